This is an optimization exercise on Yosys and OpenROAD, whose aim is small area, a short achievable clock period and few clock cycles, not a production implementation. At most, simulation tests tie the RTL to the original design; equivalence was not proved. Runs are listed by start time; runs that overlapped did not see each other's results, and the first one shown may already differ from the original design. Not every run is shown, and edits may drop behaviour that the tests do not exercise. The RTL of runs 3 to 5, 13 to 15 and 20 to 23 was laid out without a check of its function.

<file path="constraint.sdc">
create_clock -name core_clock -period 5.0 [get_ports {i_clk}]
set_input_delay 1.0000 -clock core_clock [delete_from_list [all_inputs] [get_ports {i_clk}]]
set_output_delay 1.0000 -clock core_clock [all_outputs]
set_load 0.01 [all_outputs]
</file>
<file path="design.v">
package sbsp_pkg;
    localparam int MAX_PARAMS = 48;
    localparam int BYTE_W     = 8;
    localparam int PAR_W      = 6;
    localparam int LEN_W      = 6;
    localparam int CFG_IDX_W  = 1;
    localparam int CFG_DATA_W = 8;
    localparam logic [BYTE_W-1:0] HDR_BYTE       = 8'hFF;
    localparam logic [BYTE_W-1:0] SCAN_MAX       = 8'hFF;
    localparam logic [BYTE_W-1:0] MIN_LENGTH     = 8'd2;
    localparam logic [BYTE_W-1:0] MAX_FRAME_LEN  = BYTE_W'(MAX_PARAMS + 2);
    localparam logic [BYTE_W-1:0] SCAN_LIMIT_RST = 8'd50;
    localparam logic [LEN_W-1:0]  MAX_LENGTH_RST = 6'd50;
    localparam logic [CFG_IDX_W-1:0] CFG_SCAN_LIMIT = 1'b0;
    localparam logic [CFG_IDX_W-1:0] CFG_MAX_LENGTH = 1'b1;
    typedef enum logic [1:0] {
        ST_OK     = 2'd0,
        ST_NOHDR  = 2'd1,
        ST_BADLEN = 2'd2,
        ST_BADSUM = 2'd3
    } t_status;
    typedef enum logic [6:0] {
        PH_HUNT  = 7'b0000001,
        PH_ID    = 7'b0000010,
        PH_LEN   = 7'b0000100,
        PH_ERR   = 7'b0001000,
        PH_PARAM = 7'b0010000,
        PH_CHK   = 7'b0100000,
        PH_DRAIN = 7'b1000000
    } t_phase;
    typedef struct packed {
        logic              we;
        logic [PAR_W-1:0]  waddr;
        logic [BYTE_W-1:0] wdata;
        logic              re;
        logic [PAR_W-1:0]  raddr;
    } t_buf_req;
endpackage
import sbsp_pkg::*;
module sbsp_param_buf (
    input  logic                      i_clk,
    input  sbsp_pkg::t_buf_req        i_req,
    output logic [sbsp_pkg::BYTE_W-1:0] o_rdata
);
    logic [BYTE_W-1:0] mem [MAX_PARAMS];
    logic [BYTE_W-1:0] r_rdata;
    always_ff @(posedge i_clk) begin
        if (i_req.we) begin
            mem[i_req.waddr] <= i_req.wdata;
        end
    end
    always_ff @(posedge i_clk) begin
        if (i_req.re) begin
            r_rdata <= mem[i_req.raddr];
        end
    end
    assign o_rdata = r_rdata;
endmodule
import sbsp_pkg::*;
module servo_bus_status_frame_parser_core (
    input  logic                            i_clk,
    input  logic                            i_rst_n,
    input  logic                            i_cfg_we,
    input  logic [sbsp_pkg::CFG_IDX_W-1:0]  i_cfg_idx,
    input  logic [sbsp_pkg::CFG_DATA_W-1:0] i_cfg_data,
    input  logic                            i_rx_valid,
    output logic                            o_rx_ready,
    input  logic [sbsp_pkg::BYTE_W-1:0]     i_rx_byte,
    output logic                            o_res_valid,
    input  logic                            i_res_ready,
    output logic [1:0]                      o_res_status,
    output logic [sbsp_pkg::BYTE_W-1:0]     o_res_servo_id,
    output logic [sbsp_pkg::BYTE_W-1:0]     o_res_error_byte,
    output logic                            o_res_data_valid,
    output logic [sbsp_pkg::BYTE_W-1:0]     o_res_data_byte,
    output logic [sbsp_pkg::PAR_W-1:0]      o_res_data_index,
    output logic                            o_res_last
);
    logic [BYTE_W-1:0] r_scan_limit;
    logic [LEN_W-1:0]  r_max_length;
    sbsp_pkg::t_phase r_phase;
    sbsp_pkg::t_phase n_phase;
    logic [1:0]        r_header_run,   n_header_run;
    logic [BYTE_W-1:0] r_scan_count,   n_scan_count;
    logic [BYTE_W-1:0] r_frame_id,     n_frame_id;
    logic [LEN_W-1:0]  r_frame_length, n_frame_length;
    logic [BYTE_W-1:0] r_frame_error,  n_frame_error;
    logic [BYTE_W-1:0] r_running_sum,  n_running_sum;
    logic [PAR_W-1:0]  r_param_count,  n_param_count;
    logic [PAR_W-1:0]  r_rd_idx,       n_rd_idx;
    logic              r_rd_pend,      n_rd_pend;
    logic              r_out_valid,    n_out_valid;
    sbsp_pkg::t_status r_out_status;
    sbsp_pkg::t_status n_out_status;
    logic [BYTE_W-1:0] r_out_id,       n_out_id;
    logic [BYTE_W-1:0] r_out_err,      n_out_err;
    logic              r_out_dv,       n_out_dv;
    logic [BYTE_W-1:0] r_out_byte,     n_out_byte;
    logic [PAR_W-1:0]  r_out_idx,      n_out_idx;
    logic              r_out_last,     n_out_last;
    sbsp_pkg::t_buf_req buf_req;
    logic [BYTE_W-1:0] buf_rdata;
    logic              out_free;
    logic              in_accept;
    logic              drain_load;
    logic              drain_last;
    logic [BYTE_W-1:0] rx_b;
    logic [BYTE_W-1:0] scan_inc;
    logic [1:0]        run_inc;
    logic [PAR_W-1:0]  count_inc;
    logic              emit;
    sbsp_pkg::t_status emit_status;
    sbsp_param_buf u_param_buf (
        .i_clk   (i_clk),
        .i_req   (buf_req),
        .o_rdata (buf_rdata)
    );
    assign out_free   = !r_out_valid || i_res_ready;
    assign o_rx_ready = (r_phase != PH_DRAIN) && out_free;
    assign in_accept  = i_rx_valid && o_rx_ready;
    assign rx_b       = i_rx_byte;
    assign drain_load = (r_phase == PH_DRAIN) && r_rd_pend && out_free;
    assign drain_last = (r_rd_idx + 6'd1) == r_param_count;
    assign scan_inc   = (r_scan_count != SCAN_MAX) ? r_scan_count + 8'd1 : r_scan_count;
    assign run_inc    = (r_header_run == 2'd0) ? 2'd1 : 2'd2;
    assign count_inc  = r_param_count + 6'd1;
    always_comb begin
        n_phase        = r_phase;
        n_header_run   = r_header_run;
        n_scan_count   = r_scan_count;
        n_frame_id     = r_frame_id;
        n_frame_length = r_frame_length;
        n_frame_error  = r_frame_error;
        n_running_sum  = r_running_sum;
        n_param_count  = r_param_count;
        n_rd_idx       = r_rd_idx;
        n_rd_pend      = r_rd_pend;
        emit           = 1'b0;
        emit_status    = ST_OK;
        buf_req        = '0;
        buf_req.waddr  = r_param_count;
        buf_req.wdata  = rx_b;
        buf_req.raddr  = r_rd_idx;
        if (in_accept) begin
            case (r_phase)
                PH_HUNT: begin
                    n_scan_count = scan_inc;
                    n_header_run = (rx_b == HDR_BYTE) ? run_inc : 2'd0;
                    if (n_header_run == 2'd2) begin
                        n_phase      = PH_ID;
                        n_header_run = 2'd0;
                        n_scan_count = '0;
                    end else if (scan_inc >= r_scan_limit) begin
                        n_frame_id    = '0;
                        n_frame_error = '0;
                        emit          = 1'b1;
                        emit_status   = ST_NOHDR;
                        n_header_run  = 2'd0;
                        n_scan_count  = '0;
                    end
                end
                PH_ID: begin
                    n_frame_id = rx_b;
                    n_phase    = PH_LEN;
                end
                PH_LEN: begin
                    if (rx_b >= MIN_LENGTH && rx_b <= {2'b00, r_max_length}
                            && rx_b <= MAX_FRAME_LEN) begin
                        n_frame_length = rx_b[LEN_W-1:0];
                    end else begin
                        n_frame_length = '0;
                    end
                    n_running_sum = r_frame_id + rx_b;
                    n_phase       = PH_ERR;
                end
                PH_ERR: begin
                    n_frame_error = rx_b;
                    n_running_sum = r_running_sum + rx_b;
                    n_param_count = '0;
                    if (r_frame_length < LEN_W'(MIN_LENGTH)) begin
                        emit        = 1'b1;
                        emit_status = ST_BADLEN;
                        n_phase     = PH_HUNT;
                        n_header_run = 2'd0;
                        n_scan_count = '0;
                    end else if (r_frame_length == LEN_W'(MIN_LENGTH)) begin
                        n_phase = PH_CHK;
                    end else begin
                        n_phase = PH_PARAM;
                    end
                end
                PH_PARAM: begin
                    buf_req.we    = 1'b1;
                    n_param_count = count_inc;
                    n_running_sum = r_running_sum + rx_b;
                    if (({1'b0, count_inc} + 7'd2) >= {1'b0, r_frame_length}) begin
                        n_phase = PH_CHK;
                    end
                end
                PH_CHK: begin
                    n_header_run = 2'd0;
                    n_scan_count = '0;
                    if (rx_b != ~r_running_sum) begin
                        emit        = 1'b1;
                        emit_status = ST_BADSUM;
                        n_phase     = PH_HUNT;
                    end else if (r_param_count == '0) begin
                        emit        = 1'b1;
                        emit_status = ST_OK;
                        n_phase     = PH_HUNT;
                    end else begin
                        n_phase   = PH_DRAIN;
                        n_rd_idx  = '0;
                        n_rd_pend = 1'b0;
                    end
                end
                default: begin
                    n_phase      = PH_HUNT;
                    n_header_run = 2'd0;
                    n_scan_count = '0;
                end
            endcase
        end else if (r_phase == PH_DRAIN) begin
            if (!r_rd_pend) begin
                buf_req.re = 1'b1;
                n_rd_pend  = 1'b1;
            end else if (drain_load) begin
                n_rd_idx = r_rd_idx + 6'd1;
                if (drain_last) begin
                    n_rd_pend = 1'b0;
                    n_phase   = PH_HUNT;
                end else begin
                    buf_req.re    = 1'b1;
                    buf_req.raddr = r_rd_idx + 6'd1;
                    n_rd_pend     = 1'b1;
                end
            end
        end
    end
    always_comb begin
        n_out_valid  = r_out_valid && !i_res_ready;
        n_out_status = r_out_status;
        n_out_id     = r_out_id;
        n_out_err    = r_out_err;
        n_out_dv     = r_out_dv;
        n_out_byte   = r_out_byte;
        n_out_idx    = r_out_idx;
        n_out_last   = r_out_last;
        if (emit) begin
            n_out_valid  = 1'b1;
            n_out_status = emit_status;
            n_out_id     = n_frame_id;
            n_out_err    = n_frame_error;
            n_out_dv     = 1'b0;
            n_out_byte   = '0;
            n_out_idx    = '0;
            n_out_last   = 1'b1;
        end else if (drain_load) begin
            n_out_valid  = 1'b1;
            n_out_status = ST_OK;
            n_out_id     = r_frame_id;
            n_out_err    = r_frame_error;
            n_out_dv     = 1'b1;
            n_out_byte   = buf_rdata;
            n_out_idx    = r_rd_idx;
            n_out_last   = drain_last;
        end
    end
    always_ff @(posedge i_clk) begin
        if (!i_rst_n) begin
            r_scan_limit <= SCAN_LIMIT_RST;
            r_max_length <= MAX_LENGTH_RST;
        end else if (i_cfg_we) begin
            case (i_cfg_idx)
                CFG_SCAN_LIMIT: r_scan_limit <= i_cfg_data;
                CFG_MAX_LENGTH: r_max_length <= i_cfg_data[LEN_W-1:0];
                default: begin
                end
            endcase
        end
    end
    always_ff @(posedge i_clk) begin
        if (!i_rst_n) begin
            r_phase        <= PH_HUNT;
            r_header_run   <= '0;
            r_scan_count   <= '0;
            r_frame_id     <= '0;
            r_frame_length <= '0;
            r_frame_error  <= '0;
            r_running_sum  <= '0;
            r_param_count  <= '0;
            r_rd_idx       <= '0;
            r_rd_pend      <= 1'b0;
            r_out_valid    <= 1'b0;
        end else begin
            r_phase        <= n_phase;
            r_header_run   <= n_header_run;
            r_scan_count   <= n_scan_count;
            r_frame_id     <= n_frame_id;
            r_frame_length <= n_frame_length;
            r_frame_error  <= n_frame_error;
            r_running_sum  <= n_running_sum;
            r_param_count  <= n_param_count;
            r_rd_idx       <= n_rd_idx;
            r_rd_pend      <= n_rd_pend;
            r_out_valid    <= n_out_valid;
        end
    end
    always_ff @(posedge i_clk) begin
        r_out_status <= n_out_status;
        r_out_id     <= n_out_id;
        r_out_err    <= n_out_err;
        r_out_dv     <= n_out_dv;
        r_out_byte   <= n_out_byte;
        r_out_idx    <= n_out_idx;
        r_out_last   <= n_out_last;
    end
    assign o_res_valid      = r_out_valid;
    assign o_res_status     = r_out_status;
    assign o_res_servo_id   = r_out_id;
    assign o_res_error_byte = r_out_err;
    assign o_res_data_valid = r_out_dv;
    assign o_res_data_byte  = r_out_byte;
    assign o_res_data_index = r_out_idx;
    assign o_res_last       = r_out_last;
endmodule
</file>
<file path="config.mk">
export PLATFORM = sky130hd
export DESIGN_NAME = servo_bus_status_frame_parser_core
export DESIGN_NICKNAME = servo_bus_status_frame_parser_core
export VERILOG_FILES = /design/flow/design.v
export SDC_FILE = /design/flow/constraint.sdc
export NUM_CORES = 4
export LEC_CHECK = 0
export CAP_MARGIN = 20
export CORE_MARGIN = 2
export CORE_UTILIZATION = 40
export PLACE_DENSITY = 0.6
export SLEW_MARGIN = 20
</file>
<file path="run.sh">
#!/bin/bash
# synth_recipe.tcl (not shown) runs the flow's synth.tcl, then flattens the netlist and writes it again
# the make line also repeats each setting of config.mk as NAME=value (left out here)
make -C /OpenROAD-flow-scripts/flow DESIGN_CONFIG=/design/flow/config.mk WORK_HOME=/design/flow/orfs CLKGATE_MAP_FILE= SYNTH_SCRIPT=/design/flow/synth_recipe.tcl finish
</file>
==> implementation parameters, run 1 <==
Parameter                              Value

Clock tree
  Post-CTS sizing ... 0
  Clock slew seen by the registers of the worst setup and hold paths ... 60 ps
  Post-CTS setup-driven buffer insertion count ... 0
  Hold-fix buffer count after cts ... 0
  Clk sink count ... 501
  Clock Root Buffer ... sky130_fd_sc_hd__clkbuf_16
  TritonCTS buffer count ... 51
  Maximum level of the CTS H-tree ... 2
  TritonCTS clock tree ... done
  CTS Buffer Depth ... 3
  Worst-Skew Late Latency ... 610 ps

Critical path
  Startpoint of the lowest-slack register-to-register path ... r_rd_idx[1]$_SDFFE_PN0P_
  Critical path data required time ... 5490 ps
  Flop2flop setup slack ... roughly 730 ps
  Logic depth of the worst register-to-register path ... 12
  Startpoint types ... flip-flop
  Max FO, Critical Path ... 21
  Type of the worst setup path ... flip-flop to flip-flop
  Critical path arrival ... 4760 ps
  CP Capture Type ... flip-flop
  Slowest stage cell, crit path ... sky130_fd_sc_hd__nor4_1
  Buffering stage count on the worst path with inverters included ... 1
  RR Endpoint ... u_param_buf.r_rdata[3]$_DFFE_PP_
  Slowest Stage Delay on Critical Path ... 740 ps
  Critical path, cell by cell ... ha_1 > nand3b_1 > a22oi_1 > o2111a_2 > a21oi_4 > xnor2_4 > nor2_1 > buf_4 > a32oi_1 > nand4_1 > nor4_1 > o211a_1
  Family of cells with the greatest summed delay on the critical path ... compound AO/OA/AOI/OAI gates
  Crit path launch ... r_rd_idx[1]$_SDFFE_PN0P_

Yosys
  Top post-synthesis cells by area ... sky130_fd_sc_hd__edfxtp_1 (56%), sky130_fd_sc_hd__dfxtp_1 (8.3%), sky130_fd_sc_hd__nand2_1 (7.0%)
  Post-synth top area share ... 56.0%
  Sequential area share after synthesis ... 64.3%
  Post-synth top cells ... sky130_fd_sc_hd__edfxtp_1 (410), sky130_fd_sc_hd__nand2_1 (410), sky130_fd_sc_hd__nand3_1 (203), sky130_fd_sc_hd__dfxtp_1 (91), sky130_fd_sc_hd__nor2_1 (90)
  Synthesis warning total ... 2
  #FFs+latches synth ... about 500
  Post-synthesis instance total ... roughly 1.9k
  Cell type with the largest total area after synthesis ... sky130_fd_sc_hd__edfxtp_1
  Synthesized net count ... 1961
  Mapped cell area ... 22000 um2
  Main flop type after synthesis ... sky130_fd_sc_hd__edfxtp_1
  Count of cell types in the netlist ... 77
  Mean cell area of the mapped netlist ... 11.5 um2
  Async SR Flop Fraction ... 0%
  Number of flops mapped to enable cells by yosys ... 410

Final layout
  Share of final-layout standard cells stronger than drive strength 1 ... 9.71%
  Area grow syn2layout ... 14.6%
  Reg area ... 14100 um2
  Fillers ... approximately 4.9k
  Count of antenna diodes in the layout ... 0
  Total area of multi-input combinational cells ... 7290 um2
  Total number of nets in the final design ... ~2.0k

Timing
  Post-route clock skew ... 32.5 ps
  Final Hold Viols ... 0
  Aggregate negative setup slack ... 0 ps
  RSZ-0062 raised after global routing ... false
  Slew at the pin with the worst max-slew slack ... ~880 ps
  Final period utilization ... 85.4%
  Total setup violations reported at the end of the flow ... 0
  Peak Freq ... 0.234 GHz
  Count of pins over their slew limit ... 0
  Worst rel slew slack ... 41.0%
  Minimum clock period ... 4270 ps

Global routing
  Via count of the first global-routing pass ... 14.7k
  GRT Resource Usage Total ... between 20% and 30%
  Gr ovfl total ... 0
  Number of antenna violations at the first check in global routing ... 1
  Pin count of the biggest net entering global routing ... 76
  Global-route wire length before repair ... 89.3 mm

Worst hold path
  Class of the tightest hold or removal check ... flip-flop to flip-flop
  Hold path startpoint ... r_out_byte[2]$_SDFFE_PN0N_
  End of the worst hold path ... r_out_byte[2]$_SDFFE_PN0N_
  WHS Path Cells ... 2

Run status
  Result of the run ... complete, no violations

Floorplan
  Number of placement rows ... 85
  Die outline area ... 56900 um2
  Die X ... 238 um
  I/O pin count ... 58
  Effective utilization at floorplan ... approximately two fifths
  Area of the core ... 54100 um2
  Die Ht ... 238 um

Routing
  Vias after detailed routing ... approximately 15k
  Number of DRC violations after detailed routing ... 0
  Detail Route Antenna Nets ... 0
  Post-DR wirelength/cell ... 21.5 um
  Number of iterations in the first detailed-routing pass ... 7
  Detailed-route wire length ... slightly below 60 mm
  DRT iter0 DRCs ... 1513
  Via density per instance ... 5.58

Job
  Max-cap violations ... 0

Placed design
  Final GP Congestion ... roughly 0.87
  Total half-perimeter wirelength after legalization and detailed placement ... 37.9 mm
  Buffers added on ports ... 57
per-stage QoR:
stage | setup WS, ps | instance area, um2 | hold WS (ps) | util [%] | cells
after CTS | 791 | 25200 | 459 | 46.5 | 2715
after floorplan | 972 | 22000 | 441 | - | 1906
after detailed placement | 498 | 23600 | 449 | 43.6 | 2622
after global routing | 448 | 25200 | 480 | 46.5 | 2715
after global placement | 484 | 23600 | 448 | 43.6 | 2622
final | 731 | 25200 | 455 | 46.5 | 2715
registers in the layout, indices dropped and copies added (netlist names), 7 cells and up:
signal               flops
u_param_buf.mem        384
r_out_err                8
r_scan_limit             8
r_scan_count             8
r_out_id                 8
r_out_byte               8
r_frame_error            8
u_param_buf.r_rdata      8
r_phase                  7
r_frame_id               8
r_running_sum            8
area by class of cell:
type	instances	share of cell area [%]
flip-flops and latches	501	56.1
multi-input cells	1256	28.9
clock buffers	63	5.36
repair buffers	135	4.66
well taps	696	3.46
clock inverters	30	0.973
inverters	34	0.507
how the worst max path moves through the flow:
stage                                             endpoint  slack [ps]  cells after the start
final                     u_param_buf.r_rdata[3]$_DFFE_PP_         730                     12
after global routing         r_running_sum[7]$_SDFFE_PN0P_         450                     15
after global placement    u_param_buf.r_rdata[4]$_DFFE_PP_         480                     11
after floorplan                     r_out_err[0]$_DFFE_PP_         970                     15
after CTS                 u_param_buf.r_rdata[0]$_DFFE_PP_         790                     13
after detailed placement  u_param_buf.r_rdata[3]$_DFFE_PP_         500                     12
layout by cell type (no fill, tap or decap), drive strengths merged, types with 13 or more instances in the layout:
cell type	n
nand2	411
edfxtp	410
nand3	204
dfxtp	91
nor2	91
buf	87
a21oi	73
clkbuf	63
clkdlybuf4s50	48
mux2i	43
inv	34
a21boi	34
nor2b	33
ha	32
o21ai	28
xnor2	27
and2	24
clkinv	23
a22oi	22
nand4	19
nor4	17
a32oi	16
nor3	13
worst reg2reg max path, delay by kind of cell (launching register included):
kind                       cells  cell delay [ps]
DFF                            1              530
AOI/OAI and AO/OA              5             1250
and+or+nand+nor                4             1120
xor gates and xnor gates       1              660
buffers and inverters          1              220
adders and majority gates      1              380
cells by family after synthesis:
group / share of synthesized area, %
compound gates: 8.62
xor+xnor: 1.86
fa+ha+maj: 1.91
buf+inv: 2.86
flops: 64.3
mux: 2.47
simple gates: 18.0
layer usage:
metal / track usage (%) / routed length, um / vias up / part of all wire [%]
met4: 7.22 / 1820 / 0 / 3.1
met5: 0 / 0 / - / 0
met3: 2.42 / 3460 / 98 / 5.9
met2: 33.9 / 27800 / 556 / 48
li1: - / - / 7076 / -
met1: 28.4 / 25300 / 7426 / 43
Testbench counts, summed over its fixed seeds: cycles 66,740.
Power of run 1 is not shown: the default activity estimate is doubtful for this run.
==> inputs of run 2 (changes only) <==
==> design.v (replaced) <==
package sbsp_pkg;
    localparam int MAX_PARAMS = 48;
    localparam int BYTE_W     = 8;
    localparam int PAR_W      = 6;
    localparam int LEN_W      = 6;
    localparam int CFG_IDX_W  = 1;
    localparam int CFG_DATA_W = 8;
    localparam logic [BYTE_W-1:0] HDR_BYTE       = 8'hFF;
    localparam logic [BYTE_W-1:0] SCAN_MAX       = 8'hFF;
    localparam logic [BYTE_W-1:0] MIN_LENGTH     = 8'd2;
    localparam logic [BYTE_W-1:0] MAX_FRAME_LEN  = BYTE_W'(MAX_PARAMS + 2);
    localparam logic [BYTE_W-1:0] SCAN_LIMIT_RST = 8'd50;
    localparam logic [LEN_W-1:0]  MAX_LENGTH_RST = 6'd50;
    localparam logic [CFG_IDX_W-1:0] CFG_SCAN_LIMIT = 1'b0;
    localparam logic [CFG_IDX_W-1:0] CFG_MAX_LENGTH = 1'b1;
    typedef enum logic [1:0] {
        ST_OK     = 2'd0,
        ST_NOHDR  = 2'd1,
        ST_BADLEN = 2'd2,
        ST_BADSUM = 2'd3
    } t_status;
    typedef enum logic [6:0] {
        PH_HUNT  = 7'b0000001,
        PH_ID    = 7'b0000010,
        PH_LEN   = 7'b0000100,
        PH_ERR   = 7'b0001000,
        PH_PARAM = 7'b0010000,
        PH_CHK   = 7'b0100000,
        PH_DRAIN = 7'b1000000
    } t_phase;
    typedef struct packed {
        logic              we;
        logic [PAR_W-1:0]  waddr;
        logic [BYTE_W-1:0] wdata;
        logic              re;
        logic [PAR_W-1:0]  raddr;
    } t_buf_req;
endpackage
import sbsp_pkg::*;
module sbsp_param_buf (
    input  logic                        i_clk,
    input  logic                        i_we,
    input  logic [sbsp_pkg::PAR_W-1:0]  i_waddr,
    input  logic [sbsp_pkg::BYTE_W-1:0] i_wdata,
    input  logic [sbsp_pkg::PAR_W-1:0]  i_raddr,
    output logic [sbsp_pkg::BYTE_W-1:0] o_rdata
);
    logic [BYTE_W-1:0] mem [MAX_PARAMS];
    always_ff @(posedge i_clk) begin
        if (i_we) begin
            mem[i_waddr] <= i_wdata;
        end
    end
    assign o_rdata = mem[i_raddr];
endmodule
import sbsp_pkg::*;
module servo_bus_status_frame_parser_core (
    input  logic                            i_clk,
    input  logic                            i_rst_n,
    input  logic                            i_cfg_we,
    input  logic [sbsp_pkg::CFG_IDX_W-1:0]  i_cfg_idx,
    input  logic [sbsp_pkg::CFG_DATA_W-1:0] i_cfg_data,
    input  logic                            i_rx_valid,
    output logic                            o_rx_ready,
    input  logic [sbsp_pkg::BYTE_W-1:0]     i_rx_byte,
    output logic                            o_res_valid,
    input  logic                            i_res_ready,
    output logic [1:0]                      o_res_status,
    output logic [sbsp_pkg::BYTE_W-1:0]     o_res_servo_id,
    output logic [sbsp_pkg::BYTE_W-1:0]     o_res_error_byte,
    output logic                            o_res_data_valid,
    output logic [sbsp_pkg::BYTE_W-1:0]     o_res_data_byte,
    output logic [sbsp_pkg::PAR_W-1:0]      o_res_data_index,
    output logic                            o_res_last
);
    localparam int QD = 4;                  
    localparam int QW = 2;
    localparam logic [PAR_W-1:0] LAST_ADDR = PAR_W'(MAX_PARAMS - 1);
    logic [BYTE_W-1:0] r_scan_limit;
    logic [LEN_W-1:0]  r_max_length;
    always_ff @(posedge i_clk) begin
        if (!i_rst_n) begin
            r_scan_limit <= SCAN_LIMIT_RST;
            r_max_length <= MAX_LENGTH_RST;
        end else if (i_cfg_we) begin
            if (i_cfg_idx == CFG_SCAN_LIMIT) r_scan_limit <= i_cfg_data;
            else                             r_max_length <= i_cfg_data[LEN_W-1:0];
        end
    end
    logic              r_rdy;
    logic              r_bv;
    logic [BYTE_W-1:0] r_b;
    assign o_rx_ready = r_rdy;
    always_ff @(posedge i_clk) begin
        r_b <= i_rx_byte;
        if (!i_rst_n) r_bv <= 1'b0;
        else          r_bv <= i_rx_valid && r_rdy;
    end
    logic r_ph_h, r_ph_i, r_ph_l, r_ph_e, r_ph_p, r_ph_c;
    logic n_ph_h, n_ph_i, n_ph_l, n_ph_e, n_ph_p, n_ph_c;
    logic              r_pff,   n_pff;       
    logic [BYTE_W-1:0] r_sc,    n_sc;        
    logic [BYTE_W-1:0] r_id,    n_id;
    logic [BYTE_W-1:0] r_er,    n_er;
    logic [BYTE_W-1:0] r_sum,   n_sum;
    logic              r_lbad,  n_lbad;      
    logic              r_l2,    n_l2;        
    logic [PAR_W-1:0]  r_cnt,   n_cnt;       
    logic              r_cz,    n_cz;        
    logic [PAR_W-1:0]  r_lix,   n_lix;       
    logic [PAR_W-1:0]  r_wp,    n_wp;        
    logic [PAR_W-1:0]  r_fsp,   n_fsp;       
    logic [PAR_W-1:0]  r_occ,   n_occ;       
    logic              buf_we;
    logic              is_ff;
    logic              hit;
    logic              len_ok;
    logic              sum_ok;
    logic              push;
    logic [1:0]        push_st;
    logic              push_dv;
    logic [BYTE_W-1:0] push_id;
    logic [BYTE_W-1:0] push_er;
    logic              disc;
    assign is_ff  = &r_b;
    assign hit    = r_sc >= r_scan_limit;
    assign len_ok = (r_b >= MIN_LENGTH) && (r_b[7:6] == 2'b00)
                 && (r_b[5:0] <= r_max_length) && (r_b <= MAX_FRAME_LEN);
    assign sum_ok = &(r_b ^ r_sum);
    always_comb begin
        n_ph_h = r_ph_h; n_ph_i = r_ph_i; n_ph_l = r_ph_l;
        n_ph_e = r_ph_e; n_ph_p = r_ph_p; n_ph_c = r_ph_c;
        n_pff  = r_pff;
        n_sc   = r_sc;
        n_id   = r_id;
        n_er   = r_er;
        n_sum  = r_sum;
        n_lbad = r_lbad;
        n_l2   = r_l2;
        n_cnt  = r_cnt;
        n_cz   = r_cz;
        n_lix  = r_lix;
        n_wp   = r_wp;
        n_fsp  = r_fsp;
        buf_we = 1'b0;
        push    = 1'b0;
        push_st = ST_OK;
        push_dv = 1'b0;
        push_id = r_id;
        push_er = r_er;
        disc    = 1'b0;
        if (r_bv) begin
            if (r_ph_h) begin
                if (r_pff && is_ff) begin
                    n_ph_h = 1'b0; n_ph_i = 1'b1;
                    n_pff  = 1'b0;
                    n_sc   = 8'd1;
                end else if (hit) begin
                    push    = 1'b1;
                    push_st = ST_NOHDR;
                    push_id = '0;
                    push_er = '0;
                    n_id    = '0;
                    n_er    = '0;
                    n_pff   = 1'b0;
                    n_sc    = 8'd1;
                end else begin
                    n_pff = is_ff;
                    n_sc  = (r_sc != SCAN_MAX) ? r_sc + 8'd1 : r_sc;
                end
            end
            if (r_ph_i) begin
                n_id   = r_b;
                n_sum  = r_b;
                n_ph_i = 1'b0; n_ph_l = 1'b1;
            end
            if (r_ph_l) begin
                n_lbad = !len_ok;
                n_l2   = (r_b == MIN_LENGTH);
                n_cnt  = r_b[5:0] - 6'd3;
                n_lix  = r_b[5:0] - 6'd3;
                n_cz   = (r_b[5:0] == 6'd3);
                n_sum  = r_sum + r_b;
                n_ph_l = 1'b0; n_ph_e = 1'b1;
            end
            if (r_ph_e) begin
                n_er   = r_b;
                n_sum  = r_sum + r_b;
                n_ph_e = 1'b0;
                if (r_lbad) begin
                    push    = 1'b1;
                    push_st = ST_BADLEN;
                    push_er = r_b;
                    n_ph_h  = 1'b1;
                end else if (r_l2) begin
                    n_ph_c = 1'b1;
                end else begin
                    n_ph_p = 1'b1;
                end
            end
            if (r_ph_p) begin
                buf_we = 1'b1;
                n_wp   = (r_wp == LAST_ADDR) ? '0 : r_wp + 6'd1;
                n_sum  = r_sum + r_b;
                n_cnt  = r_cnt - 6'd1;
                n_cz   = (r_cnt == 6'd1);
                if (r_cz) begin
                    n_ph_p = 1'b0; n_ph_c = 1'b1;
                end
            end
            if (r_ph_c) begin
                push    = 1'b1;
                n_ph_c  = 1'b0; n_ph_h = 1'b1;
                if (!sum_ok) begin
                    push_st = ST_BADSUM;
                    n_wp    = r_fsp;
                    disc    = !r_l2;
                end else begin
                    push_dv = !r_l2;
                    n_fsp   = r_wp;
                end
            end
        end
    end
    always_ff @(posedge i_clk) begin
        if (!i_rst_n) begin
            r_ph_h <= 1'b1; r_ph_i <= 1'b0; r_ph_l <= 1'b0;
            r_ph_e <= 1'b0; r_ph_p <= 1'b0; r_ph_c <= 1'b0;
            r_pff  <= 1'b0;
            r_sc   <= 8'd1;
            r_wp   <= '0;
            r_fsp  <= '0;
        end else begin
            r_ph_h <= n_ph_h; r_ph_i <= n_ph_i; r_ph_l <= n_ph_l;
            r_ph_e <= n_ph_e; r_ph_p <= n_ph_p; r_ph_c <= n_ph_c;
            r_pff  <= n_pff;
            r_sc   <= n_sc;
            r_wp   <= n_wp;
            r_fsp  <= n_fsp;
        end
    end
    always_ff @(posedge i_clk) begin
        r_id   <= n_id;
        r_er   <= n_er;
        r_sum  <= n_sum;
        r_lbad <= n_lbad;
        r_l2   <= n_l2;
        r_cnt  <= n_cnt;
        r_cz   <= n_cz;
        r_lix  <= n_lix;
    end
    logic [PAR_W-1:0]  r_rp, n_rp;
    logic [BYTE_W-1:0] buf_rdata;
    sbsp_param_buf u_param_buf (
        .i_clk   (i_clk),
        .i_we    (buf_we),
        .i_waddr (r_wp),
        .i_wdata (r_b),
        .i_raddr (r_rp),
        .o_rdata (buf_rdata)
    );
    logic [1:0]        q_st  [QD];
    logic              q_dv  [QD];
    logic [BYTE_W-1:0] q_id  [QD];
    logic [BYTE_W-1:0] q_er  [QD];
    logic [PAR_W-1:0]  q_lix [QD];
    logic [QW-1:0]     r_qh, r_qt;
    logic [QW:0]       r_qn, n_qn;
    logic              pop;
    always_ff @(posedge i_clk) begin
        if (push) begin
            q_st[r_qt]  <= push_st;
            q_dv[r_qt]  <= push_dv;
            q_id[r_qt]  <= push_id;
            q_er[r_qt]  <= push_er;
            q_lix[r_qt] <= r_lix;
        end
    end
    logic              r_ov;
    logic [1:0]        r_ost;
    logic [BYTE_W-1:0] r_oid;
    logic [BYTE_W-1:0] r_oer;
    logic              r_odv;
    logic [BYTE_W-1:0] r_obyte;
    logic [PAR_W-1:0]  r_oidx;
    logic              r_olast;
    logic [PAR_W-1:0]  r_rk;
    logic              ld;
    logic              h_dv;
    logic              h_last;
    logic              rd;
    assign ld     = !r_ov || i_res_ready;
    assign h_dv   = q_dv[r_qh];
    assign h_last = !h_dv || (r_rk == q_lix[r_qh]);
    assign pop    = ld && (r_qn != '0) && h_last;
    assign rd     = ld && (r_qn != '0) && h_dv;
    assign n_rp   = rd ? ((r_rp == LAST_ADDR) ? '0 : r_rp + 6'd1) : r_rp;
    assign n_qn   = r_qn + {2'b00, push} - {2'b00, pop};
    always_ff @(posedge i_clk) begin
        if (!i_rst_n) begin
            r_ov <= 1'b0;
            r_qh <= '0;
            r_qt <= '0;
            r_qn <= '0;
            r_rk <= '0;
            r_rp <= '0;
        end else begin
            if (ld) r_ov <= (r_qn != '0);
            if (push) r_qt <= r_qt + 1'b1;
            if (pop)  r_qh <= r_qh + 1'b1;
            r_qn <= n_qn;
            if (ld && (r_qn != '0)) r_rk <= h_last ? '0 : r_rk + 6'd1;
            r_rp <= n_rp;
        end
    end
    always_ff @(posedge i_clk) begin
        if (ld) begin
            r_ost   <= q_st[r_qh];
            r_oid   <= q_id[r_qh];
            r_oer   <= q_er[r_qh];
            r_odv   <= h_dv;
            r_obyte <= h_dv ? buf_rdata : '0;
            r_oidx  <= h_dv ? r_rk : '0;
            r_olast <= h_last;
        end
    end
    assign o_res_valid      = r_ov;
    assign o_res_status     = r_ost;
    assign o_res_servo_id   = r_oid;
    assign o_res_error_byte = r_oer;
    assign o_res_data_valid = r_odv;
    assign o_res_data_byte  = r_obyte;
    assign o_res_data_index = r_oidx;
    assign o_res_last       = r_olast;
    always_comb begin
        n_occ = r_occ + {5'd0, buf_we} - {5'd0, rd};
        if (disc) n_occ = n_occ - (r_lix + 6'd1);
    end
    always_ff @(posedge i_clk) begin
        if (!i_rst_n) r_occ <= '0;
        else          r_occ <= n_occ;
    end
    logic       b1;
    logic       e1, e2, w1, w2;
    logic       h1, h2;       
    logic       le1;          
    logic [2:0] need_q;
    logic [1:0] need_b;
    assign b1  = r_rdy;
    assign le1 = (r_scan_limit <= 8'd1);
    assign h1  = (n_sc >= r_scan_limit);
    assign h2  = ({1'b0, n_sc} + 9'd1 >= {1'b0, r_scan_limit}) || le1;
    assign e1  = b1 && (n_ph_c || (n_ph_e && n_lbad) || (n_ph_h && h1));
    assign w1  = b1 && n_ph_p;
    always_comb begin
        if (b1) begin
            e2 = (n_ph_h && h2) || n_ph_l
              || (n_ph_e && ((n_lbad && le1) || (!n_lbad && n_l2)))
              || (n_ph_p && n_cz) || (n_ph_c && le1);
            w2 = (n_ph_e && !n_lbad && !n_l2) || (n_ph_p && !n_cz);
        end else begin
            e2 = n_ph_c || (n_ph_e && n_lbad) || (n_ph_h && h1);
            w2 = n_ph_p;
        end
    end
    assign need_q = n_qn + {2'b00, e1} + {2'b00, e2};
    assign need_b = {1'b0, w1} + {1'b0, w2};
    always_ff @(posedge i_clk) begin
        if (!i_rst_n) r_rdy <= 1'b0;
        else          r_rdy <= (need_q <= 3'(QD)) && ({1'b0, n_occ} + {5'd0, need_b} <= 7'(MAX_PARAMS));
    end
endmodule
==> run 2 against run 1 <==
  * Critical path type unchanged
  * Highest routed layer unchanged
  * Synthesized area grew 22%
  * Largest cell class unchanged
  * Flip-flop and latch count grew 135
  * Utilization down 0.70 points
==> implementation parameters, run 2 <==
Parameter                              Value

Run status
  Result of the run ... complete, no violations

Timing
  Final period utilization ... roughly 93%
  Post-route clock skew ... 38.8 ps
  Final Hold Viols ... 0
  Slew at the pin with the worst max-slew slack ... 1070 ps
  RSZ-0062 raised after global routing ... false
  Aggregate negative setup slack ... 0 ps
  Total setup violations reported at the end of the flow ... 0
  Minimum clock period ... 4630 ps
  Peak Freq ... 0.216 GHz
  Count of pins over their slew limit ... 0
  Worst rel slew slack ... 28.4%

Routing
  Post-DR wirelength/cell ... about 22 um
  DRT iter0 DRCs ... 1172
  Detailed-route wire length ... slightly below 60 mm
  Vias after detailed routing ... approximately 14k
  Number of DRC violations after detailed routing ... 0
  Detail Route Antenna Nets ... 0
  Via density per instance ... 5.44
  Number of iterations in the first detailed-routing pass ... 5

Yosys
  Sequential area share after synthesis ... 68.0%
  Mapped cell area ... about 27000 um2
  Number of flops mapped to enable cells by yosys ... 554
  Library cell with the highest instance count after synthesis ... sky130_fd_sc_hd__edfxtp_1
  Compound-cell area share of the yosys netlist ... ~4.5%
  Cell type with the largest total area after synthesis ... sky130_fd_sc_hd__edfxtp_1
  Synthesized-area fraction occupied by adder cells ... 3.47%
  Main combinational cell family by area after synthesis ... multiplexers
  Async SR Flop Fraction ... 0%
  Synthesized net count ... approximately 1.7k
  Synthesis warning total ... 2
  Count of cell types in the netlist ... between 80 and 90
  Fraction of the mapped netlist area in simple logic gates ... 6.98%
  Post-synth top cells ... sky130_fd_sc_hd__edfxtp_1 (554), sky130_fd_sc_hd__mux4_2 (144), sky130_fd_sc_hd__nand2_1 (121), sky130_fd_sc_hd__nor2_1 (110), sky130_fd_sc_hd__dfxtp_1 (82)
  Post-synthesis instance total ... 1644
  #FFs+latches synth ... 636
  Top post-synthesis cells by area ... sky130_fd_sc_hd__edfxtp_1 (62%), sky130_fd_sc_hd__mux4_2 (12%), sky130_fd_sc_hd__dfxtp_1 (6.1%)
  Post-synth top area share ... 61.9%
  Mean cell area of the mapped netlist ... 16.4 um2
  Main flop type after synthesis ... sky130_fd_sc_hd__edfxtp_1
  Proportion of synthesized area in mux cells ... 13.4%
  Share of the synthesized netlist area taken by xor and xnor gates ... around 1.6%

Critical path
  Buffering stage count on the worst path with inverters included ... 2
  Critical path data required time ... 5530 ps
  Max FO, Critical Path ... 3
  Type of the worst setup path ... flip-flop to flip-flop
  Slowest Stage Delay on Critical Path ... between 400 and 500 ps
  Slowest stage cell, crit path ... sky130_fd_sc_hd__fa_1
  CP Capture Type ... flip-flop
  Family of cells with the greatest summed delay on the critical path ... compound AO/OA/AOI/OAI gates
  Critical path arrival ... 5160 ps
  Startpoint types ... flip-flop

Final layout
  Number of flip-flops in the largest register ... ~380
  Most frequent standard cell in the layout excluding fill and tap cells ... sky130_fd_sc_hd__edfxtp_1
  Area grow syn2layout ... 13.9%
  Fillers ... 5735
  Largest Register ... u_param_buf.mem
  Share of final-layout standard cells stronger than drive strength 1 ... 18.3%
  Commonest cells after routing, fill and taps aside ... sky130_fd_sc_hd__edfxtp_1 (554), sky130_fd_sc_hd__mux4_2 (144), sky130_fd_sc_hd__nand2_1 (119)
  Core Util, Final ... 45.8%
  Total number of nets in the final design ... 1821
  Count of antenna diodes in the layout ... 0
  Regs by FF count ... u_param_buf.mem: 384 flops, q_er: 32 flops, q_id: 32 flops

Global routing
  Number of antenna violations at the first check in global routing ... 0
  Gr ovfl total ... 0
  GRT Resource Usage Total ... 17.2%
  Via count of the first global-routing pass ... 14.6k
  Pin count of the biggest net entering global routing ... 60
  Global-route wire length before repair ... ~90 mm

Placed design
  Total half-perimeter wirelength after legalization and detailed placement ... 37.4 mm
  Final GP Congestion ... 0.788
  Buffers added on ports ... 57

Clock tree
  Maximum level of the CTS H-tree ... 2
  Clock slew seen by the registers of the worst setup and hold paths ... ~60 ps
  Clk sink count ... ~640
  Clock Root Buffer ... sky130_fd_sc_hd__clkbuf_16
  CTS Buffer Depth ... 3
  TritonCTS clock tree ... done
  Worst-Skew Late Latency ... 640 ps
  TritonCTS buffer count ... 61

Floorplan
  Number of placement rows ... between 90 and 100
  Effective utilization at floorplan ... a little over 40%
  Die X ... approximately 260 um
  Die Ht ... 263 um
  Die outline area ... 69300 um2
  I/O pin count ... 58
  Area of the core ... 66800 um2

Job
  Max-cap violations ... 0

Worst hold path
  Class of the tightest hold or removal check ... flip-flop to flip-flop
[run 2: cell types whose count changed in the layout (fill, tap and decap cells not counted), moves of 23 or more]
cell,delta
sky130_fd_sc_hd__nand3_1,-169
sky130_fd_sc_hd__ha_1,+31
sky130_fd_sc_hd__edfxtp_1,+144
sky130_fd_sc_hd__a21boi_0,-25
sky130_fd_sc_hd__buf_4,-36
sky130_fd_sc_hd__nand2_1,-291
sky130_fd_sc_hd__mux4_2,+144
sky130_fd_sc_hd__dfxtp_1,-23
[run 2: final cells by class]
cell class | instances | area, um2 | area share [%]
inverter | 55 | 206 | 0.674
tap | 873 | 1090 | 3.57
sequential | 636 | 18300 | 59.8
clock inverter | 27 | 319 | 1.04
clock buffer | 88 | 1690 | 5.51
timing repair buffer | 97 | 916 | 2.99
multi-input combinational | 877 | 8100 | 26.5
[run 2: cells by family after synthesis]
| logic type | count (synthesis) |
|---|---|
| compound gates | 181 |
| xor+xnor | 50 |
| fa+ha+maj | 71 |
| buf+inv | 131 |
| flops | 636 |
| mux | 179 |
| simple gates | 396 |
[run 2: final timing paths]
check,slack (ps),end,start,depth (start not counted)
setup reg to reg,370,r_rdy$_SDFF_PN0_,r_scan_limit[2]$_SDFFE_PN0P_,25
hold reg to reg,460,r_wp[0]$_SDFFE_PN0P_,r_fsp[0]$_SDFFE_PN0P_,2
setup / recovery,370,r_rdy$_SDFF_PN0_,r_scan_limit[2]$_SDFFE_PN0P_,25
hold / removal,460,r_wp[0]$_SDFFE_PN0P_,r_fsp[0]$_SDFFE_PN0P_,2
[run 2: what timing repair did]
action	4_1_cts	5_1_grt
endpoints found under the setup margin	0	1
gates resized for setup	0	13
hold buffers	0	0
setup buffers	0	1
[run 2: stage by stage]
stage | hold WS [ps] | worst slack, ps | std cells | cell area (um2)
2_1_floorplan | 436 | 6.86 | 1644 | 26900
3_3_place_gp | 450 | 227 | 2536 | 28500
3_5_place_dp | 460 | 130 | 2537 | 28600
4_1_cts | 468 | 91.8 | 2652 | 30600
5_1_grt | 482 | 27.6 | 2653 | 30600
6_report | 464 | 369 | 2653 | 30600
[run 2: metal layers]
| metal | share of wire [%] | track usage [%] | vias up |
|---|---|---|---|
| met4 | 2.3 | 4.76 | 0 |
| met5 | 0 | 0 | - |
| met3 | 5.5 | 2.97 | 86 |
| met2 | 48 | 28.0 | 409 |
| met1 | 44 | 23.9 | 7406 |
| li1 | - | - | 6539 |
[run 2: worst register-to-register path, delay by kind of cell (launching register included)]
family	cells	cell delay (ps)
AOI/OAI and AO/OA	14	2210
adders and majority gates	5	1470
DFF	1	360
and+or+nand+nor	3	280
buffers and inverters	2	150
xor gates and xnor gates	1	80
Testbench counts for the RTL of run 2, summed over its fixed seeds: cycles 43,204.
Power of run 2 is not shown: the default activity estimate is doubtful for this run.
==> inputs of run 3 (changes only) <==
--- a/design.v
+++ b/design.v
@@ -107,6 +107,8 @@
     logic              r_l2,    n_l2;        
     logic [PAR_W-1:0]  r_cnt,   n_cnt;       
     logic              r_cz,    n_cz;        
+    logic              r_c1,    n_c1;        
+    logic              r_lge4,  n_lge4;      
     logic [PAR_W-1:0]  r_lix,   n_lix;       
     logic [PAR_W-1:0]  r_wp,    n_wp;        
     logic [PAR_W-1:0]  r_fsp,   n_fsp;       
@@ -139,6 +141,8 @@
         n_l2   = r_l2;
         n_cnt  = r_cnt;
         n_cz   = r_cz;
+        n_c1   = r_c1;
+        n_lge4 = r_lge4;
         n_lix  = r_lix;
         n_wp   = r_wp;
         n_fsp  = r_fsp;
@@ -180,6 +184,8 @@
                 n_cnt  = r_b[5:0] - 6'd3;
                 n_lix  = r_b[5:0] - 6'd3;
                 n_cz   = (r_b[5:0] == 6'd3);
+                n_c1   = (r_b[5:0] == 6'd4);
+                n_lge4 = (r_b[5:0] >= 6'd4);
                 n_sum  = r_sum + r_b;
                 n_ph_l = 1'b0; n_ph_e = 1'b1;
             end
@@ -204,6 +210,7 @@
                 n_sum  = r_sum + r_b;
                 n_cnt  = r_cnt - 6'd1;
                 n_cz   = (r_cnt == 6'd1);
+                n_c1   = (r_cnt == 6'd2);
                 if (r_cz) begin
                     n_ph_p = 1'b0; n_ph_c = 1'b1;
                 end
@@ -247,6 +254,8 @@
         r_l2   <= n_l2;
         r_cnt  <= n_cnt;
         r_cz   <= n_cz;
+        r_c1   <= n_c1;
+        r_lge4 <= n_lge4;
         r_lix  <= n_lix;
     end
     logic [PAR_W-1:0]  r_rp, n_rp;
@@ -340,33 +349,43 @@
         if (!i_rst_n) r_occ <= '0;
         else          r_occ <= n_occ;
     end
-    logic       b1;
-    logic       e1, e2, w1, w2;
-    logic       h1, h2;       
-    logic       le1;          
-    logic [2:0] need_q;
-    logic [1:0] need_b;
-    assign b1  = r_rdy;
-    assign le1 = (r_scan_limit <= 8'd1);
-    assign h1  = (n_sc >= r_scan_limit);
-    assign h2  = ({1'b0, n_sc} + 9'd1 >= {1'b0, r_scan_limit}) || le1;
-    assign e1  = b1 && (n_ph_c || (n_ph_e && n_lbad) || (n_ph_h && h1));
-    assign w1  = b1 && n_ph_p;
+    logic       quiet;        
+    logic       far;          
+    logic       lim_small;
+    logic       q_ok;
+    logic       b_ok;
+    logic [1:0] wsum;         
+    assign far       = ({1'b0, r_sc} + 9'd2) < {1'b0, r_scan_limit};
+    assign lim_small = (r_scan_limit <= 8'd2) || i_cfg_we;
+    assign quiet = !i_cfg_we && ((r_ph_p && !r_cz && (!r_c1 || !r_bv))
+                              || (r_ph_e && !r_lbad && r_lge4)
+                              || (r_ph_h && far));
     always_comb begin
-        if (b1) begin
-            e2 = (n_ph_h && h2) || n_ph_l
-              || (n_ph_e && ((n_lbad && le1) || (!n_lbad && n_l2)))
-              || (n_ph_p && n_cz) || (n_ph_c && le1);
-            w2 = (n_ph_e && !n_lbad && !n_l2) || (n_ph_p && !n_cz);
-        end else begin
-            e2 = n_ph_c || (n_ph_e && n_lbad) || (n_ph_h && h1);
-            w2 = n_ph_p;
+        if (lim_small) q_ok = (r_qn <= (QW+1)'(QD - 3)) || (pop && r_qn <= (QW+1)'(QD - 2));
+        else           q_ok = (r_qn <= (QW+1)'(QD - 1)) || pop;
+    end
+    always_comb begin
+        wsum = 2'd0;
+        if (r_ph_p) begin
+            if (r_cz)                  wsum = 2'd1;
+            else if (r_c1 || !r_bv)    wsum = 2'd2;
+            else                       wsum = 2'd3;
+        end else if (r_ph_e && !r_lbad) begin
+            wsum = {1'b0, !r_l2} + {1'b0, r_lge4};
+        end else if (r_ph_l) begin
+            wsum = 2'd1;
         end
     end
-    assign need_q = n_qn + {2'b00, e1} + {2'b00, e2};
-    assign need_b = {1'b0, w1} + {1'b0, w2};
+    always_comb begin
+        case (wsum)
+            2'd0:    b_ok = 1'b1;
+            2'd1:    b_ok = (r_occ <= 6'd47) || rd;
+            2'd2:    b_ok = (r_occ <= 6'd46) || (rd && r_occ <= 6'd47);
+            default: b_ok = (r_occ <= 6'd45) || (rd && r_occ <= 6'd46);
+        endcase
+    end
     always_ff @(posedge i_clk) begin
         if (!i_rst_n) r_rdy <= 1'b0;
-        else          r_rdy <= (need_q <= 3'(QD)) && ({1'b0, n_occ} + {5'd0, need_b} <= 7'(MAX_PARAMS));
+        else          r_rdy <= (quiet || q_ok) && b_ok;
     end
 endmodule
==> run 3 against run 2 <==
  * Critical path depth is 8 lower
  * Synthesized cell count shrank 1.9%
  * Non-clock buffer count is 9 lower
==> implementation parameters, run 3 <==
Parameter                              Value

Routing
  Detailed-route wire length ... 57.6 mm
  Number of DRC violations after detailed routing ... 0
  Post-DR wirelength/cell ... 22.1 um
  Vias after detailed routing ... 14.2k
  Detail Route Antenna Nets ... 0
  Number of iterations in the first detailed-routing pass ... 5
  Via density per instance ... 5.46
  DRT iter0 DRCs ... 1211

Floorplan
  I/O pin count ... 58
  Area of the core ... 65900 um2
  Die X ... 262 um
  Number of placement rows ... 94
  Die Ht ... 262 um
  Die outline area ... 68800 um2
  Effective utilization at floorplan ... just over 40%

Critical path
  Family of cells with the greatest summed delay on the critical path ... adder cells
  CP Capture Type ... flip-flop
  Slowest Stage Delay on Critical Path ... between 500 and 600 ps
  Max FO, Critical Path ... 9
  Critical path arrival ... 4540 ps
  Critical path, cell by cell ... mux2i_1 > mux2_2 > inv_2 > nand2_1 > inv_2 > ha_1 > inv_1 > ha_1 > fa_1 > ha_1 > a21o_1 > a21oi_1 > o21bai_1 > a21oi_1 > xor2_1 > a21oi_1 > o21a_1
  Startpoint types ... flip-flop
  Slowest stage cell, crit path ... sky130_fd_sc_hd__dfxtp_1
  Type of the worst setup path ... flip-flop to flip-flop
  Buffering stage count on the worst path with inverters included ... 3
  Critical path data required time ... 5490 ps

Clock tree
  Post-CTS sizing ... 0
  TritonCTS clock tree ... done
  TritonCTS buffer count ... 68
  CTS Buffer Depth ... 3
  Maximum level of the CTS H-tree ... 3
  Clock slew seen by the registers of the worst setup and hold paths ... 60 ps
  Clk sink count ... 638
  Worst-Skew Late Latency ... 610 ps
  Clock Root Buffer ... sky130_fd_sc_hd__clkbuf_16
  Post-CTS setup-driven buffer insertion count ... 0
  Hold-fix buffer count after cts ... 0

Yosys
  Compound-cell area share of the yosys netlist ... roughly 4.5%
  Post-synthesis instance total ... 1613
  Post-synth top area share ... 62.9%
  Main combinational cell family by area after synthesis ... multiplexers
  Proportion of synthesized area in mux cells ... 13.3%
  Synthesis warning total ... 2
  Library cell with the highest instance count after synthesis ... sky130_fd_sc_hd__edfxtp_1
  Cell type with the largest total area after synthesis ... sky130_fd_sc_hd__edfxtp_1
  Fraction of the mapped netlist area in simple logic gates ... around 6.6%
  Sequential area share after synthesis ... 68.8%
  Main flop type after synthesis ... sky130_fd_sc_hd__edfxtp_1
  Number of flops mapped to enable cells by yosys ... 559
  Top post-synthesis cells by area ... sky130_fd_sc_hd__edfxtp_1 (63%), sky130_fd_sc_hd__mux4_2 (12%), sky130_fd_sc_hd__dfxtp_1 (5.9%)
  Synthesized net count ... around 1.7k
  Async SR Flop Fraction ... 0%
  Synthesized-area fraction occupied by adder cells ... 3.25%
  Post-synth top cells ... sky130_fd_sc_hd__edfxtp_1 (559), sky130_fd_sc_hd__mux4_2 (143), sky130_fd_sc_hd__nor2_1 (118), sky130_fd_sc_hd__nand2_1 (80), sky130_fd_sc_hd__dfxtp_1 (79)
  Count of cell types in the netlist ... 60
  #FFs+latches synth ... 638
  Share of the synthesized netlist area taken by xor and xnor gates ... 1.38%
  Mean cell area of the mapped netlist ... ~17 um2
  Mapped cell area ... 26700 um2

Global routing
  Number of antenna violations at the first check in global routing ... 0
  Gr ovfl total ... 0
  Pin count of the biggest net entering global routing ... 60
  Via count of the first global-routing pass ... 14.3k
  Global-route wire length before repair ... 88.2 mm
  GRT Resource Usage Total ... 16.9%

Placed design
  Buffers added on ports ... 57
  Final GP Congestion ... 0.785
  Cell count after placement ... around 2.5k
  Total half-perimeter wirelength after legalization and detailed placement ... 36.0 mm

Final layout
  Commonest cells after routing, fill and taps aside ... sky130_fd_sc_hd__edfxtp_1 (559), sky130_fd_sc_hd__mux4_2 (143), sky130_fd_sc_hd__nor2_1 (118)
  Most frequent standard cell in the layout excluding fill and tap cells ... sky130_fd_sc_hd__edfxtp_1
  Area grow syn2layout ... 13.9%
  Largest Register ... u_param_buf.mem
  Count of antenna diodes in the layout ... 0
  Total number of nets in the final design ... ~1.8k
  Share of final-layout standard cells stronger than drive strength 1 ... 17.5%
  Number of flip-flops in the largest register ... 384
  Number of standard cells in the final layout excluding fillers ... 2603
  Fillers ... 5652
  Regs by FF count ... u_param_buf.mem: 384 flops, q_er: 32 flops, q_id: 32 flops

Timing
  Final period utilization ... 80.9%
  Count of pins over their slew limit ... 0
  Minimum clock period ... 4040 ps
  Final Hold Viols ... 0
  Aggregate negative setup slack ... 0 ps
  Peak Freq ... 0.247 GHz
  Worst rel slew slack ... 32.5%
  Total setup violations reported at the end of the flow ... 0
  Hold_ws ... 461 ps
  RSZ-0062 raised after global routing ... false
  Post-route clock skew ... ~21 ps
  Slew at the pin with the worst max-slew slack ... 1010 ps

Job
  Max-cap violations ... 0

Worst hold path
  Class of the tightest hold or removal check ... flip-flop to flip-flop

Run status
  Result of the run ... complete, no violations
run 3: cell types whose count changed after synthesis, sizes merged, moves of 7 or more:
cell | previous run | this run
a22o | 9 | 17
a22oi | 1 | 11
and2 | 39 | 31
clkbuf | 51 | 59
nand2 | 121 | 80
nor2 | 111 | 118
nor2b | 21 | 8
or2 | 2 | 9
run 3: worst reg2reg max path: stages, from the launching register on:
cell                       delay (ps)
sky130_fd_sc_hd__dfxtp_1          550
sky130_fd_sc_hd__mux2i_1          240
sky130_fd_sc_hd__mux2_2           340
sky130_fd_sc_hd__inv_2            150
sky130_fd_sc_hd__nand2_1          130
sky130_fd_sc_hd__inv_2             80
sky130_fd_sc_hd__ha_1             280
sky130_fd_sc_hd__inv_1             40
sky130_fd_sc_hd__ha_1             200
sky130_fd_sc_hd__fa_1             480
sky130_fd_sc_hd__ha_1             290
sky130_fd_sc_hd__a21o_1           180
sky130_fd_sc_hd__a21oi_1          230
sky130_fd_sc_hd__o21bai_1          90
sky130_fd_sc_hd__a21oi_1          180
sky130_fd_sc_hd__xor2_1           190
sky130_fd_sc_hd__a21oi_1           90
sky130_fd_sc_hd__o21a_1           200
run 3: logic make-up after synthesis:
kind of cell               count (synthesis)
DFF                                      638
and+or+nand+nor                          368
AOI/OAI and AO/OA                        187
muxes                                    174
buffers and inverters                    137
adders and majority gates                 67
xor gates and xnor gates                  42
run 3: path summary, 6_finish.rpt:
kind,start,end,slack (ps),depth (start not counted)
min,r_max_length[3]$_SDFFE_PN0P_,r_max_length[3]$_SDFFE_PN0P_,460,2
max,flip-flop,r_occ[5]$_SDFF_PN0_,960,17
min reg2reg,r_max_length[3]$_SDFFE_PN0P_,r_max_length[3]$_SDFFE_PN0P_,460,2
max reg2reg,flip-flop,r_occ[5]$_SDFF_PN0_,960,17
run 3: through the flow:
step	util, %	cell area [um2]	worst slack (ps)
2_1_floorplan	-	26700	163
3_3_place_gp	42.9	28300	479
6_report	46.2	30400	955
5_1_grt	46.2	30400	656
3_5_place_dp	42.9	28300	471
4_1_cts	46.2	30400	919
run 3: final cells by class:
type / count / area, um2 / share of cell area [%]
Clock buffer: 82 / 1810 / 5.94
Sequential cell: 638 / 18400 / 60.5
Clock inverter: 37 / 307 / 1.01
Tap cell: 864 / 1080 / 3.56
Timing Repair Buffer: 88 / 841 / 2.77
Inverter: 56 / 210 / 0.692
Multi-Input combinational cell: 838 / 7760 / 25.5
run 3: routing by layer:
layer / track usage [%] / vias to the layer above / routed length, um
met1: 24.3 / 7379 / 26100
met4: 4.98 / 0 / 1130
met2: 26.5 / 326 / 27500
met5: 0 / - / 0
li1: - / 6438 / -
met3: 2.70 / 78 / 2880
Power of run 3 is not shown: the default activity estimate is doubtful for this run.
==> inputs of run 4 (changes only) <==
--- a/design.v
+++ b/design.v
@@ -76,16 +76,17 @@
     localparam int QD = 4;                  
     localparam int QW = 2;
     localparam logic [PAR_W-1:0] LAST_ADDR = PAR_W'(MAX_PARAMS - 1);
-    logic [BYTE_W-1:0] r_scan_limit;
+    logic [BYTE_W-1:0] r_scan_limit, n_scan_limit;
     logic [LEN_W-1:0]  r_max_length;
+    always_comb begin
+        n_scan_limit = r_scan_limit;
+        if (!i_rst_n)                                     n_scan_limit = SCAN_LIMIT_RST;
+        else if (i_cfg_we && i_cfg_idx == CFG_SCAN_LIMIT) n_scan_limit = i_cfg_data;
+    end
     always_ff @(posedge i_clk) begin
-        if (!i_rst_n) begin
-            r_scan_limit <= SCAN_LIMIT_RST;
-            r_max_length <= MAX_LENGTH_RST;
-        end else if (i_cfg_we) begin
-            if (i_cfg_idx == CFG_SCAN_LIMIT) r_scan_limit <= i_cfg_data;
-            else                             r_max_length <= i_cfg_data[LEN_W-1:0];
-        end
+        r_scan_limit <= n_scan_limit;
+        if (!i_rst_n)                                     r_max_length <= MAX_LENGTH_RST;
+        else if (i_cfg_we && i_cfg_idx == CFG_MAX_LENGTH) r_max_length <= i_cfg_data[LEN_W-1:0];
     end
     logic              r_rdy;
     logic              r_bv;
@@ -100,6 +101,7 @@
     logic n_ph_h, n_ph_i, n_ph_l, n_ph_e, n_ph_p, n_ph_c;
     logic              r_pff,   n_pff;       
     logic [BYTE_W-1:0] r_sc,    n_sc;        
+    logic              r_hit;                
     logic [BYTE_W-1:0] r_id,    n_id;
     logic [BYTE_W-1:0] r_er,    n_er;
     logic [BYTE_W-1:0] r_sum,   n_sum;
@@ -110,12 +112,11 @@
     logic              r_c1,    n_c1;        
     logic              r_lge4,  n_lge4;      
     logic [PAR_W-1:0]  r_lix,   n_lix;       
-    logic [PAR_W-1:0]  r_wp,    n_wp;        
-    logic [PAR_W-1:0]  r_fsp,   n_fsp;       
-    logic [PAR_W-1:0]  r_occ,   n_occ;       
+    logic [PAR_W-1:0]  r_wp;                 
+    logic [PAR_W-1:0]  r_fsp;                
+    logic              r_disc;               
     logic              buf_we;
     logic              is_ff;
-    logic              hit;
     logic              len_ok;
     logic              sum_ok;
     logic              push;
@@ -125,10 +126,10 @@
     logic [BYTE_W-1:0] push_er;
     logic              disc;
     assign is_ff  = &r_b;
-    assign hit    = r_sc >= r_scan_limit;
     assign len_ok = (r_b >= MIN_LENGTH) && (r_b[7:6] == 2'b00)
                  && (r_b[5:0] <= r_max_length) && (r_b <= MAX_FRAME_LEN);
     assign sum_ok = &(r_b ^ r_sum);
+    assign buf_we = r_bv && r_ph_p;
     always_comb begin
         n_ph_h = r_ph_h; n_ph_i = r_ph_i; n_ph_l = r_ph_l;
         n_ph_e = r_ph_e; n_ph_p = r_ph_p; n_ph_c = r_ph_c;
@@ -136,7 +137,7 @@
         n_sc   = r_sc;
         n_id   = r_id;
         n_er   = r_er;
-        n_sum  = r_sum;
+        n_sum  = r_bv ? r_sum + r_b : r_sum;
         n_lbad = r_lbad;
         n_l2   = r_l2;
         n_cnt  = r_cnt;
@@ -144,9 +145,6 @@
         n_c1   = r_c1;
         n_lge4 = r_lge4;
         n_lix  = r_lix;
-        n_wp   = r_wp;
-        n_fsp  = r_fsp;
-        buf_we = 1'b0;
         push    = 1'b0;
         push_st = ST_OK;
         push_dv = 1'b0;
@@ -159,7 +157,7 @@
                     n_ph_h = 1'b0; n_ph_i = 1'b1;
                     n_pff  = 1'b0;
                     n_sc   = 8'd1;
-                end else if (hit) begin
+                end else if (r_hit) begin
                     push    = 1'b1;
                     push_st = ST_NOHDR;
                     push_id = '0;
@@ -180,18 +178,16 @@
             end
             if (r_ph_l) begin
                 n_lbad = !len_ok;
-                n_l2   = (r_b == MIN_LENGTH);
+                n_l2   = (r_b[5:0] == 6'd2);
                 n_cnt  = r_b[5:0] - 6'd3;
                 n_lix  = r_b[5:0] - 6'd3;
                 n_cz   = (r_b[5:0] == 6'd3);
                 n_c1   = (r_b[5:0] == 6'd4);
                 n_lge4 = (r_b[5:0] >= 6'd4);
-                n_sum  = r_sum + r_b;
                 n_ph_l = 1'b0; n_ph_e = 1'b1;
             end
             if (r_ph_e) begin
                 n_er   = r_b;
-                n_sum  = r_sum + r_b;
                 n_ph_e = 1'b0;
                 if (r_lbad) begin
                     push    = 1'b1;
@@ -205,11 +201,8 @@
                 end
             end
             if (r_ph_p) begin
-                buf_we = 1'b1;
-                n_wp   = (r_wp == LAST_ADDR) ? '0 : r_wp + 6'd1;
-                n_sum  = r_sum + r_b;
                 n_cnt  = r_cnt - 6'd1;
-                n_cz   = (r_cnt == 6'd1);
+                n_cz   = r_c1;
                 n_c1   = (r_cnt == 6'd2);
                 if (r_cz) begin
                     n_ph_p = 1'b0; n_ph_c = 1'b1;
@@ -220,13 +213,15 @@
                 n_ph_c  = 1'b0; n_ph_h = 1'b1;
                 if (!sum_ok) begin
                     push_st = ST_BADSUM;
-                    n_wp    = r_fsp;
                     disc    = !r_l2;
                 end else begin
                     push_dv = !r_l2;
-                    n_fsp   = r_wp;
                 end
             end
+            if (!r_ph_h && !r_ph_c && !(r_ph_e && r_lbad)) begin
+                n_pff = 1'b0;
+                n_sc  = 8'd1;
+            end
         end
     end
     always_ff @(posedge i_clk) begin
@@ -235,15 +230,20 @@
             r_ph_e <= 1'b0; r_ph_p <= 1'b0; r_ph_c <= 1'b0;
             r_pff  <= 1'b0;
             r_sc   <= 8'd1;
+            r_hit  <= 1'b0;
             r_wp   <= '0;
             r_fsp  <= '0;
+            r_disc <= 1'b0;
         end else begin
             r_ph_h <= n_ph_h; r_ph_i <= n_ph_i; r_ph_l <= n_ph_l;
             r_ph_e <= n_ph_e; r_ph_p <= n_ph_p; r_ph_c <= n_ph_c;
             r_pff  <= n_pff;
             r_sc   <= n_sc;
-            r_wp   <= n_wp;
-            r_fsp  <= n_fsp;
+            r_hit  <= n_sc >= n_scan_limit;
+            if (r_disc)      r_wp <= r_fsp;
+            else if (buf_we) r_wp <= (r_wp == LAST_ADDR) ? '0 : r_wp + 6'd1;
+            if (r_ph_i) r_fsp <= r_wp;
+            r_disc <= disc;
         end
     end
     always_ff @(posedge i_clk) begin
@@ -258,7 +258,7 @@
         r_lge4 <= n_lge4;
         r_lix  <= n_lix;
     end
-    logic [PAR_W-1:0]  r_rp, n_rp;
+    logic [PAR_W-1:0]  r_rp;
     logic [BYTE_W-1:0] buf_rdata;
     sbsp_param_buf u_param_buf (
         .i_clk   (i_clk),
@@ -274,10 +274,13 @@
     logic [BYTE_W-1:0] q_er  [QD];
     logic [PAR_W-1:0]  q_lix [QD];
     logic [QW-1:0]     r_qh, r_qt;
-    logic [QW:0]       r_qn, n_qn;
+    logic [QW:0]       r_qn;
+    logic              r_pushd;
+    logic              q_full;
     logic              pop;
+    assign q_full = (r_qn == (QW+1)'(QD)) || (r_pushd && r_qn == (QW+1)'(QD - 1));
     always_ff @(posedge i_clk) begin
-        if (push) begin
+        if (r_bv && !q_full) begin
             q_st[r_qt]  <= push_st;
             q_dv[r_qt]  <= push_dv;
             q_id[r_qt]  <= push_id;
@@ -294,32 +297,37 @@
     logic [PAR_W-1:0]  r_oidx;
     logic              r_olast;
     logic [PAR_W-1:0]  r_rk;
+    logic              r_rd;
     logic              ld;
+    logic              qne;
     logic              h_dv;
     logic              h_last;
     logic              rd;
     assign ld     = !r_ov || i_res_ready;
+    assign qne    = (r_qn != '0);
     assign h_dv   = q_dv[r_qh];
     assign h_last = !h_dv || (r_rk == q_lix[r_qh]);
-    assign pop    = ld && (r_qn != '0) && h_last;
-    assign rd     = ld && (r_qn != '0) && h_dv;
-    assign n_rp   = rd ? ((r_rp == LAST_ADDR) ? '0 : r_rp + 6'd1) : r_rp;
-    assign n_qn   = r_qn + {2'b00, push} - {2'b00, pop};
+    assign pop    = ld && qne && h_last;
+    assign rd     = ld && qne && h_dv;
     always_ff @(posedge i_clk) begin
         if (!i_rst_n) begin
-            r_ov <= 1'b0;
-            r_qh <= '0;
-            r_qt <= '0;
-            r_qn <= '0;
-            r_rk <= '0;
-            r_rp <= '0;
+            r_ov    <= 1'b0;
+            r_qh    <= '0;
+            r_qt    <= '0;
+            r_qn    <= '0;
+            r_pushd <= 1'b0;
+            r_rk    <= '0;
+            r_rp    <= '0;
+            r_rd    <= 1'b0;
         end else begin
-            if (ld) r_ov <= (r_qn != '0);
+            if (ld) r_ov <= qne;
             if (push) r_qt <= r_qt + 1'b1;
             if (pop)  r_qh <= r_qh + 1'b1;
-            r_qn <= n_qn;
-            if (ld && (r_qn != '0)) r_rk <= h_last ? '0 : r_rk + 6'd1;
-            r_rp <= n_rp;
+            r_pushd <= push;
+            r_qn    <= r_qn + {{QW{1'b0}}, r_pushd} - {{QW{1'b0}}, pop};
+            if (ld && qne) r_rk <= h_last ? '0 : r_rk + 6'd1;
+            if (rd) r_rp <= (r_rp == LAST_ADDR) ? '0 : r_rp + 6'd1;
+            r_rd <= rd;
         end
     end
     always_ff @(posedge i_clk) begin
@@ -341,13 +349,11 @@
     assign o_res_data_byte  = r_obyte;
     assign o_res_data_index = r_oidx;
     assign o_res_last       = r_olast;
-    always_comb begin
-        n_occ = r_occ + {5'd0, buf_we} - {5'd0, rd};
-        if (disc) n_occ = n_occ - (r_lix + 6'd1);
-    end
+    logic [PAR_W-1:0] r_occ;
     always_ff @(posedge i_clk) begin
-        if (!i_rst_n) r_occ <= '0;
-        else          r_occ <= n_occ;
+        if (!i_rst_n)    r_occ <= '0;
+        else if (r_disc) r_occ <= r_occ + ~r_lix - {5'd0, r_rd};
+        else             r_occ <= r_occ + {5'd0, buf_we} - {5'd0, r_rd};
     end
     logic       quiet;        
     logic       far;          
@@ -361,8 +367,10 @@
                               || (r_ph_e && !r_lbad && r_lge4)
                               || (r_ph_h && far));
     always_comb begin
-        if (lim_small) q_ok = (r_qn <= (QW+1)'(QD - 3)) || (pop && r_qn <= (QW+1)'(QD - 2));
-        else           q_ok = (r_qn <= (QW+1)'(QD - 1)) || pop;
+        if (lim_small) q_ok = (r_qn <= (QW+1)'(QD - 3)) && !r_pushd
+                           || (r_qn <= (QW+1)'(QD - 4)) || (pop && r_qn <= (QW+1)'(QD - 2)) && !r_pushd;
+        else           q_ok = (r_qn <= (QW+1)'(QD - 1)) && !r_pushd
+                           || (r_qn <= (QW+1)'(QD - 2)) || pop;
     end
     always_comb begin
         wsum = 2'd0;
@@ -379,9 +387,9 @@
     always_comb begin
         case (wsum)
             2'd0:    b_ok = 1'b1;
-            2'd1:    b_ok = (r_occ <= 6'd47) || rd;
-            2'd2:    b_ok = (r_occ <= 6'd46) || (rd && r_occ <= 6'd47);
-            default: b_ok = (r_occ <= 6'd45) || (rd && r_occ <= 6'd46);
+            2'd1:    b_ok = (r_occ <= 6'd47);
+            2'd2:    b_ok = (r_occ <= 6'd46);
+            default: b_ok = (r_occ <= 6'd45);
         endcase
     end
     always_ff @(posedge i_clk) begin
==> run 4 against run 3 <==
  * Still clean on timing, DRC and antenna
  * Synthesized cell count increased by 3.1%
  * Non-clock buffer count fell by 4
  * Final area rose by 0.93%
  * Fmax increased by 25%
  * Global-route usage rose by 0.17 points
  * Synthesized area is 0.82% higher
  * Clock skew grew 6.4 ps
  * Worst hold slack improved by 10 ps
  * Final cell count grew 2.4%
  * Die area increased by 0.81%
  * Sequential share of layout area shrank 0.56 points
  * Clock-buffer cell count grew 6
==> implementation parameters, run 4 <==
Parameter                              Value

Yosys
  Top post-synthesis cells by area ... sky130_fd_sc_hd__edfxtp_1 (62%), sky130_fd_sc_hd__mux4_2 (12%), sky130_fd_sc_hd__dfxtp_1 (6.8%)
  Mean cell area of the mapped netlist ... 16.2 um2
  Count of cell types in the netlist ... 64
  Post-synth top cells ... sky130_fd_sc_hd__edfxtp_1 (551), sky130_fd_sc_hd__mux4_2 (142), sky130_fd_sc_hd__nor2_1 (132), sky130_fd_sc_hd__dfxtp_1 (91), sky130_fd_sc_hd__nand2_1 (83)
  Number of flops mapped to enable cells by yosys ... 551
  Synthesis warning total ... 2
  Mapped cell area ... about 27000 um2
  Sequential area share after synthesis ... between 60 and 70%
  Library cell with the highest instance count after synthesis ... sky130_fd_sc_hd__edfxtp_1
  Post-synthesis instance total ... around 1.7k
  #FFs+latches synth ... 642
  Synthesized net count ... 1756
  Async SR Flop Fraction ... 0%
  Main flop type after synthesis ... sky130_fd_sc_hd__edfxtp_1
  Post-synth top area share ... 61.5%
  Cell type with the largest total area after synthesis ... sky130_fd_sc_hd__edfxtp_1

Timing
  Total setup violations reported at the end of the flow ... 0
  Minimum clock period ... 3250 ps
  Worst rel slew slack ... about 28%
  Peak Freq ... 0.308 GHz
  Final period utilization ... approximately 65%
  RSZ-0062 raised after global routing ... false
  Aggregate negative setup slack ... 0 ps
  Final Hold Viols ... 0
  Post-route clock skew ... 26.9 ps
  Slew at the pin with the worst max-slew slack ... roughly 1100 ps
  Count of pins over their slew limit ... 0

Final layout
  Area grow syn2layout ... 14.1%
  Commonest cells after routing, fill and taps aside ... sky130_fd_sc_hd__edfxtp_1 (551), sky130_fd_sc_hd__mux4_2 (142), sky130_fd_sc_hd__nor2_1 (132)
  Share of final-layout standard cells stronger than drive strength 1 ... 16.1%
  Total number of nets in the final design ... about 1.8k
  Fillers ... 5619
  Most frequent standard cell in the layout excluding fill and tap cells ... sky130_fd_sc_hd__edfxtp_1
  Count of antenna diodes in the layout ... 0
  Largest Register ... u_param_buf.mem
  Regs by FF count ... u_param_buf.mem: 384 flops, q_er: 32 flops, q_id: 32 flops
  Number of flip-flops in the largest register ... 384

Clock tree
  Clock Root Buffer ... sky130_fd_sc_hd__clkbuf_16
  Hold-fix buffer count after cts ... 0
  Worst-Skew Late Latency ... 620 ps
  TritonCTS buffer count ... 69
  Post-CTS setup-driven buffer insertion count ... 0
  Clock slew seen by the registers of the worst setup and hold paths ... approximately 60 ps
  CTS Buffer Depth ... 3
  Post-CTS sizing ... 0
  TritonCTS clock tree ... done
  Clk sink count ... between 600 and 700
  Maximum level of the CTS H-tree ... 3

Global routing
  Gr ovfl total ... 0
  Via count of the first global-routing pass ... 14.6k
  Pin count of the biggest net entering global routing ... just under 60
  Global-route wire length before repair ... 89.5 mm
  Number of antenna violations at the first check in global routing ... 0
  GRT Resource Usage Total ... 17.0%

Placed design
  Total half-perimeter wirelength after legalization and detailed placement ... 36.2 mm
  Final GP Congestion ... 0.780
  Buffers added on ports ... 57

Routing
  Via density per instance ... 5.42
  Detail Route Antenna Nets ... 0
  DRT iter0 DRCs ... 1273
  Vias after detailed routing ... 14.4k
  Number of iterations in the first detailed-routing pass ... 5
  Detailed-route wire length ... 58.7 mm
  Number of DRC violations after detailed routing ... 0
  Post-DR wirelength/cell ... around 22 um

Floorplan
  Area of the core ... between 60000 and 70000 um2
  I/O pin count ... 58
  Die Ht ... 263 um
  Effective utilization at floorplan ... 40.2%
  Die X ... 263 um
  Number of placement rows ... 95
  Die outline area ... slightly below 70000 um2

Job
  Max-cap violations ... 0

Critical path
  Type of the worst setup path ... flip-flop to flip-flop
  Critical path arrival ... 3740 ps
  Startpoint types ... flip-flop
  CP Capture Type ... flip-flop
  Flop2flop setup slack ... 1750 ps
  Critical path data required time ... between 5000 and 6000 ps
  Max FO, Critical Path ... 10

Run status
  Result of the run ... complete, no violations

Worst hold path
  Class of the tightest hold or removal check ... flip-flop to flip-flop
==> run 4: cell count changes after synthesis, moves of 7 or more <==
cell                       delta
sky130_fd_sc_hd__o21ai_0      +8
sky130_fd_sc_hd__nor2_1      +14
sky130_fd_sc_hd__or2_2        -7
sky130_fd_sc_hd__edfxtp_1     -8
sky130_fd_sc_hd__nand3_1     +13
sky130_fd_sc_hd__mux2i_1     +10
sky130_fd_sc_hd__dfxtp_1     +12
sky130_fd_sc_hd__a22oi_1      -8
sky130_fd_sc_hd__nor3_1       -7
sky130_fd_sc_hd__a22o_1       -7
sky130_fd_sc_hd__nand4_1      -9
sky130_fd_sc_hd__and3_1       +7
sky130_fd_sc_hd__inv_1       +16
==> run 4: metal layers <==
metal	global-route usage, %	share of wire (%)	vias to the layer above
met5	0	0	-
li1	-	-	6575
met2	28.0	49	389
met3	2.96	5.3	74
met1	23.3	44	7402
met4	5.07	1.9	0
==> run 4: layout make-up <==
| class | count | area, um2 | share of cell area [%] |
|---|---|---|---|
| Inverter | 71 | 267 | 0.869 |
| Multi-Input combinational cell | 870 | 7900 | 25.7 |
| Clock buffer | 88 | 1860 | 6.06 |
| Timing Repair Buffer | 84 | 798 | 2.60 |
| Sequential cell | 642 | 18400 | 59.9 |
| Clock inverter | 38 | 375 | 1.22 |
| Tap cell | 873 | 1090 | 3.56 |
==> run 4: final timing paths <==
path | to | cells after the start | start
min reg2reg | r_sum[4]$_DFF_P_ | 1 | r_sum[4]$_DFF_P_
max | r_qn[2]$_SDFF_PN0_ | 12 | flip-flop
min | r_sum[4]$_DFF_P_ | 1 | r_sum[4]$_DFF_P_
max reg2reg | r_qn[2]$_SDFF_PN0_ | 12 | flip-flop
==> run 4: kinds of logic after synthesis <==
logic type / Yosys count / synth area share (%)
flip-flops: 642 / 68.3
AND/OR/NAND/NOR: 391 / 6.95
AO/OA/AOI/OAI: 185 / 4.25
multiplexers: 183 / 13.4
buffers and inverters: 151 / 2.35
adder cells (fa/ha/maj): 72 / 3.45
XOR/XNOR: 39 / 1.27
==> run 4: critical path, stage by stage (launching register included) <==
cell and delay [ps]:
sky130_fd_sc_hd__dfxtp_1 670, sky130_fd_sc_hd__mux2_2 420, sky130_fd_sc_hd__and3_1 180, sky130_fd_sc_hd__o21ai_0 210, sky130_fd_sc_hd__a21oi_2 150, sky130_fd_sc_hd__nand2b_1 210
sky130_fd_sc_hd__and2_1 200, sky130_fd_sc_hd__ha_1 270, sky130_fd_sc_hd__inv_1 40, sky130_fd_sc_hd__ha_1 180, sky130_fd_sc_hd__fa_1 370, sky130_fd_sc_hd__xor2_1 170
sky130_fd_sc_hd__nor2_1 60
==> run 4: metrics by stage <==
step | instances | hold slack, ps | setup WS (ps) | util, % | area, um2
after floorplan | 1663 | 432 | 1310 | - | 26900
after global placement | 2540 | 441 | 1450 | 42.5 | 28400
after detailed placement | 2540 | 459 | 1450 | 42.5 | 28400
after CTS | 2666 | 472 | 1740 | 45.8 | 30700
after global routing | 2666 | 481 | 1480 | 45.8 | 30700
final | 2666 | 471 | 1750 | 45.8 | 30700
Power of run 4 is not shown: the default activity estimate is doubtful for this run.
==> inputs of run 5 (changes only) <==
--- a/config.mk
+++ b/config.mk
@@ -9,4 +9,5 @@
 export CORE_MARGIN = 2
 export CORE_UTILIZATION = 40
 export PLACE_DENSITY = 0.6
+export SETUP_SLACK_MARGIN = 2.6
 export SLEW_MARGIN = 20
==> run 5 against run 4 <==
  * Flip-flop and latch count unchanged
  * Via count rose by 3.3%
  * Utilization rose by 2.4 points
  * Highest routed layer unchanged
==> implementation parameters, run 5 <==
Parameter                              Value

Run status
  Result of the run ... complete, no violations

Global routing
  Pin count of the biggest net entering global routing ... 58
  Number of antenna violations at the first check in global routing ... 1
  Via count of the first global-routing pass ... 14.8k
  Global-route wire length before repair ... 94.2 mm
  Gr ovfl total ... 0
  GRT Resource Usage Total ... a little under a fifth

Timing
  Slew at the pin with the worst max-slew slack ... 1280 ps
  RSZ-0062 raised after global routing ... true
  Final period utilization ... 55.1%
  Aggregate negative setup slack ... 0 ps
  Post-route clock skew ... 22.3 ps
  Minimum clock period ... ~2800 ps
  Final Hold Viols ... 0
  Worst rel slew slack ... 14.3%
  Peak Freq ... 0.363 GHz
  Count of pins over their slew limit ... 0
  Total setup violations reported at the end of the flow ... 0

Worst hold path
  Class of the tightest hold or removal check ... flip-flop to flip-flop
  WHS Path Cells ... 2

Final layout
  Number of flip-flops in the largest register ... 384
  Fillers ... 5530
  Largest Register ... u_param_buf.mem
  Total number of nets in the final design ... 1895
  Share of final-layout standard cells stronger than drive strength 1 ... 24.7%
  Count of antenna diodes in the layout ... 0
  Total area of multi-input combinational cells ... 8470 um2
  Commonest cells after routing, fill and taps aside ... sky130_fd_sc_hd__edfxtp_1 (551), sky130_fd_sc_hd__mux4_2 (142), sky130_fd_sc_hd__nor2_1 (84)
  Area grow syn2layout ... 20.1%
  Regs by FF count ... u_param_buf.mem: 384 flops, q_er: 32 flops, q_id: 32 flops
  Number of standard cells in the final layout excluding fillers ... approximately 2.7k
  Most frequent standard cell in the layout excluding fill and tap cells ... sky130_fd_sc_hd__edfxtp_1
  Reg area ... 18400 um2

Critical path
  Slowest Stage Delay on Critical Path ... 560 ps
  Startpoint types ... flip-flop
  Max FO, Critical Path ... 6
  CP Capture Type ... flip-flop
  Slowest stage cell, crit path ... sky130_fd_sc_hd__mux4_2
  Critical path data required time ... 5510 ps
  Logic depth of the worst path, buffers included ... 11
  Critical path, cell by cell ... mux4_2 > xnor2_2 > nand4_1 > a21oi_4 > nand2b_4 > and2_4 > ha_4 > inv_2 > ha_4 > fa_2 > and2_4
  Family of cells with the greatest summed delay on the critical path ... adder cells
  Buffering stage count on the worst path with inverters included ... 1
  Type of the worst setup path ... flip-flop to flip-flop
  Logic depth of the worst register-to-register path ... 11
  Critical path arrival ... roughly 3300 ps

Routing
  Vias after detailed routing ... 14.9k
  Post-DR wirelength/cell ... about 23 um
  Detail Route Antenna Nets ... 0
  DRT iter0 DRCs ... approximately 1.2k
  Number of iterations in the first detailed-routing pass ... 6
  Detailed-route wire length ... 63.4 mm
  Number of DRC violations after detailed routing ... 0
  Via density per instance ... 5.46

Clock tree
  Clk sink count ... between 600 and 700
  TritonCTS clock tree ... done
  Hold-fix buffer count after cts ... 0
  Clock Root Buffer ... sky130_fd_sc_hd__clkbuf_16
  CTS Buffer Depth ... 3
  TritonCTS buffer count ... between 60 and 70
  Clock slew seen by the registers of the worst setup and hold paths ... 50 ps
  Maximum level of the CTS H-tree ... 3
  Worst-Skew Late Latency ... 620 ps

Yosys
  Count of cell types in the netlist ... 64
  Sequential area share after synthesis ... 68.3%
  Synthesis warning total ... 2
  Post-synth top cells ... sky130_fd_sc_hd__edfxtp_1 (551), sky130_fd_sc_hd__mux4_2 (142), sky130_fd_sc_hd__nor2_1 (132), sky130_fd_sc_hd__dfxtp_1 (91), sky130_fd_sc_hd__nand2_1 (83)
  Mean cell area of the mapped netlist ... 16.2 um2
  Async SR Flop Fraction ... 0%
  Number of flops mapped to enable cells by yosys ... 551
  Synthesized net count ... 1756
  #FFs+latches synth ... 642
  Main flop type after synthesis ... sky130_fd_sc_hd__edfxtp_1
  Mapped cell area ... 26900 um2
  Post-synth top area share ... 61.5%
  Top post-synthesis cells by area ... sky130_fd_sc_hd__edfxtp_1 (62%), sky130_fd_sc_hd__mux4_2 (12%), sky130_fd_sc_hd__dfxtp_1 (6.8%)
  Post-synthesis instance total ... 1663
  Cell type with the largest total area after synthesis ... sky130_fd_sc_hd__edfxtp_1
  Library cell with the highest instance count after synthesis ... sky130_fd_sc_hd__edfxtp_1

Placed design
  Buffers added on ports ... between 50 and 60
  Final GP Congestion ... 0.787
  Total half-perimeter wirelength after legalization and detailed placement ... 36.3 mm
  Cell count after placement ... between 2k and 3k

Floorplan
  Die outline area ... 69300 um2
  Die X ... around 260 um
  Number of placement rows ... 95
  Area of the core ... 66900 um2
  Die Ht ... 263 um
  Effective utilization at floorplan ... between 40% and 50%
  I/O pin count ... between 50 and 60

Job
  Max-cap violations ... 0
run 5: cell types whose count changed in the layout (fill, tap and decap cells not counted), sizes merged, moves of 6 or more:
cell           previous run  this run
buf                      27        86
clkdlybuf4s50            57        19
dlygate4sd2               0        35
clkbuf                   88        82
clkinv                   28        34
run 5: through the flow:
| stage | hold slack (ps) | setup WS, ps | utilization, % | area [um2] |
|---|---|---|---|---|
| detailed placement | 451 | 1350 | 42.6 | 28500 |
| global route | 487 | 2140 | 48.3 | 32300 |
| CTS | 459 | 2180 | 47.8 | 32000 |
| floorplan | 432 | 2070 | - | 27000 |
| finish | 457 | 2240 | 48.3 | 32300 |
| global placement | 446 | 1330 | 42.6 | 28500 |
run 5: layout make-up:
| type | count | share of cell area, % |
|---|---|---|
| repair buffers | 147 | 5.57 |
| multi-input cells | 871 | 26.2 |
| clock inverters | 46 | 1.46 |
| well taps | 873 | 3.38 |
| clock buffers | 80 | 5.47 |
| inverters | 71 | 0.829 |
| flip-flops and latches | 642 | 57.1 |
run 5: per-layer routing:
layer / vias up / wire length (um) / GRT usage [%]
li1: 6704 / - / -
met1: 7651 / 26300 / 23.8
met2: 469 / 31600 / 30.6
met3: 95 / 3690 / 3.91
met4: 0 / 1810 / 6.33
met5: - / 0 / 0
run 5: worst min-delay path, delay by kind of cell (launching register included):
family / cells / cell delay, ps
flops: 1 / 310
simple gates: 1 / 50
compound gates: 1 / 50
run 5: final timing paths:
path	startpoint	endpoint	slack, ps
setup reg to reg	flip-flop	r_qn[1]$_SDFF_PN0_	2240
hold / removal	r_max_length[2]$_SDFFE_PN0P_	r_max_length[2]$_SDFFE_PN0P_	460
hold reg to reg	r_max_length[2]$_SDFFE_PN0P_	r_max_length[2]$_SDFFE_PN0P_	460
setup / recovery	flip-flop	r_qn[1]$_SDFF_PN0_	2240
run 5: what timing repair did:
| action | CTS | global route |
|---|---|---|
| gates cloned | 11 | 2 |
| resized for setup | 177 | 42 |
| setup endpoints to repair | 476 | 177 |
| setup buffers | 40 | 12 |
| pin swaps | 14 | 15 |
run 5: cells by family (layout without fill, tap and decap cells):
logic type / count (synthesis) / count (layout) / synth area share [%]
xor gates and xnor gates: 39 / 39 / 1.27
buffers and inverters: 151 / 344 / 2.35
AOI/OAI and AO/OA: 185 / 185 / 4.25
muxes: 183 / 183 / 13.4
adders and majority gates: 72 / 72 / 3.45
and+or+nand+nor: 391 / 392 / 6.95
DFF: 642 / 642 / 68.3
Power of run 5 is not shown: the default activity estimate is doubtful for this run.
==> inputs of run 6 (changes only) <==
--- a/design.v
+++ b/design.v
@@ -40,18 +40,32 @@
 module sbsp_param_buf (
     input  logic                        i_clk,
     input  logic                        i_we,
-    input  logic [sbsp_pkg::PAR_W-1:0]  i_waddr,
+    input  logic [5:0]                  i_whi,
+    input  logic [7:0]                  i_wlo,
     input  logic [sbsp_pkg::BYTE_W-1:0] i_wdata,
-    input  logic [sbsp_pkg::PAR_W-1:0]  i_raddr,
+    input  logic [5:0]                  i_rhi,
+    input  logic [7:0]                  i_rlo,
     output logic [sbsp_pkg::BYTE_W-1:0] o_rdata
 );
     logic [BYTE_W-1:0] mem [MAX_PARAMS];
+    logic [BYTE_W-1:0] grp [6];
     always_ff @(posedge i_clk) begin
-        if (i_we) begin
-            mem[i_waddr] <= i_wdata;
+        for (int g = 0; g < 6; g++) begin
+            for (int j = 0; j < 8; j++) begin
+                if (i_we && i_whi[g] && i_wlo[j]) mem[g*8+j] <= i_wdata;
+            end
+        end
+    end
+    always_comb begin
+        o_rdata = '0;
+        for (int g = 0; g < 6; g++) begin
+            grp[g] = '0;
+            for (int j = 0; j < 8; j++) begin
+                grp[g] = grp[g] | (mem[g*8+j] & {BYTE_W{i_rlo[j]}});
+            end
+            o_rdata = o_rdata | (grp[g] & {BYTE_W{i_rhi[g]}});
         end
     end
-    assign o_rdata = mem[i_raddr];
 endmodule
 import sbsp_pkg::*;
 module servo_bus_status_frame_parser_core (
@@ -75,7 +89,6 @@
 );
     localparam int QD = 4;                  
     localparam int QW = 2;
-    localparam logic [PAR_W-1:0] LAST_ADDR = PAR_W'(MAX_PARAMS - 1);
     logic [BYTE_W-1:0] r_scan_limit, n_scan_limit;
     logic [LEN_W-1:0]  r_max_length;
     always_comb begin
@@ -101,7 +114,7 @@
     logic n_ph_h, n_ph_i, n_ph_l, n_ph_e, n_ph_p, n_ph_c;
     logic              r_pff,   n_pff;       
     logic [BYTE_W-1:0] r_sc,    n_sc;        
-    logic              r_hit;                
+    logic              hit;                  
     logic [BYTE_W-1:0] r_id,    n_id;
     logic [BYTE_W-1:0] r_er,    n_er;
     logic [BYTE_W-1:0] r_sum,   n_sum;
@@ -112,8 +125,10 @@
     logic              r_c1,    n_c1;        
     logic              r_lge4,  n_lge4;      
     logic [PAR_W-1:0]  r_lix,   n_lix;       
-    logic [PAR_W-1:0]  r_wp;                 
-    logic [PAR_W-1:0]  r_fsp;                
+    logic [5:0]        r_wh;                 
+    logic [7:0]        r_wl;                 
+    logic [5:0]        r_fh;                 
+    logic [7:0]        r_fl;
     logic              r_disc;               
     logic              buf_we;
     logic              is_ff;
@@ -126,6 +141,7 @@
     logic [BYTE_W-1:0] push_er;
     logic              disc;
     assign is_ff  = &r_b;
+    assign hit    = r_sc >= r_scan_limit;
     assign len_ok = (r_b >= MIN_LENGTH) && (r_b[7:6] == 2'b00)
                  && (r_b[5:0] <= r_max_length) && (r_b <= MAX_FRAME_LEN);
     assign sum_ok = &(r_b ^ r_sum);
@@ -157,7 +173,7 @@
                     n_ph_h = 1'b0; n_ph_i = 1'b1;
                     n_pff  = 1'b0;
                     n_sc   = 8'd1;
-                end else if (r_hit) begin
+                end else if (hit) begin
                     push    = 1'b1;
                     push_st = ST_NOHDR;
                     push_id = '0;
@@ -230,19 +246,27 @@
             r_ph_e <= 1'b0; r_ph_p <= 1'b0; r_ph_c <= 1'b0;
             r_pff  <= 1'b0;
             r_sc   <= 8'd1;
-            r_hit  <= 1'b0;
-            r_wp   <= '0;
-            r_fsp  <= '0;
+            r_wh   <= 6'd1;
+            r_wl   <= 8'd1;
+            r_fh   <= 6'd1;
+            r_fl   <= 8'd1;
             r_disc <= 1'b0;
         end else begin
             r_ph_h <= n_ph_h; r_ph_i <= n_ph_i; r_ph_l <= n_ph_l;
             r_ph_e <= n_ph_e; r_ph_p <= n_ph_p; r_ph_c <= n_ph_c;
             r_pff  <= n_pff;
             r_sc   <= n_sc;
-            r_hit  <= n_sc >= n_scan_limit;
-            if (r_disc)      r_wp <= r_fsp;
-            else if (buf_we) r_wp <= (r_wp == LAST_ADDR) ? '0 : r_wp + 6'd1;
-            if (r_ph_i) r_fsp <= r_wp;
+            if (r_disc) begin
+                r_wh <= r_fh;
+                r_wl <= r_fl;
+            end else if (buf_we) begin
+                r_wl <= {r_wl[6:0], r_wl[7]};
+                if (r_wl[7]) r_wh <= {r_wh[4:0], r_wh[5]};
+            end
+            if (r_ph_i) begin
+                r_fh <= r_wh;
+                r_fl <= r_wl;
+            end
             r_disc <= disc;
         end
     end
@@ -258,14 +282,17 @@
         r_lge4 <= n_lge4;
         r_lix  <= n_lix;
     end
-    logic [PAR_W-1:0]  r_rp;
+    logic [5:0]        r_rh;                 
+    logic [7:0]        r_rl;                 
     logic [BYTE_W-1:0] buf_rdata;
     sbsp_param_buf u_param_buf (
         .i_clk   (i_clk),
         .i_we    (buf_we),
-        .i_waddr (r_wp),
+        .i_whi   (r_wh),
+        .i_wlo   (r_wl),
         .i_wdata (r_b),
-        .i_raddr (r_rp),
+        .i_rhi   (r_rh),
+        .i_rlo   (r_rl),
         .o_rdata (buf_rdata)
     );
     logic [1:0]        q_st  [QD];
@@ -273,6 +300,7 @@
     logic [BYTE_W-1:0] q_id  [QD];
     logic [BYTE_W-1:0] q_er  [QD];
     logic [PAR_W-1:0]  q_lix [QD];
+    logic              q_s   [QD];           
     logic [QW-1:0]     r_qh, r_qt;
     logic [QW:0]       r_qn;
     logic              r_pushd;
@@ -286,6 +314,7 @@
             q_id[r_qt]  <= push_id;
             q_er[r_qt]  <= push_er;
             q_lix[r_qt] <= r_lix;
+            q_s[r_qt]   <= !push_dv || (r_lix == '0);
         end
     end
     logic              r_ov;
@@ -298,17 +327,19 @@
     logic              r_olast;
     logic [PAR_W-1:0]  r_rk;
     logic              r_rd;
+    logic              r_hl;                 
+    logic              r_hdv;                
     logic              ld;
     logic              qne;
-    logic              h_dv;
-    logic              h_last;
+    logic              take;
     logic              rd;
-    assign ld     = !r_ov || i_res_ready;
-    assign qne    = (r_qn != '0);
-    assign h_dv   = q_dv[r_qh];
-    assign h_last = !h_dv || (r_rk == q_lix[r_qh]);
-    assign pop    = ld && qne && h_last;
-    assign rd     = ld && qne && h_dv;
+    logic [QW-1:0]     qh1;
+    assign ld   = !r_ov || i_res_ready;
+    assign qne  = (r_qn != '0);
+    assign take = ld && qne;
+    assign pop  = take && r_hl;
+    assign rd   = take && r_hdv;
+    assign qh1  = r_qh + 1'b1;
     always_ff @(posedge i_clk) begin
         if (!i_rst_n) begin
             r_ov    <= 1'b0;
@@ -317,28 +348,45 @@
             r_qn    <= '0;
             r_pushd <= 1'b0;
             r_rk    <= '0;
-            r_rp    <= '0;
+            r_rh    <= 6'd1;
+            r_rl    <= 8'd1;
             r_rd    <= 1'b0;
         end else begin
             if (ld) r_ov <= qne;
             if (push) r_qt <= r_qt + 1'b1;
-            if (pop)  r_qh <= r_qh + 1'b1;
+            if (pop)  r_qh <= qh1;
             r_pushd <= push;
             r_qn    <= r_qn + {{QW{1'b0}}, r_pushd} - {{QW{1'b0}}, pop};
-            if (ld && qne) r_rk <= h_last ? '0 : r_rk + 6'd1;
-            if (rd) r_rp <= (r_rp == LAST_ADDR) ? '0 : r_rp + 6'd1;
+            if (take) r_rk <= r_hl ? '0 : r_rk + 6'd1;
+            if (rd) begin
+                r_rl <= {r_rl[6:0], r_rl[7]};
+                if (r_rl[7]) r_rh <= {r_rh[4:0], r_rh[5]};
+            end
             r_rd <= rd;
         end
     end
     always_ff @(posedge i_clk) begin
+        if (!qne) begin
+            r_hl  <= q_s[r_qh];
+            r_hdv <= q_dv[r_qh];
+        end else if (take) begin
+            if (r_hl) begin
+                r_hl  <= q_s[qh1];
+                r_hdv <= q_dv[qh1];
+            end else begin
+                r_hl  <= (r_rk + 6'd1) == q_lix[r_qh];
+            end
+        end
+    end
+    always_ff @(posedge i_clk) begin
         if (ld) begin
             r_ost   <= q_st[r_qh];
             r_oid   <= q_id[r_qh];
             r_oer   <= q_er[r_qh];
-            r_odv   <= h_dv;
-            r_obyte <= h_dv ? buf_rdata : '0;
-            r_oidx  <= h_dv ? r_rk : '0;
-            r_olast <= h_last;
+            r_odv   <= r_hdv;
+            r_obyte <= r_hdv ? buf_rdata : '0;
+            r_oidx  <= r_hdv ? r_rk : '0;
+            r_olast <= r_hl;
         end
     end
     assign o_res_valid      = r_ov;
==> run 6 against run 5 <==
  * Still clean
  * Flip-flop and latch count increased by 29
  * Global-route usage increased by 0.13 points
  * Die area increased by 1.2%
  * Final area decreased by 3.3%
  * Worst setup slack improved by 460 ps
  * Sequential share of layout area increased by 4.0 points
  * Critical path type unchanged
  * Critical endpoint is now q_er[1][0]$_DFFE_PP_
  * Highest routed layer unchanged
==> implementation parameters, run 6 <==
Parameter                              Value

Run status
  Result of the run ... complete, no violations

Critical path
  Logic depth of the worst register-to-register path ... 9
  Type of the worst setup path ... flip-flop to flip-flop
  Startpoint types ... flip-flop
  Slowest stage cell, crit path ... sky130_fd_sc_hd__dfxtp_2
  Crit path capture ... q_er[1][0]$_DFFE_PP_
  Logic depth of the worst path, buffers included ... 9
  Max FO, Critical Path ... 8
  Family of cells with the greatest summed delay on the critical path ... compound AO/OA/AOI/OAI gates
  Slowest Stage Delay on Critical Path ... ~410 ps
  RR Endpoint ... q_er[1][0]$_DFFE_PP_
  Cell seen most often among critical-path stages ... sky130_fd_sc_hd__buf_4
  Critical path, cell by cell ... inv_1 > ha_1 > o21ai_2 > a21oi_2 > buf_4 > and4bb_4 > o21ai_4 > buf_4 > a22o_4
  Flop2flop setup slack ... between 2000 and 3000 ps
  CP Capture Type ... flip-flop
  Buffering stage count on the worst path with inverters included ... 3
  Crit path launch ... r_sc[1]$_SDFFE_PN0P_
  Startpoint of the lowest-slack register-to-register path ... r_sc[1]$_SDFFE_PN0P_
  Critical path arrival ... 2650 ps
  Critical path data required time ... 5360 ps

Yosys
  Number of flops mapped to enable cells by yosys ... 557
  Proportion of synthesized area in mux cells ... around 4.2%
  Post-synth top area share ... 61.4%
  Fraction of the mapped netlist area in simple logic gates ... roughly 8.3%
  Count of cell types in the netlist ... 69
  Synthesis warning total ... 4
  Synthesized net count ... between 1.5k and 2k
  Post-synthesis instance total ... between 1.5k and 2k
  Synthesized-area fraction occupied by adder cells ... 3.28%
  Main flop type after synthesis ... sky130_fd_sc_hd__edfxtp_1
  Sequential area share after synthesis ... 69.8%
  Top post-synthesis cells by area ... sky130_fd_sc_hd__edfxtp_1 (61%), sky130_fd_sc_hd__dfxtp_1 (8.4%), sky130_fd_sc_hd__a22oi_1 (6.0%)
  Main combinational cell family by area after synthesis ... compound AO/OA/AOI/OAI gates
  Cell type with the largest total area after synthesis ... sky130_fd_sc_hd__edfxtp_1
  Share of the synthesized netlist area taken by xor and xnor gates ... 1.22%
  Mean cell area of the mapped netlist ... 14.7 um2
  Mapped cell area ... 27200 um2
  #FFs+latches synth ... 671
  Library cell with the highest instance count after synthesis ... sky130_fd_sc_hd__edfxtp_1
  Compound-cell area share of the yosys netlist ... 10.6%
  Async SR Flop Fraction ... 0%
  Post-synth top cells ... sky130_fd_sc_hd__edfxtp_1 (557), sky130_fd_sc_hd__a22oi_1 (218), sky130_fd_sc_hd__dfxtp_1 (114), sky130_fd_sc_hd__clkbuf_1 (95), sky130_fd_sc_hd__nand2_1 (84)

Routing
  Vias after detailed routing ... 16.1k
  Post-DR wirelength/cell ... 22.9 um
  DRT iter0 DRCs ... 1493
  Number of iterations in the first detailed-routing pass ... 5
  Via density per instance ... 5.69
  Detailed-route wire length ... 64.8 mm
  Detail Route Antenna Nets ... 0
  Number of DRC violations after detailed routing ... 0

Timing
  Aggregate negative setup slack ... 0 ps
  Post-route clock skew ... 20.6 ps
  Final Hold Viols ... 0
  Count of pins over their slew limit ... 0
  Slew at the pin with the worst max-slew slack ... ~1100 ps
  Final period utilization ... 45.9%
  Peak Freq ... 0.436 GHz
  Minimum clock period ... 2290 ps
  Total setup violations reported at the end of the flow ... 0
  Worst rel slew slack ... 28.3%
  RSZ-0062 raised after global routing ... true

Floorplan
  Number of placement rows ... 95
  Effective utilization at floorplan ... 40.5%
  I/O pin count ... 58
  Die Ht ... 265 um
  Die outline area ... approximately 70000 um2
  Die X ... 265 um
  Area of the core ... 67300 um2

Placed design
  Total half-perimeter wirelength after legalization and detailed placement ... 38.5 mm
  Final GP Congestion ... 0.795
  Buffers added on ports ... 57

Final layout
  Total number of nets in the final design ... 1984
  Area grow syn2layout ... 14.8%
  Count of antenna diodes in the layout ... 0
  Number of flip-flops in the largest register ... 384
  Most frequent standard cell in the layout excluding fill and tap cells ... sky130_fd_sc_hd__edfxtp_1
  Fillers ... ~5.8k
  Core Util, Final ... 46.4%
  Commonest cells after routing, fill and taps aside ... sky130_fd_sc_hd__edfxtp_1 (557), sky130_fd_sc_hd__a22oi_1 (218), sky130_fd_sc_hd__dfxtp_1 (85)
  Share of final-layout standard cells stronger than drive strength 1 ... 13.1%
  Largest Register ... u_param_buf.mem
  Regs by FF count ... u_param_buf.mem: 384 flops, q_er: 32 flops, q_id: 32 flops

Clock tree
  Maximum level of the CTS H-tree ... 3
  Clk sink count ... 671
  Clock Root Buffer ... sky130_fd_sc_hd__clkbuf_16
  CTS Buffer Depth ... 3
  TritonCTS buffer count ... 72
  Hold-fix buffer count after cts ... 0
  Worst-Skew Late Latency ... about 610 ps
  TritonCTS clock tree ... done
  Clock slew seen by the registers of the worst setup and hold paths ... 60 ps

Global routing
  Pin count of the biggest net entering global routing ... 105
  Via count of the first global-routing pass ... 16.1k
  Gr ovfl total ... 0
  Global-route wire length before repair ... about 100 mm
  Number of antenna violations at the first check in global routing ... 0
  GRT Resource Usage Total ... approximately 18%

Worst hold path
  Class of the tightest hold or removal check ... flip-flop to flip-flop

Job
  Max-cap violations ... 0
run 6: worst min-delay path by stage:
stage	start	to	slack [ps]	cells past startpoint
3_5_place_dp	r_fl[0]$_SDFFE_PN1P_	r_wl[0]$_SDFFE_PN1P_	460	2
6_report	r_sum[4]$_DFF_P_	r_sum[4]$_DFF_P_	470	1
5_1_grt	r_sum[4]$_DFF_P_	r_sum[4]$_DFF_P_	490	1
3_3_place_gp	r_sum[4]$_DFF_P_	r_sum[4]$_DFF_P_	440	1
2_1_floorplan	r_hdv$_DFFE_PP_	r_odv$_DFFE_PP_	420	0
4_1_cts	r_sum[4]$_DFF_P_	r_sum[4]$_DFF_P_	470	1
run 6: cell type report:
cell class                      count  area, um2  area share [%]
Multi-Input combinational cell    997       7740            24.8
Inverter                           62        233           0.745
Timing Repair Buffer               89        808            2.59
Clock inverter                     42        402            1.29
Sequential cell                   671      19100            61.0
Tap cell                          873       1090            3.50
Clock buffer                       89       1900            6.07
run 6: timing repair:
action	in CTS	in global routing
resized for setup	88	47
setup buffers	6	4
endpoints found under the setup margin	617	82
pin swaps	4	2
run 6: cells by family after synthesis:
family | after synthesis
simple gates | 412
compound gates | 401
mux | 77
fa+ha+maj | 69
flops | 671
buf+inv | 178
xor+xnor | 38
run 6: per-stage QoR:
step | hold slack, ps | cells | setup WS [ps] | cell area [um2]
floorplan | 424 | 1846 | 2130 | 27300
global placement | 442 | 2682 | 1610 | 28600
detailed placement | 458 | 2682 | 1610 | 28600
CTS | 472 | 2819 | 2500 | 31000
global route | 491 | 2823 | 2580 | 31200
finish | 468 | 2823 | 2710 | 31200
run 6: layer usage:
layer	track usage (%)	part of all wire (%)	vias up
met3	2.97	5.8	98
met4	5.24	2.2	0
met2	31.5	50	512
met1	24.4	42	8133
met5	0	0	-
li1	-	-	7307
Testbench counts for the RTL of run 6, summed over its fixed seeds: cycles 43,404.
Power of run 6 is not shown: the default activity estimate is doubtful for this run.
==> inputs of run 7 (changes only) <==
--- a/config.mk
+++ b/config.mk
@@ -9,5 +9,5 @@
 export CORE_MARGIN = 2
 export CORE_UTILIZATION = 40
 export PLACE_DENSITY = 0.6
-export SETUP_SLACK_MARGIN = 2.6
+export SETUP_SLACK_MARGIN = 3.0
 export SLEW_MARGIN = 20
==> run 7 against run 6 <==
  * Still clean on timing, DRC and antenna
  * Flip-flop and latch count is the same
  * Final cell count grew 2.6%
  * Via count grew 3.5%
  * Global-route usage grew 2.1 points
  * Clock-buffer cell count grew 6
  * Worst hold slack lost 3.3 ps
  * First-iteration DRC count grew 7.8%
==> implementation parameters, run 7 <==
Parameter                              Value

Run status
  Result of the run ... complete, no violations

Final layout
  Share of final-layout standard cells stronger than drive strength 1 ... roughly a fifth
  Area grow syn2layout ... 18.5%
  Commonest cells after routing, fill and taps aside ... sky130_fd_sc_hd__edfxtp_1 (557), sky130_fd_sc_hd__a22oi_1 (214), sky130_fd_sc_hd__nand2_1 (82)
  Number of flip-flops in the largest register ... between 300 and 400
  Fillers ... 5734
  Most frequent standard cell in the layout excluding fill and tap cells ... sky130_fd_sc_hd__edfxtp_1
  Regs by FF count ... u_param_buf.mem: 384 flops, q_er: 32 flops, q_id: 32 flops
  Core Util, Final ... 47.9%
  Largest Register ... u_param_buf.mem
  Total number of nets in the final design ... 2055

Yosys
  Post-synth top area share ... 61.4%
  Sequential area share after synthesis ... 69.8%
  Mean cell area of the mapped netlist ... 14.7 um2
  Synthesis warning total ... 4
  Number of flops mapped to enable cells by yosys ... around 560
  Post-synthesis instance total ... between 1.5k and 2k
  Main flop type after synthesis ... sky130_fd_sc_hd__edfxtp_1
  #FFs+latches synth ... 671
  Top post-synthesis cells by area ... sky130_fd_sc_hd__edfxtp_1 (61%), sky130_fd_sc_hd__dfxtp_1 (8.4%), sky130_fd_sc_hd__a22oi_1 (6.0%)
  Library cell with the highest instance count after synthesis ... sky130_fd_sc_hd__edfxtp_1
  Cell type with the largest total area after synthesis ... sky130_fd_sc_hd__edfxtp_1
  Post-synth top cells ... sky130_fd_sc_hd__edfxtp_1 (557), sky130_fd_sc_hd__a22oi_1 (218), sky130_fd_sc_hd__dfxtp_1 (114), sky130_fd_sc_hd__clkbuf_1 (95), sky130_fd_sc_hd__nand2_1 (84)
  Synthesized net count ... 1937
  Mapped cell area ... 27200 um2
  Count of cell types in the netlist ... 69
  Async SR Flop Fraction ... 0%

Placed design
  Worst setup slack after placement ... 1560 ps
  Total half-perimeter wirelength after legalization and detailed placement ... 37.8 mm
  Final GP Congestion ... 0.818
  Buffers added on ports ... 57

Critical path
  Max FO, Critical Path ... 1
  Slowest Stage Delay on Critical Path ... between 300 and 400 ps
  Critical path, cell by cell ... buf_2
  CP Capture Type ... output pin
  Flop2flop setup slack ... approximately 2900 ps
  RR Endpoint ... r_rdy$_SDFF_PN0_
  Type of the worst setup path ... flip-flop to output pin
  Critical path arrival ... between 1000 and 1500 ps
  Logic depth of the worst register-to-register path ... 9
  Startpoint types ... flip-flop
  Slowest stage cell, crit path ... sky130_fd_sc_hd__edfxtp_1
  Startpoint of the lowest-slack register-to-register path ... r_sc[4]$_SDFFE_PN0P_
  Buffering stage count on the worst path with inverters included ... 1
  Family of cells with the greatest summed delay on the critical path ... flip-flops
  Critical path data required time ... 4000 ps

Global routing
  Met2 usage ... 34.2%
  Most used routing layer in global routing ... met2
  Global-route wire length before repair ... roughly 110 mm
  Pin count of the biggest net entering global routing ... 61
  Met1 demand-to-capacity share in global routing ... 27.4%
  Number of antenna violations at the first check in global routing ... 6
  Via count of the first global-routing pass ... 16.7k
  Gr ovfl total ... 0
  Fraction of met3 tracks used by global routing ... under 10%
  GRT Resource Usage Total ... 20.6%

Timing
  Peak Freq ... 0.463 GHz
  Final Hold Viols ... 0
  Final period utilization ... 43.2%
  Slew at the pin with the worst max-slew slack ... 743 ps
  Post-route clock skew ... 41.6 ps
  Aggregate negative setup slack ... 0 ps
  Hold_ws ... 465 ps
  RSZ-0062 raised after global routing ... true
  Final worst setup slack ... 2840 ps
  Worst rel slew slack ... 50.5%
  Count of pins over their slew limit ... 0
  Minimum clock period ... 2160 ps
  Total setup violations reported at the end of the flow ... 0

Clock tree
  Maximum level of the CTS H-tree ... 3
  CTS Buffer Depth ... 3
  TritonCTS clock tree ... done
  TritonCTS buffer count ... 74
  Clk sink count ... 671
  Hold-fix buffer count after cts ... 0
  Clock Root Buffer ... sky130_fd_sc_hd__clkbuf_16
  Clock slew seen by the registers of the worst setup and hold paths ... 60 ps
  Worst-Skew Late Latency ... 640 ps

Routing
  Post-DR wirelength/cell ... about 25 um
  Number of DRC violations after detailed routing ... 0
  Via density per instance ... 5.73
  DRT iter0 DRCs ... 1610
  Vias after detailed routing ... 16.6k
  Detailed-route wire length ... just over 70 mm
  Number of iterations in the first detailed-routing pass ... 5
  Detail Route Antenna Nets ... 0

Job
  Max-cap violations ... 0

Floorplan
  Effective utilization at floorplan ... between 40 and 50%
  Area of the core ... 67300 um2
  I/O pin count ... 58
  Die outline area ... 70200 um2
  Number of placement rows ... 95
  Die X ... 265 um
  Die Ht ... 265 um

Worst hold path
  WHS Path Cells ... 2
  Class of the tightest hold or removal check ... flip-flop to flip-flop
  Hold path startpoint ... r_max_length[3]$_SDFFE_PN0P_
  End of the worst hold path ... r_max_length[3]$_SDFFE_PN0P_
[run 7: kinds of logic (layout without fill, tap and decap cells)]
group | after synthesis | after routing | share of synthesized area, %
AOI/OAI and AO/OA | 401 | 401 | 10.6
xor gates and xnor gates | 38 | 38 | 1.22
adders and majority gates | 69 | 69 | 3.28
buffers and inverters | 178 | 349 | 2.55
DFF | 671 | 671 | 69.8
muxes | 77 | 77 | 4.25
other | 0 | 1 | 0
and+or+nand+nor | 412 | 418 | 8.25
[run 7: layout make-up]
| type | count | area (um2) | share of cell area [%] |
|---|---|---|---|
| Antenna cell | 1 | 2.50 | 0.00776 |
| Clock buffer | 95 | 1950 | 6.05 |
| Clock inverter | 40 | 390 | 1.21 |
| Inverter | 62 | 238 | 0.737 |
| Multi-Input combinational cell | 1003 | 8020 | 24.9 |
| Sequential cell | 671 | 19100 | 59.3 |
| Tap cell | 873 | 1090 | 3.39 |
| Timing Repair Buffer | 152 | 1430 | 4.44 |
[run 7: per-stage QoR]
step / cells / instance area, um2
2_1_floorplan: 1846 / 27400
3_3_place_gp: 2675 / 28700
6_report: 2897 / 32300
5_1_grt: 2896 / 32300
4_1_cts: 2883 / 32000
3_5_place_dp: 2675 / 28700
[run 7: worst max-delay path by stage]
stage | endpoint | slack, ps | start | cells after the start
2_1_floorplan | r_qn[2]$_SDFF_PN0_ | 2130 | i_res_ready | 11
5_1_grt | r_rdy$_SDFF_PN0_ | 2770 | r_sc[4]$_SDFFE_PN0P_ | 10
6_report | o_res_error_byte[1] | 2840 | r_oer[1]$_DFFE_PP_ | 1
4_1_cts | o_res_error_byte[1] | 2800 | r_oer[1]$_DFFE_PP_ | 1
3_5_place_dp | r_qn[2]$_SDFF_PN0_ | 1560 | i_res_ready | 12
3_3_place_gp | r_qn[2]$_SDFF_PN0_ | 1590 | i_res_ready | 12
[run 7: repair_timing]
item / 4_1_cts / 5_1_grt
hold endpoints to repair: 0 / 0
pin swaps: 52 / 29
setup buffers: 67 / 13
gates cloned: 6 / 0
setup endpoints to repair: 707 / 185
gates resized for setup: 254 / 44
[run 7: routing by layer]
metal | share of wire [%] | vias up
li1 | - | 7447
met5 | 0.018 | -
met4 | 3.0 | 2
met1 | 41 | 8374
met2 | 48 | 651
met3 | 7.5 | 139
Power of run 7 is not shown: the default activity estimate is doubtful for this run.
==> inputs of run 8 (changes only) <==
--- a/config.mk
+++ b/config.mk
@@ -8,6 +8,8 @@
 export CAP_MARGIN = 20
 export CORE_MARGIN = 2
 export CORE_UTILIZATION = 40
+export CTS_BUF_LIST = sky130_fd_sc_hd__clkbuf_8
+export CTS_CLUSTER_SIZE = 30
 export PLACE_DENSITY = 0.6
 export SETUP_SLACK_MARGIN = 3.0
 export SLEW_MARGIN = 20
==> run 8 against run 7 <==
  * Still clean
  * Final area shrank 0.43%
  * Via count grew 1.8%
  * Register-to-register slack lost 120 ps
  * Sequential share of layout area grew 0.26 points
  * Fmax shrank 4.5%
  * Clock-buffer cell count grew 17
  * Critical endpoint is now r_rdy$_SDFF_PN0_
==> implementation parameters, run 8 <==
Parameter                              Value

Yosys
  Proportion of synthesized area in mux cells ... under 10%
  Mapped cell area ... 27200 um2
  Fraction of the mapped netlist area in simple logic gates ... 8.25%
  Number of flops mapped to enable cells by yosys ... 557
  Post-synth top area share ... 61.4%
  Async SR Flop Fraction ... 0%
  Compound-cell area share of the yosys netlist ... between 10% and 20%
  Post-synthesis instance total ... 1846
  Count of cell types in the netlist ... 69
  Main flop type after synthesis ... sky130_fd_sc_hd__edfxtp_1
  Main combinational cell family by area after synthesis ... compound AO/OA/AOI/OAI gates
  Library cell with the highest instance count after synthesis ... sky130_fd_sc_hd__edfxtp_1
  Top post-synthesis cells by area ... sky130_fd_sc_hd__edfxtp_1 (61%), sky130_fd_sc_hd__dfxtp_1 (8.4%), sky130_fd_sc_hd__a22oi_1 (6.0%)
  #FFs+latches synth ... 671
  Mean cell area of the mapped netlist ... 14.7 um2
  Synthesized-area fraction occupied by adder cells ... about 3.3%
  Synthesized net count ... 1937
  Share of the synthesized netlist area taken by xor and xnor gates ... 1.22%
  Synthesis warning total ... 4
  Sequential area share after synthesis ... between 60% and 70%
  Post-synth top cells ... sky130_fd_sc_hd__edfxtp_1 (557), sky130_fd_sc_hd__a22oi_1 (218), sky130_fd_sc_hd__dfxtp_1 (114), sky130_fd_sc_hd__clkbuf_1 (95), sky130_fd_sc_hd__nand2_1 (84)
  Cell type with the largest total area after synthesis ... sky130_fd_sc_hd__edfxtp_1

Routing
  Number of DRC violations after detailed routing ... 0
  Post-DR wirelength/cell ... 24.7 um
  Detailed-route wire length ... ~73 mm
  Number of iterations in the first detailed-routing pass ... 5
  Detail Route Antenna Nets ... 0
  DRT iter0 DRCs ... 1647
  Vias after detailed routing ... 16.9k
  Via density per instance ... 5.70

Global routing
  Global-route wire length before repair ... 109 mm
  Via count of the first global-routing pass ... around 17k
  Number of antenna violations at the first check in global routing ... 7
  Pin count of the biggest net entering global routing ... 61
  GRT Resource Usage Total ... 20.7%
  Gr ovfl total ... 0

Timing
  Minimum clock period ... 2260 ps
  Total setup violations reported at the end of the flow ... 0
  Aggregate negative setup slack ... 0 ps
  Slew at the pin with the worst max-slew slack ... ~720 ps
  Post-route clock skew ... around 46 ps
  Worst rel slew slack ... 52.1%
  Peak Freq ... 0.442 GHz
  Count of pins over their slew limit ... 0
  Final Hold Viols ... 0
  Final period utilization ... 45.2%
  RSZ-0062 raised after global routing ... true

Floorplan
  I/O pin count ... 58
  Effective utilization at floorplan ... approximately two fifths
  Die outline area ... between 70000 and 80000 um2
  Die X ... around 260 um
  Area of the core ... 67300 um2
  Die Ht ... 265 um
  Number of placement rows ... 95

Clock tree
  Clock slew seen by the registers of the worst setup and hold paths ... 60 ps
  Maximum level of the CTS H-tree ... 3
  TritonCTS clock tree ... done
  CTS Buffer Depth ... 3
  TritonCTS buffer count ... 107
  Clock Root Buffer ... sky130_fd_sc_hd__clkbuf_8
  Worst-Skew Late Latency ... 730 ps
  Clk sink count ... 671

Worst hold path
  Class of the tightest hold or removal check ... flip-flop to flip-flop

Critical path
  CP Capture Type ... flip-flop
  Startpoint types ... flip-flop
  Family of cells with the greatest summed delay on the critical path ... compound AO/OA/AOI/OAI gates
  Buffering stage count on the worst path with inverters included ... 2
  Slowest Stage Delay on Critical Path ... 420 ps
  Slowest stage cell, crit path ... sky130_fd_sc_hd__a221o_1
  Critical path data required time ... about 5600 ps
  Critical path, cell by cell ... buf_4 > and2_4 > buf_6 > nand2_4 > xnor2_2 > ha_1 > o21a_1 > nor2_2 > a21oi_2 > a221o_1 > a221oi_2
  Type of the worst setup path ... flip-flop to flip-flop
  Critical path arrival ... 2880 ps
  Max FO, Critical Path ... 3

Final layout
  Regs by FF count ... u_param_buf.mem: 384 flops, q_er: 32 flops, q_id: 32 flops
  Core Util, Final ... 47.7%
  Area grow syn2layout ... 18.0%
  Commonest cells after routing, fill and taps aside ... sky130_fd_sc_hd__edfxtp_1 (557), sky130_fd_sc_hd__a22oi_1 (214), sky130_fd_sc_hd__clkbuf_8 (112)
  Share of final-layout standard cells stronger than drive strength 1 ... 21.8%
  Number of flip-flops in the largest register ... about 380
  Largest Register ... u_param_buf.mem
  Most frequent standard cell in the layout excluding fill and tap cells ... sky130_fd_sc_hd__edfxtp_1
  Total number of nets in the final design ... 2097

Job
  Max-cap violations ... 0

Run status
  Result of the run ... complete, no violations

Placed design
  Total half-perimeter wirelength after legalization and detailed placement ... 37.8 mm
  Buffers added on ports ... 57
  Final GP Congestion ... between 0.8 and 0.9
## run 8: cell counts after synthesis
Identical to the previous run, type by type.
## run 8: final cells by class
type | count | area, um2
diodes | 4 | 10.0
clock buffers | 112 | 1540
clock inverters | 80 | 424
fillers | 5821 | 35200
inverters | 62 | 235
multi-input cells | 1003 | 8180
flip-flops and latches | 671 | 19100
well taps | 873 | 1090
repair buffers | 161 | 1510
## run 8: repair_timing
item                       CTS  global route
hold buffers                 0             0
resized for setup          261            70
setup buffers               64            24
cloned                       7             0
pin swaps                   47            53
setup endpoints to repair  698           196
## run 8: metrics by stage
stage / hold WS [ps] / area (um2) / setup slack, ps / std cells
after floorplan: 424 / 27400 / 2130 / 1846
after global placement: 443 / 28700 / 1590 / 2675
after detailed placement: 455 / 28700 / 1560 / 2675
after CTS: 470 / 31700 / 2670 / 2938
after global routing: 510 / 32100 / 2670 / 2965
final: 466 / 32100 / 2740 / 2966
## run 8: worst register-to-register path: cells and delay by family, from the launching register on
kind / cells / cell delay [ps]
flip-flops: 1 / 340
AO/OA/AOI/OAI: 4 / 870
adder cells (fa/ha/maj): 1 / 290
AND/OR/NAND/NOR: 3 / 330
XOR/XNOR: 1 / 130
buffers and inverters: 2 / 200
## run 8: kinds of logic after synthesis
group / after synthesis
AOI/OAI and AO/OA: 401
xor gates and xnor gates: 38
adders and majority gates: 69
buffers and inverters: 178
DFF: 671
muxes: 77
and+or+nand+nor: 412
## run 8: worst paths after layout
kind / from / to / slack (ps) / depth (start not counted)
hold reg to reg: r_max_length[3]$_SDFFE_PN0P_ / r_max_length[3]$_SDFFE_PN0P_ / 470 / 2
setup / recovery: r_sc[3]$_SDFFE_PN0P_ / r_rdy$_SDFF_PN0_ / 2740 / 11
hold / removal: r_max_length[3]$_SDFFE_PN0P_ / r_max_length[3]$_SDFFE_PN0P_ / 470 / 2
setup reg to reg: r_sc[3]$_SDFFE_PN0P_ / r_rdy$_SDFF_PN0_ / 2740 / 11
## run 8: layer usage
metal  track usage, %  wire, um  part of all wire, %  vias up
met1             27.3     30400                   41     8552
met2             34.6     35600                   49      654
met3             3.79      5010                  6.8      145
li1                 -         -                    -     7554
met5                0         0                    0        -
met4             7.02      2310                  3.1        0
Power of run 8 is not shown: the default activity estimate is doubtful for this run.
==> inputs of run 9 (changes only) <==
==> flow/run.sh (new file) <==
#!/bin/bash
# The standard layout, with the port buffers made from buf_2 cells instead of the
# slower cells buffer_ports picks by itself. Each tool's full output goes to its own log.
set -euo pipefail
bash standard.sh BUFFER_PORTS_ARGS="-buffer_cell sky130_fd_sc_hd__buf_2" finish > standard_flow.log 2>&1
==> standard.sh (new file) <==
#!/bin/bash
# synth_recipe.tcl (not shown) runs the flow's synth.tcl, then flattens the netlist and writes it again
# the make line also repeats each setting of config.mk as NAME=value (left out here)
make -C /OpenROAD-flow-scripts/flow DESIGN_CONFIG=/design/flow/config.mk WORK_HOME=/design/flow/orfs CLKGATE_MAP_FILE= SYNTH_SCRIPT=/design/flow/synth_recipe.tcl "${@:-finish}"
--- a/config.mk
+++ b/config.mk
@@ -8,8 +8,6 @@
 export CAP_MARGIN = 20
 export CORE_MARGIN = 2
 export CORE_UTILIZATION = 40
-export CTS_BUF_LIST = sky130_fd_sc_hd__clkbuf_8
-export CTS_CLUSTER_SIZE = 30
 export PLACE_DENSITY = 0.6
 export SETUP_SLACK_MARGIN = 3.0
 export SLEW_MARGIN = 20
removed: run.sh
==> run 9 against run 8 <==
  * Still clean on timing, DRC and antenna
  * Flip-flop and latch count did not move
  * Synthesized area did not move
  * Fmax rose by 3.3%
  * Clock-buffer cell count fell by 19
  * Final area rose by 0.36%
  * Via count fell by 1.3%
  * Register-to-register slack improved by 70 ps
  * Die area did not move
  * Non-clock buffer count rose by 4
  * First-iteration DRC count fell by 8.1%
  * Clock skew fell by 31 ps
  * Highest routed layer unchanged
==> implementation parameters, run 9 <==
Parameter                              Value

Critical path
  RR Endpoint ... r_rdy$_SDFF_PN0_
  Startpoint of the lowest-slack register-to-register path ... r_sc[3]$_SDFFE_PN0P_
  Logic depth of the worst register-to-register path ... 9
  Flop2flop setup slack ... 2810 ps
  Slowest stage cell, crit path ... sky130_fd_sc_hd__a221o_1
  Family of cells with the greatest summed delay on the critical path ... compound AO/OA/AOI/OAI gates
  Critical path arrival ... ~2700 ps
  Max FO, Critical Path ... 7
  Critical path, cell by cell ... and2_4 > and3_4 > nand2_4 > xnor2_2 > ha_1 > nand2_1 > nand4b_1 > a221o_1 > a221oi_2
  Critical path data required time ... 5500 ps
  Slowest Stage Delay on Critical Path ... 450 ps
  Startpoint types ... flip-flop
  Type of the worst setup path ... flip-flop to flip-flop
  Buffering stage count on the worst path with inverters included ... 0
  CP Capture Type ... flip-flop

Final layout
  Reg area ... around 19000 um2
  Number of flip-flops in the largest register ... 384
  Share of final-layout standard cells stronger than drive strength 1 ... 22.7%
  Regs by FF count ... u_param_buf.mem: 384 flops, q_er: 32 flops, q_id: 32 flops
  Largest Register ... u_param_buf.mem
  Area grow syn2layout ... 18.4%
  Fillers ... 5764
  Total number of nets in the final design ... 2065
  Final instance area ... 32200 um2
  Total area of multi-input combinational cells ... 8140 um2
  Most frequent standard cell in the layout excluding fill and tap cells ... sky130_fd_sc_hd__edfxtp_1
  Commonest cells after routing, fill and taps aside ... sky130_fd_sc_hd__edfxtp_1 (557), sky130_fd_sc_hd__a22oi_1 (211), sky130_fd_sc_hd__nand2_1 (82)
  Count of antenna diodes in the layout ... 0

Floorplan
  I/O pin count ... 58
  Effective utilization at floorplan ... between 40% and 50%
  Number of placement rows ... 95
  Die Ht ... 265 um
  Die outline area ... 70200 um2
  Area of the core ... 67300 um2
  Die X ... 265 um

Clock tree
  TritonCTS clock tree ... done
  Maximum level of the CTS H-tree ... 3
  CTS Buffer Depth ... 3
  Clk sink count ... 671
  Worst-Skew Late Latency ... 610 ps
  Hold-fix buffer count after cts ... 0
  TritonCTS buffer count ... 72
  Clock slew seen by the registers of the worst setup and hold paths ... 60 ps
  Clock Root Buffer ... sky130_fd_sc_hd__clkbuf_16

Global routing
  GRT Resource Usage Total ... approximately 20%
  Number of antenna violations at the first check in global routing ... 1
  Global-route wire length before repair ... 107 mm
  Pin count of the biggest net entering global routing ... 45
  Gr ovfl total ... 0
  Via count of the first global-routing pass ... ~17k

Yosys
  Count of cell types in the netlist ... 69
  Sequential area share after synthesis ... between 60% and 70%
  Post-synth top cells ... sky130_fd_sc_hd__edfxtp_1 (557), sky130_fd_sc_hd__a22oi_1 (218), sky130_fd_sc_hd__dfxtp_1 (114), sky130_fd_sc_hd__clkbuf_1 (95), sky130_fd_sc_hd__nand2_1 (84)
  Cell type with the largest total area after synthesis ... sky130_fd_sc_hd__edfxtp_1
  #FFs+latches synth ... 671
  Top post-synthesis cells by area ... sky130_fd_sc_hd__edfxtp_1 (61%), sky130_fd_sc_hd__dfxtp_1 (8.4%), sky130_fd_sc_hd__a22oi_1 (6.0%)
  Post-synthesis instance total ... between 1.5k and 2k
  Library cell with the highest instance count after synthesis ... sky130_fd_sc_hd__edfxtp_1
  Mapped cell area ... 27200 um2
  Async SR Flop Fraction ... 0%
  Main flop type after synthesis ... sky130_fd_sc_hd__edfxtp_1
  Mean cell area of the mapped netlist ... 14.7 um2
  Number of flops mapped to enable cells by yosys ... 557
  Synthesis warning total ... 4
  Post-synth top area share ... 61.4%
  Synthesized net count ... 1937

Routing
  Post-DR wirelength/cell ... 24.9 um
  DRT iter0 DRCs ... 1513
  Number of DRC violations after detailed routing ... 0
  Detail Route Antenna Nets ... 0
  Vias after detailed routing ... 16.7k
  Detailed-route wire length ... 72.2 mm
  Number of iterations in the first detailed-routing pass ... 5
  Via density per instance ... 5.75

Timing
  Peak Freq ... 0.457 GHz
  Final period utilization ... 43.8%
  RSZ-0062 raised after global routing ... true
  Worst rel slew slack ... between 20% and 30%
  Minimum clock period ... 2190 ps
  Total setup violations reported at the end of the flow ... 0
  Count of pins over their slew limit ... 0
  Post-route clock skew ... 15.0 ps
  Final Hold Viols ... 0
  Slew at the pin with the worst max-slew slack ... between 1000 and 1500 ps
  Aggregate negative setup slack ... 0 ps

Worst hold path
  Class of the tightest hold or removal check ... flip-flop to flip-flop
  Hold path startpoint ... r_sum[4]$_DFF_P_
  WHS Path Cells ... 1
  End of the worst hold path ... r_sum[4]$_DFF_P_

Placed design
  Total half-perimeter wirelength after legalization and detailed placement ... 38.2 mm
  Final GP Congestion ... between 0.7 and 0.8
  Placed cell area ... 28400 um2
  Buffers added on ports ... 57

Run status
  Result of the run ... complete, no violations

Job
  Max-cap violations ... 0
[run 9: cell counts after synthesis]
Identical to the previous run, type by type.
[run 9: worst reg2reg max path, cell delays in order, from the launching register on]
cell and delay [ps]:
sky130_fd_sc_hd__dfxtp_4 380, sky130_fd_sc_hd__and2_4 150, sky130_fd_sc_hd__and3_4 200, sky130_fd_sc_hd__nand2_4 50
sky130_fd_sc_hd__xnor2_2 120, sky130_fd_sc_hd__ha_1 300, sky130_fd_sc_hd__nand2_1 70, sky130_fd_sc_hd__nand4b_1 90
sky130_fd_sc_hd__a221o_1 450, sky130_fd_sc_hd__a221oi_2 290
[run 9: cells by family after synthesis]
family                     Yosys count  synth area share (%)
adders and majority gates           69                  3.28
muxes                               77                  4.25
and+or+nand+nor                    412                  8.25
AOI/OAI and AO/OA                  401                  10.6
DFF                                671                  69.8
xor gates and xnor gates            38                  1.22
buffers and inverters              178                  2.55
[run 9: cell type report]
class	count	area share, %
clock inverters	34	0.807
flip-flops and latches	671	59.4
clock buffers	93	6.00
repair buffers	165	4.44
well taps	873	3.39
multi-input cells	1002	25.3
inverters	62	0.737
[run 9: stage by stage]
| step | std cells | worst slack [ps] | util (%) | hold slack (ps) |
|---|---|---|---|---|
| floorplan | 1846 | 2130 | - | 424 |
| global placement | 2675 | 1520 | 42.2 | 444 |
| detailed placement | 2675 | 1460 | 42.2 | 455 |
| CTS | 2870 | 2820 | 47.3 | 467 |
| global route | 2900 | 2720 | 47.9 | 474 |
| finish | 2900 | 2810 | 47.9 | 464 |
[run 9: per-layer routing]
metal	global-route usage (%)	up-vias	routed length [um]	part of all wire (%)
li1	-	7460	-	-
met1	27.2	8543	31000	43
met2	34.2	558	35200	49
met3	3.00	118	4180	5.8
met4	6.44	0	1800	2.5
met5	0	-	0	0
[run 9: how the worst max path moves through the flow]
stage | from | to | slack (ps) | cells past startpoint
floorplan | i_res_ready | r_qn[2]$_SDFF_PN0_ | 2130 | 11
global placement | i_res_ready | r_qn[2]$_SDFF_PN0_ | 1520 | 12
detailed placement | i_res_ready | r_qn[2]$_SDFF_PN0_ | 1460 | 12
CTS | r_oer[6]$_DFFE_PP_ | o_res_error_byte[6] | 2820 | 1
global route | r_lix[0]$_DFFE_PP_ | r_occ[4]$_SDFF_PN0_ | 2720 | 11
finish | r_sc[3]$_SDFFE_PN0P_ | r_rdy$_SDFF_PN0_ | 2810 | 9
[run 9: timing repair]
item	4_1_cts	5_1_grt
pin swaps	37	46
cloned	4	1
resized for setup	150	46
setup buffers	64	29
setup endpoints to repair	694	291
Power of run 9 is not shown: the default activity estimate is doubtful for this run.
==> inputs of run 10 (changes only) <==
--- a/design.v
+++ b/design.v
@@ -162,10 +162,6 @@
         n_lge4 = r_lge4;
         n_lix  = r_lix;
         push    = 1'b0;
-        push_st = ST_OK;
-        push_dv = 1'b0;
-        push_id = r_id;
-        push_er = r_er;
         disc    = 1'b0;
         if (r_bv) begin
             if (r_ph_h) begin
@@ -175,11 +171,6 @@
                     n_sc   = 8'd1;
                 end else if (hit) begin
                     push    = 1'b1;
-                    push_st = ST_NOHDR;
-                    push_id = '0;
-                    push_er = '0;
-                    n_id    = '0;
-                    n_er    = '0;
                     n_pff   = 1'b0;
                     n_sc    = 8'd1;
                 end else begin
@@ -207,8 +198,6 @@
                 n_ph_e = 1'b0;
                 if (r_lbad) begin
                     push    = 1'b1;
-                    push_st = ST_BADLEN;
-                    push_er = r_b;
                     n_ph_h  = 1'b1;
                 end else if (r_l2) begin
                     n_ph_c = 1'b1;
@@ -227,12 +216,7 @@
             if (r_ph_c) begin
                 push    = 1'b1;
                 n_ph_c  = 1'b0; n_ph_h = 1'b1;
-                if (!sum_ok) begin
-                    push_st = ST_BADSUM;
-                    disc    = !r_l2;
-                end else begin
-                    push_dv = !r_l2;
-                end
+                disc    = !sum_ok && !r_l2;
             end
             if (!r_ph_h && !r_ph_c && !(r_ph_e && r_lbad)) begin
                 n_pff = 1'b0;
@@ -240,6 +224,24 @@
             end
         end
     end
+    always_comb begin
+        if (r_ph_h) begin
+            push_st = ST_NOHDR;
+            push_dv = 1'b0;
+            push_id = '0;
+            push_er = '0;
+        end else if (r_ph_e) begin
+            push_st = ST_BADLEN;
+            push_dv = 1'b0;
+            push_id = r_id;
+            push_er = r_b;
+        end else begin
+            push_st = sum_ok ? ST_OK : ST_BADSUM;
+            push_dv = sum_ok && !r_l2;
+            push_id = r_id;
+            push_er = r_er;
+        end
+    end
     always_ff @(posedge i_clk) begin
         if (!i_rst_n) begin
             r_ph_h <= 1'b1; r_ph_i <= 1'b0; r_ph_l <= 1'b0;
@@ -340,6 +342,9 @@
     assign pop  = take && r_hl;
     assign rd   = take && r_hdv;
     assign qh1  = r_qh + 1'b1;
+    logic [QW:0] qn_pop, qn_keep;
+    assign qn_pop  = r_pushd ? r_qn : r_qn - 1'b1;
+    assign qn_keep = r_pushd ? r_qn + 1'b1 : r_qn;
     always_ff @(posedge i_clk) begin
         if (!i_rst_n) begin
             r_ov    <= 1'b0;
@@ -356,7 +361,7 @@
             if (push) r_qt <= r_qt + 1'b1;
             if (pop)  r_qh <= qh1;
             r_pushd <= push;
-            r_qn    <= r_qn + {{QW{1'b0}}, r_pushd} - {{QW{1'b0}}, pop};
+            r_qn    <= pop ? qn_pop : qn_keep;
             if (take) r_rk <= r_hl ? '0 : r_rk + 6'd1;
             if (rd) begin
                 r_rl <= {r_rl[6:0], r_rl[7]};
@@ -409,7 +414,12 @@
     logic       q_ok;
     logic       b_ok;
     logic [1:0] wsum;         
-    assign far       = ({1'b0, r_sc} + 9'd2) < {1'b0, r_scan_limit};
+    logic r_far;
+    always_ff @(posedge i_clk) begin
+        if (!i_rst_n) r_far <= 1'b0;
+        else          r_far <= !i_cfg_we && (({1'b0, r_sc} + 9'd3) < {1'b0, r_scan_limit});
+    end
+    assign far = r_far;
     assign lim_small = (r_scan_limit <= 8'd2) || i_cfg_we;
     assign quiet = !i_cfg_we && ((r_ph_p && !r_cz && (!r_c1 || !r_bv))
                               || (r_ph_e && !r_lbad && r_lge4)
--- a/config.mk
+++ b/config.mk
@@ -8,6 +8,8 @@
 export CAP_MARGIN = 20
 export CORE_MARGIN = 2
 export CORE_UTILIZATION = 40
+export CTS_CLUSTER_DIAMETER = 80
+export CTS_CLUSTER_SIZE = 30
 export PLACE_DENSITY = 0.6
 export SETUP_SLACK_MARGIN = 3.0
 export SLEW_MARGIN = 20
==> run 10 against run 9 <==
  * Register-to-register slack improved by 200 ps
  * Via count is 2.3% lower
  * Worst hold slack got worse by 0.84 ps
  * Fmax down 3.5%
  * Synthesized area shrank 0.74%
  * Global-route usage down 0.73 points
  * Non-clock buffer count decreased by 14
  * Synthesized cell count is 0.60% lower
  * Flip-flop and latch count is 1 higher
  * Routed wire length decreased by 2.2%
  * Final area shrank 4.6%
  * Final cell count fell by 3.3%
==> implementation parameters, run 10 <==
Parameter                              Value

Yosys
  Mean cell area of the mapped netlist ... 14.7 um2
  Async SR Flop Fraction ... 0%
  Library cell with the highest instance count after synthesis ... sky130_fd_sc_hd__edfxtp_1
  Post-synth top area share ... 61.9%
  Mapped cell area ... around 27000 um2
  Top post-synthesis cells by area ... sky130_fd_sc_hd__edfxtp_1 (62%), sky130_fd_sc_hd__dfxtp_1 (8.5%), sky130_fd_sc_hd__a22oi_1 (6.1%)
  Synthesis warning total ... 4
  Number of flops mapped to enable cells by yosys ... roughly 560
  Cell type with the largest total area after synthesis ... sky130_fd_sc_hd__edfxtp_1
  Post-synthesis instance total ... 1835
  #FFs+latches synth ... ~670
  Sequential area share after synthesis ... 70.4%
  Post-synth top cells ... sky130_fd_sc_hd__edfxtp_1 (557), sky130_fd_sc_hd__a22oi_1 (220), sky130_fd_sc_hd__dfxtp_1 (115), sky130_fd_sc_hd__clkbuf_1 (95), sky130_fd_sc_hd__nor2_1 (90)
  Main flop type after synthesis ... sky130_fd_sc_hd__edfxtp_1
  Synthesized net count ... 1927
  Count of cell types in the netlist ... 67

Global routing
  Gr ovfl total ... 0
  GRT Resource Usage Total ... 19.6%
  Global-route wire length before repair ... 103 mm
  Number of antenna violations at the first check in global routing ... 2
  Pin count of the biggest net entering global routing ... 54
  Via count of the first global-routing pass ... between 15k and 20k

Final layout
  Total number of nets in the final design ... 1999
  Number of flip-flops in the largest register ... roughly 380
  Regs by FF count ... u_param_buf.mem: 384 flops, q_er: 32 flops, q_id: 32 flops
  Final instance area ... 30800 um2
  Fillers ... 5864
  Largest Register ... u_param_buf.mem
  Share of final-layout standard cells stronger than drive strength 1 ... 20.2%
  Most frequent standard cell in the layout excluding fill and tap cells ... sky130_fd_sc_hd__edfxtp_1
  Area grow syn2layout ... 13.9%
  Count of antenna diodes in the layout ... 0
  Commonest cells after routing, fill and taps aside ... sky130_fd_sc_hd__edfxtp_1 (557), sky130_fd_sc_hd__a22oi_1 (214), sky130_fd_sc_hd__nor2_1 (89)

Placed design
  Placed cell area ... 28100 um2
  Buffers added on ports ... 57
  Total half-perimeter wirelength after legalization and detailed placement ... 38.0 mm
  Final GP Congestion ... approximately 0.79

Clock tree
  CTS Buffer Depth ... 3
  TritonCTS clock tree ... done
  Maximum level of the CTS H-tree ... 1
  Worst-Skew Late Latency ... 630 ps
  TritonCTS buffer count ... 31
  Hold-fix buffer count after cts ... 0
  Clk sink count ... 672
  Clock Root Buffer ... sky130_fd_sc_hd__clkbuf_16
  Clock slew seen by the registers of the worst setup and hold paths ... 110 ps

Timing
  Count of pins over their slew limit ... 0
  Aggregate negative setup slack ... 0 ps
  Minimum clock period ... 2270 ps
  Post-route clock skew ... 37.4 ps
  Total setup violations reported at the end of the flow ... 0
  Worst rel slew slack ... 47.7%
  RSZ-0062 raised after global routing ... true
  Final Hold Viols ... 0
  Peak Freq ... ~0.44 GHz
  Slew at the pin with the worst max-slew slack ... 783 ps
  Final period utilization ... 45.4%

Critical path
  Slowest stage cell, crit path ... sky130_fd_sc_hd__edfxtp_1
  Logic depth of the worst path, buffers included ... 1
  Logic depth of the worst register-to-register path ... 11
  Family of cells with the greatest summed delay on the critical path ... flip-flops
  Critical path data required time ... 4000 ps
  Startpoint types ... flip-flop
  Critical path arrival ... 1270 ps
  Type of the worst setup path ... flip-flop to output pin
  CP Capture Type ... output pin
  Max FO, Critical Path ... 1
  Slowest Stage Delay on Critical Path ... 460 ps
  Critical path, cell by cell ... buf_2
  Buffering stage count on the worst path with inverters included ... 1

Run status
  Result of the run ... complete, no violations

Routing
  Number of iterations in the first detailed-routing pass ... 5
  Detailed-route wire length ... 70.6 mm
  Detail Route Antenna Nets ... 0
  Vias after detailed routing ... around 16k
  DRT iter0 DRCs ... 1559
  Via density per instance ... 5.81
  Post-DR wirelength/cell ... 25.2 um
  Number of DRC violations after detailed routing ... 0

Worst hold path
  WHS Path Cells ... 2
  Class of the tightest hold or removal check ... flip-flop to flip-flop

Floorplan
  Number of placement rows ... 95
  Die outline area ... 69700 um2
  Area of the core ... 67000 um2
  I/O pin count ... 58
  Die X ... 264 um
  Die Ht ... ~260 um
  Effective utilization at floorplan ... roughly two fifths

Job
  Max-cap violations ... 0
## run 10: cell types whose count changed after synthesis, moves of 9 or more
cell	before	now
sky130_fd_sc_hd__nor2_1	44	90
sky130_fd_sc_hd__and2_1	36	10
sky130_fd_sc_hd__mux4_2	19	28
sky130_fd_sc_hd__a22o_1	25	0
sky130_fd_sc_hd__a21boi_0	19	0
sky130_fd_sc_hd__o21ai_0	35	17
sky130_fd_sc_hd__nor2b_1	46	28
sky130_fd_sc_hd__nand2_1	84	73
sky130_fd_sc_hd__a21oi_1	38	72
## run 10: routing by layer
layer / global-route usage (%) / routed length, um / vias up
met5: 0 / 0 / -
met4: 4.84 / 1310 / 0
met3: 2.88 / 5120 / 77
met2: 32.8 / 34700 / 572
met1: 26.8 / 29500 / 8369
li1: - / - / 7274
## run 10: kinds of logic (layout without fill, tap and decap cells)
group | count (synthesis) | after routing | share of synthesized area [%]
flops | 672 | 672 | 70.4
fa+ha+maj | 70 | 70 | 3.32
compound gates | 388 | 388 | 10.2
mux | 81 | 81 | 4.34
xor+xnor | 44 | 44 | 1.43
simple gates | 403 | 410 | 7.72
buf+inv | 177 | 266 | 2.57
## run 10: worst reg2reg max path: stages (launching register included)
cell and delay (ps):
sky130_fd_sc_hd__edfxtp_1 450, sky130_fd_sc_hd__ha_4 250, sky130_fd_sc_hd__inv_4 50, sky130_fd_sc_hd__ha_4 120
sky130_fd_sc_hd__inv_2 40, sky130_fd_sc_hd__fa_2 410, sky130_fd_sc_hd__inv_2 60, sky130_fd_sc_hd__a21o_1 110
sky130_fd_sc_hd__a21oi_2 60, sky130_fd_sc_hd__xnor2_1 160, sky130_fd_sc_hd__nand2_1 70, sky130_fd_sc_hd__a21oi_1 160
## run 10: area by class of cell
class                      count  area [um2]  share of cell area [%]
timing repair buffer         151        1330                    4.32
inverter                      57         248                   0.805
timing repair inverter         1        8.76                  0.0285
clock inverter                14         216                   0.704
sequential                   672       19200                    62.2
multi-input combinational    993        7900                    25.7
clock buffer                  43         821                    2.67
tap                          873        1090                    3.55
## run 10: path summary, 6_finish.rpt
path / from / slack, ps / end
worst max-delay path: r_obyte[3]$_SDFFCE_PN0P_ / 2730 / o_res_data_byte[3]
worst max register to register: r_lix[0]$_DFFE_PP_ / 3010 / r_occ[4]$_SDFF_PN0_
worst min register to register: r_max_length[2]$_SDFFE_PN0P_ / 460 / r_max_length[2]$_SDFFE_PN0P_
worst min-delay path: r_max_length[2]$_SDFFE_PN0P_ / 460 / r_max_length[2]$_SDFFE_PN0P_
## run 10: per-stage QoR
stage / util [%] / hold WS, ps / std cells / setup slack, ps
2_1_floorplan: - / 424 / 1835 / 2240
3_3_place_gp: 41.9 / 453 / 2662 / 2050
3_5_place_dp: 41.9 / 457 / 2662 / 2020
4_1_cts: 44.9 / 435 / 2772 / 2710
5_1_grt: 45.9 / 449 / 2804 / 2720
6_report: 45.9 / 464 / 2804 / 2730
## run 10: timing repair
action                                  4_1_cts  5_1_grt
endpoints found under the setup margin      647      187
gates resized for setup                     104       86
pin swaps                                    17       38
setup buffers                                48       29
cloned                                        5        3
Testbench counts for the RTL of run 10, summed over its fixed seeds: cycles 43,404.
Power of run 10 is not shown: the default activity estimate is doubtful for this run.
==> inputs of run 11 (changes only) <==
--- a/config.mk
+++ b/config.mk
@@ -8,8 +8,8 @@
 export CAP_MARGIN = 20
 export CORE_MARGIN = 2
 export CORE_UTILIZATION = 40
-export CTS_CLUSTER_DIAMETER = 80
-export CTS_CLUSTER_SIZE = 30
+export CTS_CLUSTER_DIAMETER = 100
+export CTS_CLUSTER_SIZE = 24
 export PLACE_DENSITY = 0.6
 export SETUP_SLACK_MARGIN = 3.0
 export SLEW_MARGIN = 20
==> run 11 against run 10 <==
  * Still clean on timing, DRC and antenna
  * Non-clock buffer count is 4 lower
  * Utilization down 0.13 points
  * Die area stayed put
  * Flip-flop and latch count unchanged
  * Worst hold slack is essentially flat
  * Final area down 0.29%
  * Via count increased by 1.1%
  * Final cell count barely moved
  * Register-to-register slack got worse by 30 ps
  * Clock-buffer cell count grew 17
  * Clock skew increased by 2.3 ps
  * Largest cell class unchanged
  * Highest routed layer is now met5
==> implementation parameters, run 11 <==
Parameter                              Value

Yosys
  Number of flops mapped to enable cells by yosys ... between 500 and 600
  Post-synth top cells ... sky130_fd_sc_hd__edfxtp_1 (557), sky130_fd_sc_hd__a22oi_1 (220), sky130_fd_sc_hd__dfxtp_1 (115), sky130_fd_sc_hd__clkbuf_1 (95), sky130_fd_sc_hd__nor2_1 (90)
  Count of cell types in the netlist ... 67
  Top post-synthesis cells by area ... sky130_fd_sc_hd__edfxtp_1 (62%), sky130_fd_sc_hd__dfxtp_1 (8.5%), sky130_fd_sc_hd__a22oi_1 (6.1%)
  #FFs+latches synth ... 672
  Sequential area share after synthesis ... a little over two thirds
  Post-synthesis instance total ... 1835
  Main flop type after synthesis ... sky130_fd_sc_hd__edfxtp_1
  Cell type with the largest total area after synthesis ... sky130_fd_sc_hd__edfxtp_1
  Mapped cell area ... 27000 um2
  Post-synth top area share ... 61.9%
  Synthesis warning total ... 4
  Library cell with the highest instance count after synthesis ... sky130_fd_sc_hd__edfxtp_1
  Async SR Flop Fraction ... 0%
  Mean cell area of the mapped netlist ... 14.7 um2
  Synthesized net count ... 1927

Global routing
  Global-route wire length before repair ... 104 mm
  GRT Resource Usage Total ... 19.8%
  Number of antenna violations at the first check in global routing ... 2
  Via count of the first global-routing pass ... 16.0k
  Gr ovfl total ... 0
  Pin count of the biggest net entering global routing ... 54

Clock tree
  TritonCTS buffer count ... 34
  Worst-Skew Late Latency ... 590 ps
  Clock Root Buffer ... sky130_fd_sc_hd__clkbuf_16
  Clock slew seen by the registers of the worst setup and hold paths ... 90 ps
  Clk sink count ... 672
  CTS Buffer Depth ... 3
  Maximum level of the CTS H-tree ... 2
  Hold-fix buffer count after cts ... 0
  TritonCTS clock tree ... done

Routing
  Via density per instance ... 5.87
  Number of iterations in the first detailed-routing pass ... 5
  Detail Route Antenna Nets ... 0
  Post-DR wirelength/cell ... 25.4 um
  Detailed-route wire length ... 71.4 mm
  DRT iter0 DRCs ... 1575
  Vias after detailed routing ... between 15k and 20k
  Number of DRC violations after detailed routing ... 0

Timing
  Slew at the pin with the worst max-slew slack ... about 800 ps
  Peak Freq ... 0.454 GHz
  Worst rel slew slack ... 47.0%
  Count of pins over their slew limit ... 0
  Aggregate negative setup slack ... 0 ps
  RSZ-0062 raised after global routing ... true
  Total setup violations reported at the end of the flow ... 0
  Minimum clock period ... 2200 ps
  Post-route clock skew ... 39.6 ps
  Final period utilization ... 44.0%
  Final Hold Viols ... 0
  Final worst setup slack ... 2800 ps

Floorplan
  Area of the core ... around 67000 um2
  Effective utilization at floorplan ... 40.3%
  Die Ht ... roughly 260 um
  Die X ... between 200 and 300 um
  Number of placement rows ... 95
  I/O pin count ... between 50 and 60
  Die outline area ... ~70000 um2

Critical path
  Logic depth of the worst register-to-register path ... 12
  Slowest Stage Delay on Critical Path ... around 450 ps
  Max FO, Critical Path ... 1
  Critical path, cell by cell ... buf_2
  Buffering stage count on the worst path with inverters included ... 1
  Startpoint types ... flip-flop
  Family of cells with the greatest summed delay on the critical path ... flip-flops
  Critical path arrival ... between 1000 and 1500 ps
  Type of the worst setup path ... flip-flop to output pin
  Critical path data required time ... roughly 4000 ps
  Slowest stage cell, crit path ... sky130_fd_sc_hd__edfxtp_1
  CP Capture Type ... output pin
  Logic depth of the worst path, buffers included ... 1

Final layout
  Share of final-layout standard cells stronger than drive strength 1 ... 19.7%
  Count of antenna diodes in the layout ... 0
  Most frequent standard cell in the layout excluding fill and tap cells ... sky130_fd_sc_hd__edfxtp_1
  Regs by FF count ... u_param_buf.mem: 384 flops, q_er: 32 flops, q_id: 32 flops
  Number of flip-flops in the largest register ... 384
  Largest Register ... u_param_buf.mem
  Commonest cells after routing, fill and taps aside ... sky130_fd_sc_hd__edfxtp_1 (557), sky130_fd_sc_hd__a22oi_1 (214), sky130_fd_sc_hd__nor2_1 (90)
  Area grow syn2layout ... 13.5%
  Total number of nets in the final design ... 1999
  Number of standard cells in the final layout excluding fillers ... 2806

Job
  Max-cap violations ... 0

Placed design
  Total half-perimeter wirelength after legalization and detailed placement ... 38.0 mm
  Final GP Congestion ... 0.794
  Worst setup slack after placement ... 2020 ps
  Cell count after placement ... 2662
  Buffers added on ports ... 57

Run status
  Result of the run ... complete, no violations

Worst hold path
  WHS Path Cells ... 2
  Class of the tightest hold or removal check ... flip-flop to flip-flop
-- run 11: cell types whose count changed in the layout (fill, tap and decap cells not counted), moves of 3 or more --
cell	before	now
sky130_fd_sc_hd__and3_1	44	31
sky130_fd_sc_hd__and3_2	4	18
sky130_fd_sc_hd__buf_4	66	63
sky130_fd_sc_hd__buf_6	12	15
sky130_fd_sc_hd__clkbuf_1	12	23
sky130_fd_sc_hd__clkbuf_16	31	37
sky130_fd_sc_hd__ha_4	16	13
sky130_fd_sc_hd__inv_1	43	50
sky130_fd_sc_hd__inv_12	3	0
sky130_fd_sc_hd__inv_2	11	5
-- run 11: layout make-up --
| class | count | area, um2 |
|---|---|---|
| fillers | 5894 | 36400 |
| flip-flops and latches | 672 | 19200 |
| multi-input cells | 994 | 7890 |
| repair buffers | 147 | 1240 |
| well taps | 873 | 1090 |
| clock buffers | 60 | 1010 |
| inverters | 57 | 243 |
| clock inverters | 2 | 35.0 |
| repair inverters | 1 | 8.76 |
-- run 11: layer usage --
metal / global-route usage (%) / share of wire, % / up-vias
met3: 3.43 / 7.7 / 118
met4: 6.13 / 3.2 / 4
li1: - / - / 7270
met5: 0 / 0.032 / -
met2: 32.8 / 48 / 646
met1: 26.8 / 41 / 8433
-- run 11: what timing repair did --
action,CTS,global route
endpoints found under the setup margin,649,287
pin swaps,12,27
setup buffers,44,29
resized for setup,111,75
cloned,6,3
endpoints found under the hold margin,0,0
-- run 11: worst min-delay path: cells and delay by family, from the launching register on --
family / cells / cell delay [ps]
flip-flops: 1 / 320
AO/OA/AOI/OAI: 1 / 50
AND/OR/NAND/NOR: 1 / 50
-- run 11: worst paths after layout --
check | endpoint | slack [ps] | from
min | r_max_length[2]$_SDFFE_PN0P_ | 460 | r_max_length[2]$_SDFFE_PN0P_
min reg2reg | r_max_length[2]$_SDFFE_PN0P_ | 460 | r_max_length[2]$_SDFFE_PN0P_
max reg2reg | r_occ[4]$_SDFF_PN0_ | 2980 | r_occ[0]$_SDFF_PN0_
max | o_res_data_byte[3] | 2800 | r_obyte[3]$_SDFFCE_PN0P_
-- run 11: cells by family (layout without fill, tap and decap cells) --
group,after synthesis,after routing,share of synthesized area (%)
AO/OA/AOI/OAI,388,388,10.2
XOR/XNOR,44,44,1.43
AND/OR/NAND/NOR,403,411,7.72
multiplexers,81,81,4.34
buffers and inverters,177,267,2.57
adder cells (fa/ha/maj),70,70,3.32
flip-flops,672,672,70.4
-- run 11: per-stage QoR --
step | util [%] | hold slack (ps) | cell area [um2]
after global placement | 41.9 | 453 | 28100
after global routing | 45.8 | 492 | 30700
after detailed placement | 41.9 | 457 | 28100
after floorplan | - | 424 | 27100
final | 45.8 | 463 | 30700
after CTS | 44.8 | 472 | 30000
Power of run 11 is not shown: the default activity estimate is doubtful for this run.
==> inputs of run 12 (changes only) <==
--- a/config.mk
+++ b/config.mk
@@ -11,5 +11,5 @@
 export CTS_CLUSTER_DIAMETER = 100
 export CTS_CLUSTER_SIZE = 24
 export PLACE_DENSITY = 0.6
-export SETUP_SLACK_MARGIN = 3.0
+export SETUP_SLACK_MARGIN = 3.25
 export SLEW_MARGIN = 20
==> run 12 against run 11 <==
  * Synthesized area unchanged
  * Critical endpoint is now o_res_data_byte[5]
  * Clock skew decreased by 13 ps
  * Still clean on timing, DRC and antenna
  * Clock-buffer cell count decreased by 2
  * Highest routed layer is now met4
  * Largest cell class unchanged
  * Sequential share of layout area decreased by 3.4 points
==> implementation parameters, run 12 <==
Parameter                              Value

Run status
  Result of the run ... complete, no violations

Global routing
  Via count of the first global-routing pass ... 16.7k
  Gr ovfl total ... 0
  Global-route wire length before repair ... ~110 mm
  GRT Resource Usage Total ... 20.7%
  Pin count of the biggest net entering global routing ... 51
  Number of antenna violations at the first check in global routing ... 1

Timing
  Post-route clock skew ... approximately 27 ps
  Final period utilization ... between 40% and 50%
  Count of pins over their slew limit ... 0
  RSZ-0062 raised after global routing ... true
  Final Hold Viols ... 0
  Minimum clock period ... 2250 ps
  Slew at the pin with the worst max-slew slack ... 711 ps
  Worst rel slew slack ... a little over half
  Aggregate negative setup slack ... 0 ps
  Final worst setup slack ... 2750 ps
  Peak Freq ... 0.444 GHz
  Total setup violations reported at the end of the flow ... 0

Clock tree
  Hold-fix buffer count after cts ... 0
  Clock Root Buffer ... sky130_fd_sc_hd__clkbuf_16
  Clk sink count ... 672
  Clock slew seen by the registers of the worst setup and hold paths ... 100 ps
  CTS Buffer Depth ... 3
  Worst-Skew Late Latency ... 590 ps
  TritonCTS buffer count ... 34
  Maximum level of the CTS H-tree ... 2
  TritonCTS clock tree ... done

Yosys
  Async SR Flop Fraction ... 0%
  Synthesized net count ... 1927
  Count of cell types in the netlist ... 67
  Mapped cell area ... ~27000 um2
  Sequential area share after synthesis ... 70.4%
  Post-synth top area share ... 61.9%
  Mean cell area of the mapped netlist ... around 15 um2
  Post-synthesis instance total ... 1835
  Number of flops mapped to enable cells by yosys ... between 500 and 600
  Top post-synthesis cells by area ... sky130_fd_sc_hd__edfxtp_1 (62%), sky130_fd_sc_hd__dfxtp_1 (8.5%), sky130_fd_sc_hd__a22oi_1 (6.1%)
  Library cell with the highest instance count after synthesis ... sky130_fd_sc_hd__edfxtp_1
  Main flop type after synthesis ... sky130_fd_sc_hd__edfxtp_1
  Post-synth top cells ... sky130_fd_sc_hd__edfxtp_1 (557), sky130_fd_sc_hd__a22oi_1 (220), sky130_fd_sc_hd__dfxtp_1 (115), sky130_fd_sc_hd__clkbuf_1 (95), sky130_fd_sc_hd__nor2_1 (90)
  Cell type with the largest total area after synthesis ... sky130_fd_sc_hd__edfxtp_1
  #FFs+latches synth ... 672
  Synthesis warning total ... 4

Critical path
  Buffering stage count on the worst path with inverters included ... 1
  Critical path arrival ... 1250 ps
  Logic depth of the worst register-to-register path ... 11
  Max FO, Critical Path ... 1
  Critical path data required time ... 4000 ps
  Flop2flop setup slack ... 3010 ps
  Startpoint of the lowest-slack register-to-register path ... r_lix[0]$_DFFE_PP_
  RR Endpoint ... r_occ[4]$_SDFF_PN0_
  Critical path, cell by cell ... buf_2
  Slowest Stage Delay on Critical Path ... 480 ps
  Type of the worst setup path ... flip-flop to output pin
  CP Capture Type ... output pin
  Startpoint types ... flip-flop
  Family of cells with the greatest summed delay on the critical path ... flip-flops
  Slowest stage cell, crit path ... sky130_fd_sc_hd__edfxtp_1

Routing
  Vias after detailed routing ... 16.9k
  Number of DRC violations after detailed routing ... 0
  Detail Route Antenna Nets ... 0
  Number of iterations in the first detailed-routing pass ... 5
  DRT iter0 DRCs ... 1631
  Detailed-route wire length ... 75.0 mm
  Post-DR wirelength/cell ... 25.8 um
  Via density per instance ... between 5 and 6

Final layout
  Share of final-layout standard cells stronger than drive strength 1 ... 29.0%
  Largest Register ... u_param_buf.mem
  Total number of nets in the final design ... 2107
  Commonest cells after routing, fill and taps aside ... sky130_fd_sc_hd__edfxtp_1 (557), sky130_fd_sc_hd__a22oi_1 (200), sky130_fd_sc_hd__buf_4 (116)
  Total area of multi-input combinational cells ... 8530 um2
  Count of antenna diodes in the layout ... 0
  Number of flip-flops in the largest register ... 384
  Area grow syn2layout ... 20.3%
  Regs by FF count ... u_param_buf.mem: 384 flops, q_er: 32 flops, q_id: 32 flops
  Fillers ... 5723
  Reg area ... ~19000 um2
  Most frequent standard cell in the layout excluding fill and tap cells ... sky130_fd_sc_hd__edfxtp_1

Job
  Max-cap violations ... 0

Worst hold path
  End of the worst hold path ... r_max_length[2]$_SDFFE_PN0P_
  Class of the tightest hold or removal check ... flip-flop to flip-flop
  Hold path startpoint ... r_max_length[2]$_SDFFE_PN0P_
  WHS Path Cells ... 2

Floorplan
  Area of the core ... 67000 um2
  Effective utilization at floorplan ... 40.3%
  I/O pin count ... 58
  Die outline area ... about 70000 um2
  Die X ... 264 um
  Die Ht ... 264 um
  Number of placement rows ... 95

Placed design
  Final GP Congestion ... 0.822
  Total half-perimeter wirelength after legalization and detailed placement ... 38.6 mm
  Worst setup slack after placement ... 2130 ps
  Buffers added on ports ... 57
run 12: cell counts after synthesis:
No cell type changed its count.
run 12: kinds of logic (layout without fill, tap and decap cells):
group                    after synthesis  after routing  share of synthesized area [%]
multiplexers                          81             81                           4.34
buffers and inverters                177            370                           2.57
AO/OA/AOI/OAI                        388            388                           10.2
AND/OR/NAND/NOR                      403            415                           7.72
XOR/XNOR                              44             44                           1.43
adder cells (fa/ha/maj)               70             70                           3.32
flip-flops                           672            672                           70.4
run 12: through the flow:
step	cells	util [%]	hold slack, ps	instance area [um2]
after CTS	2848	47.0	475	31500
after detailed placement	2663	42.4	460	28400
final	2913	48.5	473	32500
after floorplan	1835	-	424	27500
after global placement	2663	42.4	450	28400
after global routing	2913	48.5	490	32500
run 12: worst register-to-register path: cells and delay by family (launching register included):
kind / cells / cell delay (ps)
xor gates and xnor gates: 1 / 140
and+or+nand+nor: 1 / 70
AOI/OAI and AO/OA: 3 / 340
adders and majority gates: 3 / 780
DFF: 1 / 420
buffers and inverters: 3 / 170
run 12: routing by layer:
layer,share of wire [%],routed length [um],vias up,global-route usage [%]
li1,-,-,7494,-
met1,41,30800,8668,27.9
met2,49,36400,654,34.9
met3,7.3,5450,117,3.34
met4,3.2,2370,0,5.91
met5,0,0,-,0
run 12: area by class of cell:
class	count	share of cell area [%]
well taps	873	3.36
inverters	57	0.720
flip-flops and latches	672	59.0
multi-input cells	998	26.3
repair buffers	252	7.58
clock inverters	3	0.112
clock buffers	58	2.99
run 12: worst max-delay path by stage:
stage / start / slack (ps) / cells after the start / end
6_report: r_obyte[5]$_SDFFCE_PN0P_ / 2750 / 1 / o_res_data_byte[5]
5_1_grt: r_obyte[5]$_SDFFCE_PN0P_ / 2720 / 1 / o_res_data_byte[5]
2_1_floorplan: i_res_ready / 2290 / 8 / r_qn[2]$_SDFFE_PN0P_
3_3_place_gp: i_rst_n / 2250 / 5 / r_far$_SDFF_PN0_
3_5_place_dp: i_rst_n / 2130 / 5 / r_far$_SDFF_PN0_
4_1_cts: r_obyte[5]$_SDFFCE_PN0P_ / 2720 / 1 / o_res_data_byte[5]
run 12: timing repair:
action / in CTS / in global routing
setup buffers: 114 / 58
hold endpoints to repair: 0 / 0
pin swaps: 63 / 52
gates resized for setup: 212 / 93
gates cloned: 10 / 7
setup endpoints to repair: 665 / 450
Power of run 12 is not shown: the default activity estimate is doubtful for this run.
==> inputs of run 13 (changes only) <==
--- a/design.v
+++ b/design.v
@@ -127,8 +127,19 @@
     logic [PAR_W-1:0]  r_lix,   n_lix;       
     logic [5:0]        r_wh;                 
     logic [7:0]        r_wl;                 
-    logic [5:0]        r_fh;                 
-    logic [7:0]        r_fl;
+    logic [2:0]        r_fh;                 
+    logic [2:0]        r_fl;                 
+    logic [2:0]        wh_enc, wl_enc;
+    logic [5:0]        fh_dec;
+    logic [7:0]        fl_dec;
+    always_comb begin
+        wh_enc = '0;
+        wl_enc = '0;
+        for (int g = 0; g < 6; g++) if (r_wh[g]) wh_enc = wh_enc | 3'(g);
+        for (int j = 0; j < 8; j++) if (r_wl[j]) wl_enc = wl_enc | 3'(j);
+        for (int g = 0; g < 6; g++) fh_dec[g] = (r_fh == 3'(g));
+        for (int j = 0; j < 8; j++) fl_dec[j] = (r_fl == 3'(j));
+    end
     logic              r_disc;               
     logic              buf_we;
     logic              is_ff;
@@ -250,8 +261,8 @@
             r_sc   <= 8'd1;
             r_wh   <= 6'd1;
             r_wl   <= 8'd1;
-            r_fh   <= 6'd1;
-            r_fl   <= 8'd1;
+            r_fh   <= '0;
+            r_fl   <= '0;
             r_disc <= 1'b0;
         end else begin
             r_ph_h <= n_ph_h; r_ph_i <= n_ph_i; r_ph_l <= n_ph_l;
@@ -259,15 +270,15 @@
             r_pff  <= n_pff;
             r_sc   <= n_sc;
             if (r_disc) begin
-                r_wh <= r_fh;
-                r_wl <= r_fl;
+                r_wh <= fh_dec;
+                r_wl <= fl_dec;
             end else if (buf_we) begin
                 r_wl <= {r_wl[6:0], r_wl[7]};
                 if (r_wl[7]) r_wh <= {r_wh[4:0], r_wh[5]};
             end
             if (r_ph_i) begin
-                r_fh <= r_wh;
-                r_fl <= r_wl;
+                r_fh <= wh_enc;
+                r_fl <= wl_enc;
             end
             r_disc <= disc;
         end
@@ -298,11 +309,9 @@
         .o_rdata (buf_rdata)
     );
     logic [1:0]        q_st  [QD];
-    logic              q_dv  [QD];
     logic [BYTE_W-1:0] q_id  [QD];
     logic [BYTE_W-1:0] q_er  [QD];
     logic [PAR_W-1:0]  q_lix [QD];
-    logic              q_s   [QD];           
     logic [QW-1:0]     r_qh, r_qt;
     logic [QW:0]       r_qn;
     logic              r_pushd;
@@ -312,11 +321,9 @@
     always_ff @(posedge i_clk) begin
         if (r_bv && !q_full) begin
             q_st[r_qt]  <= push_st;
-            q_dv[r_qt]  <= push_dv;
             q_id[r_qt]  <= push_id;
             q_er[r_qt]  <= push_er;
             q_lix[r_qt] <= r_lix;
-            q_s[r_qt]   <= !push_dv || (r_lix == '0);
         end
     end
     logic              r_ov;
@@ -327,7 +334,8 @@
     logic [BYTE_W-1:0] r_obyte;
     logic [PAR_W-1:0]  r_oidx;
     logic              r_olast;
-    logic [PAR_W-1:0]  r_rk;
+    logic              r_first;              
+    logic [PAR_W-1:0]  nidx;                 
     logic              r_rd;
     logic              r_hl;                 
     logic              r_hdv;                
@@ -342,6 +350,12 @@
     assign pop  = take && r_hl;
     assign rd   = take && r_hdv;
     assign qh1  = r_qh + 1'b1;
+    assign nidx = r_first ? '0 : r_oidx + 6'd1;
+    logic dv_h, dv_h1, s_h, s_h1;
+    assign dv_h  = (q_st[r_qh] == ST_OK) && !(q_lix[r_qh][5] && q_lix[r_qh][4]);
+    assign dv_h1 = (q_st[qh1] == ST_OK) && !(q_lix[qh1][5] && q_lix[qh1][4]);
+    assign s_h   = !dv_h  || (q_lix[r_qh] == '0);
+    assign s_h1  = !dv_h1 || (q_lix[qh1] == '0);
     logic [QW:0] qn_pop, qn_keep;
     assign qn_pop  = r_pushd ? r_qn : r_qn - 1'b1;
     assign qn_keep = r_pushd ? r_qn + 1'b1 : r_qn;
@@ -352,7 +366,7 @@
             r_qt    <= '0;
             r_qn    <= '0;
             r_pushd <= 1'b0;
-            r_rk    <= '0;
+            r_first <= 1'b1;
             r_rh    <= 6'd1;
             r_rl    <= 8'd1;
             r_rd    <= 1'b0;
@@ -362,7 +376,7 @@
             if (pop)  r_qh <= qh1;
             r_pushd <= push;
             r_qn    <= pop ? qn_pop : qn_keep;
-            if (take) r_rk <= r_hl ? '0 : r_rk + 6'd1;
+            if (take) r_first <= r_hl;
             if (rd) begin
                 r_rl <= {r_rl[6:0], r_rl[7]};
                 if (r_rl[7]) r_rh <= {r_rh[4:0], r_rh[5]};
@@ -372,14 +386,14 @@
     end
     always_ff @(posedge i_clk) begin
         if (!qne) begin
-            r_hl  <= q_s[r_qh];
-            r_hdv <= q_dv[r_qh];
+            r_hl  <= s_h;
+            r_hdv <= dv_h;
         end else if (take) begin
             if (r_hl) begin
-                r_hl  <= q_s[qh1];
-                r_hdv <= q_dv[qh1];
+                r_hl  <= s_h1;
+                r_hdv <= dv_h1;
             end else begin
-                r_hl  <= (r_rk + 6'd1) == q_lix[r_qh];
+                r_hl  <= (nidx + 6'd1) == q_lix[r_qh];
             end
         end
     end
@@ -390,7 +404,7 @@
             r_oer   <= q_er[r_qh];
             r_odv   <= r_hdv;
             r_obyte <= r_hdv ? buf_rdata : '0;
-            r_oidx  <= r_hdv ? r_rk : '0;
+            r_oidx  <= r_hdv ? nidx : '0;
             r_olast <= r_hl;
         end
     end
--- a/config.mk
+++ b/config.mk
@@ -11,5 +11,5 @@
 export CTS_CLUSTER_DIAMETER = 100
 export CTS_CLUSTER_SIZE = 24
 export PLACE_DENSITY = 0.6
-export SETUP_SLACK_MARGIN = 3.25
+export SETUP_SLACK_MARGIN = 3.0
 export SLEW_MARGIN = 20
==> run 13 against run 12 <==
  * Still clean on timing, DRC and antenna
  * Global-route usage fell by 1.2 points
  * Critical path depth up 7
  * Fmax down 0.92%
  * Flip-flop and latch count down 21
  * Synthesized area is 2.5% lower
  * Routed wire length fell by 7.5%
  * Final area shrank 7.3%
  * Non-clock buffer count shrank 83
  * Sequential share of layout area up 2.9 points
  * Utilization is 2.5 points lower
  * Register-to-register slack got worse by 280 ps
  * Critical path type is now flip-flop to flip-flop
  * Highest routed layer unchanged
==> implementation parameters, run 13 <==
Parameter                              Value

Routing
  Number of iterations in the first detailed-routing pass ... 6
  DRT iter0 DRCs ... 1543
  Detail Route Antenna Nets ... 0
  Via density per instance ... 5.78
  Detailed-route wire length ... 69.4 mm
  Vias after detailed routing ... approximately 16k
  Number of DRC violations after detailed routing ... 0
  Post-DR wirelength/cell ... 24.9 um

Timing
  Minimum clock period ... approximately 2300 ps
  Final Hold Viols ... 0
  Post-route clock skew ... 25.6 ps
  Worst rel slew slack ... 49.4%
  Aggregate negative setup slack ... 0 ps
  Count of pins over their slew limit ... 0
  Final period utilization ... 45.5%
  RSZ-0062 raised after global routing ... true
  Total setup violations reported at the end of the flow ... 0
  Peak Freq ... 0.440 GHz
  Final worst setup slack ... between 2000 and 3000 ps
  Slew at the pin with the worst max-slew slack ... about 760 ps

Final layout
  Total number of nets in the final design ... 1992
  Final instance area ... 30100 um2
  Core Util, Final ... 46.0%
  Largest Register ... u_param_buf.mem
  Most frequent standard cell in the layout excluding fill and tap cells ... sky130_fd_sc_hd__edfxtp_1
  Regs by FF count ... u_param_buf.mem: 384 flops, q_er: 32 flops, q_id: 32 flops
  Area grow syn2layout ... 14.4%
  Count of antenna diodes in the layout ... 0
  Number of flip-flops in the largest register ... 384
  Share of final-layout standard cells stronger than drive strength 1 ... 19.8%
  Commonest cells after routing, fill and taps aside ... sky130_fd_sc_hd__edfxtp_1 (549), sky130_fd_sc_hd__a22oi_1 (218), sky130_fd_sc_hd__nor2_1 (98)

Floorplan
  Area of the core ... 65500 um2
  Effective utilization at floorplan ... 40.2%
  Number of placement rows ... 94
  Die outline area ... 67900 um2
  I/O pin count ... 58
  Die X ... roughly 260 um
  Die Ht ... 261 um

Yosys
  Async SR Flop Fraction ... 0%
  Sequential area share after synthesis ... 70.3%
  Synthesis warning total ... 4
  #FFs+latches synth ... 651
  Main flop type after synthesis ... sky130_fd_sc_hd__edfxtp_1
  Count of cell types in the netlist ... 59
  Top post-synthesis cells by area ... sky130_fd_sc_hd__edfxtp_1 (63%), sky130_fd_sc_hd__dfxtp_1 (7.8%), sky130_fd_sc_hd__a22oi_1 (6.3%)
  Cell type with the largest total area after synthesis ... sky130_fd_sc_hd__edfxtp_1
  Mapped cell area ... 26300 um2
  Post-synthesis instance total ... 1802
  Post-synth top area share ... 62.6%
  Post-synth top cells ... sky130_fd_sc_hd__edfxtp_1 (549), sky130_fd_sc_hd__a22oi_1 (222), sky130_fd_sc_hd__dfxtp_1 (102), sky130_fd_sc_hd__nor2_1 (99), sky130_fd_sc_hd__clkbuf_1 (95)
  Synthesized net count ... 1894
  Mean cell area of the mapped netlist ... roughly 15 um2
  Number of flops mapped to enable cells by yosys ... 549
  Library cell with the highest instance count after synthesis ... sky130_fd_sc_hd__edfxtp_1

Clock tree
  Maximum level of the CTS H-tree ... 1
  Hold-fix buffer count after cts ... 0
  Clock slew seen by the registers of the worst setup and hold paths ... approximately 100 ps
  TritonCTS buffer count ... 31
  TritonCTS clock tree ... done
  Clk sink count ... 651
  Clock Root Buffer ... sky130_fd_sc_hd__clkbuf_16
  Worst-Skew Late Latency ... roughly 630 ps
  CTS Buffer Depth ... 3

Critical path
  CP Capture Type ... flip-flop
  Startpoint of the lowest-slack register-to-register path ... r_oidx[1]$_SDFFCE_PN0P_
  Startpoint types ... flip-flop
  Type of the worst setup path ... flip-flop to flip-flop
  Flop2flop setup slack ... 2730 ps
  Max FO, Critical Path ... 3
  RR Endpoint ... r_hl$_DFFE_PP_
  Logic depth of the worst register-to-register path ... 8
  Critical path arrival ... 2730 ps
  Critical path data required time ... ~5500 ps

Global routing
  Gr ovfl total ... 0
  Most used routing layer in global routing ... met2
  Global-route wire length before repair ... around 99 mm
  Pin count of the biggest net entering global routing ... between 50 and 60
  Met1 demand-to-capacity share in global routing ... between 20% and 30%
  Met2 usage ... 33.5%
  Fraction of met3 tracks used by global routing ... 2.15%
  Via count of the first global-routing pass ... approximately 16k
  Number of antenna violations at the first check in global routing ... 0
  GRT Resource Usage Total ... 19.5%

Worst hold path
  End of the worst hold path ... r_max_length[2]$_SDFFE_PN0P_
  WHS Path Cells ... 2
  Hold path startpoint ... r_max_length[2]$_SDFFE_PN0P_
  Class of the tightest hold or removal check ... flip-flop to flip-flop

Job
  Max-cap violations ... 0

Placed design
  Buffers added on ports ... 57
  Final GP Congestion ... 0.805
  Total half-perimeter wirelength after legalization and detailed placement ... about 38 mm
  Worst setup slack after placement ... around 2000 ps
  Placed cell area ... approximately 28000 um2

Run status
  Result of the run ... complete, no violations
## run 13: cell types whose count changed after synthesis, moves of 10 or more
cell and change:
sky130_fd_sc_hd__a21oi_1 -11, sky130_fd_sc_hd__o21ai_0 +11, sky130_fd_sc_hd__mux2i_1 -10, sky130_fd_sc_hd__dfxtp_1 -13
sky130_fd_sc_hd__nand3_1 -13, sky130_fd_sc_hd__buf_2 -11
## run 13: metrics by stage
step                      instances  hold WS [ps]
after floorplan                1802           436
after global placement         2630           451
after detailed placement       2630           458
after CTS                      2749           452
after global routing           2789           458
final                          2789           469
## run 13: per-layer routing
| metal | part of all wire [%] | routed length (um) |
|---|---|---|
| met5 | 0 | 0 |
| met3 | 6.0 | 4180 |
| met2 | 49 | 34200 |
| met4 | 1.9 | 1290 |
| met1 | 43 | 29700 |
## run 13: repair_timing
item | 4_1_cts | 5_1_grt
setup endpoints to repair | 596 | 190
cloned | 6 | 3
pin swaps | 32 | 49
setup buffers | 55 | 37
resized for setup | 82 | 92
## run 13: cell families (layout without fill, tap and decap cells)
| logic type | count (synthesis) | count (layout) | share of synthesized area (%) |
|---|---|---|---|
| AO/OA/AOI/OAI | 392 | 393 | 10.4 |
| XOR/XNOR | 46 | 46 | 1.53 |
| adder cells (fa/ha/maj) | 70 | 70 | 3.41 |
| buffers and inverters | 173 | 289 | 2.55 |
| flip-flops | 651 | 651 | 70.3 |
| multiplexers | 68 | 68 | 3.93 |
| AND/OR/NAND/NOR | 402 | 408 | 7.82 |
## run 13: worst max-delay path, stage by stage (launching register included)
cell and delay (ps):
sky130_fd_sc_hd__edfxtp_1 430, sky130_fd_sc_hd__ha_1 330, sky130_fd_sc_hd__inv_1 80, sky130_fd_sc_hd__nor2_1 50, sky130_fd_sc_hd__ha_1 300, sky130_fd_sc_hd__xnor2_1 150, sky130_fd_sc_hd__nand2_1 70, sky130_fd_sc_hd__or4_1 520
sky130_fd_sc_hd__o32ai_2 200
## run 13: final cells by class
cell class	count	area [um2]
multi-input cells	985	7780
inverters	61	270
clock buffers	55	866
repair buffers	169	1420
repair inverters	1	11.3
fillers	5658	35400
well taps	864	1080
clock inverters	3	36.3
flip-flops and latches	651	18700
## run 13: how the worst max path moves through the flow
stage / cells after the start / slack (ps) / from / endpoint
detailed placement: 5 / 1950 / i_rst_n / r_sc[4]$_SDFFE_PN0P_
floorplan: 8 / 2810 / r_oidx[0]$_SDFFCE_PN0P_ / r_hl$_DFFE_PP_
global placement: 5 / 1990 / i_rst_n / r_sc[4]$_SDFFE_PN0P_
global route: 8 / 2660 / r_oidx[1]$_SDFFCE_PN0P_ / r_hl$_DFFE_PP_
finish: 8 / 2730 / r_oidx[1]$_SDFFCE_PN0P_ / r_hl$_DFFE_PP_
CTS: 5 / 2720 / flip-flop / r_hl$_DFFE_PP_
Power of run 13 is not shown: the default activity estimate is doubtful for this run.
==> inputs of run 14 (changes only) <==
--- a/config.mk
+++ b/config.mk
@@ -7,9 +7,9 @@
 export LEC_CHECK = 0
 export CAP_MARGIN = 20
 export CORE_MARGIN = 2
-export CORE_UTILIZATION = 40
+export CORE_UTILIZATION = 55
 export CTS_CLUSTER_DIAMETER = 100
 export CTS_CLUSTER_SIZE = 24
-export PLACE_DENSITY = 0.6
+export PLACE_DENSITY = 0.7
 export SETUP_SLACK_MARGIN = 3.0
 export SLEW_MARGIN = 20
==> run 14 against run 13 <==
  * Register-to-register slack worse by 30 ps
  * Clock-buffer cell count stayed put
  * Synthesized cell count stayed put
  * Worst setup slack worse by 110 ps
  * First-iteration DRC count is 32% higher
  * Non-clock buffer count is 18 lower
==> implementation parameters, run 14 <==
Parameter                              Value

Final layout
  Share of final-layout standard cells stronger than drive strength 1 ... 18.0%
  Area grow syn2layout ... 12.5%
  Total area of multi-input combinational cells ... 7730 um2
  Number of standard cells in the final layout excluding fillers ... 2521
  Fillers ... 3439
  Total number of nets in the final design ... between 1.5k and 2k
  Count of antenna diodes in the layout ... 0
  Core Util, Final ... 62.3%
  Regs by FF count ... u_param_buf.mem: 384 flops, q_er: 32 flops, q_id: 32 flops
  Reg area ... 18600 um2
  Largest Register ... u_param_buf.mem
  Commonest cells after routing, fill and taps aside ... sky130_fd_sc_hd__edfxtp_1 (549), sky130_fd_sc_hd__a22oi_1 (216), sky130_fd_sc_hd__nor2_1 (98)
  Most frequent standard cell in the layout excluding fill and tap cells ... sky130_fd_sc_hd__edfxtp_1
  Number of flip-flops in the largest register ... 384

Critical path
  CP Capture Type ... output pin
  Critical path arrival ... 1390 ps
  RR Endpoint ... r_hl$_DFFE_PP_
  Startpoint types ... flip-flop
  Family of cells with the greatest summed delay on the critical path ... flip-flops
  Max FO, Critical Path ... 3
  Critical path data required time ... 4000 ps
  Logic depth of the worst register-to-register path ... 5
  Type of the worst setup path ... flip-flop to output pin
  Slowest Stage Delay on Critical Path ... 500 ps
  Slowest stage cell, crit path ... sky130_fd_sc_hd__edfxtp_1
  Buffering stage count on the worst path with inverters included ... 2
  Flop2flop setup slack ... ~2700 ps
  Critical path, cell by cell ... buf_6 > buf_6
  Cell seen most often among critical-path stages ... sky130_fd_sc_hd__buf_6

Yosys
  Post-synth top area share ... 62.6%
  Main flop type after synthesis ... sky130_fd_sc_hd__edfxtp_1
  Async SR Flop Fraction ... 0%
  Sequential area share after synthesis ... ~70%
  Synthesized net count ... 1894
  Post-synthesis instance total ... roughly 1.8k
  Top post-synthesis cells by area ... sky130_fd_sc_hd__edfxtp_1 (63%), sky130_fd_sc_hd__dfxtp_1 (7.8%), sky130_fd_sc_hd__a22oi_1 (6.3%)
  #FFs+latches synth ... 651
  Number of flops mapped to enable cells by yosys ... 549
  Library cell with the highest instance count after synthesis ... sky130_fd_sc_hd__edfxtp_1
  Count of cell types in the netlist ... 59
  Mean cell area of the mapped netlist ... roughly 15 um2
  Mapped cell area ... 26300 um2
  Synthesis warning total ... 4
  Post-synth top cells ... sky130_fd_sc_hd__edfxtp_1 (549), sky130_fd_sc_hd__a22oi_1 (222), sky130_fd_sc_hd__dfxtp_1 (102), sky130_fd_sc_hd__nor2_1 (99), sky130_fd_sc_hd__clkbuf_1 (95)
  Cell type with the largest total area after synthesis ... sky130_fd_sc_hd__edfxtp_1

Placed design
  Final GP Congestion ... 0.819
  Total half-perimeter wirelength after legalization and detailed placement ... 36.9 mm
  Cell count after placement ... between 2k and 2.5k
  Buffers added on ports ... 57

Timing
  Count of pins over their slew limit ... 0
  Slew at the pin with the worst max-slew slack ... about 730 ps
  Final Hold Viols ... 0
  Minimum clock period ... 2390 ps
  Peak Freq ... 0.419 GHz
  RSZ-0062 raised after global routing ... true
  Worst rel slew slack ... between 50% and 60%
  Post-route clock skew ... 33.7 ps
  Final period utilization ... 47.8%
  Aggregate negative setup slack ... 0 ps
  Total setup violations reported at the end of the flow ... 0

Clock tree
  Clk sink count ... approximately 650
  TritonCTS buffer count ... 31
  Maximum level of the CTS H-tree ... 1
  CTS Buffer Depth ... 3
  TritonCTS clock tree ... done
  Hold-fix buffer count after cts ... 0
  Clock slew seen by the registers of the worst setup and hold paths ... 90 ps
  Clock Root Buffer ... sky130_fd_sc_hd__clkbuf_16
  Worst-Skew Late Latency ... 650 ps

Run status
  Result of the run ... complete, no violations

Routing
  Vias after detailed routing ... about 16k
  Via density per instance ... between 6 and 7
  Post-DR wirelength/cell ... ~27 um
  Detailed-route wire length ... roughly 67 mm
  Number of iterations in the first detailed-routing pass ... 6
  DRT iter0 DRCs ... around 2k
  Detail Route Antenna Nets ... 0
  Number of DRC violations after detailed routing ... 0

Worst hold path
  Class of the tightest hold or removal check ... input pin to flip-flop
  Hold path startpoint ... i_rx_byte[2]
  WHS Path Cells ... 1
  End of the worst hold path ... r_b[2]$_DFF_P_

Global routing
  Number of antenna violations at the first check in global routing ... 1
  GRT Resource Usage Total ... 25.5%
  Via count of the first global-routing pass ... 15.6k
  Gr ovfl total ... 0
  Pin count of the biggest net entering global routing ... 59
  Global-route wire length before repair ... ~95 mm

Job
  Max-cap violations ... 0

Floorplan
  Die Ht ... 223 um
  Number of placement rows ... 80
  Effective utilization at floorplan ... a little under three fifths
  Die X ... 223 um
  I/O pin count ... 58
  Die outline area ... 49700 um2
  Area of the core ... 47500 um2
[run 14: cell types whose count changed in the layout (fill, tap and decap cells not counted), moves of 3 or more]
cell                      delta
sky130_fd_sc_hd__buf_4      -21
sky130_fd_sc_hd__inv_1       +9
sky130_fd_sc_hd__dfxtp_1     +8
sky130_fd_sc_hd__dfxtp_2     -5
sky130_fd_sc_hd__inv_2       -5
sky130_fd_sc_hd__a21oi_1     +3
sky130_fd_sc_hd__a21oi_2     -3
sky130_fd_sc_hd__buf_6       +3
sky130_fd_sc_hd__dfxtp_4     -3
[run 14: worst max-delay path by stage]
| stage | from | end | slack, ps | depth (start not counted) |
|---|---|---|---|---|
| after detailed placement | i_rst_n | r_sc[4]$_SDFFE_PN0P_ | 2100 | 5 |
| after global routing | r_oidx[0]$_SDFFCE_PN0P_ | o_res_data_index[0] | 2570 | 2 |
| after CTS | r_oidx[0]$_SDFFCE_PN0P_ | r_hl$_DFFE_PP_ | 2710 | 8 |
| after floorplan | r_oidx[0]$_SDFFCE_PN0P_ | r_hl$_DFFE_PP_ | 2810 | 8 |
| after global placement | i_rst_n | r_sc[4]$_SDFFE_PN0P_ | 2120 | 5 |
| final | r_oidx[0]$_SDFFCE_PN0P_ | o_res_data_index[0] | 2610 | 2 |
[run 14: per-layer routing]
layer | up-vias | GRT usage (%) | share of wire [%]
met2 | 804 | 41.6 | 48
met4 | 0 | 7.10 | 2.9
met5 | - | 0 | 0
met3 | 113 | 4.07 | 9.3
li1 | 7149 | - | -
met1 | 8227 | 36.1 | 40
[run 14: final cells by class]
| cell class | instances | share of cell area, % |
|---|---|---|
| clock buffer | 55 | 2.92 |
| clock inverter | 3 | 0.152 |
| inverter | 61 | 0.870 |
| multi-input combinational | 984 | 26.1 |
| sequential | 651 | 62.9 |
| tap | 615 | 2.60 |
| timing repair buffer | 151 | 4.43 |
| timing repair inverter | 1 | 0.0380 |
[run 14: cells by family (layout without fill, tap and decap cells)]
logic type / Yosys count / in the layout / share of synthesized area (%)
compound gates: 392 / 392 / 10.4
xor+xnor: 46 / 46 / 1.53
fa+ha+maj: 70 / 70 / 3.41
buf+inv: 173 / 271 / 2.55
flops: 651 / 651 / 70.3
mux: 68 / 68 / 3.93
simple gates: 402 / 408 / 7.82
[run 14: what timing repair did]
item,in CTS,in global routing
cloned,0,9
setup buffers,46,29
setup endpoints to repair,581,170
gates resized for setup,79,67
hold endpoints to repair,0,0
pin swaps,33,33
[run 14: worst register-to-register path, stage by stage (launching register included)]
cell and delay (ps):
sky130_fd_sc_hd__dfxtp_4 430, sky130_fd_sc_hd__mux4_2 580, sky130_fd_sc_hd__nor4_4 310, sky130_fd_sc_hd__a21oi_2 100, sky130_fd_sc_hd__or4_4 510, sky130_fd_sc_hd__o32ai_2 200
[run 14: stage by stage]
stage	setup slack, ps	instance area, um2	hold WS (ps)
final	2610	29600	448
after global routing	2570	29600	438
after CTS	2710	29000	439
after detailed placement	2100	27300	455
after global placement	2120	27300	448
after floorplan	2810	26600	436
Power of run 14 is not shown: the default activity estimate is doubtful for this run.
==> inputs of run 15 (changes only) <==
--- a/design.v
+++ b/design.v
@@ -334,8 +334,7 @@
     logic [BYTE_W-1:0] r_obyte;
     logic [PAR_W-1:0]  r_oidx;
     logic              r_olast;
-    logic              r_first;              
-    logic [PAR_W-1:0]  nidx;                 
+    logic [PAR_W-1:0]  r_rk;                 
     logic              r_rd;
     logic              r_hl;                 
     logic              r_hdv;                
@@ -350,7 +349,6 @@
     assign pop  = take && r_hl;
     assign rd   = take && r_hdv;
     assign qh1  = r_qh + 1'b1;
-    assign nidx = r_first ? '0 : r_oidx + 6'd1;
     logic dv_h, dv_h1, s_h, s_h1;
     assign dv_h  = (q_st[r_qh] == ST_OK) && !(q_lix[r_qh][5] && q_lix[r_qh][4]);
     assign dv_h1 = (q_st[qh1] == ST_OK) && !(q_lix[qh1][5] && q_lix[qh1][4]);
@@ -366,7 +364,7 @@
             r_qt    <= '0;
             r_qn    <= '0;
             r_pushd <= 1'b0;
-            r_first <= 1'b1;
+            r_rk    <= '0;
             r_rh    <= 6'd1;
             r_rl    <= 8'd1;
             r_rd    <= 1'b0;
@@ -376,7 +374,7 @@
             if (pop)  r_qh <= qh1;
             r_pushd <= push;
             r_qn    <= pop ? qn_pop : qn_keep;
-            if (take) r_first <= r_hl;
+            if (take) r_rk <= r_hl ? '0 : r_rk + 6'd1;
             if (rd) begin
                 r_rl <= {r_rl[6:0], r_rl[7]};
                 if (r_rl[7]) r_rh <= {r_rh[4:0], r_rh[5]};
@@ -393,7 +391,7 @@
                 r_hl  <= s_h1;
                 r_hdv <= dv_h1;
             end else begin
-                r_hl  <= (nidx + 6'd1) == q_lix[r_qh];
+                r_hl  <= (r_rk + 6'd1) == q_lix[r_qh];
             end
         end
     end
@@ -404,7 +402,7 @@
             r_oer   <= q_er[r_qh];
             r_odv   <= r_hdv;
             r_obyte <= r_hdv ? buf_rdata : '0;
-            r_oidx  <= r_hdv ? nidx : '0;
+            r_oidx  <= r_hdv ? r_rk : '0;
             r_olast <= r_hl;
         end
     end
--- a/config.mk
+++ b/config.mk
@@ -7,9 +7,9 @@
 export LEC_CHECK = 0
 export CAP_MARGIN = 20
 export CORE_MARGIN = 2
-export CORE_UTILIZATION = 55
+export CORE_UTILIZATION = 40
 export CTS_CLUSTER_DIAMETER = 100
 export CTS_CLUSTER_SIZE = 24
-export PLACE_DENSITY = 0.7
+export PLACE_DENSITY = 0.6
 export SETUP_SLACK_MARGIN = 3.0
 export SLEW_MARGIN = 20
==> run 15 against run 14 <==
  * Via count down 1.4%
  * Global-route usage shrank 5.9 points
  * Flip-flop and latch count increased by 5
  * Die area up 38%
  * Register-to-register slack gained 140 ps
  * First-iteration DRC count fell by 27%
  * Synthesized area rose by 1.1%
  * Non-clock buffer count down 20
  * Critical path depth decreased by 1
  * Routed wire length rose by 2.0%
  * Largest cell class unchanged
==> implementation parameters, run 15 <==
Parameter                              Value

Clock tree
  CTS Buffer Depth ... 3
  Clock Root Buffer ... sky130_fd_sc_hd__clkbuf_16
  Clk sink count ... 656
  Hold-fix buffer count after cts ... 0
  Worst-Skew Late Latency ... roughly 630 ps
  Maximum level of the CTS H-tree ... 1
  TritonCTS buffer count ... 31
  TritonCTS clock tree ... done
  Clock slew seen by the registers of the worst setup and hold paths ... 100 ps

Final layout
  Core Util, Final ... 45.5%
  Total area of multi-input combinational cells ... 7870 um2
  Reg area ... ~19000 um2
  Total number of nets in the final design ... 1973
  Commonest cells after routing, fill and taps aside ... sky130_fd_sc_hd__edfxtp_1 (549), sky130_fd_sc_hd__a22oi_1 (217), sky130_fd_sc_hd__nand2_1 (78)
  Largest Register ... u_param_buf.mem
  Number of standard cells in the final layout excluding fillers ... 2772
  Area grow syn2layout ... 12.5%
  Number of flip-flops in the largest register ... roughly 380
  Share of final-layout standard cells stronger than drive strength 1 ... around 17%
  Most frequent standard cell in the layout excluding fill and tap cells ... sky130_fd_sc_hd__edfxtp_1
  Fillers ... 5803
  Regs by FF count ... u_param_buf.mem: 384 flops, q_er: 32 flops, q_id: 32 flops

Timing
  Slew at the pin with the worst max-slew slack ... 904 ps
  Minimum clock period ... 2260 ps
  Final Hold Viols ... 0
  Count of pins over their slew limit ... 0
  Final period utilization ... around 45%
  Aggregate negative setup slack ... 0 ps
  Post-route clock skew ... ~32 ps
  Final worst setup slack ... 2740 ps
  Worst rel slew slack ... 39.2%
  Peak Freq ... 0.443 GHz
  RSZ-0062 raised after global routing ... true
  Total setup violations reported at the end of the flow ... 0

Critical path
  Startpoint types ... flip-flop
  Type of the worst setup path ... flip-flop to output pin
  Buffering stage count on the worst path with inverters included ... 1
  Max FO, Critical Path ... 1
  Critical path, cell by cell ... buf_2
  Critical path data required time ... ~4000 ps
  Startpoint of the lowest-slack register-to-register path ... r_lix[0]$_DFFE_PP_
  Slowest Stage Delay on Critical Path ... 460 ps
  Slowest stage cell, crit path ... sky130_fd_sc_hd__edfxtp_1
  Crit path launch ... r_obyte[3]$_SDFFCE_PN0P_
  CP Capture Type ... output pin
  Critical path arrival ... 1260 ps
  Family of cells with the greatest summed delay on the critical path ... flip-flops

Routing
  Vias after detailed routing ... 16.1k
  Number of DRC violations after detailed routing ... 0
  Detail Route Antenna Nets ... 0
  Via density per instance ... 5.79
  Number of iterations in the first detailed-routing pass ... 5
  Detailed-route wire length ... ~68 mm
  DRT iter0 DRCs ... 1487
  Post-DR wirelength/cell ... 24.6 um

Placed design
  Worst setup slack after placement ... 1870 ps
  Total half-perimeter wirelength after legalization and detailed placement ... 38.4 mm
  Buffers added on ports ... 57
  Final GP Congestion ... 0.809
  Cell count after placement ... 2652

Global routing
  Global-route wire length before repair ... about 100 mm
  Pin count of the biggest net entering global routing ... 51
  Number of antenna violations at the first check in global routing ... 1
  GRT Resource Usage Total ... 19.7%
  Via count of the first global-routing pass ... 15.9k
  Gr ovfl total ... 0

Yosys
  Sequential area share after synthesis ... 69.9%
  Post-synth top cells ... sky130_fd_sc_hd__edfxtp_1 (549), sky130_fd_sc_hd__a22oi_1 (220), sky130_fd_sc_hd__dfxtp_1 (107), sky130_fd_sc_hd__clkbuf_1 (102), sky130_fd_sc_hd__nand2_1 (84)
  Library cell with the highest instance count after synthesis ... sky130_fd_sc_hd__edfxtp_1
  #FFs+latches synth ... 656
  Main flop type after synthesis ... sky130_fd_sc_hd__edfxtp_1
  Post-synthesis instance total ... between 1.5k and 2k
  Cell type with the largest total area after synthesis ... sky130_fd_sc_hd__edfxtp_1
  Synthesized net count ... 1922
  Async SR Flop Fraction ... 0%
  Count of cell types in the netlist ... 62
  Synthesis warning total ... 4
  Number of flops mapped to enable cells by yosys ... around 550
  Top post-synthesis cells by area ... sky130_fd_sc_hd__edfxtp_1 (62%), sky130_fd_sc_hd__dfxtp_1 (8.0%), sky130_fd_sc_hd__a22oi_1 (6.2%)
  Post-synth top area share ... around three fifths
  Mapped cell area ... 26600 um2
  Mean cell area of the mapped netlist ... 14.5 um2

Floorplan
  I/O pin count ... 58
  Die X ... approximately 260 um
  Number of placement rows ... 94
  Effective utilization at floorplan ... 40.4%
  Area of the core ... 65900 um2
  Die outline area ... slightly below 70000 um2
  Die Ht ... around 260 um

Run status
  Result of the run ... complete, no violations

Worst hold path
  Hold path startpoint ... i_rx_byte[1]
  Class of the tightest hold or removal check ... input pin to flip-flop

Job
  Max-cap violations ... 0
run 15: cell count changes after synthesis, moves of 6 or more:
cell                       delta
sky130_fd_sc_hd__mux2i_1     -10
sky130_fd_sc_hd__a21boi_0    +22
sky130_fd_sc_hd__nor2b_1      +9
sky130_fd_sc_hd__xor2_1       -6
sky130_fd_sc_hd__o211a_1      +6
sky130_fd_sc_hd__nand2_1     +12
sky130_fd_sc_hd__and2_1      +28
sky130_fd_sc_hd__clkbuf_1     +7
sky130_fd_sc_hd__buf_1        -6
sky130_fd_sc_hd__nand2b_1     -6
sky130_fd_sc_hd__o22ai_1      +8
sky130_fd_sc_hd__nand3_1     +12
sky130_fd_sc_hd__o22a_1       -6
sky130_fd_sc_hd__nor2_1      -54
run 15: area by class of cell:
| cell class | instances | area share (%) |
|---|---|---|
| Multi-Input combinational cell | 998 | 26.3 |
| Timing Repair inverter | 1 | 0.0251 |
| Clock inverter | 4 | 0.100 |
| Antenna cell | 1 | 0.00835 |
| Timing Repair Buffer | 131 | 3.67 |
| Inverter | 63 | 0.910 |
| Clock buffer | 54 | 2.88 |
| Tap cell | 864 | 3.61 |
| Sequential cell | 656 | 62.5 |
run 15: cells by family after synthesis:
| family | count (synthesis) | share of synthesized area, % |
|---|---|---|
| mux | 61 | 3.58 |
| fa+ha+maj | 70 | 3.36 |
| buf+inv | 181 | 2.61 |
| simple gates | 406 | 8.15 |
| compound gates | 413 | 10.9 |
| xor+xnor | 44 | 1.45 |
| flops | 656 | 69.9 |
run 15: path summary, 6_finish.rpt:
| check | to | slack (ps) | cells after the start |
|---|---|---|---|
| max | o_res_data_byte[3] | 2740 | 1 |
| min reg2reg | r_max_length[2]$_SDFFE_PN0P_ | 470 | 2 |
| max reg2reg | r_occ[4]$_SDFF_PN0_ | 2840 | 12 |
| min | r_b[1]$_DFF_P_ | 470 | 1 |
run 15: what timing repair did:
item | in CTS | in global routing
setup buffers | 37 | 18
cloned | 6 | 0
endpoints found under the setup margin | 598 | 118
pin swaps | 11 | 20
resized for setup | 69 | 82
run 15: routing by layer:
layer,vias to the layer above,track usage (%),wire length [um]
li1,7200,-,-
met1,8267,27.4,29700
met2,509,32.0,32500
met3,80,3.00,4360
met4,2,6.01,1750
met5,-,0,14
run 15: stage by stage:
step | cell area, um2 | hold WS [ps]
2_1_floorplan | 26800 | 424
3_3_place_gp | 27800 | 460
3_5_place_dp | 27800 | 464
4_1_cts | 29400 | 440
5_1_grt | 30000 | 444
6_report | 30000 | 470
Power of run 15 is not shown: the default activity estimate is doubtful for this run.
==> inputs of run 16 (changes only) <==
--- a/design.v
+++ b/design.v
@@ -87,7 +87,7 @@
     output logic [sbsp_pkg::PAR_W-1:0]      o_res_data_index,
     output logic                            o_res_last
 );
-    localparam int QD = 4;                  
+    localparam int QD = 3;                  
     localparam int QW = 2;
     logic [BYTE_W-1:0] r_scan_limit, n_scan_limit;
     logic [LEN_W-1:0]  r_max_length;
@@ -334,10 +334,13 @@
     logic [BYTE_W-1:0] r_obyte;
     logic [PAR_W-1:0]  r_oidx;
     logic              r_olast;
-    logic [PAR_W-1:0]  r_rk;                 
     logic              r_rd;
-    logic              r_hl;                 
+    logic              r_act;                
+    logic [PAR_W-1:0]  r_alix;               
+    logic [PAR_W-1:0]  r_rk;                 
+    logic              r_al;                 
     logic              r_hdv;                
+    logic              r_hs;                 
     logic              ld;
     logic              qne;
     logic              take;
@@ -345,10 +348,10 @@
     logic [QW-1:0]     qh1;
     assign ld   = !r_ov || i_res_ready;
     assign qne  = (r_qn != '0);
-    assign take = ld && qne;
-    assign pop  = take && r_hl;
-    assign rd   = take && r_hdv;
-    assign qh1  = r_qh + 1'b1;
+    assign take = ld && (r_act || qne);
+    assign pop  = take && !r_act;
+    assign rd   = take && (r_act || r_hdv);
+    assign qh1  = (r_qh == QW'(QD - 1)) ? '0 : r_qh + 1'b1;
     logic dv_h, dv_h1, s_h, s_h1;
     assign dv_h  = (q_st[r_qh] == ST_OK) && !(q_lix[r_qh][5] && q_lix[r_qh][4]);
     assign dv_h1 = (q_st[qh1] == ST_OK) && !(q_lix[qh1][5] && q_lix[qh1][4]);
@@ -364,17 +367,17 @@
             r_qt    <= '0;
             r_qn    <= '0;
             r_pushd <= 1'b0;
-            r_rk    <= '0;
+            r_act   <= 1'b0;
             r_rh    <= 6'd1;
             r_rl    <= 8'd1;
             r_rd    <= 1'b0;
         end else begin
-            if (ld) r_ov <= qne;
-            if (push) r_qt <= r_qt + 1'b1;
+            if (ld) r_ov <= r_act || qne;
+            if (push) r_qt <= (r_qt == QW'(QD - 1)) ? '0 : r_qt + 1'b1;
             if (pop)  r_qh <= qh1;
             r_pushd <= push;
             r_qn    <= pop ? qn_pop : qn_keep;
-            if (take) r_rk <= r_hl ? '0 : r_rk + 6'd1;
+            if (take) r_act <= r_act ? !r_al : (r_hdv && !r_hs);
             if (rd) begin
                 r_rl <= {r_rl[6:0], r_rl[7]};
                 if (r_rl[7]) r_rh <= {r_rh[4:0], r_rh[5]};
@@ -384,26 +387,33 @@
     end
     always_ff @(posedge i_clk) begin
         if (!qne) begin
-            r_hl  <= s_h;
             r_hdv <= dv_h;
-        end else if (take) begin
-            if (r_hl) begin
-                r_hl  <= s_h1;
-                r_hdv <= dv_h1;
-            end else begin
-                r_hl  <= (r_rk + 6'd1) == q_lix[r_qh];
-            end
+            r_hs  <= s_h;
+        end else if (pop) begin
+            r_hdv <= dv_h1;
+            r_hs  <= s_h1;
         end
+        if (take) begin
+            r_rk <= r_act ? r_rk + 6'd1 : 6'd1;
+            r_al <= r_act ? ((r_rk + 6'd1) == r_alix) : (q_lix[r_qh] == 6'd1);
+        end
+        if (pop) r_alix <= q_lix[r_qh];
     end
     always_ff @(posedge i_clk) begin
         if (ld) begin
-            r_ost   <= q_st[r_qh];
-            r_oid   <= q_id[r_qh];
-            r_oer   <= q_er[r_qh];
-            r_odv   <= r_hdv;
-            r_obyte <= r_hdv ? buf_rdata : '0;
-            r_oidx  <= r_hdv ? r_rk : '0;
-            r_olast <= r_hl;
+            if (r_act) begin
+                r_obyte <= buf_rdata;
+                r_oidx  <= r_rk;
+                r_olast <= r_al;
+            end else begin
+                r_ost   <= q_st[r_qh];
+                r_oid   <= q_id[r_qh];
+                r_oer   <= q_er[r_qh];
+                r_odv   <= r_hdv;
+                r_obyte <= r_hdv ? buf_rdata : '0;
+                r_oidx  <= '0;
+                r_olast <= r_hs;
+            end
         end
     end
     assign o_res_valid      = r_ov;
@@ -436,11 +446,11 @@
     assign quiet = !i_cfg_we && ((r_ph_p && !r_cz && (!r_c1 || !r_bv))
                               || (r_ph_e && !r_lbad && r_lge4)
                               || (r_ph_h && far));
+    logic [QW:0] q_cnt;
+    assign q_cnt = r_qn + {{QW{1'b0}}, r_pushd};
     always_comb begin
-        if (lim_small) q_ok = (r_qn <= (QW+1)'(QD - 3)) && !r_pushd
-                           || (r_qn <= (QW+1)'(QD - 4)) || (pop && r_qn <= (QW+1)'(QD - 2)) && !r_pushd;
-        else           q_ok = (r_qn <= (QW+1)'(QD - 1)) && !r_pushd
-                           || (r_qn <= (QW+1)'(QD - 2)) || pop;
+        if (lim_small) q_ok = (q_cnt <= (QW+1)'(QD - 3)) || (pop && q_cnt <= (QW+1)'(QD - 2));
+        else           q_ok = (q_cnt <= (QW+1)'(QD - 1)) || pop;
     end
     always_comb begin
         wsum = 2'd0;
--- a/config.mk
+++ b/config.mk
@@ -11,5 +11,5 @@
 export CTS_CLUSTER_DIAMETER = 100
 export CTS_CLUSTER_SIZE = 24
 export PLACE_DENSITY = 0.6
-export SETUP_SLACK_MARGIN = 3.0
+export SETUP_SLACK_MARGIN = 3.1
 export SLEW_MARGIN = 20
==> run 16 against run 15 <==
  * Clock skew is 8.5 ps higher
  * Largest cell class unchanged
  * Register-to-register slack improved by 60 ps
  * Routed wire length up 1.5%
  * Flip-flop and latch count shrank 16
  * Synthesized area is 3.1% lower
  * Sequential share of layout area is 0.85 points lower
  * Clock-buffer cell count down 1
  * Final area is 0.86% lower
  * Global-route usage up 0.53 points
  * Final cell count rose by 1.2%
  * Critical path type unchanged
==> implementation parameters, run 16 <==
Parameter                              Value

Run status
  Result of the run ... complete, no violations

Routing
  Via density per instance ... 5.73
  Vias after detailed routing ... 16.1k
  DRT iter0 DRCs ... 1628
  Number of DRC violations after detailed routing ... 0
  Detailed-route wire length ... 69.3 mm
  Post-DR wirelength/cell ... 24.7 um
  Number of iterations in the first detailed-routing pass ... 6
  Detail Route Antenna Nets ... 0

Timing
  Count of pins over their slew limit ... 0
  Slew at the pin with the worst max-slew slack ... approximately 790 ps
  Final period utilization ... roughly 45%
  Peak Freq ... 0.440 GHz
  Minimum clock period ... approximately 2300 ps
  Post-route clock skew ... 40.9 ps
  Final Hold Viols ... 0
  Total setup violations reported at the end of the flow ... 0
  Aggregate negative setup slack ... 0 ps
  Worst rel slew slack ... 47.4%
  RSZ-0062 raised after global routing ... true

Global routing
  Number of antenna violations at the first check in global routing ... 3
  Gr ovfl total ... 0
  GRT Resource Usage Total ... roughly 20%
  Via count of the first global-routing pass ... 15.8k
  Global-route wire length before repair ... between 100 and 150 mm
  Pin count of the biggest net entering global routing ... 55

Critical path
  Max FO, Critical Path ... 1
  Buffering stage count on the worst path with inverters included ... 1
  Critical path arrival ... approximately 1300 ps
  Slowest stage cell, crit path ... sky130_fd_sc_hd__edfxtp_1
  Logic depth of the worst path, buffers included ... 1
  CP Capture Type ... output pin
  Slowest Stage Delay on Critical Path ... 450 ps
  Critical path, cell by cell ... buf_2
  Type of the worst setup path ... flip-flop to output pin
  Critical path data required time ... 4000 ps
  Startpoint types ... flip-flop
  Logic depth of the worst register-to-register path ... 7
  Family of cells with the greatest summed delay on the critical path ... flip-flops

Floorplan
  Die X ... 258 um
  Die outline area ... 66600 um2
  I/O pin count ... 58
  Effective utilization at floorplan ... between 40% and 50%
  Die Ht ... 258 um
  Area of the core ... 64100 um2
  Number of placement rows ... 93

Yosys
  Main flop type after synthesis ... sky130_fd_sc_hd__edfxtp_1
  Number of flops mapped to enable cells by yosys ... between 500 and 600
  Post-synthesis instance total ... 1838
  Mapped cell area ... 25800 um2
  Mean cell area of the mapped netlist ... 14.0 um2
  Library cell with the highest instance count after synthesis ... sky130_fd_sc_hd__edfxtp_1
  Post-synth top cells ... sky130_fd_sc_hd__edfxtp_1 (538), sky130_fd_sc_hd__a22oi_1 (221), sky130_fd_sc_hd__dfxtp_1 (102), sky130_fd_sc_hd__nand2_1 (96), sky130_fd_sc_hd__clkbuf_1 (95)
  Synthesized net count ... 1923
  Cell type with the largest total area after synthesis ... sky130_fd_sc_hd__edfxtp_1
  Top post-synthesis cells by area ... sky130_fd_sc_hd__edfxtp_1 (63%), sky130_fd_sc_hd__dfxtp_1 (7.9%), sky130_fd_sc_hd__a22oi_1 (6.4%)
  #FFs+latches synth ... 640
  Sequential area share after synthesis ... 70.5%
  Async SR Flop Fraction ... 0%
  Synthesis warning total ... 4
  Post-synth top area share ... roughly 63%
  Count of cell types in the netlist ... 67

Final layout
  Regs by FF count ... u_param_buf.mem: 384 flops, q_er: 24 flops, q_id: 24 flops
  Reg area ... 18300 um2
  Largest Register ... u_param_buf.mem
  Share of final-layout standard cells stronger than drive strength 1 ... 19.4%
  Commonest cells after routing, fill and taps aside ... sky130_fd_sc_hd__edfxtp_1 (538), sky130_fd_sc_hd__a22oi_1 (210), sky130_fd_sc_hd__nand2_1 (93)
  Total area of multi-input combinational cells ... 7630 um2
  Number of standard cells in the final layout excluding fillers ... 2804
  Area grow syn2layout ... 15.1%
  Total number of nets in the final design ... 2008
  Number of flip-flops in the largest register ... between 300 and 400
  Most frequent standard cell in the layout excluding fill and tap cells ... sky130_fd_sc_hd__edfxtp_1
  Fillers ... 5554

Clock tree
  Hold-fix buffer count after cts ... 0
  Clock Root Buffer ... sky130_fd_sc_hd__clkbuf_16
  Clock slew seen by the registers of the worst setup and hold paths ... around 100 ps
  Clk sink count ... 640
  Maximum level of the CTS H-tree ... 1
  TritonCTS buffer count ... 31
  Worst-Skew Late Latency ... ~650 ps
  CTS Buffer Depth ... 3
  TritonCTS clock tree ... done

Worst hold path
  WHS Path Cells ... 2
  Class of the tightest hold or removal check ... flip-flop to flip-flop

Placed design
  Final GP Congestion ... 0.797
  Buffers added on ports ... 57
  Cell count after placement ... roughly 2.7k
  Total half-perimeter wirelength after legalization and detailed placement ... 36.9 mm

Job
  Max-cap violations ... 0
run 16: routing by layer:
layer	GRT usage (%)	wire, um	share of wire, %	up-vias
met5	0	13	0.019	-
met4	6.17	1950	2.8	2
met3	3.68	4760	6.9	110
met2	33.6	33300	48	564
met1	27.0	29200	42	8139
li1	-	-	-	7255
run 16: final timing paths:
check / slack (ps) / to / from
worst min-delay path: 460 / r_max_length[2]$_SDFFE_PN0P_ / r_max_length[2]$_SDFFE_PN0P_
worst min register to register: 460 / r_max_length[2]$_SDFFE_PN0P_ / r_max_length[2]$_SDFFE_PN0P_
worst max-delay path: 2730 / o_res_data_byte[5] / r_obyte[5]$_DFFE_PN_
worst max register to register: 2900 / r_qt[1]$_SDFFE_PN0P_ / r_sc[3]$_SDFFE_PN0P_
run 16: final cells by class:
cell class	instances	share of cell area, %
sequential	640	61.7
clock buffer	53	2.89
clock inverter	5	0.299
antenna	1	0.00842
inverter	58	0.800
tap	855	3.60
timing repair buffer	168	5.04
multi-input combinational	1024	25.7
run 16: repair_timing:
action | in CTS | in global routing
endpoints found under the hold margin | 0 | 0
gates cloned | 2 | 1
endpoints found under the setup margin | 513 | 93
pin swaps | 25 | 44
gates resized for setup | 100 | 75
setup buffers | 54 | 36
run 16: cells by family after synthesis:
group | count (synthesis) | synth area share (%)
AO/OA/AOI/OAI | 435 | 11.5
XOR/XNOR | 41 | 1.39
adder cells (fa/ha/maj) | 63 | 3.17
buffers and inverters | 175 | 2.63
flip-flops | 640 | 70.5
multiplexers | 55 | 2.19
AND/OR/NAND/NOR | 429 | 8.65
run 16: through the flow:
step	util [%]	cell area, um2	hold slack [ps]	worst slack [ps]
final	46.3	29700	464	2730
after global routing	46.3	29700	444	2710
after CTS	45.3	29100	444	2730
after detailed placement	42.3	27100	451	2150
after global placement	42.3	27100	451	2190
after floorplan	-	26100	436	2570
Testbench counts for the RTL of run 16, summed over its fixed seeds: cycles 43,520.
Power of run 16 is not shown: the default activity estimate is doubtful for this run.
==> inputs of run 17 (changes only) <==
--- a/config.mk
+++ b/config.mk
@@ -11,5 +11,5 @@
 export CTS_CLUSTER_DIAMETER = 100
 export CTS_CLUSTER_SIZE = 24
 export PLACE_DENSITY = 0.6
-export SETUP_SLACK_MARGIN = 3.1
+export SETUP_SLACK_MARGIN = 3.0
 export SLEW_MARGIN = 20
==> run 17 against run 16 <==
  * Still clean
  * Fmax rose by 4.1%
  * Sequential share of layout area rose by 1.1 points
  * Non-clock buffer count fell by 30
  * Critical path depth did not move
  * Synthesized area did not move
  * Clock skew fell by 4.2 ps
  * Routed wire length fell by 3.3%
  * Synthesized cell count did not move
  * First-iteration DRC count rose by 0.37%
  * Largest cell class unchanged
==> implementation parameters, run 17 <==
Parameter                              Value

Yosys
  Top post-synthesis cells by area ... sky130_fd_sc_hd__edfxtp_1 (63%), sky130_fd_sc_hd__dfxtp_1 (7.9%), sky130_fd_sc_hd__a22oi_1 (6.4%)
  Post-synthesis instance total ... between 1.5k and 2k
  Post-synth top area share ... 62.6%
  #FFs+latches synth ... between 600 and 700
  Post-synth top cells ... sky130_fd_sc_hd__edfxtp_1 (538), sky130_fd_sc_hd__a22oi_1 (221), sky130_fd_sc_hd__dfxtp_1 (102), sky130_fd_sc_hd__nand2_1 (96), sky130_fd_sc_hd__clkbuf_1 (95)
  Mapped cell area ... 25800 um2
  Library cell with the highest instance count after synthesis ... sky130_fd_sc_hd__edfxtp_1
  Cell type with the largest total area after synthesis ... sky130_fd_sc_hd__edfxtp_1
  Mean cell area of the mapped netlist ... 14.0 um2
  Number of flops mapped to enable cells by yosys ... 538
  Async SR Flop Fraction ... 0%
  Count of cell types in the netlist ... 67
  Synthesized net count ... 1923
  Sequential area share after synthesis ... 70.5%
  Main flop type after synthesis ... sky130_fd_sc_hd__edfxtp_1
  Synthesis warning total ... 4

Run status
  Result of the run ... complete, no violations

Routing
  Detail Route Antenna Nets ... 0
  Via density per instance ... between 5 and 6
  Vias after detailed routing ... 15.9k
  Number of DRC violations after detailed routing ... 0
  Post-DR wirelength/cell ... about 24 um
  DRT iter0 DRCs ... 1634
  Detailed-route wire length ... 67.0 mm
  Number of iterations in the first detailed-routing pass ... 6

Floorplan
  Die outline area ... roughly 67000 um2
  Number of placement rows ... 93
  Effective utilization at floorplan ... between 40% and 50%
  Die Ht ... 258 um
  Die X ... 258 um
  I/O pin count ... 58
  Area of the core ... 64100 um2

Final layout
  Regs by FF count ... u_param_buf.mem: 384 flops, q_er: 24 flops, q_id: 24 flops
  Number of standard cells in the final layout excluding fillers ... 2773
  Most frequent standard cell in the layout excluding fill and tap cells ... sky130_fd_sc_hd__edfxtp_1
  Area grow syn2layout ... 13.0%
  Count of antenna diodes in the layout ... 0
  Number of flip-flops in the largest register ... 384
  Commonest cells after routing, fill and taps aside ... sky130_fd_sc_hd__edfxtp_1 (538), sky130_fd_sc_hd__a22oi_1 (210), sky130_fd_sc_hd__nand2_1 (94)
  Share of final-layout standard cells stronger than drive strength 1 ... 16.3%
  Largest Register ... u_param_buf.mem
  Total number of nets in the final design ... 1978

Global routing
  GRT Resource Usage Total ... about a fifth
  Number of antenna violations at the first check in global routing ... 3
  Gr ovfl total ... 0
  Via count of the first global-routing pass ... roughly 16k
  Global-route wire length before repair ... 98.3 mm
  Pin count of the biggest net entering global routing ... 57

Critical path
  Crit path launch ... r_obyte[5]$_DFFE_PN_
  Family of cells with the greatest summed delay on the critical path ... flip-flops
  Buffering stage count on the worst path with inverters included ... 1
  Critical path arrival ... approximately 1200 ps
  Slowest Stage Delay on Critical Path ... approximately 400 ps
  CP Capture Type ... output pin
  Max FO, Critical Path ... 1
  Slowest stage cell, crit path ... sky130_fd_sc_hd__edfxtp_1
  Logic depth of the worst register-to-register path ... 8
  Critical path data required time ... approximately 4000 ps
  Critical path, cell by cell ... buf_2
  Startpoint of the lowest-slack register-to-register path ... r_sc[0]$_SDFFE_PN1P_
  Logic depth of the worst path, buffers included ... 1
  Startpoint types ... flip-flop
  Type of the worst setup path ... flip-flop to output pin

Timing
  Final period utilization ... between 40% and 50%
  Peak Freq ... 0.458 GHz
  Aggregate negative setup slack ... 0 ps
  RSZ-0062 raised after global routing ... true
  Count of pins over their slew limit ... 0
  Slew at the pin with the worst max-slew slack ... 927 ps
  Hold_ws ... 472 ps
  Minimum clock period ... 2180 ps
  Worst rel slew slack ... 38.1%
  Final Hold Viols ... 0
  Total setup violations reported at the end of the flow ... 0
  Post-route clock skew ... 36.7 ps

Clock tree
  TritonCTS clock tree ... done
  Clock slew seen by the registers of the worst setup and hold paths ... 100 ps
  Worst-Skew Late Latency ... 630 ps
  TritonCTS buffer count ... 31
  Clock Root Buffer ... sky130_fd_sc_hd__clkbuf_16
  Clk sink count ... 640
  CTS Buffer Depth ... 3
  Hold-fix buffer count after cts ... 0
  Maximum level of the CTS H-tree ... 1

Worst hold path
  Class of the tightest hold or removal check ... input pin to flip-flop
  WHS Path Cells ... 1
  Hold path startpoint ... i_rx_byte[1]

Placed design
  Cell count after placement ... 2654
  Final GP Congestion ... 0.794
  Buffers added on ports ... 57
  Total half-perimeter wirelength after legalization and detailed placement ... 37.1 mm

Job
  Max-cap violations ... 0
run 17: cell counts after synthesis:
No cell type changed its count.
run 17: cell families after synthesis:
kind of cell | share of synthesized area [%]
AOI/OAI and AO/OA | 11.5
and+or+nand+nor | 8.65
buffers and inverters | 2.63
DFF | 70.5
adders and majority gates | 3.17
xor gates and xnor gates | 1.39
muxes | 2.19
run 17: worst paths after layout:
| kind | slack [ps] | endpoint |
|---|---|---|
| worst max-delay path | 2820 | o_res_data_byte[5] |
| worst min-delay path | 470 | r_b[1]$_DFF_P_ |
| worst max register to register | 2830 | r_qt[1]$_SDFFE_PN0P_ |
| worst min register to register | 480 | r_max_length[0]$_SDFFE_PN0P_ |
run 17: metal layers:
layer	wire, um	vias to the layer above	part of all wire (%)	GRT usage (%)
li1	-	7191	-	-
met1	27700	8066	41	26.2
met2	33100	562	49	33.2
met3	4610	78	6.9	2.71
met4	1650	0	2.5	4.72
met5	0	-	0	0
run 17: stage by stage:
step                utilization, %  worst slack [ps]  cell area [um2]
CTS                           44.6              2790            28600
global placement              42.1              2170            27000
global route                  45.5              2760            29200
finish                        45.5              2820            29200
detailed placement            42.1              2140            27000
floorplan                        -              2570            25900
run 17: area by class of cell:
class	count	area (um2)
clock inverter	5	50.0
clock buffer	53	858
timing repair buffer	138	1190
fill	5632	35000
tap	855	1070
multi-input combinational	1024	7430
sequential	640	18300
inverter	58	246
run 17: repair_timing:
action | in CTS | in global routing
pin swaps | 11 | 32
resized for setup | 61 | 84
cloned | 1 | 0
setup endpoints to repair | 476 | 128
setup buffers | 42 | 18
Power of run 17 is not shown: the default activity estimate is doubtful for this run.
==> inputs of run 18 (changes only) <==
--- a/config.mk
+++ b/config.mk
@@ -5,6 +5,7 @@
 export SDC_FILE = /design/flow/constraint.sdc
 export NUM_CORES = 4
 export LEC_CHECK = 0
+export ABC_AREA = 1
 export CAP_MARGIN = 20
 export CORE_MARGIN = 2
 export CORE_UTILIZATION = 40
==> run 18 against run 17 <==
  * Global-route usage is 0.052 points lower
  * Register-to-register slack lost 60 ps
  * Fmax shrank 2.1%
  * Routed wire length barely moved
  * Clock skew decreased by 8.7 ps
  * Clock-buffer cell count unchanged
  * Worst hold slack worse by 5.3 ps
  * Flip-flop and latch count stayed put
  * Synthesized cell count is 26% higher
  * Die area rose by 1.8%
  * Synthesized area grew 1.8%
  * Critical path type is now flip-flop to flip-flop
  * Largest cell class unchanged
==> implementation parameters, run 18 <==
Parameter                              Value

Yosys
  Main flop type after synthesis ... sky130_fd_sc_hd__edfxtp_1
  Sequential area share after synthesis ... 69.2%
  Cell type with the largest total area after synthesis ... sky130_fd_sc_hd__edfxtp_1
  Post-synth top cells ... sky130_fd_sc_hd__nand2_1 (660), sky130_fd_sc_hd__edfxtp_1 (538), sky130_fd_sc_hd__inv_1 (163), sky130_fd_sc_hd__nor2_1 (162), sky130_fd_sc_hd__o21ai_0 (113)
  Mean cell area of the mapped netlist ... around 11 um2
  Mapped cell area ... between 20000 and 30000 um2
  Library cell with the highest instance count after synthesis ... sky130_fd_sc_hd__nand2_1
  Synthesis warning total ... 4
  Async SR Flop Fraction ... 0%
  Number of flops mapped to enable cells by yosys ... 538
  #FFs+latches synth ... 640
  Synthesized net count ... 2406
  Count of cell types in the netlist ... 52
  Post-synthesis instance total ... 2321
  Post-synth top area share ... roughly 60%
  Top post-synthesis cells by area ... sky130_fd_sc_hd__edfxtp_1 (61%), sky130_fd_sc_hd__nand2_1 (9.4%), sky130_fd_sc_hd__dfxtp_1 (7.8%)

Final layout
  Count of antenna diodes in the layout ... 0
  Fillers ... 5854
  Regs by FF count ... u_param_buf.mem: 384 flops, q_er: 24 flops, q_id: 24 flops
  Commonest cells after routing, fill and taps aside ... sky130_fd_sc_hd__nand2_1 (656), sky130_fd_sc_hd__edfxtp_1 (538), sky130_fd_sc_hd__inv_1 (154)
  Total number of nets in the final design ... around 2.5k
  Share of final-layout standard cells stronger than drive strength 1 ... 13.9%
  Largest Register ... u_param_buf.mem
  Number of flip-flops in the largest register ... between 300 and 400
  Core Util, Final ... a little under half
  Area grow syn2layout ... 13.7%
  Most frequent standard cell in the layout excluding fill and tap cells ... sky130_fd_sc_hd__nand2_1

Critical path
  Critical path arrival ... 2510 ps
  Type of the worst setup path ... flip-flop to flip-flop
  Startpoint types ... flip-flop
  Max FO, Critical Path ... 14
  Critical path data required time ... 5280 ps
  CP Capture Type ... flip-flop

Floorplan
  Die Ht ... 260 um
  I/O pin count ... 58
  Effective utilization at floorplan ... approximately two fifths
  Die X ... 260 um
  Area of the core ... 64700 um2
  Die outline area ... 67800 um2
  Number of placement rows ... 93

Global routing
  Global-route wire length before repair ... about 100 mm
  Gr ovfl total ... 0
  Via count of the first global-routing pass ... 16.5k
  GRT Resource Usage Total ... between 10% and 20%
  Pin count of the biggest net entering global routing ... 68
  Number of antenna violations at the first check in global routing ... 2

Routing
  Number of DRC violations after detailed routing ... 0
  Vias after detailed routing ... approximately 17k
  Detail Route Antenna Nets ... 0
  Number of iterations in the first detailed-routing pass ... 6
  DRT iter0 DRCs ... about 1.6k
  Via density per instance ... 5.30
  Detailed-route wire length ... 67.1 mm
  Post-DR wirelength/cell ... 20.4 um

Clock tree
  Clock Root Buffer ... sky130_fd_sc_hd__clkbuf_16
  TritonCTS buffer count ... 30
  Worst-Skew Late Latency ... 640 ps
  Clk sink count ... 640
  Clock slew seen by the registers of the worst setup and hold paths ... approximately 100 ps
  CTS Buffer Depth ... 3
  TritonCTS clock tree ... done
  Maximum level of the CTS H-tree ... 1
  Hold-fix buffer count after cts ... 0

Job
  Max-cap violations ... 0

Timing
  Count of pins over their slew limit ... 0
  Final Hold Viols ... 0
  Total setup violations reported at the end of the flow ... 0
  Final period utilization ... 44.6%
  Peak Freq ... 0.449 GHz
  Aggregate negative setup slack ... 0 ps
  Minimum clock period ... 2230 ps
  Post-route clock skew ... 27.9 ps
  Worst rel slew slack ... 37.1%
  RSZ-0062 raised after global routing ... true
  Slew at the pin with the worst max-slew slack ... ~940 ps

Placed design
  Final GP Congestion ... 0.823
  Buffers added on ports ... 57
  Total half-perimeter wirelength after legalization and detailed placement ... 39.8 mm

Worst hold path
  Class of the tightest hold or removal check ... flip-flop to flip-flop

Run status
  Result of the run ... complete, no violations
[run 18: worst paths after layout]
path,startpoint,to,slack [ps],depth (start not counted)
worst min-delay path,r_rdy$_SDFF_PN0_,r_bv$_SDFF_PN0_,470,2
worst max-delay path,r_bv$_SDFF_PN0_,u_param_buf.mem[6][1]$_DFFE_PP_,2770,4
worst min register to register,r_rdy$_SDFF_PN0_,r_bv$_SDFF_PN0_,470,2
worst max register to register,r_bv$_SDFF_PN0_,u_param_buf.mem[6][1]$_DFFE_PP_,2770,4
[run 18: cell families after synthesis]
logic type               count (synthesis)  share of synthesized area (%)
flip-flops                             640                           69.2
adder cells (fa/ha/maj)                 63                           3.11
AO/OA/AOI/OAI                          290                           6.13
XOR/XNOR                                28                          0.933
buffers and inverters                  260                           3.88
AND/OR/NAND/NOR                       1040                           16.7
[run 18: timing repair]
| action | 4_1_cts | 5_1_grt |
|---|---|---|
| setup buffers | 22 | 41 |
| gates cloned | 2 | 1 |
| gates resized for setup | 112 | 97 |
| setup endpoints to repair | 501 | 426 |
| pin swaps | 6 | 28 |
[run 18: critical path, stage by stage (launching register included)]
cell and delay (ps):
sky130_fd_sc_hd__dfxtp_4 500, sky130_fd_sc_hd__nand2_1 160, sky130_fd_sc_hd__inv_4 180, sky130_fd_sc_hd__nand2_1 430, sky130_fd_sc_hd__nor2_2 610
[run 18: final cells by class]
cell class / count / area [um2] / share of cell area [%]
inverters: 176 / 694 / 2.33
well taps: 855 / 1070 / 3.58
clock buffers: 53 / 837 / 2.80
multi-input cells: 1422 / 7650 / 25.6
flip-flops and latches: 640 / 18300 / 61.2
repair buffers: 138 / 1300 / 4.36
clock inverters: 3 / 25.0 / 0.0838
repair inverters: 1 / 7.51 / 0.0251
[run 18: metal layers]
metal	vias to the layer above	global-route usage, %	share of wire, %
li1	8220	-	-
met1	8466	27.3	43
met2	647	30.9	46
met3	93	3.18	7.5
met4	0	5.89	2.8
met5	-	0	0
[run 18: per-stage QoR]
stage / setup WS (ps) / cells / hold slack, ps / cell area [um2]
floorplan: 2580 / 2321 / 427 / 26400
global placement: 2060 / 3166 / 458 / 27500
detailed placement: 2080 / 3166 / 464 / 27500
CTS: 2760 / 3246 / 445 / 28900
global route: 2670 / 3288 / 452 / 29900
finish: 2770 / 3288 / 467 / 29900
Power of run 18 is not shown: the default activity estimate is doubtful for this run.
==> inputs of run 19 (changes only) <==
--- a/config.mk
+++ b/config.mk
@@ -5,7 +5,7 @@
 export SDC_FILE = /design/flow/constraint.sdc
 export NUM_CORES = 4
 export LEC_CHECK = 0
-export ABC_AREA = 1
+export ABC_CLOCK_PERIOD_IN_PS = 2000
 export CAP_MARGIN = 20
 export CORE_MARGIN = 2
 export CORE_UTILIZATION = 40
==> run 19 against run 18 <==
  * Still clean on timing, DRC and antenna
  * First-iteration DRC count is 2.1% higher
  * Worst setup slack improved by 47 ps
  * Non-clock buffer count unchanged
  * Clock skew grew 8.7 ps
  * Sequential share of layout area increased by 1.6 points
  * Via count shrank 8.8%
  * Global-route usage up 0.052 points
  * Utilization decreased by 0.69 points
  * Synthesized cell count fell by 21%
==> implementation parameters, run 19 <==
Parameter                              Value

Yosys
  Post-synthesis instance total ... 1838
  Main flop type after synthesis ... sky130_fd_sc_hd__edfxtp_1
  Post-synth top area share ... between 60% and 70%
  Synthesized net count ... 1923
  #FFs+latches synth ... 640
  Mapped cell area ... 25800 um2
  Count of cell types in the netlist ... 67
  Post-synth top cells ... sky130_fd_sc_hd__edfxtp_1 (538), sky130_fd_sc_hd__a22oi_1 (221), sky130_fd_sc_hd__dfxtp_1 (102), sky130_fd_sc_hd__nand2_1 (96), sky130_fd_sc_hd__clkbuf_1 (95)
  Cell type with the largest total area after synthesis ... sky130_fd_sc_hd__edfxtp_1
  Async SR Flop Fraction ... 0%
  Synthesis warning total ... 4
  Sequential area share after synthesis ... between 70% and 80%
  Number of flops mapped to enable cells by yosys ... 538
  Top post-synthesis cells by area ... sky130_fd_sc_hd__edfxtp_1 (63%), sky130_fd_sc_hd__dfxtp_1 (7.9%), sky130_fd_sc_hd__a22oi_1 (6.4%)
  Mean cell area of the mapped netlist ... 14.0 um2
  Library cell with the highest instance count after synthesis ... sky130_fd_sc_hd__edfxtp_1

Floorplan
  I/O pin count ... 58
  Die X ... 258 um
  Number of placement rows ... 93
  Area of the core ... 64100 um2
  Effective utilization at floorplan ... 40.3%
  Die Ht ... between 200 and 300 um
  Die outline area ... between 60000 and 70000 um2

Critical path
  Max FO, Critical Path ... 1
  Buffering stage count on the worst path with inverters included ... 1
  Slowest stage cell, crit path ... sky130_fd_sc_hd__edfxtp_1
  Family of cells with the greatest summed delay on the critical path ... flip-flops
  Critical path, cell by cell ... buf_2
  Slowest Stage Delay on Critical Path ... about 400 ps
  CP Capture Type ... output pin
  Type of the worst setup path ... flip-flop to output pin
  Startpoint types ... flip-flop
  Critical path data required time ... 4000 ps
  Critical path arrival ... 1180 ps

Timing
  Count of pins over their slew limit ... 0
  Minimum clock period ... approximately 2200 ps
  Final Hold Viols ... 0
  Hold_ws ... 472 ps
  Peak Freq ... 0.458 GHz
  Slew at the pin with the worst max-slew slack ... between 900 and 1000 ps
  Total setup violations reported at the end of the flow ... 0
  Post-route clock skew ... between 30 and 40 ps
  Final worst setup slack ... ~2800 ps
  Aggregate negative setup slack ... 0 ps
  Worst rel slew slack ... 38.1%
  RSZ-0062 raised after global routing ... true
  Final period utilization ... 43.6%

Run status
  Result of the run ... complete, no violations

Clock tree
  Clock slew seen by the registers of the worst setup and hold paths ... approximately 100 ps
  Maximum level of the CTS H-tree ... 1
  Clk sink count ... 640
  Worst-Skew Late Latency ... between 600 and 700 ps
  Clock Root Buffer ... sky130_fd_sc_hd__clkbuf_16
  TritonCTS buffer count ... 31
  CTS Buffer Depth ... 3
  Hold-fix buffer count after cts ... 0
  TritonCTS clock tree ... done

Job
  Max-cap violations ... 0

Final layout
  Number of standard cells in the final layout excluding fillers ... 2773
  Fillers ... 5632
  Number of flip-flops in the largest register ... 384
  Commonest cells after routing, fill and taps aside ... sky130_fd_sc_hd__edfxtp_1 (538), sky130_fd_sc_hd__a22oi_1 (210), sky130_fd_sc_hd__nand2_1 (94)
  Total number of nets in the final design ... 1978
  Most frequent standard cell in the layout excluding fill and tap cells ... sky130_fd_sc_hd__edfxtp_1
  Count of antenna diodes in the layout ... 0
  Area grow syn2layout ... 13.0%
  Share of final-layout standard cells stronger than drive strength 1 ... 16.3%
  Largest Register ... u_param_buf.mem
  Regs by FF count ... u_param_buf.mem: 384 flops, q_er: 24 flops, q_id: 24 flops

Global routing
  Most used routing layer in global routing ... met2
  GRT Resource Usage Total ... between 10% and 20%
  Number of antenna violations at the first check in global routing ... 3
  Via count of the first global-routing pass ... between 15k and 20k
  Met2 usage ... 33.2%
  Met1 demand-to-capacity share in global routing ... 26.2%
  Global-route wire length before repair ... 98.3 mm
  Pin count of the biggest net entering global routing ... 57
  Fraction of met3 tracks used by global routing ... approximately 2.7%
  Gr ovfl total ... 0

Placed design
  Cell count after placement ... around 2.7k
  Buffers added on ports ... 57
  Worst setup slack after placement ... ~2100 ps
  Final GP Congestion ... 0.794
  Total half-perimeter wirelength after legalization and detailed placement ... roughly 37 mm

Routing
  Number of iterations in the first detailed-routing pass ... 6
  Post-DR wirelength/cell ... about 24 um
  DRT iter0 DRCs ... approximately 1.6k
  Vias after detailed routing ... 15.9k
  Detail Route Antenna Nets ... 0
  Number of DRC violations after detailed routing ... 0
  Via density per instance ... ~5.7
  Detailed-route wire length ... 67.0 mm

Worst hold path
  Class of the tightest hold or removal check ... input pin to flip-flop
## run 19: changes by cell type after synthesis, sizes merged, moves of 44 or more
cell and change:
a22oi +220, and3 +52, inv -114, mux2i +44, nand2 -566, nand4 -45
nor2 -98, o21ai -73
## run 19: stage by stage
stage,cell area [um2],utilization (%)
after floorplan,25900,-
after global placement,27000,42.1
after detailed placement,27000,42.1
after CTS,28600,44.6
after global routing,29200,45.5
final,29200,45.5
## run 19: routing by layer
metal,vias up,part of all wire [%]
met5,-,0
met4,0,2.5
met3,78,6.9
met2,562,49
met1,8066,41
li1,7191,-
## run 19: kinds of logic (layout without fill, tap and decap cells)
group | Yosys count | count (layout) | share of synthesized area, %
DFF | 640 | 640 | 70.5
adders and majority gates | 63 | 63 | 3.17
and+or+nand+nor | 429 | 430 | 8.65
buffers and inverters | 175 | 254 | 2.63
AOI/OAI and AO/OA | 435 | 435 | 11.5
muxes | 55 | 55 | 2.19
xor gates and xnor gates | 41 | 41 | 1.39
## run 19: final timing paths
path              depth (start not counted)  slack, ps                         start                           end
setup / recovery                          1       2820          r_obyte[5]$_DFFE_PN_            o_res_data_byte[5]
hold / removal                            1        470                  i_rx_byte[1]                r_b[1]$_DFF_P_
setup reg to reg                          8       2830          r_sc[0]$_SDFFE_PN1P_          r_qt[1]$_SDFFE_PN0P_
hold reg to reg                           2        480  r_max_length[0]$_SDFFE_PN0P_  r_max_length[0]$_SDFFE_PN0P_
## run 19: cell type report
cell class	count	area, um2	share of cell area, %
Clock inverter	5	50.0	0.172
Inverter	58	246	0.845
Multi-Input combinational cell	1024	7430	25.5
Timing Repair Buffer	138	1190	4.09
Clock buffer	53	858	2.94
Sequential cell	640	18300	62.8
Tap cell	855	1070	3.67
## run 19: repair_timing
item,4_1_cts,5_1_grt
setup buffers,42,18
gates resized for setup,61,84
hold endpoints to repair,0,0
cloned,1,0
endpoints found under the setup margin,476,128
pin swaps,11,32
Power of run 19 is not shown: the default activity estimate is doubtful for this run.
==> inputs of run 20 (changes only) <==
--- a/design.v
+++ b/design.v
@@ -336,8 +336,7 @@
     logic              r_olast;
     logic              r_rd;
     logic              r_act;                
-    logic [PAR_W-1:0]  r_alix;               
-    logic [PAR_W-1:0]  r_rk;                 
+    logic [PAR_W-1:0]  r_arem;               
     logic              r_al;                 
     logic              r_hdv;                
     logic              r_hs;                 
@@ -394,16 +393,15 @@
             r_hs  <= s_h1;
         end
         if (take) begin
-            r_rk <= r_act ? r_rk + 6'd1 : 6'd1;
-            r_al <= r_act ? ((r_rk + 6'd1) == r_alix) : (q_lix[r_qh] == 6'd1);
+            r_arem <= r_act ? r_arem - 6'd1 : q_lix[r_qh] - 6'd1;
+            r_al   <= r_act ? (r_arem == 6'd1) : (q_lix[r_qh] == 6'd1);
         end
-        if (pop) r_alix <= q_lix[r_qh];
     end
     always_ff @(posedge i_clk) begin
         if (ld) begin
             if (r_act) begin
                 r_obyte <= buf_rdata;
-                r_oidx  <= r_rk;
+                r_oidx  <= r_oidx + 6'd1;
                 r_olast <= r_al;
             end else begin
                 r_ost   <= q_st[r_qh];
--- a/config.mk
+++ b/config.mk
@@ -5,7 +5,6 @@
 export SDC_FILE = /design/flow/constraint.sdc
 export NUM_CORES = 4
 export LEC_CHECK = 0
-export ABC_CLOCK_PERIOD_IN_PS = 2000
 export CAP_MARGIN = 20
 export CORE_MARGIN = 2
 export CORE_UTILIZATION = 40
==> run 20 against run 19 <==
  * Final cell count rose by 1.2%
  * Final area rose by 0.60%
  * Critical path depth did not move
  * Fmax fell by 1.7%
  * Still clean on timing, DRC and antenna
  * Worst hold slack got worse by 6.1 ps
  * Die area fell by 0.13%
==> implementation parameters, run 20 <==
Parameter                              Value

Run status
  Result of the run ... complete, no violations

Yosys
  Post-synth top cells ... sky130_fd_sc_hd__edfxtp_1 (532), sky130_fd_sc_hd__a22oi_1 (220), sky130_fd_sc_hd__dfxtp_1 (102), sky130_fd_sc_hd__nand2_1 (101), sky130_fd_sc_hd__clkbuf_1 (93)
  Library cell with the highest instance count after synthesis ... sky130_fd_sc_hd__edfxtp_1
  Post-synth top area share ... 62.0%
  Main flop type after synthesis ... sky130_fd_sc_hd__edfxtp_1
  Synthesis warning total ... 4
  Top post-synthesis cells by area ... sky130_fd_sc_hd__edfxtp_1 (62%), sky130_fd_sc_hd__dfxtp_1 (7.9%), sky130_fd_sc_hd__a22oi_1 (6.4%)
  Async SR Flop Fraction ... 0%
  Cell type with the largest total area after synthesis ... sky130_fd_sc_hd__edfxtp_1
  Synthesized net count ... a little under 2k
  Number of flops mapped to enable cells by yosys ... 532
  Sequential area share after synthesis ... between 60% and 70%
  Mean cell area of the mapped netlist ... about 14 um2
  Mapped cell area ... roughly 26000 um2
  Post-synthesis instance total ... about 1.9k
  #FFs+latches synth ... 634
  Count of cell types in the netlist ... 70

Routing
  Detailed-route wire length ... 69.7 mm
  Number of iterations in the first detailed-routing pass ... 6
  Vias after detailed routing ... 15.9k
  DRT iter0 DRCs ... 1421
  Detail Route Antenna Nets ... 0
  Post-DR wirelength/cell ... approximately 25 um
  Number of DRC violations after detailed routing ... 0
  Via density per instance ... 5.68

Timing
  Minimum clock period ... between 2000 and 2500 ps
  Worst rel slew slack ... a little under a third
  Final period utilization ... 44.4%
  Final Hold Viols ... 0
  Count of pins over their slew limit ... 0
  Post-route clock skew ... 29.4 ps
  Peak Freq ... 0.451 GHz
  Total setup violations reported at the end of the flow ... 0
  RSZ-0062 raised after global routing ... true
  Slew at the pin with the worst max-slew slack ... between 1000 and 1500 ps
  Aggregate negative setup slack ... 0 ps

Clock tree
  Maximum level of the CTS H-tree ... 1
  Worst-Skew Late Latency ... ~640 ps
  Clock slew seen by the registers of the worst setup and hold paths ... 100 ps
  Clk sink count ... 634
  CTS Buffer Depth ... 3
  Clock Root Buffer ... sky130_fd_sc_hd__clkbuf_16
  TritonCTS buffer count ... 31
  TritonCTS clock tree ... done

Final layout
  Number of standard cells in the final layout excluding fillers ... 2805
  Largest Register ... u_param_buf.mem
  Total number of nets in the final design ... between 2k and 2.5k
  Area grow syn2layout ... 13.8%
  Regs by FF count ... u_param_buf.mem: 384 flops, q_er: 24 flops, q_id: 24 flops
  Most frequent standard cell in the layout excluding fill and tap cells ... sky130_fd_sc_hd__edfxtp_1
  Number of flip-flops in the largest register ... 384
  Share of final-layout standard cells stronger than drive strength 1 ... 17.3%
  Commonest cells after routing, fill and taps aside ... sky130_fd_sc_hd__edfxtp_1 (532), sky130_fd_sc_hd__a22oi_1 (207), sky130_fd_sc_hd__nand2_1 (101)
  Count of antenna diodes in the layout ... 0
  Final instance area ... 29300 um2

Placed design
  Buffers added on ports ... 57
  Final GP Congestion ... 0.809
  Total half-perimeter wirelength after legalization and detailed placement ... around 37 mm
  Cell count after placement ... 2663
  Placed cell area ... 26900 um2

Job
  Max-cap violations ... 0

Critical path
  RR Endpoint ... r_occ[4]$_SDFF_PN0_
  CP Capture Type ... output pin
  Critical path data required time ... approximately 4000 ps
  Critical path arrival ... around 1200 ps
  Slowest stage cell, crit path ... sky130_fd_sc_hd__edfxtp_1
  Slowest Stage Delay on Critical Path ... 430 ps
  Startpoint types ... flip-flop
  Buffering stage count on the worst path with inverters included ... 1
  Type of the worst setup path ... flip-flop to output pin
  Max FO, Critical Path ... 1
  Logic depth of the worst register-to-register path ... 11
  Family of cells with the greatest summed delay on the critical path ... flip-flops
  Flop2flop setup slack ... roughly 2900 ps
  Critical path, cell by cell ... buf_6
  Startpoint of the lowest-slack register-to-register path ... r_lix[0]$_DFFE_PP_

Worst hold path
  WHS Path Cells ... 2
  End of the worst hold path ... r_max_length[2]$_SDFFE_PN0P_
  Class of the tightest hold or removal check ... flip-flop to flip-flop
  Hold path startpoint ... r_max_length[2]$_SDFFE_PN0P_

Floorplan
  Area of the core ... 64100 um2
  Number of placement rows ... 93
  Die outline area ... roughly 66000 um2
  I/O pin count ... just under 60
  Effective utilization at floorplan ... 40.2%
  Die X ... 258 um
  Die Ht ... around 260 um

Global routing
  Gr ovfl total ... 0
  Global-route wire length before repair ... between 100 and 150 mm
  Number of antenna violations at the first check in global routing ... 2
  Via count of the first global-routing pass ... approximately 16k
  Pin count of the biggest net entering global routing ... between 50 and 60
  GRT Resource Usage Total ... 20.2%
[run 20: cells by family (layout without fill, tap and decap cells)]
family                     Yosys count  in the layout  share of synthesized area, %
DFF                                634            634                          69.9
adders and majority gates           69             69                          3.46
xor gates and xnor gates            43             43                          1.46
and+or+nand+nor                    431            431                          8.61
AOI/OAI and AO/OA                  441            441                          11.6
buffers and inverters              179            275                          2.69
muxes                               57             57                          2.30
[run 20: final cells by class]
cell class	instances	area, um2
inverter	59	244
multi-input combinational	1041	7570
sequential	634	18100
tap	855	1070
fill	5620	34800
timing repair buffer	158	1390
clock buffer	53	858
clock inverter	5	56.3
[run 20: worst max-delay path by stage]
stage	from	end	depth (start not counted)
2_1_floorplan	i_res_ready	r_qn[2]$_SDFFE_PN0P_	8
3_3_place_gp	i_rst_n	r_wl[0]$_SDFFE_PN1P_	4
3_5_place_dp	i_rst_n	r_wl[0]$_SDFFE_PN1P_	4
4_1_cts	r_oidx[0]$_SDFFCE_PN0N_	o_res_data_index[0]	1
5_1_grt	r_oidx[0]$_SDFFCE_PN0N_	o_res_data_index[0]	1
6_report	r_obyte[6]$_DFFE_PN_	o_res_data_byte[6]	1
[run 20: through the flow]
| step | setup WS (ps) | util [%] | hold slack (ps) |
|---|---|---|---|
| 2_1_floorplan | 2660 | - | 436 |
| 3_3_place_gp | 2280 | 42.0 | 453 |
| 3_5_place_dp | 2250 | 42.0 | 453 |
| 4_1_cts | 2730 | 44.8 | 448 |
| 5_1_grt | 2750 | 45.7 | 458 |
| 6_report | 2780 | 45.7 | 466 |
[run 20: per-layer routing]
metal / wire (um) / track usage (%)
met1: 29100 / 27.3
met2: 34200 / 34.8
met3: 4360 / 2.55
met4: 2070 / 5.01
met5: 0 / 0
[run 20: timing repair]
item,4_1_cts,5_1_grt
hold buffers,0,0
setup buffers,53,31
setup endpoints to repair,484,91
resized for setup,80,68
pin swaps,10,30
[run 20: worst register-to-register path: stages, from the launching register on]
cell	delay, ps
sky130_fd_sc_hd__edfxtp_1	450
sky130_fd_sc_hd__ha_1	300
sky130_fd_sc_hd__inv_1	40
sky130_fd_sc_hd__ha_1	180
sky130_fd_sc_hd__inv_1	70
sky130_fd_sc_hd__fa_2	210
sky130_fd_sc_hd__inv_1	50
sky130_fd_sc_hd__a21o_1	170
sky130_fd_sc_hd__a21oi_1	180
sky130_fd_sc_hd__xnor2_1	140
sky130_fd_sc_hd__nand2_1	70
sky130_fd_sc_hd__a21oi_1	140
Power of run 20 is not shown: the default activity estimate is doubtful for this run.
==> inputs of run 21 (changes only) <==
--- a/design.v
+++ b/design.v
@@ -102,14 +102,11 @@
         else if (i_cfg_we && i_cfg_idx == CFG_MAX_LENGTH) r_max_length <= i_cfg_data[LEN_W-1:0];
     end
     logic              r_rdy;
-    logic              r_bv;
-    logic [BYTE_W-1:0] r_b;
+    logic              acc;                  
+    logic [BYTE_W-1:0] rxb;
     assign o_rx_ready = r_rdy;
-    always_ff @(posedge i_clk) begin
-        r_b <= i_rx_byte;
-        if (!i_rst_n) r_bv <= 1'b0;
-        else          r_bv <= i_rx_valid && r_rdy;
-    end
+    assign acc        = i_rx_valid && r_rdy;
+    assign rxb        = i_rx_byte;
     logic r_ph_h, r_ph_i, r_ph_l, r_ph_e, r_ph_p, r_ph_c;
     logic n_ph_h, n_ph_i, n_ph_l, n_ph_e, n_ph_p, n_ph_c;
     logic              r_pff,   n_pff;       
@@ -151,12 +148,12 @@
     logic [BYTE_W-1:0] push_id;
     logic [BYTE_W-1:0] push_er;
     logic              disc;
-    assign is_ff  = &r_b;
+    assign is_ff  = &rxb;
     assign hit    = r_sc >= r_scan_limit;
-    assign len_ok = (r_b >= MIN_LENGTH) && (r_b[7:6] == 2'b00)
-                 && (r_b[5:0] <= r_max_length) && (r_b <= MAX_FRAME_LEN);
-    assign sum_ok = &(r_b ^ r_sum);
-    assign buf_we = r_bv && r_ph_p;
+    assign len_ok = (rxb >= MIN_LENGTH) && (rxb[7:6] == 2'b00)
+                 && (rxb[5:0] <= r_max_length) && (rxb <= MAX_FRAME_LEN);
+    assign sum_ok = &(rxb ^ r_sum);
+    assign buf_we = acc && r_ph_p;
     always_comb begin
         n_ph_h = r_ph_h; n_ph_i = r_ph_i; n_ph_l = r_ph_l;
         n_ph_e = r_ph_e; n_ph_p = r_ph_p; n_ph_c = r_ph_c;
@@ -164,7 +161,7 @@
         n_sc   = r_sc;
         n_id   = r_id;
         n_er   = r_er;
-        n_sum  = r_bv ? r_sum + r_b : r_sum;
+        n_sum  = acc ? r_sum + rxb : r_sum;
         n_lbad = r_lbad;
         n_l2   = r_l2;
         n_cnt  = r_cnt;
@@ -174,7 +171,7 @@
         n_lix  = r_lix;
         push    = 1'b0;
         disc    = 1'b0;
-        if (r_bv) begin
+        if (acc) begin
             if (r_ph_h) begin
                 if (r_pff && is_ff) begin
                     n_ph_h = 1'b0; n_ph_i = 1'b1;
@@ -190,22 +187,22 @@
                 end
             end
             if (r_ph_i) begin
-                n_id   = r_b;
-                n_sum  = r_b;
+                n_id   = rxb;
+                n_sum  = rxb;
                 n_ph_i = 1'b0; n_ph_l = 1'b1;
             end
             if (r_ph_l) begin
                 n_lbad = !len_ok;
-                n_l2   = (r_b[5:0] == 6'd2);
-                n_cnt  = r_b[5:0] - 6'd3;
-                n_lix  = r_b[5:0] - 6'd3;
-                n_cz   = (r_b[5:0] == 6'd3);
-                n_c1   = (r_b[5:0] == 6'd4);
-                n_lge4 = (r_b[5:0] >= 6'd4);
+                n_l2   = (rxb[5:0] == 6'd2);
+                n_cnt  = rxb[5:0] - 6'd3;
+                n_lix  = rxb[5:0] - 6'd3;
+                n_cz   = (rxb[5:0] == 6'd3);
+                n_c1   = (rxb[5:0] == 6'd4);
+                n_lge4 = (rxb[5:0] >= 6'd4);
                 n_ph_l = 1'b0; n_ph_e = 1'b1;
             end
             if (r_ph_e) begin
-                n_er   = r_b;
+                n_er   = rxb;
                 n_ph_e = 1'b0;
                 if (r_lbad) begin
                     push    = 1'b1;
@@ -245,7 +242,7 @@
             push_st = ST_BADLEN;
             push_dv = 1'b0;
             push_id = r_id;
-            push_er = r_b;
+            push_er = rxb;
         end else begin
             push_st = sum_ok ? ST_OK : ST_BADSUM;
             push_dv = sum_ok && !r_l2;
@@ -303,7 +300,7 @@
         .i_we    (buf_we),
         .i_whi   (r_wh),
         .i_wlo   (r_wl),
-        .i_wdata (r_b),
+        .i_wdata (rxb),
         .i_rhi   (r_rh),
         .i_rlo   (r_rl),
         .o_rdata (buf_rdata)
@@ -319,7 +316,7 @@
     logic              pop;
     assign q_full = (r_qn == (QW+1)'(QD)) || (r_pushd && r_qn == (QW+1)'(QD - 1));
     always_ff @(posedge i_clk) begin
-        if (r_bv && !q_full) begin
+        if (acc && !q_full) begin
             q_st[r_qt]  <= push_st;
             q_id[r_qt]  <= push_id;
             q_er[r_qt]  <= push_er;
@@ -336,7 +333,8 @@
     logic              r_olast;
     logic              r_rd;
     logic              r_act;                
-    logic [PAR_W-1:0]  r_arem;               
+    logic [PAR_W-1:0]  r_alix;               
+    logic [PAR_W-1:0]  r_rk;                 
     logic              r_al;                 
     logic              r_hdv;                
     logic              r_hs;                 
@@ -393,15 +391,16 @@
             r_hs  <= s_h1;
         end
         if (take) begin
-            r_arem <= r_act ? r_arem - 6'd1 : q_lix[r_qh] - 6'd1;
-            r_al   <= r_act ? (r_arem == 6'd1) : (q_lix[r_qh] == 6'd1);
+            r_rk <= r_act ? r_rk + 6'd1 : 6'd1;
+            r_al <= r_act ? ((r_rk + 6'd1) == r_alix) : (q_lix[r_qh] == 6'd1);
         end
+        if (pop) r_alix <= q_lix[r_qh];
     end
     always_ff @(posedge i_clk) begin
         if (ld) begin
             if (r_act) begin
                 r_obyte <= buf_rdata;
-                r_oidx  <= r_oidx + 6'd1;
+                r_oidx  <= r_rk;
                 r_olast <= r_al;
             end else begin
                 r_ost   <= q_st[r_qh];
@@ -428,50 +427,33 @@
         else if (r_disc) r_occ <= r_occ + ~r_lix - {5'd0, r_rd};
         else             r_occ <= r_occ + {5'd0, buf_we} - {5'd0, r_rd};
     end
-    logic       quiet;        
-    logic       far;          
-    logic       lim_small;
-    logic       q_ok;
-    logic       b_ok;
-    logic [1:0] wsum;         
-    logic r_far;
-    always_ff @(posedge i_clk) begin
-        if (!i_rst_n) r_far <= 1'b0;
-        else          r_far <= !i_cfg_we && (({1'b0, r_sc} + 9'd3) < {1'b0, r_scan_limit});
-    end
-    assign far = r_far;
-    assign lim_small = (r_scan_limit <= 8'd2) || i_cfg_we;
-    assign quiet = !i_cfg_we && ((r_ph_p && !r_cz && (!r_c1 || !r_bv))
-                              || (r_ph_e && !r_lbad && r_lge4)
-                              || (r_ph_h && far));
-    logic [QW:0] q_cnt;
-    assign q_cnt = r_qn + {{QW{1'b0}}, r_pushd};
+    logic          e0, e1;    
+    logic          w0, w1;    
+    logic          hit1;      
+    logic          lim_small;
+    logic          q_ok;
+    logic          b_ok;
+    logic [QW+1:0] q_need;
+    assign hit1      = ({1'b0, r_sc} + 9'd1) >= {1'b0, r_scan_limit};
+    assign lim_small = (r_scan_limit <= 8'd1) || i_cfg_we;
+    assign e0        = acc && (r_ph_c || (r_ph_e && r_lbad) || (r_ph_h && hit));
+    assign w0        = buf_we;
     always_comb begin
-        if (lim_small) q_ok = (q_cnt <= (QW+1)'(QD - 3)) || (pop && q_cnt <= (QW+1)'(QD - 2));
-        else           q_ok = (q_cnt <= (QW+1)'(QD - 1)) || pop;
-    end
-    always_comb begin
-        wsum = 2'd0;
-        if (r_ph_p) begin
-            if (r_cz)                  wsum = 2'd1;
-            else if (r_c1 || !r_bv)    wsum = 2'd2;
-            else                       wsum = 2'd3;
-        end else if (r_ph_e && !r_lbad) begin
-            wsum = {1'b0, !r_l2} + {1'b0, r_lge4};
-        end else if (r_ph_l) begin
-            wsum = 2'd1;
+        if (acc) begin
+            e1 = (r_ph_p && r_cz) || (r_ph_e && !r_lbad && r_l2) || r_ph_l || (r_ph_h && hit1);
+            w1 = (r_ph_p && !r_cz) || (r_ph_e && !r_lbad && !r_l2);
+        end else begin
+            e1 = r_ph_c || (r_ph_e && r_lbad) || (r_ph_h && hit);
+            w1 = r_ph_p;
         end
     end
-    always_comb begin
-        case (wsum)
-            2'd0:    b_ok = 1'b1;
-            2'd1:    b_ok = (r_occ <= 6'd47);
-            2'd2:    b_ok = (r_occ <= 6'd46);
-            default: b_ok = (r_occ <= 6'd45);
-        endcase
-    end
+    logic [QW:0] q_cnt;
+    assign q_cnt  = r_qn + {{QW{1'b0}}, r_pushd};
+    assign q_need = {1'b0, q_cnt} + (lim_small ? (QW+2)'(2) : (QW+2)'(e0) + (QW+2)'(e1));
+    assign q_ok   = q_need <= (QW+2)'(QD) + (QW+2)'(pop);
+    assign b_ok   = ({1'b0, r_occ} + 7'(w0) + 7'(w1)) <= 7'(MAX_PARAMS);
     always_ff @(posedge i_clk) begin
         if (!i_rst_n) r_rdy <= 1'b0;
-        else          r_rdy <= (quiet || q_ok) && b_ok;
+        else          r_rdy <= q_ok && b_ok;
     end
 endmodule
==> run 21 against run 20 <==
  * Final area up 2.0%
  * Via count up 1.5%
  * Worst setup slack worse by 1700 ps
  * Global-route usage down 1.0 points
  * Clock skew up 4.7 ps
  * Critical path depth up 32
  * Synthesized area about the same
  * Critical path type is now flip-flop to flip-flop
==> implementation parameters, run 21 <==
Parameter                              Value

Critical path
  Slowest stage cell, crit path ... sky130_fd_sc_hd__dfxtp_4
  Max FO, Critical Path ... 4
  Cell seen most often among critical-path stages ... sky130_fd_sc_hd__buf_6
  Type of the worst setup path ... flip-flop to flip-flop
  CP Capture Type ... flip-flop
  Slowest Stage Delay on Critical Path ... ~390 ps
  Flop2flop setup slack ... 1060 ps
  Critical path arrival ... 4510 ps
  Startpoint types ... flip-flop
  Critical path data required time ... between 5000 and 6000 ps

Final layout
  Share of final-layout standard cells stronger than drive strength 1 ... 19.8%
  Regs by FF count ... u_param_buf.mem: 384 flops, q_er: 24 flops, q_id: 24 flops
  Area grow syn2layout ... 16.0%
  Fillers ... 5521
  Total number of nets in the final design ... roughly 2.0k
  Commonest cells after routing, fill and taps aside ... sky130_fd_sc_hd__edfxtp_1 (537), sky130_fd_sc_hd__a22oi_1 (209), sky130_fd_sc_hd__nand2_1 (109)
  Most frequent standard cell in the layout excluding fill and tap cells ... sky130_fd_sc_hd__edfxtp_1
  Largest Register ... u_param_buf.mem
  Count of antenna diodes in the layout ... 0
  Number of flip-flops in the largest register ... 384

Yosys
  Count of cell types in the netlist ... 70
  Library cell with the highest instance count after synthesis ... sky130_fd_sc_hd__edfxtp_1
  Async SR Flop Fraction ... 0%
  Cell type with the largest total area after synthesis ... sky130_fd_sc_hd__edfxtp_1
  Number of flops mapped to enable cells by yosys ... 537
  #FFs+latches synth ... roughly 630
  Post-synth top cells ... sky130_fd_sc_hd__edfxtp_1 (537), sky130_fd_sc_hd__a22oi_1 (216), sky130_fd_sc_hd__nand2_1 (112), sky130_fd_sc_hd__clkbuf_1 (94), sky130_fd_sc_hd__dfxtp_1 (92)
  Top post-synthesis cells by area ... sky130_fd_sc_hd__edfxtp_1 (63%), sky130_fd_sc_hd__dfxtp_1 (7.1%), sky130_fd_sc_hd__a22oi_1 (6.3%)
  Post-synthesis instance total ... roughly 1.9k
  Synthesized net count ... 1956
  Sequential area share after synthesis ... 69.7%
  Mapped cell area ... 25800 um2
  Main flop type after synthesis ... sky130_fd_sc_hd__edfxtp_1
  Synthesis warning total ... 4
  Post-synth top area share ... ~63%
  Mean cell area of the mapped netlist ... 13.8 um2

Floorplan
  Die outline area ... around 67000 um2
  Die Ht ... between 200 and 300 um
  I/O pin count ... 58
  Die X ... between 200 and 300 um
  Area of the core ... about 64000 um2
  Number of placement rows ... 93
  Effective utilization at floorplan ... between 40% and 50%

Job
  Max-cap violations ... 0

Timing
  Slew at the pin with the worst max-slew slack ... just under 900 ps
  Final period utilization ... between 70% and 80%
  Post-route clock skew ... 34.1 ps
  Count of pins over their slew limit ... 0
  Minimum clock period ... 3940 ps
  Worst rel slew slack ... around 40%
  Final Hold Viols ... 0
  RSZ-0062 raised after global routing ... true
  Aggregate negative setup slack ... 0 ps
  Total setup violations reported at the end of the flow ... 0
  Peak Freq ... between 0.2 and 0.3 GHz

Placed design
  Buffers added on ports ... 57
  Final GP Congestion ... 0.821
  Total half-perimeter wirelength after legalization and detailed placement ... 39.0 mm

Routing
  Via density per instance ... 5.71
  DRT iter0 DRCs ... 1518
  Detailed-route wire length ... 67.4 mm
  Vias after detailed routing ... 16.2k
  Number of iterations in the first detailed-routing pass ... 5
  Detail Route Antenna Nets ... 0
  Post-DR wirelength/cell ... 23.8 um
  Number of DRC violations after detailed routing ... 0

Clock tree
  CTS Buffer Depth ... 3
  TritonCTS clock tree ... done
  Worst-Skew Late Latency ... 630 ps
  Maximum level of the CTS H-tree ... 1
  Clock slew seen by the registers of the worst setup and hold paths ... ~100 ps
  TritonCTS buffer count ... 31
  Clk sink count ... ~630
  Clock Root Buffer ... sky130_fd_sc_hd__clkbuf_16

Worst hold path
  Class of the tightest hold or removal check ... flip-flop to flip-flop

Global routing
  Pin count of the biggest net entering global routing ... 59
  Gr ovfl total ... 0
  Via count of the first global-routing pass ... 15.8k
  Number of antenna violations at the first check in global routing ... 1
  Global-route wire length before repair ... 98.2 mm
  GRT Resource Usage Total ... 19.2%

Run status
  Result of the run ... complete, no violations
## run 21: cell types whose count changed after synthesis, sizes merged, moves of 7 or more
cell,delta
and2,+15
dfxtp,-10
mux2i,-7
nand2,+13
nor2b,-13
inv,+10
a21oi,-8
o21a,+7
## run 21: kinds of logic after synthesis
group | synth area share (%)
flip-flops | 69.7
buffers and inverters | 2.81
XOR/XNOR | 1.36
adder cells (fa/ha/maj) | 3.62
multiplexers | 1.97
AO/OA/AOI/OAI | 11.8
AND/OR/NAND/NOR | 8.75
## run 21: per-stage QoR
| step | setup slack, ps | hold WS [ps] | util, % | cell area [um2] | std cells |
|---|---|---|---|---|---|
| 2_1_floorplan | 1380 | 436 | - | 26400 | 1863 |
| 3_3_place_gp | 957 | 449 | 42.8 | 27400 | 2685 |
| 3_5_place_dp | 901 | 451 | 42.8 | 27400 | 2685 |
| 4_1_cts | 1160 | 466 | 45.3 | 29100 | 2784 |
| 5_1_grt | 943 | 496 | 46.7 | 29900 | 2830 |
| 6_report | 1060 | 467 | 46.7 | 29900 | 2830 |
## run 21: area by class of cell
class	count	area, um2	share of cell area, %
Clock buffer	54	862	2.88
Tap cell	855	1070	3.58
Sequential cell	629	18000	60.3
Multi-Input combinational cell	1052	7960	26.6
Timing Repair inverter	2	22.5	0.0753
Timing Repair Buffer	165	1610	5.38
Inverter	69	305	1.02
Clock inverter	4	61.3	0.205
## run 21: repair_timing
action                     4_1_cts  5_1_grt
pin swaps                       29       35
setup endpoints to repair      487      510
hold buffers                     0        0
setup buffers                   40       36
gates cloned                     1       10
resized for setup               96      103
## run 21: worst paths after layout
path,endpoint,from,cells after the start
max reg2reg,r_sc[4]$_SDFFE_PN0P_,r_sc[1]$_SDFFE_PN0P_,33
min,r_scan_limit[3]$_SDFFE_PN0P_,r_scan_limit[3]$_SDFFE_PN0P_,2
max,r_sc[4]$_SDFFE_PN0P_,r_sc[1]$_SDFFE_PN0P_,33
min reg2reg,r_scan_limit[3]$_SDFFE_PN0P_,r_scan_limit[3]$_SDFFE_PN0P_,2
## run 21: layer usage
metal | wire length, um | part of all wire (%) | up-vias | track usage (%)
li1 | - | - | 7321 | -
met1 | 28700 | 43 | 8199 | 25.8
met2 | 33300 | 49 | 540 | 33.8
met3 | 3880 | 5.8 | 94 | 2.13
met4 | 1490 | 2.2 | 0 | 4.05
met5 | 0 | 0 | - | 0
## run 21: critical path: cells and delay by family (launching register included)
| kind | cells | cell delay, ps |
|---|---|---|
| AO/OA/AOI/OAI | 2 | 200 |
| adder cells (fa/ha/maj) | 1 | 150 |
| flip-flops | 1 | 390 |
| buffers and inverters | 28 | 2950 |
| AND/OR/NAND/NOR | 2 | 160 |
Power of run 21 is not shown: the default activity estimate is doubtful for this run.
==> inputs of run 22 (changes only) <==
--- a/design.v
+++ b/design.v
@@ -87,8 +87,8 @@
     output logic [sbsp_pkg::PAR_W-1:0]      o_res_data_index,
     output logic                            o_res_last
 );
-    localparam int QD = 3;                  
-    localparam int QW = 2;
+    localparam int QD = 2;                  
+    localparam int QW = 1;
     logic [BYTE_W-1:0] r_scan_limit, n_scan_limit;
     logic [LEN_W-1:0]  r_max_length;
     always_comb begin
==> run 22 against run 21 <==
  * Still clean
  * Global-route usage decreased by 0.36 points
  * Die area decreased by 4.9%
  * Sequential share of layout area increased by 2.0 points
  * Synthesized area decreased by 4.9%
  * Flip-flop and latch count decreased by 28
  * Utilization decreased by 0.92 points
  * Register-to-register slack improved by 460 ps
  * Worst hold slack got worse by 5.6 ps
  * Critical path depth decreased by 17
  * Fmax increased by 13%
  * Final cell count decreased by 9.9%
  * Critical path type unchanged
  * Largest cell class unchanged
==> implementation parameters, run 22 <==
Parameter                              Value

Clock tree
  TritonCTS clock tree ... done
  Clock slew seen by the registers of the worst setup and hold paths ... 100 ps
  TritonCTS buffer count ... 29
  Clk sink count ... 601
  Worst-Skew Late Latency ... 620 ps
  Clock Root Buffer ... sky130_fd_sc_hd__clkbuf_16
  CTS Buffer Depth ... 3
  Maximum level of the CTS H-tree ... 1
  Hold-fix buffer count after cts ... 0

Timing
  Peak Freq ... 0.287 GHz
  Slew at the pin with the worst max-slew slack ... between 900 and 1000 ps
  Worst rel slew slack ... 35.9%
  Final period utilization ... 69.7%
  Count of pins over their slew limit ... 0
  RSZ-0062 raised after global routing ... true
  Aggregate negative setup slack ... 0 ps
  Total setup violations reported at the end of the flow ... 0
  Post-route clock skew ... 32.6 ps
  Final Hold Viols ... 0
  Minimum clock period ... between 3000 and 4000 ps

Critical path
  Critical path, cell by cell ... ha_4 > and4_4 > nand2_2 > xnor2_1 > ha_1 > nand3_1 > o21ai_2 > a31oi_1 > a31oi_1 > ha_1 > and2_1 > ha_1 > inv_1 > fa_1 > o311ai_2 > a311oi_2
  Type of the worst setup path ... flip-flop to flip-flop
  Startpoint types ... flip-flop
  Cell seen most often among critical-path stages ... sky130_fd_sc_hd__ha_1
  CP Capture Type ... flip-flop
  Critical path data required time ... 5470 ps
  Critical path arrival ... 3950 ps
  Max FO, Critical Path ... 4
  Slowest Stage Delay on Critical Path ... around 400 ps
  Slowest stage cell, crit path ... sky130_fd_sc_hd__fa_1

Yosys
  Post-synth top cells ... sky130_fd_sc_hd__edfxtp_1 (513), sky130_fd_sc_hd__a22oi_1 (217), sky130_fd_sc_hd__clkbuf_1 (93), sky130_fd_sc_hd__dfxtp_1 (88), sky130_fd_sc_hd__nor2_1 (76)
  Top post-synthesis cells by area ... sky130_fd_sc_hd__edfxtp_1 (63%), sky130_fd_sc_hd__dfxtp_1 (7.2%), sky130_fd_sc_hd__a22oi_1 (6.6%)
  Cell type with the largest total area after synthesis ... sky130_fd_sc_hd__edfxtp_1
  Synthesized net count ... 1805
  #FFs+latches synth ... 601
  Synthesis warning total ... 4
  Post-synthesis instance total ... roughly 1.7k
  Count of cell types in the netlist ... 70
  Mean cell area of the mapped netlist ... 14.3 um2
  Library cell with the highest instance count after synthesis ... sky130_fd_sc_hd__edfxtp_1
  Post-synth top area share ... a little over three fifths
  Number of flops mapped to enable cells by yosys ... 513
  Async SR Flop Fraction ... 0%
  Mapped cell area ... 24500 um2
  Main flop type after synthesis ... sky130_fd_sc_hd__edfxtp_1
  Sequential area share after synthesis ... between 70% and 80%

Final layout
  Area grow syn2layout ... 12.9%
  Fillers ... 5275
  Reg area ... 17200 um2
  Total number of nets in the final design ... 1836
  Total area of multi-input combinational cells ... about 7500 um2
  Commonest cells after routing, fill and taps aside ... sky130_fd_sc_hd__edfxtp_1 (513), sky130_fd_sc_hd__a22oi_1 (210), sky130_fd_sc_hd__nor2_1 (72)
  Regs by FF count ... u_param_buf.mem: 384 flops, q_er: 16 flops, q_id: 16 flops
  Share of final-layout standard cells stronger than drive strength 1 ... 19.3%
  Number of flip-flops in the largest register ... 384
  Count of antenna diodes in the layout ... 0
  Most frequent standard cell in the layout excluding fill and tap cells ... sky130_fd_sc_hd__edfxtp_1
  Largest Register ... u_param_buf.mem

Routing
  Post-DR wirelength/cell ... 24.0 um
  Vias after detailed routing ... about 15k
  DRT iter0 DRCs ... 1525
  Number of iterations in the first detailed-routing pass ... 5
  Via density per instance ... ~5.8
  Number of DRC violations after detailed routing ... 0
  Detail Route Antenna Nets ... 0
  Detailed-route wire length ... 61.2 mm

Placed design
  Final GP Congestion ... ~0.83
  Buffers added on ports ... 57
  Total half-perimeter wirelength after legalization and detailed placement ... approximately 37 mm

Global routing
  Gr ovfl total ... 0
  Via count of the first global-routing pass ... 14.6k
  Global-route wire length before repair ... 90.6 mm
  GRT Resource Usage Total ... 18.9%
  Pin count of the biggest net entering global routing ... 57
  Number of antenna violations at the first check in global routing ... 1

Floorplan
  Die outline area ... ~63000 um2
  Area of the core ... 60500 um2
  Effective utilization at floorplan ... 40.5%
  Die X ... around 250 um
  Number of placement rows ... 90
  I/O pin count ... 58
  Die Ht ... 252 um

Worst hold path
  Class of the tightest hold or removal check ... flip-flop to flip-flop

Job
  Max-cap violations ... 0

Run status
  Result of the run ... complete, no violations
==> run 22: changes by cell type in the layout (fill, tap and decap cells not counted), moves of 8 or more <==
cell,before,now
sky130_fd_sc_hd__edfxtp_1,537,513
sky130_fd_sc_hd__dfxtp_1,68,60
sky130_fd_sc_hd__a21oi_1,73,54
sky130_fd_sc_hd__inv_1,59,51
sky130_fd_sc_hd__nand2_1,109,61
sky130_fd_sc_hd__mux2_2,11,31
sky130_fd_sc_hd__buf_4,48,32
sky130_fd_sc_hd__mux2i_1,36,23
sky130_fd_sc_hd__and3_4,54,43
sky130_fd_sc_hd__buf_6,45,11
sky130_fd_sc_hd__o21ai_0,42,26
sky130_fd_sc_hd__and2_1,22,10
==> run 22: per-stage QoR <==
step | setup WS (ps) | std cells | hold slack [ps] | area (um2) | util [%]
global placement | 1470 | 2462 | 453 | 25900 | 42.9
CTS | 1610 | 2537 | 463 | 27300 | 45.2
global route | 1320 | 2550 | 479 | 27700 | 45.7
floorplan | 1780 | 1714 | 427 | 25100 | -
detailed placement | 1370 | 2462 | 451 | 25900 | 42.9
finish | 1520 | 2550 | 461 | 27700 | 45.7
==> run 22: layout make-up <==
class                      count  area share [%]
inverter                      59           0.887
sequential                   601            62.3
multi-input combinational    948            27.0
timing repair buffer         105            3.14
timing repair inverter         1          0.0317
clock buffer                  49            2.90
tap                          782            3.54
clock inverter                 5           0.181
==> run 22: critical path: cells and delay by family (launching register included) <==
kind	cells	cell delay (ps)
compound gates	5	840
xor+xnor	1	150
fa+ha+maj	5	1320
buf+inv	1	70
flops	1	390
simple gates	4	560
==> run 22: path summary, 6_finish.rpt <==
check	start	to	slack, ps	cells after the start
worst min register to register	r_scan_limit[2]$_SDFFE_PN0P_	r_scan_limit[2]$_SDFFE_PN0P_	460	2
worst max register to register	r_sc[1]$_SDFFE_PN0P_	r_rdy$_SDFF_PN0_	1520	16
worst min-delay path	r_scan_limit[2]$_SDFFE_PN0P_	r_scan_limit[2]$_SDFFE_PN0P_	460	2
worst max-delay path	r_sc[1]$_SDFFE_PN0P_	r_rdy$_SDFF_PN0_	1520	16
==> run 22: what timing repair did <==
| item | 4_1_cts | 5_1_grt |
|---|---|---|
| gates resized for setup | 93 | 49 |
| pin swaps | 14 | 20 |
| setup buffers | 18 | 13 |
| setup endpoints to repair | 524 | 113 |
| cloned | 3 | 0 |
==> run 22: cells by family (layout without fill, tap and decap cells) <==
kind of cell,count (synthesis),after routing,share of synthesized area [%]
AND/OR/NAND/NOR,380,382,8.11
AO/OA/AOI/OAI,400,400,11.6
multiplexers,55,55,2.42
XOR/XNOR,42,42,1.50
buffers and inverters,167,219,2.63
flip-flops,601,601,70.0
adder cells (fa/ha/maj),69,69,3.68
==> run 22: per-layer routing <==
metal	wire [um]	global-route usage (%)
met5	0	0
met4	1300	4.76
met3	3550	2.85
met2	30300	32.1
met1	26100	25.4
Power of run 22 is not shown: the default activity estimate is doubtful for this run.
==> inputs of run 23 (changes only) <==
--- a/design.v
+++ b/design.v
@@ -433,8 +433,12 @@
     logic          lim_small;
     logic          q_ok;
     logic          b_ok;
-    logic [QW+1:0] q_need;
-    assign hit1      = ({1'b0, r_sc} + 9'd1) >= {1'b0, r_scan_limit};
+    logic r_near;
+    always_ff @(posedge i_clk) begin
+        if (!i_rst_n) r_near <= 1'b1;
+        else          r_near <= i_cfg_we || (({1'b0, r_sc} + 9'd2) >= {1'b0, r_scan_limit});
+    end
+    assign hit1      = r_near;
     assign lim_small = (r_scan_limit <= 8'd1) || i_cfg_we;
     assign e0        = acc && (r_ph_c || (r_ph_e && r_lbad) || (r_ph_h && hit));
     assign w0        = buf_we;
@@ -449,9 +453,17 @@
     end
     logic [QW:0] q_cnt;
     assign q_cnt  = r_qn + {{QW{1'b0}}, r_pushd};
-    assign q_need = {1'b0, q_cnt} + (lim_small ? (QW+2)'(2) : (QW+2)'(e0) + (QW+2)'(e1));
-    assign q_ok   = q_need <= (QW+2)'(QD) + (QW+2)'(pop);
-    assign b_ok   = ({1'b0, r_occ} + 7'(w0) + 7'(w1)) <= 7'(MAX_PARAMS);
+    logic q_le1, q_le2;       
+    assign q_le1 = (q_cnt <= (QW+1)'(QD - 1)) || pop;
+    assign q_le2 = (q_cnt <= (QW+1)'(QD - 2)) || (pop && q_cnt <= (QW+1)'(QD - 1));
+    always_comb begin
+        if (lim_small || (e0 && e1)) q_ok = q_le2;
+        else if (e0 || e1)           q_ok = q_le1;
+        else                         q_ok = 1'b1;
+        if (w0 && w1)                b_ok = (r_occ <= 6'd46);
+        else if (w0 || w1)           b_ok = (r_occ <= 6'd47);
+        else                         b_ok = 1'b1;
+    end
     always_ff @(posedge i_clk) begin
         if (!i_rst_n) r_rdy <= 1'b0;
         else          r_rdy <= q_ok && b_ok;
==> run 23 against run 22 <==
  * Final cell count is 1.3% higher
  * Critical path depth is 15 lower
  * Routed wire length is 3.3% higher
  * Final area is 1.1% higher
  * Register-to-register slack better by 1200 ps
  * Utilization is 0.61 points higher
  * Fmax is 54% higher
  * Synthesized area is 0.25% lower
  * Clock-buffer cell count is 3 higher
  * Critical endpoint is now o_rx_ready
==> implementation parameters, run 23 <==
Parameter                              Value

Run status
  Result of the run ... complete, no violations

Floorplan
  I/O pin count ... 58
  Die X ... between 200 and 300 um
  Number of placement rows ... 90
  Die Ht ... ~250 um
  Effective utilization at floorplan ... 40.5%
  Die outline area ... 63100 um2
  Area of the core ... ~60000 um2

Timing
  Worst rel slew slack ... a little over two fifths
  Peak Freq ... 0.442 GHz
  Slew at the pin with the worst max-slew slack ... 855 ps
  Final period utilization ... between 40% and 50%
  RSZ-0062 raised after global routing ... true
  Total setup violations reported at the end of the flow ... 0
  Aggregate negative setup slack ... 0 ps
  Count of pins over their slew limit ... 0
  Minimum clock period ... approximately 2300 ps
  Post-route clock skew ... 36.3 ps
  Final Hold Viols ... 0

Global routing
  Via count of the first global-routing pass ... between 10k and 15k
  Global-route wire length before repair ... 92.5 mm
  Pin count of the biggest net entering global routing ... 56
  Number of antenna violations at the first check in global routing ... 2
  Gr ovfl total ... 0
  GRT Resource Usage Total ... 19.2%

Yosys
  #FFs+latches synth ... 602
  Count of cell types in the netlist ... 68
  Async SR Flop Fraction ... 0%
  Fraction of the mapped netlist area in simple logic gates ... 8.28%
  Proportion of synthesized area in mux cells ... under 10%
  Post-synthesis instance total ... between 1.5k and 2k
  Main combinational cell family by area after synthesis ... compound AO/OA/AOI/OAI gates
  Number of flops mapped to enable cells by yosys ... 513
  Share of the synthesized netlist area taken by xor and xnor gates ... 1.50%
  Library cell with the highest instance count after synthesis ... sky130_fd_sc_hd__edfxtp_1
  Top post-synthesis cells by area ... sky130_fd_sc_hd__edfxtp_1 (63%), sky130_fd_sc_hd__dfxtp_1 (7.3%), sky130_fd_sc_hd__a22oi_1 (6.6%)
  Mean cell area of the mapped netlist ... 14.3 um2
  Synthesized net count ... between 1.5k and 2k
  Synthesis warning total ... 4
  Compound-cell area share of the yosys netlist ... 11.4%
  Post-synth top cells ... sky130_fd_sc_hd__edfxtp_1 (513), sky130_fd_sc_hd__a22oi_1 (216), sky130_fd_sc_hd__clkbuf_1 (94), sky130_fd_sc_hd__dfxtp_1 (89), sky130_fd_sc_hd__nand2_1 (79)
  Cell type with the largest total area after synthesis ... sky130_fd_sc_hd__edfxtp_1
  Synthesized-area fraction occupied by adder cells ... 3.27%
  Sequential area share after synthesis ... 70.3%
  Mapped cell area ... 24400 um2
  Post-synth top area share ... ~63%
  Main flop type after synthesis ... sky130_fd_sc_hd__edfxtp_1

Critical path
  Critical path data required time ... 4000 ps
  CP Capture Type ... output pin
  Crit path launch ... r_rdy$_SDFF_PN0_
  Slowest Stage Delay on Critical Path ... 470 ps
  Flop2flop setup slack ... roughly 2800 ps
  Logic depth of the worst path, buffers included ... 1
  Buffering stage count on the worst path with inverters included ... 1
  Critical path arrival ... 1260 ps
  Critical path, cell by cell ... buf_2
  Family of cells with the greatest summed delay on the critical path ... flip-flops
  Slowest stage cell, crit path ... sky130_fd_sc_hd__dfxtp_2
  Logic depth of the worst register-to-register path ... 8
  Crit path capture ... o_rx_ready
  Max FO, Critical Path ... 3
  RR Endpoint ... r_rdy$_SDFF_PN0_
  Type of the worst setup path ... flip-flop to output pin
  Startpoint of the lowest-slack register-to-register path ... r_sc[1]$_SDFFE_PN0P_
  Startpoint types ... flip-flop

Final layout
  Number of flip-flops in the largest register ... 384
  Total number of nets in the final design ... 1859
  Largest Register ... u_param_buf.mem
  Share of final-layout standard cells stronger than drive strength 1 ... 21.1%
  Most frequent standard cell in the layout excluding fill and tap cells ... sky130_fd_sc_hd__edfxtp_1
  Regs by FF count ... u_param_buf.mem: 384 flops, q_er: 16 flops, q_id: 16 flops
  Area grow syn2layout ... 14.4%
  Commonest cells after routing, fill and taps aside ... sky130_fd_sc_hd__edfxtp_1 (513), sky130_fd_sc_hd__a22oi_1 (212), sky130_fd_sc_hd__nand2_1 (76)
  Fillers ... 5288

Routing
  Detail Route Antenna Nets ... 0
  Post-DR wirelength/cell ... about 24 um
  Number of DRC violations after detailed routing ... 0
  Via density per instance ... ~5.8
  Number of iterations in the first detailed-routing pass ... 5
  DRT iter0 DRCs ... approximately 1.3k
  Vias after detailed routing ... 15.0k
  Detailed-route wire length ... about 63 mm

Worst hold path
  Class of the tightest hold or removal check ... flip-flop to flip-flop

Clock tree
  Worst-Skew Late Latency ... ~640 ps
  TritonCTS clock tree ... done
  Maximum level of the CTS H-tree ... 1
  Clock slew seen by the registers of the worst setup and hold paths ... 90 ps
  CTS Buffer Depth ... 3
  TritonCTS buffer count ... 31
  Clk sink count ... 602
  Clock Root Buffer ... sky130_fd_sc_hd__clkbuf_16

Placed design
  Final GP Congestion ... 0.820
  Total half-perimeter wirelength after legalization and detailed placement ... 36.2 mm
  Buffers added on ports ... 57

Job
  Max-cap violations ... 0
[run 23: changes by cell type after synthesis, moves of 4 or more]
| cell | before | now |
|---|---|---|
| sky130_fd_sc_hd__nor2_1 | 76 | 60 |
| sky130_fd_sc_hd__nand2_1 | 66 | 79 |
| sky130_fd_sc_hd__and2_1 | 12 | 20 |
| sky130_fd_sc_hd__a211oi_1 | 14 | 8 |
| sky130_fd_sc_hd__a21boi_0 | 0 | 6 |
| sky130_fd_sc_hd__ha_1 | 64 | 59 |
| sky130_fd_sc_hd__nand3_1 | 34 | 29 |
| sky130_fd_sc_hd__o22a_1 | 6 | 1 |
| sky130_fd_sc_hd__nand2b_1 | 15 | 11 |
| sky130_fd_sc_hd__nor3b_1 | 1 | 5 |
[run 23: kinds of logic after synthesis]
logic type,Yosys count
fa+ha+maj,62
xor+xnor,42
compound gates,391
mux,59
buf+inv,165
flops,602
simple gates,384
[run 23: worst min-delay path by stage]
stage,to,depth (start not counted),start,slack [ps]
3_3_place_gp,r_max_length[2]$_SDFFE_PN0P_,2,r_max_length[2]$_SDFFE_PN0P_,450
3_5_place_dp,r_max_length[3]$_SDFFE_PN0P_,2,r_max_length[3]$_SDFFE_PN0P_,450
4_1_cts,r_max_length[3]$_SDFFE_PN0P_,2,r_max_length[3]$_SDFFE_PN0P_,470
2_1_floorplan,r_odv$_DFFE_PP_,0,r_hdv$_DFFE_PP_,430
6_report,r_max_length[3]$_SDFFE_PN0P_,2,r_max_length[3]$_SDFFE_PN0P_,470
5_1_grt,r_scan_limit[0]$_SDFFE_PN0P_,2,r_scan_limit[0]$_SDFFE_PN0P_,490
[run 23: metrics by stage]
step	hold slack, ps	setup WS, ps	instances	utilization, %	area (um2)
4_1_cts	466	2710	2541	45.4	27400
3_3_place_gp	452	1700	2458	42.8	25800
3_5_place_dp	454	1680	2458	42.8	25800
5_1_grt	492	2690	2583	46.3	28000
2_1_floorplan	427	2410	1705	-	24900
6_report	471	2740	2583	46.3	28000
[run 23: what timing repair did]
| item | CTS | global route |
|---|---|---|
| pin swaps | 27 | 33 |
| hold buffers | 0 | 0 |
| setup buffers | 21 | 37 |
| gates resized for setup | 90 | 49 |
| endpoints found under the setup margin | 485 | 114 |
| hold endpoints to repair | 0 | 0 |
| gates cloned | 4 | 4 |
[run 23: worst min-delay path, delay by kind of cell (launching register included)]
| kind | cells | cell delay (ps) |
|---|---|---|
| DFF | 1 | 320 |
| AOI/OAI and AO/OA | 1 | 50 |
| and+or+nand+nor | 1 | 50 |
[run 23: layout make-up]
cell class / count / area, um2 / share of cell area [%]
inverter: 59 / 258 / 0.921
timing repair buffer: 138 / 1250 / 4.45
antenna: 1 / 2.50 / 0.00895
timing repair inverter: 3 / 26.3 / 0.0939
clock inverter: 6 / 93.8 / 0.335
tap: 782 / 978 / 3.50
clock buffer: 52 / 876 / 3.13
sequential: 602 / 17200 / 61.7
multi-input combinational: 940 / 7240 / 25.9
[run 23: routing by layer]
metal / global-route usage [%] / vias to the layer above / part of all wire (%)
met2: 32.2 / 516 / 48
met5: 0 / - / 0
li1: - / 6765 / -
met3: 2.33 / 96 / 6.6
met4: 6.68 / 0 / 3.0
met1: 26.0 / 7648 / 42
Power of run 23 is not shown: the default activity estimate is doubtful for this run.
==> inputs of run 24 (changes only) <==
--- a/design.v
+++ b/design.v
@@ -87,8 +87,8 @@
     output logic [sbsp_pkg::PAR_W-1:0]      o_res_data_index,
     output logic                            o_res_last
 );
-    localparam int QD = 2;                  
-    localparam int QW = 1;
+    localparam int QD = 3;                  
+    localparam int QW = 2;
     logic [BYTE_W-1:0] r_scan_limit, n_scan_limit;
     logic [LEN_W-1:0]  r_max_length;
     always_comb begin
==> run 24 against run 23 <==
  * Flip-flop and latch count grew 28
  * Worst setup slack gained 100 ps
  * Routed wire length grew 1.9%
  * Final area grew 3.8%
  * Clock-buffer cell count shrank 1
  * Final cell count grew 6.2%
  * Via count grew 3.2%
  * Critical path depth is the same
  * Non-clock buffer count shrank 7
==> implementation parameters, run 24 <==
Parameter                              Value

Clock tree
  Clock slew seen by the registers of the worst setup and hold paths ... 90 ps
  CTS Buffer Depth ... 3
  TritonCTS buffer count ... 31
  Clock Root Buffer ... sky130_fd_sc_hd__clkbuf_16
  Maximum level of the CTS H-tree ... 1
  Worst-Skew Late Latency ... ~630 ps
  Hold-fix buffer count after cts ... 0
  TritonCTS clock tree ... done
  Clk sink count ... 630

Critical path
  Buffering stage count on the worst path with inverters included ... 1
  Type of the worst setup path ... flip-flop to output pin
  Family of cells with the greatest summed delay on the critical path ... flip-flops
  Max FO, Critical Path ... 1
  CP Capture Type ... output pin
  Startpoint types ... flip-flop
  Slowest stage cell, crit path ... sky130_fd_sc_hd__edfxtp_1
  Critical path arrival ... approximately 1200 ps
  Slowest Stage Delay on Critical Path ... 390 ps
  Critical path data required time ... 4000 ps
  Critical path, cell by cell ... buf_2

Final layout
  Area grow syn2layout ... 13.9%
  Regs by FF count ... u_param_buf.mem: 384 flops, q_er: 24 flops, q_id: 24 flops
  Total number of nets in the final design ... 1955
  Largest Register ... u_param_buf.mem
  Number of flip-flops in the largest register ... 384
  Core Util, Final ... around 46%
  Most frequent standard cell in the layout excluding fill and tap cells ... sky130_fd_sc_hd__edfxtp_1
  Commonest cells after routing, fill and taps aside ... sky130_fd_sc_hd__edfxtp_1 (537), sky130_fd_sc_hd__a22oi_1 (205), sky130_fd_sc_hd__nand2_1 (105)
  Share of final-layout standard cells stronger than drive strength 1 ... 19.5%
  Final instance area ... 29000 um2

Run status
  Result of the run ... complete, no violations

Placed design
  Buffers added on ports ... 57
  Final GP Congestion ... 0.796
  Total half-perimeter wirelength after legalization and detailed placement ... 38.5 mm
  Placed cell area ... 27000 um2

Floorplan
  Die X ... 257 um
  I/O pin count ... a little under 60
  Number of placement rows ... 92
  Area of the core ... 63100 um2
  Die Ht ... 257 um
  Die outline area ... 65800 um2
  Effective utilization at floorplan ... 40.4%

Timing
  Aggregate negative setup slack ... 0 ps
  Final Hold Viols ... 0
  Minimum clock period ... 2160 ps
  Post-route clock skew ... roughly 24 ps
  Final period utilization ... approximately 43%
  Count of pins over their slew limit ... 0
  RSZ-0062 raised after global routing ... true
  Worst rel slew slack ... 51.3%
  Peak Freq ... about 0.46 GHz
  Slew at the pin with the worst max-slew slack ... 728 ps
  Total setup violations reported at the end of the flow ... 0

Global routing
  Global-route wire length before repair ... 96.0 mm
  Pin count of the biggest net entering global routing ... 50
  Number of antenna violations at the first check in global routing ... 2
  GRT Resource Usage Total ... roughly a fifth
  Via count of the first global-routing pass ... 15.4k
  Gr ovfl total ... 0

Yosys
  Mapped cell area ... approximately 26000 um2
  Synthesized net count ... about 1.9k
  Post-synth top cells ... sky130_fd_sc_hd__edfxtp_1 (537), sky130_fd_sc_hd__a22oi_1 (217), sky130_fd_sc_hd__nand2_1 (107), sky130_fd_sc_hd__clkbuf_1 (101), sky130_fd_sc_hd__dfxtp_1 (93)
  Count of cell types in the netlist ... between 60 and 70
  Number of flops mapped to enable cells by yosys ... 537
  Sequential area share after synthesis ... 70.5%
  Mean cell area of the mapped netlist ... 14.0 um2
  Library cell with the highest instance count after synthesis ... sky130_fd_sc_hd__edfxtp_1
  Top post-synthesis cells by area ... sky130_fd_sc_hd__edfxtp_1 (63%), sky130_fd_sc_hd__dfxtp_1 (7.3%), sky130_fd_sc_hd__a22oi_1 (6.4%)
  Main flop type after synthesis ... sky130_fd_sc_hd__edfxtp_1
  Post-synth top area share ... 63.2%
  Cell type with the largest total area after synthesis ... sky130_fd_sc_hd__edfxtp_1
  Synthesis warning total ... 4
  Post-synthesis instance total ... 1821
  #FFs+latches synth ... 630
  Async SR Flop Fraction ... 0%

Routing
  Via density per instance ... 5.65
  Detailed-route wire length ... 64.5 mm
  Number of iterations in the first detailed-routing pass ... 5
  Post-DR wirelength/cell ... about 24 um
  Vias after detailed routing ... roughly 16k
  Number of DRC violations after detailed routing ... 0
  DRT iter0 DRCs ... around 1.5k
  Detail Route Antenna Nets ... 0

Worst hold path
  Class of the tightest hold or removal check ... flip-flop to flip-flop

Job
  Max-cap violations ... 0
run 24: final timing paths:
path              slack [ps]                           end  cells past startpoint                          from
setup / recovery        2840           o_res_error_byte[2]                      1            r_oer[2]$_DFFE_PP_
setup reg to reg        2900          r_sc[5]$_SDFFE_PN0P_                      9  r_scan_limit[1]$_SDFFE_PN1P_
hold reg to reg          460  r_scan_limit[3]$_SDFFE_PN0P_                      2  r_scan_limit[3]$_SDFFE_PN0P_
hold / removal           460  r_scan_limit[3]$_SDFFE_PN0P_                      2  r_scan_limit[3]$_SDFFE_PN0P_
run 24: metal layers:
metal	global-route usage, %	wire length (um)	vias up
met1	25.2	27200	7850
met5	0	13	-
met4	5.05	1670	2
met3	3.20	3880	93
met2	32.4	31700	429
li1	-	-	7130
run 24: layout make-up:
type                    count  area (um2)
multi-input cells        1018        7650
clock inverters             5        55.1
well taps                 846        1060
inverters                  60         251
repair buffers            131        1110
fillers                  5599       34000
diodes                      1        2.50
clock buffers              51         851
flip-flops and latches    630       18100
run 24: logic make-up after synthesis:
logic type,synth area share [%]
XOR/XNOR,1.37
adder cells (fa/ha/maj),3.11
multiplexers,2.17
AO/OA/AOI/OAI,11.6
buffers and inverters,2.63
AND/OR/NAND/NOR,8.56
flip-flops,70.5
run 24: per-stage QoR:
step	setup WS [ps]	hold WS, ps	std cells
final	2840	460	2742
after detailed placement	1920	452	2634
after CTS	2790	463	2714
after floorplan	2350	436	1821
after global placement	1970	452	2634
after global routing	2790	499	2741
run 24: repair_timing:
| item | CTS | global route |
|---|---|---|
| setup endpoints to repair | 591 | 314 |
| setup buffers | 21 | 24 |
| gates resized for setup | 98 | 61 |
| hold endpoints to repair | 0 | 0 |
| pin swaps | 18 | 29 |
| cloned | 3 | 3 |
Testbench counts for the RTL of run 24, summed over its fixed seeds: cycles 43,305.
Power of run 24 is not shown: the default activity estimate is doubtful for this run.
==> inputs of run 25 (changes only) <==
--- a/config.mk
+++ b/config.mk
@@ -8,8 +8,8 @@
 export CAP_MARGIN = 20
 export CORE_MARGIN = 2
 export CORE_UTILIZATION = 40
-export CTS_CLUSTER_DIAMETER = 100
-export CTS_CLUSTER_SIZE = 24
+export CTS_CLUSTER_DIAMETER = 80
+export CTS_CLUSTER_SIZE = 20
 export PLACE_DENSITY = 0.6
 export SETUP_SLACK_MARGIN = 3.0
 export SLEW_MARGIN = 20
==> run 25 against run 24 <==
  * Utilization increased by 0.61 points
  * Register-to-register slack got worse by 20 ps
  * Worst hold slack got worse by 1.2 ps
==> implementation parameters, run 25 <==
Parameter                              Value

Global routing
  GRT Resource Usage Total ... 19.1%
  Global-route wire length before repair ... roughly 96 mm
  Number of antenna violations at the first check in global routing ... 2
  Gr ovfl total ... 0
  Pin count of the biggest net entering global routing ... 50
  Via count of the first global-routing pass ... 15.5k

Routing
  Post-DR wirelength/cell ... 23.5 um
  Number of DRC violations after detailed routing ... 0
  Vias after detailed routing ... between 15k and 20k
  Number of iterations in the first detailed-routing pass ... 5
  Detail Route Antenna Nets ... 0
  DRT iter0 DRCs ... 1424
  Detailed-route wire length ... 64.7 mm
  Via density per instance ... approximately 5.7

Yosys
  Post-synth top cells ... sky130_fd_sc_hd__edfxtp_1 (537), sky130_fd_sc_hd__a22oi_1 (217), sky130_fd_sc_hd__nand2_1 (107), sky130_fd_sc_hd__clkbuf_1 (101), sky130_fd_sc_hd__dfxtp_1 (93)
  Async SR Flop Fraction ... 0%
  Library cell with the highest instance count after synthesis ... sky130_fd_sc_hd__edfxtp_1
  Main flop type after synthesis ... sky130_fd_sc_hd__edfxtp_1
  Post-synthesis instance total ... 1821
  #FFs+latches synth ... 630
  Post-synth top area share ... 63.2%
  Mean cell area of the mapped netlist ... 14.0 um2
  Count of cell types in the netlist ... between 60 and 70
  Mapped cell area ... 25500 um2
  Synthesized net count ... 1904
  Cell type with the largest total area after synthesis ... sky130_fd_sc_hd__edfxtp_1
  Top post-synthesis cells by area ... sky130_fd_sc_hd__edfxtp_1 (63%), sky130_fd_sc_hd__dfxtp_1 (7.3%), sky130_fd_sc_hd__a22oi_1 (6.4%)
  Synthesis warning total ... 4
  Number of flops mapped to enable cells by yosys ... 537
  Sequential area share after synthesis ... a little over two thirds

Critical path
  Type of the worst setup path ... flip-flop to output pin
  CP Capture Type ... output pin
  Slowest stage cell, crit path ... sky130_fd_sc_hd__edfxtp_1
  Startpoint types ... flip-flop
  Flop2flop setup slack ... 2880 ps
  Critical path, cell by cell ... buf_2
  Logic depth of the worst path, buffers included ... 1
  Critical path arrival ... 1120 ps
  RR Endpoint ... r_occ[4]$_SDFF_PN0_
  Critical path data required time ... around 4000 ps
  Startpoint of the lowest-slack register-to-register path ... r_lix[0]$_DFFE_PP_
  Slowest Stage Delay on Critical Path ... ~380 ps
  Buffering stage count on the worst path with inverters included ... 1
  Crit path launch ... r_oer[2]$_DFFE_PP_
  Crit path capture ... o_res_error_byte[2]
  Family of cells with the greatest summed delay on the critical path ... flip-flops
  Max FO, Critical Path ... 1
  Logic depth of the worst register-to-register path ... 11

Clock tree
  TritonCTS clock tree ... done
  Clk sink count ... 630
  Clock Root Buffer ... sky130_fd_sc_hd__clkbuf_16
  Clock slew seen by the registers of the worst setup and hold paths ... 80 ps
  Worst-Skew Late Latency ... 600 ps
  TritonCTS buffer count ... 40
  CTS Buffer Depth ... 3
  Maximum level of the CTS H-tree ... 2
  Hold-fix buffer count after cts ... 0

Placed design
  Total half-perimeter wirelength after legalization and detailed placement ... 38.5 mm
  Buffers added on ports ... 57
  Final GP Congestion ... 0.796

Floorplan
  Die X ... 257 um
  Die Ht ... 257 um
  Number of placement rows ... 92
  Area of the core ... 63100 um2
  Effective utilization at floorplan ... 40.4%
  Die outline area ... 65800 um2
  I/O pin count ... between 50 and 60

Timing
  Final Hold Viols ... 0
  Post-route clock skew ... 36.0 ps
  RSZ-0062 raised after global routing ... true
  Total setup violations reported at the end of the flow ... 0
  Slew at the pin with the worst max-slew slack ... 735 ps
  Worst rel slew slack ... 50.8%
  Aggregate negative setup slack ... 0 ps
  Minimum clock period ... 2120 ps
  Final period utilization ... 42.4%
  Count of pins over their slew limit ... 0
  Hold_ws ... approximately 460 ps
  Peak Freq ... 0.471 GHz

Final layout
  Regs by FF count ... u_param_buf.mem: 384 flops, q_er: 24 flops, q_id: 24 flops
  Commonest cells after routing, fill and taps aside ... sky130_fd_sc_hd__edfxtp_1 (537), sky130_fd_sc_hd__a22oi_1 (205), sky130_fd_sc_hd__nand2_1 (105)
  Total number of nets in the final design ... between 1.5k and 2k
  Share of final-layout standard cells stronger than drive strength 1 ... 20.1%
  Largest Register ... u_param_buf.mem
  Most frequent standard cell in the layout excluding fill and tap cells ... sky130_fd_sc_hd__edfxtp_1
  Number of flip-flops in the largest register ... 384
  Area grow syn2layout ... 15.4%

Worst hold path
  Class of the tightest hold or removal check ... flip-flop to flip-flop

Run status
  Result of the run ... complete, no violations

Job
  Max-cap violations ... 0
-- run 25: final cells by class --
class                   instances  area, um2
inverters                      60        256
diodes                          1       2.50
well taps                     846       1060
clock buffers                  65       1140
fillers                      5568      33700
clock inverters                 9       97.6
flip-flops and latches        630      18100
multi-input cells            1018       7660
repair buffers                129       1150
-- run 25: worst min-delay path by stage --
stage	from	endpoint	slack, ps	cells past startpoint
floorplan	r_max_length[2]$_SDFFE_PN0P_	r_max_length[2]$_SDFFE_PN0P_	440	2
global placement	r_max_length[3]$_SDFFE_PN0P_	r_max_length[3]$_SDFFE_PN0P_	450	2
detailed placement	r_scan_limit[3]$_SDFFE_PN0P_	r_scan_limit[3]$_SDFFE_PN0P_	450	2
CTS	r_scan_limit[3]$_SDFFE_PN0P_	r_scan_limit[3]$_SDFFE_PN0P_	460	2
global route	r_scan_limit[2]$_SDFFE_PN0P_	r_scan_limit[2]$_SDFFE_PN0P_	500	2
finish	r_scan_limit[3]$_SDFFE_PN0P_	r_scan_limit[3]$_SDFFE_PN0P_	460	2
-- run 25: worst min-delay path: stages, from the launching register on --
cell and delay (ps):
sky130_fd_sc_hd__dfxtp_1 310, sky130_fd_sc_hd__nand2_1 50, sky130_fd_sc_hd__a21oi_1 50
-- run 25: what timing repair did --
item / in CTS / in global routing
gates cloned: 4 / 2
setup buffers: 20 / 23
pin swaps: 21 / 32
endpoints found under the setup margin: 599 / 310
resized for setup: 92 / 72
-- run 25: kinds of logic after synthesis --
| family | Yosys count | share of synthesized area, % |
|---|---|---|
| compound gates | 434 | 11.6 |
| xor+xnor | 40 | 1.37 |
| fa+ha+maj | 61 | 3.11 |
| buf+inv | 176 | 2.63 |
| flops | 630 | 70.5 |
| mux | 54 | 2.17 |
| simple gates | 426 | 8.56 |
-- run 25: layer usage --
layer / vias up / wire (um) / track usage (%)
met5: - / 13 / 0
li1: 7155 / - / -
met2: 444 / 31800 / 32.0
met3: 94 / 4140 / 3.83
met1: 7901 / 27200 / 25.3
met4: 2 / 1600 / 5.59
-- run 25: stage by stage --
step	util, %	cell area, um2	instances	worst slack (ps)
floorplan	-	26000	1821	2350
global placement	42.9	27000	2634	1970
detailed placement	42.9	27000	2634	1920
CTS	45.7	28800	2732	2790
global route	46.6	29400	2757	2770
finish	46.6	29400	2758	2880
Power of run 25 is not shown: the default activity estimate is doubtful for this run.
==> inputs of run 26 (changes only) <==
--- a/config.mk
+++ b/config.mk
@@ -8,8 +8,8 @@
 export CAP_MARGIN = 20
 export CORE_MARGIN = 2
 export CORE_UTILIZATION = 40
-export CTS_CLUSTER_DIAMETER = 80
-export CTS_CLUSTER_SIZE = 20
+export CTS_CLUSTER_DIAMETER = 100
+export CTS_CLUSTER_SIZE = 24
 export PLACE_DENSITY = 0.6
-export SETUP_SLACK_MARGIN = 3.0
+export SETUP_SLACK_MARGIN = 2.8
 export SLEW_MARGIN = 20
==> run 26 against run 25 <==
  * Final cell count is 2.0% lower
  * Via count shrank 1.7%
  * Register-to-register slack worse by 130 ps
  * Critical path depth is 10 higher
  * Non-clock buffer count fell by 36
  * Clock-buffer cell count is 13 lower
  * Synthesized cell count is the same
  * Worst hold slack better by 9.2 ps
  * Worst setup slack lost 130 ps
  * Final area fell by 4.1%
  * Synthesized area did not move
  * Still clean
  * Sequential share of layout area grew 2.6 points
  * Largest cell class unchanged
==> implementation parameters, run 26 <==
Parameter                              Value

Yosys
  Post-synthesis instance total ... ~1.8k
  Cell type with the largest total area after synthesis ... sky130_fd_sc_hd__edfxtp_1
  Post-synth top cells ... sky130_fd_sc_hd__edfxtp_1 (537), sky130_fd_sc_hd__a22oi_1 (217), sky130_fd_sc_hd__nand2_1 (107), sky130_fd_sc_hd__clkbuf_1 (101), sky130_fd_sc_hd__dfxtp_1 (93)
  Synthesized net count ... ~1.9k
  Top post-synthesis cells by area ... sky130_fd_sc_hd__edfxtp_1 (63%), sky130_fd_sc_hd__dfxtp_1 (7.3%), sky130_fd_sc_hd__a22oi_1 (6.4%)
  Number of flops mapped to enable cells by yosys ... between 500 and 600
  Library cell with the highest instance count after synthesis ... sky130_fd_sc_hd__edfxtp_1
  Post-synth top area share ... 63.2%
  Async SR Flop Fraction ... 0%
  Count of cell types in the netlist ... 67
  Mapped cell area ... 25500 um2
  Synthesis warning total ... 4
  #FFs+latches synth ... 630
  Main flop type after synthesis ... sky130_fd_sc_hd__edfxtp_1
  Sequential area share after synthesis ... 70.5%
  Mean cell area of the mapped netlist ... around 14 um2

Final layout
  Count of antenna diodes in the layout ... 0
  Regs by FF count ... u_param_buf.mem: 384 flops, q_er: 24 flops, q_id: 24 flops
  Largest Register ... u_param_buf.mem
  Share of final-layout standard cells stronger than drive strength 1 ... 15.0%
  Most frequent standard cell in the layout excluding fill and tap cells ... sky130_fd_sc_hd__edfxtp_1
  Total number of nets in the final design ... 1917
  Area grow syn2layout ... 10.7%
  Commonest cells after routing, fill and taps aside ... sky130_fd_sc_hd__edfxtp_1 (537), sky130_fd_sc_hd__a22oi_1 (216), sky130_fd_sc_hd__nand2_1 (107)
  Number of flip-flops in the largest register ... 384

Floorplan
  Effective utilization at floorplan ... around two fifths
  Die outline area ... 65800 um2
  Die Ht ... 257 um
  Area of the core ... roughly 63000 um2
  Die X ... 257 um
  Number of placement rows ... 92
  I/O pin count ... 58

Critical path
  Max FO, Critical Path ... 4
  Type of the worst setup path ... flip-flop to flip-flop
  CP Capture Type ... flip-flop
  Startpoint types ... flip-flop
  Critical path arrival ... ~2800 ps
  Critical path data required time ... 5560 ps

Clock tree
  Clock slew seen by the registers of the worst setup and hold paths ... 90 ps
  Hold-fix buffer count after cts ... 0
  Worst-Skew Late Latency ... roughly 640 ps
  TritonCTS buffer count ... 31
  Clk sink count ... 630
  Clock Root Buffer ... sky130_fd_sc_hd__clkbuf_16
  Maximum level of the CTS H-tree ... 1
  CTS Buffer Depth ... 3
  TritonCTS clock tree ... done

Global routing
  GRT Resource Usage Total ... 18.9%
  Pin count of the biggest net entering global routing ... roughly 60
  Via count of the first global-routing pass ... 15.3k
  Number of antenna violations at the first check in global routing ... 2
  Global-route wire length before repair ... 95.9 mm
  Gr ovfl total ... 0

Timing
  Worst rel slew slack ... 30.6%
  Final period utilization ... 45.0%
  Total setup violations reported at the end of the flow ... 0
  Peak Freq ... between 0.4 and 0.5 GHz
  Count of pins over their slew limit ... 0
  RSZ-0062 raised after global routing ... true
  Aggregate negative setup slack ... 0 ps
  Slew at the pin with the worst max-slew slack ... 1040 ps
  Post-route clock skew ... 19.6 ps
  Minimum clock period ... 2250 ps
  Final Hold Viols ... 0

Worst hold path
  Class of the tightest hold or removal check ... flip-flop to flip-flop

Run status
  Result of the run ... complete, no violations

Placed design
  Total half-perimeter wirelength after legalization and detailed placement ... 38.7 mm
  Final GP Congestion ... 0.827
  Buffers added on ports ... 57

Routing
  Detailed-route wire length ... 63.4 mm
  Number of iterations in the first detailed-routing pass ... 5
  DRT iter0 DRCs ... 1525
  Post-DR wirelength/cell ... 23.5 um
  Vias after detailed routing ... 15.3k
  Detail Route Antenna Nets ... 0
  Via density per instance ... 5.67
  Number of DRC violations after detailed routing ... 0

Job
  Max-cap violations ... 0
[run 26: changes by cell type in the layout (fill, tap and decap cells not counted), moves of 9 or more]
cell / previous run / this run
sky130_fd_sc_hd__a22oi_1: 205 / 216
sky130_fd_sc_hd__a22oi_2: 12 / 1
sky130_fd_sc_hd__and3_2: 26 / 38
sky130_fd_sc_hd__and3_4: 26 / 13
sky130_fd_sc_hd__buf_4: 48 / 32
sky130_fd_sc_hd__buf_6: 13 / 4
sky130_fd_sc_hd__clkbuf_16: 44 / 31
[run 26: area by class of cell]
cell class | instances | area (um2)
fillers | 5653 | 34900
flip-flops and latches | 630 | 18000
multi-input cells | 1018 | 7310
well taps | 846 | 1060
clock buffers | 52 | 855
repair buffers | 93 | 641
inverters | 60 | 240
clock inverters | 5 | 75.1
[run 26: metrics by stage]
step / instances / hold WS, ps / worst slack (ps) / instance area, um2 / utilization, %
floorplan: 1821 / 429 / 2340 / 25800 / -
global placement: 2629 / 444 / 1790 / 26900 / 42.6
detailed placement: 2630 / 451 / 1740 / 26900 / 42.6
CTS: 2697 / 465 / 2660 / 28000 / 44.4
global route: 2704 / 488 / 2650 / 28200 / 44.7
finish: 2704 / 468 / 2750 / 28200 / 44.7
[run 26: repair_timing]
| action | in CTS | in global routing |
|---|---|---|
| setup endpoints to repair | 489 | 144 |
| gates resized for setup | 34 | 45 |
| gates cloned | 2 | 1 |
| setup buffers | 8 | 6 |
| pin swaps | 6 | 8 |
| hold endpoints to repair | 0 | 0 |
[run 26: worst max-delay path, stage by stage, from the launching register on]
cell                       delay (ps)
sky130_fd_sc_hd__edfxtp_1         550
sky130_fd_sc_hd__ha_1             350
sky130_fd_sc_hd__inv_1             50
sky130_fd_sc_hd__ha_1             150
sky130_fd_sc_hd__inv_1             50
sky130_fd_sc_hd__fa_1             390
sky130_fd_sc_hd__inv_1             70
sky130_fd_sc_hd__a21o_1           110
sky130_fd_sc_hd__a21oi_1           80
sky130_fd_sc_hd__xnor2_1          130
sky130_fd_sc_hd__nand2_1           80
sky130_fd_sc_hd__a21oi_1          160
[run 26: final timing paths]
| check | startpoint | end | slack, ps | cells after the start |
|---|---|---|---|---|
| worst min register to register | r_scan_limit[2]$_SDFFE_PN0P_ | r_scan_limit[2]$_SDFFE_PN0P_ | 470 | 2 |
| worst max register to register | r_lix[0]$_DFFE_PP_ | r_occ[4]$_SDFF_PN0_ | 2750 | 11 |
| worst max-delay path | r_lix[0]$_DFFE_PP_ | r_occ[4]$_SDFF_PN0_ | 2750 | 11 |
| worst min-delay path | r_scan_limit[2]$_SDFFE_PN0P_ | r_scan_limit[2]$_SDFFE_PN0P_ | 470 | 2 |
[run 26: per-layer routing]
metal | track usage, % | wire (um)
met5 | 0 | 0
met4 | 3.73 | 1040
met3 | 1.97 | 3590
met2 | 32.3 | 31000
met1 | 26.5 | 27900
[run 26: logic make-up after synthesis]
group / share of synthesized area (%)
buffers and inverters: 2.63
flip-flops: 70.5
multiplexers: 2.17
adder cells (fa/ha/maj): 3.11
AND/OR/NAND/NOR: 8.56
AO/OA/AOI/OAI: 11.6
XOR/XNOR: 1.37
Power of run 26 is not shown: the default activity estimate is doubtful for this run.
==> inputs of run 27 (changes only) <==
--- a/config.mk
+++ b/config.mk
@@ -11,5 +11,5 @@
 export CTS_CLUSTER_DIAMETER = 100
 export CTS_CLUSTER_SIZE = 24
 export PLACE_DENSITY = 0.6
-export SETUP_SLACK_MARGIN = 2.8
+export SETUP_SLACK_MARGIN = 2.9
 export SLEW_MARGIN = 20
==> run 27 against run 26 <==
  * Sequential share of layout area shrank 0.96 points
  * Fmax rose by 1.5%
  * First-iteration DRC count shrank 1.6%
  * Die area is the same
  * Critical path type is now flip-flop to output pin
  * Global-route usage up 0.13 points
  * Synthesized cell count unchanged
==> implementation parameters, run 27 <==
Parameter                              Value

Clock tree
  Worst-Skew Late Latency ... between 600 and 700 ps
  Maximum level of the CTS H-tree ... 1
  TritonCTS buffer count ... 31
  Clock slew seen by the registers of the worst setup and hold paths ... 100 ps
  CTS Buffer Depth ... 3
  TritonCTS clock tree ... done
  Clk sink count ... 630
  Clock Root Buffer ... sky130_fd_sc_hd__clkbuf_16

Timing
  Aggregate negative setup slack ... 0 ps
  Minimum clock period ... 2220 ps
  Final Hold Viols ... 0
  Slew at the pin with the worst max-slew slack ... about 1100 ps
  Worst rel slew slack ... 28.2%
  Peak Freq ... 0.451 GHz
  Count of pins over their slew limit ... 0
  Final period utilization ... 44.3%
  Total setup violations reported at the end of the flow ... 0
  Post-route clock skew ... 23.6 ps
  RSZ-0062 raised after global routing ... true

Yosys
  Main combinational cell family by area after synthesis ... compound AO/OA/AOI/OAI gates
  Mean cell area of the mapped netlist ... approximately 14 um2
  Sequential area share after synthesis ... 70.5%
  Top post-synthesis cells by area ... sky130_fd_sc_hd__edfxtp_1 (63%), sky130_fd_sc_hd__dfxtp_1 (7.3%), sky130_fd_sc_hd__a22oi_1 (6.4%)
  Count of cell types in the netlist ... 67
  Synthesized-area fraction occupied by adder cells ... about 3.1%
  Proportion of synthesized area in mux cells ... 2.17%
  Async SR Flop Fraction ... 0%
  Mapped cell area ... 25500 um2
  Synthesis warning total ... 4
  Synthesized net count ... 1904
  Fraction of the mapped netlist area in simple logic gates ... under 10%
  Share of the synthesized netlist area taken by xor and xnor gates ... under 10%
  Post-synth top cells ... sky130_fd_sc_hd__edfxtp_1 (537), sky130_fd_sc_hd__a22oi_1 (217), sky130_fd_sc_hd__nand2_1 (107), sky130_fd_sc_hd__clkbuf_1 (101), sky130_fd_sc_hd__dfxtp_1 (93)
  Post-synthesis instance total ... 1821
  Post-synth top area share ... 63.2%
  Library cell with the highest instance count after synthesis ... sky130_fd_sc_hd__edfxtp_1
  Cell type with the largest total area after synthesis ... sky130_fd_sc_hd__edfxtp_1
  Compound-cell area share of the yosys netlist ... a little under an eighth
  Number of flops mapped to enable cells by yosys ... 537
  Main flop type after synthesis ... sky130_fd_sc_hd__edfxtp_1
  #FFs+latches synth ... 630

Routing
  Detailed-route wire length ... 65.2 mm
  DRT iter0 DRCs ... around 1.5k
  Detail Route Antenna Nets ... 0
  Vias after detailed routing ... 15.5k
  Via density per instance ... 5.69
  Number of DRC violations after detailed routing ... 0
  Number of iterations in the first detailed-routing pass ... 5
  Post-DR wirelength/cell ... around 24 um

Placed design
  Total half-perimeter wirelength after legalization and detailed placement ... 38.2 mm
  Placed cell area ... 27000 um2
  Buffers added on ports ... 57
  Final GP Congestion ... 0.802

Critical path
  Max FO, Critical Path ... 1
  Slowest Stage Delay on Critical Path ... 420 ps
  Slowest stage cell, crit path ... sky130_fd_sc_hd__edfxtp_1
  Family of cells with the greatest summed delay on the critical path ... flip-flops
  Type of the worst setup path ... flip-flop to output pin
  Critical path data required time ... ~4000 ps
  CP Capture Type ... output pin
  Critical path arrival ... 1220 ps
  Flop2flop setup slack ... ~2900 ps
  Buffering stage count on the worst path with inverters included ... 1
  Critical path, cell by cell ... buf_2
  Startpoint types ... flip-flop

Final layout
  Reg area ... 18100 um2
  Regs by FF count ... u_param_buf.mem: 384 flops, q_er: 24 flops, q_id: 24 flops
  Final instance area ... 28700 um2
  Largest Register ... u_param_buf.mem
  Fillers ... 5593
  Commonest cells after routing, fill and taps aside ... sky130_fd_sc_hd__edfxtp_1 (537), sky130_fd_sc_hd__a22oi_1 (213), sky130_fd_sc_hd__nand2_1 (106)
  Area grow syn2layout ... 12.5%
  Total area of multi-input combinational cells ... 7440 um2
  Total number of nets in the final design ... 1936
  Share of final-layout standard cells stronger than drive strength 1 ... 17.3%
  Count of antenna diodes in the layout ... 0
  Number of flip-flops in the largest register ... 384
  Most frequent standard cell in the layout excluding fill and tap cells ... sky130_fd_sc_hd__edfxtp_1

Global routing
  Pin count of the biggest net entering global routing ... 57
  GRT Resource Usage Total ... between 10% and 20%
  Global-route wire length before repair ... 96.0 mm
  Number of antenna violations at the first check in global routing ... 1
  Via count of the first global-routing pass ... about 15k
  Gr ovfl total ... 0

Floorplan
  I/O pin count ... 58
  Effective utilization at floorplan ... between 40% and 50%
  Die outline area ... around 66000 um2
  Die Ht ... 257 um
  Die X ... 257 um
  Area of the core ... 63100 um2
  Number of placement rows ... between 90 and 100

Job
  Max-cap violations ... 0

Worst hold path
  Class of the tightest hold or removal check ... flip-flop to flip-flop

Run status
  Result of the run ... complete, no violations
## run 27: cell counts after synthesis
No cell type changed its count.
## run 27: timing repair
action	4_1_cts	5_1_grt
pin swaps	14	19
endpoints found under the setup margin	601	307
hold buffers	0	0
setup buffers	13	14
hold endpoints to repair	0	0
cloned	5	0
resized for setup	70	59
## run 27: final cells by class
type	instances	area share, %
repair buffers	112	3.31
multi-input cells	1018	25.9
clock buffers	53	2.99
clock inverters	5	0.218
well taps	846	3.69
inverters	60	0.864
flip-flops and latches	630	63.0
## run 27: layer usage
layer	vias up	global-route usage, %	wire length [um]
met5	-	0	0
met4	0	4.64	1360
met1	7833	25.7	27700
met2	505	32.9	32200
li1	7090	-	-
met3	77	2.40	3910
## run 27: tightest hold or removal path, stage by stage, from the launching register on
cell and delay (ps):
sky130_fd_sc_hd__dfxtp_1 330, sky130_fd_sc_hd__nand2_1 50, sky130_fd_sc_hd__o21ai_1 50
## run 27: stage by stage
stage | hold WS, ps | util [%] | setup slack [ps] | std cells
after floorplan | 432 | - | 2340 | 1821
after global placement | 447 | 42.8 | 1780 | 2634
after detailed placement | 451 | 42.8 | 1750 | 2634
after CTS | 465 | 44.9 | 2670 | 2710
after global routing | 484 | 45.5 | 2750 | 2724
final | 461 | 45.5 | 2780 | 2724
## run 27: kinds of logic after synthesis
logic type,after synthesis
muxes,54
and+or+nand+nor,426
adders and majority gates,61
DFF,630
buffers and inverters,176
xor gates and xnor gates,40
AOI/OAI and AO/OA,434
## run 27: path summary, 6_finish.rpt
| kind | endpoint | cells past startpoint | startpoint |
|---|---|---|---|
| setup / recovery | o_res_data_byte[5] | 1 | r_obyte[5]$_DFFE_PN_ |
| hold / removal | r_sum[4]$_DFF_P_ | 2 | r_sum[4]$_DFF_P_ |
| setup reg to reg | r_obyte[6]$_DFFE_PN_ | 5 | r_rl[4]$_SDFFE_PN0P_ |
| hold reg to reg | r_sum[4]$_DFF_P_ | 2 | r_sum[4]$_DFF_P_ |
Power of run 27 is not shown: the default activity estimate is doubtful for this run.

[what the ideal ports hide]
In the flow no input, the clock included, has a driving cell. The finished layouts below were timed again as built, in two steps. Step 1 (the two cells are an assumption about what drives the block):
set clk [get_ports {i_clk}]
set_driving_cell -lib_cell sky130_fd_sc_hd__clkbuf_16 $clk
set_driving_cell -lib_cell sky130_fd_sc_hd__buf_2 [delete_from_list [all_inputs] $clk]
Step 2 times the ports against the registers' clock, not the clock port: input delays grow and output delays shrink by t, the midpoint of the rising clock arrivals with the driver on. Slacks: no drivers / after step 1 / after step 2; pairs: no drivers / after step 1.
| run | t, ns | slack for setup (ns) | hold WS [ns] | pins driven straight from the clock port |
|---|---|---|---|---|
| run 1 | 0.655 | 0.731 / 0.731 / 0.382 | 0.455 / 0.455 / 0.455 | 1 |
| run 2 | 0.677 | 0.369 / 0.369 / 0.138 | 0.464 / 0.464 / 0.464 | 1 |
| run 3 | 0.662 | 0.955 / 0.955 / 0.470 | 0.461 / 0.461 / 0.461 | 1 |
| run 4 | 0.668 | 1.755 / 1.755 / 1.410 | 0.471 / 0.471 / 0.471 | 1 |
| run 5 | 0.673 | 2.244 / 2.244 / 1.749 | 0.457 / 0.457 / 0.457 | 1 |
| run 6 | 0.663 | 2.706 / 2.665 / 2.178 | 0.468 / 0.468 / 0.468 | 1 |
| run 7 | 0.676 | 2.839 / 2.780 / 2.262 | 0.465 / 0.465 / 0.465 | 1 |
| run 8 | 0.760 | 2.738 / 2.693 / 2.278 | 0.466 / 0.466 / 0.466 | 1 |
| run 9 | 0.657 | 2.810 / 2.808 / 2.275 | 0.464 / 0.464 / 0.464 | 1 |
| run 10 | 0.674 | 2.731 / 2.672 / 2.459 | 0.464 / 0.432 / 0.464 | 1 |
| run 11 | 0.634 | 2.798 / 2.737 / 2.498 | 0.463 / 0.463 / 0.463 | 1 |
| run 12 | 0.628 | 2.746 / 2.690 / 2.518 | 0.473 / 0.473 / 0.473 | 1 |
| run 13 | 0.676 | 2.725 / 2.691 / 2.441 | 0.469 / 0.433 / 0.469 | 1 |
| run 14 | 0.684 | 2.612 / 2.558 / 2.384 | 0.448 / 0.416 / 0.464 | 1 |
| run 15 | 0.677 | 2.741 / 2.680 / 2.624 | 0.470 / 0.433 / 0.474 | 1 |
| run 16 | 0.692 | 2.728 / 2.670 / 2.588 | 0.464 / 0.440 / 0.464 | 1 |
| run 17 | 0.669 | 2.818 / 2.759 / 2.553 | 0.472 / 0.442 / 0.476 | 1 |
| run 18 | 0.680 | 2.771 / 2.771 / 2.591 | 0.467 / 0.443 / 0.467 | 1 |
| run 19 | 0.669 | 2.818 / 2.759 / 2.553 | 0.472 / 0.442 / 0.476 | 1 |
| run 20 | 0.686 | 2.781 / 2.716 / 2.455 | 0.466 / 0.442 / 0.466 | 1 |
| run 21 | 0.678 | 1.059 / 1.059 / 1.059 | 0.467 / 0.467 / 0.467 | 1 |
| run 22 | 0.665 | 1.516 / 1.516 / 1.414 | 0.461 / 0.461 / 0.461 | 1 |
| run 23 | 0.688 | 2.735 / 2.676 / 2.060 | 0.471 / 0.471 / 0.471 | 1 |
| run 24 | 0.679 | 2.839 / 2.774 / 2.295 | 0.460 / 0.460 / 0.460 | 1 |
| run 25 | 0.643 | 2.878 / 2.818 / 2.276 | 0.458 / 0.458 / 0.458 | 1 |
| run 26 | 0.690 | 2.752 / 2.717 / 2.133 | 0.468 / 0.468 / 0.468 | 1 |
| run 27 | 0.675 | 2.785 / 2.725 / 2.262 | 0.461 / 0.461 / 0.461 | 1 |
After both steps every run listed still meets setup and hold. For run 23, which loses most, drivers alone change the setup slack by -0.059 ns; drivers and shift together by -0.675 ns.
